This is an optimization exercise on Yosys and OpenROAD, whose aim is small area, a short achievable clock period and few clock cycles, not a production implementation. Only simulation tests tie the RTL to the original design; equivalence was not proved. Runs are listed by start time; runs that overlapped did not see each other's results, and the first one shown may already differ from the original design. Some runs may be left out. An edit can pass the tests and still lose a function that they never use. Power and IR drop assume default switching activity.

==> design/flow/constraint.sdc <==
create_clock -name core_clock -period 7.5 [get_ports {clk}]
set_input_delay 1.5000 -clock core_clock [delete_from_list [all_inputs] [get_ports {clk}]]
set_output_delay 1.5000 -clock core_clock [all_outputs]
set_load 0.01 [all_outputs]
==> design/flow/config.mk <==
export PLATFORM = sky130hd
export DESIGN_NAME = window_mac5_acc
export DESIGN_NICKNAME = window_mac5_acc
export VERILOG_FILES = /design/flow/design.v
export SDC_FILE = /design/flow/constraint.sdc
export NUM_CORES = 4
export LEC_CHECK = 0
export CAP_MARGIN = 20
export CORE_MARGIN = 2
export CORE_UTILIZATION = 40
export SETUP_SLACK_MARGIN = 0.3
export SLEW_MARGIN = 20
==> design/flow/design.v <==
package window_mac5_acc_pkg;
  typedef enum logic [1:0] {IDLE, ACCUM, DRAIN, OUT} state_t;
  localparam int DEF_WORD_WIDTH = 16;
  localparam int DEF_FRAC_BITS = 8;
endpackage
module mac5_pipe #(
  parameter int WORD_WIDTH = window_mac5_acc_pkg::DEF_WORD_WIDTH
) (
  input  logic                          clk,
  input  logic                          rst,
  input  logic                          in_valid,
  input  logic [4:0][WORD_WIDTH-1:0]    data,
  input  logic [4:0][WORD_WIDTH-1:0]    weight,
  output logic                          sum_valid,
  output logic signed [2*WORD_WIDTH+2:0] sum
);
  localparam int PW = 2 * WORD_WIDTH;
  localparam int SW = PW + 3;
  logic [4:0][PW-1:0] prod;
  logic prod_valid;
  always_ff @(posedge clk)
    if (rst) begin
      prod_valid <= 1'b0;
      sum_valid <= 1'b0;
      sum <= '0;
      for (int i = 0; i < 5; i++) prod[i] <= '0;
    end else begin
      prod_valid <= in_valid;
      sum_valid <= prod_valid;
      if (in_valid) for (int i = 0; i < 5; i++) prod[i] <= PW'($signed(data[i])) * PW'($signed(weight[i]));
      if (prod_valid) sum <= SW'($signed(prod[0])) + SW'($signed(prod[1])) + SW'($signed(prod[2])) + SW'($signed(prod[3])) + SW'($signed(prod[4]));
    end
endmodule
import window_mac5_acc_pkg::*;
module window_mac5_acc #(
  parameter int WORD_WIDTH = window_mac5_acc_pkg::DEF_WORD_WIDTH,
  parameter int FRAC_BITS  = window_mac5_acc_pkg::DEF_FRAC_BITS,
  parameter int CNT_WIDTH  = 8,
  parameter int ACC_WIDTH  = 2 * WORD_WIDTH + CNT_WIDTH + 3
) (
  input  logic                  clk,
  input  logic                  rst,
  input  logic                  w_load,
  input  logic [2:0]            w_idx,
  input  logic [WORD_WIDTH-1:0] w_data,
  input  logic                  start,
  input  logic [CNT_WIDTH-1:0]  acc_len,
  input  logic                  in_valid,
  input  logic [WORD_WIDTH-1:0] data_in_0,
  input  logic [WORD_WIDTH-1:0] data_in_1,
  input  logic [WORD_WIDTH-1:0] data_in_2,
  input  logic [WORD_WIDTH-1:0] data_in_3,
  input  logic [WORD_WIDTH-1:0] data_in_4,
  output logic                  busy,
  output logic                  out_valid,
  output logic [WORD_WIDTH-1:0] out_data
);
  function automatic logic signed [63:0] sat_round(input logic signed [63:0] a, input int frac, input int ww);
    logic signed [63:0] r, hi, lo;
    r = (a + (64'sd1 <<< (frac - 1))) >>> frac;
    hi = (64'sd1 <<< (ww - 1)) - 64'sd1;
    lo = -hi - 64'sd1;
    sat_round = r > hi ? hi : r < lo ? lo : r;
  endfunction
  window_mac5_acc_pkg::state_t state, state_nx;
  logic [4:0][WORD_WIDTH-1:0] weight;
  logic [4:0][WORD_WIDTH-1:0] window;
  logic [CNT_WIDTH-1:0] len, cnt;
  logic drain_cnt;
  logic sum_valid;
  logic signed [2*WORD_WIDTH+2:0] sum;
  logic signed [ACC_WIDTH-1:0] acc;
  logic accept, last, go;
  assign window = {data_in_4, data_in_3, data_in_2, data_in_1, data_in_0};
  assign go = state == IDLE && start && acc_len != '0;
  assign accept = state == ACCUM && in_valid;
  assign last = accept && cnt + CNT_WIDTH'(1) == len;
  assign busy = state != IDLE;
  mac5_pipe #(.WORD_WIDTH(WORD_WIDTH)) u_pipe (
    .clk(clk),
    .rst(rst),
    .in_valid(accept),
    .data(window),
    .weight(weight),
    .sum_valid(sum_valid),
    .sum(sum)
  );
  always_comb begin
    state_nx = state;
    case (state)
      IDLE:  state_nx = go ? ACCUM : IDLE;
      ACCUM: state_nx = last ? DRAIN : ACCUM;
      DRAIN: state_nx = drain_cnt ? OUT : DRAIN;
      OUT:   state_nx = IDLE;
      default: state_nx = IDLE;
    endcase
  end
  always_ff @(posedge clk)
    if (rst) begin
      state <= IDLE;
      len <= '0;
      cnt <= '0;
      drain_cnt <= 1'b0;
      acc <= '0;
      out_valid <= 1'b0;
      out_data <= '0;
      for (int i = 0; i < 5; i++) weight[i] <= '0;
    end else begin
      state <= state_nx;
      out_valid <= state == OUT;
      if (state == IDLE && w_load && w_idx < 3'd5) weight[w_idx] <= w_data;
      if (go) begin
        len <= acc_len;
        cnt <= '0;
        acc <= '0;
      end else if (sum_valid) acc <= acc + ACC_WIDTH'(sum);
      if (accept) cnt <= cnt + CNT_WIDTH'(1);
      drain_cnt <= state == DRAIN && !drain_cnt;
      if (state == OUT) out_data <= WORD_WIDTH'(sat_round(64'(acc), FRAC_BITS, WORD_WIDTH));
    end
endmodule
==> design/flow/run.sh <==
#!/bin/bash
# synth_recipe.tcl (not shown) runs the flow's synth.tcl, then flattens the netlist and writes it again
# the make line also repeats each setting of config.mk as NAME=value (left out here)
make -C /OpenROAD-flow-scripts/flow DESIGN_CONFIG=/design/flow/config.mk WORK_HOME=/design/flow/orfs CLKGATE_MAP_FILE= SYNTH_SCRIPT=/design/flow/synth_recipe.tcl finish
==> flow_metrics.env, run 1 <==
export IMPL_via_per_inst=5.06
export IMPL_setup_viol=0
export IMPL_irDropWorstVdd_uv=132
export IMPL_p_seq_frac=0.361
export IMPL_hold_ws_ps=426
export IMPL_synth_warnings=2
export IMPL_num_vias=53321
export IMPL_syn_area_sq_mm=0.0687
export IMPL_worst_path_max_fanout=10
export IMPL_ant_nets=0
export IMPL_cts_made_buffers=44
export IMPL_h_tree_depth=2
export IMPL_fmax_ghz=0.143
export IMPL_path_clk_slew_ps=60
export IMPL_fin_nets=10277
export IMPL_p_per_area_mw_per_mm2=69.1
export IMPL_clock_sinks=356
export IMPL_globalRouteOverflowTotal=0
export IMPL_synth_top_area_share=0.402
export IMPL_synthArstFlopShare=0
export IMPL_worst_setup_path_type="input port to flop"
export IMPL_synthTopCellsByArea="fa_1, dfxtp_1, ha_1, inv_1, and2_1"
export IMPL_r2r_start="weight[50]"
export IMPL_tightest_slew_ps=1060
export IMPL_drtPass1Iterations=6
export IMPL_p_comb_frac=0.226
export IMPL_grt_antenna_before_repair=2
export IMPL_ys_types=83
export IMPL_synth_edf_count=0
export IMPL_drc=0
export IMPL_design_core_area_sq_mm=0.171
export IMPL_drtIter0Drc=3309
export IMPL_rsz0062_at_grt="true"
export IMPL_design_die_area_sq_mm=0.175
export IMPL_initial_core_util=0.402
export IMPL_port_buffers=129
export IMPL_hp_start="drain_cnt"
export IMPL_insertion_delay_ps=640
export IMPL_layout_drive_gt1_share=0.0957
export IMPL_gp_congestion=0.933
export IMPL_power_w=0.00542
export IMPL_hold_path_class="flop to flop"
export IMPL_cp_end_kind="flop"
export IMPL_clockBufferDepth=3
export IMPL_p_sw_frac=0.326
export IMPL_slew_headroom=0.290
export IMPL_finish_utilization=0.458
export IMPL_drv_slew=0
export IMPL_ioPinCount=130
export IMPL_syn_avg_cell_area_sq_um=8.83
export IMPL_synth_seq_area_share=0.104
export IMPL_finalCritPeriodShare=0.935
export IMPL_fill_cells=16610
export IMPL_switchingPower_w=0.00177
export IMPL_fin_skew_ps=41.2
export IMPL_worstPathArrival_ps=7520
export IMPL_wire_per_inst_um=18.3
export IMPL_p_leak_nw=39.9
export IMPL_drv_cap=0
export IMPL_grt_start_max_net_pins=162
export IMPL_grt_pass1_vias=56162
export IMPL_synth_net_count=9801
export IMPL_required_ps=8010
export IMPL_routed_wl_um=193000
export IMPL_start_kind="input port"
export IMPL_synth_flop_cell="dfxtp_1"
export IMPL_cts_root_buf="clkbuf_16"
export IMPL_area_growth_pct=14.1
export IMPL_ys_ff_latch=356
export IMPL_p_int_w=0.00365
export IMPL_crit_start="data_in_3[12]"
export IMPL_die_h_um=419
export IMPL_outcome="finished clean"
export IMPL_tritoncts="built"
export IMPL_hold_buffers=0
export IMPL_syn_inst=7784
export IMPL_hpwl_um=161000
export IMPL_p_clk_frac=0.413
export IMPL_grtUsageTotal=0.223
export IMPL_synth_area_leader_cell="fa_1"
export IMPL_grt_pass1_wl_um=310000
export IMPL_hold_viol=0
export IMPL_die_w_um=419
export IMPL_period_needed_ps=7010
export IMPL_num_rows=152
-- per-layer routing --
| metal | up-vias | routed length (um) | global-route usage |
|---|---|---|---|
| li1 | 24845 | - | - |
| met1 | 26968 | 84300 | 0.301 |
| met2 | 1239 | 93300 | 0.382 |
| met3 | 269 | 8470 | 0.0194 |
| met4 | 0 | 6480 | 0.0672 |
| met5 | - | 0 | 0 |
-- final cells by class --
| cell class | instances | area [sq um] | area share |
|---|---|---|---|
| Antenna cell | 1 | 2.50 | 0.0000319 |
| Clock buffer | 51 | 1160 | 0.0148 |
| Clock inverter | 31 | 353 | 0.00450 |
| Inverter | 1615 | 6060 | 0.0773 |
| Multi-Input combinational cell | 5539 | 54900 | 0.700 |
| Sequential cell | 356 | 7130 | 0.0909 |
| Tap cell | 2233 | 2790 | 0.0356 |
| Timing Repair Buffer | 704 | 6010 | 0.0766 |
-- worst paths after layout --
kind,slack [ps],cells past startpoint,end
max,490,23,u_pipe.prod[118]
min,430,1,drain_cnt
max reg2reg,850,21,u_pipe.prod[118]
min reg2reg,430,1,drain_cnt
-- power by group through the flow --
| stage | combinational (W) | sequential, W | clock, W |
|---|---|---|---|
| final | 0.00122 | 0.00196 | 0.00224 |
| after floorplan | 0.000655 | 0.00197 | 0 |
| after CTS | 0.00121 | 0.00196 | 0.00228 |
| after detailed placement | 0.00120 | 0.00200 | 0 |
| after global placement | 0.00118 | 0.00200 | 0 |
| after global routing | 0.00134 | 0.00196 | 0.00236 |
-- cell usage after synthesis, types with 7 or more instances --
cell type	n
inv_1	1613
fa_1	1379
nand2_1	972
and2_1	628
ha_1	526
nor2_1	362
dfxtp_1	356
a21oi_1	334
clkbuf_1	264
xnor2_1	191
o21ai_0	166
a21o_1	92
xor2_1	92
nand3_1	85
a22oi_1	83
nand2b_1	59
nor3_1	54
mux2i_1	48
nor2b_1	42
a211oi_1	40
a31oi_1	36
o21a_1	33
and3_1	28
o21bai_1	26
nand4_1	19
o211ai_1	19
or3_1	18
nor4_1	13
o31ai_1	13
nor3b_1	12
a211o_1	11
a31o_2	11
a221o_1	10
o22ai_1	9
o31a_1	9
a311oi_1	8
and4_1	8
buf_1	8
or2_2	7
-- critical path: stages --
cell and delay, ps:
clkdlybuf4s50_1 510, buf_12 150, nand2_1 80, fa_1 600, fa_1 440, fa_1 510
inv_1 50, fa_1 490, fa_1 500, inv_1 50, fa_1 530, inv_1 60
ha_1 320, inv_1 100, o21a_1 200, o31a_1 120, o21a_1 190, o21ai_0 270
buf_4 240, o41ai_4 90, o21ba_2 220, xnor2_1 220, o21ai_0 100
-- placed cells by master, fill, tap and decap left out, drive strengths merged, types with 19 or more instances in the layout --
| cell | synthesis | final |
|---|---|---|
| a211oi | 40 | 40 |
| a21o | 93 | 93 |
| a21oi | 334 | 334 |
| a22oi | 83 | 83 |
| a31oi | 36 | 36 |
| and2 | 628 | 628 |
| and3 | 29 | 29 |
| buf | 10 | 574 |
| clkbuf | 264 | 53 |
| clkdlybuf4s50 | 0 | 78 |
| clkinv | 2 | 19 |
| dfxtp | 356 | 356 |
| dlymetal6s2s | 0 | 43 |
| fa | 1379 | 1379 |
| ha | 526 | 526 |
| inv | 1613 | 1621 |
| mux2i | 48 | 48 |
| nand2 | 972 | 972 |
| nand2b | 59 | 59 |
| nand3 | 86 | 86 |
| nand4 | 19 | 19 |
| nor2 | 363 | 363 |
| nor2b | 42 | 42 |
| nor3 | 55 | 55 |
| o211ai | 19 | 19 |
| o21a | 33 | 33 |
| o21ai | 169 | 169 |
| o21bai | 26 | 26 |
| xnor2 | 191 | 191 |
| xor2 | 92 | 92 |
-- metrics by stage --
stage	cell area [sq um]	setup TNS (ps)	setup slack, ps	std cells
6_report	78400	0	485	10530
5_1_grt	78400	0	255	10529
4_1_cts	77800	0	316	10514
3_3_place_gp	76300	-12540	-601	10430
3_5_place_dp	76300	-14680	-563	10430
2_1_floorplan	68800	0	294	7784
-- state kept, by name, summed over array words and instances (netlist names), 8 cells and up, named ones only --
name         flops
len              8
u_pipe.sum      35
weight          80
out_data        16
u_pipe.prod    160
acc             43
cnt              8
-- what timing repair did --
action	CTS	global route
cloned	0	2
pin swaps	0	79
setup endpoints to repair	12	57
resized for setup	16	143
setup buffers	2	13
-- kinds of logic after synthesis --
family          count (synthesis)  share of synthesized area
mux                            50                    0.00732
buf+inv                      1889                      0.103
compound gates                969                     0.0895
flops                         356                      0.104
fa+ha+maj                    1905                      0.497
xor+xnor                      283                     0.0361
simple gates                 2332                      0.163
Testbench counts, summed over its fixed seeds: cycles 15,221.
==> run 2: changes to the inputs <==
==> design/flow/design.v (replaced) <==
package window_mac5_acc_pkg;
  typedef enum logic [1:0] {IDLE, ACCUM, DRAIN, OUT} state_t;
  localparam int DEF_WORD_WIDTH = 16;
  localparam int DEF_FRAC_BITS = 8;
endpackage
module mac_cs (
  input  logic [15:0] w,
  input  logic [18:0] x,
  input  logic [41:0] ss,
  input  logic [41:0] sc,
  output logic [41:0] ns,
  output logic [41:0] nc
);
  logic [7:0] one, two, neg;
  logic [20:0] xe;
  assign xe = {{2{x[18]}}, x};
  assign one[0] = w[0] ^ 1'b0;
  assign two[0] = (w[1] & ~w[0] & ~1'b0) | (~w[1] & w[0] & 1'b0);
  assign neg[0] = w[1];
  assign one[1] = w[2] ^ w[1];
  assign two[1] = (w[3] & ~w[2] & ~w[1]) | (~w[3] & w[2] & w[1]);
  assign neg[1] = w[3];
  assign one[2] = w[4] ^ w[3];
  assign two[2] = (w[5] & ~w[4] & ~w[3]) | (~w[5] & w[4] & w[3]);
  assign neg[2] = w[5];
  assign one[3] = w[6] ^ w[5];
  assign two[3] = (w[7] & ~w[6] & ~w[5]) | (~w[7] & w[6] & w[5]);
  assign neg[3] = w[7];
  assign one[4] = w[8] ^ w[7];
  assign two[4] = (w[9] & ~w[8] & ~w[7]) | (~w[9] & w[8] & w[7]);
  assign neg[4] = w[9];
  assign one[5] = w[10] ^ w[9];
  assign two[5] = (w[11] & ~w[10] & ~w[9]) | (~w[11] & w[10] & w[9]);
  assign neg[5] = w[11];
  assign one[6] = w[12] ^ w[11];
  assign two[6] = (w[13] & ~w[12] & ~w[11]) | (~w[13] & w[12] & w[11]);
  assign neg[6] = w[13];
  assign one[7] = w[14] ^ w[13];
  assign two[7] = (w[15] & ~w[14] & ~w[13]) | (~w[15] & w[14] & w[13]);
  assign neg[7] = w[15];
  logic [19:0] pp0;
  assign pp0 = ({20{one[0]}} & xe[19:0] | {20{two[0]}} & {xe[18:0], 1'b0}) ^ {20{neg[0]}};
  logic [19:0] pp1;
  assign pp1 = ({20{one[1]}} & xe[19:0] | {20{two[1]}} & {xe[18:0], 1'b0}) ^ {20{neg[1]}};
  logic [19:0] pp2;
  assign pp2 = ({20{one[2]}} & xe[19:0] | {20{two[2]}} & {xe[18:0], 1'b0}) ^ {20{neg[2]}};
  logic [19:0] pp3;
  assign pp3 = ({20{one[3]}} & xe[19:0] | {20{two[3]}} & {xe[18:0], 1'b0}) ^ {20{neg[3]}};
  logic [19:0] pp4;
  assign pp4 = ({20{one[4]}} & xe[19:0] | {20{two[4]}} & {xe[18:0], 1'b0}) ^ {20{neg[4]}};
  logic [19:0] pp5;
  assign pp5 = ({20{one[5]}} & xe[19:0] | {20{two[5]}} & {xe[18:0], 1'b0}) ^ {20{neg[5]}};
  logic [19:0] pp6;
  assign pp6 = ({20{one[6]}} & xe[19:0] | {20{two[6]}} & {xe[18:0], 1'b0}) ^ {20{neg[6]}};
  logic [19:0] pp7;
  assign pp7 = ({20{one[7]}} & xe[19:0] | {20{two[7]}} & {xe[18:0], 1'b0}) ^ {20{neg[7]}};
  logic t1, t2;
  logic t3, t4;
  logic t5, t6;
  logic t7, t8;
  logic t9, t10;
  logic t11, t12;
  logic t13, t14;
  logic t15, t16;
  logic t17, t18;
  logic t19, t20;
  logic t21, t22;
  logic t23, t24;
  logic t25, t26;
  logic t27, t28;
  logic t29, t30;
  logic t31, t32;
  logic t33, t34;
  logic t35, t36;
  logic t37, t38;
  logic t39, t40;
  logic t41, t42;
  logic t43, t44;
  logic t45, t46;
  logic t47, t48;
  logic t49, t50;
  logic t51, t52;
  logic t53, t54;
  logic t55, t56;
  logic t57, t58;
  logic t59, t60;
  logic t61, t62;
  logic t63, t64;
  logic t65, t66;
  logic t67, t68;
  logic t69, t70;
  logic t71, t72;
  logic t73, t74;
  logic t75, t76;
  logic t77, t78;
  logic t79, t80;
  logic t81, t82;
  logic t83, t84;
  logic t85, t86;
  logic t87, t88;
  logic t89, t90;
  logic t91, t92;
  logic t93, t94;
  logic t95, t96;
  logic t97, t98;
  logic t99, t100;
  logic t101, t102;
  logic t103, t104;
  logic t105, t106;
  logic t107, t108;
  logic t109, t110;
  logic t111, t112;
  logic t113, t114;
  logic t115, t116;
  logic t117, t118;
  logic t119, t120;
  logic t121, t122;
  logic t123, t124;
  logic t125, t126;
  logic t127, t128;
  logic t129, t130;
  logic t131, t132;
  logic t133, t134;
  logic t135, t136;
  logic t137, t138;
  logic t139, t140;
  logic t141, t142;
  logic t143, t144;
  logic t145, t146;
  logic t147, t148;
  logic t149, t150;
  logic t151, t152;
  logic t153, t154;
  logic t155, t156;
  logic t157, t158;
  logic t159, t160;
  logic t161, t162;
  logic t163, t164;
  logic t165, t166;
  logic t167, t168;
  logic t169, t170;
  logic t171, t172;
  logic t173, t174;
  logic t175, t176;
  logic t177, t178;
  logic t179, t180;
  logic t181, t182;
  logic t183, t184;
  logic t185, t186;
  logic t187, t188;
  logic t189, t190;
  logic t191, t192;
  logic t193, t194;
  logic t195, t196;
  logic t197, t198;
  logic t199, t200;
  logic t201, t202;
  logic t203, t204;
  logic t205, t206;
  logic t207, t208;
  logic t209, t210;
  logic t211, t212;
  logic t213, t214;
  logic t215, t216;
  logic t217, t218;
  logic t219, t220;
  logic t221, t222;
  logic t223, t224;
  logic t225, t226;
  logic t227, t228;
  logic t229, t230;
  logic t231, t232;
  logic t233, t234;
  logic t235, t236;
  logic t237, t238;
  logic t239, t240;
  logic t241, t242;
  logic t243, t244;
  logic t245, t246;
  logic t247, t248;
  logic t249, t250;
  logic t251, t252;
  logic t253, t254;
  logic t255, t256;
  logic t257, t258;
  logic t259, t260;
  logic t261, t262;
  logic t263, t264;
  logic t265, t266;
  logic t267, t268;
  logic t269, t270;
  logic t271, t272;
  logic t273, t274;
  logic t275, t276;
  logic t277, t278;
  logic t279, t280;
  logic t281, t282;
  logic t283, t284;
  logic t285, t286;
  logic t287, t288;
  logic t289, t290;
  logic t291, t292;
  logic t293, t294;
  logic t295, t296;
  logic t297, t298;
  logic t299, t300;
  logic t301, t302;
  logic t303, t304;
  logic t305, t306;
  logic t307, t308;
  logic t309, t310;
  logic t311, t312;
  logic t313, t314;
  logic t315, t316;
  logic t317, t318;
  logic t319, t320;
  logic t321, t322;
  logic t323, t324;
  logic t325, t326;
  logic t327, t328;
  logic t329, t330;
  logic t331, t332;
  logic t333, t334;
  logic t335, t336;
  logic t337, t338;
  logic t339, t340;
  logic t341, t342;
  logic t343, t344;
  logic t345, t346;
  logic t347, t348;
  logic t349, t350;
  logic t351, t352;
  logic t353, t354;
  logic t355, t356;
  logic t357, t358;
  logic t359, t360;
  logic t361, t362;
  logic t363, t364;
  logic t365, t366;
  logic t367, t368;
  logic t369, t370;
  logic t371, t372;
  logic t373, t374;
  logic t375, t376;
  logic t377, t378;
  logic t379, t380;
  logic t381, t382;
  logic t383, t384;
  logic t385, t386;
  logic t387, t388;
  logic t389, t390;
  logic t391, t392;
  logic t393, t394;
  logic t395, t396;
  assign t1 = ss[0] ^ sc[0] ^ neg[0];
  assign t2 = (ss[0] & sc[0]) | (ss[0] & neg[0]) | (sc[0] & neg[0]);
  assign ns[0] = pp0[0];
  assign nc[0] = t1;
  assign t3 = ss[1] ^ sc[1] ^ pp0[1];
  assign t4 = (ss[1] & sc[1]) | (ss[1] & pp0[1]) | (sc[1] & pp0[1]);
  assign ns[1] = t2;
  assign nc[1] = t3;
  assign t5 = ss[2] ^ sc[2] ^ neg[1];
  assign t6 = (ss[2] & sc[2]) | (ss[2] & neg[1]) | (sc[2] & neg[1]);
  assign t7 = pp0[2] ^ pp1[0] ^ t5;
  assign t8 = (pp0[2] & pp1[0]) | (pp0[2] & t5) | (pp1[0] & t5);
  assign ns[2] = t4;
  assign nc[2] = t7;
  assign t9 = ss[3] ^ sc[3] ^ pp0[3];
  assign t10 = (ss[3] & sc[3]) | (ss[3] & pp0[3]) | (sc[3] & pp0[3]);
  assign t11 = pp1[1] ^ t6 ^ t9;
  assign t12 = (pp1[1] & t6) | (pp1[1] & t9) | (t6 & t9);
  assign ns[3] = t8;
  assign nc[3] = t11;
  assign t13 = ss[4] ^ sc[4] ^ neg[2];
  assign t14 = (ss[4] & sc[4]) | (ss[4] & neg[2]) | (sc[4] & neg[2]);
  assign t15 = pp0[4] ^ pp1[2] ^ pp2[0];
  assign t16 = (pp0[4] & pp1[2]) | (pp0[4] & pp2[0]) | (pp1[2] & pp2[0]);
  assign t17 = t13 ^ t10 ^ t15;
  assign t18 = (t13 & t10) | (t13 & t15) | (t10 & t15);
  assign ns[4] = t12;
  assign nc[4] = t17;
  assign t19 = ss[5] ^ sc[5] ^ pp0[5];
  assign t20 = (ss[5] & sc[5]) | (ss[5] & pp0[5]) | (sc[5] & pp0[5]);
  assign t21 = pp1[3] ^ pp2[1] ^ t14;
  assign t22 = (pp1[3] & pp2[1]) | (pp1[3] & t14) | (pp2[1] & t14);
  assign t23 = t16 ^ t19 ^ t21;
  assign t24 = (t16 & t19) | (t16 & t21) | (t19 & t21);
  assign ns[5] = t18;
  assign nc[5] = t23;
  assign t25 = ss[6] ^ sc[6] ^ neg[3];
  assign t26 = (ss[6] & sc[6]) | (ss[6] & neg[3]) | (sc[6] & neg[3]);
  assign t27 = pp0[6] ^ pp1[4] ^ pp2[2];
  assign t28 = (pp0[6] & pp1[4]) | (pp0[6] & pp2[2]) | (pp1[4] & pp2[2]);
  assign t29 = pp3[0] ^ t25 ^ t20;
  assign t30 = (pp3[0] & t25) | (pp3[0] & t20) | (t25 & t20);
  assign t31 = t22 ^ t27 ^ t29;
  assign t32 = (t22 & t27) | (t22 & t29) | (t27 & t29);
  assign ns[6] = t24;
  assign nc[6] = t31;
  assign t33 = ss[7] ^ sc[7] ^ pp0[7];
  assign t34 = (ss[7] & sc[7]) | (ss[7] & pp0[7]) | (sc[7] & pp0[7]);
  assign t35 = pp1[5] ^ pp2[3] ^ pp3[1];
  assign t36 = (pp1[5] & pp2[3]) | (pp1[5] & pp3[1]) | (pp2[3] & pp3[1]);
  assign t37 = t26 ^ t28 ^ t33;
  assign t38 = (t26 & t28) | (t26 & t33) | (t28 & t33);
  assign t39 = t35 ^ t30 ^ t37;
  assign t40 = (t35 & t30) | (t35 & t37) | (t30 & t37);
  assign ns[7] = t32;
  assign nc[7] = t39;
  assign t41 = ss[8] ^ sc[8] ^ neg[4];
  assign t42 = (ss[8] & sc[8]) | (ss[8] & neg[4]) | (sc[8] & neg[4]);
  assign t43 = pp0[8] ^ pp1[6] ^ pp2[4];
  assign t44 = (pp0[8] & pp1[6]) | (pp0[8] & pp2[4]) | (pp1[6] & pp2[4]);
  assign t45 = pp3[2] ^ pp4[0] ^ t41;
  assign t46 = (pp3[2] & pp4[0]) | (pp3[2] & t41) | (pp4[0] & t41);
  assign t47 = t34 ^ t36 ^ t43;
  assign t48 = (t34 & t36) | (t34 & t43) | (t36 & t43);
  assign t49 = t45 ^ t38 ^ t47;
  assign t50 = (t45 & t38) | (t45 & t47) | (t38 & t47);
  assign ns[8] = t40;
  assign nc[8] = t49;
  assign t51 = ss[9] ^ sc[9] ^ pp0[9];
  assign t52 = (ss[9] & sc[9]) | (ss[9] & pp0[9]) | (sc[9] & pp0[9]);
  assign t53 = pp1[7] ^ pp2[5] ^ pp3[3];
  assign t54 = (pp1[7] & pp2[5]) | (pp1[7] & pp3[3]) | (pp2[5] & pp3[3]);
  assign t55 = pp4[1] ^ t42 ^ t44;
  assign t56 = (pp4[1] & t42) | (pp4[1] & t44) | (t42 & t44);
  assign t57 = t51 ^ t53 ^ t46;
  assign t58 = (t51 & t53) | (t51 & t46) | (t53 & t46);
  assign t59 = t55 ^ t48 ^ t57;
  assign t60 = (t55 & t48) | (t55 & t57) | (t48 & t57);
  assign ns[9] = t50;
  assign nc[9] = t59;
  assign t61 = ss[10] ^ sc[10] ^ neg[5];
  assign t62 = (ss[10] & sc[10]) | (ss[10] & neg[5]) | (sc[10] & neg[5]);
  assign t63 = pp0[10] ^ pp1[8] ^ pp2[6];
  assign t64 = (pp0[10] & pp1[8]) | (pp0[10] & pp2[6]) | (pp1[8] & pp2[6]);
  assign t65 = pp3[4] ^ pp4[2] ^ pp5[0];
  assign t66 = (pp3[4] & pp4[2]) | (pp3[4] & pp5[0]) | (pp4[2] & pp5[0]);
  assign t67 = t61 ^ t52 ^ t54;
  assign t68 = (t61 & t52) | (t61 & t54) | (t52 & t54);
  assign t69 = t63 ^ t65 ^ t56;
  assign t70 = (t63 & t65) | (t63 & t56) | (t65 & t56);
  assign t71 = t67 ^ t58 ^ t69;
  assign t72 = (t67 & t58) | (t67 & t69) | (t58 & t69);
  assign ns[10] = t60;
  assign nc[10] = t71;
  assign t73 = ss[11] ^ sc[11] ^ pp0[11];
  assign t74 = (ss[11] & sc[11]) | (ss[11] & pp0[11]) | (sc[11] & pp0[11]);
  assign t75 = pp1[9] ^ pp2[7] ^ pp3[5];
  assign t76 = (pp1[9] & pp2[7]) | (pp1[9] & pp3[5]) | (pp2[7] & pp3[5]);
  assign t77 = pp4[3] ^ pp5[1] ^ t62;
  assign t78 = (pp4[3] & pp5[1]) | (pp4[3] & t62) | (pp5[1] & t62);
  assign t79 = t64 ^ t66 ^ t73;
  assign t80 = (t64 & t66) | (t64 & t73) | (t66 & t73);
  assign t81 = t75 ^ t77 ^ t68;
  assign t82 = (t75 & t77) | (t75 & t68) | (t77 & t68);
  assign t83 = t79 ^ t70 ^ t81;
  assign t84 = (t79 & t70) | (t79 & t81) | (t70 & t81);
  assign ns[11] = t72;
  assign nc[11] = t83;
  assign t85 = ss[12] ^ sc[12] ^ neg[6];
  assign t86 = (ss[12] & sc[12]) | (ss[12] & neg[6]) | (sc[12] & neg[6]);
  assign t87 = pp0[12] ^ pp1[10] ^ pp2[8];
  assign t88 = (pp0[12] & pp1[10]) | (pp0[12] & pp2[8]) | (pp1[10] & pp2[8]);
  assign t89 = pp3[6] ^ pp4[4] ^ pp5[2];
  assign t90 = (pp3[6] & pp4[4]) | (pp3[6] & pp5[2]) | (pp4[4] & pp5[2]);
  assign t91 = pp6[0] ^ t85 ^ t74;
  assign t92 = (pp6[0] & t85) | (pp6[0] & t74) | (t85 & t74);
  assign t93 = t76 ^ t78 ^ t87;
  assign t94 = (t76 & t78) | (t76 & t87) | (t78 & t87);
  assign t95 = t89 ^ t91 ^ t80;
  assign t96 = (t89 & t91) | (t89 & t80) | (t91 & t80);
  assign t97 = t93 ^ t82 ^ t95;
  assign t98 = (t93 & t82) | (t93 & t95) | (t82 & t95);
  assign ns[12] = t84;
  assign nc[12] = t97;
  assign t99 = ss[13] ^ sc[13] ^ pp0[13];
  assign t100 = (ss[13] & sc[13]) | (ss[13] & pp0[13]) | (sc[13] & pp0[13]);
  assign t101 = pp1[11] ^ pp2[9] ^ pp3[7];
  assign t102 = (pp1[11] & pp2[9]) | (pp1[11] & pp3[7]) | (pp2[9] & pp3[7]);
  assign t103 = pp4[5] ^ pp5[3] ^ pp6[1];
  assign t104 = (pp4[5] & pp5[3]) | (pp4[5] & pp6[1]) | (pp5[3] & pp6[1]);
  assign t105 = t86 ^ t88 ^ t90;
  assign t106 = (t86 & t88) | (t86 & t90) | (t88 & t90);
  assign t107 = t99 ^ t101 ^ t103;
  assign t108 = (t99 & t101) | (t99 & t103) | (t101 & t103);
  assign t109 = t92 ^ t105 ^ t94;
  assign t110 = (t92 & t105) | (t92 & t94) | (t105 & t94);
  assign t111 = t107 ^ t96 ^ t109;
  assign t112 = (t107 & t96) | (t107 & t109) | (t96 & t109);
  assign ns[13] = t98;
  assign nc[13] = t111;
  assign t113 = ss[14] ^ sc[14] ^ neg[7];
  assign t114 = (ss[14] & sc[14]) | (ss[14] & neg[7]) | (sc[14] & neg[7]);
  assign t115 = pp0[14] ^ pp1[12] ^ pp2[10];
  assign t116 = (pp0[14] & pp1[12]) | (pp0[14] & pp2[10]) | (pp1[12] & pp2[10]);
  assign t117 = pp3[8] ^ pp4[6] ^ pp5[4];
  assign t118 = (pp3[8] & pp4[6]) | (pp3[8] & pp5[4]) | (pp4[6] & pp5[4]);
  assign t119 = pp6[2] ^ pp7[0] ^ t113;
  assign t120 = (pp6[2] & pp7[0]) | (pp6[2] & t113) | (pp7[0] & t113);
  assign t121 = t100 ^ t102 ^ t104;
  assign t122 = (t100 & t102) | (t100 & t104) | (t102 & t104);
  assign t123 = t115 ^ t117 ^ t119;
  assign t124 = (t115 & t117) | (t115 & t119) | (t117 & t119);
  assign t125 = t106 ^ t121 ^ t108;
  assign t126 = (t106 & t121) | (t106 & t108) | (t121 & t108);
  assign t127 = t123 ^ t110 ^ t125;
  assign t128 = (t123 & t110) | (t123 & t125) | (t110 & t125);
  assign ns[14] = t112;
  assign nc[14] = t127;
  assign t129 = ss[15] ^ sc[15] ^ pp0[15];
  assign t130 = (ss[15] & sc[15]) | (ss[15] & pp0[15]) | (sc[15] & pp0[15]);
  assign t131 = pp1[13] ^ pp2[11] ^ pp3[9];
  assign t132 = (pp1[13] & pp2[11]) | (pp1[13] & pp3[9]) | (pp2[11] & pp3[9]);
  assign t133 = pp4[7] ^ pp5[5] ^ pp6[3];
  assign t134 = (pp4[7] & pp5[5]) | (pp4[7] & pp6[3]) | (pp5[5] & pp6[3]);
  assign t135 = pp7[1] ^ t114 ^ t116;
  assign t136 = (pp7[1] & t114) | (pp7[1] & t116) | (t114 & t116);
  assign t137 = t118 ^ t129 ^ t131;
  assign t138 = (t118 & t129) | (t118 & t131) | (t129 & t131);
  assign t139 = t133 ^ t120 ^ t122;
  assign t140 = (t133 & t120) | (t133 & t122) | (t120 & t122);
  assign t141 = t135 ^ t137 ^ t124;
  assign t142 = (t135 & t137) | (t135 & t124) | (t137 & t124);
  assign t143 = t139 ^ t126 ^ t141;
  assign t144 = (t139 & t126) | (t139 & t141) | (t126 & t141);
  assign ns[15] = t128;
  assign nc[15] = t143;
  assign t145 = ss[16] ^ sc[16] ^ pp0[16];
  assign t146 = (ss[16] & sc[16]) | (ss[16] & pp0[16]) | (sc[16] & pp0[16]);
  assign t147 = pp1[14] ^ pp2[12] ^ pp3[10];
  assign t148 = (pp1[14] & pp2[12]) | (pp1[14] & pp3[10]) | (pp2[12] & pp3[10]);
  assign t149 = pp4[8] ^ pp5[6] ^ pp6[4];
  assign t150 = (pp4[8] & pp5[6]) | (pp4[8] & pp6[4]) | (pp5[6] & pp6[4]);
  assign t151 = pp7[2] ^ t130 ^ t132;
  assign t152 = (pp7[2] & t130) | (pp7[2] & t132) | (t130 & t132);
  assign t153 = t134 ^ t145 ^ t147;
  assign t154 = (t134 & t145) | (t134 & t147) | (t145 & t147);
  assign t155 = t149 ^ t136 ^ t151;
  assign t156 = (t149 & t136) | (t149 & t151) | (t136 & t151);
  assign t157 = t138 ^ t153 ^ t140;
  assign t158 = (t138 & t153) | (t138 & t140) | (t153 & t140);
  assign t159 = t155 ^ t142 ^ t157;
  assign t160 = (t155 & t142) | (t155 & t157) | (t142 & t157);
  assign ns[16] = t144;
  assign nc[16] = t159;
  assign t161 = ss[17] ^ sc[17] ^ pp0[17];
  assign t162 = (ss[17] & sc[17]) | (ss[17] & pp0[17]) | (sc[17] & pp0[17]);
  assign t163 = pp1[15] ^ pp2[13] ^ pp3[11];
  assign t164 = (pp1[15] & pp2[13]) | (pp1[15] & pp3[11]) | (pp2[13] & pp3[11]);
  assign t165 = pp4[9] ^ pp5[7] ^ pp6[5];
  assign t166 = (pp4[9] & pp5[7]) | (pp4[9] & pp6[5]) | (pp5[7] & pp6[5]);
  assign t167 = pp7[3] ^ t146 ^ t148;
  assign t168 = (pp7[3] & t146) | (pp7[3] & t148) | (t146 & t148);
  assign t169 = t150 ^ t161 ^ t163;
  assign t170 = (t150 & t161) | (t150 & t163) | (t161 & t163);
  assign t171 = t165 ^ t152 ^ t167;
  assign t172 = (t165 & t152) | (t165 & t167) | (t152 & t167);
  assign t173 = t154 ^ t169 ^ t156;
  assign t174 = (t154 & t169) | (t154 & t156) | (t169 & t156);
  assign t175 = t171 ^ t158 ^ t173;
  assign t176 = (t171 & t158) | (t171 & t173) | (t158 & t173);
  assign ns[17] = t160;
  assign nc[17] = t175;
  assign t177 = ss[18] ^ sc[18] ^ pp0[18];
  assign t178 = (ss[18] & sc[18]) | (ss[18] & pp0[18]) | (sc[18] & pp0[18]);
  assign t179 = pp1[16] ^ pp2[14] ^ pp3[12];
  assign t180 = (pp1[16] & pp2[14]) | (pp1[16] & pp3[12]) | (pp2[14] & pp3[12]);
  assign t181 = pp4[10] ^ pp5[8] ^ pp6[6];
  assign t182 = (pp4[10] & pp5[8]) | (pp4[10] & pp6[6]) | (pp5[8] & pp6[6]);
  assign t183 = pp7[4] ^ t162 ^ t164;
  assign t184 = (pp7[4] & t162) | (pp7[4] & t164) | (t162 & t164);
  assign t185 = t166 ^ t177 ^ t179;
  assign t186 = (t166 & t177) | (t166 & t179) | (t177 & t179);
  assign t187 = t181 ^ t168 ^ t183;
  assign t188 = (t181 & t168) | (t181 & t183) | (t168 & t183);
  assign t189 = t170 ^ t185 ^ t172;
  assign t190 = (t170 & t185) | (t170 & t172) | (t185 & t172);
  assign t191 = t187 ^ t174 ^ t189;
  assign t192 = (t187 & t174) | (t187 & t189) | (t174 & t189);
  assign ns[18] = t176;
  assign nc[18] = t191;
  assign t193 = 1'b1 ^ ss[19] ^ sc[19];
  assign t194 = (1'b1 & ss[19]) | (1'b1 & sc[19]) | (ss[19] & sc[19]);
  assign t195 = t193 ^ ~pp0[19] ^ pp1[17];
  assign t196 = (t193 & ~pp0[19]) | (t193 & pp1[17]) | (~pp0[19] & pp1[17]);
  assign t197 = pp2[15] ^ pp3[13] ^ pp4[11];
  assign t198 = (pp2[15] & pp3[13]) | (pp2[15] & pp4[11]) | (pp3[13] & pp4[11]);
  assign t199 = pp5[9] ^ pp6[7] ^ pp7[5];
  assign t200 = (pp5[9] & pp6[7]) | (pp5[9] & pp7[5]) | (pp6[7] & pp7[5]);
  assign t201 = t178 ^ t180 ^ t182;
  assign t202 = (t178 & t180) | (t178 & t182) | (t180 & t182);
  assign t203 = t195 ^ t197 ^ t199;
  assign t204 = (t195 & t197) | (t195 & t199) | (t197 & t199);
  assign t205 = t184 ^ t201 ^ t186;
  assign t206 = (t184 & t201) | (t184 & t186) | (t201 & t186);
  assign t207 = t203 ^ t188 ^ t205;
  assign t208 = (t203 & t188) | (t203 & t205) | (t188 & t205);
  assign t209 = t190 ^ t207;
  assign t210 = t190 & t207;
  assign ns[19] = t209;
  assign nc[19] = t192;
  assign t211 = 1'b1 ^ ss[20] ^ sc[20];
  assign t212 = (1'b1 & ss[20]) | (1'b1 & sc[20]) | (ss[20] & sc[20]);
  assign t213 = t194 ^ t211 ^ pp1[18];
  assign t214 = (t194 & t211) | (t194 & pp1[18]) | (t211 & pp1[18]);
  assign t215 = pp2[16] ^ pp3[14] ^ pp4[12];
  assign t216 = (pp2[16] & pp3[14]) | (pp2[16] & pp4[12]) | (pp3[14] & pp4[12]);
  assign t217 = pp5[10] ^ pp6[8] ^ pp7[6];
  assign t218 = (pp5[10] & pp6[8]) | (pp5[10] & pp7[6]) | (pp6[8] & pp7[6]);
  assign t219 = t196 ^ t198 ^ t200;
  assign t220 = (t196 & t198) | (t196 & t200) | (t198 & t200);
  assign t221 = t213 ^ t215 ^ t217;
  assign t222 = (t213 & t215) | (t213 & t217) | (t215 & t217);
  assign t223 = t202 ^ t219 ^ t204;
  assign t224 = (t202 & t219) | (t202 & t204) | (t219 & t204);
  assign t225 = t221 ^ t206 ^ t223;
  assign t226 = (t221 & t206) | (t221 & t223) | (t206 & t223);
  assign t227 = t208 ^ t225;
  assign t228 = t208 & t225;
  assign ns[20] = t210;
  assign nc[20] = t227;
  assign t229 = ss[21] ^ sc[21] ^ t212;
  assign t230 = (ss[21] & sc[21]) | (ss[21] & t212) | (sc[21] & t212);
  assign t231 = t229 ^ ~pp1[19] ^ pp2[17];
  assign t232 = (t229 & ~pp1[19]) | (t229 & pp2[17]) | (~pp1[19] & pp2[17]);
  assign t233 = pp3[15] ^ pp4[13] ^ pp5[11];
  assign t234 = (pp3[15] & pp4[13]) | (pp3[15] & pp5[11]) | (pp4[13] & pp5[11]);
  assign t235 = pp6[9] ^ pp7[7] ^ t214;
  assign t236 = (pp6[9] & pp7[7]) | (pp6[9] & t214) | (pp7[7] & t214);
  assign t237 = t216 ^ t218 ^ t231;
  assign t238 = (t216 & t218) | (t216 & t231) | (t218 & t231);
  assign t239 = t233 ^ t220 ^ t235;
  assign t240 = (t233 & t220) | (t233 & t235) | (t220 & t235);
  assign t241 = t222 ^ t237 ^ t224;
  assign t242 = (t222 & t237) | (t222 & t224) | (t237 & t224);
  assign t243 = t239 ^ t226 ^ t241;
  assign t244 = (t239 & t226) | (t239 & t241) | (t226 & t241);
  assign ns[21] = t228;
  assign nc[21] = t243;
  assign t245 = 1'b1 ^ ss[22] ^ sc[22];
  assign t246 = (1'b1 & ss[22]) | (1'b1 & sc[22]) | (ss[22] & sc[22]);
  assign t247 = t245 ^ t230 ^ pp2[18];
  assign t248 = (t245 & t230) | (t245 & pp2[18]) | (t230 & pp2[18]);
  assign t249 = pp3[16] ^ pp4[14] ^ pp5[12];
  assign t250 = (pp3[16] & pp4[14]) | (pp3[16] & pp5[12]) | (pp4[14] & pp5[12]);
  assign t251 = pp6[10] ^ pp7[8] ^ t232;
  assign t252 = (pp6[10] & pp7[8]) | (pp6[10] & t232) | (pp7[8] & t232);
  assign t253 = t234 ^ t247 ^ t249;
  assign t254 = (t234 & t247) | (t234 & t249) | (t247 & t249);
  assign t255 = t236 ^ t251 ^ t238;
  assign t256 = (t236 & t251) | (t236 & t238) | (t251 & t238);
  assign t257 = t253 ^ t240 ^ t255;
  assign t258 = (t253 & t240) | (t253 & t255) | (t240 & t255);
  assign t259 = t242 ^ t257;
  assign t260 = t242 & t257;
  assign ns[22] = t259;
  assign nc[22] = t244;
  assign t261 = ss[23] ^ sc[23] ^ t246;
  assign t262 = (ss[23] & sc[23]) | (ss[23] & t246) | (sc[23] & t246);
  assign t263 = t261 ^ ~pp2[19] ^ pp3[17];
  assign t264 = (t261 & ~pp2[19]) | (t261 & pp3[17]) | (~pp2[19] & pp3[17]);
  assign t265 = pp4[15] ^ pp5[13] ^ pp6[11];
  assign t266 = (pp4[15] & pp5[13]) | (pp4[15] & pp6[11]) | (pp5[13] & pp6[11]);
  assign t267 = pp7[9] ^ t248 ^ t250;
  assign t268 = (pp7[9] & t248) | (pp7[9] & t250) | (t248 & t250);
  assign t269 = t263 ^ t265 ^ t252;
  assign t270 = (t263 & t265) | (t263 & t252) | (t265 & t252);
  assign t271 = t267 ^ t254 ^ t269;
  assign t272 = (t267 & t254) | (t267 & t269) | (t254 & t269);
  assign t273 = t256 ^ t271 ^ t258;
  assign t274 = (t256 & t271) | (t256 & t258) | (t271 & t258);
  assign ns[23] = t260;
  assign nc[23] = t273;
  assign t275 = 1'b1 ^ ss[24] ^ sc[24];
  assign t276 = (1'b1 & ss[24]) | (1'b1 & sc[24]) | (ss[24] & sc[24]);
  assign t277 = t275 ^ t262 ^ pp3[18];
  assign t278 = (t275 & t262) | (t275 & pp3[18]) | (t262 & pp3[18]);
  assign t279 = pp4[16] ^ pp5[14] ^ pp6[12];
  assign t280 = (pp4[16] & pp5[14]) | (pp4[16] & pp6[12]) | (pp5[14] & pp6[12]);
  assign t281 = pp7[10] ^ t264 ^ t266;
  assign t282 = (pp7[10] & t264) | (pp7[10] & t266) | (t264 & t266);
  assign t283 = t277 ^ t279 ^ t268;
  assign t284 = (t277 & t279) | (t277 & t268) | (t279 & t268);
  assign t285 = t281 ^ t270 ^ t283;
  assign t286 = (t281 & t270) | (t281 & t283) | (t270 & t283);
  assign t287 = t272 ^ t285;
  assign t288 = t272 & t285;
  assign ns[24] = t287;
  assign nc[24] = t274;
  assign t289 = ss[25] ^ sc[25] ^ t276;
  assign t290 = (ss[25] & sc[25]) | (ss[25] & t276) | (sc[25] & t276);
  assign t291 = t289 ^ ~pp3[19] ^ pp4[17];
  assign t292 = (t289 & ~pp3[19]) | (t289 & pp4[17]) | (~pp3[19] & pp4[17]);
  assign t293 = pp5[15] ^ pp6[13] ^ pp7[11];
  assign t294 = (pp5[15] & pp6[13]) | (pp5[15] & pp7[11]) | (pp6[13] & pp7[11]);
  assign t295 = t278 ^ t280 ^ t291;
  assign t296 = (t278 & t280) | (t278 & t291) | (t280 & t291);
  assign t297 = t293 ^ t282 ^ t295;
  assign t298 = (t293 & t282) | (t293 & t295) | (t282 & t295);
  assign t299 = t284 ^ t297 ^ t286;
  assign t300 = (t284 & t297) | (t284 & t286) | (t297 & t286);
  assign ns[25] = t288;
  assign nc[25] = t299;
  assign t301 = 1'b1 ^ ss[26] ^ sc[26];
  assign t302 = (1'b1 & ss[26]) | (1'b1 & sc[26]) | (ss[26] & sc[26]);
  assign t303 = t301 ^ t290 ^ pp4[18];
  assign t304 = (t301 & t290) | (t301 & pp4[18]) | (t290 & pp4[18]);
  assign t305 = pp5[16] ^ pp6[14] ^ pp7[12];
  assign t306 = (pp5[16] & pp6[14]) | (pp5[16] & pp7[12]) | (pp6[14] & pp7[12]);
  assign t307 = t292 ^ t294 ^ t303;
  assign t308 = (t292 & t294) | (t292 & t303) | (t294 & t303);
  assign t309 = t305 ^ t296 ^ t307;
  assign t310 = (t305 & t296) | (t305 & t307) | (t296 & t307);
  assign t311 = t298 ^ t309;
  assign t312 = t298 & t309;
  assign ns[26] = t311;
  assign nc[26] = t300;
  assign t313 = ss[27] ^ sc[27] ^ t302;
  assign t314 = (ss[27] & sc[27]) | (ss[27] & t302) | (sc[27] & t302);
  assign t315 = t313 ^ ~pp4[19] ^ pp5[17];
  assign t316 = (t313 & ~pp4[19]) | (t313 & pp5[17]) | (~pp4[19] & pp5[17]);
  assign t317 = pp6[15] ^ pp7[13] ^ t304;
  assign t318 = (pp6[15] & pp7[13]) | (pp6[15] & t304) | (pp7[13] & t304);
  assign t319 = t306 ^ t315 ^ t317;
  assign t320 = (t306 & t315) | (t306 & t317) | (t315 & t317);
  assign t321 = t308 ^ t319 ^ t310;
  assign t322 = (t308 & t319) | (t308 & t310) | (t319 & t310);
  assign ns[27] = t312;
  assign nc[27] = t321;
  assign t323 = 1'b1 ^ ss[28] ^ sc[28];
  assign t324 = (1'b1 & ss[28]) | (1'b1 & sc[28]) | (ss[28] & sc[28]);
  assign t325 = t323 ^ t314 ^ pp5[18];
  assign t326 = (t323 & t314) | (t323 & pp5[18]) | (t314 & pp5[18]);
  assign t327 = pp6[16] ^ pp7[14] ^ t316;
  assign t328 = (pp6[16] & pp7[14]) | (pp6[16] & t316) | (pp7[14] & t316);
  assign t329 = t325 ^ t318 ^ t327;
  assign t330 = (t325 & t318) | (t325 & t327) | (t318 & t327);
  assign t331 = t320 ^ t329;
  assign t332 = t320 & t329;
  assign ns[28] = t331;
  assign nc[28] = t322;
  assign t333 = ss[29] ^ sc[29] ^ t324;
  assign t334 = (ss[29] & sc[29]) | (ss[29] & t324) | (sc[29] & t324);
  assign t335 = t333 ^ ~pp5[19] ^ pp6[17];
  assign t336 = (t333 & ~pp5[19]) | (t333 & pp6[17]) | (~pp5[19] & pp6[17]);
  assign t337 = pp7[15] ^ t326 ^ t335;
  assign t338 = (pp7[15] & t326) | (pp7[15] & t335) | (t326 & t335);
  assign t339 = t328 ^ t337 ^ t330;
  assign t340 = (t328 & t337) | (t328 & t330) | (t337 & t330);
  assign ns[29] = t332;
  assign nc[29] = t339;
  assign t341 = 1'b1 ^ ss[30] ^ sc[30];
  assign t342 = (1'b1 & ss[30]) | (1'b1 & sc[30]) | (ss[30] & sc[30]);
  assign t343 = t341 ^ t334 ^ pp6[18];
  assign t344 = (t341 & t334) | (t341 & pp6[18]) | (t334 & pp6[18]);
  assign t345 = pp7[16] ^ t336 ^ t343;
  assign t346 = (pp7[16] & t336) | (pp7[16] & t343) | (t336 & t343);
  assign t347 = t338 ^ t345;
  assign t348 = t338 & t345;
  assign ns[30] = t347;
  assign nc[30] = t340;
  assign t349 = ss[31] ^ sc[31] ^ t342;
  assign t350 = (ss[31] & sc[31]) | (ss[31] & t342) | (sc[31] & t342);
  assign t351 = t349 ^ ~pp6[19] ^ pp7[17];
  assign t352 = (t349 & ~pp6[19]) | (t349 & pp7[17]) | (~pp6[19] & pp7[17]);
  assign t353 = t344 ^ t351 ^ t346;
  assign t354 = (t344 & t351) | (t344 & t346) | (t351 & t346);
  assign ns[31] = t348;
  assign nc[31] = t353;
  assign t355 = 1'b1 ^ ss[32] ^ sc[32];
  assign t356 = (1'b1 & ss[32]) | (1'b1 & sc[32]) | (ss[32] & sc[32]);
  assign t357 = t355 ^ t350 ^ pp7[18];
  assign t358 = (t355 & t350) | (t355 & pp7[18]) | (t350 & pp7[18]);
  assign t359 = t352 ^ t357;
  assign t360 = t352 & t357;
  assign ns[32] = t359;
  assign nc[32] = t354;
  assign t361 = ss[33] ^ sc[33] ^ t356;
  assign t362 = (ss[33] & sc[33]) | (ss[33] & t356) | (sc[33] & t356);
  assign t363 = t361 ^ ~pp7[19] ^ t358;
  assign t364 = (t361 & ~pp7[19]) | (t361 & t358) | (~pp7[19] & t358);
  assign ns[33] = t360;
  assign nc[33] = t363;
  assign t365 = 1'b1 ^ ss[34] ^ sc[34];
  assign t366 = (1'b1 & ss[34]) | (1'b1 & sc[34]) | (ss[34] & sc[34]);
  assign t367 = t365 ^ t362;
  assign t368 = t365 & t362;
  assign ns[34] = t367;
  assign nc[34] = t364;
  assign t369 = 1'b1 ^ ss[35] ^ sc[35];
  assign t370 = (1'b1 & ss[35]) | (1'b1 & sc[35]) | (ss[35] & sc[35]);
  assign t371 = t366 ^ t369;
  assign t372 = t366 & t369;
  assign ns[35] = t371;
  assign nc[35] = t368;
  assign t373 = 1'b1 ^ ss[36] ^ sc[36];
  assign t374 = (1'b1 & ss[36]) | (1'b1 & sc[36]) | (ss[36] & sc[36]);
  assign t375 = t370 ^ t373;
  assign t376 = t370 & t373;
  assign ns[36] = t372;
  assign nc[36] = t375;
  assign t377 = 1'b1 ^ ss[37] ^ sc[37];
  assign t378 = (1'b1 & ss[37]) | (1'b1 & sc[37]) | (ss[37] & sc[37]);
  assign t379 = t374 ^ t377;
  assign t380 = t374 & t377;
  assign ns[37] = t376;
  assign nc[37] = t379;
  assign t381 = 1'b1 ^ ss[38] ^ sc[38];
  assign t382 = (1'b1 & ss[38]) | (1'b1 & sc[38]) | (ss[38] & sc[38]);
  assign t383 = t378 ^ t381;
  assign t384 = t378 & t381;
  assign ns[38] = t380;
  assign nc[38] = t383;
  assign t385 = 1'b1 ^ ss[39] ^ sc[39];
  assign t386 = (1'b1 & ss[39]) | (1'b1 & sc[39]) | (ss[39] & sc[39]);
  assign t387 = t382 ^ t385;
  assign t388 = t382 & t385;
  assign ns[39] = t384;
  assign nc[39] = t387;
  assign t389 = 1'b1 ^ ss[40] ^ sc[40];
  assign t390 = (1'b1 & ss[40]) | (1'b1 & sc[40]) | (ss[40] & sc[40]);
  assign t391 = t386 ^ t389;
  assign t392 = t386 & t389;
  assign ns[40] = t388;
  assign nc[40] = t391;
  assign t393 = 1'b1 ^ ss[41] ^ sc[41];
  assign t394 = (1'b1 & ss[41]) | (1'b1 & sc[41]) | (ss[41] & sc[41]);
  assign t395 = t390 ^ t393;
  assign t396 = t390 & t393;
  assign ns[41] = t392;
  assign nc[41] = t395;
endmodule
import window_mac5_acc_pkg::*;
module window_mac5_acc #(
  parameter int WORD_WIDTH = window_mac5_acc_pkg::DEF_WORD_WIDTH,
  parameter int FRAC_BITS  = window_mac5_acc_pkg::DEF_FRAC_BITS,
  parameter int CNT_WIDTH  = 8
) (
  input  logic                  clk,
  input  logic                  rst,
  input  logic                  w_load,
  input  logic [2:0]            w_idx,
  input  logic [WORD_WIDTH-1:0] w_data,
  input  logic                  start,
  input  logic [CNT_WIDTH-1:0]  acc_len,
  input  logic                  in_valid,
  input  logic [WORD_WIDTH-1:0] data_in_0,
  input  logic [WORD_WIDTH-1:0] data_in_1,
  input  logic [WORD_WIDTH-1:0] data_in_2,
  input  logic [WORD_WIDTH-1:0] data_in_3,
  input  logic [WORD_WIDTH-1:0] data_in_4,
  output logic                  busy,
  output logic                  out_valid,
  output logic [WORD_WIDTH-1:0] out_data
);
  localparam int XW = WORD_WIDTH + 3;             
  localparam int SW = 2 * WORD_WIDTH + CNT_WIDTH + 2;   
  localparam logic [CNT_WIDTH-1:0] DONE_CNT = CNT_WIDTH'(-6);
  logic [4:0][WORD_WIDTH-1:0] weight;
  logic [4:0][WORD_WIDTH-1:0] window;
  logic [4:0][XW-1:0] x_sum;
  logic [4:0] ring;
  logic [XW-1:0] xr, x_sel;
  logic [WORD_WIDTH-1:0] wr, w_sel;
  logic [SW-1:0] acc_s, acc_c, nxt_s, nxt_c, total;
  logic [CNT_WIDTH-1:0] cnt;
  logic accum;
  logic go, accept, last, fire;
  logic [SW-FRAC_BITS-1:0] rounded;
  logic [WORD_WIDTH-1:0] result;
  assign window = {data_in_4, data_in_3, data_in_2, data_in_1, data_in_0};
  assign go = !busy && start && acc_len != '0;
  assign accept = accum && in_valid;
  assign last = accept && cnt == CNT_WIDTH'(1);
  assign fire = busy && !accum && cnt == DONE_CNT;
  always_comb begin
    x_sel = '0;
    w_sel = '0;
    for (int i = 0; i < 5; i++) begin
      x_sel = x_sel | ({XW{ring[i]}} & x_sum[i]);
      w_sel = w_sel | ({WORD_WIDTH{ring[i]}} & weight[i]);
    end
  end
  mac_cs u_mac (
    .w(wr),
    .x(xr),
    .ss(acc_s),
    .sc(acc_c),
    .ns(nxt_s),
    .nc(nxt_c)
  );
  assign total = acc_s + acc_c;
  assign rounded = total[SW-1:FRAC_BITS];
  always_comb begin
    if (&rounded[SW-FRAC_BITS-1:WORD_WIDTH-1] || ~|rounded[SW-FRAC_BITS-1:WORD_WIDTH-1])
      result = rounded[WORD_WIDTH-1:0];
    else
      result = {rounded[SW-FRAC_BITS-1], {(WORD_WIDTH-1){~rounded[SW-FRAC_BITS-1]}}};
  end
  always_ff @(posedge clk) begin
    for (int i = 0; i < 5; i++)
      x_sum[i] <= ((busy && !ring[i]) ? x_sum[i] : XW'(0))
                + (accept ? XW'($signed(window[i])) : XW'(0));
    xr <= busy ? x_sel : '0;
    wr <= w_sel;
    acc_s <= busy ? nxt_s : SW'(1 << (FRAC_BITS - 1));
    acc_c <= busy ? nxt_c : '0;
    cnt <= busy ? cnt - CNT_WIDTH'(!accum || in_valid) : acc_len;
    if (rst) begin
      ring <= 5'b00001;
      busy <= 1'b0;
      accum <= 1'b0;
      out_valid <= 1'b0;
      out_data <= '0;
      for (int i = 0; i < 5; i++) weight[i] <= '0;
    end else begin
      ring <= {ring[3:0], ring[4]};
      busy <= busy ? !fire : go;
      accum <= accum ? !last : go;
      out_valid <= fire;
      if (fire) out_data <= result;
      if (!busy && w_load && w_idx < 3'd5) weight[w_idx] <= w_data;
    end
  end
endmodule
==> flow_metrics.env, run 2 <==
export IMPL_outcome="finished clean"
export IMPL_yosys_top_cells_count="dfxtp_1, nor2_1, inv_1, nand2_1, a21oi_1"
export IMPL_worst_setup_path_type="flop to flop"
export IMPL_h_tree_depth=2
export IMPL_drtPass1Iterations=8
export IMPL_ant_nets=0
export IMPL_globalRouteOverflowTotal=0
export IMPL_synth_net_count=3984
export IMPL_clock_sinks=326
export IMPL_setup_viol=0
export IMPL_via_per_inst=5.47
export IMPL_synth_top_area_share=0.234
export IMPL_design_core_area_sq_mm=0.0688
export IMPL_period_needed_ps=4850
export IMPL_synth_flop_cell="dfxtp_1"
export IMPL_path_clk_slew_ps=60
export IMPL_worst_slack_ps=2650
export IMPL_p_per_area_mw_per_mm2=162
export IMPL_start_kind="flop"
export IMPL_top_register="x_sum"
export IMPL_ys_types=74
export IMPL_drv_slew=0
export IMPL_drtIter0Drc=2223
export IMPL_area_growth_pct=11.5
export IMPL_drv_cap=0
export IMPL_die_h_um=268
export IMPL_place_ws_ps=2060
export IMPL_multiInputGateArea_sq_mm=0.0191
export IMPL_rsz0062_at_grt="false"
export IMPL_synth_seq_area_share=0.234
export IMPL_grt_pass1_vias=22603
export IMPL_mostFrequentLayoutCells="nor2_1, dfxtp_1, inv_1"
export IMPL_syn_inst=3534
export IMPL_insertion_delay_ps=600
export IMPL_grt_antenna_before_repair=0
export IMPL_cts_resized=0
export IMPL_irDropWorstVdd_uv=151
export IMPL_largest_reg_flops=95
export IMPL_tightest_slew_ps=1050
export IMPL_hold_buffers=0
export IMPL_synth_edf_count=0
export IMPL_gp_congestion=0.863
export IMPL_hpwl_um=55400
export IMPL_die_w_um=268
export IMPL_fmax_ghz=0.206
export IMPL_antennaDiodeCount=0
export IMPL_tritoncts="built"
export IMPL_p_leak_nw=12.9
export IMPL_required_ps=7950
export IMPL_layout_drive_gt1_share=0.0473
export IMPL_synth_warnings=1
export IMPL_ys_ff_latch=326
export IMPL_synthAdderAreaFrac=0.220
export IMPL_grt_start_max_net_pins=104
export IMPL_wire_per_inst_um=17.5
export IMPL_yosys_area_share_simple=0.196
export IMPL_synthArstFlopShare=0
export IMPL_port_buffers=129
export IMPL_slew_headroom=0.296
export IMPL_synth_xor_xnor_area_share=0.0446
export IMPL_drc=0
export IMPL_clockBufferDepth=3
export IMPL_syn_avg_cell_area_sq_um=7.89
export IMPL_post_cts_buffers=0
export IMPL_worstPathArrival_ps=5300
export IMPL_cp_end_kind="flop"
export IMPL_grtUsageTotal=0.216
export IMPL_hold_path_class="flop to flop"
export IMPL_synth_comb_area_leader="compound AO/OA/AOI/OAI gates"
export IMPL_synth_area_leader_cell="dfxtp_1"
export IMPL_fill_cells=6834
export IMPL_synth_most_common_cell="dfxtp_1"
export IMPL_reg_largest_list="x_sum x95, weight x80"
export IMPL_ioPinCount=130
export IMPL_fin_skew_ps=50.3
export IMPL_hold_viol=0
export IMPL_initial_core_util=0.405
export IMPL_design_die_area_sq_mm=0.0718
export IMPL_yosys_mux_area_fraction=0.00153
export IMPL_routed_wl_um=77500
export IMPL_synthTopCellsByArea="dfxtp_1, fa_1, ha_1, a21oi_1, nor2_1"
export IMPL_cts_made_buffers=40
export IMPL_synth_compound_area_frac=0.224
export IMPL_num_vias=24293
export IMPL_worst_path_max_fanout=30
export IMPL_fin_nets=3928
export IMPL_finalCritPeriodShare=0.647
export IMPL_num_rows=96
export IMPL_cts_root_buf="clkbuf_16"
export IMPL_seq_area_sq_mm=0.00655
export IMPL_syn_area_sq_mm=0.0279
export IMPL_fin_tns_setup_ps=0
export IMPL_grt_pass1_wl_um=124000
-- run 2: final timing paths --
kind              cells past startpoint  startpoint  slack (ps)   endpoint
setup / recovery                     14       wr[4]        2650  acc_c[23]
hold / removal                        2  weight[39]         490      wr[7]
setup reg to reg                     14       wr[4]        2650  acc_c[23]
hold reg to reg                       2  weight[39]         490      wr[7]
-- run 2: power breakdown --
part | leakage [nW] | internal (W) | switching, W
Clock | 0.670 | 0.00115 | 0.000815
Combinational | 9.59 | 0.000488 | 0.000690
Sequential | 2.65 | 0.00183 | 0.0000620
Total | 12.9 | 0.00347 | 0.00157
-- run 2: logic make-up after synthesis --
group                    Yosys count
XOR/XNOR                         142
AO/OA/AOI/OAI                    942
buffers and inverters            593
multiplexers                       4
AND/OR/NAND/NOR                 1128
adder cells (fa/ha/maj)          399
flip-flops                       326
-- run 2: layer usage --
layer | global-route usage | vias to the layer above | routed length, um
li1 | - | 12076 | -
met1 | 0.308 | 11427 | 36400
met2 | 0.342 | 694 | 34700
met3 | 0.0288 | 96 | 4690
met4 | 0.0548 | 0 | 1670
met5 | 0 | - | 0
-- run 2: per-stage QoR --
step / area (sq um) / hold WS, ps / total power, W / instances / util
after detailed placement: 29700 / 469 / 0.00310 / 4367 / 0.432
final: 31100 / 487 / 0.00504 / 4439 / 0.452
after CTS: 31100 / 483 / 0.00510 / 4439 / 0.451
after floorplan: 27900 / 442 / 0.00277 / 3534 / -
after global placement: 29700 / 463 / 0.00309 / 4367 / 0.432
after global routing: 31100 / 521 / 0.00536 / 4439 / 0.452
-- run 2: layout make-up --
cell class / count / share of cell area
Timing Repair Buffer: 189 / 0.0558
Multi-Input combinational cell: 2615 / 0.616
Sequential cell: 326 / 0.211
Clock inverter: 16 / 0.00640
Tap cell: 931 / 0.0375
Inverter: 306 / 0.0370
Clock buffer: 56 / 0.0370
-- run 2: worst max-delay path, stage by stage, from the launching register on --
cell,delay [ps]
dfxtp_1,1010
buf_4,370
nand2_1,230
nor2_1,170
a211oi_1,60
o21ai_0,470
fa_1,280
inv_1,50
fa_1,480
inv_1,60
fa_1,490
fa_1,410
inv_1,80
fa_1,390
and2_1,160
Testbench counts for the RTL of run 2, summed over its fixed seeds: cycles 16,757.
==> run 3: changes to the inputs <==
--- a/design/flow/config.mk
+++ b/design/flow/config.mk
@@ -9,4 +9,4 @@
 export CORE_MARGIN = 2
-export CORE_UTILIZATION = 40
-export SETUP_SLACK_MARGIN = 0.3
+export CORE_UTILIZATION = 60
+export SETUP_SLACK_MARGIN = 4.3
 export SLEW_MARGIN = 20
==> flow_metrics.env, run 3 <==
export IMPL_worstPathArrival_ps=4710
export IMPL_ioPinCount=130
export IMPL_synth_net_count=3984
export IMPL_synthAdderAreaFrac=0.220
export IMPL_synth_seq_area_share=0.234
export IMPL_grt_antenna_before_repair=2
export IMPL_path_delay_family="adder cells"
export IMPL_layout_drive_gt1_share=0.292
export IMPL_syn_area_sq_mm=0.0279
export IMPL_insertion_delay_ps=610
export IMPL_p_leak_nw=15.6
export IMPL_mostFrequentLayoutCells="nor2_1, dfxtp_1, nand2_1"
export IMPL_area_growth_pct=37.3
export IMPL_reg_largest_list="x_sum x95, weight x80"
export IMPL_drtPass1Iterations=9
export IMPL_drv_cap=0
export IMPL_ys_ff_latch=326
export IMPL_grt_pass1_vias=28351
export IMPL_die_w_um=220
export IMPL_tritoncts="built"
export IMPL_synth_warnings=1
export IMPL_r2r_setup_slack_ps=3330
export IMPL_outcome="finished clean"
export IMPL_rsz0062_at_grt="true"
export IMPL_ys_types=74
export IMPL_crit_buf_inv=4
export IMPL_syn_avg_cell_area_sq_um=7.89
export IMPL_crit_start="xr[14]"
export IMPL_drc=0
export IMPL_period_needed_ps=4170
export IMPL_synth_flop_cell="dfxtp_1"
export IMPL_tightest_slew_ps=1020
export IMPL_synth_comb_area_leader="compound AO/OA/AOI/OAI gates"
export IMPL_cp_cell_sequence="buf_8, nor2b_1, a31oi_2, o221ai_4, fa_2, inv_2, fa_1, inv_2, fa_2, inv_2, fa_1, fa_2, and2_4"
export IMPL_slew_headroom=0.315
export IMPL_synth_edf_count=0
export IMPL_yosys_mux_area_fraction=0.00153
export IMPL_largest_reg_flops=95
export IMPL_hp_start="weight[37]"
export IMPL_layout_commonest_cell="nor2_1"
export IMPL_synthArstFlopShare=0
export IMPL_top_register="x_sum"
export IMPL_fin_skew_ps=29.6
export IMPL_synth_compound_area_frac=0.224
export IMPL_synth_xor_xnor_area_share=0.0446
export IMPL_grt_pass1_wl_um=156000
export IMPL_r2r_start="xr[14]"
export IMPL_routed_wl_um=116000
export IMPL_max_stage_delay_ps=600
export IMPL_yosys_area_share_simple=0.196
export IMPL_wire_per_inst_um=25.8
export IMPL_num_vias=30346
export IMPL_grt_start_max_net_pins=89
export IMPL_crit_slowest_cell="nor2b_1"
export IMPL_die_h_um=220
export IMPL_design_core_area_sq_mm=0.0456
export IMPL_initial_core_util=0.612
export IMPL_synth_most_common_cell="dfxtp_1"
export IMPL_worst_path_max_fanout=33
export IMPL_fmax_ghz=0.240
export IMPL_cts_made_buffers=39
export IMPL_p_per_area_mw_per_mm2=148
export IMPL_design_die_area_sq_mm=0.0482
export IMPL_clockBufferDepth=3
export IMPL_port_buffers=129
export IMPL_worst_setup_path_type="flop to flop"
export IMPL_globalRouteOverflowTotal=0
export IMPL_clock_sinks=326
export IMPL_finish_utilization=0.840
export IMPL_hold_viol=0
export IMPL_required_ps=8030
export IMPL_h_tree_depth=2
export IMPL_hold_path_class="flop to flop"
export IMPL_gp_congestion=0.896
export IMPL_hold_ws_ps=483
export IMPL_hpwl_um=59800
export IMPL_cp_end_kind="flop"
export IMPL_synth_top_area_share=0.234
export IMPL_grtUsageTotal=0.416
export IMPL_synthTopCellsByArea="dfxtp_1, fa_1, ha_1, a21oi_1, nor2_1"
export IMPL_hold_buffers=0
export IMPL_fin_tns_setup_ps=0
export IMPL_finalCritPeriodShare=0.557
export IMPL_fin_nets=4291
export IMPL_syn_inst=3534
export IMPL_ant_nets=0
export IMPL_start_kind="flop"
export IMPL_path_clk_slew_ps=60
export IMPL_setup_viol=0
export IMPL_drv_slew=0
export IMPL_irDropWorstVdd_uv=239
export IMPL_synth_area_leader_cell="dfxtp_1"
export IMPL_yosys_top_cells_count="dfxtp_1, nor2_1, inv_1, nand2_1, a21oi_1"
export IMPL_cts_root_buf="clkbuf_16"
export IMPL_drtIter0Drc=4209
export IMPL_num_rows=78
export IMPL_via_per_inst=6.78
==> run 3: layer usage <==
metal | GRT usage | wire length, um | up-vias
met2 | 0.681 | 51300 | 2443
met5 | 0 | 0 | -
li1 | - | - | 12830
met4 | 0.272 | 11100 | 0
met3 | 0.0853 | 13400 | 852
met1 | 0.496 | 39700 | 14221
==> run 3: through the flow <==
stage	setup slack, ps	cells	area (sq um)	total power, W
finish	3330	4473	38300	0.00566
global placement	2560	4028	29900	0.00310
global route	3340	4471	38300	0.00588
detailed placement	2340	4028	29900	0.00316
CTS	3790	4369	36100	0.00541
floorplan	3460	3534	28900	0.00284
==> run 3: cell families after synthesis <==
group,after synthesis
and+or+nand+nor,1128
AOI/OAI and AO/OA,942
buffers and inverters,593
adders and majority gates,399
DFF,326
xor gates and xnor gates,142
muxes,4
==> run 3: timing repair <==
action,4_1_cts,5_1_grt
endpoints found under the setup margin,226,195
gates resized for setup,537,343
gates cloned,27,6
endpoints found under the hold margin,0,0
pin swaps,228,208
setup buffers,243,96
==> run 3: final timing paths <==
check / to / cells past startpoint
setup reg to reg: acc_c[21] / 13
hold reg to reg: wr[5] / 2
setup / recovery: acc_c[21] / 13
hold / removal: wr[5] / 2
==> run 3: power by group <==
group | switching [W] | internal, W | total (W)
Combinational | 0.000913 | 0.000712 | 0.00162
Clock | 0.000873 | 0.00127 | 0.00214
Sequential | 0.0000739 | 0.00183 | 0.00190
Total | 0.00186 | 0.00380 | 0.00566
==> run 3: tightest hold or removal path: cells and delay by family (launching register included) <==
kind             cells  cell delay, ps
AO/OA/AOI/OAI        1              60
flip-flops           1             330
AND/OR/NAND/NOR      1              70
==> run 3: layout make-up <==
type                       count  area, sq um
multi-input combinational   2619        22300
fill                        2476         7280
sequential                   326         6610
timing repair buffer         548         6010
inverter                     306         1190
clock buffer                  54         1150
tap                          600          751
clock inverter                17          277
timing repair inverter         1         7.51
antenna                        2         5.00
==> run 4: changes to the inputs <==
--- a/design/flow/design.v
+++ b/design/flow/design.v
@@ -6,3 +6,5 @@
 module mac_cs (
-  input  logic [15:0] w,
+  input  logic [7:0] one,
+  input  logic [7:0] two,
+  input  logic [7:0] neg,
   input  logic [18:0] x,
@@ -13,29 +15,4 @@
 );
-  logic [7:0] one, two, neg;
   logic [20:0] xe;
   assign xe = {{2{x[18]}}, x};
-  assign one[0] = w[0] ^ 1'b0;
-  assign two[0] = (w[1] & ~w[0] & ~1'b0) | (~w[1] & w[0] & 1'b0);
-  assign neg[0] = w[1];
-  assign one[1] = w[2] ^ w[1];
-  assign two[1] = (w[3] & ~w[2] & ~w[1]) | (~w[3] & w[2] & w[1]);
-  assign neg[1] = w[3];
-  assign one[2] = w[4] ^ w[3];
-  assign two[2] = (w[5] & ~w[4] & ~w[3]) | (~w[5] & w[4] & w[3]);
-  assign neg[2] = w[5];
-  assign one[3] = w[6] ^ w[5];
-  assign two[3] = (w[7] & ~w[6] & ~w[5]) | (~w[7] & w[6] & w[5]);
-  assign neg[3] = w[7];
-  assign one[4] = w[8] ^ w[7];
-  assign two[4] = (w[9] & ~w[8] & ~w[7]) | (~w[9] & w[8] & w[7]);
-  assign neg[4] = w[9];
-  assign one[5] = w[10] ^ w[9];
-  assign two[5] = (w[11] & ~w[10] & ~w[9]) | (~w[11] & w[10] & w[9]);
-  assign neg[5] = w[11];
-  assign one[6] = w[12] ^ w[11];
-  assign two[6] = (w[13] & ~w[12] & ~w[11]) | (~w[13] & w[12] & w[11]);
-  assign neg[6] = w[13];
-  assign one[7] = w[14] ^ w[13];
-  assign two[7] = (w[15] & ~w[14] & ~w[13]) | (~w[15] & w[14] & w[13]);
-  assign neg[7] = w[15];
   logic [19:0] pp0;
@@ -330,4 +307,4 @@
   assign t58 = (t51 & t53) | (t51 & t46) | (t53 & t46);
-  assign t59 = t55 ^ t48 ^ t57;
-  assign t60 = (t55 & t48) | (t55 & t57) | (t48 & t57);
+  assign t59 = t48 ^ t55 ^ t57;
+  assign t60 = (t48 & t55) | (t48 & t57) | (t55 & t57);
   assign ns[9] = t50;
@@ -372,4 +349,4 @@
   assign t94 = (t76 & t78) | (t76 & t87) | (t78 & t87);
-  assign t95 = t89 ^ t91 ^ t80;
-  assign t96 = (t89 & t91) | (t89 & t80) | (t91 & t80);
+  assign t95 = t89 ^ t80 ^ t91;
+  assign t96 = (t89 & t80) | (t89 & t91) | (t80 & t91);
   assign t97 = t93 ^ t82 ^ t95;
@@ -388,4 +365,4 @@
   assign t108 = (t99 & t101) | (t99 & t103) | (t101 & t103);
-  assign t109 = t92 ^ t105 ^ t94;
-  assign t110 = (t92 & t105) | (t92 & t94) | (t105 & t94);
+  assign t109 = t92 ^ t94 ^ t105;
+  assign t110 = (t92 & t94) | (t92 & t105) | (t94 & t105);
   assign t111 = t107 ^ t96 ^ t109;
@@ -406,4 +383,4 @@
   assign t124 = (t115 & t117) | (t115 & t119) | (t117 & t119);
-  assign t125 = t106 ^ t121 ^ t108;
-  assign t126 = (t106 & t121) | (t106 & t108) | (t121 & t108);
+  assign t125 = t106 ^ t108 ^ t121;
+  assign t126 = (t106 & t108) | (t106 & t121) | (t108 & t121);
   assign t127 = t123 ^ t110 ^ t125;
@@ -440,6 +417,6 @@
   assign t154 = (t134 & t145) | (t134 & t147) | (t145 & t147);
-  assign t155 = t149 ^ t136 ^ t151;
-  assign t156 = (t149 & t136) | (t149 & t151) | (t136 & t151);
-  assign t157 = t138 ^ t153 ^ t140;
-  assign t158 = (t138 & t153) | (t138 & t140) | (t153 & t140);
+  assign t155 = t149 ^ t136 ^ t138;
+  assign t156 = (t149 & t136) | (t149 & t138) | (t136 & t138);
+  assign t157 = t151 ^ t153 ^ t140;
+  assign t158 = (t151 & t153) | (t151 & t140) | (t153 & t140);
   assign t159 = t155 ^ t142 ^ t157;
@@ -458,6 +435,6 @@
   assign t170 = (t150 & t161) | (t150 & t163) | (t161 & t163);
-  assign t171 = t165 ^ t152 ^ t167;
-  assign t172 = (t165 & t152) | (t165 & t167) | (t152 & t167);
-  assign t173 = t154 ^ t169 ^ t156;
-  assign t174 = (t154 & t169) | (t154 & t156) | (t169 & t156);
+  assign t171 = t165 ^ t152 ^ t154;
+  assign t172 = (t165 & t152) | (t165 & t154) | (t152 & t154);
+  assign t173 = t167 ^ t169 ^ t156;
+  assign t174 = (t167 & t169) | (t167 & t156) | (t169 & t156);
   assign t175 = t171 ^ t158 ^ t173;
@@ -476,6 +453,6 @@
   assign t186 = (t166 & t177) | (t166 & t179) | (t177 & t179);
-  assign t187 = t181 ^ t168 ^ t183;
-  assign t188 = (t181 & t168) | (t181 & t183) | (t168 & t183);
-  assign t189 = t170 ^ t185 ^ t172;
-  assign t190 = (t170 & t185) | (t170 & t172) | (t185 & t172);
+  assign t187 = t181 ^ t168 ^ t170;
+  assign t188 = (t181 & t168) | (t181 & t170) | (t168 & t170);
+  assign t189 = t183 ^ t185 ^ t172;
+  assign t190 = (t183 & t185) | (t183 & t172) | (t185 & t172);
   assign t191 = t187 ^ t174 ^ t189;
@@ -496,4 +473,4 @@
   assign t204 = (t195 & t197) | (t195 & t199) | (t197 & t199);
-  assign t205 = t184 ^ t201 ^ t186;
-  assign t206 = (t184 & t201) | (t184 & t186) | (t201 & t186);
+  assign t205 = t184 ^ t186 ^ t201;
+  assign t206 = (t184 & t186) | (t184 & t201) | (t186 & t201);
   assign t207 = t203 ^ t188 ^ t205;
@@ -516,4 +493,4 @@
   assign t222 = (t213 & t215) | (t213 & t217) | (t215 & t217);
-  assign t223 = t202 ^ t219 ^ t204;
-  assign t224 = (t202 & t219) | (t202 & t204) | (t219 & t204);
+  assign t223 = t202 ^ t204 ^ t219;
+  assign t224 = (t202 & t204) | (t202 & t219) | (t204 & t219);
   assign t225 = t221 ^ t206 ^ t223;
@@ -526,14 +503,14 @@
   assign t230 = (ss[21] & sc[21]) | (ss[21] & t212) | (sc[21] & t212);
-  assign t231 = t229 ^ ~pp1[19] ^ pp2[17];
-  assign t232 = (t229 & ~pp1[19]) | (t229 & pp2[17]) | (~pp1[19] & pp2[17]);
-  assign t233 = pp3[15] ^ pp4[13] ^ pp5[11];
-  assign t234 = (pp3[15] & pp4[13]) | (pp3[15] & pp5[11]) | (pp4[13] & pp5[11]);
-  assign t235 = pp6[9] ^ pp7[7] ^ t214;
-  assign t236 = (pp6[9] & pp7[7]) | (pp6[9] & t214) | (pp7[7] & t214);
+  assign t231 = ~pp1[19] ^ pp2[17] ^ pp3[15];
+  assign t232 = (~pp1[19] & pp2[17]) | (~pp1[19] & pp3[15]) | (pp2[17] & pp3[15]);
+  assign t233 = pp4[13] ^ pp5[11] ^ pp6[9];
+  assign t234 = (pp4[13] & pp5[11]) | (pp4[13] & pp6[9]) | (pp5[11] & pp6[9]);
+  assign t235 = pp7[7] ^ t229 ^ t214;
+  assign t236 = (pp7[7] & t229) | (pp7[7] & t214) | (t229 & t214);
   assign t237 = t216 ^ t218 ^ t231;
   assign t238 = (t216 & t218) | (t216 & t231) | (t218 & t231);
-  assign t239 = t233 ^ t220 ^ t235;
-  assign t240 = (t233 & t220) | (t233 & t235) | (t220 & t235);
-  assign t241 = t222 ^ t237 ^ t224;
-  assign t242 = (t222 & t237) | (t222 & t224) | (t237 & t224);
+  assign t239 = t233 ^ t220 ^ t222;
+  assign t240 = (t233 & t220) | (t233 & t222) | (t220 & t222);
+  assign t241 = t235 ^ t237 ^ t224;
+  assign t242 = (t235 & t237) | (t235 & t224) | (t237 & t224);
   assign t243 = t239 ^ t226 ^ t241;
@@ -544,12 +521,12 @@
   assign t246 = (1'b1 & ss[22]) | (1'b1 & sc[22]) | (ss[22] & sc[22]);
-  assign t247 = t245 ^ t230 ^ pp2[18];
-  assign t248 = (t245 & t230) | (t245 & pp2[18]) | (t230 & pp2[18]);
-  assign t249 = pp3[16] ^ pp4[14] ^ pp5[12];
-  assign t250 = (pp3[16] & pp4[14]) | (pp3[16] & pp5[12]) | (pp4[14] & pp5[12]);
-  assign t251 = pp6[10] ^ pp7[8] ^ t232;
-  assign t252 = (pp6[10] & pp7[8]) | (pp6[10] & t232) | (pp7[8] & t232);
+  assign t247 = t245 ^ pp2[18] ^ pp3[16];
+  assign t248 = (t245 & pp2[18]) | (t245 & pp3[16]) | (pp2[18] & pp3[16]);
+  assign t249 = pp4[14] ^ pp5[12] ^ pp6[10];
+  assign t250 = (pp4[14] & pp5[12]) | (pp4[14] & pp6[10]) | (pp5[12] & pp6[10]);
+  assign t251 = pp7[8] ^ t230 ^ t232;
+  assign t252 = (pp7[8] & t230) | (pp7[8] & t232) | (t230 & t232);
   assign t253 = t234 ^ t247 ^ t249;
   assign t254 = (t234 & t247) | (t234 & t249) | (t247 & t249);
-  assign t255 = t236 ^ t251 ^ t238;
-  assign t256 = (t236 & t251) | (t236 & t238) | (t251 & t238);
+  assign t255 = t236 ^ t238 ^ t251;
+  assign t256 = (t236 & t238) | (t236 & t251) | (t238 & t251);
   assign t257 = t253 ^ t240 ^ t255;
@@ -562,12 +539,12 @@
   assign t262 = (ss[23] & sc[23]) | (ss[23] & t246) | (sc[23] & t246);
-  assign t263 = t261 ^ ~pp2[19] ^ pp3[17];
-  assign t264 = (t261 & ~pp2[19]) | (t261 & pp3[17]) | (~pp2[19] & pp3[17]);
-  assign t265 = pp4[15] ^ pp5[13] ^ pp6[11];
-  assign t266 = (pp4[15] & pp5[13]) | (pp4[15] & pp6[11]) | (pp5[13] & pp6[11]);
-  assign t267 = pp7[9] ^ t248 ^ t250;
-  assign t268 = (pp7[9] & t248) | (pp7[9] & t250) | (t248 & t250);
+  assign t263 = ~pp2[19] ^ pp3[17] ^ pp4[15];
+  assign t264 = (~pp2[19] & pp3[17]) | (~pp2[19] & pp4[15]) | (pp3[17] & pp4[15]);
+  assign t265 = pp5[13] ^ pp6[11] ^ pp7[9];
+  assign t266 = (pp5[13] & pp6[11]) | (pp5[13] & pp7[9]) | (pp6[11] & pp7[9]);
+  assign t267 = t261 ^ t248 ^ t250;
+  assign t268 = (t261 & t248) | (t261 & t250) | (t248 & t250);
   assign t269 = t263 ^ t265 ^ t252;
   assign t270 = (t263 & t265) | (t263 & t252) | (t265 & t252);
-  assign t271 = t267 ^ t254 ^ t269;
-  assign t272 = (t267 & t254) | (t267 & t269) | (t254 & t269);
+  assign t271 = t254 ^ t267 ^ t269;
+  assign t272 = (t254 & t267) | (t254 & t269) | (t267 & t269);
   assign t273 = t256 ^ t271 ^ t258;
@@ -578,8 +555,8 @@
   assign t276 = (1'b1 & ss[24]) | (1'b1 & sc[24]) | (ss[24] & sc[24]);
-  assign t277 = t275 ^ t262 ^ pp3[18];
-  assign t278 = (t275 & t262) | (t275 & pp3[18]) | (t262 & pp3[18]);
-  assign t279 = pp4[16] ^ pp5[14] ^ pp6[12];
-  assign t280 = (pp4[16] & pp5[14]) | (pp4[16] & pp6[12]) | (pp5[14] & pp6[12]);
-  assign t281 = pp7[10] ^ t264 ^ t266;
-  assign t282 = (pp7[10] & t264) | (pp7[10] & t266) | (t264 & t266);
+  assign t277 = t275 ^ pp3[18] ^ pp4[16];
+  assign t278 = (t275 & pp3[18]) | (t275 & pp4[16]) | (pp3[18] & pp4[16]);
+  assign t279 = pp5[14] ^ pp6[12] ^ pp7[10];
+  assign t280 = (pp5[14] & pp6[12]) | (pp5[14] & pp7[10]) | (pp6[12] & pp7[10]);
+  assign t281 = t262 ^ t264 ^ t266;
+  assign t282 = (t262 & t264) | (t262 & t266) | (t264 & t266);
   assign t283 = t277 ^ t279 ^ t268;
@@ -594,10 +571,10 @@
   assign t290 = (ss[25] & sc[25]) | (ss[25] & t276) | (sc[25] & t276);
-  assign t291 = t289 ^ ~pp3[19] ^ pp4[17];
-  assign t292 = (t289 & ~pp3[19]) | (t289 & pp4[17]) | (~pp3[19] & pp4[17]);
-  assign t293 = pp5[15] ^ pp6[13] ^ pp7[11];
-  assign t294 = (pp5[15] & pp6[13]) | (pp5[15] & pp7[11]) | (pp6[13] & pp7[11]);
+  assign t291 = ~pp3[19] ^ pp4[17] ^ pp5[15];
+  assign t292 = (~pp3[19] & pp4[17]) | (~pp3[19] & pp5[15]) | (pp4[17] & pp5[15]);
+  assign t293 = pp6[13] ^ pp7[11] ^ t289;
+  assign t294 = (pp6[13] & pp7[11]) | (pp6[13] & t289) | (pp7[11] & t289);
   assign t295 = t278 ^ t280 ^ t291;
   assign t296 = (t278 & t280) | (t278 & t291) | (t280 & t291);
-  assign t297 = t293 ^ t282 ^ t295;
-  assign t298 = (t293 & t282) | (t293 & t295) | (t282 & t295);
+  assign t297 = t282 ^ t293 ^ t295;
+  assign t298 = (t282 & t293) | (t282 & t295) | (t293 & t295);
   assign t299 = t284 ^ t297 ^ t286;
@@ -608,8 +585,8 @@
   assign t302 = (1'b1 & ss[26]) | (1'b1 & sc[26]) | (ss[26] & sc[26]);
-  assign t303 = t301 ^ t290 ^ pp4[18];
-  assign t304 = (t301 & t290) | (t301 & pp4[18]) | (t290 & pp4[18]);
-  assign t305 = pp5[16] ^ pp6[14] ^ pp7[12];
-  assign t306 = (pp5[16] & pp6[14]) | (pp5[16] & pp7[12]) | (pp6[14] & pp7[12]);
-  assign t307 = t292 ^ t294 ^ t303;
-  assign t308 = (t292 & t294) | (t292 & t303) | (t294 & t303);
+  assign t303 = t301 ^ pp4[18] ^ pp5[16];
+  assign t304 = (t301 & pp4[18]) | (t301 & pp5[16]) | (pp4[18] & pp5[16]);
+  assign t305 = pp6[14] ^ pp7[12] ^ t290;
+  assign t306 = (pp6[14] & pp7[12]) | (pp6[14] & t290) | (pp7[12] & t290);
+  assign t307 = t292 ^ t303 ^ t294;
+  assign t308 = (t292 & t303) | (t292 & t294) | (t303 & t294);
   assign t309 = t305 ^ t296 ^ t307;
@@ -622,8 +599,8 @@
   assign t314 = (ss[27] & sc[27]) | (ss[27] & t302) | (sc[27] & t302);
-  assign t315 = t313 ^ ~pp4[19] ^ pp5[17];
-  assign t316 = (t313 & ~pp4[19]) | (t313 & pp5[17]) | (~pp4[19] & pp5[17]);
-  assign t317 = pp6[15] ^ pp7[13] ^ t304;
-  assign t318 = (pp6[15] & pp7[13]) | (pp6[15] & t304) | (pp7[13] & t304);
-  assign t319 = t306 ^ t315 ^ t317;
-  assign t320 = (t306 & t315) | (t306 & t317) | (t315 & t317);
+  assign t315 = ~pp4[19] ^ pp5[17] ^ pp6[15];
+  assign t316 = (~pp4[19] & pp5[17]) | (~pp4[19] & pp6[15]) | (pp5[17] & pp6[15]);
+  assign t317 = pp7[13] ^ t313 ^ t304;
+  assign t318 = (pp7[13] & t313) | (pp7[13] & t304) | (t313 & t304);
+  assign t319 = t315 ^ t306 ^ t317;
+  assign t320 = (t315 & t306) | (t315 & t317) | (t306 & t317);
   assign t321 = t308 ^ t319 ^ t310;
@@ -634,6 +611,6 @@
   assign t324 = (1'b1 & ss[28]) | (1'b1 & sc[28]) | (ss[28] & sc[28]);
-  assign t325 = t323 ^ t314 ^ pp5[18];
-  assign t326 = (t323 & t314) | (t323 & pp5[18]) | (t314 & pp5[18]);
-  assign t327 = pp6[16] ^ pp7[14] ^ t316;
-  assign t328 = (pp6[16] & pp7[14]) | (pp6[16] & t316) | (pp7[14] & t316);
+  assign t325 = t323 ^ pp5[18] ^ pp6[16];
+  assign t326 = (t323 & pp5[18]) | (t323 & pp6[16]) | (pp5[18] & pp6[16]);
+  assign t327 = pp7[14] ^ t314 ^ t316;
+  assign t328 = (pp7[14] & t314) | (pp7[14] & t316) | (t314 & t316);
   assign t329 = t325 ^ t318 ^ t327;
@@ -646,6 +623,6 @@
   assign t334 = (ss[29] & sc[29]) | (ss[29] & t324) | (sc[29] & t324);
-  assign t335 = t333 ^ ~pp5[19] ^ pp6[17];
-  assign t336 = (t333 & ~pp5[19]) | (t333 & pp6[17]) | (~pp5[19] & pp6[17]);
-  assign t337 = pp7[15] ^ t326 ^ t335;
-  assign t338 = (pp7[15] & t326) | (pp7[15] & t335) | (t326 & t335);
+  assign t335 = ~pp5[19] ^ pp6[17] ^ pp7[15];
+  assign t336 = (~pp5[19] & pp6[17]) | (~pp5[19] & pp7[15]) | (pp6[17] & pp7[15]);
+  assign t337 = t333 ^ t326 ^ t335;
+  assign t338 = (t333 & t326) | (t333 & t335) | (t326 & t335);
   assign t339 = t328 ^ t337 ^ t330;
@@ -656,6 +633,6 @@
   assign t342 = (1'b1 & ss[30]) | (1'b1 & sc[30]) | (ss[30] & sc[30]);
-  assign t343 = t341 ^ t334 ^ pp6[18];
-  assign t344 = (t341 & t334) | (t341 & pp6[18]) | (t334 & pp6[18]);
-  assign t345 = pp7[16] ^ t336 ^ t343;
-  assign t346 = (pp7[16] & t336) | (pp7[16] & t343) | (t336 & t343);
+  assign t343 = t341 ^ pp6[18] ^ pp7[16];
+  assign t344 = (t341 & pp6[18]) | (t341 & pp7[16]) | (pp6[18] & pp7[16]);
+  assign t345 = t334 ^ t336 ^ t343;
+  assign t346 = (t334 & t336) | (t334 & t343) | (t336 & t343);
   assign t347 = t338 ^ t345;
@@ -666,4 +643,4 @@
   assign t350 = (ss[31] & sc[31]) | (ss[31] & t342) | (sc[31] & t342);
-  assign t351 = t349 ^ ~pp6[19] ^ pp7[17];
-  assign t352 = (t349 & ~pp6[19]) | (t349 & pp7[17]) | (~pp6[19] & pp7[17]);
+  assign t351 = ~pp6[19] ^ pp7[17] ^ t349;
+  assign t352 = (~pp6[19] & pp7[17]) | (~pp6[19] & t349) | (pp7[17] & t349);
   assign t353 = t344 ^ t351 ^ t346;
@@ -674,4 +651,4 @@
   assign t356 = (1'b1 & ss[32]) | (1'b1 & sc[32]) | (ss[32] & sc[32]);
-  assign t357 = t355 ^ t350 ^ pp7[18];
-  assign t358 = (t355 & t350) | (t355 & pp7[18]) | (t350 & pp7[18]);
+  assign t357 = t355 ^ pp7[18] ^ t350;
+  assign t358 = (t355 & pp7[18]) | (t355 & t350) | (pp7[18] & t350);
   assign t359 = t352 ^ t357;
@@ -682,4 +659,4 @@
   assign t362 = (ss[33] & sc[33]) | (ss[33] & t356) | (sc[33] & t356);
-  assign t363 = t361 ^ ~pp7[19] ^ t358;
-  assign t364 = (t361 & ~pp7[19]) | (t361 & t358) | (~pp7[19] & t358);
+  assign t363 = ~pp7[19] ^ t361 ^ t358;
+  assign t364 = (~pp7[19] & t361) | (~pp7[19] & t358) | (t361 & t358);
   assign ns[33] = t360;
@@ -735,2 +712,538 @@
 endmodule
+module booth_enc (
+  input  logic [15:0] w,
+  output logic [7:0] one,
+  output logic [7:0] two,
+  output logic [7:0] neg
+);
+  assign one[0] = w[0] ^ 1'b0;
+  assign two[0] = (w[1] & ~w[0] & ~1'b0) | (~w[1] & w[0] & 1'b0);
+  assign neg[0] = w[1];
+  assign one[1] = w[2] ^ w[1];
+  assign two[1] = (w[3] & ~w[2] & ~w[1]) | (~w[3] & w[2] & w[1]);
+  assign neg[1] = w[3];
+  assign one[2] = w[4] ^ w[3];
+  assign two[2] = (w[5] & ~w[4] & ~w[3]) | (~w[5] & w[4] & w[3]);
+  assign neg[2] = w[5];
+  assign one[3] = w[6] ^ w[5];
+  assign two[3] = (w[7] & ~w[6] & ~w[5]) | (~w[7] & w[6] & w[5]);
+  assign neg[3] = w[7];
+  assign one[4] = w[8] ^ w[7];
+  assign two[4] = (w[9] & ~w[8] & ~w[7]) | (~w[9] & w[8] & w[7]);
+  assign neg[4] = w[9];
+  assign one[5] = w[10] ^ w[9];
+  assign two[5] = (w[11] & ~w[10] & ~w[9]) | (~w[11] & w[10] & w[9]);
+  assign neg[5] = w[11];
+  assign one[6] = w[12] ^ w[11];
+  assign two[6] = (w[13] & ~w[12] & ~w[11]) | (~w[13] & w[12] & w[11]);
+  assign neg[6] = w[13];
+  assign one[7] = w[14] ^ w[13];
+  assign two[7] = (w[15] & ~w[14] & ~w[13]) | (~w[15] & w[14] & w[13]);
+  assign neg[7] = w[15];
+endmodule
+module cpa_acc (
+  input  logic [41:0] a,
+  input  logic [41:0] b,
+  output logic [41:0] y
+);
+  logic [41:0] p, g0;
+  assign p = a ^ b;
+  assign g0 = a & b;
+  logic g1_1, p1_1;
+  assign g1_1 = g0[1] | (p[1] & g0[0]);
+  assign p1_1 = p[1] & p[0];
+  logic g1_3, p1_3;
+  assign g1_3 = g0[3] | (p[3] & g0[2]);
+  assign p1_3 = p[3] & p[2];
+  logic g1_5, p1_5;
+  assign g1_5 = g0[5] | (p[5] & g0[4]);
+  assign p1_5 = p[5] & p[4];
+  logic g1_7, p1_7;
+  assign g1_7 = g0[7] | (p[7] & g0[6]);
+  assign p1_7 = p[7] & p[6];
+  logic g1_9, p1_9;
+  assign g1_9 = g0[9] | (p[9] & g0[8]);
+  assign p1_9 = p[9] & p[8];
+  logic g1_11, p1_11;
+  assign g1_11 = g0[11] | (p[11] & g0[10]);
+  assign p1_11 = p[11] & p[10];
+  logic g1_13, p1_13;
+  assign g1_13 = g0[13] | (p[13] & g0[12]);
+  assign p1_13 = p[13] & p[12];
+  logic g1_15, p1_15;
+  assign g1_15 = g0[15] | (p[15] & g0[14]);
+  assign p1_15 = p[15] & p[14];
+  logic g1_17, p1_17;
+  assign g1_17 = g0[17] | (p[17] & g0[16]);
+  assign p1_17 = p[17] & p[16];
+  logic g1_19, p1_19;
+  assign g1_19 = g0[19] | (p[19] & g0[18]);
+  assign p1_19 = p[19] & p[18];
+  logic g1_21, p1_21;
+  assign g1_21 = g0[21] | (p[21] & g0[20]);
+  assign p1_21 = p[21] & p[20];
+  logic g1_23, p1_23;
+  assign g1_23 = g0[23] | (p[23] & g0[22]);
+  assign p1_23 = p[23] & p[22];
+  logic g1_25, p1_25;
+  assign g1_25 = g0[25] | (p[25] & g0[24]);
+  assign p1_25 = p[25] & p[24];
+  logic g1_27, p1_27;
+  assign g1_27 = g0[27] | (p[27] & g0[26]);
+  assign p1_27 = p[27] & p[26];
+  logic g1_29, p1_29;
+  assign g1_29 = g0[29] | (p[29] & g0[28]);
+  assign p1_29 = p[29] & p[28];
+  logic g1_31, p1_31;
+  assign g1_31 = g0[31] | (p[31] & g0[30]);
+  assign p1_31 = p[31] & p[30];
+  logic g1_33, p1_33;
+  assign g1_33 = g0[33] | (p[33] & g0[32]);
+  assign p1_33 = p[33] & p[32];
+  logic g1_35, p1_35;
+  assign g1_35 = g0[35] | (p[35] & g0[34]);
+  assign p1_35 = p[35] & p[34];
+  logic g1_37, p1_37;
+  assign g1_37 = g0[37] | (p[37] & g0[36]);
+  assign p1_37 = p[37] & p[36];
+  logic g1_39, p1_39;
+  assign g1_39 = g0[39] | (p[39] & g0[38]);
+  assign p1_39 = p[39] & p[38];
+  logic g1_41, p1_41;
+  assign g1_41 = g0[41] | (p[41] & g0[40]);
+  assign p1_41 = p[41] & p[40];
+  logic g2_2, p2_2;
+  assign g2_2 = g0[2] | (p[2] & g1_1);
+  assign p2_2 = p[2] & p1_1;
+  logic g2_3, p2_3;
+  assign g2_3 = g1_3 | (p1_3 & g1_1);
+  assign p2_3 = p1_3 & p1_1;
+  logic g2_6, p2_6;
+  assign g2_6 = g0[6] | (p[6] & g1_5);
+  assign p2_6 = p[6] & p1_5;
+  logic g2_7, p2_7;
+  assign g2_7 = g1_7 | (p1_7 & g1_5);
+  assign p2_7 = p1_7 & p1_5;
+  logic g2_10, p2_10;
+  assign g2_10 = g0[10] | (p[10] & g1_9);
+  assign p2_10 = p[10] & p1_9;
+  logic g2_11, p2_11;
+  assign g2_11 = g1_11 | (p1_11 & g1_9);
+  assign p2_11 = p1_11 & p1_9;
+  logic g2_14, p2_14;
+  assign g2_14 = g0[14] | (p[14] & g1_13);
+  assign p2_14 = p[14] & p1_13;
+  logic g2_15, p2_15;
+  assign g2_15 = g1_15 | (p1_15 & g1_13);
+  assign p2_15 = p1_15 & p1_13;
+  logic g2_18, p2_18;
+  assign g2_18 = g0[18] | (p[18] & g1_17);
+  assign p2_18 = p[18] & p1_17;
+  logic g2_19, p2_19;
+  assign g2_19 = g1_19 | (p1_19 & g1_17);
+  assign p2_19 = p1_19 & p1_17;
+  logic g2_22, p2_22;
+  assign g2_22 = g0[22] | (p[22] & g1_21);
+  assign p2_22 = p[22] & p1_21;
+  logic g2_23, p2_23;
+  assign g2_23 = g1_23 | (p1_23 & g1_21);
+  assign p2_23 = p1_23 & p1_21;
+  logic g2_26, p2_26;
+  assign g2_26 = g0[26] | (p[26] & g1_25);
+  assign p2_26 = p[26] & p1_25;
+  logic g2_27, p2_27;
+  assign g2_27 = g1_27 | (p1_27 & g1_25);
+  assign p2_27 = p1_27 & p1_25;
+  logic g2_30, p2_30;
+  assign g2_30 = g0[30] | (p[30] & g1_29);
+  assign p2_30 = p[30] & p1_29;
+  logic g2_31, p2_31;
+  assign g2_31 = g1_31 | (p1_31 & g1_29);
+  assign p2_31 = p1_31 & p1_29;
+  logic g2_34, p2_34;
+  assign g2_34 = g0[34] | (p[34] & g1_33);
+  assign p2_34 = p[34] & p1_33;
+  logic g2_35, p2_35;
+  assign g2_35 = g1_35 | (p1_35 & g1_33);
+  assign p2_35 = p1_35 & p1_33;
+  logic g2_38, p2_38;
+  assign g2_38 = g0[38] | (p[38] & g1_37);
+  assign p2_38 = p[38] & p1_37;
+  logic g2_39, p2_39;
+  assign g2_39 = g1_39 | (p1_39 & g1_37);
+  assign p2_39 = p1_39 & p1_37;
+  logic g3_4, p3_4;
+  assign g3_4 = g0[4] | (p[4] & g2_3);
+  assign p3_4 = p[4] & p2_3;
+  logic g3_5, p3_5;
+  assign g3_5 = g1_5 | (p1_5 & g2_3);
+  assign p3_5 = p1_5 & p2_3;
+  logic g3_6, p3_6;
+  assign g3_6 = g2_6 | (p2_6 & g2_3);
+  assign p3_6 = p2_6 & p2_3;
+  logic g3_7, p3_7;
+  assign g3_7 = g2_7 | (p2_7 & g2_3);
+  assign p3_7 = p2_7 & p2_3;
+  logic g3_12, p3_12;
+  assign g3_12 = g0[12] | (p[12] & g2_11);
+  assign p3_12 = p[12] & p2_11;
+  logic g3_13, p3_13;
+  assign g3_13 = g1_13 | (p1_13 & g2_11);
+  assign p3_13 = p1_13 & p2_11;
+  logic g3_14, p3_14;
+  assign g3_14 = g2_14 | (p2_14 & g2_11);
+  assign p3_14 = p2_14 & p2_11;
+  logic g3_15, p3_15;
+  assign g3_15 = g2_15 | (p2_15 & g2_11);
+  assign p3_15 = p2_15 & p2_11;
+  logic g3_20, p3_20;
+  assign g3_20 = g0[20] | (p[20] & g2_19);
+  assign p3_20 = p[20] & p2_19;
+  logic g3_21, p3_21;
+  assign g3_21 = g1_21 | (p1_21 & g2_19);
+  assign p3_21 = p1_21 & p2_19;
+  logic g3_22, p3_22;
+  assign g3_22 = g2_22 | (p2_22 & g2_19);
+  assign p3_22 = p2_22 & p2_19;
+  logic g3_23, p3_23;
+  assign g3_23 = g2_23 | (p2_23 & g2_19);
+  assign p3_23 = p2_23 & p2_19;
+  logic g3_28, p3_28;
+  assign g3_28 = g0[28] | (p[28] & g2_27);
+  assign p3_28 = p[28] & p2_27;
+  logic g3_29, p3_29;
+  assign g3_29 = g1_29 | (p1_29 & g2_27);
+  assign p3_29 = p1_29 & p2_27;
+  logic g3_30, p3_30;
+  assign g3_30 = g2_30 | (p2_30 & g2_27);
+  assign p3_30 = p2_30 & p2_27;
+  logic g3_31, p3_31;
+  assign g3_31 = g2_31 | (p2_31 & g2_27);
+  assign p3_31 = p2_31 & p2_27;
+  logic g3_36, p3_36;
+  assign g3_36 = g0[36] | (p[36] & g2_35);
+  assign p3_36 = p[36] & p2_35;
+  logic g3_37, p3_37;
+  assign g3_37 = g1_37 | (p1_37 & g2_35);
+  assign p3_37 = p1_37 & p2_35;
+  logic g3_38, p3_38;
+  assign g3_38 = g2_38 | (p2_38 & g2_35);
+  assign p3_38 = p2_38 & p2_35;
+  logic g3_39, p3_39;
+  assign g3_39 = g2_39 | (p2_39 & g2_35);
+  assign p3_39 = p2_39 & p2_35;
+  logic g4_8, p4_8;
+  assign g4_8 = g0[8] | (p[8] & g3_7);
+  assign p4_8 = p[8] & p3_7;
+  logic g4_9, p4_9;
+  assign g4_9 = g1_9 | (p1_9 & g3_7);
+  assign p4_9 = p1_9 & p3_7;
+  logic g4_10, p4_10;
+  assign g4_10 = g2_10 | (p2_10 & g3_7);
+  assign p4_10 = p2_10 & p3_7;
+  logic g4_11, p4_11;
+  assign g4_11 = g2_11 | (p2_11 & g3_7);
+  assign p4_11 = p2_11 & p3_7;
+  logic g4_12, p4_12;
+  assign g4_12 = g3_12 | (p3_12 & g3_7);
+  assign p4_12 = p3_12 & p3_7;
+  logic g4_13, p4_13;
+  assign g4_13 = g3_13 | (p3_13 & g3_7);
+  assign p4_13 = p3_13 & p3_7;
+  logic g4_14, p4_14;
+  assign g4_14 = g3_14 | (p3_14 & g3_7);
+  assign p4_14 = p3_14 & p3_7;
+  logic g4_15, p4_15;
+  assign g4_15 = g3_15 | (p3_15 & g3_7);
+  assign p4_15 = p3_15 & p3_7;
+  logic g4_24, p4_24;
+  assign g4_24 = g0[24] | (p[24] & g3_23);
+  assign p4_24 = p[24] & p3_23;
+  logic g4_25, p4_25;
+  assign g4_25 = g1_25 | (p1_25 & g3_23);
+  assign p4_25 = p1_25 & p3_23;
+  logic g4_26, p4_26;
+  assign g4_26 = g2_26 | (p2_26 & g3_23);
+  assign p4_26 = p2_26 & p3_23;
+  logic g4_27, p4_27;
+  assign g4_27 = g2_27 | (p2_27 & g3_23);
+  assign p4_27 = p2_27 & p3_23;
+  logic g4_28, p4_28;
+  assign g4_28 = g3_28 | (p3_28 & g3_23);
+  assign p4_28 = p3_28 & p3_23;
+  logic g4_29, p4_29;
+  assign g4_29 = g3_29 | (p3_29 & g3_23);
+  assign p4_29 = p3_29 & p3_23;
+  logic g4_30, p4_30;
+  assign g4_30 = g3_30 | (p3_30 & g3_23);
+  assign p4_30 = p3_30 & p3_23;
+  logic g4_31, p4_31;
+  assign g4_31 = g3_31 | (p3_31 & g3_23);
+  assign p4_31 = p3_31 & p3_23;
+  logic g4_40, p4_40;
+  assign g4_40 = g0[40] | (p[40] & g3_39);
+  assign p4_40 = p[40] & p3_39;
+  logic g4_41, p4_41;
+  assign g4_41 = g1_41 | (p1_41 & g3_39);
+  assign p4_41 = p1_41 & p3_39;
+  logic g5_16, p5_16;
+  assign g5_16 = g0[16] | (p[16] & g4_15);
+  assign p5_16 = p[16] & p4_15;
+  logic g5_17, p5_17;
+  assign g5_17 = g1_17 | (p1_17 & g4_15);
+  assign p5_17 = p1_17 & p4_15;
+  logic g5_18, p5_18;
+  assign g5_18 = g2_18 | (p2_18 & g4_15);
+  assign p5_18 = p2_18 & p4_15;
+  logic g5_19, p5_19;
+  assign g5_19 = g2_19 | (p2_19 & g4_15);
+  assign p5_19 = p2_19 & p4_15;
+  logic g5_20, p5_20;
+  assign g5_20 = g3_20 | (p3_20 & g4_15);
+  assign p5_20 = p3_20 & p4_15;
+  logic g5_21, p5_21;
+  assign g5_21 = g3_21 | (p3_21 & g4_15);
+  assign p5_21 = p3_21 & p4_15;
+  logic g5_22, p5_22;
+  assign g5_22 = g3_22 | (p3_22 & g4_15);
+  assign p5_22 = p3_22 & p4_15;
+  logic g5_23, p5_23;
+  assign g5_23 = g3_23 | (p3_23 & g4_15);
+  assign p5_23 = p3_23 & p4_15;
+  logic g5_24, p5_24;
+  assign g5_24 = g4_24 | (p4_24 & g4_15);
+  assign p5_24 = p4_24 & p4_15;
+  logic g5_25, p5_25;
+  assign g5_25 = g4_25 | (p4_25 & g4_15);
+  assign p5_25 = p4_25 & p4_15;
+  logic g5_26, p5_26;
+  assign g5_26 = g4_26 | (p4_26 & g4_15);
+  assign p5_26 = p4_26 & p4_15;
+  logic g5_27, p5_27;
+  assign g5_27 = g4_27 | (p4_27 & g4_15);
+  assign p5_27 = p4_27 & p4_15;
+  logic g5_28, p5_28;
+  assign g5_28 = g4_28 | (p4_28 & g4_15);
+  assign p5_28 = p4_28 & p4_15;
+  logic g5_29, p5_29;
+  assign g5_29 = g4_29 | (p4_29 & g4_15);
+  assign p5_29 = p4_29 & p4_15;
+  logic g5_30, p5_30;
+  assign g5_30 = g4_30 | (p4_30 & g4_15);
+  assign p5_30 = p4_30 & p4_15;
+  logic g5_31, p5_31;
+  assign g5_31 = g4_31 | (p4_31 & g4_15);
+  assign p5_31 = p4_31 & p4_15;
+  logic g6_32, p6_32;
+  assign g6_32 = g0[32] | (p[32] & g5_31);
+  assign p6_32 = p[32] & p5_31;
+  logic g6_33, p6_33;
+  assign g6_33 = g1_33 | (p1_33 & g5_31);
+  assign p6_33 = p1_33 & p5_31;
+  logic g6_34, p6_34;
+  assign g6_34 = g2_34 | (p2_34 & g5_31);
+  assign p6_34 = p2_34 & p5_31;
+  logic g6_35, p6_35;
+  assign g6_35 = g2_35 | (p2_35 & g5_31);
+  assign p6_35 = p2_35 & p5_31;
+  logic g6_36, p6_36;
+  assign g6_36 = g3_36 | (p3_36 & g5_31);
+  assign p6_36 = p3_36 & p5_31;
+  logic g6_37, p6_37;
+  assign g6_37 = g3_37 | (p3_37 & g5_31);
+  assign p6_37 = p3_37 & p5_31;
+  logic g6_38, p6_38;
+  assign g6_38 = g3_38 | (p3_38 & g5_31);
+  assign p6_38 = p3_38 & p5_31;
+  logic g6_39, p6_39;
+  assign g6_39 = g3_39 | (p3_39 & g5_31);
+  assign p6_39 = p3_39 & p5_31;
+  logic g6_40, p6_40;
+  assign g6_40 = g4_40 | (p4_40 & g5_31);
+  assign p6_40 = p4_40 & p5_31;
+  logic g6_41, p6_41;
+  assign g6_41 = g4_41 | (p4_41 & g5_31);
+  assign p6_41 = p4_41 & p5_31;
+  assign y[0] = p[0];
+  assign y[1] = p[1] ^ g0[0];
+  assign y[2] = p[2] ^ g1_1;
+  assign y[3] = p[3] ^ g2_2;
+  assign y[4] = p[4] ^ g2_3;
+  assign y[5] = p[5] ^ g3_4;
+  assign y[6] = p[6] ^ g3_5;
+  assign y[7] = p[7] ^ g3_6;
+  assign y[8] = p[8] ^ g3_7;
+  assign y[9] = p[9] ^ g4_8;
+  assign y[10] = p[10] ^ g4_9;
+  assign y[11] = p[11] ^ g4_10;
+  assign y[12] = p[12] ^ g4_11;
+  assign y[13] = p[13] ^ g4_12;
+  assign y[14] = p[14] ^ g4_13;
+  assign y[15] = p[15] ^ g4_14;
+  assign y[16] = p[16] ^ g4_15;
+  assign y[17] = p[17] ^ g5_16;
+  assign y[18] = p[18] ^ g5_17;
+  assign y[19] = p[19] ^ g5_18;
+  assign y[20] = p[20] ^ g5_19;
+  assign y[21] = p[21] ^ g5_20;
+  assign y[22] = p[22] ^ g5_21;
+  assign y[23] = p[23] ^ g5_22;
+  assign y[24] = p[24] ^ g5_23;
+  assign y[25] = p[25] ^ g5_24;
+  assign y[26] = p[26] ^ g5_25;
+  assign y[27] = p[27] ^ g5_26;
+  assign y[28] = p[28] ^ g5_27;
+  assign y[29] = p[29] ^ g5_28;
+  assign y[30] = p[30] ^ g5_29;
+  assign y[31] = p[31] ^ g5_30;
+  assign y[32] = p[32] ^ g5_31;
+  assign y[33] = p[33] ^ g6_32;
+  assign y[34] = p[34] ^ g6_33;
+  assign y[35] = p[35] ^ g6_34;
+  assign y[36] = p[36] ^ g6_35;
+  assign y[37] = p[37] ^ g6_36;
+  assign y[38] = p[38] ^ g6_37;
+  assign y[39] = p[39] ^ g6_38;
+  assign y[40] = p[40] ^ g6_39;
+  assign y[41] = p[41] ^ g6_40;
+endmodule
+module cpa_x (
+  input  logic [18:0] a,
+  input  logic [18:0] b,
+  output logic [18:0] y
+);
+  logic [18:0] p, g0;
+  assign p = a ^ b;
+  assign g0 = a & b;
+  logic g1_1, p1_1;
+  assign g1_1 = g0[1] | (p[1] & g0[0]);
+  assign p1_1 = p[1] & p[0];
+  logic g1_3, p1_3;
+  assign g1_3 = g0[3] | (p[3] & g0[2]);
+  assign p1_3 = p[3] & p[2];
+  logic g1_5, p1_5;
+  assign g1_5 = g0[5] | (p[5] & g0[4]);
+  assign p1_5 = p[5] & p[4];
+  logic g1_7, p1_7;
+  assign g1_7 = g0[7] | (p[7] & g0[6]);
+  assign p1_7 = p[7] & p[6];
+  logic g1_9, p1_9;
+  assign g1_9 = g0[9] | (p[9] & g0[8]);
+  assign p1_9 = p[9] & p[8];
+  logic g1_11, p1_11;
+  assign g1_11 = g0[11] | (p[11] & g0[10]);
+  assign p1_11 = p[11] & p[10];
+  logic g1_13, p1_13;
+  assign g1_13 = g0[13] | (p[13] & g0[12]);
+  assign p1_13 = p[13] & p[12];
+  logic g1_15, p1_15;
+  assign g1_15 = g0[15] | (p[15] & g0[14]);
+  assign p1_15 = p[15] & p[14];
+  logic g1_17, p1_17;
+  assign g1_17 = g0[17] | (p[17] & g0[16]);
+  assign p1_17 = p[17] & p[16];
+  logic g2_2, p2_2;
+  assign g2_2 = g0[2] | (p[2] & g1_1);
+  assign p2_2 = p[2] & p1_1;
+  logic g2_3, p2_3;
+  assign g2_3 = g1_3 | (p1_3 & g1_1);
+  assign p2_3 = p1_3 & p1_1;
+  logic g2_6, p2_6;
+  assign g2_6 = g0[6] | (p[6] & g1_5);
+  assign p2_6 = p[6] & p1_5;
+  logic g2_7, p2_7;
+  assign g2_7 = g1_7 | (p1_7 & g1_5);
+  assign p2_7 = p1_7 & p1_5;
+  logic g2_10, p2_10;
+  assign g2_10 = g0[10] | (p[10] & g1_9);
+  assign p2_10 = p[10] & p1_9;
+  logic g2_11, p2_11;
+  assign g2_11 = g1_11 | (p1_11 & g1_9);
+  assign p2_11 = p1_11 & p1_9;
+  logic g2_14, p2_14;
+  assign g2_14 = g0[14] | (p[14] & g1_13);
+  assign p2_14 = p[14] & p1_13;
+  logic g2_15, p2_15;
+  assign g2_15 = g1_15 | (p1_15 & g1_13);
+  assign p2_15 = p1_15 & p1_13;
+  logic g2_18, p2_18;
+  assign g2_18 = g0[18] | (p[18] & g1_17);
+  assign p2_18 = p[18] & p1_17;
+  logic g3_4, p3_4;
+  assign g3_4 = g0[4] | (p[4] & g2_3);
+  assign p3_4 = p[4] & p2_3;
+  logic g3_5, p3_5;
+  assign g3_5 = g1_5 | (p1_5 & g2_3);
+  assign p3_5 = p1_5 & p2_3;
+  logic g3_6, p3_6;
+  assign g3_6 = g2_6 | (p2_6 & g2_3);
+  assign p3_6 = p2_6 & p2_3;
+  logic g3_7, p3_7;
+  assign g3_7 = g2_7 | (p2_7 & g2_3);
+  assign p3_7 = p2_7 & p2_3;
+  logic g3_12, p3_12;
+  assign g3_12 = g0[12] | (p[12] & g2_11);
+  assign p3_12 = p[12] & p2_11;
+  logic g3_13, p3_13;
+  assign g3_13 = g1_13 | (p1_13 & g2_11);
+  assign p3_13 = p1_13 & p2_11;
+  logic g3_14, p3_14;
+  assign g3_14 = g2_14 | (p2_14 & g2_11);
+  assign p3_14 = p2_14 & p2_11;
+  logic g3_15, p3_15;
+  assign g3_15 = g2_15 | (p2_15 & g2_11);
+  assign p3_15 = p2_15 & p2_11;
+  logic g4_8, p4_8;
+  assign g4_8 = g0[8] | (p[8] & g3_7);
+  assign p4_8 = p[8] & p3_7;
+  logic g4_9, p4_9;
+  assign g4_9 = g1_9 | (p1_9 & g3_7);
+  assign p4_9 = p1_9 & p3_7;
+  logic g4_10, p4_10;
+  assign g4_10 = g2_10 | (p2_10 & g3_7);
+  assign p4_10 = p2_10 & p3_7;
+  logic g4_11, p4_11;
+  assign g4_11 = g2_11 | (p2_11 & g3_7);
+  assign p4_11 = p2_11 & p3_7;
+  logic g4_12, p4_12;
+  assign g4_12 = g3_12 | (p3_12 & g3_7);
+  assign p4_12 = p3_12 & p3_7;
+  logic g4_13, p4_13;
+  assign g4_13 = g3_13 | (p3_13 & g3_7);
+  assign p4_13 = p3_13 & p3_7;
+  logic g4_14, p4_14;
+  assign g4_14 = g3_14 | (p3_14 & g3_7);
+  assign p4_14 = p3_14 & p3_7;
+  logic g4_15, p4_15;
+  assign g4_15 = g3_15 | (p3_15 & g3_7);
+  assign p4_15 = p3_15 & p3_7;
+  logic g5_16, p5_16;
+  assign g5_16 = g0[16] | (p[16] & g4_15);
+  assign p5_16 = p[16] & p4_15;
+  logic g5_17, p5_17;
+  assign g5_17 = g1_17 | (p1_17 & g4_15);
+  assign p5_17 = p1_17 & p4_15;
+  logic g5_18, p5_18;
+  assign g5_18 = g2_18 | (p2_18 & g4_15);
+  assign p5_18 = p2_18 & p4_15;
+  assign y[0] = p[0];
+  assign y[1] = p[1] ^ g0[0];
+  assign y[2] = p[2] ^ g1_1;
+  assign y[3] = p[3] ^ g2_2;
+  assign y[4] = p[4] ^ g2_3;
+  assign y[5] = p[5] ^ g3_4;
+  assign y[6] = p[6] ^ g3_5;
+  assign y[7] = p[7] ^ g3_6;
+  assign y[8] = p[8] ^ g3_7;
+  assign y[9] = p[9] ^ g4_8;
+  assign y[10] = p[10] ^ g4_9;
+  assign y[11] = p[11] ^ g4_10;
+  assign y[12] = p[12] ^ g4_11;
+  assign y[13] = p[13] ^ g4_12;
+  assign y[14] = p[14] ^ g4_13;
+  assign y[15] = p[15] ^ g4_14;
+  assign y[16] = p[16] ^ g4_15;
+  assign y[17] = p[17] ^ g5_16;
+  assign y[18] = p[18] ^ g5_17;
+endmodule
 import window_mac5_acc_pkg::*;
@@ -766,4 +1279,6 @@
   logic [XW-1:0] xr, x_sel;
-  logic [WORD_WIDTH-1:0] wr, w_sel;
-  logic [SW-1:0] acc_s, acc_c, nxt_s, nxt_c, total;
+  logic [WORD_WIDTH-1:0] w_sel;
+  logic [WORD_WIDTH/2-1:0] one, two, neg, one_r, two_r, neg_r;
+  logic [SW-1:0] acc_s, acc_c, in_s, in_c, nxt_s, nxt_c, total;
+  logic [4:0][XW-1:0] x_keep, x_add, x_nxt;
   logic [CNT_WIDTH-1:0] cnt;
@@ -786,7 +1301,17 @@
   end
+  booth_enc u_enc (
+    .w(w_sel),
+    .one(one),
+    .two(two),
+    .neg(neg)
+  );
+  assign in_s = busy ? acc_s : SW'(1 << (FRAC_BITS - 1));
+  assign in_c = busy ? acc_c : '0;
   mac_cs u_mac (
-    .w(wr),
+    .one(one_r),
+    .two(two_r),
+    .neg(neg_r),
     .x(xr),
-    .ss(acc_s),
-    .sc(acc_c),
+    .ss(in_s),
+    .sc(in_c),
     .ns(nxt_s),
@@ -794,3 +1319,7 @@
   );
-  assign total = acc_s + acc_c;
+  cpa_acc u_total (
+    .a(acc_s),
+    .b(acc_c),
+    .y(total)
+  );
   assign rounded = total[SW-1:FRAC_BITS];
@@ -802,10 +1331,19 @@
   end
+  for (genvar i = 0; i < 5; i++) begin : g_tap
+    assign x_keep[i] = (busy && !ring[i]) ? x_sum[i] : XW'(0);
+    assign x_add[i] = accept ? XW'($signed(window[i])) : XW'(0);
+    cpa_x u_add (
+      .a(x_keep[i]),
+      .b(x_add[i]),
+      .y(x_nxt[i])
+    );
+  end
   always_ff @(posedge clk) begin
-    for (int i = 0; i < 5; i++)
-      x_sum[i] <= ((busy && !ring[i]) ? x_sum[i] : XW'(0))
-                + (accept ? XW'($signed(window[i])) : XW'(0));
-    xr <= busy ? x_sel : '0;
-    wr <= w_sel;
-    acc_s <= busy ? nxt_s : SW'(1 << (FRAC_BITS - 1));
-    acc_c <= busy ? nxt_c : '0;
+    x_sum <= x_nxt;
+    xr <= (busy && !rst) ? x_sel : '0;
+    one_r <= one;
+    two_r <= two;
+    neg_r <= neg;
+    acc_s <= nxt_s;
+    acc_c <= nxt_c;
     cnt <= busy ? cnt - CNT_WIDTH'(!accum || in_valid) : acc_len;
--- a/design/flow/config.mk
+++ b/design/flow/config.mk
@@ -9,4 +9,4 @@
 export CORE_MARGIN = 2
-export CORE_UTILIZATION = 60
-export SETUP_SLACK_MARGIN = 4.3
+export CORE_UTILIZATION = 40
+export SETUP_SLACK_MARGIN = 0.3
 export SLEW_MARGIN = 20
==> flow_metrics.env, run 4 <==
export IMPL_worst_path_max_fanout=14
export IMPL_reg_largest_list="x_sum x95, weight x80"
export IMPL_synth_net_count=2977
export IMPL_tightest_slew_ps=1030
export IMPL_initial_core_util=0.405
export IMPL_synthTopCellsByArea="dfxtp_1, fa_1, ha_1, a22oi_1, xnor2_1"
export IMPL_required_ps=7920
export IMPL_tritoncts="built"
export IMPL_synthArstFlopShare=0
export IMPL_synth_flop_cell="dfxtp_1"
export IMPL_irDropWorstVdd_uv=138
export IMPL_hold_path_class="flop to flop"
export IMPL_ant_nets=0
export IMPL_hold_buffers=0
export IMPL_grt_start_max_net_pins=104
export IMPL_insertion_delay_ps=570
export IMPL_layout_commonest_cell="dfxtp_1"
export IMPL_grt_pass1_wl_um=99100
export IMPL_r2r_setup_slack_ps=2500
export IMPL_cp_end_kind="flop"
export IMPL_period_needed_ps=5000
export IMPL_post_cts_buffers=0
export IMPL_clock_sinks=334
export IMPL_globalRouteOverflowTotal=0
export IMPL_mostFrequentLayoutCells="dfxtp_1, a22oi_1, inv_1"
export IMPL_syn_inst=2510
export IMPL_fin_nets=3006
export IMPL_syn_area_sq_mm=0.0234
export IMPL_synth_most_common_cell="dfxtp_1"
export IMPL_ys_types=68
export IMPL_ys_ff_latch=334
export IMPL_synth_edf_count=0
export IMPL_num_rows=88
export IMPL_hpwl_um=44800
export IMPL_setup_viol=0
export IMPL_die_h_um=246
export IMPL_routed_wl_um=60800
export IMPL_port_buffers=129
export IMPL_h_tree_depth=2
export IMPL_wl_met2_um=28200
export IMPL_p_clk_frac=0.380
export IMPL_largest_reg_flops=95
export IMPL_rsz0062_at_grt="false"
export IMPL_hold_viol=0
export IMPL_cts_resized=0
export IMPL_layout_drive_gt1_share=0.0513
export IMPL_cts_root_buf="clkbuf_16"
export IMPL_fin_tns_setup_ps=0
export IMPL_num_vias=17929
export IMPL_fmax_ghz=0.200
export IMPL_drtPass1Iterations=6
export IMPL_ioPinCount=130
export IMPL_p_sw_frac=0.311
export IMPL_drv_cap=0
export IMPL_outcome="finished clean"
export IMPL_worst_setup_path_type="flop to flop"
export IMPL_die_w_um=246
export IMPL_fin_skew_ps=20.4
export IMPL_path_clk_slew_ps=60
export IMPL_highest_layer="met4"
export IMPL_cts_made_buffers=40
export IMPL_synth_area_leader_cell="dfxtp_1"
export IMPL_p_comb_frac=0.247
export IMPL_top_register="x_sum"
export IMPL_wire_per_inst_um=18.2
export IMPL_wirelength_met1_um=27900
export IMPL_route_met3_wl_um=3440
export IMPL_drc=0
export IMPL_clockBufferDepth=3
export IMPL_switchingPower_w=0.00168
export IMPL_power_w=0.00539
export IMPL_p_int_w=0.00372
export IMPL_grt_antenna_before_repair=0
export IMPL_gp_congestion=0.869
export IMPL_grt_pass1_vias=18409
export IMPL_syn_avg_cell_area_sq_um=9.32
export IMPL_design_die_area_sq_mm=0.0604
export IMPL_finalCritPeriodShare=0.667
export IMPL_area_growth_pct=13.8
export IMPL_drtIter0Drc=1413
export IMPL_drv_slew=0
export IMPL_synth_warnings=1
export IMPL_via_per_inst=5.37
export IMPL_p_seq_frac=0.374
export IMPL_synth_seq_area_share=0.286
export IMPL_p_per_area_mw_per_mm2=203
export IMPL_start_kind="flop"
export IMPL_p_leak_nw=11.5
export IMPL_synth_top_area_share=0.286
export IMPL_design_core_area_sq_mm=0.0578
export IMPL_yosys_top_cells_count="dfxtp_1, a22oi_1, inv_1, fa_1, ha_1"
export IMPL_worstPathArrival_ps=5420
export IMPL_antennaDiodeCount=0
export IMPL_slew_headroom=0.312
export IMPL_grtUsageTotal=0.204
## run 4: cell count changes in the layout (fill, tap and decap cells not counted), moves of 56 or more
cell,delta
xnor2_1,+77
nand2_1,-106
fa_1,+99
buf_6,-112
maj3_1,-56
inv_2,-68
a21oi_1,-98
a22oi_1,+130
buf_4,-206
nor2_1,-151
fa_2,-76
## run 4: cell families (layout without fill, tap and decap cells)
kind of cell | count (synthesis) | after routing | synth area share
AOI/OAI and AO/OA | 535 | 535 | 0.164
xor gates and xnor gates | 261 | 261 | 0.0977
adders and majority gates | 355 | 355 | 0.252
buffers and inverters | 392 | 453 | 0.0634
DFF | 334 | 334 | 0.286
muxes | 2 | 2 | 0.000856
and+or+nand+nor | 631 | 631 | 0.136
## run 4: stage by stage
step / setup WS (ps) / hold slack (ps) / utilization / instances / cell area [sq um]
after detailed placement: 2050 / 500 / 0.436 / 3262 / 25200
after global placement: 2090 / 489 / 0.436 / 3262 / 25200
after global routing: 2150 / 540 / 0.460 / 3336 / 26600
after CTS: 2490 / 512 / 0.460 / 3336 / 26600
final: 2500 / 509 / 0.460 / 3336 / 26600
after floorplan: 2590 / 459 / - / 2510 / 23400
## run 4: path summary, 6_finish.rpt
kind / from / end / depth (start not counted)
max: acc_s[5] / out_data[0] / 16
min: out_data[9] / out_data[9] / 2
max reg2reg: acc_s[5] / out_data[0] / 16
min reg2reg: out_data[9] / out_data[9] / 2
## run 4: power by group through the flow
stage | sequential [W] | combinational [W] | clock (W)
after floorplan | 0.00201 | 0.00102 | 0
after global placement | 0.00205 | 0.00130 | 0
after detailed placement | 0.00205 | 0.00133 | 0
after CTS | 0.00201 | 0.00134 | 0.00210
after global routing | 0.00203 | 0.00151 | 0.00216
final | 0.00202 | 0.00133 | 0.00205
## run 4: cell type report
| type | instances | area [sq um] |
|---|---|---|
| Multi-Input combinational cell | 1784 | 15200 |
| Sequential cell | 334 | 6690 |
| Fill cell | 5464 | 31200 |
| Tap cell | 765 | 957 |
| Clock inverter | 17 | 214 |
| Clock buffer | 57 | 1210 |
| Inverter | 226 | 848 |
| Timing Repair Buffer | 153 | 1460 |
## run 4: metal layers
metal  vias to the layer above  global-route usage
met5                         -                   0
met4                         0              0.0606
met3                        87              0.0265
met2                       574               0.333
met1                      8633               0.280
li1                       8635                   -
## run 4: worst max-delay path, cell delays in order, from the launching register on
cell,delay (ps)
dfxtp_1,310
ha_1,300
a21oi_1,180
o21ai_1,150
a22oi_1,360
nand3_1,320
a211oi_1,500
nor2_1,150
or2_2,310
fa_1,380
xor2_1,180
nor2_1,80
or4b_1,430
nor4_1,310
nand4b_1,200
o21ai_2,540
a31oi_1,170
Testbench counts for the RTL of run 4, summed over its fixed seeds: cycles 16,757.
==> run 5: changes to the inputs <==
--- a/design/flow/design.v
+++ b/design/flow/design.v
@@ -1285,2 +1285,4 @@
   logic accum;
+  logic idle, busy_nx;
+  logic [4:0] ring_nx, keep;
   logic go, accept, last, fire;
@@ -1293,2 +1295,4 @@
   assign fire = busy && !accum && cnt == DONE_CNT;
+  assign busy_nx = busy ? !fire : go;
+  assign ring_nx = {ring[3:0], ring[4]};
   always_comb begin
@@ -1307,4 +1311,2 @@
   );
-  assign in_s = busy ? acc_s : SW'(1 << (FRAC_BITS - 1));
-  assign in_c = busy ? acc_c : '0;
   mac_cs u_mac (
@@ -1314,4 +1316,4 @@
     .x(xr),
-    .ss(in_s),
-    .sc(in_c),
+    .ss(acc_s),
+    .sc(acc_c),
     .ns(nxt_s),
@@ -1319,7 +1321,3 @@
   );
-  cpa_acc u_total (
-    .a(acc_s),
-    .b(acc_c),
-    .y(total)
-  );
+  assign total = acc_s + acc_c;
   assign rounded = total[SW-1:FRAC_BITS];
@@ -1332,9 +1330,5 @@
   for (genvar i = 0; i < 5; i++) begin : g_tap
-    assign x_keep[i] = (busy && !ring[i]) ? x_sum[i] : XW'(0);
+    assign x_keep[i] = keep[i] ? x_sum[i] : XW'(0);
     assign x_add[i] = accept ? XW'($signed(window[i])) : XW'(0);
-    cpa_x u_add (
-      .a(x_keep[i]),
-      .b(x_add[i]),
-      .y(x_nxt[i])
-    );
+    assign x_nxt[i] = x_keep[i] + x_add[i];
   end
@@ -1342,3 +1336,3 @@
     x_sum <= x_nxt;
-    xr <= (busy && !rst) ? x_sel : '0;
+    xr <= (idle || rst) ? '0 : x_sel;
     one_r <= one;
@@ -1346,4 +1340,5 @@
     neg_r <= neg;
-    acc_s <= nxt_s;
-    acc_c <= nxt_c;
+    acc_s <= idle ? SW'(1 << (FRAC_BITS - 1)) : nxt_s;
+    acc_c <= idle ? '0 : nxt_c;
+    keep <= (busy_nx && !rst) ? ~ring_nx : '0;
     cnt <= busy ? cnt - CNT_WIDTH'(!accum || in_valid) : acc_len;
@@ -1352,2 +1347,3 @@
       busy <= 1'b0;
+      idle <= 1'b1;
       accum <= 1'b0;
@@ -1357,4 +1353,5 @@
     end else begin
-      ring <= {ring[3:0], ring[4]};
-      busy <= busy ? !fire : go;
+      ring <= ring_nx;
+      busy <= busy_nx;
+      idle <= !busy_nx;
       accum <= accum ? !last : go;
==> flow_metrics.env, run 5 <==
export IMPL_syn_area_sq_mm=0.0249
export IMPL_p_clk_frac=0.405
export IMPL_die_h_um=254
export IMPL_rsz0062_at_grt="false"
export IMPL_grt_antenna_before_repair=1
export IMPL_top_register="x_sum"
export IMPL_num_rows=91
export IMPL_cp_cell_sequence="buf_2, buf_4, and3_1, ha_1, inv_1, fa_1, nor2b_1, o21ai_0, a21boi_0, o21ai_0, a21oi_1, o21a_1, o31a_1, nor4_1, nor3_1, a211oi_1, a21oi_1, xor2_1"
export IMPL_crit_buf_inv=3
export IMPL_die_w_um=254
export IMPL_grt_pass1_vias=20900
export IMPL_wl_met2_um=30700
export IMPL_p_comb_frac=0.204
export IMPL_hold_viol=0
export IMPL_worst_path_max_fanout=77
export IMPL_fin_nets=3283
export IMPL_synth_top_area_share=0.273
export IMPL_power_w=0.00518
export IMPL_p_leak_nw=11.9
export IMPL_mostFrequentLayoutCells="dfxtp_1, inv_1, a22oi_1"
export IMPL_irDropWorstVdd_uv=139
export IMPL_tritoncts="built"
export IMPL_start_kind="input port"
export IMPL_gp_congestion=0.904
export IMPL_p_int_w=0.00368
export IMPL_fin_tns_setup_ps=0
export IMPL_fin_skew_ps=21.1
export IMPL_ioPinCount=130
export IMPL_cp_end_kind="flop"
export IMPL_wirelength_met1_um=30000
export IMPL_clock_sinks=340
export IMPL_ys_ff_latch=340
export IMPL_design_die_area_sq_mm=0.0644
export IMPL_hpwl_um=48800
export IMPL_outcome="finished clean"
export IMPL_synth_warnings=1
export IMPL_route_met3_wl_um=4370
export IMPL_synth_seq_area_share=0.273
export IMPL_path_delay_family="compound AO/OA/AOI/OAI gates"
export IMPL_p_seq_frac=0.391
export IMPL_drtIter0Drc=1617
export IMPL_crit_slowest_cell="buf_4"
export IMPL_grtUsageTotal=0.211
export IMPL_post_cts_buffers=0
export IMPL_clockBufferDepth=3
export IMPL_max_stage_delay_ps=490
export IMPL_antennaDiodeCount=0
export IMPL_syn_avg_cell_area_sq_um=8.86
export IMPL_cts_made_buffers=41
export IMPL_synth_most_common_cell="dfxtp_1"
export IMPL_fmax_ghz=0.214
export IMPL_drtPass1Iterations=7
export IMPL_layout_commonest_cell="dfxtp_1"
export IMPL_p_sw_frac=0.289
export IMPL_highest_layer="met5"
export IMPL_path_clk_slew_ps=60
export IMPL_initial_core_util=0.404
export IMPL_slew_headroom=0.255
export IMPL_synthTopCellsByArea="dfxtp_1, fa_1, ha_1, a22oi_1, xnor2_1"
export IMPL_synth_net_count=3265
export IMPL_routed_wl_um=66900
export IMPL_area_growth_pct=13.1
export IMPL_grt_start_max_net_pins=90
export IMPL_tightest_slew_ps=1110
export IMPL_cts_resized=0
export IMPL_p_per_area_mw_per_mm2=184
export IMPL_synthArstFlopShare=0
export IMPL_wire_per_inst_um=18.1
export IMPL_drv_cap=0
export IMPL_grt_pass1_wl_um=109000
export IMPL_port_buffers=129
export IMPL_synth_edf_count=0
export IMPL_worstPathArrival_ps=5170
export IMPL_design_core_area_sq_mm=0.0617
export IMPL_ys_types=69
export IMPL_worst_slack_ps=2840
export IMPL_ant_nets=0
export IMPL_largest_reg_flops=95
export IMPL_cts_root_buf="clkbuf_16"
export IMPL_required_ps=8010
export IMPL_finalCritPeriodShare=0.622
export IMPL_syn_inst=2815
export IMPL_yosys_top_cells_count="dfxtp_1, inv_1, a22oi_1, nor2_1, fa_1"
export IMPL_insertion_delay_ps=580
export IMPL_hold_buffers=0
export IMPL_place_ws_ps=2270
export IMPL_hold_path_class="flop to flop"
export IMPL_num_vias=20148
export IMPL_h_tree_depth=2
export IMPL_switchingPower_w=0.00150
export IMPL_synth_flop_cell="dfxtp_1"
export IMPL_finish_utilization=0.457
export IMPL_period_needed_ps=4660
export IMPL_via_per_inst=5.45
export IMPL_worst_setup_path_type="input port to flop"
export IMPL_drc=0
export IMPL_synth_area_leader_cell="dfxtp_1"
export IMPL_layout_drive_gt1_share=0.0437
export IMPL_drv_slew=0
export IMPL_reg_largest_list="x_sum x95, weight x80"
export IMPL_globalRouteOverflowTotal=0
export IMPL_setup_viol=0
[run 5: cell type report]
| cell class | instances | area [sq um] |
|---|---|---|
| Timing Repair Buffer | 148 | 1430 |
| Tap cell | 837 | 1050 |
| Inverter | 298 | 1120 |
| Clock buffer | 53 | 1180 |
| Sequential cell | 340 | 6820 |
| Fill cell | 5935 | 33500 |
| Multi-Input combinational cell | 2004 | 16400 |
| Clock inverter | 20 | 258 |
[run 5: logic make-up (layout without fill, tap and decap cells)]
group	after synthesis	in the layout	share of synthesized area
XOR/XNOR	276	276	0.0969
adder cells (fa/ha/maj)	338	338	0.221
AND/OR/NAND/NOR	756	756	0.157
buffers and inverters	471	519	0.0715
multiplexers	1	1	0.000602
flip-flops	340	340	0.273
AO/OA/AOI/OAI	633	633	0.180
[run 5: per-stage QoR]
stage               instances  instance area, sq um  hold slack, ps
floorplan                2815                 24900             462
global placement         3627                 26800             463
detailed placement       3627                 26800             465
CTS                      3700                 28200             475
global route             3700                 28200             487
finish                   3700                 28200             475
[run 5: path summary, 6_finish.rpt]
path / from / end / slack, ps / depth (start not counted)
setup / recovery: in_valid / x_sum[56] / 2840 / 18
hold / removal: out_data[15] / out_data[15] / 480 / 2
setup reg to reg: accum / x_sum[56] / 3160 / 17
hold reg to reg: out_data[15] / out_data[15] / 480 / 2
[run 5: worst min-delay path, delay by kind of cell (launching register included)]
kind / cells / cell delay (ps)
flops: 1 / 310
simple gates: 1 / 60
compound gates: 1 / 60
[run 5: layer usage]
| layer | vias up | global-route usage |
|---|---|---|
| met3 | 123 | 0.0339 |
| met4 | 2 | 0.0708 |
| met5 | - | 0 |
| li1 | 9603 | - |
| met2 | 683 | 0.347 |
| met1 | 9737 | 0.281 |
[run 5: power groups by stage]
stage | clock (W) | combinational [W] | sequential, W
floorplan | 0 | 0.000805 | 0.00200
global placement | 0 | 0.00103 | 0.00206
detailed placement | 0 | 0.00106 | 0.00206
CTS | 0.00215 | 0.00107 | 0.00202
global route | 0.00222 | 0.00121 | 0.00204
finish | 0.00210 | 0.00106 | 0.00202
Testbench counts for the RTL of run 5, summed over its fixed seeds: cycles 16,757.
==> run 6: too many edits to list; what changed since run 5 <==
design/flow/design.v: 1363 -> 1040 lines; modules unchanged: 1
  pp_sum: new, 475 lines, shown in part
  acc_add: new, 390 lines, not shown
  window_mac5_acc: edited, 114 -> 138 lines
  removed: mac_cs, cpa_acc, cpa_x
==> module pp_sum as of run 6, first 46 of 475 lines <==
module pp_sum (
  input  logic [7:0] one,
  input  logic [7:0] two,
  input  logic [7:0] neg,
  input  logic [18:0] x,
  output logic [34:0] pa,
  output logic [34:0] pb
);
  logic [20:0] xe;
  assign xe = {{2{x[18]}}, x};
  logic [19:0] pp0;
  assign pp0 = ({20{one[0]}} & xe[19:0] | {20{two[0]}} & {xe[18:0], 1'b0}) ^ {20{neg[0]}};
  logic [19:0] pp1;
  assign pp1 = ({20{one[1]}} & xe[19:0] | {20{two[1]}} & {xe[18:0], 1'b0}) ^ {20{neg[1]}};
  logic [19:0] pp2;
  assign pp2 = ({20{one[2]}} & xe[19:0] | {20{two[2]}} & {xe[18:0], 1'b0}) ^ {20{neg[2]}};
  logic [19:0] pp3;
  assign pp3 = ({20{one[3]}} & xe[19:0] | {20{two[3]}} & {xe[18:0], 1'b0}) ^ {20{neg[3]}};
  logic [19:0] pp4;
  assign pp4 = ({20{one[4]}} & xe[19:0] | {20{two[4]}} & {xe[18:0], 1'b0}) ^ {20{neg[4]}};
  logic [19:0] pp5;
  assign pp5 = ({20{one[5]}} & xe[19:0] | {20{two[5]}} & {xe[18:0], 1'b0}) ^ {20{neg[5]}};
  logic [19:0] pp6;
  assign pp6 = ({20{one[6]}} & xe[19:0] | {20{two[6]}} & {xe[18:0], 1'b0}) ^ {20{neg[6]}};
  logic [19:0] pp7;
  assign pp7 = ({20{one[7]}} & xe[19:0] | {20{two[7]}} & {xe[18:0], 1'b0}) ^ {20{neg[7]}};
  logic as1, ac1;
  assign as1 = neg[1] ^ pp0[2];
  assign ac1 = neg[1] & pp0[2];
  logic as2, ac2;
  assign as2 = pp0[3] ^ pp1[1];
  assign ac2 = pp0[3] & pp1[1];
  logic as3, ac3;
  assign as3 = neg[2] ^ pp0[4] ^ pp1[2];
  assign ac3 = (neg[2] & pp0[4]) | (neg[2] & pp1[2]) | (pp0[4] & pp1[2]);
  logic as4, ac4;
  assign as4 = pp2[0] ^ ac2;
  assign ac4 = pp2[0] & ac2;
  logic as5, ac5;
  assign as5 = pp0[5] ^ pp1[3] ^ pp2[1];
  assign ac5 = (pp0[5] & pp1[3]) | (pp0[5] & pp2[1]) | (pp1[3] & pp2[1]);
  logic as6, ac6;
  assign as6 = ac3 ^ ac4;
  assign ac6 = ac3 & ac4;
  logic as7, ac7;
  assign as7 = neg[3] ^ pp0[6] ^ pp1[4];
==> module window_mac5_acc, changes in run 6 <==
@@ -24,12 +24,17 @@
   localparam int SW = 2 * WORD_WIDTH + CNT_WIDTH + 2;   
-  localparam logic [CNT_WIDTH-1:0] DONE_CNT = CNT_WIDTH'(-6);
+  localparam int PW = 35;                         
+  localparam int L1 = 7;                          
+  localparam int L2 = 13;
+  localparam logic [CNT_WIDTH-1:0] DONE_CNT = CNT_WIDTH'(-7);
   logic [4:0][WORD_WIDTH-1:0] weight;
   logic [4:0][WORD_WIDTH-1:0] window;
-  logic [4:0][XW-1:0] x_sum;
+  logic [4:0][XW-1:0] x_sum, x_keep, x_add, x_nxt;
+  logic [4:0] x_c1, x_c2, c1_nxt, c2_nxt;
   logic [4:0] ring;
-  logic [XW-1:0] xr, x_sel;
+  logic [XW-1:0] xr, x_sel, x_pick;
+  logic c1_sel, c2_sel;
   logic [WORD_WIDTH-1:0] w_sel;
   logic [WORD_WIDTH/2-1:0] one, two, neg, one_r, two_r, neg_r;
-  logic [SW-1:0] acc_s, acc_c, in_s, in_c, nxt_s, nxt_c, total;
-  logic [4:0][XW-1:0] x_keep, x_add, x_nxt;
+  logic [PW-1:0] pa, pb, pa_r, pb_r;
+  logic [SW-1:0] acc_s, acc_c, nxt_s, nxt_c, total;
   logic [CNT_WIDTH-1:0] cnt;
@@ -48,4 +53,14 @@
   assign ring_nx = {ring[3:0], ring[4]};
+  for (genvar i = 0; i < 5; i++) begin : g_tap
+    assign x_keep[i] = keep[i] ? x_sum[i] : XW'(0);
+    assign x_add[i] = accept ? XW'($signed(window[i])) : XW'(0);
+    assign {c1_nxt[i], x_nxt[i][L1-1:0]} = (L1+1)'(x_keep[i][L1-1:0]) + (L1+1)'(x_add[i][L1-1:0]);
+    assign {c2_nxt[i], x_nxt[i][L2-1:L1]} = (L2-L1+1)'(x_keep[i][L2-1:L1])
+                                          + (L2-L1+1)'(x_add[i][L2-1:L1]) + (L2-L1+1)'(keep[i] && x_c1[i]);
+    assign x_nxt[i][XW-1:L2] = x_keep[i][XW-1:L2] + x_add[i][XW-1:L2] + (XW-L2)'(keep[i] && x_c2[i]);
+  end
   always_comb begin
     x_sel = '0;
+    c1_sel = 1'b0;
+    c2_sel = 1'b0;
     w_sel = '0;
@@ -53,2 +68,4 @@
       x_sel = x_sel | ({XW{ring[i]}} & x_sum[i]);
+      c1_sel = c1_sel | (ring[i] & x_c1[i]);
+      c2_sel = c2_sel | (ring[i] & x_c2[i]);
       w_sel = w_sel | ({WORD_WIDTH{ring[i]}} & weight[i]);
@@ -56,2 +73,3 @@
   end
+  assign x_pick = {x_sel[XW-1:L1] + (XW-L1)'({c2_sel, {(L2-L1-1){1'b0}}, c1_sel}), x_sel[L1-1:0]};
   booth_enc u_enc (
@@ -62,3 +80,3 @@
   );
-  mac_cs u_mac (
+  pp_sum u_pp (
     .one(one_r),
@@ -67,4 +85,10 @@
     .x(xr),
+    .pa(pa),
+    .pb(pb)
+  );
+  acc_add u_acc (
     .ss(acc_s),
     .sc(acc_c),
+    .pa(pa_r),
+    .pb(pb_r),
     .ns(nxt_s),
@@ -80,10 +104,7 @@
   end
-  for (genvar i = 0; i < 5; i++) begin : g_tap
-    assign x_keep[i] = keep[i] ? x_sum[i] : XW'(0);
-    assign x_add[i] = accept ? XW'($signed(window[i])) : XW'(0);
-    assign x_nxt[i] = x_keep[i] + x_add[i];
-  end
   always_ff @(posedge clk) begin
     x_sum <= x_nxt;
-    xr <= (idle || rst) ? '0 : x_sel;
+    x_c1 <= c1_nxt;
+    x_c2 <= c2_nxt;
+    xr <= (idle || rst) ? '0 : x_pick;
     one_r <= one;
@@ -91,2 +112,4 @@
     neg_r <= neg;
+    pa_r <= pa;
+    pb_r <= pb;
     acc_s <= idle ? SW'(1 << (FRAC_BITS - 1)) : nxt_s;
@@ -110,3 +133,4 @@
       if (fire) out_data <= result;
-      if (!busy && w_load && w_idx < 3'd5) weight[w_idx] <= w_data;
+      for (int i = 0; i < 5; i++)
+        if (!busy && w_load && w_idx == 3'(i)) weight[i] <= w_data;
     end
==> flow_metrics.env, run 6 <==
export IMPL_grt_antenna_before_repair=0
export IMPL_h_tree_depth=2
export IMPL_hold_viol=0
export IMPL_synth_flop_cell="dfxtp_1"
export IMPL_placed_area_sq_mm=0.0284
export IMPL_cts_resized=0
export IMPL_design_die_area_sq_mm=0.0684
export IMPL_reg2regPathDepth=13
export IMPL_path_delay_family="compound AO/OA/AOI/OAI gates"
export IMPL_cp_end_kind="flop"
export IMPL_seq_area_sq_mm=0.00831
export IMPL_tightest_slew_ps=1060
export IMPL_top_register="x_sum"
export IMPL_hold_path_class="flop to flop"
export IMPL_cts_root_buf="clkbuf_16"
export IMPL_drtIter0Drc=1433
export IMPL_insertion_delay_ps=590
export IMPL_crit_path_frequent_cell="a2111oi_2"
export IMPL_r2r_start="acc_s[24]"
export IMPL_ant_nets=0
export IMPL_holdPathStages=1
export IMPL_max_stage_delay_ps=550
export IMPL_ys_types=67
export IMPL_synthArstFlopShare=0
export IMPL_globalRouteOverflowTotal=0
export IMPL_synth_net_count=3347
export IMPL_worst_path_max_fanout=15
export IMPL_required_ps=8010
export IMPL_synth_top_area_share=0.313
export IMPL_reg_largest_list="x_sum x95, weight x80, acc_c x42"
export IMPL_syn_inst=2864
export IMPL_fin_tns_setup_ps=0
export IMPL_post_cts_buffers=0
export IMPL_initial_core_util=0.404
export IMPL_worstPathArrival_ps=4710
export IMPL_num_vias=19997
export IMPL_worst_setup_path_type="flop to flop"
export IMPL_period_needed_ps=4190
export IMPL_grtUsageTotal=0.198
export IMPL_antennaDiodeCount=0
export IMPL_tritoncts="built"
export IMPL_grt_start_max_net_pins=83
export IMPL_syn_area_sq_mm=0.0265
export IMPL_layout_drive_gt1_share=0.0464
export IMPL_ioPinCount=130
export IMPL_area_growth_pct=12.9
export IMPL_port_buffers=129
export IMPL_via_per_inst=5.30
export IMPL_num_rows=94
export IMPL_cts_made_buffers=46
export IMPL_p_leak_nw=13.1
export IMPL_synth_warnings=1
export IMPL_gp_congestion=0.865
export IMPL_p_per_area_mw_per_mm2=207
export IMPL_cp_cell_sequence="inv_1, ha_1, nand2_1, nor2_1, nand4_1, a2111oi_2, nor4_2, xnor2_1, a2111o_1, a2111oi_2, nand4b_1, o211ai_2, o221a_2"
export IMPL_finalCritPeriodShare=0.559
export IMPL_wl_met2_um=30900
export IMPL_design_core_area_sq_mm=0.0657
export IMPL_clockBufferDepth=3
export IMPL_fmax_ghz=0.238
export IMPL_multiInputGateArea_sq_mm=0.0165
export IMPL_crit_buf_inv=1
export IMPL_clock_sinks=415
export IMPL_outcome="finished clean"
export IMPL_routed_wl_um=66600
export IMPL_die_w_um=262
export IMPL_synthTopCellsByArea="dfxtp_1, fa_1, ha_1, xnor2_1, a22oi_1"
export IMPL_start_kind="flop"
export IMPL_power_w=0.00619
export IMPL_synth_most_common_cell="dfxtp_1"
export IMPL_fin_nets=3358
export IMPL_slew_headroom=0.291
export IMPL_synth_area_leader_cell="dfxtp_1"
export IMPL_drv_cap=0
export IMPL_drv_slew=0
export IMPL_setup_viol=0
export IMPL_syn_avg_cell_area_sq_um=9.27
export IMPL_hold_buffers=0
export IMPL_die_h_um=262
export IMPL_fill_cells=6157
export IMPL_highest_layer="met4"
export IMPL_synth_edf_count=0
export IMPL_hp_start="nxt_s[0]"
export IMPL_wirelength_met1_um=30200
export IMPL_mostFrequentLayoutCells="dfxtp_1, inv_1, nand2_1"
export IMPL_drc=0
export IMPL_r2r_setup_slack_ps=3310
export IMPL_ys_ff_latch=415
export IMPL_fin_skew_ps=24.6
export IMPL_layout_commonest_cell="dfxtp_1"
export IMPL_r2r_end="out_data[1]"
export IMPL_drtPass1Iterations=6
export IMPL_grt_pass1_wl_um=110000
export IMPL_path_clk_slew_ps=60
export IMPL_crit_slowest_cell="o211ai_2"
export IMPL_largest_reg_flops=95
export IMPL_hpwl_um=48200
export IMPL_whs_endpoint="acc_s[0]"
export IMPL_synth_seq_area_share=0.313
export IMPL_yosys_top_cells_count="dfxtp_1, inv_1, nand2_1, fa_1"
export IMPL_irDropWorstVdd_uv=156
export IMPL_wire_per_inst_um=17.7
export IMPL_rsz0062_at_grt="false"
export IMPL_route_met3_wl_um=3780
export IMPL_grt_pass1_vias=20881
export IMPL_final_area_sq_mm=0.0300
run 6: layout make-up:
type,count,area share
Multi-Input combinational cell,1980,0.549
Sequential cell,415,0.277
Timing Repair Buffer,153,0.0490
Clock buffer,64,0.0450
Tap cell,864,0.0361
Inverter,279,0.0349
Clock inverter,17,0.00852
run 6: power breakdown:
group	leakage (nW)	internal (W)	switching, W	total, W
combinational	8.96	0.000565	0.000747	0.00131
clock	0.779	0.00143	0.000947	0.00238
sequential	3.38	0.00236	0.000138	0.00250
total	13.1	0.00436	0.00183	0.00619
run 6: cell families after synthesis:
logic type      synth area share
xor+xnor                  0.0927
mux                       0.0124
simple gates               0.137
compound gates             0.149
buf+inv                   0.0672
flops                      0.313
fa+ha+maj                  0.229
run 6: worst register-to-register path, cell delays in order, from the launching register on:
cell and delay, ps:
dfxtp_1 330, inv_1 50, ha_1 450, nand2_1 250
nor2_1 260, nand4_1 220, a2111oi_2 510, nor4_2 140
xnor2_1 220, a2111o_1 350, a2111oi_2 340, nand4b_1 160
o211ai_2 550, o221a_2 310
run 6: worst max-delay path by stage:
stage	from	end	slack [ps]	depth (start not counted)
after floorplan	two_r[0]	pb_r[20]	3900	12
after detailed placement	in_valid	x_c1[2]	3060	13
after global placement	in_valid	x_c1[0]	3190	13
after CTS	acc_s[24]	out_data[1]	3240	13
after global routing	acc_s[26]	out_data[2]	2930	13
final	acc_s[24]	out_data[1]	3310	13
run 6: per-stage QoR:
stage | utilization | setup WS [ps] | instances | hold slack [ps]
floorplan | - | 3900 | 2864 | 347
global placement | 0.431 | 3190 | 3690 | 428
global route | 0.456 | 2930 | 3772 | 463
detailed placement | 0.431 | 3060 | 3691 | 438
finish | 0.456 | 3310 | 3772 | 445
CTS | 0.456 | 3240 | 3772 | 452
run 6: metal layers:
metal  global-route usage  vias up
li1                     -     9636
met3               0.0268      114
met5                    0        -
met1                0.265     9616
met4               0.0653        0
met2                0.330      631
Testbench counts for the RTL of run 6, summed over its fixed seeds: cycles 17,141.
==> run 7: too many edits to list; what changed since run 6 <==
design/flow/design.v: 1040 -> 976 lines; modules unchanged: 0
  booth_enc: edited, 31 -> 53 lines
  pp_sum: edited, 475 -> 317 lines, not shown
  acc_add: edited, 390 -> 448 lines, not shown
  window_mac5_acc: edited, 138 -> 152 lines
==> module booth_enc as of run 7 <==
module booth_enc (
  input  logic [15:0] w,
  output logic [5:0] m1,
  output logic [5:0] m2,
  output logic [5:0] m3,
  output logic [5:0] m4,
  output logic [5:0] neg
);
  logic [18:0] we;
  assign we = {{2{w[15]}}, w, 1'b0};
  logic [2:0] y0;
  assign y0 = we[2:0] ^ {3{we[3]}};
  assign m1[0] = ~y0[2] & (y0[1] ^ y0[0]);
  assign m2[0] = (~y0[2] & y0[1] & y0[0]) | (y0[2] & ~y0[1] & ~y0[0]);
  assign m3[0] = y0[2] & (y0[1] ^ y0[0]);
  assign m4[0] = y0[2] & y0[1] & y0[0];
  assign neg[0] = we[3];
  logic [2:0] y1;
  assign y1 = we[5:3] ^ {3{we[6]}};
  assign m1[1] = ~y1[2] & (y1[1] ^ y1[0]);
  assign m2[1] = (~y1[2] & y1[1] & y1[0]) | (y1[2] & ~y1[1] & ~y1[0]);
  assign m3[1] = y1[2] & (y1[1] ^ y1[0]);
  assign m4[1] = y1[2] & y1[1] & y1[0];
  assign neg[1] = we[6];
  logic [2:0] y2;
  assign y2 = we[8:6] ^ {3{we[9]}};
  assign m1[2] = ~y2[2] & (y2[1] ^ y2[0]);
  assign m2[2] = (~y2[2] & y2[1] & y2[0]) | (y2[2] & ~y2[1] & ~y2[0]);
  assign m3[2] = y2[2] & (y2[1] ^ y2[0]);
  assign m4[2] = y2[2] & y2[1] & y2[0];
  assign neg[2] = we[9];
  logic [2:0] y3;
  assign y3 = we[11:9] ^ {3{we[12]}};
  assign m1[3] = ~y3[2] & (y3[1] ^ y3[0]);
  assign m2[3] = (~y3[2] & y3[1] & y3[0]) | (y3[2] & ~y3[1] & ~y3[0]);
  assign m3[3] = y3[2] & (y3[1] ^ y3[0]);
  assign m4[3] = y3[2] & y3[1] & y3[0];
  assign neg[3] = we[12];
  logic [2:0] y4;
  assign y4 = we[14:12] ^ {3{we[15]}};
  assign m1[4] = ~y4[2] & (y4[1] ^ y4[0]);
  assign m2[4] = (~y4[2] & y4[1] & y4[0]) | (y4[2] & ~y4[1] & ~y4[0]);
  assign m3[4] = y4[2] & (y4[1] ^ y4[0]);
  assign m4[4] = y4[2] & y4[1] & y4[0];
  assign neg[4] = we[15];
  logic [2:0] y5;
  assign y5 = we[17:15] ^ {3{we[18]}};
  assign m1[5] = ~y5[2] & (y5[1] ^ y5[0]);
  assign m2[5] = (~y5[2] & y5[1] & y5[0]) | (y5[2] & ~y5[1] & ~y5[0]);
  assign m3[5] = y5[2] & (y5[1] ^ y5[0]);
  assign m4[5] = y5[2] & y5[1] & y5[0];
  assign neg[5] = we[18];
endmodule
==> module window_mac5_acc, changes in run 7 <==
@@ -24,3 +24,4 @@
   localparam int SW = 2 * WORD_WIDTH + CNT_WIDTH + 2;   
-  localparam int PW = 35;                         
+  localparam int PW = 37;                         
+  localparam int ND = 6;                          
   localparam int L1 = 7;                          
@@ -34,5 +35,6 @@
   logic [XW-1:0] xr, x_sel, x_pick;
+  logic [XW+1:0] x3r, x3_pick;
   logic c1_sel, c2_sel;
   logic [WORD_WIDTH-1:0] w_sel;
-  logic [WORD_WIDTH/2-1:0] one, two, neg, one_r, two_r, neg_r;
+  logic [ND-1:0] m1, m2, m3, m4, neg, m1_r, m2_r, m3_r, m4_r, neg_r, neg_rr;
   logic [PW-1:0] pa, pb, pa_r, pb_r;
@@ -47,7 +49,7 @@
   assign window = {data_in_4, data_in_3, data_in_2, data_in_1, data_in_0};
-  assign go = !busy && start && acc_len != '0;
+  assign go = idle && start && acc_len != '0;
   assign accept = accum && in_valid;
   assign last = accept && cnt == CNT_WIDTH'(1);
-  assign fire = busy && !accum && cnt == DONE_CNT;
-  assign busy_nx = busy ? !fire : go;
+  assign fire = !idle && !accum && cnt == DONE_CNT;
+  assign busy_nx = idle ? go : !fire;
   assign ring_nx = {ring[3:0], ring[4]};
@@ -74,6 +76,10 @@
   assign x_pick = {x_sel[XW-1:L1] + (XW-L1)'({c2_sel, {(L2-L1-1){1'b0}}, c1_sel}), x_sel[L1-1:0]};
+  assign x3_pick = {{2{x_sel[XW-1]}}, x_sel} + {x_sel[XW-1], x_sel, 1'b0}
+                 + (XW+2)'({c2_sel, c2_sel, {(L2-L1-2){1'b0}}, c1_sel, c1_sel, {L1{1'b0}}});
   booth_enc u_enc (
     .w(w_sel),
-    .one(one),
-    .two(two),
+    .m1(m1),
+    .m2(m2),
+    .m3(m3),
+    .m4(m4),
     .neg(neg)
@@ -81,6 +87,9 @@
   pp_sum u_pp (
-    .one(one_r),
-    .two(two_r),
+    .m1(m1_r),
+    .m2(m2_r),
+    .m3(m3_r),
+    .m4(m4_r),
     .neg(neg_r),
     .x(xr),
+    .x3(x3r),
     .pa(pa),
@@ -93,2 +102,3 @@
     .pb(pb_r),
+    .neg(neg_rr),
     .ns(nxt_s),
@@ -109,5 +119,9 @@
     xr <= (idle || rst) ? '0 : x_pick;
-    one_r <= one;
-    two_r <= two;
+    x3r <= (idle || rst) ? '0 : x3_pick;
+    m1_r <= m1;
+    m2_r <= m2;
+    m3_r <= m3;
+    m4_r <= m4;
     neg_r <= neg;
+    neg_rr <= neg_r;
     pa_r <= pa;
@@ -117,3 +131,3 @@
     keep <= (busy_nx && !rst) ? ~ring_nx : '0;
-    cnt <= busy ? cnt - CNT_WIDTH'(!accum || in_valid) : acc_len;
+    cnt <= idle ? acc_len : cnt - CNT_WIDTH'(!accum || in_valid);
     if (rst) begin
@@ -134,3 +148,3 @@
       for (int i = 0; i < 5; i++)
-        if (!busy && w_load && w_idx == 3'(i)) weight[i] <= w_data;
+        if (idle && w_load && w_idx == 3'(i)) weight[i] <= w_data;
     end
==> flow_metrics.env, run 7 <==
export IMPL_whs_endpoint="acc_s[0]"
export IMPL_p_seq_frac=0.431
export IMPL_top_register="x_sum"
export IMPL_tightest_slew_ps=1110
export IMPL_synthTopCellsByArea="dfxtp_1, fa_1, ha_1, xnor2_1, nand2_1"
export IMPL_syn_area_sq_mm=0.0279
export IMPL_num_rows=96
export IMPL_cp_end_kind="flop"
export IMPL_finalCritPeriodShare=0.638
export IMPL_holdPathStages=1
export IMPL_fmax_ghz=0.209
export IMPL_hp_start="neg_rr[0]"
export IMPL_rsz0062_at_grt="false"
export IMPL_cts_resized=0
export IMPL_worst_path_max_fanout=23
export IMPL_cts_made_buffers=49
export IMPL_globalRouteOverflowTotal=0
export IMPL_ys_ff_latch=444
export IMPL_p_per_area_mw_per_mm2=195
export IMPL_num_vias=21593
export IMPL_r2r_setup_slack_ps=2710
export IMPL_grt_start_max_net_pins=89
export IMPL_syn_avg_cell_area_sq_um=9.08
export IMPL_tritoncts="built"
export IMPL_hold_viol=0
export IMPL_crit_slowest_cell="dfxtp_1"
export IMPL_p_clk_frac=0.388
export IMPL_required_ps=7950
export IMPL_drv_cap=0
export IMPL_synth_edf_count=0
export IMPL_area_growth_pct=12.4
export IMPL_fill_cells=6545
export IMPL_drtIter0Drc=1472
export IMPL_setup_viol=0
export IMPL_slew_headroom=0.254
export IMPL_cts_root_buf="clkbuf_16"
export IMPL_drc=0
export IMPL_drv_slew=0
export IMPL_layout_drive_gt1_share=0.0418
export IMPL_clock_sinks=444
export IMPL_layout_commonest_cell="dfxtp_1"
export IMPL_worstPathArrival_ps=5240
export IMPL_design_die_area_sq_mm=0.0719
export IMPL_ant_nets=0
export IMPL_r2r_end="x3r[18]"
export IMPL_outcome="finished clean"
export IMPL_initial_core_util=0.405
export IMPL_fin_skew_ps=21.0
export IMPL_hold_path_class="flop to flop"
export IMPL_p_comb_frac=0.181
export IMPL_reg2regPathDepth=16
export IMPL_port_buffers=129
export IMPL_routed_wl_um=69800
export IMPL_design_core_area_sq_mm=0.0688
export IMPL_finish_utilization=0.455
export IMPL_cp_cell_sequence="buf_4, a222oi_1, nand2_1, ha_1, ha_1, fa_1, a21o_1, a21oi_1, o21bai_1, a21oi_1, o21ai_0, a211oi_1, o311ai_0, a21oi_1, xor2_1, nor2_1"
export IMPL_post_cts_buffers=0
export IMPL_mostFrequentLayoutCells="dfxtp_1, nand2_1, inv_1"
export IMPL_largest_reg_flops=95
export IMPL_r2r_start="ring[1]"
export IMPL_reg_largest_list="x_sum x95, weight x80, acc_c x42"
export IMPL_synth_seq_area_share=0.319
export IMPL_grt_antenna_before_repair=3
export IMPL_grt_pass1_vias=22203
export IMPL_clockBufferDepth=3
export IMPL_h_tree_depth=2
export IMPL_start_kind="flop"
export IMPL_fin_tns_setup_ps=0
export IMPL_synth_flop_cell="dfxtp_1"
export IMPL_syn_inst=3073
export IMPL_insertion_delay_ps=580
export IMPL_ys_types=69
export IMPL_synthArstFlopShare=0
export IMPL_die_h_um=268
export IMPL_fin_nets=3558
export IMPL_seq_area_sq_mm=0.00889
export IMPL_synth_top_area_share=0.319
export IMPL_drtPass1Iterations=8
export IMPL_switchingPower_w=0.00173
export IMPL_synth_net_count=3556
export IMPL_worst_setup_path_type="flop to flop"
export IMPL_synth_most_common_cell="dfxtp_1"
export IMPL_irDropWorstVdd_uv=152
export IMPL_multiInputGateArea_sq_mm=0.0172
export IMPL_synth_area_leader_cell="dfxtp_1"
export IMPL_grt_pass1_wl_um=115000
export IMPL_gp_congestion=0.888
export IMPL_synth_warnings=1
export IMPL_max_stage_delay_ps=540
export IMPL_yosys_top_cells_count="dfxtp_1, nand2_1, inv_1, ha_1, a21oi_1"
export IMPL_via_per_inst=5.34
export IMPL_p_sw_frac=0.284
export IMPL_period_needed_ps=4790
export IMPL_path_clk_slew_ps=60
export IMPL_ioPinCount=130
export IMPL_p_int_w=0.00438
export IMPL_crit_path_frequent_cell="a21oi_1"
export IMPL_hold_buffers=0
export IMPL_die_w_um=268
export IMPL_p_leak_nw=13.9
export IMPL_hpwl_um=53400
export IMPL_wire_per_inst_um=17.3
export IMPL_grtUsageTotal=0.197
==> run 7: worst max-delay path by stage <==
stage / from / endpoint / slack (ps) / cells past startpoint
2_1_floorplan: ring[4] / x3r[18] / 3080 / 19
5_1_grt: ring[1] / x3r[18] / 2390 / 16
4_1_cts: ring[1] / x3r[18] / 2800 / 16
3_5_place_dp: ring[1] / x3r[18] / 2820 / 16
6_report: ring[1] / x3r[18] / 2710 / 16
3_3_place_gp: ring[1] / x3r[18] / 2920 / 16
==> run 7: per-stage QoR <==
| step | hold slack (ps) | cell area, sq um | power (W) | worst slack (ps) | std cells |
|---|---|---|---|---|---|
| floorplan | 329 | 27900 | 0.00346 | 3080 | 3073 |
| detailed placement | 441 | 29700 | 0.00379 | 2820 | 3955 |
| CTS | 450 | 31300 | 0.00619 | 2800 | 4042 |
| global placement | 435 | 29700 | 0.00374 | 2920 | 3955 |
| global route | 469 | 31300 | 0.00645 | 2390 | 4042 |
| finish | 445 | 31300 | 0.00611 | 2710 | 4043 |
==> run 7: layout make-up <==
type	count	area share
multi-input cells	2152	0.549
flip-flops and latches	444	0.284
clock buffers	74	0.0463
repair buffers	149	0.0458
well taps	931	0.0372
inverters	279	0.0334
clock inverters	13	0.00443
diodes	1	0.0000798
==> run 7: cells by family (layout without fill, tap and decap cells) <==
kind of cell,after synthesis,count (layout),synth area share
adders and majority gates,371,371,0.209
AOI/OAI and AO/OA,659,659,0.171
buffers and inverters,477,515,0.0657
DFF,444,444,0.319
xor gates and xnor gates,266,266,0.0835
muxes,5,5,0.00179
other,0,1,0
and+or+nand+nor,851,851,0.150
==> run 7: worst max-delay path, delay by kind of cell (launching register included) <==
family	cells	cell delay, ps
fa+ha+maj	3	990
simple gates	2	210
compound gates	9	2370
buf+inv	1	340
xor+xnor	1	170
flops	1	540
==> run 7: layer usage <==
metal / up-vias / share of wire / GRT usage
met5: - / 0 / 0
met4: 0 / 0.033 / 0.0775
met3: 159 / 0.055 / 0.0282
met2: 682 / 0.47 / 0.328
met1: 10261 / 0.45 / 0.257
li1: 10491 / - / -
==> run 7: power by group through the flow <==
stage          registers [W]  clock network, W  logic, W
2_1_floorplan        0.00261                 0  0.000854
5_1_grt              0.00265           0.00253   0.00127
4_1_cts              0.00263           0.00244   0.00112
6_report             0.00263           0.00237   0.00111
3_3_place_gp         0.00268                 0   0.00107
3_5_place_dp         0.00268                 0   0.00111
Testbench counts for the RTL of run 7, summed over its fixed seeds: cycles 17,141.
==> run 8: changes to the inputs <==
==> design/flow/design.v: back to that of run 6 <==
--- a/design/flow/config.mk
+++ b/design/flow/config.mk
@@ -10,3 +10,3 @@
 export CORE_UTILIZATION = 40
-export SETUP_SLACK_MARGIN = 0.3
+export SETUP_SLACK_MARGIN = 4.3
 export SLEW_MARGIN = 20
==> flow_metrics.env, run 8 <==
export IMPL_design_core_area_sq_mm=0.0657
export IMPL_setup_viol=0
export IMPL_design_die_area_sq_mm=0.0684
export IMPL_gp_congestion=0.859
export IMPL_die_w_um=262
export IMPL_insertion_delay_ps=590
export IMPL_die_h_um=262
export IMPL_drc=0
export IMPL_drtPass1Iterations=9
export IMPL_period_needed_ps=3470
export IMPL_fin_nets=3462
export IMPL_synth_area_leader_cell="dfxtp_1"
export IMPL_ys_types=67
export IMPL_globalRouteOverflowTotal=0
export IMPL_drv_cap=0
export IMPL_worstPathArrival_ps=3990
export IMPL_tightest_slew_ps=840
export IMPL_num_rows=94
export IMPL_syn_avg_cell_area_sq_um=9.27
export IMPL_worst_path_max_fanout=8
export IMPL_worst_setup_path_type="flop to flop"
export IMPL_fmax_ghz=0.288
export IMPL_p_clk_frac=0.369
export IMPL_syn_inst=2864
export IMPL_layout_drive_gt1_share=0.146
export IMPL_hold_ws_ps=452
export IMPL_largest_reg_flops=95
export IMPL_worst_slack_ps=4030
export IMPL_required_ps=8020
export IMPL_grt_pass1_vias=21197
export IMPL_grt_antenna_before_repair=0
export IMPL_path_clk_slew_ps=60
export IMPL_tritoncts="built"
export IMPL_cts_made_buffers=47
export IMPL_p_leak_nw=13.8
export IMPL_synth_warnings=1
export IMPL_top_register="x_sum"
export IMPL_synth_flop_cell="dfxtp_1"
export IMPL_antennaDiodeCount=0
export IMPL_synthTopCellsByArea="dfxtp_1, fa_1, ha_1, xnor2_1, a22oi_1"
export IMPL_rsz0062_at_grt="true"
export IMPL_fin_skew_ps=25.6
export IMPL_grtUsageTotal=0.205
export IMPL_ioPinCount=130
export IMPL_wire_per_inst_um=18.1
export IMPL_place_ws_ps=2750
export IMPL_ys_ff_latch=415
export IMPL_via_per_inst=5.31
export IMPL_outcome="finished clean"
export IMPL_grt_start_max_net_pins=82
export IMPL_synth_most_common_cell="dfxtp_1"
export IMPL_p_sw_frac=0.299
export IMPL_synth_seq_area_share=0.313
export IMPL_p_per_area_mw_per_mm2=201
export IMPL_power_w=0.00644
export IMPL_reg_largest_list="x_sum x95, weight x80, acc_c x42"
export IMPL_start_kind="flop"
export IMPL_synth_top_area_share=0.313
export IMPL_clockBufferDepth=3
export IMPL_drtIter0Drc=1372
export IMPL_ant_nets=0
export IMPL_synth_edf_count=0
export IMPL_p_int_w=0.00452
export IMPL_r2r_setup_slack_ps=4030
export IMPL_drv_slew=0
export IMPL_p_comb_frac=0.243
export IMPL_mostFrequentLayoutCells="dfxtp_1, inv_1, nand2_1"
export IMPL_p_seq_frac=0.388
export IMPL_layout_commonest_cell="dfxtp_1"
export IMPL_synth_net_count=3347
export IMPL_grt_pass1_wl_um=113000
export IMPL_area_growth_pct=21.0
export IMPL_irDropWorstVdd_uv=156
export IMPL_synthArstFlopShare=0
export IMPL_switchingPower_w=0.00193
export IMPL_initial_core_util=0.404
export IMPL_hpwl_um=49000
export IMPL_hold_viol=0
export IMPL_h_tree_depth=2
export IMPL_cts_root_buf="clkbuf_16"
export IMPL_fin_tns_setup_ps=0
export IMPL_port_buffers=129
export IMPL_finalCritPeriodShare=0.463
export IMPL_hold_path_class="flop to flop"
export IMPL_cp_end_kind="flop"
export IMPL_slew_headroom=0.440
export IMPL_yosys_top_cells_count="dfxtp_1, inv_1, nand2_1, fa_1"
export IMPL_routed_wl_um=70100
export IMPL_clock_sinks=415
export IMPL_syn_area_sq_mm=0.0265
export IMPL_num_vias=20582
-- run 8: changes by cell type after synthesis, moves of 15 or more --
cell,delta
fa_1,+31
ha_1,-31
nand2_1,-96
a22o_1,-85
a21o_1,-23
a22oi_1,+140
dfxtp_1,-29
a21oi_1,-26
a221oi_1,-87
o221a_2,+15
mux2i_1,+28
-- run 8: layout make-up --
type	count	area, sq um
well taps	864	1080
clock buffers	61	1310
clock inverters	22	294
flip-flops and latches	415	8470
multi-input cells	1980	17500
repair buffers	256	2410
fillers	6078	33600
inverters	279	1050
-- run 8: metal layers --
metal | global-route usage | wire length, um
met1 | 0.272 | 31400
met2 | 0.344 | 32800
met3 | 0.0289 | 3910
met4 | 0.0657 | 2070
met5 | 0 | 0
-- run 8: stage by stage --
stage / util / area [sq um] / std cells
floorplan: - / 26800 / 2864
global placement: 0.432 / 28400 / 3687
detailed placement: 0.432 / 28400 / 3688
CTS: 0.473 / 31100 / 3826
global route: 0.488 / 32100 / 3877
finish: 0.488 / 32100 / 3877
-- run 8: power groups by stage --
| stage | Clock, W | Sequential [W] | Combinational, W |
|---|---|---|---|
| 3_5_place_dp | 0 | 0.00255 | 0.00132 |
| 5_1_grt | 0.00253 | 0.00252 | 0.00179 |
| 4_1_cts | 0.00244 | 0.00250 | 0.00147 |
| 3_3_place_gp | 0 | 0.00255 | 0.00127 |
| 2_1_floorplan | 0 | 0.00248 | 0.00101 |
| 6_report | 0.00238 | 0.00250 | 0.00157 |
-- run 8: logic make-up after synthesis --
group,count (synthesis),share of synthesized area
xor gates and xnor gates,281,0.0927
and+or+nand+nor,725,0.137
buffers and inverters,469,0.0672
adders and majority gates,371,0.229
AOI/OAI and AO/OA,570,0.149
muxes,33,0.0124
DFF,415,0.313
-- run 8: worst paths after layout --
kind	from	end	cells after the start
worst max register to register	acc_s[1]	out_data[9]	16
worst min-delay path	nxt_s[0]	acc_s[0]	1
worst max-delay path	acc_s[1]	out_data[9]	16
worst min register to register	nxt_s[0]	acc_s[0]	1
-- run 8: worst max-delay path, cell delays in order, from the launching register on --
cell	delay (ps)
dfxtp_1	370
ha_4	220
a21oi_4	200
o22ai_4	130
buf_12	150
buf_4	130
a32oi_1	200
o211ai_1	130
buf_4	180
xor2_1	180
a2111o_1	450
a2111oi_4	240
nand4b_1	200
o211ai_4	220
buf_6	130
buf_12	100
o221a_2	160
-- run 8: timing repair --
item,CTS,global route
hold buffers,0,0
pin swaps,24,26
endpoints found under the setup margin,147,63
cloned,1,0
setup buffers,54,51
endpoints found under the hold margin,0,0
resized for setup,161,126
Testbench counts for the RTL of run 8, summed over its fixed seeds: cycles 17,141.
==> run 9: changes to the inputs <==
==> design/flow/design.v (replaced) <==
package window_mac5_acc_pkg;
  typedef enum logic [1:0] {IDLE, ACCUM, DRAIN, OUT} state_t;
  localparam int DEF_WORD_WIDTH = 16;
  localparam int DEF_FRAC_BITS = 8;
endpackage
module booth_enc (
  input  logic [15:0] w,
  output logic [5:0] m1,
  output logic [5:0] m2,
  output logic [5:0] m3,
  output logic [5:0] m4,
  output logic [5:0] neg
);
  logic [18:0] we;
  assign we = {{2{w[15]}}, w, 1'b0};
  logic [2:0] y0;
  assign y0 = we[2:0] ^ {3{we[3]}};
  assign m1[0] = ~y0[2] & (y0[1] ^ y0[0]);
  assign m2[0] = (~y0[2] & y0[1] & y0[0]) | (y0[2] & ~y0[1] & ~y0[0]);
  assign m3[0] = y0[2] & (y0[1] ^ y0[0]);
  assign m4[0] = y0[2] & y0[1] & y0[0];
  assign neg[0] = we[3];
  logic [2:0] y1;
  assign y1 = we[5:3] ^ {3{we[6]}};
  assign m1[1] = ~y1[2] & (y1[1] ^ y1[0]);
  assign m2[1] = (~y1[2] & y1[1] & y1[0]) | (y1[2] & ~y1[1] & ~y1[0]);
  assign m3[1] = y1[2] & (y1[1] ^ y1[0]);
  assign m4[1] = y1[2] & y1[1] & y1[0];
  assign neg[1] = we[6];
  logic [2:0] y2;
  assign y2 = we[8:6] ^ {3{we[9]}};
  assign m1[2] = ~y2[2] & (y2[1] ^ y2[0]);
  assign m2[2] = (~y2[2] & y2[1] & y2[0]) | (y2[2] & ~y2[1] & ~y2[0]);
  assign m3[2] = y2[2] & (y2[1] ^ y2[0]);
  assign m4[2] = y2[2] & y2[1] & y2[0];
  assign neg[2] = we[9];
  logic [2:0] y3;
  assign y3 = we[11:9] ^ {3{we[12]}};
  assign m1[3] = ~y3[2] & (y3[1] ^ y3[0]);
  assign m2[3] = (~y3[2] & y3[1] & y3[0]) | (y3[2] & ~y3[1] & ~y3[0]);
  assign m3[3] = y3[2] & (y3[1] ^ y3[0]);
  assign m4[3] = y3[2] & y3[1] & y3[0];
  assign neg[3] = we[12];
  logic [2:0] y4;
  assign y4 = we[14:12] ^ {3{we[15]}};
  assign m1[4] = ~y4[2] & (y4[1] ^ y4[0]);
  assign m2[4] = (~y4[2] & y4[1] & y4[0]) | (y4[2] & ~y4[1] & ~y4[0]);
  assign m3[4] = y4[2] & (y4[1] ^ y4[0]);
  assign m4[4] = y4[2] & y4[1] & y4[0];
  assign neg[4] = we[15];
  logic [2:0] y5;
  assign y5 = we[17:15] ^ {3{we[18]}};
  assign m1[5] = ~y5[2] & (y5[1] ^ y5[0]);
  assign m2[5] = (~y5[2] & y5[1] & y5[0]) | (y5[2] & ~y5[1] & ~y5[0]);
  assign m3[5] = y5[2] & (y5[1] ^ y5[0]);
  assign m4[5] = y5[2] & y5[1] & y5[0];
  assign neg[5] = we[18];
endmodule
module mac_cs (
  input  logic [5:0] m1,
  input  logic [5:0] m2,
  input  logic [5:0] m3,
  input  logic [5:0] m4,
  input  logic [5:0] neg,
  input  logic [18:0] x,
  input  logic [20:0] x3,
  input  logic [41:0] ss,
  input  logic [41:0] sc,
  output logic [41:0] ns,
  output logic [41:0] nc
);
  logic [21:0] xe, x3e;
  assign xe = {{3{x[18]}}, x};
  assign x3e = {x3[20], x3};
  logic [20:0] pp0;
  assign pp0 = ({21{m1[0]}} & xe[20:0] | {21{m2[0]}} & {xe[19:0], 1'b0} | {21{m3[0]}} & x3e[20:0] | {21{m4[0]}} & {xe[18:0], 2'b0}) ^ {21{neg[0]}};
  logic [20:0] pp1;
  assign pp1 = ({21{m1[1]}} & xe[20:0] | {21{m2[1]}} & {xe[19:0], 1'b0} | {21{m3[1]}} & x3e[20:0] | {21{m4[1]}} & {xe[18:0], 2'b0}) ^ {21{neg[1]}};
  logic [20:0] pp2;
  assign pp2 = ({21{m1[2]}} & xe[20:0] | {21{m2[2]}} & {xe[19:0], 1'b0} | {21{m3[2]}} & x3e[20:0] | {21{m4[2]}} & {xe[18:0], 2'b0}) ^ {21{neg[2]}};
  logic [20:0] pp3;
  assign pp3 = ({21{m1[3]}} & xe[20:0] | {21{m2[3]}} & {xe[19:0], 1'b0} | {21{m3[3]}} & x3e[20:0] | {21{m4[3]}} & {xe[18:0], 2'b0}) ^ {21{neg[3]}};
  logic [20:0] pp4;
  assign pp4 = ({21{m1[4]}} & xe[20:0] | {21{m2[4]}} & {xe[19:0], 1'b0} | {21{m3[4]}} & x3e[20:0] | {21{m4[4]}} & {xe[18:0], 2'b0}) ^ {21{neg[4]}};
  logic [20:0] pp5;
  assign pp5 = ({21{m1[5]}} & xe[20:0] | {21{m2[5]}} & {xe[19:0], 1'b0} | {21{m3[5]}} & x3e[20:0] | {21{m4[5]}} & {xe[18:0], 2'b0}) ^ {21{neg[5]}};
  logic ms1, mc1;
  assign ms1 = ss[0] ^ sc[0] ^ neg[0];
  assign mc1 = (ss[0] & sc[0]) | (ss[0] & neg[0]) | (sc[0] & neg[0]);
  logic ms2, mc2;
  assign ms2 = ss[1] ^ sc[1] ^ pp0[1];
  assign mc2 = (ss[1] & sc[1]) | (ss[1] & pp0[1]) | (sc[1] & pp0[1]);
  logic ms3, mc3;
  assign ms3 = ss[2] ^ sc[2] ^ pp0[2];
  assign mc3 = (ss[2] & sc[2]) | (ss[2] & pp0[2]) | (sc[2] & pp0[2]);
  logic ms4, mc4;
  assign ms4 = ss[3] ^ sc[3] ^ neg[1];
  assign mc4 = (ss[3] & sc[3]) | (ss[3] & neg[1]) | (sc[3] & neg[1]);
  logic ms5, mc5;
  assign ms5 = pp0[3] ^ pp1[0] ^ ms4;
  assign mc5 = (pp0[3] & pp1[0]) | (pp0[3] & ms4) | (pp1[0] & ms4);
  logic ms6, mc6;
  assign ms6 = ss[4] ^ sc[4] ^ pp0[4];
  assign mc6 = (ss[4] & sc[4]) | (ss[4] & pp0[4]) | (sc[4] & pp0[4]);
  logic ms7, mc7;
  assign ms7 = pp1[1] ^ mc4 ^ ms6;
  assign mc7 = (pp1[1] & mc4) | (pp1[1] & ms6) | (mc4 & ms6);
  logic ms8, mc8;
  assign ms8 = ss[5] ^ sc[5] ^ pp0[5];
  assign mc8 = (ss[5] & sc[5]) | (ss[5] & pp0[5]) | (sc[5] & pp0[5]);
  logic ms9, mc9;
  assign ms9 = pp1[2] ^ mc6 ^ ms8;
  assign mc9 = (pp1[2] & mc6) | (pp1[2] & ms8) | (mc6 & ms8);
  logic ms10, mc10;
  assign ms10 = ss[6] ^ sc[6] ^ neg[2];
  assign mc10 = (ss[6] & sc[6]) | (ss[6] & neg[2]) | (sc[6] & neg[2]);
  logic ms11, mc11;
  assign ms11 = pp0[6] ^ pp1[3] ^ pp2[0];
  assign mc11 = (pp0[6] & pp1[3]) | (pp0[6] & pp2[0]) | (pp1[3] & pp2[0]);
  logic ms12, mc12;
  assign ms12 = ms10 ^ mc8 ^ ms11;
  assign mc12 = (ms10 & mc8) | (ms10 & ms11) | (mc8 & ms11);
  logic ms13, mc13;
  assign ms13 = ss[7] ^ sc[7] ^ pp0[7];
  assign mc13 = (ss[7] & sc[7]) | (ss[7] & pp0[7]) | (sc[7] & pp0[7]);
  logic ms14, mc14;
  assign ms14 = pp1[4] ^ pp2[1] ^ mc10;
  assign mc14 = (pp1[4] & pp2[1]) | (pp1[4] & mc10) | (pp2[1] & mc10);
  logic ms15, mc15;
  assign ms15 = mc11 ^ ms13 ^ ms14;
  assign mc15 = (mc11 & ms13) | (mc11 & ms14) | (ms13 & ms14);
  logic ms16, mc16;
  assign ms16 = ss[8] ^ sc[8] ^ pp0[8];
  assign mc16 = (ss[8] & sc[8]) | (ss[8] & pp0[8]) | (sc[8] & pp0[8]);
  logic ms17, mc17;
  assign ms17 = pp1[5] ^ pp2[2] ^ mc13;
  assign mc17 = (pp1[5] & pp2[2]) | (pp1[5] & mc13) | (pp2[2] & mc13);
  logic ms18, mc18;
  assign ms18 = ms16 ^ mc14 ^ ms17;
  assign mc18 = (ms16 & mc14) | (ms16 & ms17) | (mc14 & ms17);
  logic ms19, mc19;
  assign ms19 = ss[9] ^ sc[9] ^ neg[3];
  assign mc19 = (ss[9] & sc[9]) | (ss[9] & neg[3]) | (sc[9] & neg[3]);
  logic ms20, mc20;
  assign ms20 = pp0[9] ^ pp1[6] ^ pp2[3];
  assign mc20 = (pp0[9] & pp1[6]) | (pp0[9] & pp2[3]) | (pp1[6] & pp2[3]);
  logic ms21, mc21;
  assign ms21 = pp3[0] ^ ms19 ^ mc16;
  assign mc21 = (pp3[0] & ms19) | (pp3[0] & mc16) | (ms19 & mc16);
  logic ms22, mc22;
  assign ms22 = ms20 ^ mc17 ^ ms21;
  assign mc22 = (ms20 & mc17) | (ms20 & ms21) | (mc17 & ms21);
  logic ms23, mc23;
  assign ms23 = ss[10] ^ sc[10] ^ pp0[10];
  assign mc23 = (ss[10] & sc[10]) | (ss[10] & pp0[10]) | (sc[10] & pp0[10]);
  logic ms24, mc24;
  assign ms24 = pp1[7] ^ pp2[4] ^ pp3[1];
  assign mc24 = (pp1[7] & pp2[4]) | (pp1[7] & pp3[1]) | (pp2[4] & pp3[1]);
  logic ms25, mc25;
  assign ms25 = mc19 ^ mc20 ^ ms23;
  assign mc25 = (mc19 & mc20) | (mc19 & ms23) | (mc20 & ms23);
  logic ms26, mc26;
  assign ms26 = ms24 ^ mc21 ^ ms25;
  assign mc26 = (ms24 & mc21) | (ms24 & ms25) | (mc21 & ms25);
  logic ms27, mc27;
  assign ms27 = ss[11] ^ sc[11] ^ pp0[11];
  assign mc27 = (ss[11] & sc[11]) | (ss[11] & pp0[11]) | (sc[11] & pp0[11]);
  logic ms28, mc28;
  assign ms28 = pp1[8] ^ pp2[5] ^ pp3[2];
  assign mc28 = (pp1[8] & pp2[5]) | (pp1[8] & pp3[2]) | (pp2[5] & pp3[2]);
  logic ms29, mc29;
  assign ms29 = mc23 ^ mc24 ^ ms27;
  assign mc29 = (mc23 & mc24) | (mc23 & ms27) | (mc24 & ms27);
  logic ms30, mc30;
  assign ms30 = ms28 ^ mc25 ^ ms29;
  assign mc30 = (ms28 & mc25) | (ms28 & ms29) | (mc25 & ms29);
  logic ms31, mc31;
  assign ms31 = ss[12] ^ sc[12] ^ neg[4];
  assign mc31 = (ss[12] & sc[12]) | (ss[12] & neg[4]) | (sc[12] & neg[4]);
  logic ms32, mc32;
  assign ms32 = pp0[12] ^ pp1[9] ^ pp2[6];
  assign mc32 = (pp0[12] & pp1[9]) | (pp0[12] & pp2[6]) | (pp1[9] & pp2[6]);
  logic ms33, mc33;
  assign ms33 = pp3[3] ^ pp4[0] ^ ms31;
  assign mc33 = (pp3[3] & pp4[0]) | (pp3[3] & ms31) | (pp4[0] & ms31);
  logic ms34, mc34;
  assign ms34 = mc27 ^ mc28 ^ ms32;
  assign mc34 = (mc27 & mc28) | (mc27 & ms32) | (mc28 & ms32);
  logic ms35, mc35;
  assign ms35 = ms33 ^ mc29 ^ ms34;
  assign mc35 = (ms33 & mc29) | (ms33 & ms34) | (mc29 & ms34);
  logic ms36, mc36;
  assign ms36 = ss[13] ^ sc[13] ^ pp0[13];
  assign mc36 = (ss[13] & sc[13]) | (ss[13] & pp0[13]) | (sc[13] & pp0[13]);
  logic ms37, mc37;
  assign ms37 = pp1[10] ^ pp2[7] ^ pp3[4];
  assign mc37 = (pp1[10] & pp2[7]) | (pp1[10] & pp3[4]) | (pp2[7] & pp3[4]);
  logic ms38, mc38;
  assign ms38 = pp4[1] ^ mc31 ^ mc32;
  assign mc38 = (pp4[1] & mc31) | (pp4[1] & mc32) | (mc31 & mc32);
  logic ms39, mc39;
  assign ms39 = ms36 ^ ms37 ^ mc33;
  assign mc39 = (ms36 & ms37) | (ms36 & mc33) | (ms37 & mc33);
  logic ms40, mc40;
  assign ms40 = mc34 ^ ms38 ^ ms39;
  assign mc40 = (mc34 & ms38) | (mc34 & ms39) | (ms38 & ms39);
  logic ms41, mc41;
  assign ms41 = ss[14] ^ sc[14] ^ pp0[14];
  assign mc41 = (ss[14] & sc[14]) | (ss[14] & pp0[14]) | (sc[14] & pp0[14]);
  logic ms42, mc42;
  assign ms42 = pp1[11] ^ pp2[8] ^ pp3[5];
  assign mc42 = (pp1[11] & pp2[8]) | (pp1[11] & pp3[5]) | (pp2[8] & pp3[5]);
  logic ms43, mc43;
  assign ms43 = pp4[2] ^ mc36 ^ mc37;
  assign mc43 = (pp4[2] & mc36) | (pp4[2] & mc37) | (mc36 & mc37);
  logic ms44, mc44;
  assign ms44 = ms41 ^ ms42 ^ mc38;
  assign mc44 = (ms41 & ms42) | (ms41 & mc38) | (ms42 & mc38);
  logic ms45, mc45;
  assign ms45 = ms43 ^ mc39 ^ ms44;
  assign mc45 = (ms43 & mc39) | (ms43 & ms44) | (mc39 & ms44);
  logic ms46, mc46;
  assign ms46 = ss[15] ^ sc[15] ^ neg[5];
  assign mc46 = (ss[15] & sc[15]) | (ss[15] & neg[5]) | (sc[15] & neg[5]);
  logic ms47, mc47;
  assign ms47 = pp0[15] ^ pp1[12] ^ pp2[9];
  assign mc47 = (pp0[15] & pp1[12]) | (pp0[15] & pp2[9]) | (pp1[12] & pp2[9]);
  logic ms48, mc48;
  assign ms48 = pp3[6] ^ pp4[3] ^ pp5[0];
  assign mc48 = (pp3[6] & pp4[3]) | (pp3[6] & pp5[0]) | (pp4[3] & pp5[0]);
  logic ms49, mc49;
  assign ms49 = ms46 ^ mc41 ^ mc42;
  assign mc49 = (ms46 & mc41) | (ms46 & mc42) | (mc41 & mc42);
  logic ms50, mc50;
  assign ms50 = ms47 ^ ms48 ^ mc43;
  assign mc50 = (ms47 & ms48) | (ms47 & mc43) | (ms48 & mc43);
  logic ms51, mc51;
  assign ms51 = ms49 ^ mc44 ^ ms50;
  assign mc51 = (ms49 & mc44) | (ms49 & ms50) | (mc44 & ms50);
  logic ms52, mc52;
  assign ms52 = ss[16] ^ sc[16] ^ pp0[16];
  assign mc52 = (ss[16] & sc[16]) | (ss[16] & pp0[16]) | (sc[16] & pp0[16]);
  logic ms53, mc53;
  assign ms53 = pp1[13] ^ pp2[10] ^ pp3[7];
  assign mc53 = (pp1[13] & pp2[10]) | (pp1[13] & pp3[7]) | (pp2[10] & pp3[7]);
  logic ms54, mc54;
  assign ms54 = pp4[4] ^ pp5[1] ^ mc46;
  assign mc54 = (pp4[4] & pp5[1]) | (pp4[4] & mc46) | (pp5[1] & mc46);
  logic ms55, mc55;
  assign ms55 = mc47 ^ mc48 ^ ms52;
  assign mc55 = (mc47 & mc48) | (mc47 & ms52) | (mc48 & ms52);
  logic ms56, mc56;
  assign ms56 = ms53 ^ ms54 ^ mc49;
  assign mc56 = (ms53 & ms54) | (ms53 & mc49) | (ms54 & mc49);
  logic ms57, mc57;
  assign ms57 = ms55 ^ mc50 ^ ms56;
  assign mc57 = (ms55 & mc50) | (ms55 & ms56) | (mc50 & ms56);
  logic ms58, mc58;
  assign ms58 = ss[17] ^ sc[17] ^ pp0[17];
  assign mc58 = (ss[17] & sc[17]) | (ss[17] & pp0[17]) | (sc[17] & pp0[17]);
  logic ms59, mc59;
  assign ms59 = pp1[14] ^ pp2[11] ^ pp3[8];
  assign mc59 = (pp1[14] & pp2[11]) | (pp1[14] & pp3[8]) | (pp2[11] & pp3[8]);
  logic ms60, mc60;
  assign ms60 = pp4[5] ^ pp5[2] ^ mc52;
  assign mc60 = (pp4[5] & pp5[2]) | (pp4[5] & mc52) | (pp5[2] & mc52);
  logic ms61, mc61;
  assign ms61 = mc53 ^ ms58 ^ ms59;
  assign mc61 = (mc53 & ms58) | (mc53 & ms59) | (ms58 & ms59);
  logic ms62, mc62;
  assign ms62 = mc54 ^ mc55 ^ ms60;
  assign mc62 = (mc54 & mc55) | (mc54 & ms60) | (mc55 & ms60);
  logic ms63, mc63;
  assign ms63 = ms61 ^ mc56 ^ ms62;
  assign mc63 = (ms61 & mc56) | (ms61 & ms62) | (mc56 & ms62);
  logic ms64, mc64;
  assign ms64 = ss[18] ^ sc[18] ^ pp0[18];
  assign mc64 = (ss[18] & sc[18]) | (ss[18] & pp0[18]) | (sc[18] & pp0[18]);
  logic ms65, mc65;
  assign ms65 = pp1[15] ^ pp2[12] ^ pp3[9];
  assign mc65 = (pp1[15] & pp2[12]) | (pp1[15] & pp3[9]) | (pp2[12] & pp3[9]);
  logic ms66, mc66;
  assign ms66 = pp4[6] ^ pp5[3] ^ mc58;
  assign mc66 = (pp4[6] & pp5[3]) | (pp4[6] & mc58) | (pp5[3] & mc58);
  logic ms67, mc67;
  assign ms67 = mc59 ^ ms64 ^ ms65;
  assign mc67 = (mc59 & ms64) | (mc59 & ms65) | (ms64 & ms65);
  logic ms68, mc68;
  assign ms68 = mc60 ^ mc61 ^ ms66;
  assign mc68 = (mc60 & mc61) | (mc60 & ms66) | (mc61 & ms66);
  logic ms69, mc69;
  assign ms69 = ms67 ^ mc62 ^ ms68;
  assign mc69 = (ms67 & mc62) | (ms67 & ms68) | (mc62 & ms68);
  logic ms70, mc70;
  assign ms70 = ss[19] ^ sc[19] ^ pp0[19];
  assign mc70 = (ss[19] & sc[19]) | (ss[19] & pp0[19]) | (sc[19] & pp0[19]);
  logic ms71, mc71;
  assign ms71 = pp1[16] ^ pp2[13] ^ pp3[10];
  assign mc71 = (pp1[16] & pp2[13]) | (pp1[16] & pp3[10]) | (pp2[13] & pp3[10]);
  logic ms72, mc72;
  assign ms72 = pp4[7] ^ pp5[4] ^ mc64;
  assign mc72 = (pp4[7] & pp5[4]) | (pp4[7] & mc64) | (pp5[4] & mc64);
  logic ms73, mc73;
  assign ms73 = mc65 ^ ms70 ^ ms71;
  assign mc73 = (mc65 & ms70) | (mc65 & ms71) | (ms70 & ms71);
  logic ms74, mc74;
  assign ms74 = mc66 ^ mc67 ^ ms72;
  assign mc74 = (mc66 & mc67) | (mc66 & ms72) | (mc67 & ms72);
  logic ms75, mc75;
  assign ms75 = ms73 ^ mc68 ^ ms74;
  assign mc75 = (ms73 & mc68) | (ms73 & ms74) | (mc68 & ms74);
  logic ms76, mc76;
  assign ms76 = 1'b1 ^ ss[20] ^ sc[20];
  assign mc76 = (1'b1 & ss[20]) | (1'b1 & sc[20]) | (ss[20] & sc[20]);
  logic ms77, mc77;
  assign ms77 = ms76 ^ ~pp0[20] ^ pp1[17];
  assign mc77 = (ms76 & ~pp0[20]) | (ms76 & pp1[17]) | (~pp0[20] & pp1[17]);
  logic ms78, mc78;
  assign ms78 = pp2[14] ^ pp3[11] ^ pp4[8];
  assign mc78 = (pp2[14] & pp3[11]) | (pp2[14] & pp4[8]) | (pp3[11] & pp4[8]);
  logic ms79, mc79;
  assign ms79 = pp5[5] ^ mc70 ^ mc71;
  assign mc79 = (pp5[5] & mc70) | (pp5[5] & mc71) | (mc70 & mc71);
  logic ms80, mc80;
  assign ms80 = ms77 ^ ms78 ^ mc72;
  assign mc80 = (ms77 & ms78) | (ms77 & mc72) | (ms78 & mc72);
  logic ms81, mc81;
  assign ms81 = mc73 ^ ms79 ^ ms80;
  assign mc81 = (mc73 & ms79) | (mc73 & ms80) | (ms79 & ms80);
  logic ms82, mc82;
  assign ms82 = mc74 ^ ms81;
  assign mc82 = mc74 & ms81;
  logic ms83, mc83;
  assign ms83 = 1'b1 ^ ss[21] ^ sc[21];
  assign mc83 = (1'b1 & ss[21]) | (1'b1 & sc[21]) | (ss[21] & sc[21]);
  logic ms84, mc84;
  assign ms84 = mc76 ^ ms83 ^ pp1[18];
  assign mc84 = (mc76 & ms83) | (mc76 & pp1[18]) | (ms83 & pp1[18]);
  logic ms85, mc85;
  assign ms85 = pp2[15] ^ pp3[12] ^ pp4[9];
  assign mc85 = (pp2[15] & pp3[12]) | (pp2[15] & pp4[9]) | (pp3[12] & pp4[9]);
  logic ms86, mc86;
  assign ms86 = pp5[6] ^ mc77 ^ mc78;
  assign mc86 = (pp5[6] & mc77) | (pp5[6] & mc78) | (mc77 & mc78);
  logic ms87, mc87;
  assign ms87 = ms84 ^ ms85 ^ mc79;
  assign mc87 = (ms84 & ms85) | (ms84 & mc79) | (ms85 & mc79);
  logic ms88, mc88;
  assign ms88 = ms86 ^ mc80 ^ ms87;
  assign mc88 = (ms86 & mc80) | (ms86 & ms87) | (mc80 & ms87);
  logic ms89, mc89;
  assign ms89 = mc81 ^ ms88;
  assign mc89 = mc81 & ms88;
  logic ms90, mc90;
  assign ms90 = 1'b1 ^ ss[22] ^ sc[22];
  assign mc90 = (1'b1 & ss[22]) | (1'b1 & sc[22]) | (ss[22] & sc[22]);
  logic ms91, mc91;
  assign ms91 = mc83 ^ ms90 ^ pp1[19];
  assign mc91 = (mc83 & ms90) | (mc83 & pp1[19]) | (ms90 & pp1[19]);
  logic ms92, mc92;
  assign ms92 = pp2[16] ^ pp3[13] ^ pp4[10];
  assign mc92 = (pp2[16] & pp3[13]) | (pp2[16] & pp4[10]) | (pp3[13] & pp4[10]);
  logic ms93, mc93;
  assign ms93 = pp5[7] ^ mc84 ^ mc85;
  assign mc93 = (pp5[7] & mc84) | (pp5[7] & mc85) | (mc84 & mc85);
  logic ms94, mc94;
  assign ms94 = ms91 ^ ms92 ^ mc86;
  assign mc94 = (ms91 & ms92) | (ms91 & mc86) | (ms92 & mc86);
  logic ms95, mc95;
  assign ms95 = ms93 ^ mc87 ^ ms94;
  assign mc95 = (ms93 & mc87) | (ms93 & ms94) | (mc87 & ms94);
  logic ms96, mc96;
  assign ms96 = mc88 ^ ms95;
  assign mc96 = mc88 & ms95;
  logic ms97, mc97;
  assign ms97 = ss[23] ^ sc[23] ^ mc90;
  assign mc97 = (ss[23] & sc[23]) | (ss[23] & mc90) | (sc[23] & mc90);
  logic ms98, mc98;
  assign ms98 = ~pp1[20] ^ pp2[17] ^ pp3[14];
  assign mc98 = (~pp1[20] & pp2[17]) | (~pp1[20] & pp3[14]) | (pp2[17] & pp3[14]);
  logic ms99, mc99;
  assign ms99 = pp4[11] ^ pp5[8] ^ ms97;
  assign mc99 = (pp4[11] & pp5[8]) | (pp4[11] & ms97) | (pp5[8] & ms97);
  logic ms100, mc100;
  assign ms100 = mc91 ^ mc92 ^ ms98;
  assign mc100 = (mc91 & mc92) | (mc91 & ms98) | (mc92 & ms98);
  logic ms101, mc101;
  assign ms101 = ms99 ^ mc93 ^ ms100;
  assign mc101 = (ms99 & mc93) | (ms99 & ms100) | (mc93 & ms100);
  logic ms102, mc102;
  assign ms102 = mc94 ^ ms101 ^ mc95;
  assign mc102 = (mc94 & ms101) | (mc94 & mc95) | (ms101 & mc95);
  logic ms103, mc103;
  assign ms103 = 1'b1 ^ ss[24] ^ sc[24];
  assign mc103 = (1'b1 & ss[24]) | (1'b1 & sc[24]) | (ss[24] & sc[24]);
  logic ms104, mc104;
  assign ms104 = ms103 ^ pp2[18] ^ pp3[15];
  assign mc104 = (ms103 & pp2[18]) | (ms103 & pp3[15]) | (pp2[18] & pp3[15]);
  logic ms105, mc105;
  assign ms105 = pp4[12] ^ pp5[9] ^ mc97;
  assign mc105 = (pp4[12] & pp5[9]) | (pp4[12] & mc97) | (pp5[9] & mc97);
  logic ms106, mc106;
  assign ms106 = mc98 ^ ms104 ^ mc99;
  assign mc106 = (mc98 & ms104) | (mc98 & mc99) | (ms104 & mc99);
  logic ms107, mc107;
  assign ms107 = ms105 ^ mc100 ^ ms106;
  assign mc107 = (ms105 & mc100) | (ms105 & ms106) | (mc100 & ms106);
  logic ms108, mc108;
  assign ms108 = mc101 ^ ms107;
  assign mc108 = mc101 & ms107;
  logic ms109, mc109;
  assign ms109 = 1'b1 ^ ss[25] ^ sc[25];
  assign mc109 = (1'b1 & ss[25]) | (1'b1 & sc[25]) | (ss[25] & sc[25]);
  logic ms110, mc110;
  assign ms110 = mc103 ^ ms109 ^ pp2[19];
  assign mc110 = (mc103 & ms109) | (mc103 & pp2[19]) | (ms109 & pp2[19]);
  logic ms111, mc111;
  assign ms111 = pp3[16] ^ pp4[13] ^ pp5[10];
  assign mc111 = (pp3[16] & pp4[13]) | (pp3[16] & pp5[10]) | (pp4[13] & pp5[10]);
  logic ms112, mc112;
  assign ms112 = mc104 ^ ms110 ^ ms111;
  assign mc112 = (mc104 & ms110) | (mc104 & ms111) | (ms110 & ms111);
  logic ms113, mc113;
  assign ms113 = mc105 ^ ms112 ^ mc106;
  assign mc113 = (mc105 & ms112) | (mc105 & mc106) | (ms112 & mc106);
  logic ms114, mc114;
  assign ms114 = mc107 ^ ms113;
  assign mc114 = mc107 & ms113;
  logic ms115, mc115;
  assign ms115 = ss[26] ^ sc[26] ^ mc109;
  assign mc115 = (ss[26] & sc[26]) | (ss[26] & mc109) | (sc[26] & mc109);
  logic ms116, mc116;
  assign ms116 = ~pp2[20] ^ pp3[17] ^ pp4[14];
  assign mc116 = (~pp2[20] & pp3[17]) | (~pp2[20] & pp4[14]) | (pp3[17] & pp4[14]);
  logic ms117, mc117;
  assign ms117 = pp5[11] ^ ms115 ^ mc110;
  assign mc117 = (pp5[11] & ms115) | (pp5[11] & mc110) | (ms115 & mc110);
  logic ms118, mc118;
  assign ms118 = mc111 ^ ms116 ^ mc112;
  assign mc118 = (mc111 & ms116) | (mc111 & mc112) | (ms116 & mc112);
  logic ms119, mc119;
  assign ms119 = ms117 ^ ms118 ^ mc113;
  assign mc119 = (ms117 & ms118) | (ms117 & mc113) | (ms118 & mc113);
  logic ms120, mc120;
  assign ms120 = 1'b1 ^ ss[27] ^ sc[27];
  assign mc120 = (1'b1 & ss[27]) | (1'b1 & sc[27]) | (ss[27] & sc[27]);
  logic ms121, mc121;
  assign ms121 = ms120 ^ pp3[18] ^ pp4[15];
  assign mc121 = (ms120 & pp3[18]) | (ms120 & pp4[15]) | (pp3[18] & pp4[15]);
  logic ms122, mc122;
  assign ms122 = pp5[12] ^ mc115 ^ mc116;
  assign mc122 = (pp5[12] & mc115) | (pp5[12] & mc116) | (mc115 & mc116);
  logic ms123, mc123;
  assign ms123 = ms121 ^ mc117 ^ ms122;
  assign mc123 = (ms121 & mc117) | (ms121 & ms122) | (mc117 & ms122);
  logic ms124, mc124;
  assign ms124 = mc118 ^ ms123;
  assign mc124 = mc118 & ms123;
  logic ms125, mc125;
  assign ms125 = 1'b1 ^ ss[28] ^ sc[28];
  assign mc125 = (1'b1 & ss[28]) | (1'b1 & sc[28]) | (ss[28] & sc[28]);
  logic ms126, mc126;
  assign ms126 = mc120 ^ ms125 ^ pp3[19];
  assign mc126 = (mc120 & ms125) | (mc120 & pp3[19]) | (ms125 & pp3[19]);
  logic ms127, mc127;
  assign ms127 = pp4[16] ^ pp5[13] ^ mc121;
  assign mc127 = (pp4[16] & pp5[13]) | (pp4[16] & mc121) | (pp5[13] & mc121);
  logic ms128, mc128;
  assign ms128 = ms126 ^ mc122 ^ ms127;
  assign mc128 = (ms126 & mc122) | (ms126 & ms127) | (mc122 & ms127);
  logic ms129, mc129;
  assign ms129 = mc123 ^ ms128;
  assign mc129 = mc123 & ms128;
  logic ms130, mc130;
  assign ms130 = ss[29] ^ sc[29] ^ mc125;
  assign mc130 = (ss[29] & sc[29]) | (ss[29] & mc125) | (sc[29] & mc125);
  logic ms131, mc131;
  assign ms131 = ~pp3[20] ^ pp4[17] ^ pp5[14];
  assign mc131 = (~pp3[20] & pp4[17]) | (~pp3[20] & pp5[14]) | (pp4[17] & pp5[14]);
  logic ms132, mc132;
  assign ms132 = ms130 ^ mc126 ^ ms131;
  assign mc132 = (ms130 & mc126) | (ms130 & ms131) | (mc126 & ms131);
  logic ms133, mc133;
  assign ms133 = mc127 ^ ms132 ^ mc128;
  assign mc133 = (mc127 & ms132) | (mc127 & mc128) | (ms132 & mc128);
  logic ms134, mc134;
  assign ms134 = 1'b1 ^ ss[30] ^ sc[30];
  assign mc134 = (1'b1 & ss[30]) | (1'b1 & sc[30]) | (ss[30] & sc[30]);
  logic ms135, mc135;
  assign ms135 = ms134 ^ pp4[18] ^ pp5[15];
  assign mc135 = (ms134 & pp4[18]) | (ms134 & pp5[15]) | (pp4[18] & pp5[15]);
  logic ms136, mc136;
  assign ms136 = mc130 ^ mc131 ^ ms135;
  assign mc136 = (mc130 & mc131) | (mc130 & ms135) | (mc131 & ms135);
  logic ms137, mc137;
  assign ms137 = mc132 ^ ms136;
  assign mc137 = mc132 & ms136;
  logic ms138, mc138;
  assign ms138 = 1'b1 ^ ss[31] ^ sc[31];
  assign mc138 = (1'b1 & ss[31]) | (1'b1 & sc[31]) | (ss[31] & sc[31]);
  logic ms139, mc139;
  assign ms139 = mc134 ^ ms138 ^ pp4[19];
  assign mc139 = (mc134 & ms138) | (mc134 & pp4[19]) | (ms138 & pp4[19]);
  logic ms140, mc140;
  assign ms140 = pp5[16] ^ mc135 ^ ms139;
  assign mc140 = (pp5[16] & mc135) | (pp5[16] & ms139) | (mc135 & ms139);
  logic ms141, mc141;
  assign ms141 = mc136 ^ ms140;
  assign mc141 = mc136 & ms140;
  logic ms142, mc142;
  assign ms142 = ss[32] ^ sc[32] ^ mc138;
  assign mc142 = (ss[32] & sc[32]) | (ss[32] & mc138) | (sc[32] & mc138);
  logic ms143, mc143;
  assign ms143 = ~pp4[20] ^ pp5[17] ^ ms142;
  assign mc143 = (~pp4[20] & pp5[17]) | (~pp4[20] & ms142) | (pp5[17] & ms142);
  logic ms144, mc144;
  assign ms144 = mc139 ^ ms143 ^ mc140;
  assign mc144 = (mc139 & ms143) | (mc139 & mc140) | (ms143 & mc140);
  logic ms145, mc145;
  assign ms145 = 1'b1 ^ ss[33] ^ sc[33];
  assign mc145 = (1'b1 & ss[33]) | (1'b1 & sc[33]) | (ss[33] & sc[33]);
  logic ms146, mc146;
  assign ms146 = ms145 ^ pp5[18] ^ mc142;
  assign mc146 = (ms145 & pp5[18]) | (ms145 & mc142) | (pp5[18] & mc142);
  logic ms147, mc147;
  assign ms147 = mc143 ^ ms146;
  assign mc147 = mc143 & ms146;
  logic ms148, mc148;
  assign ms148 = 1'b1 ^ ss[34] ^ sc[34];
  assign mc148 = (1'b1 & ss[34]) | (1'b1 & sc[34]) | (ss[34] & sc[34]);
  logic ms149, mc149;
  assign ms149 = mc145 ^ ms148 ^ pp5[19];
  assign mc149 = (mc145 & ms148) | (mc145 & pp5[19]) | (ms148 & pp5[19]);
  logic ms150, mc150;
  assign ms150 = ms149 ^ mc146;
  assign mc150 = ms149 & mc146;
  logic ms151, mc151;
  assign ms151 = ss[35] ^ sc[35] ^ mc148;
  assign mc151 = (ss[35] & sc[35]) | (ss[35] & mc148) | (sc[35] & mc148);
  logic ms152, mc152;
  assign ms152 = ~pp5[20] ^ ms151 ^ mc149;
  assign mc152 = (~pp5[20] & ms151) | (~pp5[20] & mc149) | (ms151 & mc149);
  logic ms153, mc153;
  assign ms153 = 1'b1 ^ ss[36] ^ sc[36];
  assign mc153 = (1'b1 & ss[36]) | (1'b1 & sc[36]) | (ss[36] & sc[36]);
  logic ms154, mc154;
  assign ms154 = ms153 ^ mc151;
  assign mc154 = ms153 & mc151;
  logic ms155, mc155;
  assign ms155 = 1'b1 ^ ss[37] ^ sc[37];
  assign mc155 = (1'b1 & ss[37]) | (1'b1 & sc[37]) | (ss[37] & sc[37]);
  logic ms156, mc156;
  assign ms156 = mc153 ^ ms155;
  assign mc156 = mc153 & ms155;
  logic ms157, mc157;
  assign ms157 = 1'b1 ^ ss[38] ^ sc[38];
  assign mc157 = (1'b1 & ss[38]) | (1'b1 & sc[38]) | (ss[38] & sc[38]);
  logic ms158, mc158;
  assign ms158 = mc155 ^ ms157;
  assign mc158 = mc155 & ms157;
  logic ms159, mc159;
  assign ms159 = 1'b1 ^ ss[39] ^ sc[39];
  assign mc159 = (1'b1 & ss[39]) | (1'b1 & sc[39]) | (ss[39] & sc[39]);
  logic ms160, mc160;
  assign ms160 = mc157 ^ ms159;
  assign mc160 = mc157 & ms159;
  logic ms161, mc161;
  assign ms161 = 1'b1 ^ ss[40] ^ sc[40];
  assign mc161 = (1'b1 & ss[40]) | (1'b1 & sc[40]) | (ss[40] & sc[40]);
  logic ms162, mc162;
  assign ms162 = mc159 ^ ms161;
  assign mc162 = mc159 & ms161;
  logic ms163, mc163;
  assign ms163 = 1'b1 ^ ss[41] ^ sc[41];
  assign mc163 = (1'b1 & ss[41]) | (1'b1 & sc[41]) | (ss[41] & sc[41]);
  logic ms164, mc164;
  assign ms164 = mc161 ^ ms163;
  assign mc164 = mc161 & ms163;
  assign ns[0] = pp0[0];
  assign nc[0] = ms1;
  assign ns[1] = mc1;
  assign nc[1] = ms2;
  assign ns[2] = mc2;
  assign nc[2] = ms3;
  assign ns[3] = mc3;
  assign nc[3] = ms5;
  assign ns[4] = mc5;
  assign nc[4] = ms7;
  assign ns[5] = mc7;
  assign nc[5] = ms9;
  assign ns[6] = mc9;
  assign nc[6] = ms12;
  assign ns[7] = mc12;
  assign nc[7] = ms15;
  assign ns[8] = mc15;
  assign nc[8] = ms18;
  assign ns[9] = mc18;
  assign nc[9] = ms22;
  assign ns[10] = mc22;
  assign nc[10] = ms26;
  assign ns[11] = mc26;
  assign nc[11] = ms30;
  assign ns[12] = mc30;
  assign nc[12] = ms35;
  assign ns[13] = mc35;
  assign nc[13] = ms40;
  assign ns[14] = mc40;
  assign nc[14] = ms45;
  assign ns[15] = mc45;
  assign nc[15] = ms51;
  assign ns[16] = mc51;
  assign nc[16] = ms57;
  assign ns[17] = mc57;
  assign nc[17] = ms63;
  assign ns[18] = mc63;
  assign nc[18] = ms69;
  assign ns[19] = mc69;
  assign nc[19] = ms75;
  assign ns[20] = mc75;
  assign nc[20] = ms82;
  assign ns[21] = mc82;
  assign nc[21] = ms89;
  assign ns[22] = mc89;
  assign nc[22] = ms96;
  assign ns[23] = mc96;
  assign nc[23] = ms102;
  assign ns[24] = ms108;
  assign nc[24] = mc102;
  assign ns[25] = mc108;
  assign nc[25] = ms114;
  assign ns[26] = mc114;
  assign nc[26] = ms119;
  assign ns[27] = ms124;
  assign nc[27] = mc119;
  assign ns[28] = mc124;
  assign nc[28] = ms129;
  assign ns[29] = mc129;
  assign nc[29] = ms133;
  assign ns[30] = ms137;
  assign nc[30] = mc133;
  assign ns[31] = mc137;
  assign nc[31] = ms141;
  assign ns[32] = mc141;
  assign nc[32] = ms144;
  assign ns[33] = ms147;
  assign nc[33] = mc144;
  assign ns[34] = ms150;
  assign nc[34] = mc147;
  assign ns[35] = mc150;
  assign nc[35] = ms152;
  assign ns[36] = ms154;
  assign nc[36] = mc152;
  assign ns[37] = ms156;
  assign nc[37] = mc154;
  assign ns[38] = mc156;
  assign nc[38] = ms158;
  assign ns[39] = mc158;
  assign nc[39] = ms160;
  assign ns[40] = mc160;
  assign nc[40] = ms162;
  assign ns[41] = mc162;
  assign nc[41] = ms164;
endmodule
import window_mac5_acc_pkg::*;
module window_mac5_acc #(
  parameter int WORD_WIDTH = window_mac5_acc_pkg::DEF_WORD_WIDTH,
  parameter int FRAC_BITS  = window_mac5_acc_pkg::DEF_FRAC_BITS,
  parameter int CNT_WIDTH  = 8
) (
  input  logic                  clk,
  input  logic                  rst,
  input  logic                  w_load,
  input  logic [2:0]            w_idx,
  input  logic [WORD_WIDTH-1:0] w_data,
  input  logic                  start,
  input  logic [CNT_WIDTH-1:0]  acc_len,
  input  logic                  in_valid,
  input  logic [WORD_WIDTH-1:0] data_in_0,
  input  logic [WORD_WIDTH-1:0] data_in_1,
  input  logic [WORD_WIDTH-1:0] data_in_2,
  input  logic [WORD_WIDTH-1:0] data_in_3,
  input  logic [WORD_WIDTH-1:0] data_in_4,
  output logic                  busy,
  output logic                  out_valid,
  output logic [WORD_WIDTH-1:0] out_data
);
  localparam int XW = WORD_WIDTH + 3;             
  localparam int SW = 2 * WORD_WIDTH + CNT_WIDTH + 2;   
  localparam int ND = 6;                          
  localparam int L1 = 7;                          
  localparam int L2 = 13;
  localparam logic [CNT_WIDTH-1:0] DONE_CNT = CNT_WIDTH'(-6);
  logic [4:0][WORD_WIDTH-1:0] weight;
  logic [4:0][WORD_WIDTH-1:0] window;
  logic [4:0][XW-1:0] x_sum, x_keep, x_add, x_nxt;
  logic [4:0] x_c1, x_c2, c1_nxt, c2_nxt;
  logic [4:0] ring;
  logic [4:0] w_set;       
  logic [XW-1:0] xr, x_sel, x_pick;
  logic [XW+1:0] x3r, x3_pick;
  logic c1_sel, c2_sel;
  logic [WORD_WIDTH-1:0] w_sel;
  logic [ND-1:0] m1, m2, m3, m4, neg, m1_r, m2_r, m3_r, m4_r, neg_r;
  logic [SW-1:0] acc_s, acc_c, nxt_s, nxt_c, total;
  logic [CNT_WIDTH-1:0] cnt;
  logic accum;
  logic idle, busy_nx;
  logic [4:0] ring_nx, keep;
  logic go, accept, last, fire;
  logic [SW-FRAC_BITS-1:0] rounded;
  logic [WORD_WIDTH-1:0] result;
  assign window = {data_in_4, data_in_3, data_in_2, data_in_1, data_in_0};
  assign go = idle && start && acc_len != '0;
  assign accept = accum && in_valid;
  assign last = accept && cnt == CNT_WIDTH'(1);
  assign fire = !idle && !accum && cnt == DONE_CNT;
  assign busy_nx = idle ? go : !fire;
  assign ring_nx = {ring[3:0], ring[4]};
  for (genvar i = 0; i < 5; i++) begin : g_tap
    assign x_keep[i] = keep[i] ? x_sum[i] : XW'(0);
    assign x_add[i] = accept ? XW'($signed(window[i])) : XW'(0);
    assign {c1_nxt[i], x_nxt[i][L1-1:0]} = (L1+1)'(x_keep[i][L1-1:0]) + (L1+1)'(x_add[i][L1-1:0]);
    assign {c2_nxt[i], x_nxt[i][L2-1:L1]} = (L2-L1+1)'(x_keep[i][L2-1:L1])
                                          + (L2-L1+1)'(x_add[i][L2-1:L1]) + (L2-L1+1)'(keep[i] && x_c1[i]);
    assign x_nxt[i][XW-1:L2] = x_keep[i][XW-1:L2] + x_add[i][XW-1:L2] + (XW-L2)'(keep[i] && x_c2[i]);
  end
  always_comb begin
    x_sel = '0;
    c1_sel = 1'b0;
    c2_sel = 1'b0;
    w_sel = '0;
    for (int i = 0; i < 5; i++) begin
      x_sel = x_sel | ({XW{ring[i]}} & x_sum[i]);
      c1_sel = c1_sel | (ring[i] & x_c1[i]);
      c2_sel = c2_sel | (ring[i] & x_c2[i]);
      w_sel = w_sel | ({WORD_WIDTH{ring[i] && w_set[i]}} & weight[i]);
    end
  end
  assign x_pick = {x_sel[XW-1:L1] + (XW-L1)'({c2_sel, {(L2-L1-1){1'b0}}, c1_sel}), x_sel[L1-1:0]};
  assign x3_pick = {{2{x_sel[XW-1]}}, x_sel} + {x_sel[XW-1], x_sel, 1'b0}
                 + (XW+2)'({c2_sel, c2_sel, {(L2-L1-2){1'b0}}, c1_sel, c1_sel, {L1{1'b0}}});
  booth_enc u_enc (
    .w(w_sel),
    .m1(m1),
    .m2(m2),
    .m3(m3),
    .m4(m4),
    .neg(neg)
  );
  mac_cs u_mac (
    .m1(m1_r),
    .m2(m2_r),
    .m3(m3_r),
    .m4(m4_r),
    .neg(neg_r),
    .x(xr),
    .x3(x3r),
    .ss(acc_s),
    .sc(acc_c),
    .ns(nxt_s),
    .nc(nxt_c)
  );
  assign total = acc_s + acc_c;
  assign rounded = total[SW-1:FRAC_BITS];
  always_comb begin
    if (&rounded[SW-FRAC_BITS-1:WORD_WIDTH-1] || ~|rounded[SW-FRAC_BITS-1:WORD_WIDTH-1])
      result = rounded[WORD_WIDTH-1:0];
    else
      result = {rounded[SW-FRAC_BITS-1], {(WORD_WIDTH-1){~rounded[SW-FRAC_BITS-1]}}};
  end
  always_ff @(posedge clk) begin
    x_sum <= x_nxt;
    x_c1 <= c1_nxt;
    x_c2 <= c2_nxt;
    xr <= (idle || rst) ? '0 : x_pick;
    x3r <= (idle || rst) ? '0 : x3_pick;
    m1_r <= m1;
    m2_r <= m2;
    m3_r <= m3;
    m4_r <= m4;
    neg_r <= neg;
    for (int i = 0; i < 5; i++)
      if (idle && w_load && w_idx == 3'(i)) weight[i] <= w_data;
    acc_s <= idle ? SW'(1 << (FRAC_BITS - 1)) : nxt_s;
    acc_c <= idle ? '0 : nxt_c;
    keep <= (busy_nx && !rst) ? ~ring_nx : '0;
    cnt <= idle ? acc_len : cnt - CNT_WIDTH'(!accum || in_valid);
    if (rst) begin
      ring <= 5'b00001;
      busy <= 1'b0;
      idle <= 1'b1;
      accum <= 1'b0;
      out_valid <= 1'b0;
      out_data <= '0;
      w_set <= '0;
    end else begin
      ring <= ring_nx;
      busy <= busy_nx;
      idle <= !busy_nx;
      accum <= accum ? !last : go;
      out_valid <= fire;
      if (fire) out_data <= result;
      for (int i = 0; i < 5; i++)
        if (idle && w_load && w_idx == 3'(i)) w_set[i] <= 1'b1;
    end
  end
endmodule
--- a/design/flow/config.mk
+++ b/design/flow/config.mk
@@ -10,3 +10,3 @@
 export CORE_UTILIZATION = 40
-export SETUP_SLACK_MARGIN = 4.3
+export SETUP_SLACK_MARGIN = 4.0
 export SLEW_MARGIN = 20
==> flow_metrics.env, run 9 <==
export IMPL_r2r_end="x3r[18]"
export IMPL_grt_pass1_vias=21044
export IMPL_period_needed_ps=3890
export IMPL_hold_path_class="flop to flop"
export IMPL_design_die_area_sq_mm=0.0669
export IMPL_fill_cells=5965
export IMPL_synthArstFlopShare=0
export IMPL_grt_antenna_before_repair=0
export IMPL_crit_slowest_cell="o41a_1"
export IMPL_syn_area_sq_mm=0.0259
export IMPL_synth_warnings=1
export IMPL_holdPathStages=2
export IMPL_p_per_area_mw_per_mm2=198
export IMPL_p_clk_frac=0.372
export IMPL_synth_most_common_cell="dfxtp_1"
export IMPL_drc=0
export IMPL_grtUsageTotal=0.217
export IMPL_antennaDiodeCount=0
export IMPL_ys_types=70
export IMPL_top_register="x_sum"
export IMPL_h_tree_depth=2
export IMPL_slew_headroom=0.343
export IMPL_outcome="finished clean"
export IMPL_worstPathArrival_ps=4340
export IMPL_ys_ff_latch=378
export IMPL_synthTopCellsByArea="dfxtp_1, fa_1, edfxtp_1, ha_1, xnor2_1"
export IMPL_ant_nets=0
export IMPL_gp_congestion=0.898
export IMPL_hold_buffers=0
export IMPL_p_sw_frac=0.307
export IMPL_grt_pass1_wl_um=116000
export IMPL_tritoncts="built"
export IMPL_drtPass1Iterations=8
export IMPL_synth_net_count=3175
export IMPL_p_comb_frac=0.249
export IMPL_setup_viol=0
export IMPL_die_h_um=259
export IMPL_cts_made_buffers=45
export IMPL_final_area_sq_mm=0.0309
export IMPL_cp_end_kind="flop"
export IMPL_hpwl_um=52000
export IMPL_rsz0062_at_grt="true"
export IMPL_routed_wl_um=72700
export IMPL_fin_skew_ps=19.6
export IMPL_cts_root_buf="clkbuf_16"
export IMPL_irDropWorstVdd_uv=154
export IMPL_fmax_ghz=0.257
export IMPL_globalRouteOverflowTotal=0
export IMPL_required_ps=7950
export IMPL_drv_cap=0
export IMPL_yosys_top_cells_count="dfxtp_1, inv_1, ha_1, nand2_1, xnor2_1"
export IMPL_p_leak_nw=13.4
export IMPL_switchingPower_w=0.00187
export IMPL_worst_setup_path_type="flop to flop"
export IMPL_num_rows=93
export IMPL_design_core_area_sq_mm=0.0642
export IMPL_finalCritPeriodShare=0.519
export IMPL_num_vias=20031
export IMPL_tightest_slew_ps=986
export IMPL_cp_cell_sequence="buf_12, a222oi_1, buf_4, nand2_4, ha_4, ha_4, fa_2, a21o_1, a21oi_2, o21bai_1, a21oi_2, o21bai_1, a41o_1, o41a_1, a41o_1, o21ai_1, nand2b_1, xnor2_1, nor2_1"
export IMPL_wire_per_inst_um=19.7
export IMPL_reg2regPathDepth=19
export IMPL_dp_cells=3544
export IMPL_synth_top_area_share=0.230
export IMPL_layout_drive_gt1_share=0.129
export IMPL_fin_nets=3265
export IMPL_p_seq_frac=0.379
export IMPL_initial_core_util=0.404
export IMPL_placed_area_sq_mm=0.0279
export IMPL_synth_flop_cell="dfxtp_1"
export IMPL_p_int_w=0.00423
export IMPL_insertion_delay_ps=590
export IMPL_layout_cells_non_filler=3694
export IMPL_path_clk_slew_ps=60
export IMPL_largest_reg_flops=95
export IMPL_clockBufferDepth=3
export IMPL_reg_largest_list="x_sum x95, weight x80"
export IMPL_grt_start_max_net_pins=71
export IMPL_hp_start="w_set[2]"
export IMPL_synth_area_leader_cell="dfxtp_1"
export IMPL_worst_path_max_fanout=7
export IMPL_ioPinCount=130
export IMPL_r2r_setup_slack_ps=3610
export IMPL_max_stage_delay_ps=400
export IMPL_clock_sinks=378
export IMPL_die_w_um=259
export IMPL_start_kind="flop"
export IMPL_syn_avg_cell_area_sq_um=9.56
export IMPL_via_per_inst=5.42
export IMPL_synth_edf_count=80
export IMPL_fin_tns_setup_ps=0
export IMPL_mostFrequentLayoutCells="inv_1, dfxtp_1, nand2_1"
export IMPL_syn_inst=2714
export IMPL_port_buffers=129
export IMPL_drv_slew=0
export IMPL_whs_endpoint="w_set[2]"
export IMPL_r2r_start="ring[1]"
export IMPL_hold_viol=0
export IMPL_synth_seq_area_share=0.323
export IMPL_drtIter0Drc=1358
export IMPL_layout_commonest_cell="inv_1"
export IMPL_area_growth_pct=19.0
run 9: area by class of cell:
type	count	area, sq um	area share
Clock buffer	56	1200	0.0388
Clock inverter	26	318	0.0103
Inverter	280	1050	0.0342
Multi-Input combinational cell	1880	16700	0.542
Sequential cell	378	8470	0.274
Tap cell	855	1070	0.0346
Timing Repair Buffer	219	2030	0.0657
run 9: per-layer routing:
metal  share of wire  GRT usage  up-vias
met1            0.42      0.273     9740
met4           0.039     0.0904        0
met5               0          0        -
met3           0.056     0.0303      158
met2            0.49      0.374      635
li1                -          -     9498
run 9: cells by family after synthesis:
logic type / Yosys count / share of synthesized area
simple gates: 678 / 0.136
compound gates: 574 / 0.166
buf+inv: 456 / 0.0663
flops: 378 / 0.323
fa+ha+maj: 349 / 0.215
xor+xnor: 270 / 0.0912
mux: 9 / 0.00352
run 9: worst max path at each step:
stage	start	end	slack, ps	depth (start not counted)
floorplan	ring[4]	x3r[18]	3630	19
global placement	in_valid	x_c1[0]	3160	13
detailed placement	in_valid	x_c1[3]	3080	13
CTS	ring[1]	x3r[18]	3650	19
global route	ring[1]	x3r[18]	3440	19
finish	ring[1]	x3r[18]	3610	19
run 9: timing repair:
| action | CTS | global route |
|---|---|---|
| cloned | 1 | 0 |
| setup buffers | 57 | 8 |
| endpoints found under the setup margin | 78 | 43 |
| pin swaps | 56 | 63 |
| resized for setup | 151 | 86 |
run 9: metrics by stage:
step           total power [W]  setup WS [ps]  hold slack (ps)  utilization
5_1_grt                0.00645           3440              493        0.481
2_1_floorplan          0.00334           3630              432            -
4_1_cts                0.00613           3650              463        0.473
3_3_place_gp           0.00370           3160              443        0.434
6_report               0.00610           3610              463        0.481
3_5_place_dp           0.00375           3080              449        0.434
run 9: power groups by stage:
stage / sequential (W) / clock, W / combinational, W
after floorplan: 0.00230 / 0 / 0.00105
after global placement: 0.00236 / 0 / 0.00134
after detailed placement: 0.00236 / 0 / 0.00138
after CTS: 0.00231 / 0.00232 / 0.00149
after global routing: 0.00233 / 0.00240 / 0.00173
final: 0.00231 / 0.00227 / 0.00152
run 9: worst max-delay path: cells and delay by family (launching register included):
kind	cells	cell delay (ps)
adders and majority gates	3	740
and+or+nand+nor	3	220
xor gates and xnor gates	1	130
DFF	1	350
AOI/OAI and AO/OA	10	1990
buffers and inverters	2	330
Testbench counts for the RTL of run 9, summed over its fixed seeds: cycles 16,757.
==> run 10: too many edits to list; what changed since run 9 <==
design/flow/design.v: 807 -> 1101 lines; modules unchanged: 0
  booth_enc: edited, 53 -> 31 lines
  pp_sum: new, 421 lines, not shown
  acc_add: new, 499 lines, shown in part
  window_mac5_acc: edited, 143 -> 144 lines
  removed: mac_cs
==> module booth_enc as of run 10 <==
module booth_enc (
  input  logic [15:0] w,
  output logic [7:0] one,
  output logic [7:0] two,
  output logic [7:0] neg
);
  assign one[0] = w[0] ^ 1'b0;
  assign two[0] = (w[1] & ~w[0] & ~1'b0) | (~w[1] & w[0] & 1'b0);
  assign neg[0] = w[1];
  assign one[1] = w[2] ^ w[1];
  assign two[1] = (w[3] & ~w[2] & ~w[1]) | (~w[3] & w[2] & w[1]);
  assign neg[1] = w[3];
  assign one[2] = w[4] ^ w[3];
  assign two[2] = (w[5] & ~w[4] & ~w[3]) | (~w[5] & w[4] & w[3]);
  assign neg[2] = w[5];
  assign one[3] = w[6] ^ w[5];
  assign two[3] = (w[7] & ~w[6] & ~w[5]) | (~w[7] & w[6] & w[5]);
  assign neg[3] = w[7];
  assign one[4] = w[8] ^ w[7];
  assign two[4] = (w[9] & ~w[8] & ~w[7]) | (~w[9] & w[8] & w[7]);
  assign neg[4] = w[9];
  assign one[5] = w[10] ^ w[9];
  assign two[5] = (w[11] & ~w[10] & ~w[9]) | (~w[11] & w[10] & w[9]);
  assign neg[5] = w[11];
  assign one[6] = w[12] ^ w[11];
  assign two[6] = (w[13] & ~w[12] & ~w[11]) | (~w[13] & w[12] & w[11]);
  assign neg[6] = w[13];
  assign one[7] = w[14] ^ w[13];
  assign two[7] = (w[15] & ~w[14] & ~w[13]) | (~w[15] & w[14] & w[13]);
  assign neg[7] = w[15];
endmodule
==> module acc_add as of run 10, first 51 of 499 lines <==
module acc_add (
  input  logic [41:0] ss,
  input  logic [41:0] sc,
  input  logic [34:0] pa,
  input  logic [34:0] pb,
  input  logic [34:0] pc,
  output logic [41:0] ns,
  output logic [41:0] nc
);
  logic bs1, bc1;
  assign bs1 = ss[0] ^ sc[0] ^ pa[0];
  assign bc1 = (ss[0] & sc[0]) | (ss[0] & pa[0]) | (sc[0] & pa[0]);
  logic bs2, bc2;
  assign bs2 = pb[0] ^ pc[0];
  assign bc2 = pb[0] & pc[0];
  logic bs3, bc3;
  assign bs3 = ss[1] ^ sc[1] ^ pa[1];
  assign bc3 = (ss[1] & sc[1]) | (ss[1] & pa[1]) | (sc[1] & pa[1]);
  logic bs4, bc4;
  assign bs4 = pb[1] ^ pc[1] ^ bc2;
  assign bc4 = (pb[1] & pc[1]) | (pb[1] & bc2) | (pc[1] & bc2);
  logic bs5, bc5;
  assign bs5 = bc1 ^ bs3;
  assign bc5 = bc1 & bs3;
  logic bs6, bc6;
  assign bs6 = ss[2] ^ sc[2] ^ pa[2];
  assign bc6 = (ss[2] & sc[2]) | (ss[2] & pa[2]) | (sc[2] & pa[2]);
  logic bs7, bc7;
  assign bs7 = pb[2] ^ pc[2] ^ bc3;
  assign bc7 = (pb[2] & pc[2]) | (pb[2] & bc3) | (pc[2] & bc3);
  logic bs8, bc8;
  assign bs8 = bs6 ^ bc4 ^ bc5;
  assign bc8 = (bs6 & bc4) | (bs6 & bc5) | (bc4 & bc5);
  logic bs9, bc9;
  assign bs9 = ss[3] ^ sc[3] ^ pa[3];
  assign bc9 = (ss[3] & sc[3]) | (ss[3] & pa[3]) | (sc[3] & pa[3]);
  logic bs10, bc10;
  assign bs10 = pb[3] ^ pc[3] ^ bc6;
  assign bc10 = (pb[3] & pc[3]) | (pb[3] & bc6) | (pc[3] & bc6);
  logic bs11, bc11;
  assign bs11 = bs9 ^ bc7 ^ bs10;
  assign bc11 = (bs9 & bc7) | (bs9 & bs10) | (bc7 & bs10);
  logic bs12, bc12;
  assign bs12 = ss[4] ^ sc[4] ^ pa[4];
  assign bc12 = (ss[4] & sc[4]) | (ss[4] & pa[4]) | (sc[4] & pa[4]);
  logic bs13, bc13;
  assign bs13 = pb[4] ^ pc[4] ^ bc9;
  assign bc13 = (pb[4] & pc[4]) | (pb[4] & bc9) | (pc[4] & bc9);
  logic bs14, bc14;
  assign bs14 = bs12 ^ bc10 ^ bs13;
  assign bc14 = (bs12 & bc10) | (bs12 & bs13) | (bc10 & bs13);
==> module window_mac5_acc, changes in run 10 <==
@@ -24,6 +24,6 @@
   localparam int SW = 2 * WORD_WIDTH + CNT_WIDTH + 2;   
-  localparam int ND = 6;                          
+  localparam int PW = 35;                         
   localparam int L1 = 7;                          
   localparam int L2 = 13;
-  localparam logic [CNT_WIDTH-1:0] DONE_CNT = CNT_WIDTH'(-6);
+  localparam logic [CNT_WIDTH-1:0] DONE_CNT = CNT_WIDTH'(-8);
   logic [4:0][WORD_WIDTH-1:0] weight;
@@ -35,6 +35,6 @@
   logic [XW-1:0] xr, x_sel, x_pick;
-  logic [XW+1:0] x3r, x3_pick;
   logic c1_sel, c2_sel;
   logic [WORD_WIDTH-1:0] w_sel;
-  logic [ND-1:0] m1, m2, m3, m4, neg, m1_r, m2_r, m3_r, m4_r, neg_r;
+  logic [WORD_WIDTH/2-1:0] one, two, neg, one_r, two_r, neg_r;
+  logic [PW-1:0] pa, pb, pc, pa_r, pb_r, pc_r;
   logic [SW-1:0] acc_s, acc_c, nxt_s, nxt_c, total;
@@ -46,3 +46,4 @@
   logic [SW-FRAC_BITS-1:0] rounded;
-  logic [WORD_WIDTH-1:0] result;
+  logic [WORD_WIDTH-1:0] result, low_r;
+  logic in_range, in_range_r, sign_r;
   assign window = {data_in_4, data_in_3, data_in_2, data_in_1, data_in_0};
@@ -75,22 +76,23 @@
   assign x_pick = {x_sel[XW-1:L1] + (XW-L1)'({c2_sel, {(L2-L1-1){1'b0}}, c1_sel}), x_sel[L1-1:0]};
-  assign x3_pick = {{2{x_sel[XW-1]}}, x_sel} + {x_sel[XW-1], x_sel, 1'b0}
-                 + (XW+2)'({c2_sel, c2_sel, {(L2-L1-2){1'b0}}, c1_sel, c1_sel, {L1{1'b0}}});
   booth_enc u_enc (
     .w(w_sel),
-    .m1(m1),
-    .m2(m2),
-    .m3(m3),
-    .m4(m4),
+    .one(one),
+    .two(two),
     .neg(neg)
   );
-  mac_cs u_mac (
-    .m1(m1_r),
-    .m2(m2_r),
-    .m3(m3_r),
-    .m4(m4_r),
+  pp_sum u_pp (
+    .one(one_r),
+    .two(two_r),
     .neg(neg_r),
     .x(xr),
-    .x3(x3r),
+    .pa(pa),
+    .pb(pb),
+    .pc(pc)
+  );
+  acc_add u_acc (
     .ss(acc_s),
     .sc(acc_c),
+    .pa(pa_r),
+    .pb(pb_r),
+    .pc(pc_r),
     .ns(nxt_s),
@@ -100,8 +102,4 @@
   assign rounded = total[SW-1:FRAC_BITS];
-  always_comb begin
-    if (&rounded[SW-FRAC_BITS-1:WORD_WIDTH-1] || ~|rounded[SW-FRAC_BITS-1:WORD_WIDTH-1])
-      result = rounded[WORD_WIDTH-1:0];
-    else
-      result = {rounded[SW-FRAC_BITS-1], {(WORD_WIDTH-1){~rounded[SW-FRAC_BITS-1]}}};
-  end
+  assign in_range = &rounded[SW-FRAC_BITS-1:WORD_WIDTH-1] || ~|rounded[SW-FRAC_BITS-1:WORD_WIDTH-1];
+  assign result = in_range_r ? low_r : {sign_r, {(WORD_WIDTH-1){~sign_r}}};
   always_ff @(posedge clk) begin
@@ -111,8 +109,11 @@
     xr <= (idle || rst) ? '0 : x_pick;
-    x3r <= (idle || rst) ? '0 : x3_pick;
-    m1_r <= m1;
-    m2_r <= m2;
-    m3_r <= m3;
-    m4_r <= m4;
+    one_r <= one;
+    two_r <= two;
     neg_r <= neg;
+    pa_r <= pa;
+    pb_r <= pb;
+    pc_r <= pc;
+    low_r <= rounded[WORD_WIDTH-1:0];
+    in_range_r <= in_range;
+    sign_r <= rounded[SW-FRAC_BITS-1];
     for (int i = 0; i < 5; i++)
--- a/design/flow/config.mk
+++ b/design/flow/config.mk
@@ -10,3 +10,3 @@
 export CORE_UTILIZATION = 40
-export SETUP_SLACK_MARGIN = 4.0
+export SETUP_SLACK_MARGIN = 4.2
 export SLEW_MARGIN = 20
==> flow_metrics.env, run 10 <==
export IMPL_num_rows=96
export IMPL_worst_setup_path_type="flop to flop"
export IMPL_slew_headroom=0.293
export IMPL_syn_area_sq_mm=0.0275
export IMPL_fmax_ghz=0.293
export IMPL_design_die_area_sq_mm=0.0709
export IMPL_grt_pass1_vias=20358
export IMPL_cp_cell_sequence="ha_2, nand4_1, or4_4, o211ai_1, a21oi_1, xnor2_1, nand4_1, or4_4, a2111oi_4, a21o_1"
export IMPL_drtIter0Drc=1255
export IMPL_grtUsageTotal=0.196
export IMPL_hold_path_class="flop to flop"
export IMPL_tritoncts="built"
export IMPL_finalCritPeriodShare=0.455
export IMPL_wire_per_inst_um=18.2
export IMPL_ioPinCount=130
export IMPL_power_w=0.00673
export IMPL_worst_path_max_fanout=7
export IMPL_outcome="finished clean"
export IMPL_setup_viol=0
export IMPL_synth_edf_count=80
export IMPL_crit_buf_inv=0
export IMPL_gp_congestion=0.860
export IMPL_syn_avg_cell_area_sq_um=9.88
export IMPL_clock_sinks=465
export IMPL_multiInputGateArea_sq_mm=0.0158
export IMPL_grt_antenna_before_repair=0
export IMPL_seq_area_sq_mm=0.0101
export IMPL_hold_viol=0
export IMPL_synth_warnings=1
export IMPL_rsz0062_at_grt="true"
export IMPL_largest_reg_flops=95
export IMPL_irDropWorstVdd_uv=157
export IMPL_routed_wl_um=68500
export IMPL_cp_end_kind="flop"
export IMPL_drtPass1Iterations=6
export IMPL_finish_utilization=0.464
export IMPL_globalRouteOverflowTotal=0
export IMPL_via_per_inst=5.19
export IMPL_synth_most_common_cell="dfxtp_1"
export IMPL_ys_types=66
export IMPL_fill_cells=6364
export IMPL_synth_top_area_share=0.280
export IMPL_insertion_delay_ps=600
export IMPL_synth_net_count=3271
export IMPL_cts_made_buffers=50
export IMPL_drv_cap=0
export IMPL_period_needed_ps=3410
export IMPL_hold_buffers=0
export IMPL_synth_flop_cell="dfxtp_1"
export IMPL_syn_inst=2785
export IMPL_h_tree_depth=2
export IMPL_worstPathArrival_ps=3950
export IMPL_initial_core_util=0.403
export IMPL_grt_start_max_net_pins=78
export IMPL_clockBufferDepth=3
export IMPL_ant_nets=0
export IMPL_cts_root_buf="clkbuf_16"
export IMPL_fin_tns_setup_ps=0
export IMPL_synth_area_leader_cell="dfxtp_1"
export IMPL_num_vias=19555
export IMPL_grt_pass1_wl_um=111000
export IMPL_synthTopCellsByArea="dfxtp_1, fa_1, edfxtp_1, ha_1, xnor2_1"
export IMPL_max_stage_delay_ps=610
export IMPL_layout_drive_gt1_share=0.0742
export IMPL_top_register="x_sum"
export IMPL_crit_slowest_cell="or4_4"
export IMPL_mostFrequentLayoutCells="dfxtp_1, inv_1, xnor2_1"
export IMPL_fin_skew_ps=25.0
export IMPL_drv_slew=0
export IMPL_fin_nets=3333
export IMPL_antennaDiodeCount=0
export IMPL_yosys_top_cells_count="dfxtp_1, inv_1, fa_1, xnor2_1, a22oi_1"
export IMPL_start_kind="flop"
export IMPL_port_buffers=129
export IMPL_area_growth_pct=15.2
export IMPL_die_w_um=266
export IMPL_required_ps=8040
export IMPL_p_per_area_mw_per_mm2=212
export IMPL_tightest_slew_ps=1060
export IMPL_die_h_um=266
export IMPL_ys_ff_latch=465
export IMPL_path_delay_family="simple AND/OR/NAND/NOR gates"
export IMPL_reg_largest_list="x_sum x95, weight x80, acc_c x42"
export IMPL_path_clk_slew_ps=60
export IMPL_hpwl_um=50600
export IMPL_layout_commonest_cell="dfxtp_1"
export IMPL_p_leak_nw=13.8
export IMPL_synth_seq_area_share=0.367
export IMPL_design_core_area_sq_mm=0.0683
export IMPL_synthArstFlopShare=0
export IMPL_drc=0
==> run 10: changes by cell type after synthesis, moves of 24 or more <==
cell,before,now
fa_1,160,191
nand2_1,180,156
a22o_1,85,0
dfxtp_1,298,385
a221oi_1,101,16
a22oi_1,39,185
inv_1,280,363
==> run 10: worst paths after layout <==
path	start	to	slack, ps	cells past startpoint
setup / recovery	acc_c[14]	in_range_r	4090	10
hold / removal	nxt_s[0]	acc_s[0]	450	1
setup reg to reg	acc_c[14]	in_range_r	4090	10
hold reg to reg	nxt_s[0]	acc_s[0]	450	1
==> run 10: cell families (layout without fill, tap and decap cells) <==
group,Yosys count,count (layout),share of synthesized area
AO/OA/AOI/OAI,539,539,0.135
XOR/XNOR,279,279,0.0888
adder cells (fa/ha/maj),374,374,0.222
buffers and inverters,529,630,0.0722
flip-flops,465,465,0.367
multiplexers,5,5,0.00182
AND/OR/NAND/NOR,594,594,0.112
==> run 10: worst reg2reg max path, stage by stage, from the launching register on <==
cell and delay, ps:
dfxtp_1 320, ha_2 400, nand4_1 230, or4_4 620, o211ai_1 240, a21oi_1 150
xnor2_1 270, nand4_1 150, or4_4 520, a2111oi_4 330, a21o_1 150
==> run 10: layout make-up <==
type	count	share of cell area
repair buffers	175	0.0525
clock inverters	17	0.00580
clock buffers	74	0.0442
flip-flops and latches	465	0.320
well taps	882	0.0348
inverters	364	0.0431
multi-input cells	1791	0.500
==> run 10: repair_timing <==
item | in CTS | in global routing
pin swaps | 19 | 7
cloned | 0 | 1
resized for setup | 67 | 23
setup buffers | 25 | 3
endpoints found under the hold margin | 0 | 0
endpoints found under the setup margin | 81 | 15
==> run 10: per-layer routing <==
metal / wire length (um) / track usage
met1: 30400 / 0.255
met3: 3660 / 0.0282
met4: 1570 / 0.0588
met5: 0 / 0
met2: 32900 / 0.336
==> run 10: where the power goes <==
part | internal [W] | switching [W] | total, W
registers | 0.00272 | 0.000157 | 0.00287
clock network | 0.00140 | 0.00100 | 0.00240
logic | 0.000655 | 0.000801 | 0.00146
total | 0.00477 | 0.00196 | 0.00673
==> run 10: stage by stage <==
stage	hold slack, ps	setup WS [ps]	instance area, sq um	cells
4_1_cts	451	4170	31600	3764
3_5_place_dp	436	2900	29500	3648
3_3_place_gp	437	3020	29500	3648
6_report	447	4090	31700	3768
2_1_floorplan	347	4210	27600	2785
5_1_grt	457	3970	31700	3768
Testbench counts for the RTL of run 10, summed over its fixed seeds: cycles 17,525.
==> run 11: changes to the inputs <==
==> design/flow/design.v: back to that of run 6 <==
--- a/design/flow/config.mk
+++ b/design/flow/config.mk
@@ -10,3 +10,3 @@
 export CORE_UTILIZATION = 40
-export SETUP_SLACK_MARGIN = 4.2
+export SETUP_SLACK_MARGIN = 4.0
 export SLEW_MARGIN = 20
==> flow_metrics.env, run 11 <==
export IMPL_outcome="finished clean"
export IMPL_fmax_ghz=0.287
export IMPL_design_die_area_sq_mm=0.0684
export IMPL_p_leak_nw=13.4
export IMPL_fin_skew_ps=20.7
export IMPL_p_sw_frac=0.306
export IMPL_ys_types=67
export IMPL_die_w_um=262
export IMPL_switchingPower_w=0.00193
export IMPL_layout_commonest_cell="dfxtp_1"
export IMPL_drtPass1Iterations=8
export IMPL_synth_flop_cell="dfxtp_1"
export IMPL_design_core_area_sq_mm=0.0657
export IMPL_grt_pass1_wl_um=110000
export IMPL_wire_per_inst_um=17.8
export IMPL_setup_viol=0
export IMPL_p_comb_frac=0.237
export IMPL_synth_area_leader_cell="dfxtp_1"
export IMPL_cts_root_buf="clkbuf_16"
export IMPL_seq_area_sq_mm=0.00840
export IMPL_hold_viol=0
export IMPL_irDropWorstVdd_uv=148
export IMPL_synthTopCellsByArea="dfxtp_1, fa_1, ha_1, xnor2_1, a22oi_1"
export IMPL_worst_slack_ps=4010
export IMPL_drv_slew=0
export IMPL_required_ps=8020
export IMPL_syn_area_sq_mm=0.0265
export IMPL_drc=0
export IMPL_insertion_delay_ps=580
export IMPL_drtIter0Drc=1473
export IMPL_grt_start_max_net_pins=86
export IMPL_synth_seq_area_share=0.313
export IMPL_ioPinCount=130
export IMPL_routed_wl_um=67600
export IMPL_grtUsageTotal=0.200
export IMPL_synth_top_area_share=0.313
export IMPL_slew_headroom=0.397
export IMPL_hpwl_um=49000
export IMPL_period_needed_ps=3490
export IMPL_p_int_w=0.00438
export IMPL_clockBufferDepth=3
export IMPL_syn_inst=2864
export IMPL_synth_most_common_cell="dfxtp_1"
export IMPL_finalCritPeriodShare=0.465
export IMPL_num_rows=94
export IMPL_cp_cell_sequence="ha_4, nand4_1, o22ai_4, nand2_2, a21boi_4, o2111ai_4, a211oi_4, o31a_1, nor2_1, or3_1, o211ai_4, clkbuf_16, o221a_4"
export IMPL_area_growth_pct=16.5
export IMPL_worst_setup_path_type="flop to flop"
export IMPL_ys_ff_latch=415
export IMPL_start_kind="flop"
export IMPL_num_vias=20189
export IMPL_syn_avg_cell_area_sq_um=9.27
export IMPL_p_per_area_mw_per_mm2=204
export IMPL_largest_reg_flops=95
export IMPL_place_ws_ps=3330
export IMPL_path_delay_family="compound AO/OA/AOI/OAI gates"
export IMPL_tritoncts="built"
export IMPL_path_clk_slew_ps=60
export IMPL_max_stage_delay_ps=410
export IMPL_hold_path_class="flop to flop"
export IMPL_initial_core_util=0.404
export IMPL_synth_warnings=1
export IMPL_globalRouteOverflowTotal=0
export IMPL_synth_net_count=3347
export IMPL_reg_largest_list="x_sum x95, weight x80, acc_c x42"
export IMPL_fill_cells=6126
export IMPL_clock_sinks=415
export IMPL_p_seq_frac=0.397
export IMPL_rsz0062_at_grt="true"
export IMPL_tightest_slew_ps=904
export IMPL_yosys_top_cells_count="dfxtp_1, inv_1, nand2_1, fa_1"
export IMPL_grt_antenna_before_repair=0
export IMPL_antennaDiodeCount=0
export IMPL_cp_end_kind="flop"
export IMPL_crit_slowest_cell="or3_1"
export IMPL_fin_nets=3375
export IMPL_finish_utilization=0.471
export IMPL_worstPathArrival_ps=4010
export IMPL_worst_path_max_fanout=7
export IMPL_layout_drive_gt1_share=0.0939
export IMPL_hold_buffers=0
export IMPL_fin_tns_setup_ps=0
export IMPL_ant_nets=0
export IMPL_top_register="x_sum"
export IMPL_crit_buf_inv=1
export IMPL_gp_congestion=0.880
export IMPL_via_per_inst=5.32
export IMPL_die_h_um=262
export IMPL_p_clk_frac=0.366
export IMPL_grt_pass1_vias=20778
export IMPL_mostFrequentLayoutCells="dfxtp_1, inv_1, nand2_1"
export IMPL_synthArstFlopShare=0
export IMPL_drv_cap=0
export IMPL_h_tree_depth=2
export IMPL_port_buffers=129
export IMPL_multiInputGateArea_sq_mm=0.0172
export IMPL_synth_edf_count=0
export IMPL_cts_made_buffers=45
[run 11: cell types whose count changed in the layout (fill, tap and decap cells not counted), moves of 16 or more]
| cell | change |
|---|---|
| a211oi_1 | -16 |
| a21oi_1 | +50 |
| a222oi_1 | +16 |
| dfxtp_4 | +16 |
| edfxtp_1 | -80 |
| inv_1 | -81 |
| mux2i_1 | +28 |
| nand2_1 | +83 |
| nor2_1 | +22 |
| o21ai_0 | -20 |
| xnor2_1 | -24 |
| xor2_1 | +24 |
[run 11: power groups by stage]
stage | Sequential (W) | Clock, W | Combinational [W]
floorplan | 0.00248 | 0 | 0.00100
global placement | 0.00254 | 0 | 0.00131
detailed placement | 0.00255 | 0 | 0.00133
CTS | 0.00250 | 0.00236 | 0.00138
global route | 0.00252 | 0.00245 | 0.00170
finish | 0.00250 | 0.00230 | 0.00150
[run 11: stage by stage]
step / instances / hold slack, ps / total power (W) / instance area (sq um)
2_1_floorplan: 2864 / 347 / 0.00348 / 26500
3_3_place_gp: 3690 / 428 / 0.00384 / 28300
3_5_place_dp: 3691 / 440 / 0.00388 / 28400
4_1_cts: 3779 / 452 / 0.00624 / 30200
5_1_grt: 3792 / 463 / 0.00667 / 30900
6_report: 3792 / 444 / 0.00630 / 30900
[run 11: final timing paths]
check	startpoint	slack (ps)	to	cells after the start
worst min register to register	nxt_s[0]	440	acc_s[0]	1
worst min-delay path	nxt_s[0]	440	acc_s[0]	1
worst max register to register	acc_s[5]	4010	out_data[12]	13
worst max-delay path	acc_s[5]	4010	out_data[12]	13
[run 11: logic make-up after synthesis]
kind of cell | count (synthesis) | synth area share
muxes | 33 | 0.0124
and+or+nand+nor | 725 | 0.137
xor gates and xnor gates | 281 | 0.0927
buffers and inverters | 469 | 0.0672
adders and majority gates | 371 | 0.229
DFF | 415 | 0.313
AOI/OAI and AO/OA | 570 | 0.149
[run 11: final cells by class]
class                      count  area share
tap                          864      0.0349
inverter                     279      0.0339
multi-input combinational   1980       0.557
clock buffer                  54      0.0395
clock inverter                29      0.0104
sequential                   415       0.271
timing repair buffer         171      0.0532
[run 11: what timing repair did]
item	4_1_cts	5_1_grt
setup endpoints to repair	33	30
resized for setup	70	117
setup buffers	5	12
cloned	0	1
pin swaps	10	24
[run 11: metal layers]
layer / wire, um / global-route usage / up-vias
met1: 30300 / 0.269 / 9770
li1: - / - / 9658
met2: 31300 / 0.330 / 638
met4: 1900 / 0.0660 / 0
met5: 0 / 0 / -
met3: 4090 / 0.0288 / 123
Testbench counts for the RTL of run 11, summed over its fixed seeds: cycles 17,141.
## Run 12: large edit since run 11, in outline
design/flow/design.v: 1040 -> 1101 lines; modules unchanged: 1
  pp_sum: edited, 475 -> 421 lines, not shown
  acc_add: edited, 390 -> 499 lines, shown in part
  window_mac5_acc: edited, 138 -> 144 lines
==> module acc_add, changes in run 12, first 45 of 771 lines <==
@@ -5,2 +5,3 @@
   input  logic [34:0] pb,
+  input  logic [34:0] pc,
   output logic [41:0] ns,
@@ -12,379 +13,487 @@
   logic bs2, bc2;
-  assign bs2 = ss[1] ^ sc[1] ^ pa[1];
-  assign bc2 = (ss[1] & sc[1]) | (ss[1] & pa[1]) | (sc[1] & pa[1]);
+  assign bs2 = pb[0] ^ pc[0];
+  assign bc2 = pb[0] & pc[0];
   logic bs3, bc3;
-  assign bs3 = pb[1] ^ bc1;
-  assign bc3 = pb[1] & bc1;
+  assign bs3 = ss[1] ^ sc[1] ^ pa[1];
+  assign bc3 = (ss[1] & sc[1]) | (ss[1] & pa[1]) | (sc[1] & pa[1]);
   logic bs4, bc4;
-  assign bs4 = ss[2] ^ sc[2] ^ pa[2];
-  assign bc4 = (ss[2] & sc[2]) | (ss[2] & pa[2]) | (sc[2] & pa[2]);
+  assign bs4 = pb[1] ^ pc[1] ^ bc2;
+  assign bc4 = (pb[1] & pc[1]) | (pb[1] & bc2) | (pc[1] & bc2);
   logic bs5, bc5;
-  assign bs5 = pb[2] ^ bc2 ^ bs4;
-  assign bc5 = (pb[2] & bc2) | (pb[2] & bs4) | (bc2 & bs4);
+  assign bs5 = bc1 ^ bs3;
+  assign bc5 = bc1 & bs3;
   logic bs6, bc6;
-  assign bs6 = ss[3] ^ sc[3] ^ pa[3];
-  assign bc6 = (ss[3] & sc[3]) | (ss[3] & pa[3]) | (sc[3] & pa[3]);
+  assign bs6 = ss[2] ^ sc[2] ^ pa[2];
+  assign bc6 = (ss[2] & sc[2]) | (ss[2] & pa[2]) | (sc[2] & pa[2]);
   logic bs7, bc7;
-  assign bs7 = pb[3] ^ bc4 ^ bs6;
-  assign bc7 = (pb[3] & bc4) | (pb[3] & bs6) | (bc4 & bs6);
+  assign bs7 = pb[2] ^ pc[2] ^ bc3;
+  assign bc7 = (pb[2] & pc[2]) | (pb[2] & bc3) | (pc[2] & bc3);
   logic bs8, bc8;
-  assign bs8 = ss[4] ^ sc[4] ^ pa[4];
-  assign bc8 = (ss[4] & sc[4]) | (ss[4] & pa[4]) | (sc[4] & pa[4]);
+  assign bs8 = bs6 ^ bc4 ^ bc5;
+  assign bc8 = (bs6 & bc4) | (bs6 & bc5) | (bc4 & bc5);
   logic bs9, bc9;
-  assign bs9 = pb[4] ^ bc6 ^ bs8;
-  assign bc9 = (pb[4] & bc6) | (pb[4] & bs8) | (bc6 & bs8);
+  assign bs9 = ss[3] ^ sc[3] ^ pa[3];
+  assign bc9 = (ss[3] & sc[3]) | (ss[3] & pa[3]) | (sc[3] & pa[3]);
==> module window_mac5_acc, changes in run 12 <==
@@ -27,3 +27,3 @@
   localparam int L2 = 13;
-  localparam logic [CNT_WIDTH-1:0] DONE_CNT = CNT_WIDTH'(-7);
+  localparam logic [CNT_WIDTH-1:0] DONE_CNT = CNT_WIDTH'(-8);
   logic [4:0][WORD_WIDTH-1:0] weight;
@@ -33,2 +33,3 @@
   logic [4:0] ring;
+  logic [4:0] w_set;       
   logic [XW-1:0] xr, x_sel, x_pick;
@@ -37,3 +38,3 @@
   logic [WORD_WIDTH/2-1:0] one, two, neg, one_r, two_r, neg_r;
-  logic [PW-1:0] pa, pb, pa_r, pb_r;
+  logic [PW-1:0] pa, pb, pc, pa_r, pb_r, pc_r;
   logic [SW-1:0] acc_s, acc_c, nxt_s, nxt_c, total;
@@ -45,9 +46,11 @@
   logic [SW-FRAC_BITS-1:0] rounded;
+  logic [SW-FRAC_BITS-1:0] rnd_r;
   logic [WORD_WIDTH-1:0] result;
+  logic in_range;
   assign window = {data_in_4, data_in_3, data_in_2, data_in_1, data_in_0};
-  assign go = !busy && start && acc_len != '0;
+  assign go = idle && start && acc_len != '0;
   assign accept = accum && in_valid;
   assign last = accept && cnt == CNT_WIDTH'(1);
-  assign fire = busy && !accum && cnt == DONE_CNT;
-  assign busy_nx = busy ? !fire : go;
+  assign fire = !idle && !accum && cnt == DONE_CNT;
+  assign busy_nx = idle ? go : !fire;
   assign ring_nx = {ring[3:0], ring[4]};
@@ -70,3 +73,3 @@
       c2_sel = c2_sel | (ring[i] & x_c2[i]);
-      w_sel = w_sel | ({WORD_WIDTH{ring[i]}} & weight[i]);
+      w_sel = w_sel | ({WORD_WIDTH{ring[i] && w_set[i]}} & weight[i]);
     end
@@ -86,3 +89,4 @@
     .pa(pa),
-    .pb(pb)
+    .pb(pb),
+    .pc(pc)
   );
@@ -93,2 +97,3 @@
     .pb(pb_r),
+    .pc(pc_r),
     .ns(nxt_s),
@@ -98,8 +103,5 @@
   assign rounded = total[SW-1:FRAC_BITS];
-  always_comb begin
-    if (&rounded[SW-FRAC_BITS-1:WORD_WIDTH-1] || ~|rounded[SW-FRAC_BITS-1:WORD_WIDTH-1])
-      result = rounded[WORD_WIDTH-1:0];
-    else
-      result = {rounded[SW-FRAC_BITS-1], {(WORD_WIDTH-1){~rounded[SW-FRAC_BITS-1]}}};
-  end
+  assign in_range = &rnd_r[SW-FRAC_BITS-1:WORD_WIDTH-1] || ~|rnd_r[SW-FRAC_BITS-1:WORD_WIDTH-1];
+  assign result = in_range ? rnd_r[WORD_WIDTH-1:0]
+                           : {rnd_r[SW-FRAC_BITS-1], {(WORD_WIDTH-1){~rnd_r[SW-FRAC_BITS-1]}}};
   always_ff @(posedge clk) begin
@@ -114,2 +116,6 @@
     pb_r <= pb;
+    pc_r <= pc;
+    rnd_r <= rounded;
+    for (int i = 0; i < 5; i++)
+      if (idle && w_load && w_idx == 3'(i)) weight[i] <= w_data;
     acc_s <= idle ? SW'(1 << (FRAC_BITS - 1)) : nxt_s;
@@ -117,3 +123,3 @@
     keep <= (busy_nx && !rst) ? ~ring_nx : '0;
-    cnt <= busy ? cnt - CNT_WIDTH'(!accum || in_valid) : acc_len;
+    cnt <= idle ? acc_len : cnt - CNT_WIDTH'(!accum || in_valid);
     if (rst) begin
@@ -125,3 +131,3 @@
       out_data <= '0;
-      for (int i = 0; i < 5; i++) weight[i] <= '0;
+      w_set <= '0;
     end else begin
@@ -134,3 +140,3 @@
       for (int i = 0; i < 5; i++)
-        if (!busy && w_load && w_idx == 3'(i)) weight[i] <= w_data;
+        if (idle && w_load && w_idx == 3'(i)) w_set[i] <= 1'b1;
     end
removed: design/flow/run.sh
==> design/flow/flow/run.sh (new file) <==
#!/bin/bash
set -euo pipefail
export BUFFER_PORTS_ARGS="-buffer_cell sky130_fd_sc_hd__buf_2"
bash standard.sh finish > standard.log 2>&1
==> design/flow/standard.sh (new file) <==
#!/bin/bash
# synth_recipe.tcl (not shown) runs the flow's synth.tcl, then flattens the netlist and writes it again
# the make line also repeats each setting of config.mk as NAME=value (left out here)
make -C /OpenROAD-flow-scripts/flow DESIGN_CONFIG=/design/flow/config.mk WORK_HOME=/design/flow/orfs CLKGATE_MAP_FILE= SYNTH_SCRIPT=/design/flow/synth_recipe.tcl "${@:-finish}"
--- a/design/flow/config.mk
+++ b/design/flow/config.mk
@@ -10,3 +10,3 @@
 export CORE_UTILIZATION = 40
-export SETUP_SLACK_MARGIN = 4.0
+export SETUP_SLACK_MARGIN = 4.2
 export SLEW_MARGIN = 20
==> flow_metrics.env, run 12 <==
export IMPL_path_clk_slew_ps=60
export IMPL_synth_area_leader_cell="dfxtp_1"
export IMPL_crit_start="in_valid"
export IMPL_hpwl_um=47000
export IMPL_grt_pass1_vias=19714
export IMPL_use_met2=0.317
export IMPL_layout_drive_gt1_share=0.103
export IMPL_synthTopCellsByArea="dfxtp_1, fa_1, edfxtp_1, ha_1, xnor2_1"
export IMPL_insertion_delay_ps=610
export IMPL_finish_utilization=0.453
export IMPL_slew_headroom=0.253
export IMPL_outcome="finished clean"
export IMPL_drc=0
export IMPL_ioPinCount=130
export IMPL_clock_sinks=481
export IMPL_routed_wl_um=64900
export IMPL_gp_congestion=0.836
export IMPL_cp_end_kind="flop"
export IMPL_drtIter0Drc=1278
export IMPL_synth_warnings=1
export IMPL_antennaDiodeCount=0
export IMPL_required_ps=8040
export IMPL_r2r_end="pc_r[20]"
export IMPL_r2r_start="one_r[2]"
export IMPL_port_buffers=129
export IMPL_syn_area_sq_mm=0.0273
export IMPL_initial_core_util=0.405
export IMPL_cts_root_buf="clkbuf_16"
export IMPL_reg2regPathDepth=9
export IMPL_final_area_sq_mm=0.0305
export IMPL_ys_ff_latch=481
export IMPL_r2r_setup_slack_ps=4360
export IMPL_wire_per_inst_um=17.8
export IMPL_die_w_um=265
export IMPL_drv_cap=0
export IMPL_synth_edf_count=80
export IMPL_hold_path_class="flop to flop"
export IMPL_cts_resized=3
export IMPL_syn_inst=2681
export IMPL_synth_seq_area_share=0.383
export IMPL_design_die_area_sq_mm=0.0702
export IMPL_multiInputGateArea_sq_mm=0.0149
export IMPL_power_w=0.00678
export IMPL_yosys_top_cells_count="dfxtp_1, inv_1, xnor2_1, fa_1"
export IMPL_max_stage_delay_ps=410
export IMPL_hold_viol=0
export IMPL_post_cts_buffers=0
export IMPL_clockBufferDepth=3
export IMPL_synth_top_area_share=0.295
export IMPL_seq_area_sq_mm=0.0104
export IMPL_p_per_area_mw_per_mm2=223
export IMPL_grtUsageTotal=0.187
export IMPL_num_vias=18620
export IMPL_layout_commonest_cell="dfxtp_1"
export IMPL_synth_most_common_cell="dfxtp_1"
export IMPL_tightest_slew_ps=1120
export IMPL_crit_slowest_cell="fa_2"
export IMPL_h_tree_depth=2
export IMPL_drtPass1Iterations=6
export IMPL_top_register="x_sum"
export IMPL_synth_net_count=3167
export IMPL_area_growth_pct=11.8
export IMPL_worstPathArrival_ps=3730
export IMPL_fmax_ghz=0.313
export IMPL_hold_buffers=0
export IMPL_fill_cells=6310
export IMPL_fin_nets=3214
export IMPL_layout_cells_non_filler=3645
export IMPL_worst_setup_path_type="input port to flop"
export IMPL_design_core_area_sq_mm=0.0673
export IMPL_finalCritPeriodShare=0.425
export IMPL_synth_flop_cell="dfxtp_1"
export IMPL_irDropWorstVdd_uv=177
export IMPL_period_needed_ps=3190
export IMPL_grt_antenna_before_repair=2
export IMPL_placed_area_sq_mm=0.0287
export IMPL_syn_avg_cell_area_sq_um=10.2
export IMPL_globalRouteOverflowTotal=0
export IMPL_p_leak_nw=13.6
export IMPL_synthArstFlopShare=0
export IMPL_mostFrequentLayoutCells="dfxtp_1, inv_1, xnor2_1"
export IMPL_fin_skew_ps=22.6
export IMPL_cp_endpoint="x_c2[0]"
export IMPL_tritoncts="built"
export IMPL_die_h_um=265
export IMPL_ys_types=61
export IMPL_dp_cells=3546
export IMPL_largest_reg_flops=95
export IMPL_cts_made_buffers=53
export IMPL_ant_nets=0
export IMPL_rsz0062_at_grt="false"
export IMPL_worst_path_max_fanout=75
export IMPL_use_met1=0.243
export IMPL_start_kind="input port"
export IMPL_fin_tns_setup_ps=0
export IMPL_grt_pass1_wl_um=105000
export IMPL_drv_slew=0
export IMPL_via_per_inst=5.11
export IMPL_grt_use_met3=0.0310
export IMPL_cp_cell_sequence="buf_2, buf_12, and2_2, nand2_1, fa_2, fa_2, inv_1, a21oi_1, o21bai_1, a21o_1, a21o_1"
export IMPL_reg_largest_list="x_sum x95, weight x80, acc_c x42"
export IMPL_setup_viol=0
export IMPL_num_rows=95
export IMPL_top_usage_layer="met2"
export IMPL_grt_start_max_net_pins=83
run 12: cell types whose count changed in the layout (fill, tap and decap cells not counted), moves of 19 or more:
cell	before	now
a21oi_1	156	75
buf_2	2	129
buf_4	38	17
clkdlybuf4s50_1	127	0
dfxtp_1	378	397
edfxtp_1	0	80
ha_1	152	179
inv_1	278	384
mux2i_1	33	2
nand2_1	236	128
nor2_1	110	75
xnor2_1	163	207
xor2_1	113	75
run 12: final cells by class:
cell class	instances	share of cell area
timing repair buffer	147	0.0260
tap	873	0.0359
sequential	481	0.343
clock buffer	66	0.0471
multi-input combinational	1660	0.489
clock inverter	33	0.0118
inverter	385	0.0474
run 12: how the worst min path moves through the flow:
| stage | from | endpoint | slack, ps | cells past startpoint |
|---|---|---|---|---|
| after floorplan | neg_r[0] | pa_r[0] | 350 | 0 |
| after global placement | nxt_s[0] | acc_s[0] | 430 | 1 |
| after detailed placement | nxt_s[0] | acc_s[0] | 430 | 1 |
| after CTS | nxt_s[0] | acc_s[0] | 450 | 1 |
| after global routing | nxt_s[0] | acc_s[0] | 470 | 1 |
| final | nxt_s[0] | acc_s[0] | 450 | 1 |
run 12: cell families after synthesis:
kind of cell               count (synthesis)  share of synthesized area
xor gates and xnor gates                 282                     0.0906
adders and majority gates                374                      0.224
muxes                                      2                   0.000734
AOI/OAI and AO/OA                        454                      0.122
and+or+nand+nor                          548                      0.106
DFF                                      481                      0.383
buffers and inverters                    540                     0.0744
run 12: critical path: cells and delay by family:
kind	cells	cell delay, ps
AO/OA/AOI/OAI	4	540
adder cells (fa/ha/maj)	2	800
buffers and inverters	3	410
AND/OR/NAND/NOR	2	430
run 12: power breakdown:
part	internal (W)	switching (W)
logic	0.000505	0.000631
registers	0.00283	0.000165
clock network	0.00155	0.00110
run 12: layer usage:
| layer | vias up | part of all wire |
|---|---|---|
| met5 | - | 0 |
| met4 | 0 | 0.027 |
| met3 | 127 | 0.054 |
| met2 | 518 | 0.48 |
| met1 | 9057 | 0.44 |
| li1 | 8918 | - |
run 12: through the flow:
| stage | hold slack (ps) | setup slack (ps) |
|---|---|---|
| 2_1_floorplan | 347 | 4130 |
| 3_3_place_gp | 433 | 3390 |
| 3_5_place_dp | 432 | 3340 |
| 4_1_cts | 451 | 4280 |
| 5_1_grt | 467 | 4190 |
| 6_report | 446 | 4310 |
Testbench counts for the RTL of run 12, summed over its fixed seeds: cycles 17,525.
==> run 13: changes to the inputs <==
--- a/design/flow/design.v
+++ b/design/flow/design.v
@@ -458,4 +458,4 @@
 module acc_add (
-  input  logic [41:0] ss,
-  input  logic [41:0] sc,
+  input  logic [41:0] acc,
+  input  logic [7:0] cin,
   input  logic [34:0] pa,
@@ -463,494 +463,378 @@
   input  logic [34:0] pc,
-  output logic [41:0] ns,
-  output logic [41:0] nc
+  output logic [41:0] acc_n,
+  output logic [7:0] cout
 );
+  logic [41:0] r0, r1;
   logic bs1, bc1;
-  assign bs1 = ss[0] ^ sc[0] ^ pa[0];
-  assign bc1 = (ss[0] & sc[0]) | (ss[0] & pa[0]) | (sc[0] & pa[0]);
+  assign bs1 = acc[0] ^ pa[0] ^ pb[0];
+  assign bc1 = (acc[0] & pa[0]) | (acc[0] & pb[0]) | (pa[0] & pb[0]);
   logic bs2, bc2;
-  assign bs2 = pb[0] ^ pc[0];
-  assign bc2 = pb[0] & pc[0];
+  assign bs2 = acc[1] ^ pa[1] ^ pb[1];
+  assign bc2 = (acc[1] & pa[1]) | (acc[1] & pb[1]) | (pa[1] & pb[1]);
   logic bs3, bc3;
-  assign bs3 = ss[1] ^ sc[1] ^ pa[1];
-  assign bc3 = (ss[1] & sc[1]) | (ss[1] & pa[1]) | (sc[1] & pa[1]);
+  assign bs3 = pc[1] ^ bc1;
+  assign bc3 = pc[1] & bc1;
   logic bs4, bc4;
-  assign bs4 = pb[1] ^ pc[1] ^ bc2;
-  assign bc4 = (pb[1] & pc[1]) | (pb[1] & bc2) | (pc[1] & bc2);
+  assign bs4 = acc[2] ^ pa[2] ^ pb[2];
+  assign bc4 = (acc[2] & pa[2]) | (acc[2] & pb[2]) | (pa[2] & pb[2]);
   logic bs5, bc5;
-  assign bs5 = bc1 ^ bs3;
-  assign bc5 = bc1 & bs3;
+  assign bs5 = pc[2] ^ bc2 ^ bs4;
+  assign bc5 = (pc[2] & bc2) | (pc[2] & bs4) | (bc2 & bs4);
   logic bs6, bc6;
-  assign bs6 = ss[2] ^ sc[2] ^ pa[2];
-  assign bc6 = (ss[2] & sc[2]) | (ss[2] & pa[2]) | (sc[2] & pa[2]);
+  assign bs6 = acc[3] ^ pa[3] ^ pb[3];
+  assign bc6 = (acc[3] & pa[3]) | (acc[3] & pb[3]) | (pa[3] & pb[3]);
   logic bs7, bc7;
-  assign bs7 = pb[2] ^ pc[2] ^ bc3;
-  assign bc7 = (pb[2] & pc[2]) | (pb[2] & bc3) | (pc[2] & bc3);
+  assign bs7 = pc[3] ^ bc4 ^ bs6;
+  assign bc7 = (pc[3] & bc4) | (pc[3] & bs6) | (bc4 & bs6);
   logic bs8, bc8;
-  assign bs8 = bs6 ^ bc4 ^ bc5;
-  assign bc8 = (bs6 & bc4) | (bs6 & bc5) | (bc4 & bc5);
+  assign bs8 = acc[4] ^ pa[4] ^ pb[4];
+  assign bc8 = (acc[4] & pa[4]) | (acc[4] & pb[4]) | (pa[4] & pb[4]);
   logic bs9, bc9;
-  assign bs9 = ss[3] ^ sc[3] ^ pa[3];
-  assign bc9 = (ss[3] & sc[3]) | (ss[3] & pa[3]) | (sc[3] & pa[3]);
+  assign bs9 = pc[4] ^ bc6 ^ bs8;
+  assign bc9 = (pc[4] & bc6) | (pc[4] & bs8) | (bc6 & bs8);
   logic bs10, bc10;
-  assign bs10 = pb[3] ^ pc[3] ^ bc6;
-  assign bc10 = (pb[3] & pc[3]) | (pb[3] & bc6) | (pc[3] & bc6);
+  assign bs10 = acc[5] ^ pa[5] ^ pb[5];
+  assign bc10 = (acc[5] & pa[5]) | (acc[5] & pb[5]) | (pa[5] & pb[5]);
   logic bs11, bc11;
-  assign bs11 = bs9 ^ bc7 ^ bs10;
-  assign bc11 = (bs9 & bc7) | (bs9 & bs10) | (bc7 & bs10);
+  assign bs11 = pc[5] ^ bc8 ^ bs10;
+  assign bc11 = (pc[5] & bc8) | (pc[5] & bs10) | (bc8 & bs10);
   logic bs12, bc12;
-  assign bs12 = ss[4] ^ sc[4] ^ pa[4];
-  assign bc12 = (ss[4] & sc[4]) | (ss[4] & pa[4]) | (sc[4] & pa[4]);
+  assign bs12 = acc[6] ^ pa[6] ^ pb[6];
+  assign bc12 = (acc[6] & pa[6]) | (acc[6] & pb[6]) | (pa[6] & pb[6]);
   logic bs13, bc13;
-  assign bs13 = pb[4] ^ pc[4] ^ bc9;
-  assign bc13 = (pb[4] & pc[4]) | (pb[4] & bc9) | (pc[4] & bc9);
+  assign bs13 = pc[6] ^ bc10 ^ bs12;
+  assign bc13 = (pc[6] & bc10) | (pc[6] & bs12) | (bc10 & bs12);
   logic bs14, bc14;
-  assign bs14 = bs12 ^ bc10 ^ bs13;
-  assign bc14 = (bs12 & bc10) | (bs12 & bs13) | (bc10 & bs13);
+  assign bs14 = acc[7] ^ pa[7] ^ pb[7];
+  assign bc14 = (acc[7] & pa[7]) | (acc[7] & pb[7]) | (pa[7] & pb[7]);
   logic bs15, bc15;
-  assign bs15 = ss[5] ^ sc[5] ^ pa[5];
-  assign bc15 = (ss[5] & sc[5]) | (ss[5] & pa[5]) | (sc[5] & pa[5]);
+  assign bs15 = pc[7] ^ bc12 ^ bs14;
+  assign bc15 = (pc[7] & bc12) | (pc[7] & bs14) | (bc12 & bs14);
   logic bs16, bc16;
-  assign bs16 = pb[5] ^ pc[5] ^ bc12;
-  assign bc16 = (pb[5] & pc[5]) | (pb[5] & bc12) | (pc[5] & bc12);
+  assign bs16 = acc[8] ^ pa[8] ^ pb[8];
+  assign bc16 = (acc[8] & pa[8]) | (acc[8] & pb[8]) | (pa[8] & pb[8]);
   logic bs17, bc17;
-  assign bs17 = bs15 ^ bc13 ^ bs16;
-  assign bc17 = (bs15 & bc13) | (bs15 & bs16) | (bc13 & bs16);
+  assign bs17 = pc[8] ^ bc14 ^ bs16;
+  assign bc17 = (pc[8] & bc14) | (pc[8] & bs16) | (bc14 & bs16);
   logic bs18, bc18;
-  assign bs18 = ss[6] ^ sc[6] ^ pa[6];
-  assign bc18 = (ss[6] & sc[6]) | (ss[6] & pa[6]) | (sc[6] & pa[6]);
+  assign bs18 = acc[9] ^ pa[9] ^ pb[9];
+  assign bc18 = (acc[9] & pa[9]) | (acc[9] & pb[9]) | (pa[9] & pb[9]);
   logic bs19, bc19;
-  assign bs19 = pb[6] ^ pc[6] ^ bc15;
-  assign bc19 = (pb[6] & pc[6]) | (pb[6] & bc15) | (pc[6] & bc15);
+  assign bs19 = pc[9] ^ bc16 ^ bs18;
+  assign bc19 = (pc[9] & bc16) | (pc[9] & bs18) | (bc16 & bs18);
   logic bs20, bc20;
-  assign bs20 = bs18 ^ bc16 ^ bs19;
-  assign bc20 = (bs18 & bc16) | (bs18 & bs19) | (bc16 & bs19);
+  assign bs20 = acc[10] ^ pa[10] ^ pb[10];
+  assign bc20 = (acc[10] & pa[10]) | (acc[10] & pb[10]) | (pa[10] & pb[10]);
   logic bs21, bc21;
-  assign bs21 = ss[7] ^ sc[7] ^ pa[7];
-  assign bc21 = (ss[7] & sc[7]) | (ss[7] & pa[7]) | (sc[7] & pa[7]);
+  assign bs21 = pc[10] ^ bc18 ^ bs20;
+  assign bc21 = (pc[10] & bc18) | (pc[10] & bs20) | (bc18 & bs20);
   logic bs22, bc22;
-  assign bs22 = pb[7] ^ pc[7] ^ bc18;
-  assign bc22 = (pb[7] & pc[7]) | (pb[7] & bc18) | (pc[7] & bc18);
+  assign bs22 = acc[11] ^ pa[11] ^ pb[11];
+  assign bc22 = (acc[11] & pa[11]) | (acc[11] & pb[11]) | (pa[11] & pb[11]);
   logic bs23, bc23;
-  assign bs23 = bs21 ^ bc19 ^ bs22;
-  assign bc23 = (bs21 & bc19) | (bs21 & bs22) | (bc19 & bs22);
+  assign bs23 = pc[11] ^ bc20 ^ bs22;
+  assign bc23 = (pc[11] & bc20) | (pc[11] & bs22) | (bc20 & bs22);
   logic bs24, bc24;
-  assign bs24 = ss[8] ^ sc[8] ^ pa[8];
-  assign bc24 = (ss[8] & sc[8]) | (ss[8] & pa[8]) | (sc[8] & pa[8]);
+  assign bs24 = acc[12] ^ pa[12] ^ pb[12];
+  assign bc24 = (acc[12] & pa[12]) | (acc[12] & pb[12]) | (pa[12] & pb[12]);
   logic bs25, bc25;
-  assign bs25 = pb[8] ^ pc[8] ^ bc21;
-  assign bc25 = (pb[8] & pc[8]) | (pb[8] & bc21) | (pc[8] & bc21);
+  assign bs25 = pc[12] ^ bc22 ^ bs24;
+  assign bc25 = (pc[12] & bc22) | (pc[12] & bs24) | (bc22 & bs24);
   logic bs26, bc26;
-  assign bs26 = bs24 ^ bc22 ^ bs25;
-  assign bc26 = (bs24 & bc22) | (bs24 & bs25) | (bc22 & bs25);
+  assign bs26 = acc[13] ^ pa[13] ^ pb[13];
+  assign bc26 = (acc[13] & pa[13]) | (acc[13] & pb[13]) | (pa[13] & pb[13]);
   logic bs27, bc27;
-  assign bs27 = ss[9] ^ sc[9] ^ pa[9];
-  assign bc27 = (ss[9] & sc[9]) | (ss[9] & pa[9]) | (sc[9] & pa[9]);
+  assign bs27 = pc[13] ^ bc24 ^ bs26;
+  assign bc27 = (pc[13] & bc24) | (pc[13] & bs26) | (bc24 & bs26);
   logic bs28, bc28;
-  assign bs28 = pb[9] ^ pc[9] ^ bc24;
-  assign bc28 = (pb[9] & pc[9]) | (pb[9] & bc24) | (pc[9] & bc24);
+  assign bs28 = acc[14] ^ pa[14] ^ pb[14];
+  assign bc28 = (acc[14] & pa[14]) | (acc[14] & pb[14]) | (pa[14] & pb[14]);
   logic bs29, bc29;
-  assign bs29 = bs27 ^ bc25 ^ bs28;
-  assign bc29 = (bs27 & bc25) | (bs27 & bs28) | (bc25 & bs28);
+  assign bs29 = pc[14] ^ bc26 ^ bs28;
+  assign bc29 = (pc[14] & bc26) | (pc[14] & bs28) | (bc26 & bs28);
   logic bs30, bc30;
-  assign bs30 = ss[10] ^ sc[10] ^ pa[10];
-  assign bc30 = (ss[10] & sc[10]) | (ss[10] & pa[10]) | (sc[10] & pa[10]);
+  assign bs30 = acc[15] ^ pa[15] ^ pb[15];
+  assign bc30 = (acc[15] & pa[15]) | (acc[15] & pb[15]) | (pa[15] & pb[15]);
   logic bs31, bc31;
-  assign bs31 = pb[10] ^ pc[10] ^ bc27;
-  assign bc31 = (pb[10] & pc[10]) | (pb[10] & bc27) | (pc[10] & bc27);
+  assign bs31 = pc[15] ^ bc28 ^ bs30;
+  assign bc31 = (pc[15] & bc28) | (pc[15] & bs30) | (bc28 & bs30);
   logic bs32, bc32;
-  assign bs32 = bs30 ^ bc28 ^ bs31;
-  assign bc32 = (bs30 & bc28) | (bs30 & bs31) | (bc28 & bs31);
+  assign bs32 = acc[16] ^ pa[16] ^ pb[16];
+  assign bc32 = (acc[16] & pa[16]) | (acc[16] & pb[16]) | (pa[16] & pb[16]);
   logic bs33, bc33;
-  assign bs33 = ss[11] ^ sc[11] ^ pa[11];
-  assign bc33 = (ss[11] & sc[11]) | (ss[11] & pa[11]) | (sc[11] & pa[11]);
+  assign bs33 = pc[16] ^ bc30 ^ bs32;
+  assign bc33 = (pc[16] & bc30) | (pc[16] & bs32) | (bc30 & bs32);
   logic bs34, bc34;
-  assign bs34 = pb[11] ^ pc[11] ^ bc30;
-  assign bc34 = (pb[11] & pc[11]) | (pb[11] & bc30) | (pc[11] & bc30);
+  assign bs34 = acc[17] ^ pa[17] ^ pb[17];
+  assign bc34 = (acc[17] & pa[17]) | (acc[17] & pb[17]) | (pa[17] & pb[17]);
   logic bs35, bc35;
-  assign bs35 = bs33 ^ bc31 ^ bs34;
-  assign bc35 = (bs33 & bc31) | (bs33 & bs34) | (bc31 & bs34);
+  assign bs35 = pc[17] ^ bc32 ^ bs34;
+  assign bc35 = (pc[17] & bc32) | (pc[17] & bs34) | (bc32 & bs34);
   logic bs36, bc36;
-  assign bs36 = ss[12] ^ sc[12] ^ pa[12];
-  assign bc36 = (ss[12] & sc[12]) | (ss[12] & pa[12]) | (sc[12] & pa[12]);
+  assign bs36 = acc[18] ^ pa[18] ^ pb[18];
+  assign bc36 = (acc[18] & pa[18]) | (acc[18] & pb[18]) | (pa[18] & pb[18]);
   logic bs37, bc37;
-  assign bs37 = pb[12] ^ pc[12] ^ bc33;
-  assign bc37 = (pb[12] & pc[12]) | (pb[12] & bc33) | (pc[12] & bc33);
+  assign bs37 = pc[18] ^ bc34 ^ bs36;
+  assign bc37 = (pc[18] & bc34) | (pc[18] & bs36) | (bc34 & bs36);
   logic bs38, bc38;
-  assign bs38 = bs36 ^ bc34 ^ bs37;
-  assign bc38 = (bs36 & bc34) | (bs36 & bs37) | (bc34 & bs37);
+  assign bs38 = 1'b1 ^ acc[19] ^ pa[19];
+  assign bc38 = (1'b1 & acc[19]) | (1'b1 & pa[19]) | (acc[19] & pa[19]);
   logic bs39, bc39;
-  assign bs39 = ss[13] ^ sc[13] ^ pa[13];
-  assign bc39 = (ss[13] & sc[13]) | (ss[13] & pa[13]) | (sc[13] & pa[13]);
+  assign bs39 = pb[19] ^ pc[19] ^ bc36;
+  assign bc39 = (pb[19] & pc[19]) | (pb[19] & bc36) | (pc[19] & bc36);
   logic bs40, bc40;
-  assign bs40 = pb[13] ^ pc[13] ^ bc36;
-  assign bc40 = (pb[13] & pc[13]) | (pb[13] & bc36) | (pc[13] & bc36);
+  assign bs40 = bs38 ^ bc37;
+  assign bc40 = bs38 & bc37;
   logic bs41, bc41;
-  assign bs41 = bs39 ^ bc37 ^ bs40;
-  assign bc41 = (bs39 & bc37) | (bs39 & bs40) | (bc37 & bs40);
+  assign bs41 = 1'b1 ^ acc[20] ^ pa[20];
+  assign bc41 = (1'b1 & acc[20]) | (1'b1 & pa[20]) | (acc[20] & pa[20]);
   logic bs42, bc42;
-  assign bs42 = ss[14] ^ sc[14] ^ pa[14];
-  assign bc42 = (ss[14] & sc[14]) | (ss[14] & pa[14]) | (sc[14] & pa[14]);
+  assign bs42 = pb[20] ^ pc[20] ^ bc38;
+  assign bc42 = (pb[20] & pc[20]) | (pb[20] & bc38) | (pc[20] & bc38);
   logic bs43, bc43;
-  assign bs43 = pb[14] ^ pc[14] ^ bc39;
-  assign bc43 = (pb[14] & pc[14]) | (pb[14] & bc39) | (pc[14] & bc39);
+  assign bs43 = bs41 ^ bc39 ^ bs42;
+  assign bc43 = (bs41 & bc39) | (bs41 & bs42) | (bc39 & bs42);
   logic bs44, bc44;
-  assign bs44 = bs42 ^ bc40 ^ bs43;
-  assign bc44 = (bs42 & bc40) | (bs42 & bs43) | (bc40 & bs43);
+  assign bs44 = acc[21] ^ pa[21] ^ pb[21];
+  assign bc44 = (acc[21] & pa[21]) | (acc[21] & pb[21]) | (pa[21] & pb[21]);
   logic bs45, bc45;
-  assign bs45 = ss[15] ^ sc[15] ^ pa[15];
-  assign bc45 = (ss[15] & sc[15]) | (ss[15] & pa[15]) | (sc[15] & pa[15]);
+  assign bs45 = pc[21] ^ bc41 ^ bs44;
+  assign bc45 = (pc[21] & bc41) | (pc[21] & bs44) | (bc41 & bs44);
   logic bs46, bc46;
-  assign bs46 = pb[15] ^ pc[15] ^ bc42;
-  assign bc46 = (pb[15] & pc[15]) | (pb[15] & bc42) | (pc[15] & bc42);
+  assign bs46 = bc42 ^ bs45;
+  assign bc46 = bc42 & bs45;
   logic bs47, bc47;
-  assign bs47 = bs45 ^ bc43 ^ bs46;
-  assign bc47 = (bs45 & bc43) | (bs45 & bs46) | (bc43 & bs46);
+  assign bs47 = 1'b1 ^ acc[22] ^ pa[22];
+  assign bc47 = (1'b1 & acc[22]) | (1'b1 & pa[22]) | (acc[22] & pa[22]);
   logic bs48, bc48;
-  assign bs48 = ss[16] ^ sc[16] ^ pa[16];
-  assign bc48 = (ss[16] & sc[16]) | (ss[16] & pa[16]) | (sc[16] & pa[16]);
+  assign bs48 = pb[22] ^ pc[22] ^ bc44;
+  assign bc48 = (pb[22] & pc[22]) | (pb[22] & bc44) | (pc[22] & bc44);
   logic bs49, bc49;
-  assign bs49 = pb[16] ^ pc[16] ^ bc45;
-  assign bc49 = (pb[16] & pc[16]) | (pb[16] & bc45) | (pc[16] & bc45);
+  assign bs49 = bs47 ^ bc45 ^ bs48;
+  assign bc49 = (bs47 & bc45) | (bs47 & bs48) | (bc45 & bs48);
   logic bs50, bc50;
-  assign bs50 = bs48 ^ bc46 ^ bs49;
-  assign bc50 = (bs48 & bc46) | (bs48 & bs49) | (bc46 & bs49);
+  assign bs50 = acc[23] ^ pa[23] ^ pb[23];
+  assign bc50 = (acc[23] & pa[23]) | (acc[23] & pb[23]) | (pa[23] & pb[23]);
   logic bs51, bc51;
-  assign bs51 = ss[17] ^ sc[17] ^ pa[17];
-  assign bc51 = (ss[17] & sc[17]) | (ss[17] & pa[17]) | (sc[17] & pa[17]);
+  assign bs51 = pc[23] ^ bc47 ^ bs50;
+  assign bc51 = (pc[23] & bc47) | (pc[23] & bs50) | (bc47 & bs50);
   logic bs52, bc52;
-  assign bs52 = pb[17] ^ pc[17] ^ bc48;
-  assign bc52 = (pb[17] & pc[17]) | (pb[17] & bc48) | (pc[17] & bc48);
+  assign bs52 = bc48 ^ bs51;
+  assign bc52 = bc48 & bs51;
   logic bs53, bc53;
-  assign bs53 = bs51 ^ bc49 ^ bs52;
-  assign bc53 = (bs51 & bc49) | (bs51 & bs52) | (bc49 & bs52);
+  assign bs53 = 1'b1 ^ acc[24] ^ pa[24];
+  assign bc53 = (1'b1 & acc[24]) | (1'b1 & pa[24]) | (acc[24] & pa[24]);
   logic bs54, bc54;
-  assign bs54 = ss[18] ^ sc[18] ^ pa[18];
-  assign bc54 = (ss[18] & sc[18]) | (ss[18] & pa[18]) | (sc[18] & pa[18]);
+  assign bs54 = pb[24] ^ pc[24] ^ bc50;
+  assign bc54 = (pb[24] & pc[24]) | (pb[24] & bc50) | (pc[24] & bc50);
   logic bs55, bc55;
-  assign bs55 = pb[18] ^ pc[18] ^ bc51;
-  assign bc55 = (pb[18] & pc[18]) | (pb[18] & bc51) | (pc[18] & bc51);
+  assign bs55 = bs53 ^ bc51 ^ bs54;
+  assign bc55 = (bs53 & bc51) | (bs53 & bs54) | (bc51 & bs54);
   logic bs56, bc56;
-  assign bs56 = bs54 ^ bc52 ^ bs55;
-  assign bc56 = (bs54 & bc52) | (bs54 & bs55) | (bc52 & bs55);
+  assign bs56 = acc[25] ^ pa[25] ^ pb[25];
+  assign bc56 = (acc[25] & pa[25]) | (acc[25] & pb[25]) | (pa[25] & pb[25]);
   logic bs57, bc57;
-  assign bs57 = 1'b1 ^ ss[19] ^ sc[19];
-  assign bc57 = (1'b1 & ss[19]) | (1'b1 & sc[19]) | (ss[19] & sc[19]);
+  assign bs57 = pc[25] ^ bc53 ^ bs56;
+  assign bc57 = (pc[25] & bc53) | (pc[25] & bs56) | (bc53 & bs56);
   logic bs58, bc58;
-  assign bs58 = pa[19] ^ pb[19] ^ pc[19];
-  assign bc58 = (pa[19] & pb[19]) | (pa[19] & pc[19]) | (pb[19] & pc[19]);
+  assign bs58 = bc54 ^ bs57;
+  assign bc58 = bc54 & bs57;
   logic bs59, bc59;
-  assign bs59 = bc54 ^ bs57 ^ bs58;
-  assign bc59 = (bc54 & bs57) | (bc54 & bs58) | (bs57 & bs58);
+  assign bs59 = 1'b1 ^ acc[26] ^ pa[26];
+  assign bc59 = (1'b1 & acc[26]) | (1'b1 & pa[26]) | (acc[26] & pa[26]);
   logic bs60, bc60;
-  assign bs60 = bc55 ^ bs59;
-  assign bc60 = bc55 & bs59;
+  assign bs60 = pb[26] ^ pc[26] ^ bc56;
+  assign bc60 = (pb[26] & pc[26]) | (pb[26] & bc56) | (pc[26] & bc56);
   logic bs61, bc61;
-  assign bs61 = 1'b1 ^ ss[20] ^ sc[20];
-  assign bc61 = (1'b1 & ss[20]) | (1'b1 & sc[20]) | (ss[20] & sc[20]);
+  assign bs61 = bs59 ^ bc57 ^ bs60;
+  assign bc61 = (bs59 & bc57) | (bs59 & bs60) | (bc57 & bs60);
   logic bs62, bc62;
-  assign bs62 = pa[20] ^ pb[20] ^ pc[20];
-  assign bc62 = (pa[20] & pb[20]) | (pa[20] & pc[20]) | (pb[20] & pc[20]);
+  assign bs62 = acc[27] ^ pa[27] ^ pb[27];
+  assign bc62 = (acc[27] & pa[27]) | (acc[27] & pb[27]) | (pa[27] & pb[27]);
   logic bs63, bc63;
-  assign bs63 = bc57 ^ bc58 ^ bs61;
-  assign bc63 = (bc57 & bc58) | (bc57 & bs61) | (bc58 & bs61);
+  assign bs63 = pc[27] ^ bc59 ^ bs62;
+  assign bc63 = (pc[27] & bc59) | (pc[27] & bs62) | (bc59 & bs62);
   logic bs64, bc64;
-  assign bs64 = bs62 ^ bc59 ^ bs63;
-  assign bc64 = (bs62 & bc59) | (bs62 & bs63) | (bc59 & bs63);
+  assign bs64 = bc60 ^ bs63;
+  assign bc64 = bc60 & bs63;
   logic bs65, bc65;
-  assign bs65 = ss[21] ^ sc[21] ^ pa[21];
-  assign bc65 = (ss[21] & sc[21]) | (ss[21] & pa[21]) | (sc[21] & pa[21]);
+  assign bs65 = 1'b1 ^ acc[28] ^ pa[28];
+  assign bc65 = (1'b1 & acc[28]) | (1'b1 & pa[28]) | (acc[28] & pa[28]);
   logic bs66, bc66;
-  assign bs66 = pb[21] ^ pc[21] ^ bc61;
-  assign bc66 = (pb[21] & pc[21]) | (pb[21] & bc61) | (pc[21] & bc61);
+  assign bs66 = pb[28] ^ pc[28] ^ bc62;
+  assign bc66 = (pb[28] & pc[28]) | (pb[28] & bc62) | (pc[28] & bc62);
   logic bs67, bc67;
-  assign bs67 = bc62 ^ bs65 ^ bc63;
-  assign bc67 = (bc62 & bs65) | (bc62 & bc63) | (bs65 & bc63);
+  assign bs67 = bs65 ^ bc63 ^ bs66;
+  assign bc67 = (bs65 & bc63) | (bs65 & bs66) | (bc63 & bs66);
   logic bs68, bc68;
-  assign bs68 = bs66 ^ bc64;
-  assign bc68 = bs66 & bc64;
+  assign bs68 = acc[29] ^ pa[29] ^ pb[29];
+  assign bc68 = (acc[29] & pa[29]) | (acc[29] & pb[29]) | (pa[29] & pb[29]);
   logic bs69, bc69;
-  assign bs69 = 1'b1 ^ ss[22] ^ sc[22];
-  assign bc69 = (1'b1 & ss[22]) | (1'b1 & sc[22]) | (ss[22] & sc[22]);
+  assign bs69 = pc[29] ^ bc65 ^ bs68;
+  assign bc69 = (pc[29] & bc65) | (pc[29] & bs68) | (bc65 & bs68);
   logic bs70, bc70;
-  assign bs70 = pa[22] ^ pb[22] ^ pc[22];
-  assign bc70 = (pa[22] & pb[22]) | (pa[22] & pc[22]) | (pb[22] & pc[22]);
+  assign bs70 = bc66 ^ bs69;
+  assign bc70 = bc66 & bs69;
   logic bs71, bc71;
-  assign bs71 = bc65 ^ bs69 ^ bs70;
-  assign bc71 = (bc65 & bs69) | (bc65 & bs70) | (bs69 & bs70);
+  assign bs71 = 1'b1 ^ acc[30] ^ pa[30];
+  assign bc71 = (1'b1 & acc[30]) | (1'b1 & pa[30]) | (acc[30] & pa[30]);
   logic bs72, bc72;
-  assign bs72 = bc66 ^ bs71 ^ bc67;
-  assign bc72 = (bc66 & bs71) | (bc66 & bc67) | (bs71 & bc67);
+  assign bs72 = pb[30] ^ pc[30] ^ bc68;
+  assign bc72 = (pb[30] & pc[30]) | (pb[30] & bc68) | (pc[30] & bc68);
   logic bs73, bc73;
-  assign bs73 = ss[23] ^ sc[23] ^ pa[23];
-  assign bc73 = (ss[23] & sc[23]) | (ss[23] & pa[23]) | (sc[23] & pa[23]);
+  assign bs73 = bs71 ^ bc69 ^ bs72;
+  assign bc73 = (bs71 & bc69) | (bs71 & bs72) | (bc69 & bs72);
   logic bs74, bc74;
-  assign bs74 = pb[23] ^ pc[23] ^ bc69;
-  assign bc74 = (pb[23] & pc[23]) | (pb[23] & bc69) | (pc[23] & bc69);
+  assign bs74 = acc[31] ^ pa[31] ^ pb[31];
+  assign bc74 = (acc[31] & pa[31]) | (acc[31] & pb[31]) | (pa[31] & pb[31]);
   logic bs75, bc75;
-  assign bs75 = bc70 ^ bs73 ^ bc71;
-  assign bc75 = (bc70 & bs73) | (bc70 & bc71) | (bs73 & bc71);
+  assign bs75 = pc[31] ^ bc71 ^ bs74;
+  assign bc75 = (pc[31] & bc71) | (pc[31] & bs74) | (bc71 & bs74);
   logic bs76, bc76;
-  assign bs76 = bs74 ^ bs75;
-  assign bc76 = bs74 & bs75;
+  assign bs76 = bc72 ^ bs75;
+  assign bc76 = bc72 & bs75;
   logic bs77, bc77;
-  assign bs77 = 1'b1 ^ ss[24] ^ sc[24];
-  assign bc77 = (1'b1 & ss[24]) | (1'b1 & sc[24]) | (ss[24] & sc[24]);
+  assign bs77 = 1'b1 ^ acc[32] ^ pa[32];
+  assign bc77 = (1'b1 & acc[32]) | (1'b1 & pa[32]) | (acc[32] & pa[32]);
   logic bs78, bc78;
-  assign bs78 = pa[24] ^ pb[24] ^ pc[24];
-  assign bc78 = (pa[24] & pb[24]) | (pa[24] & pc[24]) | (pb[24] & pc[24]);
+  assign bs78 = pb[32] ^ pc[32] ^ bc74;
+  assign bc78 = (pb[32] & pc[32]) | (pb[32] & bc74) | (pc[32] & bc74);
   logic bs79, bc79;
-  assign bs79 = bc73 ^ bs77 ^ bs78;
-  assign bc79 = (bc73 & bs77) | (bc73 & bs78) | (bs77 & bs78);
+  assign bs79 = bs77 ^ bc75 ^ bs78;
+  assign bc79 = (bs77 & bc75) | (bs77 & bs78) | (bc75 & bs78);
   logic bs80, bc80;
-  assign bs80 = bc74 ^ bs79 ^ bc75;
-  assign bc80 = (bc74 & bs79) | (bc74 & bc75) | (bs79 & bc75);
+  assign bs80 = acc[33] ^ pa[33] ^ pb[33];
+  assign bc80 = (acc[33] & pa[33]) | (acc[33] & pb[33]) | (pa[33] & pb[33]);
   logic bs81, bc81;
-  assign bs81 = ss[25] ^ sc[25] ^ pa[25];
-  assign bc81 = (ss[25] & sc[25]) | (ss[25] & pa[25]) | (sc[25] & pa[25]);
+  assign bs81 = pc[33] ^ bc77 ^ bs80;
+  assign bc81 = (pc[33] & bc77) | (pc[33] & bs80) | (bc77 & bs80);
   logic bs82, bc82;
-  assign bs82 = pb[25] ^ pc[25] ^ bc77;
-  assign bc82 = (pb[25] & pc[25]) | (pb[25] & bc77) | (pc[25] & bc77);
+  assign bs82 = bc78 ^ bs81;
+  assign bc82 = bc78 & bs81;
   logic bs83, bc83;
-  assign bs83 = bc78 ^ bs81 ^ bc79;
-  assign bc83 = (bc78 & bs81) | (bc78 & bc79) | (bs81 & bc79);
+  assign bs83 = 1'b1 ^ acc[34] ^ pa[34];
+  assign bc83 = (1'b1 & acc[34]) | (1'b1 & pa[34]) | (acc[34] & pa[34]);
   logic bs84, bc84;
-  assign bs84 = bs82 ^ bs83;
-  assign bc84 = bs82 & bs83;
+  assign bs84 = pb[34] ^ pc[34] ^ bc80;
+  assign bc84 = (pb[34] & pc[34]) | (pb[34] & bc80) | (pc[34] & bc80);
   logic bs85, bc85;
-  assign bs85 = 1'b1 ^ ss[26] ^ sc[26];
-  assign bc85 = (1'b1 & ss[26]) | (1'b1 & sc[26]) | (ss[26] & sc[26]);
+  assign bs85 = bs83 ^ bc81 ^ bs84;
+  assign bc85 = (bs83 & bc81) | (bs83 & bs84) | (bc81 & bs84);
   logic bs86, bc86;
-  assign bs86 = pa[26] ^ pb[26] ^ pc[26];
-  assign bc86 = (pa[26] & pb[26]) | (pa[26] & pc[26]) | (pb[26] & pc[26]);
+  assign bs86 = 1'b1 ^ acc[35] ^ bc83;
+  assign bc86 = (1'b1 & acc[35]) | (1'b1 & bc83) | (acc[35] & bc83);
   logic bs87, bc87;
-  assign bs87 = bc81 ^ bs85 ^ bs86;
-  assign bc87 = (bc81 & bs85) | (bc81 & bs86) | (bs85 & bs86);
+  assign bs87 = bc84 ^ bs86;
+  assign bc87 = bc84 & bs86;
   logic bs88, bc88;
-  assign bs88 = bc82 ^ bs87 ^ bc83;
-  assign bc88 = (bc82 & bs87) | (bc82 & bc83) | (bs87 & bc83);
+  assign bs88 = 1'b1 ^ acc[36] ^ bc86;
+  assign bc88 = (1'b1 & acc[36]) | (1'b1 & bc86) | (acc[36] & bc86);
   logic bs89, bc89;
-  assign bs89 = ss[27] ^ sc[27] ^ pa[27];
-  assign bc89 = (ss[27] & sc[27]) | (ss[27] & pa[27]) | (sc[27] & pa[27]);
+  assign bs89 = 1'b1 ^ acc[37];
+  assign bc89 = 1'b1 & acc[37];
   logic bs90, bc90;
-  assign bs90 = pb[27] ^ pc[27] ^ bc85;
-  assign bc90 = (pb[27] & pc[27]) | (pb[27] & bc85) | (pc[27] & bc85);
+  assign bs90 = 1'b1 ^ acc[38];
+  assign bc90 = 1'b1 & acc[38];
   logic bs91, bc91;
-  assign bs91 = bc86 ^ bs89 ^ bc87;
-  assign bc91 = (bc86 & bs89) | (bc86 & bc87) | (bs89 & bc87);
+  assign bs91 = 1'b1 ^ acc[39];
+  assign bc91 = 1'b1 & acc[39];
   logic bs92, bc92;
-  assign bs92 = bs90 ^ bs91;
-  assign bc92 = bs90 & bs91;
+  assign bs92 = 1'b1 ^ acc[40];
+  assign bc92 = 1'b1 & acc[40];
   logic bs93, bc93;
-  assign bs93 = 1'b1 ^ ss[28] ^ sc[28];
-  assign bc93 = (1'b1 & ss[28]) | (1'b1 & sc[28]) | (ss[28] & sc[28]);
-  logic bs94, bc94;
-  assign bs94 = pa[28] ^ pb[28] ^ pc[28];
-  assign bc94 = (pa[28] & pb[28]) | (pa[28] & pc[28]) | (pb[28] & pc[28]);
-  logic bs95, bc95;
-  assign bs95 = bc89 ^ bs93 ^ bs94;
-  assign bc95 = (bc89 & bs93) | (bc89 & bs94) | (bs93 & bs94);
-  logic bs96, bc96;
-  assign bs96 = bc90 ^ bs95 ^ bc91;
-  assign bc96 = (bc90 & bs95) | (bc90 & bc91) | (bs95 & bc91);
-  logic bs97, bc97;
-  assign bs97 = ss[29] ^ sc[29] ^ pa[29];
-  assign bc97 = (ss[29] & sc[29]) | (ss[29] & pa[29]) | (sc[29] & pa[29]);
-  logic bs98, bc98;
-  assign bs98 = pb[29] ^ pc[29] ^ bc93;
-  assign bc98 = (pb[29] & pc[29]) | (pb[29] & bc93) | (pc[29] & bc93);
-  logic bs99, bc99;
-  assign bs99 = bc94 ^ bs97 ^ bc95;
-  assign bc99 = (bc94 & bs97) | (bc94 & bc95) | (bs97 & bc95);
-  logic bs100, bc100;
-  assign bs100 = bs98 ^ bs99;
-  assign bc100 = bs98 & bs99;
-  logic bs101, bc101;
-  assign bs101 = 1'b1 ^ ss[30] ^ sc[30];
-  assign bc101 = (1'b1 & ss[30]) | (1'b1 & sc[30]) | (ss[30] & sc[30]);
-  logic bs102, bc102;
-  assign bs102 = pa[30] ^ pb[30] ^ pc[30];
-  assign bc102 = (pa[30] & pb[30]) | (pa[30] & pc[30]) | (pb[30] & pc[30]);
-  logic bs103, bc103;
-  assign bs103 = bc97 ^ bs101 ^ bs102;
-  assign bc103 = (bc97 & bs101) | (bc97 & bs102) | (bs101 & bs102);
-  logic bs104, bc104;
-  assign bs104 = bc98 ^ bs103 ^ bc99;
-  assign bc104 = (bc98 & bs103) | (bc98 & bc99) | (bs103 & bc99);
-  logic bs105, bc105;
-  assign bs105 = ss[31] ^ sc[31] ^ pa[31];
-  assign bc105 = (ss[31] & sc[31]) | (ss[31] & pa[31]) | (sc[31] & pa[31]);
-  logic bs106, bc106;
-  assign bs106 = pb[31] ^ pc[31] ^ bc101;
-  assign bc106 = (pb[31] & pc[31]) | (pb[31] & bc101) | (pc[31] & bc101);
-  logic bs107, bc107;
-  assign bs107 = bc102 ^ bs105 ^ bc103;
-  assign bc107 = (bc102 & bs105) | (bc102 & bc103) | (bs105 & bc103);
-  logic bs108, bc108;
-  assign bs108 = bs106 ^ bs107;
-  assign bc108 = bs106 & bs107;
-  logic bs109, bc109;
-  assign bs109 = 1'b1 ^ ss[32] ^ sc[32];
-  assign bc109 = (1'b1 & ss[32]) | (1'b1 & sc[32]) | (ss[32] & sc[32]);
-  logic bs110, bc110;
-  assign bs110 = pa[32] ^ pb[32] ^ pc[32];
-  assign bc110 = (pa[32] & pb[32]) | (pa[32] & pc[32]) | (pb[32] & pc[32]);
-  logic bs111, bc111;
-  assign bs111 = bc105 ^ bs109 ^ bs110;
-  assign bc111 = (bc105 & bs109) | (bc105 & bs110) | (bs109 & bs110);
-  logic bs112, bc112;
-  assign bs112 = bc106 ^ bs111 ^ bc107;
-  assign bc112 = (bc106 & bs111) | (bc106 & bc107) | (bs111 & bc107);
-  logic bs113, bc113;
-  assign bs113 = ss[33] ^ sc[33] ^ pa[33];
-  assign bc113 = (ss[33] & sc[33]) | (ss[33] & pa[33]) | (sc[33] & pa[33]);
-  logic bs114, bc114;
-  assign bs114 = pb[33] ^ pc[33] ^ bc109;
-  assign bc114 = (pb[33] & pc[33]) | (pb[33] & bc109) | (pc[33] & bc109);
-  logic bs115, bc115;
-  assign bs115 = bc110 ^ bs113 ^ bc111;
-  assign bc115 = (bc110 & bs113) | (bc110 & bc111) | (bs113 & bc111);
-  logic bs116, bc116;
-  assign bs116 = bs114 ^ bs115;
-  assign bc116 = bs114 & bs115;
-  logic bs117, bc117;
-  assign bs117 = 1'b1 ^ ss[34] ^ sc[34];
-  assign bc117 = (1'b1 & ss[34]) | (1'b1 & sc[34]) | (ss[34] & sc[34]);
-  logic bs118, bc118;
-  assign bs118 = pa[34] ^ pb[34] ^ pc[34];
-  assign bc118 = (pa[34] & pb[34]) | (pa[34] & pc[34]) | (pb[34] & pc[34]);
-  logic bs119, bc119;
-  assign bs119 = bc113 ^ bs117 ^ bs118;
-  assign bc119 = (bc113 & bs117) | (bc113 & bs118) | (bs117 & bs118);
-  logic bs120, bc120;
-  assign bs120 = bc114 ^ bs119 ^ bc115;
-  assign bc120 = (bc114 & bs119) | (bc114 & bc115) | (bs119 & bc115);
-  logic bs121, bc121;
-  assign bs121 = 1'b1 ^ ss[35] ^ sc[35];
-  assign bc121 = (1'b1 & ss[35]) | (1'b1 & sc[35]) | (ss[35] & sc[35]);
-  logic bs122, bc122;
-  assign bs122 = bc117 ^ bc118 ^ bs121;
-  assign bc122 = (bc117 & bc118) | (bc117 & bs121) | (bc118 & bs121);
-  logic bs123, bc123;
-  assign bs123 = bc119 ^ bs122;
-  assign bc123 = bc119 & bs122;
-  logic bs124, bc124;
-  assign bs124 = 1'b1 ^ ss[36] ^ sc[36];
-  assign bc124 = (1'b1 & ss[36]) | (1'b1 & sc[36]) | (ss[36] & sc[36]);
-  logic bs125, bc125;
-  assign bs125 = bc121 ^ bs124 ^ bc122;
-  assign bc125 = (bc121 & bs124) | (bc121 & bc122) | (bs124 & bc122);
-  logic bs126, bc126;
-  assign bs126 = 1'b1 ^ ss[37] ^ sc[37];
-  assign bc126 = (1'b1 & ss[37]) | (1'b1 & sc[37]) | (ss[37] & sc[37]);
-  logic bs127, bc127;
-  assign bs127 = bc124 ^ bs126;
-  assign bc127 = bc124 & bs126;
-  logic bs128, bc128;
-  assign bs128 = 1'b1 ^ ss[38] ^ sc[38];
-  assign bc128 = (1'b1 & ss[38]) | (1'b1 & sc[38]) | (ss[38] & sc[38]);
-  logic bs129, bc129;
-  assign bs129 = bc126 ^ bs128;
-  assign bc129 = bc126 & bs128;
-  logic bs130, bc130;
-  assign bs130 = 1'b1 ^ ss[39] ^ sc[39];
-  assign bc130 = (1'b1 & ss[39]) | (1'b1 & sc[39]) | (ss[39] & sc[39]);
-  logic bs131, bc131;
-  assign bs131 = bc128 ^ bs130;
-  assign bc131 = bc128 & bs130;
-  logic bs132, bc132;
-  assign bs132 = 1'b1 ^ ss[40] ^ sc[40];
-  assign bc132 = (1'b1 & ss[40]) | (1'b1 & sc[40]) | (ss[40] & sc[40]);
-  logic bs133, bc133;
-  assign bs133 = bc130 ^ bs132;
-  assign bc133 = bc130 & bs132;
-  logic bs134, bc134;
-  assign bs134 = 1'b1 ^ ss[41] ^ sc[41];
-  assign bc134 = (1'b1 & ss[41]) | (1'b1 & sc[41]) | (ss[41] & sc[41]);
-  logic bs135, bc135;
-  assign bs135 = bc132 ^ bs134;
-  assign bc135 = bc132 & bs134;
-  assign ns[0] = bs2;
-  assign nc[0] = bs1;
-  assign ns[1] = bs4;
-  assign nc[1] = bs5;
-  assign ns[2] = bs7;
-  assign nc[2] = bs8;
-  assign ns[3] = bc8;
-  assign nc[3] = bs11;
-  assign ns[4] = bc11;
-  assign nc[4] = bs14;
-  assign ns[5] = bc14;
-  assign nc[5] = bs17;
-  assign ns[6] = bc17;
-  assign nc[6] = bs20;
-  assign ns[7] = bc20;
-  assign nc[7] = bs23;
-  assign ns[8] = bc23;
-  assign nc[8] = bs26;
-  assign ns[9] = bc26;
-  assign nc[9] = bs29;
-  assign ns[10] = bc29;
-  assign nc[10] = bs32;
-  assign ns[11] = bc32;
-  assign nc[11] = bs35;
-  assign ns[12] = bc35;
-  assign nc[12] = bs38;
-  assign ns[13] = bc38;
-  assign nc[13] = bs41;
-  assign ns[14] = bc41;
-  assign nc[14] = bs44;
-  assign ns[15] = bc44;
-  assign nc[15] = bs47;
-  assign ns[16] = bc47;
-  assign nc[16] = bs50;
-  assign ns[17] = bc50;
-  assign nc[17] = bs53;
-  assign ns[18] = bc53;
-  assign nc[18] = bs56;
-  assign ns[19] = bs60;
-  assign nc[19] = bc56;
-  assign ns[20] = bc60;
-  assign nc[20] = bs64;
-  assign ns[21] = bs67;
-  assign nc[21] = bs68;
-  assign ns[22] = bc68;
-  assign nc[22] = bs72;
-  assign ns[23] = bs76;
-  assign nc[23] = bc72;
-  assign ns[24] = bc76;
-  assign nc[24] = bs80;
-  assign ns[25] = bs84;
-  assign nc[25] = bc80;
-  assign ns[26] = bc84;
-  assign nc[26] = bs88;
-  assign ns[27] = bs92;
-  assign nc[27] = bc88;
-  assign ns[28] = bc92;
-  assign nc[28] = bs96;
-  assign ns[29] = bs100;
-  assign nc[29] = bc96;
-  assign ns[30] = bc100;
-  assign nc[30] = bs104;
-  assign ns[31] = bs108;
-  assign nc[31] = bc104;
-  assign ns[32] = bc108;
-  assign nc[32] = bs112;
-  assign ns[33] = bs116;
-  assign nc[33] = bc112;
-  assign ns[34] = bc116;
-  assign nc[34] = bs120;
-  assign ns[35] = bs123;
-  assign nc[35] = bc120;
-  assign ns[36] = bc123;
-  assign nc[36] = bs125;
-  assign ns[37] = bs127;
-  assign nc[37] = bc125;
-  assign ns[38] = bc127;
-  assign nc[38] = bs129;
-  assign ns[39] = bc129;
-  assign nc[39] = bs131;
-  assign ns[40] = bc131;
-  assign nc[40] = bs133;
-  assign ns[41] = bc133;
-  assign nc[41] = bs135;
+  assign bs93 = 1'b1 ^ acc[41];
+  assign bc93 = 1'b1 & acc[41];
+  assign r0[0] = pc[0];
+  assign r1[0] = bs1;
+  assign r0[1] = bs2;
+  assign r1[1] = bs3;
+  assign r0[2] = bc3;
+  assign r1[2] = bs5;
+  assign r0[3] = bc5;
+  assign r1[3] = bs7;
+  assign r0[4] = bc7;
+  assign r1[4] = bs9;
+  assign r0[5] = bc9;
+  assign r1[5] = bs11;
+  assign r0[6] = bc11;
+  assign r1[6] = bs13;
+  assign r0[7] = bc13;
+  assign r1[7] = bs15;
+  assign r0[8] = bc15;
+  assign r1[8] = bs17;
+  assign r0[9] = bc17;
+  assign r1[9] = bs19;
+  assign r0[10] = bc19;
+  assign r1[10] = bs21;
+  assign r0[11] = bc21;
+  assign r1[11] = bs23;
+  assign r0[12] = bc23;
+  assign r1[12] = bs25;
+  assign r0[13] = bc25;
+  assign r1[13] = bs27;
+  assign r0[14] = bc27;
+  assign r1[14] = bs29;
+  assign r0[15] = bc29;
+  assign r1[15] = bs31;
+  assign r0[16] = bc31;
+  assign r1[16] = bs33;
+  assign r0[17] = bc33;
+  assign r1[17] = bs35;
+  assign r0[18] = bc35;
+  assign r1[18] = bs37;
+  assign r0[19] = bs39;
+  assign r1[19] = bs40;
+  assign r0[20] = bc40;
+  assign r1[20] = bs43;
+  assign r0[21] = bs46;
+  assign r1[21] = bc43;
+  assign r0[22] = bc46;
+  assign r1[22] = bs49;
+  assign r0[23] = bs52;
+  assign r1[23] = bc49;
+  assign r0[24] = bc52;
+  assign r1[24] = bs55;
+  assign r0[25] = bs58;
+  assign r1[25] = bc55;
+  assign r0[26] = bc58;
+  assign r1[26] = bs61;
+  assign r0[27] = bs64;
+  assign r1[27] = bc61;
+  assign r0[28] = bc64;
+  assign r1[28] = bs67;
+  assign r0[29] = bs70;
+  assign r1[29] = bc67;
+  assign r0[30] = bc70;
+  assign r1[30] = bs73;
+  assign r0[31] = bs76;
+  assign r1[31] = bc73;
+  assign r0[32] = bc76;
+  assign r1[32] = bs79;
+  assign r0[33] = bs82;
+  assign r1[33] = bc79;
+  assign r0[34] = bc82;
+  assign r1[34] = bs85;
+  assign r0[35] = bs87;
+  assign r1[35] = bc85;
+  assign r0[36] = bc87;
+  assign r1[36] = bs88;
+  assign r0[37] = bs89;
+  assign r1[37] = bc88;
+  assign r0[38] = bc89;
+  assign r1[38] = bs90;
+  assign r0[39] = bc90;
+  assign r1[39] = bs91;
+  assign r0[40] = bc91;
+  assign r1[40] = bs92;
+  assign r0[41] = bc92;
+  assign r1[41] = bs93;
+  assign {cout[0], acc_n[4:0]} = 6'(r0[4:0]) + 6'(r1[4:0]) + 6'(1'b0);
+  assign {cout[1], acc_n[9:5]} = 6'(r0[9:5]) + 6'(r1[9:5]) + 6'(cin[0]);
+  assign {cout[2], acc_n[14:10]} = 6'(r0[14:10]) + 6'(r1[14:10]) + 6'(cin[1]);
+  assign {cout[3], acc_n[19:15]} = 6'(r0[19:15]) + 6'(r1[19:15]) + 6'(cin[2]);
+  assign {cout[4], acc_n[24:20]} = 6'(r0[24:20]) + 6'(r1[24:20]) + 6'(cin[3]);
+  assign {cout[5], acc_n[29:25]} = 6'(r0[29:25]) + 6'(r1[29:25]) + 6'(cin[4]);
+  assign {cout[6], acc_n[34:30]} = 6'(r0[34:30]) + 6'(r1[34:30]) + 6'(cin[5]);
+  assign {cout[7], acc_n[39:35]} = 6'(r0[39:35]) + 6'(r1[39:35]) + 6'(cin[6]);
+  assign acc_n[41:40] = r0[41:40] + r1[41:40] + 2'(cin[7]);
 endmodule
@@ -984,3 +868,5 @@
   localparam int L2 = 13;
-  localparam logic [CNT_WIDTH-1:0] DONE_CNT = CNT_WIDTH'(-8);
+  localparam logic [CNT_WIDTH-1:0] DONE_CNT = CNT_WIDTH'(-7);
+  localparam int CH = 5;                          
+  localparam int NCH = (SW + CH - 1) / CH;
   logic [4:0][WORD_WIDTH-1:0] weight;
@@ -996,3 +882,4 @@
   logic [PW-1:0] pa, pb, pc, pa_r, pb_r, pc_r;
-  logic [SW-1:0] acc_s, acc_c, nxt_s, nxt_c, total;
+  logic [SW-1:0] acc, acc_nxt, total, pend;
+  logic [NCH-2:0] acc_cy, cy_nxt;
   logic [CNT_WIDTH-1:0] cnt;
@@ -1003,3 +890,2 @@
   logic [SW-FRAC_BITS-1:0] rounded;
-  logic [SW-FRAC_BITS-1:0] rnd_r;
   logic [WORD_WIDTH-1:0] result;
@@ -1050,4 +936,4 @@
   acc_add u_acc (
-    .ss(acc_s),
-    .sc(acc_c),
+    .acc(acc),
+    .cin(acc_cy),
     .pa(pa_r),
@@ -1055,10 +941,14 @@
     .pc(pc_r),
-    .ns(nxt_s),
-    .nc(nxt_c)
+    .acc_n(acc_nxt),
+    .cout(cy_nxt)
   );
-  assign total = acc_s + acc_c;
+  always_comb begin
+    pend = '0;
+    for (int c = 1; c < NCH; c++) pend[c*CH] = acc_cy[c-1];
+  end
+  assign total = acc + pend;
   assign rounded = total[SW-1:FRAC_BITS];
-  assign in_range = &rnd_r[SW-FRAC_BITS-1:WORD_WIDTH-1] || ~|rnd_r[SW-FRAC_BITS-1:WORD_WIDTH-1];
-  assign result = in_range ? rnd_r[WORD_WIDTH-1:0]
-                           : {rnd_r[SW-FRAC_BITS-1], {(WORD_WIDTH-1){~rnd_r[SW-FRAC_BITS-1]}}};
+  assign in_range = &rounded[SW-FRAC_BITS-1:WORD_WIDTH-1] || ~|rounded[SW-FRAC_BITS-1:WORD_WIDTH-1];
+  assign result = in_range ? rounded[WORD_WIDTH-1:0]
+                           : {rounded[SW-FRAC_BITS-1], {(WORD_WIDTH-1){~rounded[SW-FRAC_BITS-1]}}};
   always_ff @(posedge clk) begin
@@ -1074,7 +964,6 @@
     pc_r <= pc;
-    rnd_r <= rounded;
     for (int i = 0; i < 5; i++)
       if (idle && w_load && w_idx == 3'(i)) weight[i] <= w_data;
-    acc_s <= idle ? SW'(1 << (FRAC_BITS - 1)) : nxt_s;
-    acc_c <= idle ? '0 : nxt_c;
+    acc <= idle ? SW'(1 << (FRAC_BITS - 1)) : acc_nxt;
+    acc_cy <= idle ? '0 : cy_nxt;
     keep <= (busy_nx && !rst) ? ~ring_nx : '0;
==> flow_metrics.env, run 13 <==
export IMPL_outcome="finished clean"
export IMPL_grt_pass1_wl_um=96300
export IMPL_grtUsageTotal=0.180
export IMPL_clockBufferDepth=3
export IMPL_p_per_area_mw_per_mm2=223
export IMPL_grt_pass1_vias=18315
export IMPL_dp_cells=3356
export IMPL_syn_inst=2523
export IMPL_required_ps=7930
export IMPL_die_w_um=256
export IMPL_synth_net_count=2977
export IMPL_via_per_inst=5.13
export IMPL_synth_most_common_cell="dfxtp_1"
export IMPL_reg_largest_list="x_sum x95, weight x80, acc x42"
export IMPL_num_vias=17720
export IMPL_finish_utilization=0.453
export IMPL_antennaDiodeCount=0
export IMPL_drv_cap=0
export IMPL_routed_wl_um=58600
export IMPL_hold_viol=0
export IMPL_fmax_ghz=0.312
export IMPL_worst_setup_path_type="flop to flop"
export IMPL_fin_tns_setup_ps=0
export IMPL_clock_sinks=414
export IMPL_p_leak_nw=12.8
export IMPL_synth_compound_area_frac=0.143
export IMPL_synth_comb_area_leader="adder cells"
export IMPL_mostFrequentLayoutCells="dfxtp_1, inv_1, xnor2_1"
export IMPL_gp_congestion=0.871
export IMPL_crit_start="acc[29]"
export IMPL_tightest_slew_ps=955
export IMPL_worst_path_max_fanout=6
export IMPL_hpwl_um=43400
export IMPL_worstPathArrival_ps=3630
export IMPL_r2r_setup_slack_ps=4300
export IMPL_synth_warnings=1
export IMPL_grt_start_max_net_pins=71
export IMPL_synth_edf_count=80
export IMPL_rsz0062_at_grt="false"
export IMPL_h_tree_depth=2
export IMPL_syn_area_sq_mm=0.0253
export IMPL_layout_commonest_cell="dfxtp_1"
export IMPL_insertion_delay_ps=580
export IMPL_drtPass1Iterations=7
export IMPL_ys_ff_latch=414
export IMPL_layout_cells_non_filler=3455
export IMPL_initial_core_util=0.403
export IMPL_drc=0
export IMPL_globalRouteOverflowTotal=0
export IMPL_tritoncts="built"
export IMPL_hold_ws_ps=456
export IMPL_path_clk_slew_ps=60
export IMPL_holdPathStages=2
export IMPL_final_area_sq_mm=0.0285
export IMPL_hold_path_class="flop to flop"
export IMPL_fin_skew_ps=24.1
export IMPL_cts_root_buf="clkbuf_16"
export IMPL_yosys_top_cells_count="dfxtp_1, inv_1, xnor2_1, a22oi_1, fa_1"
export IMPL_top_register="x_sum"
export IMPL_drv_slew=0
export IMPL_syn_avg_cell_area_sq_um=10.0
export IMPL_fin_nets=3028
export IMPL_ioPinCount=130
export IMPL_synthAdderAreaFrac=0.220
export IMPL_synth_seq_area_share=0.359
export IMPL_port_buffers=129
export IMPL_design_die_area_sq_mm=0.0654
export IMPL_irDropWorstVdd_uv=174
export IMPL_synth_area_leader_cell="dfxtp_1"
export IMPL_period_needed_ps=3200
export IMPL_setup_viol=0
export IMPL_synth_flop_cell="dfxtp_1"
export IMPL_num_rows=92
export IMPL_drtIter0Drc=1293
export IMPL_hold_buffers=0
export IMPL_largest_reg_flops=95
export IMPL_cts_made_buffers=46
export IMPL_reg2regPathDepth=11
export IMPL_area_growth_pct=12.4
export IMPL_ys_types=75
export IMPL_finalCritPeriodShare=0.427
export IMPL_slew_headroom=0.362
export IMPL_yosys_area_share_simple=0.111
export IMPL_wire_per_inst_um=17.0
export IMPL_r2r_start="acc[29]"
export IMPL_synth_xor_xnor_area_share=0.0989
export IMPL_design_core_area_sq_mm=0.0629
export IMPL_cp_end_kind="flop"
export IMPL_synth_top_area_share=0.264
export IMPL_synthTopCellsByArea="dfxtp_1, fa_1, edfxtp_1, ha_1, xnor2_1"
export IMPL_synthArstFlopShare=0
export IMPL_placed_area_sq_mm=0.0266
export IMPL_grt_antenna_before_repair=3
export IMPL_die_h_um=256
export IMPL_start_kind="flop"
export IMPL_cp_endpoint="acc[34]"
export IMPL_r2r_end="acc[34]"
export IMPL_ant_nets=0
export IMPL_layout_drive_gt1_share=0.119
export IMPL_yosys_mux_area_fraction=0.00123
==> run 13: how the worst min path moves through the flow <==
stage	start	endpoint
CTS	out_data[15]	out_data[15]
global route	w_set[1]	w_set[1]
global placement	out_data[15]	out_data[15]
floorplan	neg_r[0]	pa_r[0]
detailed placement	w_set[1]	w_set[1]
finish	out_data[15]	out_data[15]
==> run 13: cells by family (layout without fill, tap and decap cells) <==
family	after synthesis	count (layout)
buffers and inverters	441	526
muxes	3	3
DFF	414	414
AOI/OAI and AO/OA	502	502
and+or+nand+nor	535	536
adders and majority gates	342	342
xor gates and xnor gates	286	286
==> run 13: repair_timing <==
action / 4_1_cts / 5_1_grt
resized for setup: 13 / 21
pin swaps: 2 / 6
gates cloned: 0 / 1
setup buffers: 7 / 8
setup endpoints to repair: 118 / 25
==> run 13: where the power goes <==
part | internal [W] | switching (W) | total (W)
logic | 0.000638 | 0.000715 | 0.00135
registers | 0.00241 | 0.000180 | 0.00259
clock network | 0.00145 | 0.000959 | 0.00241
total | 0.00449 | 0.00185 | 0.00635
==> run 13: cell type report <==
| type | instances | area (sq um) |
|---|---|---|
| flip-flops and latches | 414 | 9100 |
| inverters | 284 | 1070 |
| fillers | 5939 | 34400 |
| well taps | 846 | 1060 |
| multi-input cells | 1669 | 14700 |
| clock inverters | 26 | 349 |
| clock buffers | 57 | 1290 |
| repair buffers | 159 | 893 |
==> run 13: critical path: stages, from the launching register on <==
cell and delay, ps:
dfxtp_4 370, fa_2 340, inv_2 70, fa_1 440, fa_1 540, inv_1 50
fa_2 350, fa_2 390, a21o_1 200, a21oi_2 140, xnor2_1 120, nor2_1 50
==> run 13: routing by layer <==
metal  part of all wire  GRT usage
met3              0.057     0.0289
met1               0.46      0.246
met4              0.016     0.0427
met5            0.00022          0
met2               0.46      0.298
==> run 13: stage by stage <==
step                power (W)  setup slack, ps
floorplan             0.00364             4200
global placement      0.00391             2760
detailed placement    0.00396             2640
CTS                   0.00640             4220
global route          0.00672             4200
finish                0.00635             4300
Testbench counts for the RTL of run 13, summed over its fixed seeds: cycles 17,141.
==> run 14: changes to the inputs <==
--- a/design/flow/config.mk
+++ b/design/flow/config.mk
@@ -10,2 +10,3 @@
 export CORE_UTILIZATION = 40
+export CTS_BUF_LIST = sky130_fd_sc_hd__clkbuf_4 sky130_fd_sc_hd__clkbuf_8
 export SETUP_SLACK_MARGIN = 4.2
==> flow_metrics.env, run 14 <==
export IMPL_ys_ff_latch=414
export IMPL_via_per_inst=5.11
export IMPL_switchingPower_w=0.00185
export IMPL_syn_area_sq_mm=0.0253
export IMPL_synthTopCellsByArea="dfxtp_1, fa_1, edfxtp_1, ha_1, xnor2_1"
export IMPL_r2r_start="acc[29]"
export IMPL_fmax_ghz=0.313
export IMPL_finalCritPeriodShare=0.426
export IMPL_worst_setup_path_type="flop to flop"
export IMPL_synth_seq_area_share=0.359
export IMPL_crit_start="acc[29]"
export IMPL_p_per_area_mw_per_mm2=215
export IMPL_outcome="finished clean"
export IMPL_gp_congestion=0.871
export IMPL_clock_sinks=414
export IMPL_synth_net_count=2977
export IMPL_globalRouteOverflowTotal=0
export IMPL_reg_largest_list="x_sum x95, weight x80, acc x42"
export IMPL_h_tree_depth=3
export IMPL_synth_top_area_share=0.264
export IMPL_tritoncts="built"
export IMPL_largest_reg_flops=95
export IMPL_start_kind="flop"
export IMPL_wire_per_inst_um=16.9
export IMPL_p_comb_frac=0.223
export IMPL_fin_skew_ps=35.6
export IMPL_grtUsageTotal=0.182
export IMPL_final_area_sq_mm=0.0283
export IMPL_grt_antenna_before_repair=2
export IMPL_layout_commonest_cell="dfxtp_1"
export IMPL_drtIter0Drc=1211
export IMPL_area_growth_pct=11.8
export IMPL_die_h_um=256
export IMPL_slew_headroom=0.342
export IMPL_hold_viol=0
export IMPL_required_ps=8030
export IMPL_hp_start="out_data[15]"
export IMPL_fin_tns_setup_ps=0
export IMPL_yosys_top_cells_count="dfxtp_1, inv_1, xnor2_1, a22oi_1, fa_1"
export IMPL_design_die_area_sq_mm=0.0654
export IMPL_hold_buffers=0
export IMPL_fin_nets=3053
export IMPL_worst_path_max_fanout=6
export IMPL_setup_viol=0
export IMPL_rsz0062_at_grt="false"
export IMPL_synth_area_leader_cell="dfxtp_1"
export IMPL_synth_edf_count=80
export IMPL_mostFrequentLayoutCells="dfxtp_1, inv_1, xnor2_1"
export IMPL_top_register="x_sum"
export IMPL_synthArstFlopShare=0
export IMPL_p_int_w=0.00423
export IMPL_port_buffers=129
export IMPL_grt_start_max_net_pins=71
export IMPL_worstPathArrival_ps=3720
export IMPL_ant_nets=0
export IMPL_hpwl_um=43400
export IMPL_synth_most_common_cell="dfxtp_1"
export IMPL_cts_root_buf="clkbuf_8"
export IMPL_num_vias=17874
export IMPL_synth_warnings=1
export IMPL_grt_pass1_wl_um=97200
export IMPL_drtPass1Iterations=8
export IMPL_synth_flop_cell="dfxtp_1"
export IMPL_p_leak_nw=12.8
export IMPL_routed_wl_um=59000
export IMPL_clockBufferDepth=3
export IMPL_p_seq_frac=0.425
export IMPL_design_core_area_sq_mm=0.0629
export IMPL_cts_made_buffers=73
export IMPL_cp_end_kind="flop"
export IMPL_die_w_um=256
export IMPL_tightest_slew_ps=986
export IMPL_ys_types=75
export IMPL_insertion_delay_ps=680
export IMPL_irDropWorstVdd_uv=117
export IMPL_placed_area_sq_mm=0.0266
export IMPL_num_rows=92
export IMPL_p_clk_frac=0.352
export IMPL_initial_core_util=0.403
export IMPL_drv_cap=0
export IMPL_drv_slew=0
export IMPL_grt_pass1_vias=18497
export IMPL_drc=0
export IMPL_layout_drive_gt1_share=0.134
export IMPL_syn_inst=2523
export IMPL_p_sw_frac=0.304
export IMPL_ioPinCount=130
export IMPL_path_clk_slew_ps=60
export IMPL_period_needed_ps=3190
export IMPL_hold_path_class="flop to flop"
export IMPL_syn_avg_cell_area_sq_um=10.0
==> run 14: cell count changes in the layout (fill, tap and decap cells not counted), sizes merged <==
cell,before,now
clkinvlp,7,8
clkinv,8,13
and2,87,86
clkbuf,57,106
diode,0,1
buf,159,158
inv,289,286
bufinv,6,1
==> run 14: layout make-up <==
class                      instances  area [sq um]
timing repair buffer             158           895
sequential                       414          9100
clock buffer                     106          1330
inverter                         284          1070
clock inverter                    24           171
multi-input combinational       1668         14700
tap                              846          1060
fill                            5989         34500
antenna                            1          2.50
==> run 14: power by group through the flow <==
stage	combinational [W]	sequential [W]	clock (W)
after floorplan	0.00110	0.00253	0
after global placement	0.00129	0.00263	0
after detailed placement	0.00133	0.00263	0
after CTS	0.00135	0.00259	0.00221
after global routing	0.00157	0.00261	0.00230
final	0.00136	0.00259	0.00214
==> run 14: kinds of logic after synthesis <==
kind of cell,after synthesis,synth area share
fa+ha+maj,342,0.220
xor+xnor,286,0.0989
buf+inv,441,0.0668
compound gates,502,0.143
flops,414,0.359
simple gates,535,0.111
mux,3,0.00123
==> run 14: path summary, 6_finish.rpt <==
kind / to / slack (ps) / cells after the start
hold reg to reg: out_data[15] / 460 / 2
hold / removal: out_data[15] / 460 / 2
setup / recovery: acc[34] / 4310 / 11
setup reg to reg: acc[34] / 4310 / 11
==> run 14: worst max-delay path, stage by stage (launching register included) <==
cell and delay [ps]:
dfxtp_4 380, fa_2 340, inv_2 70, fa_1 440
fa_1 540, inv_1 50, fa_2 350, fa_2 390
a21o_1 200, a21oi_2 140, xnor2_1 120, nor2_1 50
==> run 14: timing repair <==
item | in CTS | in global routing
setup endpoints to repair | 110 | 24
pin swaps | 2 | 6
resized for setup | 12 | 20
setup buffers | 6 | 8
==> run 14: stage by stage <==
stage          std cells  hold WS [ps]  setup WS, ps  utilization  total power, W
2_1_floorplan       2523           347          4200            -         0.00364
3_3_place_gp        3356           440          2760        0.423         0.00391
3_5_place_dp        3356           450          2640        0.423         0.00396
4_1_cts             3492           463          4220        0.449         0.00615
5_1_grt             3501           487          4200        0.451         0.00648
6_report            3501           456          4310        0.451         0.00609
==> run 14: layer usage <==
layer  vias to the layer above  track usage  wire (um)
li1                       8673            -          -
met1                      8597        0.247      27200
met2                       516        0.296      27300
met3                        86       0.0365       3480
met4                         2       0.0502       1050
met5                         -            0         13
==> run 15: changes to the inputs <==
--- a/design/flow/config.mk
+++ b/design/flow/config.mk
@@ -10,4 +10,4 @@
 export CORE_UTILIZATION = 40
-export CTS_BUF_LIST = sky130_fd_sc_hd__clkbuf_4 sky130_fd_sc_hd__clkbuf_8
 export SETUP_SLACK_MARGIN = 4.2
 export SLEW_MARGIN = 20
+export TNS_END_PERCENT = 20
==> flow_metrics.env, run 15 <==
export IMPL_num_rows=92
export IMPL_hold_path_class="flop to flop"
export IMPL_drtPass1Iterations=7
export IMPL_yosys_area_share_simple=0.111
export IMPL_fill_cells=5973
export IMPL_via_per_inst=5.20
export IMPL_grt_antenna_before_repair=2
export IMPL_drtIter0Drc=1305
export IMPL_fmax_ghz=0.310
export IMPL_synth_seq_area_share=0.359
export IMPL_cp_end_kind="flop"
export IMPL_hold_buffers=0
export IMPL_ys_types=75
export IMPL_top_register="x_sum"
export IMPL_clock_sinks=414
export IMPL_setup_viol=0
export IMPL_gp_congestion=0.858
export IMPL_period_needed_ps=3220
export IMPL_drv_slew=0
export IMPL_num_vias=17966
export IMPL_tightest_slew_ps=1040
export IMPL_fin_nets=3025
export IMPL_synth_flop_cell="dfxtp_1"
export IMPL_seq_area_sq_mm=0.00910
export IMPL_slew_headroom=0.303
export IMPL_antennaDiodeCount=0
export IMPL_synth_xor_xnor_area_share=0.0989
export IMPL_ys_ff_latch=414
export IMPL_outcome="finished clean"
export IMPL_syn_area_sq_mm=0.0253
export IMPL_fin_skew_ps=30.4
export IMPL_drv_cap=0
export IMPL_die_h_um=256
export IMPL_synth_compound_area_frac=0.143
export IMPL_die_w_um=256
export IMPL_insertion_delay_ps=580
export IMPL_yosys_top_cells_count="dfxtp_1, inv_1, xnor2_1, a22oi_1, fa_1"
export IMPL_ioPinCount=130
export IMPL_layout_drive_gt1_share=0.112
export IMPL_port_buffers=129
export IMPL_clockBufferDepth=3
export IMPL_synthTopCellsByArea="dfxtp_1, fa_1, edfxtp_1, ha_1, xnor2_1"
export IMPL_area_growth_pct=12.1
export IMPL_worstPathArrival_ps=3640
export IMPL_design_core_area_sq_mm=0.0629
export IMPL_grt_start_max_net_pins=71
export IMPL_placed_area_sq_mm=0.0265
export IMPL_rsz0062_at_grt="true"
export IMPL_largest_reg_flops=95
export IMPL_yosys_mux_area_fraction=0.00123
export IMPL_cts_made_buffers=46
export IMPL_reg_largest_list="x_sum x95, weight x80, acc x42"
export IMPL_syn_avg_cell_area_sq_um=10.0
export IMPL_required_ps=7920
export IMPL_initial_core_util=0.403
export IMPL_synth_comb_area_leader="adder cells"
export IMPL_grtUsageTotal=0.183
export IMPL_p_seq_frac=0.405
export IMPL_cts_root_buf="clkbuf_16"
export IMPL_synth_area_leader_cell="dfxtp_1"
export IMPL_ant_nets=0
export IMPL_start_kind="flop"
export IMPL_grt_pass1_vias=18529
export IMPL_switchingPower_w=0.00185
export IMPL_globalRouteOverflowTotal=0
export IMPL_multiInputGateArea_sq_mm=0.0147
export IMPL_layout_cells_non_filler=3455
export IMPL_synthArstFlopShare=0
export IMPL_tritoncts="built"
export IMPL_hold_viol=0
export IMPL_hpwl_um=44000
export IMPL_p_int_w=0.00454
export IMPL_path_clk_slew_ps=60
export IMPL_finalCritPeriodShare=0.430
export IMPL_synth_most_common_cell="dfxtp_1"
export IMPL_layout_commonest_cell="dfxtp_1"
export IMPL_wire_per_inst_um=17.3
export IMPL_worst_setup_path_type="flop to flop"
export IMPL_synth_top_area_share=0.264
export IMPL_mostFrequentLayoutCells="dfxtp_1, inv_1, xnor2_1"
export IMPL_h_tree_depth=2
export IMPL_synth_edf_count=80
export IMPL_dp_cells=3354
export IMPL_p_leak_nw=12.8
export IMPL_design_die_area_sq_mm=0.0654
export IMPL_irDropWorstVdd_uv=179
export IMPL_p_comb_frac=0.213
export IMPL_p_sw_frac=0.289
export IMPL_p_per_area_mw_per_mm2=225
export IMPL_fin_tns_setup_ps=0
export IMPL_synth_net_count=2977
export IMPL_worst_path_max_fanout=6
export IMPL_synthAdderAreaFrac=0.220
export IMPL_final_area_sq_mm=0.0284
export IMPL_synth_warnings=1
export IMPL_p_clk_frac=0.382
export IMPL_routed_wl_um=59800
export IMPL_drc=0
export IMPL_grt_pass1_wl_um=98100
export IMPL_syn_inst=2523
==> run 15: area by class of cell <==
cell class              instances  share of cell area
multi-input cells            1669               0.516
flip-flops and latches        414               0.320
clock buffers                  64              0.0483
inverters                     284              0.0377
well taps                     846              0.0373
repair buffers                156              0.0302
clock inverters                22              0.0106
==> run 15: timing repair <==
| action | in CTS | in global routing |
|---|---|---|
| hold endpoints to repair | 0 | 0 |
| setup buffers | 4 | 10 |
| setup endpoints to repair | 118 | 33 |
| pin swaps | 1 | 6 |
| resized for setup | 9 | 18 |
| gates cloned | 0 | 1 |
==> run 15: path summary, 6_finish.rpt <==
path | startpoint | to | slack, ps | cells past startpoint
max | acc[29] | acc[34] | 4280 | 11
max reg2reg | acc[29] | acc[34] | 4280 | 11
min reg2reg | out_data[15] | out_data[15] | 460 | 2
min | out_data[15] | out_data[15] | 460 | 2
==> run 15: metal layers <==
metal / up-vias / global-route usage / part of all wire
met5: - / 0 / 0.00012
met4: 2 / 0.0474 / 0.018
met3: 86 / 0.0302 / 0.058
met2: 503 / 0.302 / 0.46
met1: 8753 / 0.248 / 0.46
li1: 8622 / - / -
==> run 15: cell families after synthesis <==
| family | Yosys count |
|---|---|
| adder cells (fa/ha/maj) | 342 |
| buffers and inverters | 441 |
| AO/OA/AOI/OAI | 502 |
| XOR/XNOR | 286 |
| AND/OR/NAND/NOR | 535 |
| flip-flops | 414 |
| multiplexers | 3 |
==> run 15: stage by stage <==
step	hold slack, ps	power [W]	util	worst slack [ps]
after floorplan	347	0.00363	-	3620
after global placement	440	0.00391	0.422	2820
after detailed placement	447	0.00396	0.422	2640
after CTS	457	0.00643	0.450	4110
after global routing	486	0.00678	0.452	4150
final	456	0.00638	0.452	4280
==> run 15: worst max-delay path, cell delays in order (launching register included) <==
cell	delay, ps
dfxtp_4	370
fa_1	360
inv_1	80
fa_1	440
fa_1	550
inv_1	50
fa_2	350
fa_2	360
a21o_1	200
a21oi_2	140
xnor2_1	130
nor2_1	50
==> run 15: power groups by stage <==
stage               clock [W]  sequential (W)  combinational (W)
floorplan                   0         0.00253            0.00110
global placement            0         0.00263            0.00129
detailed placement          0         0.00263            0.00133
CTS                   0.00250         0.00258            0.00134
global route          0.00259         0.00261            0.00158
finish                0.00244         0.00259            0.00136
==> run 16: changes to the inputs <==
--- a/design/flow/config.mk
+++ b/design/flow/config.mk
@@ -10,4 +10,5 @@
 export CORE_UTILIZATION = 40
+export CTS_CLUSTER_DIAMETER = 120
+export CTS_CLUSTER_SIZE = 30
 export SETUP_SLACK_MARGIN = 4.2
 export SLEW_MARGIN = 20
-export TNS_END_PERCENT = 20
==> flow_metrics.env, run 16 <==
export IMPL_globalRouteOverflowTotal=0
export IMPL_syn_avg_cell_area_sq_um=10.0
export IMPL_cts_made_buffers=18
export IMPL_seq_area_sq_mm=0.00910
export IMPL_worstPathArrival_ps=3630
export IMPL_h_tree_depth=1
export IMPL_synth_warnings=1
export IMPL_required_ps=7930
export IMPL_drv_cap=0
export IMPL_drv_slew=0
export IMPL_start_kind="flop"
export IMPL_p_per_area_mw_per_mm2=188
export IMPL_dp_cells=3356
export IMPL_grt_antenna_before_repair=3
export IMPL_grt_pass1_vias=17951
export IMPL_tritoncts="built"
export IMPL_drtIter0Drc=1395
export IMPL_largest_reg_flops=95
export IMPL_synth_net_count=2977
export IMPL_routed_wl_um=58000
export IMPL_syn_inst=2523
export IMPL_hold_ws_ps=463
export IMPL_mostFrequentLayoutCells="dfxtp_1, inv_1, xnor2_1"
export IMPL_synth_top_area_share=0.264
export IMPL_hold_viol=0
export IMPL_reg_largest_list="x_sum x95, weight x80, acc x42"
export IMPL_num_vias=17608
export IMPL_max_stage_delay_ps=540
export IMPL_p_comb_frac=0.263
export IMPL_gp_congestion=0.871
export IMPL_slew_headroom=0.344
export IMPL_setup_viol=0
export IMPL_area_growth_pct=7.99
export IMPL_synth_most_common_cell="dfxtp_1"
export IMPL_worst_path_max_fanout=6
export IMPL_p_clk_frac=0.235
export IMPL_clockBufferDepth=3
export IMPL_synth_flop_cell="dfxtp_1"
export IMPL_outcome="finished clean"
export IMPL_hold_path_class="flop to flop"
export IMPL_initial_core_util=0.403
export IMPL_yosys_top_cells_count="dfxtp_1, inv_1, xnor2_1, a22oi_1, fa_1"
export IMPL_tightest_slew_ps=982
export IMPL_multiInputGateArea_sq_mm=0.0147
export IMPL_period_needed_ps=3200
export IMPL_fin_nets=2998
export IMPL_drc=0
export IMPL_crit_slowest_cell="fa_1"
export IMPL_grt_pass1_wl_um=95000
export IMPL_p_sw_frac=0.315
export IMPL_synth_area_leader_cell="dfxtp_1"
export IMPL_ant_nets=0
export IMPL_finalCritPeriodShare=0.426
export IMPL_irDropWorstVdd_uv=135
export IMPL_p_seq_frac=0.502
export IMPL_grtUsageTotal=0.176
export IMPL_path_clk_slew_ps=120
export IMPL_die_w_um=256
export IMPL_cp_cell_sequence="fa_2, inv_2, fa_1, fa_1, inv_1, fa_2, fa_2, a21o_1, a21oi_2, xnor2_1, nor2_1"
export IMPL_fill_cells=6031
export IMPL_num_rows=92
export IMPL_hold_buffers=0
export IMPL_synth_edf_count=80
export IMPL_insertion_delay_ps=560
export IMPL_ys_types=75
export IMPL_drtPass1Iterations=6
export IMPL_layout_drive_gt1_share=0.0988
export IMPL_fmax_ghz=0.313
export IMPL_rsz0062_at_grt="false"
export IMPL_p_leak_nw=12.2
export IMPL_fin_skew_ps=28.1
export IMPL_grt_start_max_net_pins=71
export IMPL_cp_end_kind="flop"
export IMPL_power_w=0.00515
export IMPL_port_buffers=129
export IMPL_syn_area_sq_mm=0.0253
export IMPL_synth_seq_area_share=0.359
export IMPL_antennaDiodeCount=0
export IMPL_synthTopCellsByArea="dfxtp_1, fa_1, edfxtp_1, ha_1, xnor2_1"
export IMPL_layout_cells_non_filler=3396
export IMPL_wire_per_inst_um=17.1
export IMPL_die_h_um=256
export IMPL_synthArstFlopShare=0
export IMPL_ioPinCount=130
export IMPL_layout_commonest_cell="dfxtp_1"
export IMPL_worst_setup_path_type="flop to flop"
export IMPL_design_core_area_sq_mm=0.0629
export IMPL_p_int_w=0.00352
export IMPL_cts_root_buf="clkbuf_16"
export IMPL_crit_path_frequent_cell="fa_2"
export IMPL_ys_ff_latch=414
export IMPL_switchingPower_w=0.00162
export IMPL_top_register="x_sum"
export IMPL_via_per_inst=5.18
export IMPL_hpwl_um=43400
export IMPL_fin_tns_setup_ps=0
export IMPL_design_die_area_sq_mm=0.0654
export IMPL_clock_sinks=414
run 16: cell counts after synthesis:
No cell type changed its count.
run 16: timing repair:
action	CTS	global route
gates resized for setup	13	23
pin swaps	2	5
setup buffers	7	6
gates cloned	0	1
endpoints found under the setup margin	118	26
run 16: per-layer routing:
layer  up-vias  share of wire  global-route usage
met1      8578           0.46               0.245
met2       469           0.47               0.295
met5         -        0.00022                   0
met3        47          0.055              0.0232
met4         2          0.013              0.0304
li1       8512              -                   -
run 16: final timing paths:
path                     start            to  slack [ps]  cells past startpoint
hold / removal    out_data[15]  out_data[15]         460                      2
hold reg to reg   out_data[15]  out_data[15]         460                      2
setup / recovery       acc[29]       acc[34]        4300                     11
setup reg to reg       acc[29]       acc[34]        4300                     11
run 16: kinds of logic (layout without fill, tap and decap cells):
kind of cell / count (synthesis) / after routing / share of synthesized area
simple gates: 535 / 536 / 0.111
buf+inv: 441 / 467 / 0.0668
fa+ha+maj: 342 / 342 / 0.220
compound gates: 502 / 502 / 0.143
xor+xnor: 286 / 286 / 0.0989
flops: 414 / 414 / 0.359
mux: 3 / 3 / 0.00123
run 16: final cells by class:
cell class / count / share of cell area
multi-input cells: 1669 / 0.538
flip-flops and latches: 414 / 0.333
inverters: 284 / 0.0391
well taps: 846 / 0.0387
repair buffers: 157 / 0.0321
clock buffers: 23 / 0.0179
clock inverters: 3 / 0.00151
run 16: power by group through the flow:
stage / logic, W / clock network (W) / registers (W)
floorplan: 0.00110 / 0 / 0.00253
global placement: 0.00129 / 0 / 0.00263
detailed placement: 0.00133 / 0 / 0.00263
CTS: 0.00135 / 0.00125 / 0.00258
global route: 0.00157 / 0.00131 / 0.00261
finish: 0.00135 / 0.00121 / 0.00258
run 16: through the flow:
stage / util / instance area, sq um / setup slack [ps]
6_report: 0.435 / 27400 / 4300
5_1_grt: 0.435 / 27400 / 4200
4_1_cts: 0.433 / 27200 / 4210
3_5_place_dp: 0.423 / 26600 / 2640
3_3_place_gp: 0.423 / 26600 / 2760
2_1_floorplan: - / 25400 / 4200
run 16: worst max-delay path, delay by kind of cell, from the launching register on:
family                     cells  cell delay (ps)
AOI/OAI and AO/OA              2              340
xor gates and xnor gates       1              120
adders and majority gates      5             2060
buffers and inverters          2              120
DFF                            1              390
and+or+nand+nor                1               50
==> run 17: changes to the inputs <==
--- a/design/flow/config.mk
+++ b/design/flow/config.mk
@@ -9,5 +9,3 @@
 export CORE_MARGIN = 2
-export CORE_UTILIZATION = 40
-export CTS_CLUSTER_DIAMETER = 120
-export CTS_CLUSTER_SIZE = 30
+export CORE_UTILIZATION = 55
 export SETUP_SLACK_MARGIN = 4.2
==> flow_metrics.env, run 17 <==
export IMPL_drc=0
export IMPL_largest_reg_flops=95
export IMPL_wire_per_inst_um=19.8
export IMPL_drv_cap=0
export IMPL_design_core_area_sq_mm=0.0454
export IMPL_worst_setup_path_type="flop to flop"
export IMPL_fin_tns_setup_ps=0
export IMPL_layout_commonest_cell="dfxtp_1"
export IMPL_tightest_slew_ps=1070
export IMPL_synth_seq_area_share=0.359
export IMPL_ys_types=75
export IMPL_crit_path_frequent_cell="fa_1"
export IMPL_synthArstFlopShare=0
export IMPL_synth_net_count=2977
export IMPL_cts_made_buffers=45
export IMPL_clockBufferDepth=3
export IMPL_worst_path_max_fanout=2
export IMPL_path_clk_slew_ps=60
export IMPL_routed_wl_um=63500
export IMPL_yosys_top_cells_count="dfxtp_1, inv_1, xnor2_1, a22oi_1, fa_1"
export IMPL_fin_skew_ps=19.6
export IMPL_dp_cells=3108
export IMPL_crit_slowest_cell="fa_1"
export IMPL_port_buffers=129
export IMPL_gp_congestion=0.873
export IMPL_start_kind="flop"
export IMPL_design_die_area_sq_mm=0.0478
export IMPL_h_tree_depth=2
export IMPL_synth_area_leader_cell="dfxtp_1"
export IMPL_irDropWorstVdd_uv=273
export IMPL_ant_nets=0
export IMPL_synthTopCellsByArea="dfxtp_1, fa_1, edfxtp_1, ha_1, xnor2_1"
export IMPL_max_stage_delay_ps=500
export IMPL_area_growth_pct=10.9
export IMPL_p_per_area_mw_per_mm2=226
export IMPL_grtUsageTotal=0.272
export IMPL_grt_start_max_net_pins=68
export IMPL_required_ps=7960
export IMPL_reg_largest_list="x_sum x95, weight x80, acc x42"
export IMPL_globalRouteOverflowTotal=0
export IMPL_r2r_setup_slack_ps=4290
export IMPL_top_register="x_sum"
export IMPL_worstPathArrival_ps=3670
export IMPL_finalCritPeriodShare=0.428
export IMPL_drtIter0Drc=1227
export IMPL_cp_cell_sequence="fa_1, inv_1, fa_1, fa_1, inv_1, fa_2, fa_2, a21o_1, a21oi_2, xnor2_1, nor2_1"
export IMPL_insertion_delay_ps=600
export IMPL_num_rows=78
export IMPL_initial_core_util=0.558
export IMPL_finish_utilization=0.619
export IMPL_drv_slew=0
export IMPL_synth_most_common_cell="dfxtp_1"
export IMPL_layout_cells_non_filler=3207
export IMPL_tritoncts="built"
export IMPL_syn_inst=2523
export IMPL_die_h_um=219
export IMPL_ioPinCount=130
export IMPL_slew_headroom=0.285
export IMPL_cts_root_buf="clkbuf_16"
export IMPL_synth_edf_count=80
export IMPL_synth_warnings=1
export IMPL_p_leak_nw=12.7
export IMPL_setup_viol=0
export IMPL_via_per_inst=5.69
export IMPL_grt_pass1_vias=18582
export IMPL_period_needed_ps=3210
export IMPL_hold_path_class="flop to flop"
export IMPL_layout_drive_gt1_share=0.118
export IMPL_synth_flop_cell="dfxtp_1"
export IMPL_fmax_ghz=0.312
export IMPL_die_w_um=219
export IMPL_rsz0062_at_grt="false"
export IMPL_grt_pass1_wl_um=101000
export IMPL_mostFrequentLayoutCells="dfxtp_1, inv_1, xnor2_1"
export IMPL_syn_area_sq_mm=0.0253
export IMPL_synth_top_area_share=0.264
export IMPL_syn_avg_cell_area_sq_um=10.0
export IMPL_path_delay_family="adder cells"
export IMPL_ys_ff_latch=414
export IMPL_crit_buf_inv=2
export IMPL_clock_sinks=414
export IMPL_num_vias=18232
export IMPL_cp_end_kind="flop"
export IMPL_drtPass1Iterations=6
export IMPL_fin_nets=3024
export IMPL_hold_viol=0
export IMPL_outcome="finished clean"
export IMPL_hpwl_um=45300
export IMPL_grt_antenna_before_repair=1
## run 17: kinds of logic after synthesis
group / after synthesis / share of synthesized area
xor+xnor: 286 / 0.0989
flops: 414 / 0.359
fa+ha+maj: 342 / 0.220
mux: 3 / 0.00123
simple gates: 535 / 0.111
buf+inv: 441 / 0.0668
compound gates: 502 / 0.143
## run 17: per-stage QoR
step	worst slack [ps]	cell area [sq um]	hold WS [ps]	power, W
detailed placement	2900	26300	447	0.00402
finish	4290	28100	458	0.00636
global route	4200	28100	490	0.00672
CTS	4220	28000	455	0.00638
global placement	3020	26300	443	0.00398
floorplan	4200	25400	347	0.00364
## run 17: final timing paths
| kind | from | endpoint | cells after the start |
|---|---|---|---|
| setup / recovery | pa_r[29] | acc[34] | 11 |
| hold / removal | w_set[3] | w_set[3] | 2 |
| setup reg to reg | pa_r[29] | acc[34] | 11 |
| hold reg to reg | w_set[3] | w_set[3] | 2 |
## run 17: cell type report
cell class	instances	area [sq um]
Antenna cell	1	2.50
Clock buffer	59	1210
Clock inverter	24	335
Fill cell	3850	17300
Inverter	284	1070
Multi-Input combinational cell	1669	14800
Sequential cell	414	9100
Tap cell	600	751
Timing Repair Buffer	156	861
## run 17: repair_timing
action,in CTS,in global routing
gates resized for setup,19,24
hold buffers,0,0
setup buffers,13,1
setup endpoints to repair,106,28
endpoints found under the hold margin,0,0
gates cloned,0,1
pin swaps,5,7
## run 17: tightest hold or removal path, cell delays in order, from the launching register on
cell,delay [ps]
dfxtp_1,320
nor2_1,40
nor2_1,60
## run 17: per-layer routing
layer	track usage	routed length [um]	up-vias
met4	0.108	2590	0
met1	0.346	26800	8930
met5	0	0	-
li1	-	-	8638
met2	0.462	30900	512
met3	0.0424	3230	152
## run 17: power by group
part / internal (W) / switching [W]
Sequential: 0.00241 / 0.000199
Combinational: 0.000674 / 0.000775
Clock: 0.00136 / 0.000948
==> run 18: changes to the inputs <==
--- a/design/flow/design.v
+++ b/design/flow/design.v
@@ -41,5 +41,5 @@
   input  logic [18:0] x,
-  output logic [34:0] pa,
-  output logic [34:0] pb,
-  output logic [34:0] pc
+  output logic [41:0] pa,
+  output logic [41:0] pb,
+  output logic [41:0] pc
 );
@@ -244,109 +244,127 @@
   logic as61, ac61;
-  assign as61 = ~pp0[19] ^ pp1[17] ^ pp2[15];
-  assign ac61 = (~pp0[19] & pp1[17]) | (~pp0[19] & pp2[15]) | (pp1[17] & pp2[15]);
+  assign as61 = 1'b1 ^ ~pp0[19] ^ pp1[17];
+  assign ac61 = (1'b1 & ~pp0[19]) | (1'b1 & pp1[17]) | (~pp0[19] & pp1[17]);
   logic as62, ac62;
-  assign as62 = pp3[13] ^ pp4[11] ^ pp5[9];
-  assign ac62 = (pp3[13] & pp4[11]) | (pp3[13] & pp5[9]) | (pp4[11] & pp5[9]);
+  assign as62 = pp2[15] ^ pp3[13] ^ pp4[11];
+  assign ac62 = (pp2[15] & pp3[13]) | (pp2[15] & pp4[11]) | (pp3[13] & pp4[11]);
   logic as63, ac63;
-  assign as63 = pp6[7] ^ pp7[5] ^ ac55;
-  assign ac63 = (pp6[7] & pp7[5]) | (pp6[7] & ac55) | (pp7[5] & ac55);
+  assign as63 = pp5[9] ^ pp6[7] ^ pp7[5];
+  assign ac63 = (pp5[9] & pp6[7]) | (pp5[9] & pp7[5]) | (pp6[7] & pp7[5]);
   logic as64, ac64;
-  assign as64 = ac56 ^ as61 ^ as62;
-  assign ac64 = (ac56 & as61) | (ac56 & as62) | (as61 & as62);
+  assign as64 = ac55 ^ ac56 ^ as61;
+  assign ac64 = (ac55 & ac56) | (ac55 & as61) | (ac56 & as61);
   logic as65, ac65;
-  assign as65 = ac57 ^ ac58 ^ as63;
-  assign ac65 = (ac57 & ac58) | (ac57 & as63) | (ac58 & as63);
+  assign as65 = as62 ^ as63 ^ ac57;
+  assign ac65 = (as62 & as63) | (as62 & ac57) | (as63 & ac57);
   logic as66, ac66;
-  assign as66 = as64 ^ ac59;
-  assign ac66 = as64 & ac59;
+  assign as66 = ac58 ^ as64 ^ as65;
+  assign ac66 = (ac58 & as64) | (ac58 & as65) | (as64 & as65);
   logic as67, ac67;
-  assign as67 = pp1[18] ^ pp2[16] ^ pp3[14];
-  assign ac67 = (pp1[18] & pp2[16]) | (pp1[18] & pp3[14]) | (pp2[16] & pp3[14]);
+  assign as67 = 1'b1 ^ pp1[18] ^ pp2[16];
+  assign ac67 = (1'b1 & pp1[18]) | (1'b1 & pp2[16]) | (pp1[18] & pp2[16]);
   logic as68, ac68;
-  assign as68 = pp4[12] ^ pp5[10] ^ pp6[8];
-  assign ac68 = (pp4[12] & pp5[10]) | (pp4[12] & pp6[8]) | (pp5[10] & pp6[8]);
+  assign as68 = pp3[14] ^ pp4[12] ^ pp5[10];
+  assign ac68 = (pp3[14] & pp4[12]) | (pp3[14] & pp5[10]) | (pp4[12] & pp5[10]);
   logic as69, ac69;
-  assign as69 = pp7[6] ^ ac61 ^ ac62;
-  assign ac69 = (pp7[6] & ac61) | (pp7[6] & ac62) | (ac61 & ac62);
+  assign as69 = pp6[8] ^ pp7[6] ^ ac61;
+  assign ac69 = (pp6[8] & pp7[6]) | (pp6[8] & ac61) | (pp7[6] & ac61);
   logic as70, ac70;
-  assign as70 = as67 ^ as68 ^ ac63;
-  assign ac70 = (as67 & as68) | (as67 & ac63) | (as68 & ac63);
+  assign as70 = ac62 ^ ac63 ^ as67;
+  assign ac70 = (ac62 & ac63) | (ac62 & as67) | (ac63 & as67);
   logic as71, ac71;
-  assign as71 = ac64 ^ as69 ^ as70;
-  assign ac71 = (ac64 & as69) | (ac64 & as70) | (as69 & as70);
+  assign as71 = as68 ^ ac64 ^ as69;
+  assign ac71 = (as68 & ac64) | (as68 & as69) | (ac64 & as69);
   logic as72, ac72;
-  assign as72 = ~pp1[19] ^ pp2[17] ^ pp3[15];
-  assign ac72 = (~pp1[19] & pp2[17]) | (~pp1[19] & pp3[15]) | (pp2[17] & pp3[15]);
+  assign as72 = as70 ^ ac65;
+  assign ac72 = as70 & ac65;
   logic as73, ac73;
-  assign as73 = pp4[13] ^ pp5[11] ^ pp6[9];
-  assign ac73 = (pp4[13] & pp5[11]) | (pp4[13] & pp6[9]) | (pp5[11] & pp6[9]);
+  assign as73 = ~pp1[19] ^ pp2[17] ^ pp3[15];
+  assign ac73 = (~pp1[19] & pp2[17]) | (~pp1[19] & pp3[15]) | (pp2[17] & pp3[15]);
   logic as74, ac74;
-  assign as74 = pp7[7] ^ ac67 ^ ac68;
-  assign ac74 = (pp7[7] & ac67) | (pp7[7] & ac68) | (ac67 & ac68);
+  assign as74 = pp4[13] ^ pp5[11] ^ pp6[9];
+  assign ac74 = (pp4[13] & pp5[11]) | (pp4[13] & pp6[9]) | (pp5[11] & pp6[9]);
   logic as75, ac75;
-  assign as75 = as72 ^ as73 ^ ac69;
-  assign ac75 = (as72 & as73) | (as72 & ac69) | (as73 & ac69);
+  assign as75 = pp7[7] ^ ac67 ^ ac68;
+  assign ac75 = (pp7[7] & ac67) | (pp7[7] & ac68) | (ac67 & ac68);
   logic as76, ac76;
-  assign as76 = as74 ^ ac70;
-  assign ac76 = as74 & ac70;
+  assign as76 = as73 ^ as74 ^ ac69;
+  assign ac76 = (as73 & as74) | (as73 & ac69) | (as74 & ac69);
   logic as77, ac77;
-  assign as77 = pp2[18] ^ pp3[16] ^ pp4[14];
-  assign ac77 = (pp2[18] & pp3[16]) | (pp2[18] & pp4[14]) | (pp3[16] & pp4[14]);
+  assign as77 = ac70 ^ as75 ^ as76;
+  assign ac77 = (ac70 & as75) | (ac70 & as76) | (as75 & as76);
   logic as78, ac78;
-  assign as78 = pp5[12] ^ pp6[10] ^ pp7[8];
-  assign ac78 = (pp5[12] & pp6[10]) | (pp5[12] & pp7[8]) | (pp6[10] & pp7[8]);
+  assign as78 = 1'b1 ^ pp2[18] ^ pp3[16];
+  assign ac78 = (1'b1 & pp2[18]) | (1'b1 & pp3[16]) | (pp2[18] & pp3[16]);
   logic as79, ac79;
-  assign as79 = ac72 ^ ac73 ^ as77;
-  assign ac79 = (ac72 & ac73) | (ac72 & as77) | (ac73 & as77);
+  assign as79 = pp4[14] ^ pp5[12] ^ pp6[10];
+  assign ac79 = (pp4[14] & pp5[12]) | (pp4[14] & pp6[10]) | (pp5[12] & pp6[10]);
   logic as80, ac80;
-  assign as80 = as78 ^ ac74 ^ as79;
-  assign ac80 = (as78 & ac74) | (as78 & as79) | (ac74 & as79);
+  assign as80 = pp7[8] ^ ac73 ^ ac74;
+  assign ac80 = (pp7[8] & ac73) | (pp7[8] & ac74) | (ac73 & ac74);
   logic as81, ac81;
-  assign as81 = ~pp2[19] ^ pp3[17] ^ pp4[15];
-  assign ac81 = (~pp2[19] & pp3[17]) | (~pp2[19] & pp4[15]) | (pp3[17] & pp4[15]);
+  assign as81 = as78 ^ as79 ^ ac75;
+  assign ac81 = (as78 & as79) | (as78 & ac75) | (as79 & ac75);
   logic as82, ac82;
-  assign as82 = pp5[13] ^ pp6[11] ^ pp7[9];
-  assign ac82 = (pp5[13] & pp6[11]) | (pp5[13] & pp7[9]) | (pp6[11] & pp7[9]);
+  assign as82 = as80 ^ ac76;
+  assign ac82 = as80 & ac76;
   logic as83, ac83;
-  assign as83 = ac77 ^ ac78 ^ as81;
-  assign ac83 = (ac77 & ac78) | (ac77 & as81) | (ac78 & as81);
+  assign as83 = ~pp2[19] ^ pp3[17] ^ pp4[15];
+  assign ac83 = (~pp2[19] & pp3[17]) | (~pp2[19] & pp4[15]) | (pp3[17] & pp4[15]);
   logic as84, ac84;
-  assign as84 = as82 ^ ac79;
-  assign ac84 = as82 & ac79;
+  assign as84 = pp5[13] ^ pp6[11] ^ pp7[9];
+  assign ac84 = (pp5[13] & pp6[11]) | (pp5[13] & pp7[9]) | (pp6[11] & pp7[9]);
   logic as85, ac85;
-  assign as85 = pp3[18] ^ pp4[16] ^ pp5[14];
-  assign ac85 = (pp3[18] & pp4[16]) | (pp3[18] & pp5[14]) | (pp4[16] & pp5[14]);
+  assign as85 = ac78 ^ ac79 ^ as83;
+  assign ac85 = (ac78 & ac79) | (ac78 & as83) | (ac79 & as83);
   logic as86, ac86;
-  assign as86 = pp6[12] ^ pp7[10] ^ ac81;
-  assign ac86 = (pp6[12] & pp7[10]) | (pp6[12] & ac81) | (pp7[10] & ac81);
+  assign as86 = as84 ^ ac80 ^ as85;
+  assign ac86 = (as84 & ac80) | (as84 & as85) | (ac80 & as85);
   logic as87, ac87;
-  assign as87 = ac82 ^ as85 ^ ac83;
-  assign ac87 = (ac82 & as85) | (ac82 & ac83) | (as85 & ac83);
+  assign as87 = 1'b1 ^ pp3[18] ^ pp4[16];
+  assign ac87 = (1'b1 & pp3[18]) | (1'b1 & pp4[16]) | (pp3[18] & pp4[16]);
   logic as88, ac88;
-  assign as88 = ~pp3[19] ^ pp4[17] ^ pp5[15];
-  assign ac88 = (~pp3[19] & pp4[17]) | (~pp3[19] & pp5[15]) | (pp4[17] & pp5[15]);
+  assign as88 = pp5[14] ^ pp6[12] ^ pp7[10];
+  assign ac88 = (pp5[14] & pp6[12]) | (pp5[14] & pp7[10]) | (pp6[12] & pp7[10]);
   logic as89, ac89;
-  assign as89 = pp6[13] ^ pp7[11] ^ ac85;
-  assign ac89 = (pp6[13] & pp7[11]) | (pp6[13] & ac85) | (pp7[11] & ac85);
+  assign as89 = ac83 ^ ac84 ^ as87;
+  assign ac89 = (ac83 & ac84) | (ac83 & as87) | (ac84 & as87);
   logic as90, ac90;
-  assign as90 = as88 ^ ac86;
-  assign ac90 = as88 & ac86;
+  assign as90 = as88 ^ ac85;
+  assign ac90 = as88 & ac85;
   logic as91, ac91;
-  assign as91 = pp4[18] ^ pp5[16] ^ pp6[14];
-  assign ac91 = (pp4[18] & pp5[16]) | (pp4[18] & pp6[14]) | (pp5[16] & pp6[14]);
+  assign as91 = ~pp3[19] ^ pp4[17] ^ pp5[15];
+  assign ac91 = (~pp3[19] & pp4[17]) | (~pp3[19] & pp5[15]) | (pp4[17] & pp5[15]);
   logic as92, ac92;
-  assign as92 = pp7[12] ^ ac88 ^ as91;
-  assign ac92 = (pp7[12] & ac88) | (pp7[12] & as91) | (ac88 & as91);
+  assign as92 = pp6[13] ^ pp7[11] ^ ac87;
+  assign ac92 = (pp6[13] & pp7[11]) | (pp6[13] & ac87) | (pp7[11] & ac87);
   logic as93, ac93;
-  assign as93 = ~pp4[19] ^ pp5[17] ^ pp6[15];
-  assign ac93 = (~pp4[19] & pp5[17]) | (~pp4[19] & pp6[15]) | (pp5[17] & pp6[15]);
+  assign as93 = ac88 ^ as91 ^ ac89;
+  assign ac93 = (ac88 & as91) | (ac88 & ac89) | (as91 & ac89);
   logic as94, ac94;
-  assign as94 = pp7[13] ^ ac91;
-  assign ac94 = pp7[13] & ac91;
+  assign as94 = 1'b1 ^ pp4[18] ^ pp5[16];
+  assign ac94 = (1'b1 & pp4[18]) | (1'b1 & pp5[16]) | (pp4[18] & pp5[16]);
   logic as95, ac95;
-  assign as95 = pp5[18] ^ pp6[16] ^ pp7[14];
-  assign ac95 = (pp5[18] & pp6[16]) | (pp5[18] & pp7[14]) | (pp6[16] & pp7[14]);
+  assign as95 = pp6[14] ^ pp7[12] ^ ac91;
+  assign ac95 = (pp6[14] & pp7[12]) | (pp6[14] & ac91) | (pp7[12] & ac91);
   logic as96, ac96;
-  assign as96 = ~pp5[19] ^ pp6[17];
-  assign ac96 = ~pp5[19] & pp6[17];
+  assign as96 = as94 ^ ac92;
+  assign ac96 = as94 & ac92;
+  logic as97, ac97;
+  assign as97 = ~pp4[19] ^ pp5[17] ^ pp6[15];
+  assign ac97 = (~pp4[19] & pp5[17]) | (~pp4[19] & pp6[15]) | (pp5[17] & pp6[15]);
+  logic as98, ac98;
+  assign as98 = pp7[13] ^ ac94 ^ as97;
+  assign ac98 = (pp7[13] & ac94) | (pp7[13] & as97) | (ac94 & as97);
+  logic as99, ac99;
+  assign as99 = 1'b1 ^ pp5[18] ^ pp6[16];
+  assign ac99 = (1'b1 & pp5[18]) | (1'b1 & pp6[16]) | (pp5[18] & pp6[16]);
+  logic as100, ac100;
+  assign as100 = pp7[14] ^ ac97;
+  assign ac100 = pp7[14] & ac97;
+  logic as101, ac101;
+  assign as101 = ~pp5[19] ^ pp6[17] ^ pp7[15];
+  assign ac101 = (~pp5[19] & pp6[17]) | (~pp5[19] & pp7[15]) | (pp6[17] & pp7[15]);
+  logic as102, ac102;
+  assign as102 = 1'b1 ^ pp6[18];
+  assign ac102 = 1'b1 & pp6[18];
   assign pa[0] = neg[0];
@@ -408,43 +426,43 @@
   assign pc[18] = as60;
-  assign pa[19] = as65;
+  assign pa[19] = ac59;
   assign pb[19] = ac60;
   assign pc[19] = as66;
-  assign pa[20] = ac65;
-  assign pb[20] = ac66;
-  assign pc[20] = as71;
-  assign pa[21] = as75;
-  assign pb[21] = as76;
-  assign pc[21] = ac71;
-  assign pa[22] = ac75;
-  assign pb[22] = as80;
-  assign pc[22] = ac76;
-  assign pa[23] = as83;
-  assign pb[23] = as84;
-  assign pc[23] = ac80;
-  assign pa[24] = as86;
-  assign pb[24] = ac84;
-  assign pc[24] = as87;
-  assign pa[25] = as89;
-  assign pb[25] = as90;
-  assign pc[25] = ac87;
-  assign pa[26] = ac89;
-  assign pb[26] = as92;
-  assign pc[26] = ac90;
-  assign pa[27] = as93;
-  assign pb[27] = as94;
-  assign pc[27] = ac92;
-  assign pa[28] = ac93;
-  assign pb[28] = as95;
-  assign pc[28] = ac94;
-  assign pa[29] = pp7[15];
-  assign pb[29] = as96;
-  assign pc[29] = ac95;
-  assign pa[30] = pp6[18];
-  assign pb[30] = pp7[16];
-  assign pc[30] = ac96;
+  assign pa[20] = as71;
+  assign pb[20] = as72;
+  assign pc[20] = ac66;
+  assign pa[21] = ac71;
+  assign pb[21] = ac72;
+  assign pc[21] = as77;
+  assign pa[22] = as81;
+  assign pb[22] = as82;
+  assign pc[22] = ac77;
+  assign pa[23] = ac81;
+  assign pb[23] = as86;
+  assign pc[23] = ac82;
+  assign pa[24] = as89;
+  assign pb[24] = as90;
+  assign pc[24] = ac86;
+  assign pa[25] = as92;
+  assign pb[25] = ac90;
+  assign pc[25] = as93;
+  assign pa[26] = as95;
+  assign pb[26] = as96;
+  assign pc[26] = ac93;
+  assign pa[27] = ac95;
+  assign pb[27] = as98;
+  assign pc[27] = ac96;
+  assign pa[28] = as99;
+  assign pb[28] = as100;
+  assign pc[28] = ac98;
+  assign pa[29] = ac99;
+  assign pb[29] = as101;
+  assign pc[29] = ac100;
+  assign pa[30] = pp7[16];
+  assign pb[30] = as102;
+  assign pc[30] = ac101;
   assign pa[31] = ~pp6[19];
   assign pb[31] = pp7[17];
-  assign pc[31] = 1'b0;
-  assign pa[32] = pp7[18];
-  assign pb[32] = 1'b0;
+  assign pc[31] = ac102;
+  assign pa[32] = 1'b1;
+  assign pb[32] = pp7[18];
   assign pc[32] = 1'b0;
@@ -453,5 +471,26 @@
   assign pc[33] = 1'b0;
-  assign pa[34] = 1'b0;
+  assign pa[34] = 1'b1;
   assign pb[34] = 1'b0;
   assign pc[34] = 1'b0;
+  assign pa[35] = 1'b1;
+  assign pb[35] = 1'b0;
+  assign pc[35] = 1'b0;
+  assign pa[36] = 1'b1;
+  assign pb[36] = 1'b0;
+  assign pc[36] = 1'b0;
+  assign pa[37] = 1'b1;
+  assign pb[37] = 1'b0;
+  assign pc[37] = 1'b0;
+  assign pa[38] = 1'b1;
+  assign pb[38] = 1'b0;
+  assign pc[38] = 1'b0;
+  assign pa[39] = 1'b1;
+  assign pb[39] = 1'b0;
+  assign pc[39] = 1'b0;
+  assign pa[40] = 1'b1;
+  assign pb[40] = 1'b0;
+  assign pc[40] = 1'b0;
+  assign pa[41] = 1'b1;
+  assign pb[41] = 1'b0;
+  assign pc[41] = 1'b0;
 endmodule
@@ -460,5 +499,5 @@
   input  logic [7:0] cin,
-  input  logic [34:0] pa,
-  input  logic [34:0] pb,
-  input  logic [34:0] pc,
+  input  logic [41:0] pa,
+  input  logic [41:0] pb,
+  input  logic [41:0] pc,
   output logic [41:0] acc_n,
@@ -579,169 +618,139 @@
   logic bs38, bc38;
-  assign bs38 = 1'b1 ^ acc[19] ^ pa[19];
-  assign bc38 = (1'b1 & acc[19]) | (1'b1 & pa[19]) | (acc[19] & pa[19]);
+  assign bs38 = acc[19] ^ pa[19] ^ pb[19];
+  assign bc38 = (acc[19] & pa[19]) | (acc[19] & pb[19]) | (pa[19] & pb[19]);
   logic bs39, bc39;
-  assign bs39 = pb[19] ^ pc[19] ^ bc36;
-  assign bc39 = (pb[19] & pc[19]) | (pb[19] & bc36) | (pc[19] & bc36);
+  assign bs39 = pc[19] ^ bc36 ^ bs38;
+  assign bc39 = (pc[19] & bc36) | (pc[19] & bs38) | (bc36 & bs38);
   logic bs40, bc40;
-  assign bs40 = bs38 ^ bc37;
-  assign bc40 = bs38 & bc37;
+  assign bs40 = acc[20] ^ pa[20] ^ pb[20];
+  assign bc40 = (acc[20] & pa[20]) | (acc[20] & pb[20]) | (pa[20] & pb[20]);
   logic bs41, bc41;
-  assign bs41 = 1'b1 ^ acc[20] ^ pa[20];
-  assign bc41 = (1'b1 & acc[20]) | (1'b1 & pa[20]) | (acc[20] & pa[20]);
+  assign bs41 = pc[20] ^ bc38 ^ bs40;
+  assign bc41 = (pc[20] & bc38) | (pc[20] & bs40) | (bc38 & bs40);
   logic bs42, bc42;
-  assign bs42 = pb[20] ^ pc[20] ^ bc38;
-  assign bc42 = (pb[20] & pc[20]) | (pb[20] & bc38) | (pc[20] & bc38);
+  assign bs42 = acc[21] ^ pa[21] ^ pb[21];
+  assign bc42 = (acc[21] & pa[21]) | (acc[21] & pb[21]) | (pa[21] & pb[21]);
   logic bs43, bc43;
-  assign bs43 = bs41 ^ bc39 ^ bs42;
-  assign bc43 = (bs41 & bc39) | (bs41 & bs42) | (bc39 & bs42);
+  assign bs43 = pc[21] ^ bc40 ^ bs42;
+  assign bc43 = (pc[21] & bc40) | (pc[21] & bs42) | (bc40 & bs42);
   logic bs44, bc44;
-  assign bs44 = acc[21] ^ pa[21] ^ pb[21];
-  assign bc44 = (acc[21] & pa[21]) | (acc[21] & pb[21]) | (pa[21] & pb[21]);
+  assign bs44 = acc[22] ^ pa[22] ^ pb[22];
+  assign bc44 = (acc[22] & pa[22]) | (acc[22] & pb[22]) | (pa[22] & pb[22]);
   logic bs45, bc45;
-  assign bs45 = pc[21] ^ bc41 ^ bs44;
-  assign bc45 = (pc[21] & bc41) | (pc[21] & bs44) | (bc41 & bs44);
+  assign bs45 = pc[22] ^ bc42 ^ bs44;
+  assign bc45 = (pc[22] & bc42) | (pc[22] & bs44) | (bc42 & bs44);
   logic bs46, bc46;
-  assign bs46 = bc42 ^ bs45;
-  assign bc46 = bc42 & bs45;
+  assign bs46 = acc[23] ^ pa[23] ^ pb[23];
+  assign bc46 = (acc[23] & pa[23]) | (acc[23] & pb[23]) | (pa[23] & pb[23]);
   logic bs47, bc47;
-  assign bs47 = 1'b1 ^ acc[22] ^ pa[22];
-  assign bc47 = (1'b1 & acc[22]) | (1'b1 & pa[22]) | (acc[22] & pa[22]);
+  assign bs47 = pc[23] ^ bc44 ^ bs46;
+  assign bc47 = (pc[23] & bc44) | (pc[23] & bs46) | (bc44 & bs46);
   logic bs48, bc48;
-  assign bs48 = pb[22] ^ pc[22] ^ bc44;
-  assign bc48 = (pb[22] & pc[22]) | (pb[22] & bc44) | (pc[22] & bc44);
+  assign bs48 = acc[24] ^ pa[24] ^ pb[24];
+  assign bc48 = (acc[24] & pa[24]) | (acc[24] & pb[24]) | (pa[24] & pb[24]);
   logic bs49, bc49;
-  assign bs49 = bs47 ^ bc45 ^ bs48;
-  assign bc49 = (bs47 & bc45) | (bs47 & bs48) | (bc45 & bs48);
+  assign bs49 = pc[24] ^ bc46 ^ bs48;
+  assign bc49 = (pc[24] & bc46) | (pc[24] & bs48) | (bc46 & bs48);
   logic bs50, bc50;
-  assign bs50 = acc[23] ^ pa[23] ^ pb[23];
-  assign bc50 = (acc[23] & pa[23]) | (acc[23] & pb[23]) | (pa[23] & pb[23]);
+  assign bs50 = acc[25] ^ pa[25] ^ pb[25];
+  assign bc50 = (acc[25] & pa[25]) | (acc[25] & pb[25]) | (pa[25] & pb[25]);
   logic bs51, bc51;
-  assign bs51 = pc[23] ^ bc47 ^ bs50;
-  assign bc51 = (pc[23] & bc47) | (pc[23] & bs50) | (bc47 & bs50);
+  assign bs51 = pc[25] ^ bc48 ^ bs50;
+  assign bc51 = (pc[25] & bc48) | (pc[25] & bs50) | (bc48 & bs50);
   logic bs52, bc52;
-  assign bs52 = bc48 ^ bs51;
-  assign bc52 = bc48 & bs51;
+  assign bs52 = acc[26] ^ pa[26] ^ pb[26];
+  assign bc52 = (acc[26] & pa[26]) | (acc[26] & pb[26]) | (pa[26] & pb[26]);
   logic bs53, bc53;
-  assign bs53 = 1'b1 ^ acc[24] ^ pa[24];
-  assign bc53 = (1'b1 & acc[24]) | (1'b1 & pa[24]) | (acc[24] & pa[24]);
+  assign bs53 = pc[26] ^ bc50 ^ bs52;
+  assign bc53 = (pc[26] & bc50) | (pc[26] & bs52) | (bc50 & bs52);
   logic bs54, bc54;
-  assign bs54 = pb[24] ^ pc[24] ^ bc50;
-  assign bc54 = (pb[24] & pc[24]) | (pb[24] & bc50) | (pc[24] & bc50);
+  assign bs54 = acc[27] ^ pa[27] ^ pb[27];
+  assign bc54 = (acc[27] & pa[27]) | (acc[27] & pb[27]) | (pa[27] & pb[27]);
   logic bs55, bc55;
-  assign bs55 = bs53 ^ bc51 ^ bs54;
-  assign bc55 = (bs53 & bc51) | (bs53 & bs54) | (bc51 & bs54);
+  assign bs55 = pc[27] ^ bc52 ^ bs54;
+  assign bc55 = (pc[27] & bc52) | (pc[27] & bs54) | (bc52 & bs54);
   logic bs56, bc56;
-  assign bs56 = acc[25] ^ pa[25] ^ pb[25];
-  assign bc56 = (acc[25] & pa[25]) | (acc[25] & pb[25]) | (pa[25] & pb[25]);
+  assign bs56 = acc[28] ^ pa[28] ^ pb[28];
+  assign bc56 = (acc[28] & pa[28]) | (acc[28] & pb[28]) | (pa[28] & pb[28]);
   logic bs57, bc57;
-  assign bs57 = pc[25] ^ bc53 ^ bs56;
-  assign bc57 = (pc[25] & bc53) | (pc[25] & bs56) | (bc53 & bs56);
+  assign bs57 = pc[28] ^ bc54 ^ bs56;
+  assign bc57 = (pc[28] & bc54) | (pc[28] & bs56) | (bc54 & bs56);
   logic bs58, bc58;
-  assign bs58 = bc54 ^ bs57;
-  assign bc58 = bc54 & bs57;
+  assign bs58 = acc[29] ^ pa[29] ^ pb[29];
+  assign bc58 = (acc[29] & pa[29]) | (acc[29] & pb[29]) | (pa[29] & pb[29]);
   logic bs59, bc59;
-  assign bs59 = 1'b1 ^ acc[26] ^ pa[26];
-  assign bc59 = (1'b1 & acc[26]) | (1'b1 & pa[26]) | (acc[26] & pa[26]);
+  assign bs59 = pc[29] ^ bc56 ^ bs58;
+  assign bc59 = (pc[29] & bc56) | (pc[29] & bs58) | (bc56 & bs58);
   logic bs60, bc60;
-  assign bs60 = pb[26] ^ pc[26] ^ bc56;
-  assign bc60 = (pb[26] & pc[26]) | (pb[26] & bc56) | (pc[26] & bc56);
+  assign bs60 = acc[30] ^ pa[30] ^ pb[30];
+  assign bc60 = (acc[30] & pa[30]) | (acc[30] & pb[30]) | (pa[30] & pb[30]);
   logic bs61, bc61;
-  assign bs61 = bs59 ^ bc57 ^ bs60;
-  assign bc61 = (bs59 & bc57) | (bs59 & bs60) | (bc57 & bs60);
+  assign bs61 = pc[30] ^ bc58 ^ bs60;
+  assign bc61 = (pc[30] & bc58) | (pc[30] & bs60) | (bc58 & bs60);
   logic bs62, bc62;
-  assign bs62 = acc[27] ^ pa[27] ^ pb[27];
-  assign bc62 = (acc[27] & pa[27]) | (acc[27] & pb[27]) | (pa[27] & pb[27]);
+  assign bs62 = acc[31] ^ pa[31] ^ pb[31];
+  assign bc62 = (acc[31] & pa[31]) | (acc[31] & pb[31]) | (pa[31] & pb[31]);
   logic bs63, bc63;
-  assign bs63 = pc[27] ^ bc59 ^ bs62;
-  assign bc63 = (pc[27] & bc59) | (pc[27] & bs62) | (bc59 & bs62);
+  assign bs63 = pc[31] ^ bc60 ^ bs62;
+  assign bc63 = (pc[31] & bc60) | (pc[31] & bs62) | (bc60 & bs62);
   logic bs64, bc64;
-  assign bs64 = bc60 ^ bs63;
-  assign bc64 = bc60 & bs63;
+  assign bs64 = acc[32] ^ pa[32] ^ pb[32];
+  assign bc64 = (acc[32] & pa[32]) | (acc[32] & pb[32]) | (pa[32] & pb[32]);
   logic bs65, bc65;
-  assign bs65 = 1'b1 ^ acc[28] ^ pa[28];
-  assign bc65 = (1'b1 & acc[28]) | (1'b1 & pa[28]) | (acc[28] & pa[28]);
+  assign bs65 = pc[32] ^ bc62 ^ bs64;
+  assign bc65 = (pc[32] & bc62) | (pc[32] & bs64) | (bc62 & bs64);
   logic bs66, bc66;
-  assign bs66 = pb[28] ^ pc[28] ^ bc62;
-  assign bc66 = (pb[28] & pc[28]) | (pb[28] & bc62) | (pc[28] & bc62);
+  assign bs66 = acc[33] ^ pa[33] ^ pb[33];
+  assign bc66 = (acc[33] & pa[33]) | (acc[33] & pb[33]) | (pa[33] & pb[33]);
   logic bs67, bc67;
-  assign bs67 = bs65 ^ bc63 ^ bs66;
-  assign bc67 = (bs65 & bc63) | (bs65 & bs66) | (bc63 & bs66);
+  assign bs67 = pc[33] ^ bc64 ^ bs66;
+  assign bc67 = (pc[33] & bc64) | (pc[33] & bs66) | (bc64 & bs66);
   logic bs68, bc68;
-  assign bs68 = acc[29] ^ pa[29] ^ pb[29];
-  assign bc68 = (acc[29] & pa[29]) | (acc[29] & pb[29]) | (pa[29] & pb[29]);
+  assign bs68 = acc[34] ^ pa[34] ^ pb[34];
+  assign bc68 = (acc[34] & pa[34]) | (acc[34] & pb[34]) | (pa[34] & pb[34]);
   logic bs69, bc69;
-  assign bs69 = pc[29] ^ bc65 ^ bs68;
-  assign bc69 = (pc[29] & bc65) | (pc[29] & bs68) | (bc65 & bs68);
+  assign bs69 = pc[34] ^ bc66 ^ bs68;
+  assign bc69 = (pc[34] & bc66) | (pc[34] & bs68) | (bc66 & bs68);
   logic bs70, bc70;
-  assign bs70 = bc66 ^ bs69;
-  assign bc70 = bc66 & bs69;
+  assign bs70 = acc[35] ^ pa[35] ^ pb[35];
+  assign bc70 = (acc[35] & pa[35]) | (acc[35] & pb[35]) | (pa[35] & pb[35]);
   logic bs71, bc71;
-  assign bs71 = 1'b1 ^ acc[30] ^ pa[30];
-  assign bc71 = (1'b1 & acc[30]) | (1'b1 & pa[30]) | (acc[30] & pa[30]);
+  assign bs71 = pc[35] ^ bc68 ^ bs70;
+  assign bc71 = (pc[35] & bc68) | (pc[35] & bs70) | (bc68 & bs70);
   logic bs72, bc72;
-  assign bs72 = pb[30] ^ pc[30] ^ bc68;
-  assign bc72 = (pb[30] & pc[30]) | (pb[30] & bc68) | (pc[30] & bc68);
+  assign bs72 = acc[36] ^ pa[36] ^ pb[36];
+  assign bc72 = (acc[36] & pa[36]) | (acc[36] & pb[36]) | (pa[36] & pb[36]);
   logic bs73, bc73;
-  assign bs73 = bs71 ^ bc69 ^ bs72;
-  assign bc73 = (bs71 & bc69) | (bs71 & bs72) | (bc69 & bs72);
+  assign bs73 = pc[36] ^ bc70 ^ bs72;
+  assign bc73 = (pc[36] & bc70) | (pc[36] & bs72) | (bc70 & bs72);
   logic bs74, bc74;
-  assign bs74 = acc[31] ^ pa[31] ^ pb[31];
-  assign bc74 = (acc[31] & pa[31]) | (acc[31] & pb[31]) | (pa[31] & pb[31]);
+  assign bs74 = acc[37] ^ pa[37] ^ pb[37];
+  assign bc74 = (acc[37] & pa[37]) | (acc[37] & pb[37]) | (pa[37] & pb[37]);
   logic bs75, bc75;
-  assign bs75 = pc[31] ^ bc71 ^ bs74;
-  assign bc75 = (pc[31] & bc71) | (pc[31] & bs74) | (bc71 & bs74);
+  assign bs75 = pc[37] ^ bc72 ^ bs74;
+  assign bc75 = (pc[37] & bc72) | (pc[37] & bs74) | (bc72 & bs74);
   logic bs76, bc76;
-  assign bs76 = bc72 ^ bs75;
-  assign bc76 = bc72 & bs75;
+  assign bs76 = acc[38] ^ pa[38] ^ pb[38];
+  assign bc76 = (acc[38] & pa[38]) | (acc[38] & pb[38]) | (pa[38] & pb[38]);
   logic bs77, bc77;
-  assign bs77 = 1'b1 ^ acc[32] ^ pa[32];
-  assign bc77 = (1'b1 & acc[32]) | (1'b1 & pa[32]) | (acc[32] & pa[32]);
+  assign bs77 = pc[38] ^ bc74 ^ bs76;
+  assign bc77 = (pc[38] & bc74) | (pc[38] & bs76) | (bc74 & bs76);
   logic bs78, bc78;
-  assign bs78 = pb[32] ^ pc[32] ^ bc74;
-  assign bc78 = (pb[32] & pc[32]) | (pb[32] & bc74) | (pc[32] & bc74);
+  assign bs78 = acc[39] ^ pa[39] ^ pb[39];
+  assign bc78 = (acc[39] & pa[39]) | (acc[39] & pb[39]) | (pa[39] & pb[39]);
   logic bs79, bc79;
-  assign bs79 = bs77 ^ bc75 ^ bs78;
-  assign bc79 = (bs77 & bc75) | (bs77 & bs78) | (bc75 & bs78);
+  assign bs79 = pc[39] ^ bc76 ^ bs78;
+  assign bc79 = (pc[39] & bc76) | (pc[39] & bs78) | (bc76 & bs78);
   logic bs80, bc80;
-  assign bs80 = acc[33] ^ pa[33] ^ pb[33];
-  assign bc80 = (acc[33] & pa[33]) | (acc[33] & pb[33]) | (pa[33] & pb[33]);
+  assign bs80 = acc[40] ^ pa[40] ^ pb[40];
+  assign bc80 = (acc[40] & pa[40]) | (acc[40] & pb[40]) | (pa[40] & pb[40]);
   logic bs81, bc81;
-  assign bs81 = pc[33] ^ bc77 ^ bs80;
-  assign bc81 = (pc[33] & bc77) | (pc[33] & bs80) | (bc77 & bs80);
+  assign bs81 = pc[40] ^ bc78 ^ bs80;
+  assign bc81 = (pc[40] & bc78) | (pc[40] & bs80) | (bc78 & bs80);
   logic bs82, bc82;
-  assign bs82 = bc78 ^ bs81;
-  assign bc82 = bc78 & bs81;
+  assign bs82 = acc[41] ^ pa[41] ^ pb[41];
+  assign bc82 = (acc[41] & pa[41]) | (acc[41] & pb[41]) | (pa[41] & pb[41]);
   logic bs83, bc83;
-  assign bs83 = 1'b1 ^ acc[34] ^ pa[34];
-  assign bc83 = (1'b1 & acc[34]) | (1'b1 & pa[34]) | (acc[34] & pa[34]);
-  logic bs84, bc84;
-  assign bs84 = pb[34] ^ pc[34] ^ bc80;
-  assign bc84 = (pb[34] & pc[34]) | (pb[34] & bc80) | (pc[34] & bc80);
-  logic bs85, bc85;
-  assign bs85 = bs83 ^ bc81 ^ bs84;
-  assign bc85 = (bs83 & bc81) | (bs83 & bs84) | (bc81 & bs84);
-  logic bs86, bc86;
-  assign bs86 = 1'b1 ^ acc[35] ^ bc83;
-  assign bc86 = (1'b1 & acc[35]) | (1'b1 & bc83) | (acc[35] & bc83);
-  logic bs87, bc87;
-  assign bs87 = bc84 ^ bs86;
-  assign bc87 = bc84 & bs86;
-  logic bs88, bc88;
-  assign bs88 = 1'b1 ^ acc[36] ^ bc86;
-  assign bc88 = (1'b1 & acc[36]) | (1'b1 & bc86) | (acc[36] & bc86);
-  logic bs89, bc89;
-  assign bs89 = 1'b1 ^ acc[37];
-  assign bc89 = 1'b1 & acc[37];
-  logic bs90, bc90;
-  assign bs90 = 1'b1 ^ acc[38];
-  assign bc90 = 1'b1 & acc[38];
-  logic bs91, bc91;
-  assign bs91 = 1'b1 ^ acc[39];
-  assign bc91 = 1'b1 & acc[39];
-  logic bs92, bc92;
-  assign bs92 = 1'b1 ^ acc[40];
-  assign bc92 = 1'b1 & acc[40];
-  logic bs93, bc93;
-  assign bs93 = 1'b1 ^ acc[41];
-  assign bc93 = 1'b1 & acc[41];
+  assign bs83 = pc[41] ^ bc80 ^ bs82;
+  assign bc83 = (pc[41] & bc80) | (pc[41] & bs82) | (bc80 & bs82);
   assign r0[0] = pc[0];
@@ -784,48 +793,48 @@
   assign r1[18] = bs37;
-  assign r0[19] = bs39;
-  assign r1[19] = bs40;
-  assign r0[20] = bc40;
-  assign r1[20] = bs43;
-  assign r0[21] = bs46;
-  assign r1[21] = bc43;
-  assign r0[22] = bc46;
-  assign r1[22] = bs49;
-  assign r0[23] = bs52;
-  assign r1[23] = bc49;
-  assign r0[24] = bc52;
-  assign r1[24] = bs55;
-  assign r0[25] = bs58;
-  assign r1[25] = bc55;
-  assign r0[26] = bc58;
-  assign r1[26] = bs61;
-  assign r0[27] = bs64;
-  assign r1[27] = bc61;
-  assign r0[28] = bc64;
-  assign r1[28] = bs67;
-  assign r0[29] = bs70;
-  assign r1[29] = bc67;
-  assign r0[30] = bc70;
-  assign r1[30] = bs73;
-  assign r0[31] = bs76;
-  assign r1[31] = bc73;
-  assign r0[32] = bc76;
-  assign r1[32] = bs79;
-  assign r0[33] = bs82;
-  assign r1[33] = bc79;
-  assign r0[34] = bc82;
-  assign r1[34] = bs85;
-  assign r0[35] = bs87;
-  assign r1[35] = bc85;
-  assign r0[36] = bc87;
-  assign r1[36] = bs88;
-  assign r0[37] = bs89;
-  assign r1[37] = bc88;
-  assign r0[38] = bc89;
-  assign r1[38] = bs90;
-  assign r0[39] = bc90;
-  assign r1[39] = bs91;
-  assign r0[40] = bc91;
-  assign r1[40] = bs92;
-  assign r0[41] = bc92;
-  assign r1[41] = bs93;
+  assign r0[19] = bc37;
+  assign r1[19] = bs39;
+  assign r0[20] = bc39;
+  assign r1[20] = bs41;
+  assign r0[21] = bc41;
+  assign r1[21] = bs43;
+  assign r0[22] = bc43;
+  assign r1[22] = bs45;
+  assign r0[23] = bc45;
+  assign r1[23] = bs47;
+  assign r0[24] = bc47;
+  assign r1[24] = bs49;
+  assign r0[25] = bc49;
+  assign r1[25] = bs51;
+  assign r0[26] = bc51;
+  assign r1[26] = bs53;
+  assign r0[27] = bc53;
+  assign r1[27] = bs55;
+  assign r0[28] = bc55;
+  assign r1[28] = bs57;
+  assign r0[29] = bc57;
+  assign r1[29] = bs59;
+  assign r0[30] = bc59;
+  assign r1[30] = bs61;
+  assign r0[31] = bc61;
+  assign r1[31] = bs63;
+  assign r0[32] = bc63;
+  assign r1[32] = bs65;
+  assign r0[33] = bc65;
+  assign r1[33] = bs67;
+  assign r0[34] = bc67;
+  assign r1[34] = bs69;
+  assign r0[35] = bc69;
+  assign r1[35] = bs71;
+  assign r0[36] = bc71;
+  assign r1[36] = bs73;
+  assign r0[37] = bc73;
+  assign r1[37] = bs75;
+  assign r0[38] = bc75;
+  assign r1[38] = bs77;
+  assign r0[39] = bc77;
+  assign r1[39] = bs79;
+  assign r0[40] = bc79;
+  assign r1[40] = bs81;
+  assign r0[41] = bc81;
+  assign r1[41] = bs83;
   assign {cout[0], acc_n[4:0]} = 6'(r0[4:0]) + 6'(r1[4:0]) + 6'(1'b0);
@@ -865,5 +874,6 @@
   localparam int SW = 2 * WORD_WIDTH + CNT_WIDTH + 2;   
-  localparam int PW = 35;                         
-  localparam int L1 = 7;                          
-  localparam int L2 = 13;
+  localparam int PW = SW;                         
+  localparam int L1 = 5;                          
+  localparam int L2 = 10;                         
+  localparam int L3 = 15;
   localparam logic [CNT_WIDTH-1:0] DONE_CNT = CNT_WIDTH'(-7);
@@ -874,3 +884,3 @@
   logic [4:0][XW-1:0] x_sum, x_keep, x_add, x_nxt;
-  logic [4:0] x_c1, x_c2, c1_nxt, c2_nxt;
+  logic [4:0] x_c1, x_c2, x_c3, c1_nxt, c2_nxt, c3_nxt;
   logic [4:0] ring;
@@ -878,3 +888,3 @@
   logic [XW-1:0] xr, x_sel, x_pick;
-  logic c1_sel, c2_sel;
+  logic c1_sel, c2_sel, c3_sel;
   logic [WORD_WIDTH-1:0] w_sel;
@@ -905,3 +915,5 @@
                                           + (L2-L1+1)'(x_add[i][L2-1:L1]) + (L2-L1+1)'(keep[i] && x_c1[i]);
-    assign x_nxt[i][XW-1:L2] = x_keep[i][XW-1:L2] + x_add[i][XW-1:L2] + (XW-L2)'(keep[i] && x_c2[i]);
+    assign {c3_nxt[i], x_nxt[i][L3-1:L2]} = (L3-L2+1)'(x_keep[i][L3-1:L2])
+                                          + (L3-L2+1)'(x_add[i][L3-1:L2]) + (L3-L2+1)'(keep[i] && x_c2[i]);
+    assign x_nxt[i][XW-1:L3] = x_keep[i][XW-1:L3] + x_add[i][XW-1:L3] + (XW-L3)'(keep[i] && x_c3[i]);
   end
@@ -911,2 +923,3 @@
     c2_sel = 1'b0;
+    c3_sel = 1'b0;
     w_sel = '0;
@@ -916,2 +929,3 @@
       c2_sel = c2_sel | (ring[i] & x_c2[i]);
+      c3_sel = c3_sel | (ring[i] & x_c3[i]);
       w_sel = w_sel | ({WORD_WIDTH{ring[i] && w_set[i]}} & weight[i]);
@@ -919,3 +933,4 @@
   end
-  assign x_pick = {x_sel[XW-1:L1] + (XW-L1)'({c2_sel, {(L2-L1-1){1'b0}}, c1_sel}), x_sel[L1-1:0]};
+  assign x_pick = {x_sel[XW-1:L1] + (XW-L1)'({c3_sel, {(L3-L2-1){1'b0}}, c2_sel, {(L2-L1-1){1'b0}}, c1_sel}),
+                   x_sel[L1-1:0]};
   booth_enc u_enc (
@@ -957,2 +972,3 @@
     x_c2 <= c2_nxt;
+    x_c3 <= c3_nxt;
     xr <= (idle || rst) ? '0 : x_pick;
--- a/design/flow/config.mk
+++ b/design/flow/config.mk
@@ -9,4 +9,4 @@
 export CORE_MARGIN = 2
-export CORE_UTILIZATION = 55
-export SETUP_SLACK_MARGIN = 4.2
+export CORE_UTILIZATION = 40
+export SETUP_SLACK_MARGIN = 4.4
 export SLEW_MARGIN = 20
==> flow_metrics.env, run 18 <==
export IMPL_tritoncts="built"
export IMPL_clockBufferDepth=3
export IMPL_fin_tns_setup_ps=0
export IMPL_area_growth_pct=13.7
export IMPL_whs_endpoint="w_set[1]"
export IMPL_layout_drive_gt1_share=0.130
export IMPL_fin_nets=2961
export IMPL_synth_flop_cell="dfxtp_1"
export IMPL_syn_inst=2433
export IMPL_synth_edf_count=80
export IMPL_mostFrequentLayoutCells="dfxtp_1, inv_1, a22oi_1"
export IMPL_drtIter0Drc=1442
export IMPL_num_rows=91
export IMPL_synth_comb_area_leader="adder cells"
export IMPL_design_core_area_sq_mm=0.0616
export IMPL_synthTopCellsByArea="dfxtp_1, fa_1, edfxtp_1, ha_1, xnor2_1"
export IMPL_setup_viol=0
export IMPL_path_clk_slew_ps=60
export IMPL_design_die_area_sq_mm=0.0643
export IMPL_synth_xor_xnor_area_share=0.0988
export IMPL_cts_root_buf="clkbuf_16"
export IMPL_hpwl_um=43700
export IMPL_syn_area_sq_mm=0.0249
export IMPL_top_register="x_sum"
export IMPL_synth_compound_area_frac=0.135
export IMPL_layout_cells_non_filler=3381
export IMPL_die_h_um=254
export IMPL_seq_area_sq_mm=0.00923
export IMPL_largest_reg_flops=95
export IMPL_h_tree_depth=2
export IMPL_synth_top_area_share=0.273
export IMPL_die_w_um=254
export IMPL_period_needed_ps=2990
export IMPL_wire_per_inst_um=17.9
export IMPL_outcome="finished clean"
export IMPL_slew_headroom=0.342
export IMPL_ant_nets=0
export IMPL_place_ws_ps=2970
export IMPL_globalRouteOverflowTotal=0
export IMPL_grtUsageTotal=0.192
export IMPL_synthAdderAreaFrac=0.230
export IMPL_r2r_end="pc_r[19]"
export IMPL_dp_cells=3270
export IMPL_p_leak_nw=12.8
export IMPL_ioPinCount=130
export IMPL_grt_antenna_before_repair=4
export IMPL_crit_path_frequent_cell="fa_1"
export IMPL_synth_net_count=2892
export IMPL_synth_area_leader_cell="dfxtp_1"
export IMPL_fill_cells=5723
export IMPL_insertion_delay_ps=590
export IMPL_clock_sinks=420
export IMPL_cp_end_kind="flop"
export IMPL_port_buffers=129
export IMPL_yosys_area_share_simple=0.106
export IMPL_hold_viol=0
export IMPL_syn_avg_cell_area_sq_um=10.2
export IMPL_finalCritPeriodShare=0.399
export IMPL_synthArstFlopShare=0
export IMPL_required_ps=7960
export IMPL_routed_wl_um=60600
export IMPL_synth_warnings=1
export IMPL_worst_setup_path_type="flop to flop"
export IMPL_num_vias=17560
export IMPL_r2r_setup_slack_ps=4510
export IMPL_yosys_top_cells_count="dfxtp_1, inv_1, a22oi_1, fa_1, xnor2_1"
export IMPL_max_stage_delay_ps=800
export IMPL_holdPathStages=2
export IMPL_cts_made_buffers=49
export IMPL_rsz0062_at_grt="true"
export IMPL_hold_path_class="flop to flop"
export IMPL_worstPathArrival_ps=3450
export IMPL_r2r_start="xr[12]"
export IMPL_ys_types=67
export IMPL_fmax_ghz=0.334
export IMPL_start_kind="flop"
export IMPL_grt_pass1_wl_um=97900
export IMPL_tightest_slew_ps=986
export IMPL_yosys_mux_area_fraction=0.00211
export IMPL_grt_pass1_vias=18186
export IMPL_layout_commonest_cell="dfxtp_1"
export IMPL_drtPass1Iterations=8
export IMPL_worst_path_max_fanout=16
export IMPL_reg_largest_list="x_sum x95, weight x80, acc x42"
export IMPL_crit_slowest_cell="dfxtp_1"
export IMPL_reg2regPathDepth=8
export IMPL_hold_buffers=0
export IMPL_irDropWorstVdd_uv=161
export IMPL_synth_seq_area_share=0.370
export IMPL_gp_congestion=0.874
export IMPL_multiInputGateArea_sq_mm=0.0144
export IMPL_grt_start_max_net_pins=66
export IMPL_drv_cap=0
export IMPL_cp_cell_sequence="a22oi_1, xnor2_1, fa_1, inv_1, fa_1, fa_1, inv_1, fa_1"
export IMPL_initial_core_util=0.405
export IMPL_via_per_inst=5.19
export IMPL_fin_skew_ps=30.2
export IMPL_hp_start="w_set[1]"
export IMPL_drc=0
export IMPL_worst_slack_ps=4510
export IMPL_drv_slew=0
export IMPL_synth_most_common_cell="dfxtp_1"
export IMPL_ys_ff_latch=420
export IMPL_p_per_area_mw_per_mm2=221
[run 18: what timing repair did]
item / CTS / global route
endpoints found under the setup margin: 140 / 45
pin swaps: 2 / 8
setup buffers: 7 / 9
cloned: 1 / 1
endpoints found under the hold margin: 0 / 0
gates resized for setup: 11 / 32
[run 18: logic make-up after synthesis]
logic type,count (synthesis)
AOI/OAI and AO/OA,471
xor gates and xnor gates,281
adders and majority gates,347
buffers and inverters,391
DFF,420
muxes,4
and+or+nand+nor,519
[run 18: worst max-delay path: cells and delay by family (launching register included)]
kind	cells	cell delay, ps
buf+inv	2	130
compound gates	1	190
xor+xnor	1	230
flops	1	800
fa+ha+maj	4	1500
[run 18: layer usage]
metal / share of wire / vias to the layer above / track usage
met1: 0.45 / 8519 / 0.254
met4: 0.033 / 8 / 0.0757
met3: 0.062 / 133 / 0.0372
met2: 0.45 / 527 / 0.308
met5: 0.00079 / - / 0
li1: - / 8373 / -
[run 18: report_power, final]
part           internal, W  leakage, nW  total (W)  switching, W
Combinational     0.000550         8.47    0.00116      0.000606
Clock              0.00149        0.831    0.00250       0.00101
Sequential         0.00244         3.50    0.00260      0.000167
[run 18: area by class of cell]
class / count / area share
Antenna cell: 2 / 0.000177
Clock buffer: 61 / 0.0497
Clock inverter: 30 / 0.0115
Inverter: 244 / 0.0325
Multi-Input combinational cell: 1624 / 0.510
Sequential cell: 420 / 0.326
Tap cell: 837 / 0.0370
Timing Repair Buffer: 163 / 0.0334
[run 18: how the worst max path moves through the flow]
stage / startpoint / endpoint / slack (ps) / depth (start not counted)
4_1_cts: one_r[1] / pc_r[19] / 4400 / 8
2_1_floorplan: in_valid / x_sum[9] / 4390 / 11
3_5_place_dp: in_valid / x_sum[73] / 2970 / 7
3_3_place_gp: in_valid / x_sum[73] / 3100 / 7
5_1_grt: acc_cy[2] / out_data[2] / 4380 / 11
6_report: xr[12] / pc_r[19] / 4510 / 8
[run 18: per-stage QoR]
step / cell area, sq um / utilization / power [W] / hold WS (ps)
after floorplan: 25000 / - / 0.00348 / 347
after global placement: 26300 / 0.427 / 0.00374 / 444
after detailed placement: 26300 / 0.427 / 0.00379 / 452
after CTS: 28200 / 0.457 / 0.00632 / 467
after global routing: 28300 / 0.460 / 0.00662 / 499
final: 28300 / 0.460 / 0.00626 / 460
Testbench counts for the RTL of run 18, summed over its fixed seeds: cycles 17,141.
==> run 19: changes to the inputs <==
--- a/design/flow/config.mk
+++ b/design/flow/config.mk
@@ -10,2 +10,4 @@
 export CORE_UTILIZATION = 40
+export CTS_CLUSTER_DIAMETER = 100
+export CTS_CLUSTER_SIZE = 22
 export SETUP_SLACK_MARGIN = 4.4
==> flow_metrics.env, run 19 <==
export IMPL_outcome="finished clean"
export IMPL_fmax_ghz=0.329
export IMPL_grt_pass1_wl_um=96600
export IMPL_design_core_area_sq_mm=0.0616
export IMPL_synthTopCellsByArea="dfxtp_1, fa_1, edfxtp_1, ha_1, xnor2_1"
export IMPL_drtPass1Iterations=8
export IMPL_syn_area_sq_mm=0.0249
export IMPL_num_vias=17343
export IMPL_initial_core_util=0.405
export IMPL_cts_root_buf="clkbuf_16"
export IMPL_ioPinCount=130
export IMPL_max_stage_delay_ps=820
export IMPL_drc=0
export IMPL_h_tree_depth=1
export IMPL_synth_net_count=2892
export IMPL_ys_ff_latch=420
export IMPL_rsz0062_at_grt="true"
export IMPL_grt_start_max_net_pins=66
export IMPL_period_needed_ps=3040
export IMPL_gp_congestion=0.874
export IMPL_drv_cap=0
export IMPL_synth_edf_count=80
export IMPL_drtIter0Drc=1484
export IMPL_drv_slew=0
export IMPL_fin_nets=2944
export IMPL_globalRouteOverflowTotal=0
export IMPL_largest_reg_flops=95
export IMPL_slew_headroom=0.358
export IMPL_hold_buffers=0
export IMPL_worst_path_max_fanout=16
export IMPL_hpwl_um=43700
export IMPL_insertion_delay_ps=580
export IMPL_crit_slowest_cell="dfxtp_1"
export IMPL_tritoncts="built"
export IMPL_dp_cells=3270
export IMPL_syn_inst=2433
export IMPL_synthArstFlopShare=0
export IMPL_die_h_um=254
export IMPL_cp_cell_sequence="a22oi_1, xnor2_1, fa_1, inv_1, fa_1, fa_1, inv_1, fa_1"
export IMPL_grt_pass1_vias=17812
export IMPL_worst_setup_path_type="flop to flop"
export IMPL_fill_cells=5809
export IMPL_die_w_um=254
export IMPL_setup_viol=0
export IMPL_synth_most_common_cell="dfxtp_1"
export IMPL_synth_area_leader_cell="dfxtp_1"
export IMPL_port_buffers=129
export IMPL_top_usage_layer="met2"
export IMPL_p_per_area_mw_per_mm2=189
export IMPL_hold_path_class="flop to flop"
export IMPL_synth_warnings=1
export IMPL_synth_seq_area_share=0.370
export IMPL_power_w=0.00518
export IMPL_yosys_top_cells_count="dfxtp_1, inv_1, a22oi_1, fa_1, xnor2_1"
export IMPL_routed_wl_um=60300
export IMPL_area_growth_pct=10.3
export IMPL_path_delay_family="adder cells"
export IMPL_layout_cells_non_filler=3334
export IMPL_grtUsageTotal=0.188
export IMPL_clock_sinks=420
export IMPL_crit_path_frequent_cell="fa_1"
export IMPL_fin_skew_ps=16.1
export IMPL_layout_commonest_cell="dfxtp_1"
export IMPL_synth_flop_cell="dfxtp_1"
export IMPL_via_per_inst=5.20
export IMPL_crit_buf_inv=2
export IMPL_hold_viol=0
export IMPL_top_register="x_sum"
export IMPL_grt_use_met3=0.0332
export IMPL_syn_avg_cell_area_sq_um=10.2
export IMPL_use_met1=0.255
export IMPL_finalCritPeriodShare=0.405
export IMPL_wire_per_inst_um=18.1
export IMPL_grt_antenna_before_repair=4
export IMPL_clockBufferDepth=3
export IMPL_start_kind="flop"
export IMPL_reg_largest_list="x_sum x95, weight x80, acc x42"
export IMPL_irDropWorstVdd_uv=133
export IMPL_layout_drive_gt1_share=0.120
export IMPL_ys_types=67
export IMPL_worstPathArrival_ps=3490
export IMPL_design_die_area_sq_mm=0.0643
export IMPL_ant_nets=0
export IMPL_p_leak_nw=12.4
export IMPL_num_rows=91
export IMPL_cp_end_kind="flop"
export IMPL_tightest_slew_ps=961
export IMPL_cts_made_buffers=24
export IMPL_mostFrequentLayoutCells="dfxtp_1, inv_1, a22oi_1"
export IMPL_path_clk_slew_ps=90
export IMPL_required_ps=7950
export IMPL_fin_tns_setup_ps=0
export IMPL_use_met2=0.305
export IMPL_synth_top_area_share=0.273
## run 19: path summary, 6_finish.rpt
path,end,startpoint,cells past startpoint,slack [ps]
setup / recovery,pc_r[19],xr[13],8,4460
hold / removal,w_set[1],w_set[1],2,470
setup reg to reg,pc_r[19],xr[13],8,4460
hold reg to reg,w_set[1],w_set[1],2,470
## run 19: cell families after synthesis
family,count (synthesis),share of synthesized area
AO/OA/AOI/OAI,471,0.135
AND/OR/NAND/NOR,519,0.106
multiplexers,4,0.00211
flip-flops,420,0.370
XOR/XNOR,281,0.0988
adder cells (fa/ha/maj),347,0.230
buffers and inverters,391,0.0589
## run 19: worst min-delay path, cell delays in order, from the launching register on
cell and delay [ps]:
dfxtp_1 330, nor2_1 40, nor2_1 70
## run 19: power breakdown
part / switching (W) / internal [W] / total (W)
Sequential: 0.000170 / 0.00243 / 0.00260
Combinational: 0.000608 / 0.000554 / 0.00116
Clock: 0.000779 / 0.000639 / 0.00142
Total: 0.00156 / 0.00363 / 0.00518
## run 19: layout make-up
class | instances | area [sq um] | share of cell area
antenna | 1 | 2.50 | 0.0000910
clock buffer | 32 | 672 | 0.0244
clock inverter | 5 | 48.8 | 0.00178
inverter | 244 | 920 | 0.0335
multi-input combinational | 1624 | 14500 | 0.529
sequential | 420 | 9240 | 0.336
tap | 837 | 1050 | 0.0381
timing repair buffer | 171 | 1020 | 0.0371
## run 19: metrics by stage
stage	utilization	cell area (sq um)	setup WS [ps]	hold WS (ps)
after floorplan	-	25000	4390	347
after global placement	0.427	26300	3100	444
after detailed placement	0.427	26300	2970	452
after CTS	0.440	27100	4410	473
after global routing	0.446	27500	4350	512
final	0.446	27500	4460	469
## run 19: metal layers
layer  vias to the layer above  part of all wire
met5                         -           0.00076
met4                         8             0.031
met3                       125             0.063
met2                       537              0.46
met1                      8363              0.45
li1                       8310                 -
## run 19: timing repair
item                                    4_1_cts  5_1_grt
pin swaps                                     1       17
setup buffers                                 2       21
resized for setup                            10       60
gates cloned                                  1        2
endpoints found under the setup margin      139       46
==> run 20: changes to the inputs <==
--- a/design/flow/config.mk
+++ b/design/flow/config.mk
@@ -10,5 +10,3 @@
 export CORE_UTILIZATION = 40
-export CTS_CLUSTER_DIAMETER = 100
-export CTS_CLUSTER_SIZE = 22
-export SETUP_SLACK_MARGIN = 4.4
+export SETUP_SLACK_MARGIN = 4.6
 export SLEW_MARGIN = 20
==> flow_metrics.env, run 20 <==
export IMPL_routed_wl_um=61200
export IMPL_fin_nets=2976
export IMPL_synth_edf_count=80
export IMPL_p_per_area_mw_per_mm2=217
export IMPL_hold_viol=0
export IMPL_hold_ws_ps=469
export IMPL_tightest_slew_ps=848
export IMPL_num_rows=91
export IMPL_synth_net_count=2892
export IMPL_cts_made_buffers=48
export IMPL_required_ps=7960
export IMPL_die_h_um=254
export IMPL_synthArstFlopShare=0
export IMPL_ys_types=67
export IMPL_hold_path_class="flop to flop"
export IMPL_via_per_inst=5.16
export IMPL_ioPinCount=130
export IMPL_r2r_setup_slack_ps=4580
export IMPL_synth_flop_cell="dfxtp_1"
export IMPL_max_stage_delay_ps=340
export IMPL_worst_path_max_fanout=10
export IMPL_drv_slew=0
export IMPL_mostFrequentLayoutCells="dfxtp_1, inv_1, a22oi_1"
export IMPL_slew_headroom=0.435
export IMPL_synth_comb_area_leader="adder cells"
export IMPL_clockBufferDepth=3
export IMPL_ys_ff_latch=420
export IMPL_crit_start="acc[10]"
export IMPL_cp_end_kind="flop"
export IMPL_setup_viol=0
export IMPL_fin_tns_setup_ps=0
export IMPL_synth_xor_xnor_area_share=0.0988
export IMPL_drtIter0Drc=1220
export IMPL_hpwl_um=43600
export IMPL_path_depth=12
export IMPL_outcome="finished clean"
export IMPL_yosys_top_cells_count="dfxtp_1, inv_1, a22oi_1, fa_1, xnor2_1"
export IMPL_h_tree_depth=2
export IMPL_port_buffers=129
export IMPL_fmax_ghz=0.342
export IMPL_layout_commonest_cell="dfxtp_1"
export IMPL_worstPathArrival_ps=3380
export IMPL_synth_compound_area_frac=0.135
export IMPL_rsz0062_at_grt="true"
export IMPL_reg_largest_list="x_sum x95, weight x80, acc x42"
export IMPL_syn_avg_cell_area_sq_um=10.2
export IMPL_fill_cells=5691
export IMPL_synth_warnings=1
export IMPL_largest_reg_flops=95
export IMPL_worst_setup_path_type="flop to flop"
export IMPL_die_w_um=254
export IMPL_fin_skew_ps=22.3
export IMPL_top_register="x_sum"
export IMPL_synthAdderAreaFrac=0.230
export IMPL_area_growth_pct=14.9
export IMPL_syn_inst=2433
export IMPL_path_clk_slew_ps=60
export IMPL_reg2regPathDepth=12
export IMPL_grt_pass1_vias=17816
export IMPL_layout_drive_gt1_share=0.160
export IMPL_design_core_area_sq_mm=0.0616
export IMPL_cts_root_buf="clkbuf_16"
export IMPL_drtPass1Iterations=7
export IMPL_crit_buf_inv=2
export IMPL_grtUsageTotal=0.189
export IMPL_period_needed_ps=2920
export IMPL_synth_top_area_share=0.273
export IMPL_r2r_start="acc[10]"
export IMPL_drv_cap=0
export IMPL_initial_core_util=0.405
export IMPL_yosys_mux_area_fraction=0.00211
export IMPL_ant_nets=0
export IMPL_grt_pass1_wl_um=96500
export IMPL_cp_cell_sequence="ha_4, nand4_1, buf_4, o21ai_4, a41oi_4, a211oi_2, xnor2_1, o2111a_1, nand4_1, mux2i_4, buf_12, a31oi_1"
export IMPL_gp_congestion=0.866
export IMPL_synth_area_leader_cell="dfxtp_1"
export IMPL_synth_most_common_cell="dfxtp_1"
export IMPL_grt_antenna_before_repair=6
export IMPL_finalCritPeriodShare=0.390
export IMPL_design_die_area_sq_mm=0.0643
export IMPL_num_vias=17516
export IMPL_grt_start_max_net_pins=66
export IMPL_synthTopCellsByArea="dfxtp_1, fa_1, edfxtp_1, ha_1, xnor2_1"
export IMPL_globalRouteOverflowTotal=0
export IMPL_wire_per_inst_um=18.0
export IMPL_insertion_delay_ps=600
export IMPL_crit_path_frequent_cell="nand4_1"
export IMPL_cp_endpoint="out_data[10]"
export IMPL_syn_area_sq_mm=0.0249
export IMPL_path_delay_family="compound AO/OA/AOI/OAI gates"
export IMPL_clock_sinks=420
export IMPL_irDropWorstVdd_uv=168
export IMPL_yosys_area_share_simple=0.106
export IMPL_r2r_end="out_data[10]"
export IMPL_tritoncts="built"
export IMPL_drc=0
export IMPL_start_kind="flop"
export IMPL_p_leak_nw=12.9
export IMPL_crit_slowest_cell="dfxtp_2"
export IMPL_synth_seq_area_share=0.370
==> run 20: cell counts after synthesis <==
Identical to the previous run, type by type.
==> run 20: layout make-up <==
cell class                      instances  area, sq um  area share
Clock buffer                           61         1310      0.0458
Sequential cell                       420         9270       0.324
Tap cell                              837         1050      0.0366
Timing Repair Buffer                  179         1110      0.0388
Antenna cell                            2         5.00    0.000175
Clock inverter                         27          319      0.0111
Multi-Input combinational cell       1624        14700       0.512
Inverter                              244          920      0.0321
==> run 20: routing by layer <==
metal  up-vias  global-route usage  part of all wire
met3       128              0.0366             0.060
met5         -                   0           0.00069
met2       517               0.305              0.46
li1       8408                   -                 -
met4         8              0.0598             0.028
met1      8455               0.255              0.45
==> run 20: cell families (layout without fill, tap and decap cells) <==
group | count (synthesis) | count (layout)
other | 0 | 2
adder cells (fa/ha/maj) | 347 | 347
flip-flops | 420 | 420
AND/OR/NAND/NOR | 519 | 521
XOR/XNOR | 281 | 281
buffers and inverters | 391 | 511
multiplexers | 4 | 4
AO/OA/AOI/OAI | 471 | 471
==> run 20: worst min-delay path by stage <==
stage                         from        to  slack (ps)  cells past startpoint
final                     w_set[0]  w_set[0]         470                      2
after global routing      w_set[0]  w_set[0]         490                      2
after floorplan           neg_r[0]   pa_r[0]         350                      0
after detailed placement  w_set[0]  w_set[0]         460                      2
after CTS                 w_set[0]  w_set[0]         470                      2
after global placement    w_set[3]  w_set[3]         440                      2
==> run 20: what timing repair did <==
action / CTS / global route
gates cloned: 1 / 3
setup buffers: 13 / 16
pin swaps: 13 / 45
setup endpoints to repair: 134 / 60
resized for setup: 51 / 60
hold buffers: 0 / 0
==> run 20: report_power, final <==
part / switching (W) / leakage [nW] / internal (W)
Clock: 0.000979 / 0.797 / 0.00142
Combinational: 0.000630 / 8.59 / 0.000581
Sequential: 0.000170 / 3.51 / 0.00244
Total: 0.00178 / 12.9 / 0.00444
==> run 20: metrics by stage <==
| step | setup slack (ps) | power [W] | instances | cell area [sq um] | util |
|---|---|---|---|---|---|
| 2_1_floorplan | 4480 | 0.00349 | 2433 | 25100 | - |
| 3_3_place_gp | 3730 | 0.00374 | 3271 | 26300 | 0.428 |
| 3_5_place_dp | 3680 | 0.00378 | 3271 | 26300 | 0.428 |
| 4_1_cts | 4550 | 0.00624 | 3373 | 28300 | 0.459 |
| 5_1_grt | 4500 | 0.00657 | 3394 | 28600 | 0.465 |
| 6_report | 4580 | 0.00622 | 3394 | 28600 | 0.465 |
==> run 20: worst reg2reg max path: stages, from the launching register on <==
cell and delay [ps]:
dfxtp_2 340, ha_4 280, nand4_1 150, buf_4 190, o21ai_4 190, a41oi_4 180, a211oi_2 330, xnor2_1 190
o2111a_1 230, nand4_1 220, mux2i_4 250, buf_12 150, a31oi_1 80
==> run 21: changes to the inputs <==
--- a/design/flow/config.mk
+++ b/design/flow/config.mk
@@ -7,2 +7,3 @@
 export LEC_CHECK = 0
+export ABC_AREA = 1
 export CAP_MARGIN = 20
@@ -10,3 +11,5 @@
 export CORE_UTILIZATION = 40
-export SETUP_SLACK_MARGIN = 4.6
+export CTS_CLUSTER_DIAMETER = 100
+export CTS_CLUSTER_SIZE = 22
+export SETUP_SLACK_MARGIN = 4.4
 export SLEW_MARGIN = 20
==> flow_metrics.env, run 21 <==
export IMPL_outcome="finished clean"
export IMPL_finalCritPeriodShare=0.402
export IMPL_cts_root_buf="clkbuf_16"
export IMPL_worst_slack_ps=4480
export IMPL_antennaDiodeCount=0
export IMPL_grt_antenna_before_repair=1
export IMPL_syn_avg_cell_area_sq_um=8.55
export IMPL_clock_sinks=420
export IMPL_fin_skew_ps=27.6
export IMPL_tightest_slew_ps=1030
export IMPL_mostFrequentLayoutCells="inv_1, nand2_1, dfxtp_1"
export IMPL_yosys_top_cells_count="inv_1, nand2_1, dfxtp_1, nor2_1, xor2_1"
export IMPL_r2r_setup_slack_ps=4480
export IMPL_syn_inst=3067
export IMPL_worst_setup_path_type="flop to flop"
export IMPL_clockBufferDepth=3
export IMPL_period_needed_ps=3020
export IMPL_ys_ff_latch=420
export IMPL_synth_most_common_cell="inv_1"
export IMPL_synth_edf_count=80
export IMPL_drv_cap=0
export IMPL_p_int_w=0.00357
export IMPL_cp_end_kind="flop"
export IMPL_synthTopCellsByArea="dfxtp_1, fa_1, edfxtp_1, inv_1, ha_1"
export IMPL_ioPinCount=130
export IMPL_cts_made_buffers=23
export IMPL_slew_headroom=0.315
export IMPL_reg_largest_list="x_sum x95, weight x80, acc x42"
export IMPL_required_ps=7930
export IMPL_fin_tns_setup_ps=0
export IMPL_design_die_area_sq_mm=0.0676
export IMPL_r2r_start="two_r[7]"
export IMPL_globalRouteOverflowTotal=0
export IMPL_die_w_um=260
export IMPL_whs_endpoint="ring[2]"
export IMPL_holdPathStages=2
export IMPL_wire_per_inst_um=16.5
export IMPL_r2r_end="pc_r[19]"
export IMPL_synthArstFlopShare=0
export IMPL_synth_top_area_share=0.259
export IMPL_p_seq_frac=0.493
export IMPL_rsz0062_at_grt="true"
export IMPL_fmax_ghz=0.331
export IMPL_hold_path_class="flop to flop"
export IMPL_grt_pass1_wl_um=106000
export IMPL_hold_viol=0
export IMPL_reg2regPathDepth=7
export IMPL_worst_path_max_fanout=18
export IMPL_insertion_delay_ps=580
export IMPL_synth_flop_cell="dfxtp_1"
export IMPL_start_kind="flop"
export IMPL_drv_slew=0
export IMPL_layout_drive_gt1_share=0.0898
export IMPL_switchingPower_w=0.00177
export IMPL_tritoncts="built"
export IMPL_p_sw_frac=0.331
export IMPL_fin_nets=3604
export IMPL_layout_commonest_cell="inv_1"
export IMPL_routed_wl_um=65900
export IMPL_hold_buffers=0
export IMPL_num_rows=93
export IMPL_via_per_inst=4.91
export IMPL_ant_nets=0
export IMPL_largest_reg_flops=95
export IMPL_num_vias=19674
export IMPL_p_per_area_mw_per_mm2=187
export IMPL_grt_pass1_vias=19643
export IMPL_setup_viol=0
export IMPL_synth_area_leader_cell="dfxtp_1"
export IMPL_p_leak_nw=14.2
export IMPL_synth_warnings=1
export IMPL_syn_area_sq_mm=0.0262
export IMPL_design_core_area_sq_mm=0.0647
export IMPL_synth_net_count=3526
export IMPL_initial_core_util=0.405
export IMPL_port_buffers=129
export IMPL_top_register="x_sum"
export IMPL_place_ws_ps=3100
export IMPL_grtUsageTotal=0.196
export IMPL_synth_seq_area_share=0.351
export IMPL_worstPathArrival_ps=3450
export IMPL_area_growth_pct=8.68
export IMPL_drtPass1Iterations=7
export IMPL_gp_congestion=0.896
export IMPL_p_clk_frac=0.248
export IMPL_die_h_um=260
export IMPL_drc=0
export IMPL_irDropWorstVdd_uv=141
export IMPL_grt_start_max_net_pins=63
export IMPL_ys_types=48
export IMPL_h_tree_depth=1
export IMPL_drtIter0Drc=1181
export IMPL_path_clk_slew_ps=90
export IMPL_hpwl_um=49700
export IMPL_p_comb_frac=0.259
export IMPL_hp_start="ring[1]"
run 21: cell count changes in the layout (fill, tap and decap cells not counted), sizes merged, moves of 67 or more:
| cell | before | now |
|---|---|---|
| a21o | 69 | 2 |
| a21oi | 74 | 144 |
| a22oi | 186 | 0 |
| and2 | 82 | 6 |
| inv | 246 | 551 |
| nand2 | 158 | 523 |
| nor2 | 90 | 282 |
| o22ai | 3 | 144 |
| xnor2 | 183 | 11 |
| xor2 | 98 | 222 |
run 21: kinds of logic after synthesis:
kind of cell             synth area share
flip-flops                          0.351
AO/OA/AOI/OAI                       0.107
AND/OR/NAND/NOR                     0.149
buffers and inverters              0.0965
XOR/XNOR                           0.0778
adder cells (fa/ha/maj)             0.218
run 21: worst max-delay path: stages (launching register included):
cell and delay, ps:
dfxtp_1 350, clkinv_1 500, o22ai_1 350, xor2_1 220
fa_1 460, fa_1 510, inv_1 50, fa_1 430
run 21: per-layer routing:
layer / GRT usage / vias up / wire [um]
met4: 0.0433 / 0 / 1310
li1: - / 9842 / -
met2: 0.316 / 473 / 29200
met1: 0.281 / 9284 / 32100
met5: 0 / - / 0
met3: 0.0246 / 75 / 3350
run 21: power groups by stage:
| stage | clock network (W) | logic [W] | registers [W] |
|---|---|---|---|
| 2_1_floorplan | 0 | 0.00106 | 0.00259 |
| 3_5_place_dp | 0 | 0.00135 | 0.00268 |
| 4_1_cts | 0.00137 | 0.00136 | 0.00263 |
| 3_3_place_gp | 0 | 0.00133 | 0.00268 |
| 6_report | 0.00132 | 0.00138 | 0.00263 |
| 5_1_grt | 0.00144 | 0.00162 | 0.00265 |
run 21: through the flow:
step / hold WS, ps / area, sq um / std cells / utilization / total power, W
finish: 439 / 28500 / 4007 / 0.441 / 0.00534
global route: 471 / 28500 / 4007 / 0.441 / 0.00571
CTS: 443 / 28400 / 4003 / 0.439 / 0.00536
detailed placement: 429 / 27700 / 3965 / 0.428 / 0.00403
global placement: 427 / 27700 / 3965 / 0.428 / 0.00401
floorplan: 329 / 26300 / 3067 / - / 0.00365
run 21: layout make-up:
cell class | instances | area [sq um]
tap | 855 | 1070
multi-input combinational | 1981 | 14500
clock inverter | 3 | 33.8
fill | 6566 | 36200
inverter | 565 | 2160
timing repair inverter | 1 | 7.51
clock buffer | 29 | 598
sequential | 420 | 9220
timing repair buffer | 153 | 886
run 21: timing repair:
action / CTS / global route
pin swaps: 0 / 3
setup buffers: 5 / 2
cloned: 1 / 2
endpoints found under the setup margin: 111 / 44
gates resized for setup: 16 / 16
run 21: how the worst max path moves through the flow:
stage | endpoint | slack, ps | from
2_1_floorplan | weight[16] | 4180 | w_load
3_3_place_gp | x_c1[3] | 3190 | in_valid
3_5_place_dp | x_c1[3] | 3100 | in_valid
4_1_cts | pc_r[19] | 4400 | two_r[0]
5_1_grt | pc_r[19] | 4330 | two_r[0]
6_report | pc_r[19] | 4480 | two_r[7]
==> run 22: changes to the inputs <==
--- a/design/flow/config.mk
+++ b/design/flow/config.mk
@@ -7,3 +7,2 @@
 export LEC_CHECK = 0
-export ABC_AREA = 1
 export CAP_MARGIN = 20
@@ -13,3 +12,3 @@
 export CTS_CLUSTER_SIZE = 22
-export SETUP_SLACK_MARGIN = 4.4
+export SETUP_SLACK_MARGIN = 4.6
 export SLEW_MARGIN = 20
==> flow_metrics.env, run 22 <==
export IMPL_design_die_area_sq_mm=0.0643
export IMPL_syn_inst=2433
export IMPL_die_h_um=254
export IMPL_synth_flop_cell="dfxtp_1"
export IMPL_p_sw_frac=0.304
export IMPL_globalRouteOverflowTotal=0
export IMPL_routed_wl_um=60700
export IMPL_p_comb_frac=0.231
export IMPL_synth_seq_area_share=0.370
export IMPL_num_rows=91
export IMPL_worst_setup_path_type="flop to flop"
export IMPL_synth_top_area_share=0.273
export IMPL_finalCritPeriodShare=0.396
export IMPL_clockBufferDepth=3
export IMPL_path_clk_slew_ps=100
export IMPL_p_leak_nw=12.5
export IMPL_syn_avg_cell_area_sq_um=10.2
export IMPL_synth_most_common_cell="dfxtp_1"
export IMPL_design_core_area_sq_mm=0.0616
export IMPL_fin_skew_ps=46.5
export IMPL_grt_pass1_vias=17620
export IMPL_setup_viol=0
export IMPL_tritoncts="built"
export IMPL_clock_sinks=420
export IMPL_fin_nets=2960
export IMPL_synth_area_leader_cell="dfxtp_1"
export IMPL_drc=0
export IMPL_initial_core_util=0.405
export IMPL_ant_nets=0
export IMPL_synthArstFlopShare=0
export IMPL_fmax_ghz=0.337
export IMPL_synth_warnings=1
export IMPL_grt_start_max_net_pins=66
export IMPL_fill_cells=5767
export IMPL_largest_reg_flops=95
export IMPL_place_ws_ps=3680
export IMPL_switchingPower_w=0.00160
export IMPL_hold_buffers=0
export IMPL_layout_drive_gt1_share=0.149
export IMPL_wire_per_inst_um=18.1
export IMPL_cts_root_buf="clkbuf_16"
export IMPL_syn_area_sq_mm=0.0249
export IMPL_reg_largest_list="x_sum x95, weight x80, acc x42"
export IMPL_h_tree_depth=1
export IMPL_worst_slack_ps=4530
export IMPL_synthTopCellsByArea="dfxtp_1, fa_1, edfxtp_1, ha_1, xnor2_1"
export IMPL_drtPass1Iterations=6
export IMPL_num_vias=17379
export IMPL_insertion_delay_ps=600
export IMPL_hold_path_class="flop to flop"
export IMPL_outcome="finished clean"
export IMPL_drv_slew=0
export IMPL_hold_viol=0
export IMPL_grt_pass1_wl_um=95800
export IMPL_die_w_um=254
export IMPL_ioPinCount=130
export IMPL_port_buffers=129
export IMPL_ys_types=67
export IMPL_p_clk_frac=0.274
export IMPL_cts_made_buffers=25
export IMPL_fin_tns_setup_ps=0
export IMPL_worstPathArrival_ps=3420
export IMPL_via_per_inst=5.18
export IMPL_hpwl_um=43600
export IMPL_gp_congestion=0.866
export IMPL_synth_edf_count=80
export IMPL_irDropWorstVdd_uv=157
export IMPL_tightest_slew_ps=827
export IMPL_p_per_area_mw_per_mm2=189
export IMPL_drv_cap=0
export IMPL_required_ps=7950
export IMPL_start_kind="flop"
export IMPL_p_seq_frac=0.495
export IMPL_area_growth_pct=11.6
export IMPL_grtUsageTotal=0.187
export IMPL_synth_net_count=2892
export IMPL_reg2regPathDepth=12
export IMPL_cp_end_kind="flop"
export IMPL_yosys_top_cells_count="dfxtp_1, inv_1, a22oi_1, fa_1, xnor2_1"
export IMPL_mostFrequentLayoutCells="dfxtp_1, inv_1, a22oi_1"
export IMPL_holdPathStages=2
export IMPL_layout_commonest_cell="dfxtp_1"
export IMPL_rsz0062_at_grt="true"
export IMPL_grt_antenna_before_repair=6
export IMPL_worst_path_max_fanout=10
export IMPL_drtIter0Drc=1246
export IMPL_p_int_w=0.00365
export IMPL_period_needed_ps=2970
export IMPL_slew_headroom=0.449
export IMPL_top_register="x_sum"
export IMPL_ys_ff_latch=420
[run 22: per-layer routing]
layer  vias to the layer above  part of all wire  global-route usage
met5                         -           0.00069                   0
met4                         8             0.027              0.0583
met3                       104             0.060              0.0257
met2                       509              0.46               0.306
met1                      8425              0.45               0.255
li1                       8333                 -                   -
[run 22: final timing paths]
| kind | startpoint | end | slack, ps |
|---|---|---|---|
| min | w_set[0] | w_set[0] | 480 |
| max reg2reg | acc[10] | out_data[8] | 4530 |
| min reg2reg | w_set[0] | w_set[0] | 480 |
| max | acc[10] | out_data[8] | 4530 |
[run 22: final cells by class]
| cell class | count | area, sq um | share of cell area |
|---|---|---|---|
| diodes | 2 | 5.00 | 0.000180 |
| clock buffers | 31 | 658 | 0.0237 |
| multi-input cells | 1624 | 14700 | 0.527 |
| inverters | 244 | 920 | 0.0331 |
| flip-flops and latches | 420 | 9280 | 0.334 |
| well taps | 837 | 1050 | 0.0377 |
| clock inverters | 9 | 90.1 | 0.00324 |
| repair buffers | 186 | 1160 | 0.0416 |
[run 22: what timing repair did]
| item | 4_1_cts | 5_1_grt |
|---|---|---|
| gates cloned | 2 | 2 |
| hold endpoints to repair | 0 | 0 |
| setup buffers | 21 | 15 |
| endpoints found under the setup margin | 145 | 56 |
| pin swaps | 11 | 46 |
| gates resized for setup | 55 | 66 |
[run 22: power by group through the flow]
stage | sequential, W | clock [W] | combinational (W)
CTS | 0.00260 | 0.00149 | 0.00118
global placement | 0.00265 | 0 | 0.00110
detailed placement | 0.00265 | 0 | 0.00113
global route | 0.00262 | 0.00157 | 0.00139
floorplan | 0.00257 | 0 | 0.000917
finish | 0.00260 | 0.00144 | 0.00121
[run 22: worst max-delay path, stage by stage (launching register included)]
cell and delay (ps):
dfxtp_4 370, ha_4 260, nand4_1 140, buf_4 190, o21ai_4 200, a41oi_4 200
a211oi_2 330, xnor2_1 190, o2111a_1 230, nand4_1 230, mux2i_4 250, buf_12 150
a31oi_1 70
[run 22: cell families after synthesis]
family,share of synthesized area
AO/OA/AOI/OAI,0.135
XOR/XNOR,0.0988
adder cells (fa/ha/maj),0.230
buffers and inverters,0.0589
flip-flops,0.370
multiplexers,0.00211
AND/OR/NAND/NOR,0.106
[run 22: per-stage QoR]
stage | hold slack [ps] | instances | area (sq um) | util | power, W
global placement | 444 | 3271 | 26300 | 0.428 | 0.00374
CTS | 479 | 3334 | 27500 | 0.446 | 0.00528
finish | 477 | 3353 | 27800 | 0.452 | 0.00525
detailed placement | 457 | 3271 | 26300 | 0.428 | 0.00378
floorplan | 347 | 2433 | 25100 | - | 0.00349
global route | 497 | 3353 | 27800 | 0.452 | 0.00558
==> run 23: changes to the inputs <==
--- a/design/flow/config.mk
+++ b/design/flow/config.mk
@@ -12,3 +12,3 @@
 export CTS_CLUSTER_SIZE = 22
-export SETUP_SLACK_MARGIN = 4.6
+export SETUP_SLACK_MARGIN = 4.8
 export SLEW_MARGIN = 20
==> flow_metrics.env, run 23 <==
export IMPL_layout_drive_gt1_share=0.169
export IMPL_fill_cells=5773
export IMPL_setup_viol=0
export IMPL_layout_commonest_cell="dfxtp_1"
export IMPL_drtIter0Drc=1372
export IMPL_ys_ff_latch=420
export IMPL_synth_top_area_share=0.273
export IMPL_hold_path_class="flop to flop"
export IMPL_crit_start="pa_r[5]"
export IMPL_rsz0062_at_grt="true"
export IMPL_design_die_area_sq_mm=0.0643
export IMPL_period_needed_ps=2870
export IMPL_drv_cap=0
export IMPL_synth_flop_cell="dfxtp_1"
export IMPL_hold_buffers=0
export IMPL_grt_start_max_net_pins=66
export IMPL_r2r_start="pa_r[5]"
export IMPL_placed_area_sq_mm=0.0265
export IMPL_irDropWorstVdd_uv=148
export IMPL_top_register="x_sum"
export IMPL_hold_viol=0
export IMPL_grt_antenna_before_repair=5
export IMPL_initial_core_util=0.405
export IMPL_ant_nets=0
export IMPL_finalCritPeriodShare=0.383
export IMPL_max_stage_delay_ps=520
export IMPL_syn_inst=2433
export IMPL_fin_skew_ps=27.7
export IMPL_seq_area_sq_mm=0.00934
export IMPL_port_buffers=129
export IMPL_start_kind="flop"
export IMPL_synth_most_common_cell="dfxtp_1"
export IMPL_slew_headroom=0.314
export IMPL_multiInputGateArea_sq_mm=0.0148
export IMPL_clock_sinks=420
export IMPL_p_per_area_mw_per_mm2=184
export IMPL_clockBufferDepth=3
export IMPL_grt_pass1_wl_um=97100
export IMPL_drtPass1Iterations=6
export IMPL_fmax_ghz=0.348
export IMPL_p_seq_frac=0.502
export IMPL_gp_congestion=0.861
export IMPL_grtUsageTotal=0.189
export IMPL_fin_tns_setup_ps=0
export IMPL_p_clk_frac=0.258
export IMPL_syn_avg_cell_area_sq_um=10.2
export IMPL_drv_slew=0
export IMPL_hold_ws_ps=467
export IMPL_cts_root_buf="clkbuf_16"
export IMPL_crit_slowest_cell="fa_1"
export IMPL_yosys_top_cells_count="dfxtp_1, inv_1, a22oi_1, fa_1, xnor2_1"
export IMPL_synth_edf_count=80
export IMPL_h_tree_depth=1
export IMPL_hp_start="w_set[2]"
export IMPL_crit_buf_inv=2
export IMPL_synth_net_count=2892
export IMPL_synth_warnings=1
export IMPL_p_leak_nw=12.6
export IMPL_path_clk_slew_ps=90
export IMPL_reg_largest_list="x_sum x95, weight x80, acc x42"
export IMPL_mostFrequentLayoutCells="dfxtp_1, inv_1, a22oi_1"
export IMPL_routed_wl_um=61200
export IMPL_tritoncts="built"
export IMPL_syn_area_sq_mm=0.0249
export IMPL_die_w_um=254
export IMPL_outcome="finished clean"
export IMPL_grt_pass1_vias=17778
export IMPL_p_sw_frac=0.303
export IMPL_num_rows=91
export IMPL_area_growth_pct=12.9
export IMPL_path_delay_family="adder cells"
export IMPL_num_vias=17506
export IMPL_synth_seq_area_share=0.370
export IMPL_cp_end_kind="flop"
export IMPL_largest_reg_flops=95
export IMPL_insertion_delay_ps=580
export IMPL_ioPinCount=130
export IMPL_fin_nets=2972
export IMPL_worst_path_max_fanout=2
export IMPL_globalRouteOverflowTotal=0
export IMPL_design_core_area_sq_mm=0.0616
export IMPL_worst_setup_path_type="flop to flop"
export IMPL_p_int_w=0.00360
export IMPL_switchingPower_w=0.00156
export IMPL_synthTopCellsByArea="dfxtp_1, fa_1, edfxtp_1, ha_1, xnor2_1"
export IMPL_tightest_slew_ps=1030
export IMPL_synthArstFlopShare=0
export IMPL_required_ps=7940
export IMPL_wire_per_inst_um=18.2
export IMPL_cp_cell_sequence="fa_1, inv_1, fa_1, inv_2, fa_2, fa_2, a21o_1, a21oi_2, xor2_1, nor2_1"
export IMPL_p_comb_frac=0.240
export IMPL_cts_made_buffers=23
export IMPL_via_per_inst=5.21
export IMPL_final_area_sq_mm=0.0281
export IMPL_synth_area_leader_cell="dfxtp_1"
export IMPL_drc=0
export IMPL_worstPathArrival_ps=3320
export IMPL_ys_types=67
export IMPL_die_h_um=254
export IMPL_hpwl_um=44000
## run 23: per-stage QoR
stage | power, W | cells | utilization | setup slack [ps]
2_1_floorplan | 0.00351 | 2433 | - | 4480
3_3_place_gp | 0.00377 | 3270 | 0.430 | 3750
3_5_place_dp | 0.00381 | 3270 | 0.430 | 3680
4_1_cts | 0.00518 | 3326 | 0.448 | 4590
5_1_grt | 0.00551 | 3360 | 0.457 | 4460
6_report | 0.00517 | 3361 | 0.457 | 4630
## run 23: layer usage
metal,vias to the layer above,GRT usage,wire length (um)
li1,8375,-,-
met1,8538,0.259,27800
met2,495,0.315,28700
met3,94,0.0238,3250
met5,-,0,14
met4,4,0.0502,1510
## run 23: final cells by class
cell class | count | share of cell area
flip-flops and latches | 420 | 0.332
diodes | 3 | 0.000267
clock buffers | 30 | 0.0217
repair buffers | 200 | 0.0498
well taps | 837 | 0.0372
clock inverters | 3 | 0.00120
multi-input cells | 1624 | 0.525
inverters | 244 | 0.0327
## run 23: power by group through the flow
stage	clock [W]	combinational [W]	sequential (W)
floorplan	0	0.000942	0.00257
global placement	0	0.00112	0.00265
detailed placement	0	0.00116	0.00265
CTS	0.00138	0.00120	0.00260
global route	0.00147	0.00143	0.00261
finish	0.00134	0.00124	0.00259
## run 23: worst paths after layout
| kind | slack [ps] | cells past startpoint | to |
|---|---|---|---|
| worst max register to register | 4630 | 10 | acc[9] |
| worst min-delay path | 470 | 2 | w_set[2] |
| worst max-delay path | 4630 | 10 | acc[9] |
| worst min register to register | 470 | 2 | w_set[2] |
## run 23: kinds of logic (layout without fill, tap and decap cells)
| kind of cell | after synthesis | after routing | synth area share |
|---|---|---|---|
| fa+ha+maj | 347 | 347 | 0.230 |
| compound gates | 471 | 471 | 0.135 |
| flops | 420 | 420 | 0.370 |
| xor+xnor | 281 | 281 | 0.0988 |
| mux | 4 | 4 | 0.00211 |
| buf+inv | 391 | 477 | 0.0589 |
| other cells | 0 | 3 | 0 |
| simple gates | 519 | 521 | 0.106 |
## run 23: worst reg2reg max path, cell delays in order, from the launching register on
cell and delay (ps):
dfxtp_2 330, fa_1 520, inv_1 50, fa_1 490, inv_2 40, fa_2 390
fa_2 380, a21o_1 200, a21oi_2 130, xor2_1 170, nor2_1 50
## run 23: repair_timing
item	in CTS	in global routing
gates resized for setup	84	73
pin swaps	27	36
setup endpoints to repair	167	54
setup buffers	19	31
cloned	4	1
hold endpoints to repair	0	0
==> run 24: changes to the inputs <==
--- a/design/flow/config.mk
+++ b/design/flow/config.mk
@@ -12,3 +12,3 @@
 export CTS_CLUSTER_SIZE = 22
-export SETUP_SLACK_MARGIN = 4.8
+export SETUP_SLACK_MARGIN = 5.0
 export SLEW_MARGIN = 20
==> flow_metrics.env, run 24 <==
export IMPL_routed_wl_um=65300
export IMPL_layout_drive_gt1_share=0.291
export IMPL_ant_nets=0
export IMPL_cts_root_buf="clkbuf_16"
export IMPL_setup_viol=0
export IMPL_insertion_delay_ps=580
export IMPL_design_die_area_sq_mm=0.0643
export IMPL_fill_cells=5527
export IMPL_worst_path_max_fanout=5
export IMPL_path_clk_slew_ps=100
export IMPL_grt_start_max_net_pins=67
export IMPL_initial_core_util=0.405
export IMPL_gp_congestion=0.870
export IMPL_ys_ff_latch=420
export IMPL_reg_largest_list="x_sum x95, weight x80, acc x42"
export IMPL_rsz0062_at_grt="true"
export IMPL_die_h_um=254
export IMPL_synth_area_leader_cell="dfxtp_1"
export IMPL_synth_net_count=2892
export IMPL_hpwl_um=44100
export IMPL_synth_seq_area_share=0.370
export IMPL_start_kind="flop"
export IMPL_final_area_sq_mm=0.0307
export IMPL_ioPinCount=130
export IMPL_hold_path_class="flop to flop"
export IMPL_grt_antenna_before_repair=5
export IMPL_period_needed_ps=2920
export IMPL_crit_buf_inv=1
export IMPL_synth_most_common_cell="dfxtp_1"
export IMPL_p_per_area_mw_per_mm2=176
export IMPL_hold_viol=0
export IMPL_die_w_um=254
export IMPL_r2r_end="out_data[4]"
export IMPL_synth_warnings=1
export IMPL_grt_pass1_vias=18331
export IMPL_mostFrequentLayoutCells="dfxtp_1, inv_1, xnor2_1"
export IMPL_cp_cell_sequence="ha_4, nand2_4, nor4_4, a41oi_4, a211oi_2, xnor2_1, o2111a_1, nand4_1, mux2i_4, clkbuf_16, a31oi_1"
export IMPL_tritoncts="built"
export IMPL_synth_edf_count=80
export IMPL_p_leak_nw=13.4
export IMPL_clock_sinks=420
export IMPL_p_sw_frac=0.305
export IMPL_top_register="x_sum"
export IMPL_hp_start="w_set[1]"
export IMPL_p_seq_frac=0.481
export IMPL_worst_setup_path_type="flop to flop"
export IMPL_h_tree_depth=1
export IMPL_port_buffers=129
export IMPL_drtIter0Drc=1426
export IMPL_via_per_inst=5.25
export IMPL_grtUsageTotal=0.194
export IMPL_synth_flop_cell="dfxtp_1"
export IMPL_placed_area_sq_mm=0.0266
export IMPL_wire_per_inst_um=18.7
export IMPL_r2r_start="acc[20]"
export IMPL_synthArstFlopShare=0
export IMPL_area_growth_pct=23.1
export IMPL_crit_slowest_cell="nor4_4"
export IMPL_required_ps=7960
export IMPL_design_core_area_sq_mm=0.0616
export IMPL_reg2regPathDepth=11
export IMPL_syn_inst=2433
export IMPL_num_rows=91
export IMPL_ys_types=67
export IMPL_drv_cap=0
export IMPL_finalCritPeriodShare=0.390
export IMPL_switchingPower_w=0.00165
export IMPL_cts_made_buffers=23
export IMPL_synth_top_area_share=0.273
export IMPL_syn_area_sq_mm=0.0249
export IMPL_num_vias=18297
export IMPL_drv_slew=0
export IMPL_drc=0
export IMPL_outcome="finished clean"
export IMPL_fin_skew_ps=27.4
export IMPL_worstPathArrival_ps=3380
export IMPL_syn_avg_cell_area_sq_um=10.2
export IMPL_fin_nets=3093
export IMPL_path_delay_family="compound AO/OA/AOI/OAI gates"
export IMPL_irDropWorstVdd_uv=146
export IMPL_r2r_setup_slack_ps=4580
export IMPL_p_clk_frac=0.254
export IMPL_yosys_top_cells_count="dfxtp_1, inv_1, a22oi_1, fa_1, xnor2_1"
export IMPL_power_w=0.00540
export IMPL_multiInputGateArea_sq_mm=0.0159
export IMPL_layout_commonest_cell="dfxtp_1"
export IMPL_p_comb_frac=0.265
export IMPL_tightest_slew_ps=810
export IMPL_hold_buffers=0
export IMPL_globalRouteOverflowTotal=0
export IMPL_drtPass1Iterations=6
export IMPL_largest_reg_flops=95
export IMPL_clockBufferDepth=3
export IMPL_whs_endpoint="w_set[1]"
export IMPL_p_int_w=0.00376
export IMPL_fin_tns_setup_ps=0
export IMPL_cp_end_kind="flop"
export IMPL_grt_pass1_wl_um=99300
export IMPL_fmax_ghz=0.342
export IMPL_holdPathStages=2
export IMPL_seq_area_sq_mm=0.00941
export IMPL_max_stage_delay_ps=410
export IMPL_synthTopCellsByArea="dfxtp_1, fa_1, edfxtp_1, ha_1, xnor2_1"
export IMPL_slew_headroom=0.460
## run 24: layer usage
metal | share of wire | global-route usage
met2 | 0.46 | 0.324
met5 | 0.00021 | 0
met4 | 0.041 | 0.0629
met3 | 0.057 | 0.0252
met1 | 0.44 | 0.260
## run 24: per-stage QoR
step                hold WS (ps)  instances  worst slack (ps)  utilization
floorplan                    349       2433              4480            -
global placement             443       3268              3730        0.432
detailed placement           452       3268              3640        0.432
CTS                          472       3376              4610        0.466
global route                 489       3482              4480        0.498
finish                       466       3484              4580        0.498
## run 24: what timing repair did
action / 4_1_cts / 5_1_grt
gates cloned: 6 / 4
resized for setup: 227 / 237
setup endpoints to repair: 229 / 139
pin swaps: 92 / 154
setup buffers: 68 / 100
hold endpoints to repair: 0 / 0
## run 24: power groups by stage
stage	logic [W]	clock network (W)	registers [W]
after floorplan	0.000953	0	0.00257
after global placement	0.00113	0	0.00266
after detailed placement	0.00117	0	0.00266
after CTS	0.00127	0.00142	0.00260
after global routing	0.00162	0.00150	0.00262
final	0.00143	0.00137	0.00260
## run 24: cells by family after synthesis
family,share of synthesized area
flops,0.370
simple gates,0.106
fa+ha+maj,0.230
buf+inv,0.0589
mux,0.00211
xor+xnor,0.0988
compound gates,0.135
## run 24: worst max-delay path by stage
stage | slack [ps] | from | end | cells past startpoint
detailed placement | 3640 | in_valid | x_sum[14] | 11
floorplan | 4480 | in_valid | x_sum[14] | 11
finish | 4580 | acc[20] | out_data[4] | 11
global placement | 3730 | in_valid | x_sum[14] | 11
global route | 4480 | acc[20] | out_data[4] | 12
CTS | 4610 | acc[30] | out_data[10] | 10
## run 24: cell type report
type / instances / area share
repair buffers: 320 / 0.0871
clock buffers: 30 / 0.0200
diodes: 4 / 0.000326
inverters: 244 / 0.0301
well taps: 837 / 0.0342
clock inverters: 4 / 0.00180
multi-input cells: 1625 / 0.520
flip-flops and latches: 420 / 0.307
## run 24: worst register-to-register path, stage by stage, from the launching register on
cell	delay, ps
dfxtp_4	370
ha_4	280
nand2_4	50
nor4_4	410
a41oi_4	240
a211oi_2	290
xnor2_1	180
o2111a_1	240
nand4_1	160
mux2i_4	310
clkbuf_16	210
a31oi_1	70
==> run 25: changes to the inputs <==
--- a/design/flow/config.mk
+++ b/design/flow/config.mk
@@ -7,3 +7,3 @@
 export LEC_CHECK = 0
-export CAP_MARGIN = 20
+export CAP_MARGIN = 5
 export CORE_MARGIN = 2
@@ -12,3 +12,3 @@
 export CTS_CLUSTER_SIZE = 22
-export SETUP_SLACK_MARGIN = 5.0
-export SLEW_MARGIN = 20
+export SETUP_SLACK_MARGIN = 4.8
+export SLEW_MARGIN = 5
==> flow_metrics.env, run 25 <==
export IMPL_dp_cells=3270
export IMPL_grt_pass1_vias=17778
export IMPL_wirelength_met1_um=27800
export IMPL_cts_made_buffers=23
export IMPL_largest_reg_flops=95
export IMPL_drtIter0Drc=1372
export IMPL_start_kind="flop"
export IMPL_h_tree_depth=1
export IMPL_insertion_delay_ps=580
export IMPL_synthArstFlopShare=0
export IMPL_via_per_inst=5.21
export IMPL_outcome="finished clean"
export IMPL_layout_drive_gt1_share=0.169
export IMPL_synth_most_common_cell="dfxtp_1"
export IMPL_top_register="x_sum"
export IMPL_irDropWorstVdd_uv=148
export IMPL_ys_ff_latch=420
export IMPL_clockBufferDepth=3
export IMPL_layout_cells_non_filler=3361
export IMPL_worst_path_max_fanout=2
export IMPL_grt_pass1_wl_um=97100
export IMPL_hold_viol=0
export IMPL_wl_met2_um=28700
export IMPL_ant_nets=0
export IMPL_tritoncts="built"
export IMPL_worstPathArrival_ps=3320
export IMPL_fill_cells=5773
export IMPL_yosys_top_cells_count="dfxtp_1, inv_1, a22oi_1, fa_1, xnor2_1"
export IMPL_globalRouteOverflowTotal=0
export IMPL_synth_warnings=1
export IMPL_synth_net_count=2892
export IMPL_gp_congestion=0.861
export IMPL_layout_commonest_cell="dfxtp_1"
export IMPL_port_buffers=129
export IMPL_reg2regPathDepth=10
export IMPL_routed_wl_um=61200
export IMPL_cp_end_kind="flop"
export IMPL_drtPass1Iterations=6
export IMPL_hold_buffers=0
export IMPL_hold_path_class="flop to flop"
export IMPL_p_per_area_mw_per_mm2=184
export IMPL_seq_area_sq_mm=0.00934
export IMPL_holdPathStages=2
export IMPL_highest_layer="met5"
export IMPL_initial_core_util=0.405
export IMPL_area_growth_pct=12.9
export IMPL_route_met3_wl_um=3250
export IMPL_syn_avg_cell_area_sq_um=10.2
export IMPL_period_needed_ps=2870
export IMPL_worst_setup_path_type="flop to flop"
export IMPL_synth_area_leader_cell="dfxtp_1"
export IMPL_die_w_um=254
export IMPL_num_rows=91
export IMPL_synth_seq_area_share=0.370
export IMPL_synth_flop_cell="dfxtp_1"
export IMPL_die_h_um=254
export IMPL_syn_area_sq_mm=0.0249
export IMPL_finalCritPeriodShare=0.383
export IMPL_synthTopCellsByArea="dfxtp_1, fa_1, edfxtp_1, ha_1, xnor2_1"
export IMPL_ioPinCount=130
export IMPL_drc=0
export IMPL_grt_antenna_before_repair=5
export IMPL_tightest_slew_ps=1030
export IMPL_ys_types=67
export IMPL_syn_inst=2433
export IMPL_fin_tns_setup_ps=0
export IMPL_multiInputGateArea_sq_mm=0.0148
export IMPL_synth_top_area_share=0.273
export IMPL_grtUsageTotal=0.189
export IMPL_rsz0062_at_grt="true"
export IMPL_fmax_ghz=0.348
export IMPL_fin_skew_ps=27.7
export IMPL_path_clk_slew_ps=90
export IMPL_mostFrequentLayoutCells="dfxtp_1, inv_1, a22oi_1"
export IMPL_num_vias=17506
export IMPL_synth_edf_count=80
export IMPL_grt_start_max_net_pins=66
export IMPL_setup_viol=0
export IMPL_fin_nets=2972
export IMPL_hpwl_um=44000
export IMPL_cts_root_buf="clkbuf_16"
export IMPL_design_die_area_sq_mm=0.0643
export IMPL_reg_largest_list="x_sum x95, weight x80, acc x42"
export IMPL_wire_per_inst_um=18.2
export IMPL_slew_headroom=0.314
export IMPL_drv_cap=0
export IMPL_required_ps=7940
export IMPL_clock_sinks=420
export IMPL_drv_slew=0
export IMPL_p_leak_nw=12.6
export IMPL_design_core_area_sq_mm=0.0616
-- run 25: cell counts after synthesis --
No cell type changed its count.
-- run 25: layout make-up --
| type | count | area share |
|---|---|---|
| Clock inverter | 3 | 0.00120 |
| Sequential cell | 420 | 0.332 |
| Antenna cell | 3 | 0.000267 |
| Multi-Input combinational cell | 1624 | 0.525 |
| Clock buffer | 30 | 0.0217 |
| Inverter | 244 | 0.0327 |
| Tap cell | 837 | 0.0372 |
| Timing Repair Buffer | 200 | 0.0498 |
-- run 25: path summary, 6_finish.rpt --
path / slack [ps] / from / endpoint
setup / recovery: 4630 / pa_r[5] / acc[9]
hold reg to reg: 470 / w_set[2] / w_set[2]
hold / removal: 470 / w_set[2] / w_set[2]
setup reg to reg: 4630 / pa_r[5] / acc[9]
-- run 25: worst max-delay path, cell delays in order (launching register included) --
cell and delay (ps):
dfxtp_2 330, fa_1 520, inv_1 50, fa_1 490, inv_2 40, fa_2 390
fa_2 380, a21o_1 200, a21oi_2 130, xor2_1 170, nor2_1 50
-- run 25: cells by family (layout without fill, tap and decap cells) --
logic type	after synthesis	in the layout	synth area share
adder cells (fa/ha/maj)	347	347	0.230
multiplexers	4	4	0.00211
XOR/XNOR	281	281	0.0988
AND/OR/NAND/NOR	519	521	0.106
AO/OA/AOI/OAI	471	471	0.135
other	0	3	0
flip-flops	420	420	0.370
buffers and inverters	391	477	0.0589
-- run 25: metal layers --
| metal | track usage | up-vias |
|---|---|---|
| li1 | - | 8375 |
| met5 | 0 | - |
| met3 | 0.0238 | 94 |
| met4 | 0.0502 | 4 |
| met2 | 0.315 | 495 |
| met1 | 0.259 | 8538 |
-- run 25: what timing repair did --
action	CTS	global route
setup buffers	19	31
resized for setup	84	73
cloned	4	1
pin swaps	27	36
setup endpoints to repair	167	54
-- run 25: metrics by stage --
stage	hold slack [ps]	utilization	setup WS, ps	instance area (sq um)	total power [W]
6_report	467	0.457	4630	28100	0.00517
3_5_place_dp	451	0.430	3680	26500	0.00381
2_1_floorplan	347	-	4480	25300	0.00351
5_1_grt	496	0.457	4460	28100	0.00551
3_3_place_gp	444	0.430	3750	26500	0.00377
4_1_cts	472	0.448	4590	27600	0.00518
-- run 25: power by group --
group	leakage, nW	internal, W	switching, W	total, W
Combinational	8.72	0.000593	0.000645	0.00124
Sequential	3.52	0.00243	0.000164	0.00259
Clock	0.314	0.000581	0.000754	0.00134
Total	12.6	0.00360	0.00156	0.00517
==> run 26: changes to the inputs <==
--- a/design/flow/design.v
+++ b/design/flow/design.v
@@ -498,3 +498,3 @@
   input  logic [41:0] acc,
-  input  logic [7:0] cin,
+  input  logic [12:0] cin,
   input  logic [41:0] pa,
@@ -503,3 +503,3 @@
   output logic [41:0] acc_n,
-  output logic [7:0] cout
+  output logic [12:0] cout
 );
@@ -839,11 +839,16 @@
   assign r1[41] = bs83;
-  assign {cout[0], acc_n[4:0]} = 6'(r0[4:0]) + 6'(r1[4:0]) + 6'(1'b0);
-  assign {cout[1], acc_n[9:5]} = 6'(r0[9:5]) + 6'(r1[9:5]) + 6'(cin[0]);
-  assign {cout[2], acc_n[14:10]} = 6'(r0[14:10]) + 6'(r1[14:10]) + 6'(cin[1]);
-  assign {cout[3], acc_n[19:15]} = 6'(r0[19:15]) + 6'(r1[19:15]) + 6'(cin[2]);
-  assign {cout[4], acc_n[24:20]} = 6'(r0[24:20]) + 6'(r1[24:20]) + 6'(cin[3]);
-  assign {cout[5], acc_n[29:25]} = 6'(r0[29:25]) + 6'(r1[29:25]) + 6'(cin[4]);
-  assign {cout[6], acc_n[34:30]} = 6'(r0[34:30]) + 6'(r1[34:30]) + 6'(cin[5]);
-  assign {cout[7], acc_n[39:35]} = 6'(r0[39:35]) + 6'(r1[39:35]) + 6'(cin[6]);
-  assign acc_n[41:40] = r0[41:40] + r1[41:40] + 2'(cin[7]);
+  assign {cout[0], acc_n[2:0]} = 4'(r0[2:0]) + 4'(r1[2:0]) + 4'(1'b0);
+  assign {cout[1], acc_n[5:3]} = 4'(r0[5:3]) + 4'(r1[5:3]) + 4'(cin[0]);
+  assign {cout[2], acc_n[8:6]} = 4'(r0[8:6]) + 4'(r1[8:6]) + 4'(cin[1]);
+  assign {cout[3], acc_n[11:9]} = 4'(r0[11:9]) + 4'(r1[11:9]) + 4'(cin[2]);
+  assign {cout[4], acc_n[14:12]} = 4'(r0[14:12]) + 4'(r1[14:12]) + 4'(cin[3]);
+  assign {cout[5], acc_n[17:15]} = 4'(r0[17:15]) + 4'(r1[17:15]) + 4'(cin[4]);
+  assign {cout[6], acc_n[20:18]} = 4'(r0[20:18]) + 4'(r1[20:18]) + 4'(cin[5]);
+  assign {cout[7], acc_n[23:21]} = 4'(r0[23:21]) + 4'(r1[23:21]) + 4'(cin[6]);
+  assign {cout[8], acc_n[26:24]} = 4'(r0[26:24]) + 4'(r1[26:24]) + 4'(cin[7]);
+  assign {cout[9], acc_n[29:27]} = 4'(r0[29:27]) + 4'(r1[29:27]) + 4'(cin[8]);
+  assign {cout[10], acc_n[32:30]} = 4'(r0[32:30]) + 4'(r1[32:30]) + 4'(cin[9]);
+  assign {cout[11], acc_n[35:33]} = 4'(r0[35:33]) + 4'(r1[35:33]) + 4'(cin[10]);
+  assign {cout[12], acc_n[38:36]} = 4'(r0[38:36]) + 4'(r1[38:36]) + 4'(cin[11]);
+  assign acc_n[41:39] = r0[41:39] + r1[41:39] + 3'(cin[12]);
 endmodule
@@ -879,3 +884,4 @@
   localparam logic [CNT_WIDTH-1:0] DONE_CNT = CNT_WIDTH'(-7);
-  localparam int CH = 5;                          
+  localparam int CH = 3;                          
+  localparam int LO = WORD_WIDTH + FRAC_BITS;     
   localparam int NCH = (SW + CH - 1) / CH;
@@ -892,3 +898,6 @@
   logic [PW-1:0] pa, pb, pc, pa_r, pb_r, pc_r;
-  logic [SW-1:0] acc, acc_nxt, total, pend;
+  logic [SW-1:0] acc, acc_nxt, pend;
+  logic [LO:0] sum_lo;
+  logic [SW-LO-1:0] sum_hi;
+  logic sign;
   logic [NCH-2:0] acc_cy, cy_nxt;
@@ -899,3 +908,2 @@
   logic go, accept, last, fire;
-  logic [SW-FRAC_BITS-1:0] rounded;
   logic [WORD_WIDTH-1:0] result;
@@ -963,7 +971,14 @@
   end
-  assign total = acc + pend;
-  assign rounded = total[SW-1:FRAC_BITS];
-  assign in_range = &rounded[SW-FRAC_BITS-1:WORD_WIDTH-1] || ~|rounded[SW-FRAC_BITS-1:WORD_WIDTH-1];
-  assign result = in_range ? rounded[WORD_WIDTH-1:0]
-                           : {rounded[SW-FRAC_BITS-1], {(WORD_WIDTH-1){~rounded[SW-FRAC_BITS-1]}}};
+  assign sum_lo = (LO+1)'(acc[LO-1:0]) + (LO+1)'(pend[LO-1:0]);
+  assign sum_hi = acc[SW-1:LO] + pend[SW-1:LO];
+  always_comb begin
+    if (!sum_lo[LO]) begin
+      in_range = sum_lo[LO-1] ? &sum_hi : ~|sum_hi;
+      sign = sum_hi[SW-LO-1];
+    end else begin
+      in_range = sum_lo[LO-1] ? (&sum_hi[SW-LO-1:1] && !sum_hi[0]) : &sum_hi;
+      sign = sum_hi[SW-LO-1] ^ (&sum_hi[SW-LO-2:0]);
+    end
+  end
+  assign result = in_range ? sum_lo[LO-1:FRAC_BITS] : {sign, {(WORD_WIDTH-1){~sign}}};
   always_ff @(posedge clk) begin
--- a/design/flow/config.mk
+++ b/design/flow/config.mk
@@ -7,3 +7,3 @@
 export LEC_CHECK = 0
-export CAP_MARGIN = 5
+export CAP_MARGIN = 20
 export CORE_MARGIN = 2
@@ -13,2 +13,2 @@
 export SETUP_SLACK_MARGIN = 4.8
-export SLEW_MARGIN = 5
+export SLEW_MARGIN = 20
==> flow_metrics.env, run 26 <==
export IMPL_area_growth_pct=14.3
export IMPL_die_h_um=254
export IMPL_synth_edf_count=80
export IMPL_hpwl_um=43100
export IMPL_drc=0
export IMPL_syn_inst=2393
export IMPL_tightest_slew_ps=936
export IMPL_largest_reg_flops=95
export IMPL_switchingPower_w=0.00163
export IMPL_num_vias=17521
export IMPL_design_die_area_sq_mm=0.0646
export IMPL_power_w=0.00534
export IMPL_ys_ff_latch=425
export IMPL_synthTopCellsByArea="dfxtp_1, fa_1, edfxtp_1, ha_1, xnor2_1"
export IMPL_ioPinCount=130
export IMPL_synth_most_common_cell="dfxtp_1"
export IMPL_drtPass1Iterations=8
export IMPL_ys_types=75
export IMPL_wire_per_inst_um=18.6
export IMPL_fin_skew_ps=20.6
export IMPL_p_clk_frac=0.269
export IMPL_ant_nets=0
export IMPL_routed_wl_um=62500
export IMPL_irDropWorstVdd_uv=137
export IMPL_fin_tns_setup_ps=0
export IMPL_finish_utilization=0.463
export IMPL_port_buffers=129
export IMPL_grt_pass1_vias=18243
export IMPL_design_core_area_sq_mm=0.0618
export IMPL_layout_drive_gt1_share=0.188
export IMPL_synth_warnings=1
export IMPL_gp_congestion=0.851
export IMPL_cts_made_buffers=25
export IMPL_p_comb_frac=0.237
export IMPL_synthArstFlopShare=0
export IMPL_cp_end_kind="flop"
export IMPL_start_kind="flop"
export IMPL_p_leak_nw=12.7
export IMPL_insertion_delay_ps=580
export IMPL_via_per_inst=5.23
export IMPL_grt_pass1_wl_um=100000
export IMPL_h_tree_depth=1
export IMPL_syn_area_sq_mm=0.0250
export IMPL_synth_net_count=2862
export IMPL_path_clk_slew_ps=90
export IMPL_drtIter0Drc=1409
export IMPL_num_rows=91
export IMPL_period_needed_ps=2830
export IMPL_die_w_um=254
export IMPL_layout_commonest_cell="dfxtp_1"
export IMPL_p_int_w=0.00371
export IMPL_holdPathStages=1
export IMPL_grtUsageTotal=0.194
export IMPL_drv_slew=0
export IMPL_reg_largest_list="x_sum x95, weight x80, acc x42"
export IMPL_antennaDiodeCount=0
export IMPL_worst_path_max_fanout=8
export IMPL_grt_start_max_net_pins=67
export IMPL_p_sw_frac=0.306
export IMPL_setup_viol=0
export IMPL_hold_path_class="flop to flop"
export IMPL_initial_core_util=0.405
export IMPL_p_seq_frac=0.494
export IMPL_worst_setup_path_type="flop to flop"
export IMPL_mostFrequentLayoutCells="dfxtp_1, inv_1, xnor2_1"
export IMPL_clockBufferDepth=3
export IMPL_fin_nets=2973
export IMPL_synth_flop_cell="dfxtp_1"
export IMPL_synth_area_leader_cell="dfxtp_1"
export IMPL_globalRouteOverflowTotal=0
export IMPL_fmax_ghz=0.354
export IMPL_tritoncts="built"
export IMPL_drv_cap=0
export IMPL_p_per_area_mw_per_mm2=187
export IMPL_cts_root_buf="clkbuf_16"
export IMPL_hold_viol=0
export IMPL_outcome="finished clean"
export IMPL_fill_cells=5717
export IMPL_yosys_top_cells_count="dfxtp_1, inv_1, fa_1, xnor2_1, a22oi_1"
export IMPL_synth_seq_area_share=0.372
export IMPL_top_register="x_sum"
export IMPL_finalCritPeriodShare=0.377
export IMPL_grt_antenna_before_repair=1
export IMPL_slew_headroom=0.375
export IMPL_clock_sinks=425
export IMPL_required_ps=7960
export IMPL_worstPathArrival_ps=3290
export IMPL_reg2regPathDepth=10
export IMPL_syn_avg_cell_area_sq_um=10.5
export IMPL_synth_top_area_share=0.276
export IMPL_rsz0062_at_grt="true"
-- run 26: worst max-delay path: stages (launching register included) --
cell and delay, ps:
dfxtp_4 360, ha_4 290, a311o_1 240, or4b_4 520
mux2i_2 240, o2111a_1 280, nand4_1 160, a211oi_4 280
buf_12 150, buf_12 120, a211oi_1 50
-- run 26: final cells by class --
| class | instances | area (sq um) | area share |
|---|---|---|---|
| multi-input cells | 1603 | 14900 | 0.521 |
| clock inverters | 7 | 75.1 | 0.00262 |
| repair buffers | 230 | 1630 | 0.0569 |
| well taps | 837 | 1050 | 0.0366 |
| clock buffers | 31 | 648 | 0.0227 |
| flip-flops and latches | 425 | 9470 | 0.331 |
| inverters | 219 | 830 | 0.0290 |
-- run 26: timing repair --
item                                    in CTS  in global routing
gates resized for setup                    108                 68
hold buffers                                 0                  0
setup buffers                               51                 28
endpoints found under the hold margin        0                  0
endpoints found under the setup margin     160                 49
pin swaps                                   15                 29
cloned                                       6                  1
-- run 26: through the flow --
stage	cells	worst slack [ps]	hold WS, ps	instance area (sq um)
detailed placement	3228	3670	451	26500
finish	3352	4670	469	28600
CTS	3323	4720	471	28100
floorplan	2393	4470	348	25400
global placement	3228	3720	440	26500
global route	3352	4560	496	28600
-- run 26: logic make-up (layout without fill, tap and decap cells) --
family,after synthesis,in the layout,share of synthesized area
XOR/XNOR,279,279,0.0979
multiplexers,5,5,0.00215
adder cells (fa/ha/maj),357,357,0.237
buffers and inverters,367,487,0.0568
flip-flops,425,425,0.372
AND/OR/NAND/NOR,522,524,0.105
AO/OA/AOI/OAI,438,438,0.129
-- run 26: power by group through the flow --
stage               combinational, W  clock [W]  sequential (W)
floorplan                   0.000948          0         0.00261
global placement             0.00111          0         0.00269
detailed placement           0.00117          0         0.00269
CTS                          0.00126    0.00148         0.00265
global route                 0.00147    0.00156         0.00266
finish                       0.00127    0.00144         0.00264
-- run 26: routing by layer --
layer  routed length [um]  global-route usage  vias up
li1                     -                   -     8276
met1                28100               0.266     8724
met2                30100               0.332      452
met3                 3130              0.0217       69
met4                 1090              0.0400        0
met5                    0                   0        -
-- run 26: path summary, 6_finish.rpt --
kind	to	slack [ps]	start
setup reg to reg	out_data[1]	4670	acc[27]
hold / removal	w_set[0]	470	w_set[0]
hold reg to reg	w_set[0]	470	w_set[0]
setup / recovery	out_data[1]	4670	acc[27]
Testbench counts for the RTL of run 26, summed over its fixed seeds: cycles 17,141.
==> run 27: changes to the inputs <==
==> design/flow/design.v: back to that of run 18 <==
--- a/design/flow/config.mk
+++ b/design/flow/config.mk
@@ -10,4 +10,4 @@
 export CORE_UTILIZATION = 40
-export CTS_CLUSTER_DIAMETER = 100
-export CTS_CLUSTER_SIZE = 22
+export CTS_CLUSTER_DIAMETER = 110
+export CTS_CLUSTER_SIZE = 26
 export SETUP_SLACK_MARGIN = 4.8
==> flow_metrics.env, run 27 <==
export IMPL_outcome="finished clean"
export IMPL_synth_seq_area_share=0.370
export IMPL_cp_end_kind="flop"
export IMPL_path_clk_slew_ps=100
export IMPL_top_register="x_sum"
export IMPL_grt_pass1_wl_um=97000
export IMPL_initial_core_util=0.405
export IMPL_fin_nets=2984
export IMPL_synthArstFlopShare=0
export IMPL_clock_sinks=420
export IMPL_grt_start_max_net_pins=66
export IMPL_power_w=0.00514
export IMPL_routed_wl_um=61200
export IMPL_grt_antenna_before_repair=5
export IMPL_fin_tns_setup_ps=0
export IMPL_h_tree_depth=1
export IMPL_fin_skew_ps=42.9
export IMPL_irDropWorstVdd_uv=141
export IMPL_synth_most_common_cell="dfxtp_1"
export IMPL_grt_pass1_vias=17855
export IMPL_hpwl_um=44000
export IMPL_cp_cell_sequence="ha_2, a41oi_2, nor3_2, a21oi_1, o21ai_2, o21ai_0, or4_4, o32ai_4, clkbuf_16, o21ai_1, a31oi_1"
export IMPL_hold_viol=0
export IMPL_layout_commonest_cell="dfxtp_1"
export IMPL_start_kind="flop"
export IMPL_num_rows=91
export IMPL_crit_slowest_cell="or4_4"
export IMPL_synth_warnings=1
export IMPL_die_w_um=254
export IMPL_required_ps=7980
export IMPL_ys_ff_latch=420
export IMPL_tightest_slew_ps=1010
export IMPL_wire_per_inst_um=18.1
export IMPL_worst_path_max_fanout=5
export IMPL_grtUsageTotal=0.188
export IMPL_synth_top_area_share=0.273
export IMPL_synth_edf_count=80
export IMPL_area_growth_pct=13.7
export IMPL_synth_net_count=2892
export IMPL_rsz0062_at_grt="true"
export IMPL_drv_cap=0
export IMPL_period_needed_ps=2940
export IMPL_design_core_area_sq_mm=0.0616
export IMPL_fmax_ghz=0.340
export IMPL_path_delay_family="compound AO/OA/AOI/OAI gates"
export IMPL_crit_buf_inv=1
export IMPL_worst_setup_path_type="flop to flop"
export IMPL_ys_types=67
export IMPL_setup_viol=0
export IMPL_hold_ws_ps=469
export IMPL_max_stage_delay_ps=510
export IMPL_num_vias=17585
export IMPL_mostFrequentLayoutCells="dfxtp_1, inv_1, a22oi_1"
export IMPL_slew_headroom=0.323
export IMPL_tritoncts="built"
export IMPL_via_per_inst=5.21
export IMPL_drtPass1Iterations=8
export IMPL_layout_drive_gt1_share=0.180
export IMPL_design_die_area_sq_mm=0.0643
export IMPL_hold_buffers=0
export IMPL_clockBufferDepth=3
export IMPL_synthTopCellsByArea="dfxtp_1, fa_1, edfxtp_1, ha_1, xnor2_1"
export IMPL_drtIter0Drc=1389
export IMPL_hold_path_class="flop to flop"
export IMPL_drc=0
export IMPL_syn_avg_cell_area_sq_um=10.2
export IMPL_p_per_area_mw_per_mm2=181
export IMPL_drv_slew=0
export IMPL_syn_inst=2433
export IMPL_p_leak_nw=12.7
export IMPL_synth_area_leader_cell="dfxtp_1"
export IMPL_gp_congestion=0.861
export IMPL_port_buffers=129
export IMPL_synth_flop_cell="dfxtp_1"
export IMPL_finalCritPeriodShare=0.393
export IMPL_insertion_delay_ps=570
export IMPL_largest_reg_flops=95
export IMPL_syn_area_sq_mm=0.0249
export IMPL_cts_root_buf="clkbuf_16"
export IMPL_globalRouteOverflowTotal=0
export IMPL_worstPathArrival_ps=3420
export IMPL_die_h_um=254
export IMPL_yosys_top_cells_count="dfxtp_1, inv_1, a22oi_1, fa_1, xnor2_1"
export IMPL_ant_nets=0
export IMPL_reg_largest_list="x_sum x95, weight x80, acc x42"
export IMPL_ioPinCount=130
export IMPL_cts_made_buffers=21
run 27: changes by cell type in the layout (fill, tap and decap cells not counted), sizes merged, moves of 8 or more:
cell	previous run	this run
nor2	102	90
fa	196	185
o21ai	36	50
xor2	89	98
a211oi	16	4
nor2b	29	40
nor3	6	17
buf	223	209
a21oi	61	74
a31oi	5	13
inv	222	245
run 27: final cells by class:
cell class / instances / area [sq um]
Inverter: 244 / 920
Fill cell: 5748 / 33300
Tap cell: 837 / 1050
Multi-Input combinational cell: 1624 / 14900
Clock inverter: 6 / 71.3
Clock buffer: 27 / 548
Antenna cell: 3 / 7.51
Sequential cell: 420 / 9340
Timing Repair Buffer: 214 / 1530
run 27: worst reg2reg max path, stage by stage, from the launching register on:
cell and delay [ps]:
dfxtp_1 340, ha_2 360, a41oi_2 130, nor3_2 230, a21oi_1 210, o21ai_2 210
o21ai_0 130, or4_4 510, o32ai_4 360, clkbuf_16 220, o21ai_1 60, a31oi_1 130
run 27: path summary, 6_finish.rpt:
| check | slack, ps | endpoint | startpoint | cells past startpoint |
|---|---|---|---|---|
| max reg2reg | 4560 | out_data[5] | acc_cy[2] | 11 |
| min | 470 | w_set[2] | w_set[2] | 2 |
| min reg2reg | 470 | w_set[2] | w_set[2] | 2 |
| max | 4560 | out_data[5] | acc_cy[2] | 11 |
run 27: kinds of logic (layout without fill, tap and decap cells):
family	Yosys count	in the layout	share of synthesized area
and+or+nand+nor	519	521	0.106
AOI/OAI and AO/OA	471	471	0.135
DFF	420	420	0.370
buffers and inverters	391	491	0.0589
adders and majority gates	347	347	0.230
xor gates and xnor gates	281	281	0.0988
muxes	4	4	0.00211
other	0	3	0
run 27: per-layer routing:
layer | GRT usage | share of wire | vias to the layer above
li1 | - | - | 8405
met1 | 0.260 | 0.45 | 8593
met2 | 0.310 | 0.46 | 476
met3 | 0.0245 | 0.055 | 107
met4 | 0.0526 | 0.029 | 4
met5 | 0 | 0.00023 | -
run 27: per-stage QoR:
step | worst slack, ps | utilization | area (sq um) | cells
2_1_floorplan | 4480 | - | 25300 | 2433
3_3_place_gp | 3750 | 0.430 | 26500 | 3270
3_5_place_dp | 3680 | 0.430 | 26500 | 3270
4_1_cts | 4610 | 0.449 | 27600 | 3330
5_1_grt | 4390 | 0.460 | 28300 | 3374
6_report | 4560 | 0.460 | 28300 | 3375
run 27: power by group:
part	internal, W	switching, W
clock network	0.000536	0.000755
registers	0.00243	0.000164
logic	0.000601	0.000652
total	0.00357	0.00157
run 27: repair_timing:
action	in CTS	in global routing
gates resized for setup	88	94
gates cloned	4	1
setup endpoints to repair	165	61
setup buffers	23	41
pin swaps	30	50
Testbench counts for the RTL of run 27, summed over its fixed seeds: cycles 17,141.
==> run 28: changes to the inputs <==
--- a/design/flow/config.mk
+++ b/design/flow/config.mk
@@ -10,5 +10,5 @@
 export CORE_UTILIZATION = 40
-export CTS_CLUSTER_DIAMETER = 110
-export CTS_CLUSTER_SIZE = 26
-export SETUP_SLACK_MARGIN = 4.8
+export CTS_CLUSTER_DIAMETER = 100
+export CTS_CLUSTER_SIZE = 22
+export SETUP_SLACK_MARGIN = 4.7
 export SLEW_MARGIN = 20
==> flow_metrics.env, run 28 <==
export IMPL_outcome="finished clean"
export IMPL_largest_reg_flops=95
export IMPL_drv_slew=0
export IMPL_insertion_delay_ps=570
export IMPL_via_per_inst=5.22
export IMPL_irDropWorstVdd_uv=158
export IMPL_required_ps=7980
export IMPL_area_growth_pct=11.9
export IMPL_gp_congestion=0.858
export IMPL_place_ws_ps=3640
export IMPL_cts_made_buffers=23
export IMPL_hold_path_class="flop to flop"
export IMPL_drc=0
export IMPL_synth_top_area_share=0.273
export IMPL_worst_setup_path_type="flop to flop"
export IMPL_reg_largest_list="x_sum x95, weight x80, acc x42"
export IMPL_clockBufferDepth=3
export IMPL_rsz0062_at_grt="true"
export IMPL_synth_flop_cell="dfxtp_1"
export IMPL_mostFrequentLayoutCells="dfxtp_1, inv_1, a22oi_1"
export IMPL_initial_core_util=0.405
export IMPL_crit_buf_inv=2
export IMPL_p_clk_frac=0.256
export IMPL_grt_start_max_net_pins=66
export IMPL_die_h_um=254
export IMPL_synth_seq_area_share=0.370
export IMPL_max_stage_delay_ps=680
export IMPL_grtUsageTotal=0.189
export IMPL_design_core_area_sq_mm=0.0616
export IMPL_r2r_setup_slack_ps=4570
export IMPL_crit_slowest_cell="a2111oi_0"
export IMPL_start_kind="flop"
export IMPL_r2r_end="out_data[0]"
export IMPL_tritoncts="built"
export IMPL_finish_utilization=0.453
export IMPL_num_rows=91
export IMPL_p_sw_frac=0.302
export IMPL_die_w_um=254
export IMPL_grt_pass1_wl_um=97000
export IMPL_synth_xor_xnor_area_share=0.0988
export IMPL_p_seq_frac=0.503
export IMPL_synth_area_leader_cell="dfxtp_1"
export IMPL_h_tree_depth=1
export IMPL_p_leak_nw=12.5
export IMPL_p_comb_frac=0.241
export IMPL_yosys_top_cells_count="dfxtp_1, inv_1, a22oi_1, fa_1, xnor2_1"
export IMPL_drv_cap=0
export IMPL_hpwl_um=43900
export IMPL_drtPass1Iterations=9
export IMPL_cp_end_kind="flop"
export IMPL_hold_buffers=0
export IMPL_yosys_area_share_simple=0.106
export IMPL_synth_compound_area_frac=0.135
export IMPL_r2r_start="acc_cy[5]"
export IMPL_whs_endpoint="w_set[1]"
export IMPL_synth_edf_count=80
export IMPL_fin_skew_ps=29.6
export IMPL_fmax_ghz=0.341
export IMPL_top_register="x_sum"
export IMPL_ioPinCount=130
export IMPL_setup_viol=0
export IMPL_ys_ff_latch=420
export IMPL_switchingPower_w=0.00156
export IMPL_wire_per_inst_um=18.3
export IMPL_worst_slack_ps=4570
export IMPL_routed_wl_um=61300
export IMPL_path_delay_family="compound AO/OA/AOI/OAI gates"
export IMPL_worstPathArrival_ps=3420
export IMPL_synthAdderAreaFrac=0.230
export IMPL_reg2regPathDepth=10
export IMPL_worst_path_max_fanout=5
export IMPL_finalCritPeriodShare=0.391
export IMPL_syn_inst=2433
export IMPL_layout_commonest_cell="dfxtp_1"
export IMPL_holdPathStages=2
export IMPL_tightest_slew_ps=1040
export IMPL_hold_viol=0
export IMPL_synth_most_common_cell="dfxtp_1"
export IMPL_path_clk_slew_ps=90
export IMPL_clock_sinks=420
export IMPL_cp_cell_sequence="ha_1, nand3_2, a2111oi_0, o211ai_1, or4_4, o32ai_4, buf_6, buf_12, o21ai_2, a31oi_1"
export IMPL_synth_comb_area_leader="adder cells"
export IMPL_synthTopCellsByArea="dfxtp_1, fa_1, edfxtp_1, ha_1, xnor2_1"
export IMPL_num_vias=17516
export IMPL_fin_nets=2964
export IMPL_ys_types=67
export IMPL_grt_pass1_vias=17780
export IMPL_globalRouteOverflowTotal=0
export IMPL_cts_root_buf="clkbuf_16"
export IMPL_p_int_w=0.00362
export IMPL_path_depth=10
export IMPL_period_needed_ps=2930
export IMPL_synthArstFlopShare=0
export IMPL_ant_nets=0
export IMPL_fin_tns_setup_ps=0
export IMPL_syn_area_sq_mm=0.0249
export IMPL_design_die_area_sq_mm=0.0643
export IMPL_yosys_mux_area_fraction=0.00211
export IMPL_slew_headroom=0.305
export IMPL_synth_warnings=1
export IMPL_p_per_area_mw_per_mm2=186
export IMPL_synth_net_count=2892
export IMPL_drtIter0Drc=1305
export IMPL_layout_drive_gt1_share=0.160
export IMPL_grt_antenna_before_repair=7
export IMPL_port_buffers=129
export IMPL_syn_avg_cell_area_sq_um=10.2
export IMPL_hp_start="w_set[1]"
==> run 28: worst max path at each step <==
stage / from / endpoint
final: acc_cy[5] / out_data[0]
after global routing: acc[30] / out_data[8]
after CTS: acc_cy[1] / out_data[0]
after detailed placement: in_valid / x_sum[73]
after global placement: in_valid / x_sum[14]
after floorplan: in_valid / x_sum[14]
==> run 28: power groups by stage <==
stage / clock network [W] / logic [W] / registers (W)
after floorplan: 0 / 0.000924 / 0.00257
after global placement: 0 / 0.00110 / 0.00265
after detailed placement: 0 / 0.00114 / 0.00266
after CTS: 0.00138 / 0.00122 / 0.00261
after global routing: 0.00145 / 0.00144 / 0.00262
final: 0.00133 / 0.00125 / 0.00260
==> run 28: cells by family after synthesis <==
logic type,Yosys count
AND/OR/NAND/NOR,519
AO/OA/AOI/OAI,471
adder cells (fa/ha/maj),347
multiplexers,4
flip-flops,420
buffers and inverters,391
XOR/XNOR,281
==> run 28: area by class of cell <==
type	count	area (sq um)
Fill cell	5812	33700
Multi-Input combinational cell	1624	14700
Sequential cell	420	9320
Timing Repair Buffer	192	1240
Tap cell	837	1050
Inverter	244	920
Clock buffer	30	612
Clock inverter	4	31.3
Antenna cell	4	10.0
==> run 28: metrics by stage <==
stage / cell area (sq um) / hold slack (ps) / power, W / instances
final: 27900 / 468 / 0.00518 / 3355
after global placement: 26400 / 444 / 0.00375 / 3268
after detailed placement: 26400 / 452 / 0.00380 / 3268
after floorplan: 25200 / 347 / 0.00349 / 2433
after global routing: 27900 / 494 / 0.00551 / 3354
after CTS: 27600 / 473 / 0.00521 / 3338
==> run 28: timing repair <==
item / CTS / global route
endpoints found under the setup margin: 141 / 59
gates resized for setup: 90 / 49
setup buffers: 32 / 12
pin swaps: 56 / 22
gates cloned: 4 / 1
==> run 28: worst register-to-register path, stage by stage (launching register included) <==
cell and delay (ps):
dfxtp_1 360, ha_1 320, nand3_2 130, a2111oi_0 680
o211ai_1 200, or4_4 470, o32ai_4 260, buf_6 150
buf_12 110, o21ai_2 50, a31oi_1 150
==> run 28: per-layer routing <==
metal / GRT usage / part of all wire
met1: 0.252 / 0.44
met2: 0.313 / 0.46
met3: 0.0347 / 0.064
met4: 0.0561 / 0.029
met5: 0 / 0.00039

==> afterwards: timing with drivers on the ports <==
Ports are ideal in the flow. The routed layouts listed here were re-timed in OpenROAD.
Step 1 (the two cells are an assumption about what drives the block):
set clk [get_ports {clk}]
set_driving_cell -lib_cell sky130_fd_sc_hd__clkbuf_16 $clk
set_driving_cell -lib_cell sky130_fd_sc_hd__buf_2 [delete_from_list [all_inputs] $clk]
Step 2 adds t to the input delays and takes it off the output delays; t is the mean of the earliest and latest rising clock arrival at the registers after step 1. Input paths then give back, and output paths get back, about the clock's delay inside the block.
Three values: no drivers, after step 1, after step 2; two values: the first two.
run	shift t [ns]	slack for setup (ns)	worst data-port slew with drivers (ns)
run 1	0.686	0.485 / 0.534 / -0.152	0.08
run 2	0.641	2.649 / 2.649 / 2.076	0.06
run 3	0.663	3.325 / 3.289 / 2.626	0.29
run 4	0.621	2.497 / 2.497 / 1.980	0.04
run 5	0.635	2.835 / 2.871 / 2.237	0.07
run 6	0.638	3.306 / 3.306 / 2.989	0.05
run 7	0.635	2.712 / 2.712 / 2.712	0.07
run 8	0.639	4.029 / 4.029 / 3.883	0.07
run 9	0.647	3.609 / 3.609 / 3.609	0.04
run 10	0.650	4.091 / 4.091 / 3.750	0.06
run 11	0.633	4.012 / 4.012 / 3.601	0.07
run 12	0.659	4.309 / 4.353 / 3.695	0.07
run 13	0.629	4.299 / 4.299 / 3.803	0.08
run 14	0.714	4.309 / 4.309 / 3.688	0.09
run 15	0.629	4.279 / 4.279 / 3.774	0.06
run 16	0.605	4.302 / 4.302 / 3.797	0.09
run 17	0.651	4.292 / 4.292 / 3.756	0.08
run 18	0.637	4.506 / 4.506 / 3.964	0.07
run 19	0.623	4.462 / 4.462 / 3.973	0.07
run 20	0.651	4.578 / 4.578 / 4.041	0.10
run 21	0.623	4.483 / 4.483 / 4.000	0.07
run 22	0.641	4.529 / 4.529 / 4.071	0.09
run 23	0.624	4.628 / 4.628 / 4.207	0.08
run 24	0.625	4.576 / 4.576 / 4.254	0.08
run 25	0.624	4.628 / 4.628 / 4.207	0.08
run 26	0.633	4.673 / 4.673 / 4.238	0.08
run 27	0.615	4.556 / 4.556 / 4.132	0.08
run 28	0.621	4.566 / 4.566 / 4.180	0.09
Met with ideal ports but missed after step 2: setup timing in run 1. The setup slack of run 3, which loses most, moves by -0.036 ns with the drivers and by -0.699 ns with both steps.
